From an optimization exercise on the open Yosys and OpenROAD flow, aimed at small area, a short achievable clock period and few clock cycles per item; shortcuts taken in it are not production practice.
Where RTL was checked, it was by simulation tests only, not by an equivalence proof against the original.
Runs are listed by start time; runs that overlapped did not see each other's results, and the first one shown may already differ from the original design.
Some runs may be left out. An edit can pass the tests and still lose a function that they never use.
No functional check of the RTL was part of runs 2 to 7, 13, 14, 17 and 21.
No activity file was given, so power comes from the tool's default toggle rates.

`design/flow/design.v`:
```
`timescale 1ns/1ns
`default_nettype none
module pixel_loader (
    input  logic          clk,
    input  logic          nrst,
    input  logic          wb_cyc,
    input  logic          wb_stb,
    input  logic          wb_we,
    input  logic [6:0]    wb_adr,
    input  logic [31:0]   wb_wdat,
    input  logic          window_valid,
    input  logic [23:0]   sum,
    input  logic          sum_valid,
    output logic          wb_ack,
    output logic [31:0]   wb_rdat,
    output logic [199:0]  pix_buf,
    output logic [199:0]  weights,
    output logic          start,
    output logic          col_done,
    output logic          first_row
);
    localparam logic [6:0] adr_pix  = 7'd0;
    localparam logic [6:0] adr_wgt  = 7'd32;
    localparam logic [6:0] adr_ctrl = 7'd64;
    localparam logic [6:0] adr_stat = 7'd65;
    localparam logic [6:0] adr_res  = 7'd66;
    logic        ack_q;
    logic [31:0] rdat_q;
    logic [31:0] rdat;
    logic        req;
    logic        wr;
    logic        rd;
    logic [6:0]  pix_idx;
    logic [6:0]  wgt_idx;
    logic        is_pix;
    logic        is_wgt;
    logic        is_ctrl;
    logic        is_res;
    logic [23:0] res_q;
    logic        done_q;
    assign req = wb_cyc && wb_stb && !ack_q;
    assign wr  = req && wb_we;
    assign rd  = req && !wb_we;
    assign pix_idx = wb_adr - adr_pix;
    assign wgt_idx = wb_adr - adr_wgt;
    assign is_pix  = pix_idx < 7'd25;
    assign is_wgt  = wgt_idx < 7'd25;
    assign is_ctrl = wb_adr == adr_ctrl;
    assign is_res  = wb_adr == adr_res;
    always_comb
    begin
        rdat = '0;                                   
        if (is_pix)
        begin
            rdat = {24'd0, pix_buf[pix_idx[4:0]*8 +: 8]};
        end
        else if (is_wgt)
        begin
            rdat = {{24{weights[wgt_idx[4:0]*8 + 7]}}, weights[wgt_idx[4:0]*8 +: 8]};
        end
        else if (wb_adr == adr_stat)
        begin
            rdat = {31'd0, done_q};
        end
        else if (is_res)
        begin
            rdat = {{8{res_q[23]}}, res_q};          
        end
    end
    always_ff @(posedge clk, negedge nrst)
    begin
        if (!nrst)
        begin
            ack_q    <= 1'b0;
            start    <= 1'b0;
            col_done <= 1'b0;
        end
        else
        begin
            ack_q    <= req;
            start    <= wr && is_ctrl && wb_wdat[0];
            col_done <= wr && is_pix && (pix_idx == 7'd24);
        end
    end
    always_ff @(posedge clk)
    begin
        if (rd)
        begin
            rdat_q <= rdat;
        end
    end
    genvar g;
    generate
        for (g = 0; g < 25; g = g + 1)
        begin : g_regs
            always_ff @(posedge clk)
            begin
                if (wr && is_pix && (pix_idx[4:0] == g))
                begin
                    pix_buf[g*8 +: 8] <= wb_wdat[7:0];
                end
                if (wr && is_wgt && (wgt_idx[4:0] == g))
                begin
                    weights[g*8 +: 8] <= wb_wdat[7:0];
                end
            end
        end
    endgenerate
    always_ff @(posedge clk, negedge nrst)
    begin
        if (!nrst)
        begin
            first_row <= 1'b0;
        end
        else if (wr && is_ctrl && wb_wdat[1])
        begin
            first_row <= 1'b1;
        end
        else if (window_valid)
        begin
            first_row <= 1'b0;                       
        end
    end
    always_ff @(posedge clk, negedge nrst)
    begin
        if (!nrst)
        begin
            res_q  <= '0;
            done_q <= 1'b0;
        end
        else if (sum_valid)
        begin
            res_q  <= sum;                           
            done_q <= 1'b1;
        end
        else if (rd && is_res)
        begin
            done_q <= 1'b0;
        end
    end
    assign wb_ack  = ack_q;
    assign wb_rdat = rdat_q;
endmodule
`default_nettype wire
`timescale 1ns/1ns
`default_nettype none
module window_ctrl (
    input  logic          clk,
    input  logic          nrst,
    input  logic [199:0]  pix_buf,
    input  logic          start,
    input  logic          col_done,
    input  logic          first_row,
    output logic [199:0]  win,
    output logic          window_valid
);
    localparam logic [1:0] st_idle  = 2'd0;
    localparam logic [1:0] st_load  = 2'd1;
    localparam logic [1:0] st_emit  = 2'd2;
    localparam logic [1:0] st_shift = 2'd3;
    logic [1:0] state_q;
    logic [1:0] state_d;
    logic [159:0] reuse_q;
    always_ff @(posedge clk, negedge nrst)
    begin
        if (!nrst)
        begin
            state_q <= st_idle;
        end
        else
        begin
            state_q <= state_d;
        end
    end
    always_comb
    begin
        state_d = state_q;
        case (state_q)
            st_idle:
            begin
                if (start)
                begin
                    state_d = st_load;
                end
            end
            st_load:
            begin
                if (col_done)
                begin
                    state_d = st_emit;               
                end
            end
            st_emit:
            begin
                state_d = st_shift;
            end
            default:
            begin
                state_d = st_load;
            end
        endcase
    end
    always_ff @(posedge clk)
    begin
        if ((state_q == st_load) && col_done)
        begin
            if (first_row)
            begin
                win <= pix_buf;
            end
            else
            begin
                win <= {pix_buf[199:160], reuse_q};
            end
        end
    end
    always_ff @(posedge clk)
    begin
        if (state_q == st_shift)
        begin
            reuse_q <= win[199:40];
        end
    end
    assign window_valid = state_q == st_emit;
endmodule
`default_nettype wire
`timescale 1ns/1ns
`default_nettype none
module window_mac (
    input  logic                clk,
    input  logic                nrst,
    input  logic [199:0]        win,
    input  logic [199:0]        weights,
    input  logic                window_valid,
    output logic signed [23:0]  sum,
    output logic                sum_valid
);
    logic signed [16:0] prod_q [0:24];
    logic               prod_valid_q;
    logic signed [23:0] tree_d;
    logic signed [23:0] node [1:63];
    always_comb
    begin
        for (int i = 0; i < 32; i = i + 1)
        begin
            node[32 + i] = (i < 25) ? 24'(prod_q[i < 25 ? i : 0]) : 24'sd0;
        end
        for (int n = 31; n >= 1; n = n - 1)
        begin
            node[n] = node[2*n] + node[2*n + 1];
        end
        tree_d = node[1];
    end
    always_ff @(posedge clk)
    begin
        if (window_valid)
        begin
            for (int i = 0; i < 25; i = i + 1)
            begin
                prod_q[i] <= $signed({1'b0, win[i*8 +: 8]}) * $signed(weights[i*8 +: 8]);
            end
        end
        if (prod_valid_q)
        begin
            sum <= tree_d;
        end
    end
    always_ff @(posedge clk, negedge nrst)
    begin
        if (!nrst)
        begin
            prod_valid_q <= 1'b0;
            sum_valid    <= 1'b0;
        end
        else
        begin
            prod_valid_q <= window_valid;
            sum_valid    <= prod_valid_q;
        end
    end
endmodule
`default_nettype wire
`timescale 1ns/1ns
`default_nettype none
module img2col (
    input  logic        clk,
    input  logic        nrst,
    input  logic        wb_cyc_i,
    input  logic        wb_stb_i,
    input  logic        wb_we_i,
    input  logic [6:0]  wb_adr_i,
    input  logic [31:0] wb_dat_i,
    output logic        wb_ack_o,
    output logic [31:0] wb_dat_o
);
    logic [199:0]       pix_buf;
    logic [199:0]       weights;
    logic [199:0]       win;
    logic               start;
    logic               col_done;
    logic               first_row;
    logic               window_valid;
    logic signed [23:0] sum;
    logic               sum_valid;
    pixel_loader u_loader (
        .clk          (clk),
        .nrst         (nrst),
        .wb_cyc       (wb_cyc_i),
        .wb_stb       (wb_stb_i),
        .wb_we        (wb_we_i),
        .wb_adr       (wb_adr_i),
        .wb_wdat      (wb_dat_i),
        .window_valid (window_valid),
        .sum          (sum),
        .sum_valid    (sum_valid),
        .wb_ack       (wb_ack_o),
        .wb_rdat      (wb_dat_o),
        .pix_buf      (pix_buf),
        .weights      (weights),
        .start        (start),
        .col_done     (col_done),
        .first_row    (first_row)
    );
    window_ctrl u_ctrl (
        .clk          (clk),
        .nrst         (nrst),
        .pix_buf      (pix_buf),
        .start        (start),
        .col_done     (col_done),
        .first_row    (first_row),
        .win          (win),
        .window_valid (window_valid)
    );
    window_mac u_mac (
        .clk          (clk),
        .nrst         (nrst),
        .win          (win),
        .weights      (weights),
        .window_valid (window_valid),
        .sum          (sum),
        .sum_valid    (sum_valid)
    );
endmodule
`default_nettype wire
```
`design/flow/run.sh`:
```
#!/bin/bash
# synth_recipe.tcl (not shown) runs the flow's synth.tcl, then flattens the netlist and writes it again
# the make line also repeats each setting of config.mk as NAME=value (left out here)
make -C /OpenROAD-flow-scripts/flow DESIGN_CONFIG=/design/flow/config.mk WORK_HOME=/design/flow/orfs CLKGATE_MAP_FILE= SYNTH_SCRIPT=/design/flow/synth_recipe.tcl finish
```
`design/flow/config.mk`:
```
export PLATFORM = sky130hd
export DESIGN_NAME = img2col
export DESIGN_NICKNAME = img2col
export VERILOG_FILES = /design/flow/design.v
export SDC_FILE = /design/flow/constraint.sdc
export NUM_CORES = 4
export LEC_CHECK = 0
export CAP_MARGIN = 20
export CORE_MARGIN = 2
export CORE_UTILIZATION = 45
export SLEW_MARGIN = 20
```
`design/flow/constraint.sdc`:
```
create_clock -name core_clock -period 10.0 [get_ports {clk}]
set_input_delay 2.0000 -clock core_clock [delete_from_list [all_inputs] [get_ports {clk}]]
set_output_delay 2.0000 -clock core_clock [all_outputs]
set_load 0.01 [all_outputs]
```
==> results.cfg, run 1 <==
[critical_path]
crit_fanout = 8
slowest_stage = fa_1
end_kind = flop
startpoint = u_mac.prod_q[9][0]
cp_top_family = adder cells
worst-endpoint-arrival_ps = 8460
path_depth = 25
cp_num_buf_inv = 3
cp.required_ps = 10590
reg2regPathDepth = 25
path_class = flop to flop
rr_startpoint = u_mac.prod_q[9][0]
startpoint_type = flop
path_common_cell = fa_1
crit_path_max_incr_delay_ps = 710

[yosys]
ys_seq_area_frac = 0.3362
ys.flop_type = edfxtp_1
synth_edf_count = 1233
syn_inst = 9907
post_synth.cell_area_avg_um2 = 11.36
syn-num-nets = 12400
synthArstFlopShare = 0.02607
synth_seq_cells = 1266
ys_top_cells_by_area = edfxtp_1 33%, fa_1 20%, ha_1 15%
synth_area_mm2 = 0.1126
synth_warnings = 5
yosysTopAreaCellShare = 0.3289
synth_cell_types = 80
synth_area_leader_cell = edfxtp_1

[timing]
grt_setup_unrepaired = false
slew_headroom = 0.2187
max_clock_freq_mhz = 127.0
setup_viol = 0
tns_ps = 0
finalHoldViolCount = 0
skew_ps = 33.16
final_max_slew_viol_count = 0
min_period_over_period = 0.7871
finalCriticalPeriod_ps = 7871
worst_slew_pin_slew_ps = 1142

[die]
initial_core_util = 0.4527
dieArea_mm2 = 0.2542
ios = 77
num_rows = 183
core_area_mm2 = 0.2487
dieWidth_um = 504.2
die_height_um = 504.2

[hold_path]
hold_start = u_loader.pix_buf[176]
min_path_type = flop to flop
holdPathStages = 0

[clock_tree]
numCtsBuffers = 148
cts_setup_buffers = 0
cts_hold_buf = 0
cts_tree = done
clock_path_buffers = 3
htree_levels = 4
clockRootBuffer = clkbuf_16
clk-insertion-delay-late_ps = 820
path_clk_slew_ps = 60
cts_resized = 0
cts.sinks = 1266

[global_routing]
antenna_found_initial = 33
grt_usage = 0.2530
grt_pass1_vias = 76049
gr-total-overflow = 0
grt_pass1_wl_um = 479100
grt_max_degree = 155

[cells_and_area]
stdcell_count = 13468
drive_above_1_share = 0.05957
syn_to_final_growth_pct = 8.086
layout.nets = 12498
final_common_cell = inv_1
mostFrequentLayoutCells = 1609 x inv_1, 1306 x ha_1, 1233 x edfxtp_1, 1141 x fa_1, 862 x and2_1
n_fill_cell = 22365

[route]
firstDrtPassIters = 6
vias_per_cell = 5.503
first_iter_violations = 6199
route.detailed.drc = 0
wire_per_inst_um = 23.66
ant_nets = 0
wl_um = 318600
num_vias = 74115

[pwr]
power.internal_mw = 9.743
ir_worst_vdd_uv = 148.5
p_clk_frac = 0.413
power.density_mw_per_mm2 = 107.2
p_sw_mw = 3.297
p_sw_frac = 0.2528
seq_power_share = 0.487
pwr-share-comb = 0.099
p_leak_nw = 52.91

[status]
status = finished clean

[placed_design]
dp_cells = 13185
portBuffers = 52
gp_congestion = 0.9578
hpwlAfterDp_um = 253700

[run]
drv_cap = 0
[cell families (layout without fill, tap and decap cells)]
kind of cell	count (synthesis)	after routing	share of synthesized area
AND/OR/NAND/NOR	2662	2662	0.1210
adder cells (fa/ha/maj)	2449	2449	0.3483
buffers and inverters	1748	1964	0.05980
flip-flops	1266	1266	0.3362
AO/OA/AOI/OAI	1021	1021	0.05872
XOR/XNOR	457	457	0.03556
multiplexers	304	304	0.04036
other	0	15	0
[layer usage]
| layer | vias to the layer above | part of all wire | global-route usage |
|---|---|---|---|
| li1 | 33327 | - | - |
| met1 | 37617 | 0.42 | 0.3456 |
| met2 | 2621 | 0.45 | 0.3953 |
| met3 | 546 | 0.077 | 0.04483 |
| met4 | 4 | 0.049 | 0.1109 |
| met5 | - | 0.00041 | 0 |
[per-stage QoR]
stage	utilization	setup slack, ps	hold slack (ps)	total power, mW	instance area [µm²]
after floorplan	-	3345	420.7	7.220	112600
after global placement	0.4700	2123	423.6	7.722	116900
after detailed placement	0.4701	2191	431.4	7.734	116900
after CTS	0.4891	2176	444.1	13.10	121600
after global routing	0.4892	1846	455.9	13.40	121600
final	0.4893	2129	442.4	13.04	121700
[synth_stat cells (all sizes together) (14+ instances only)]
cell type and count:
nor2b 100, a31oi 32, nor3 93, a21o 101, clkbuf 96, o21bai 25
mux2 184, a2111oi 14, ha 1308, or2 27, and2 863, inv 1609
nor4 19, mux4 100, o31ai 26, and3 45, or3 48, a211oi 49
dfrtp 33, nand3 98, fa 1141, edfxtp 1233, a21oi 325, nand2 714
nor2 422, xor2 67, xnor2 390, o41ai 22, mux2i 20, o21ai 178
buf 43, o21a 100, o211ai 24, nand2b 198
[worst reg2reg max path: cells and delay by family (launching register included)]
kind / cells / cell delay, ps
adder cells (fa/ha/maj): 8 / 3780
AND/OR/NAND/NOR: 2 / 180
AO/OA/AOI/OAI: 11 / 2640
flip-flops: 1 / 370
XOR/XNOR: 1 / 460
buffers and inverters: 3 / 230
[layout make-up]
class | count | area, µm² | share of cell area
flip-flops and latches | 1266 | 37860 | 0.3111
clock buffers | 181 | 3900 | 0.03205
repair buffers | 87 | 790.8 | 0.006499
inverters | 1609 | 6040 | 0.04964
multi-input cells | 6893 | 68050 | 0.5593
diodes | 15 | 37.54 | 0.0003085
well taps | 3330 | 4167 | 0.03424
clock inverters | 87 | 833.3 | 0.006849
[final timing paths]
| kind | slack [ps] | endpoint |
|---|---|---|
| setup / recovery | 2130 | u_mac.sum[20] |
| hold / removal | 440 | u_ctrl.win[176] |
| setup reg to reg | 2130 | u_mac.sum[20] |
| hold reg to reg | 440 | u_ctrl.win[176] |
| max in group asynchronous | 7900 | u_loader.first_row |
| min in group asynchronous | 1340 | u_loader.res_q[16] |
[registers in the layout, summed over array words and instances, names as in the netlist, 2 cells and up]
signal,count
u_mac.prod_q,425
u_ctrl.win,200
u_loader.pix_buf,200
u_loader.weights,200
u_ctrl.reuse_q,160
u_loader.rdat_q,24
u_loader.res_q,24
u_mac.sum,24
u_ctrl.state_q,2
[power groups by stage]
stage                     clock [mW]  combinational, mW  sequential (mW)
after floorplan                    0              0.850             6.37
after global placement             0               1.27             6.46
after detailed placement           0               1.28             6.46
after CTS                       5.46               1.29             6.35
after global routing            5.66               1.37             6.36
final                           5.39               1.30             6.36
Testbench counts, summed over its fixed seeds: cycles 21,260, windows 1,008.
==> run 2, diff against run 1 <==
==> design/flow/design.v (replaced) <==
`timescale 1ns/1ns
`default_nettype none
module img2col (
    input  logic        clk,
    input  logic        nrst,
    input  logic        wb_cyc_i,
    input  logic        wb_stb_i,
    input  logic        wb_we_i,
    input  logic [6:0]  wb_adr_i,
    input  logic [31:0] wb_dat_i,
    output logic        wb_ack_o,
    output logic [31:0] wb_dat_o
);
    logic req, wr, rd;
    logic is_pix, is_wgt, is_ctrl, is_stat, is_res, fast_rd;
    logic [4:0] idx;
    assign req     = wb_cyc_i & wb_stb_i;
    assign wr      = req & wb_we_i;
    assign rd      = req & ~wb_we_i;
    assign idx     = wb_adr_i[4:0];
    assign is_pix  = (wb_adr_i[6:5] == 2'b00) & (idx < 5'd25);
    assign is_wgt  = (wb_adr_i[6:5] == 2'b01) & (idx < 5'd25);
    assign is_ctrl = wb_adr_i == 7'd64;
    assign is_stat = wb_adr_i == 7'd65;
    assign is_res  = wb_adr_i == 7'd66;
    assign fast_rd = is_stat | is_res;
    logic       slow1_q, slow2_q;    
    logic [2:0] rgrp_q;
    logic [1:0] rrow_q;
    logic       rpix_q, rwgt_q;
    logic [7:0] pix [0:24];
    logic [7:0] wgt [0:24];
    logic [7:0] reuse [0:19];        
    logic [7:0] nw [0:19];           
    logic started_q, first_q;
    logic [2:0] p_q;
    logic ok_q;
    logic [20:0] r_s, r_c, res_s, res_c;
    logic [20:0] res;
    logic resv_q;
    logic pend_q, calc_q;
    logic done_q;
    always_comb
        for (int j = 0; j < 20; j++)
            nw[j] = (first_q | (slow1_q & rpix_q)) ? pix[j] : reuse[j];
    genvar g;
    generate
        for (g = 0; g < 25; g++)
        begin : g_regs
            always_ff @(posedge clk)
            begin
                if (wr && is_pix && idx == g)
                    pix[g] <= wb_dat_i[7:0];
                if (wr && is_wgt && idx == g)
                    wgt[g] <= wb_dat_i[7:0];
            end
        end
    endgenerate
    logic [7:0] rsel;
    assign res = (res_s + res_c) & {21{resv_q}};
    bus_out u_out (
        .wb_cyc_i (wb_cyc_i),
        .wb_stb_i (wb_stb_i),
        .wb_we_i  (wb_we_i),
        .wb_adr_i (wb_adr_i),
        .slow2    (slow2_q),
        .rsel     ({rwgt_q & rsel[7], rsel}),
        .done     (done_q),
        .res      (res),
        .wb_ack_o (wb_ack_o),
        .wb_dat_o (wb_dat_o)
    );
    always_ff @(posedge clk)
    begin
        if (rd & ~fast_rd & ~slow1_q & ~slow2_q)
        begin
            rgrp_q <= 3'(idx / 4);
            rrow_q <= 2'(idx % 4);
            rpix_q <= is_pix;
            rwgt_q <= is_wgt;
        end
    end
    logic trig, ctrl_wr, first_set;
    logic [5:0] mod_grp;             
    logic mod_w5;                    
    logic step_ok, restart, go;
    logic [2:0] p_nogo, p_next, spec_p;
    logic [7:0] p24_in;
    logic [3:0] byp;                 
    assign ctrl_wr   = wr & is_ctrl;
    assign first_set = ctrl_wr & wb_dat_i[1];
    assign trig      = wr & is_pix & (idx == 5'd24) & started_q;
    assign p24_in    = (wr & is_pix & (idx == 5'd24)) ? wb_dat_i[7:0] : pix[24];
    always_comb
    begin
        for (int k = 0; k < 5; k++)
            mod_grp[k] = first_set
                       | (wr & (is_wgt | (is_pix & first_q)) & (idx >= 4*k) & (idx < 4*k + 4));
        mod_w5     = wr & is_wgt & (idx >= 20) & (idx < 24);
        mod_grp[5] = wr & (is_wgt | is_pix) & (idx >= 20) & (idx < 24);
        for (int s = 0; s < 4; s++)
            byp[s] = wr & is_pix & (idx == 20 + s);
    end
    assign step_ok = ~calc_q & (p_q < 3'd6) & ok_q & ~mod_grp[p_q];
    always_comb
    begin
        restart = first_set;
        for (int k = 0; k < 6; k++)
            if (mod_grp[k] && (k < p_q))
                restart = 1'b1;
    end
    assign p_nogo = restart ? 3'd0 : (step_ok ? p_q + 3'd1 : p_q);
    assign spec_p = (ok_q & ~calc_q & (p_q < 3'd6)) ? p_q + 3'd1 : p_q;
    assign go     = (trig | pend_q) & (spec_p == 3'd6) & ~slow1_q;
    assign p_next = go ? 3'd0 : p_nogo;
    always_ff @(posedge clk, negedge nrst)
    begin
        if (!nrst)
        begin
            started_q <= 1'b0;
            first_q   <= 1'b0;
            p_q       <= 3'd0;
            pend_q    <= 1'b0;
            calc_q    <= 1'b0;
            done_q    <= 1'b0;
            resv_q    <= 1'b0;
            slow1_q   <= 1'b0;
            slow2_q   <= 1'b0;
        end
        else
        begin
            if (ctrl_wr & wb_dat_i[0])
                started_q <= 1'b1;
            if (first_set)
                first_q <= 1'b1;
            else if (go)
                first_q <= 1'b0;
            p_q    <= p_next;
            pend_q <= (trig | pend_q) & ~go;
            calc_q <= go;
            if (go)
                done_q <= 1'b1;
            else if (rd & is_res)
                done_q <= 1'b0;
            if (calc_q)
                resv_q <= 1'b1;
            slow1_q <= rd & ~fast_rd & ~slow1_q & ~slow2_q;
            slow2_q <= slow1_q;
        end
    end
    always_ff @(posedge clk)
    begin
        if (go)
        begin
            for (int j = 0; j < 15; j++)
                reuse[j] <= nw[j + 5];
            for (int j = 15; j < 19; j++)
                reuse[j] <= pix[j + 5];
            reuse[19] <= p24_in;
        end
    end
    logic [7:0] an [0:3];            
    logic [7:0] wn [0:3];            
    logic [7:0] a0, a1, a2, a3;
    logic [3:0] bn0, bn1, bn2, bn3;      
    logic [3:0] bo0, bo1, bo2, bo3;      
    logic [3:0] bt0, bt1, bt2, bt3;      
    logic [3:0] en [0:3], eo [0:3], et [0:3];
    logic [8:0] n_d, n_q;
    logic [2:0] lsel;
    assign lsel = slow1_q ? rgrp_q : spec_p;
    always_comb
    begin
        n_d = 9'd0;
        for (int s = 0; s < 4; s++)
        begin
            case (lsel)
                3'd0: begin an[s] = nw[s];      wn[s] = wgt[s];      end
                3'd1: begin an[s] = nw[4 + s];  wn[s] = wgt[4 + s];  end
                3'd2: begin an[s] = nw[8 + s];  wn[s] = wgt[8 + s];  end
                3'd3: begin an[s] = nw[12 + s]; wn[s] = wgt[12 + s]; end
                3'd4: begin an[s] = nw[16 + s]; wn[s] = wgt[16 + s]; end
                3'd5: begin an[s] = byp[s] ? wb_dat_i[7:0] : pix[20 + s]; wn[s] = wgt[20 + s]; end
                default: begin
                    an[s] = (s == 0) ? p24_in : 8'd0;
                    wn[s] = (s == 0) ? wgt[24] : wgt[20 + s];
                end
            endcase
            for (int j = 0; j < 4; j++)
            begin
                logic hi, mid, lo;
                hi  = wn[s][2*j + 1];
                mid = wn[s][2*j];
                lo  = (j == 0) ? 1'b0 : wn[s][2*j - 1];
                en[s][j] = hi;
                eo[s][j] = mid ^ lo;
                et[s][j] = (hi & ~mid & ~lo) | (~hi & mid & lo);
                n_d = n_d + (9'(hi) << (2*j));
            end
        end
    end
    always_ff @(posedge clk)
    begin
        {a0, a1, a2, a3} <= {an[0], an[1], an[2], an[3]};
        {bn0, bn1, bn2, bn3} <= {en[0], en[1], en[2], en[3]};
        {bo0, bo1, bo2, bo3} <= {eo[0], eo[1], eo[2], eo[3]};
        {bt0, bt1, bt2, bt3} <= {et[0], et[1], et[2], et[3]};
        n_q <= n_d;
        ok_q <= ~slow1_q & (spec_p == p_next)
              & ~((p_next == 3'd5) ? mod_w5 : mod_grp[p_next]);
    end
    always_comb
    begin
        logic [3:0] n [0:3];
        logic [3:0] o [0:3];
        logic [7:0] av [0:3];
        logic [7:0] wd [0:3];
        {n[0], n[1], n[2], n[3]} = {bn0, bn1, bn2, bn3};
        {o[0], o[1], o[2], o[3]} = {bo0, bo1, bo2, bo3};
        {av[0], av[1], av[2], av[3]} = {a0, a1, a2, a3};
        for (int s = 0; s < 4; s++)
            for (int j = 0; j < 4; j++)
            begin
                wd[s][2*j + 1] = n[s][j];
                wd[s][2*j]     = o[s][j] ^ ((j == 0) ? 1'b0 : n[s][j - 1]);
            end
        rsel = rpix_q ? av[rrow_q] : (rwgt_q ? wd[rrow_q] : 8'd0);
    end
    logic [20:0] eng_s, eng_c;
    wire e_1 = (((bo0[0] & a0[4]) | (bt0[0] & a0[3])) ^ bn0[0]) ^ (((bo0[1] & a0[2]) | (bt0[1] & a0[1])) ^ bn0[1]) ^ (((bo0[2] & a0[0])) ^ bn0[2]);
    wire e_2 = ((((bo0[0] & a0[4]) | (bt0[0] & a0[3])) ^ bn0[0]) & (((bo0[1] & a0[2]) | (bt0[1] & a0[1])) ^ bn0[1])) | ((((bo0[0] & a0[4]) | (bt0[0] & a0[3])) ^ bn0[0]) & (((bo0[2] & a0[0])) ^ bn0[2])) | ((((bo0[1] & a0[2]) | (bt0[1] & a0[1])) ^ bn0[1]) & (((bo0[2] & a0[0])) ^ bn0[2]));
    wire e_3 = (((bo0[0] & a0[5]) | (bt0[0] & a0[4])) ^ bn0[0]) ^ (((bo0[1] & a0[3]) | (bt0[1] & a0[2])) ^ bn0[1]) ^ (((bo0[2] & a0[1]) | (bt0[2] & a0[0])) ^ bn0[2]);
    wire e_4 = ((((bo0[0] & a0[5]) | (bt0[0] & a0[4])) ^ bn0[0]) & (((bo0[1] & a0[3]) | (bt0[1] & a0[2])) ^ bn0[1])) | ((((bo0[0] & a0[5]) | (bt0[0] & a0[4])) ^ bn0[0]) & (((bo0[2] & a0[1]) | (bt0[2] & a0[0])) ^ bn0[2])) | ((((bo0[1] & a0[3]) | (bt0[1] & a0[2])) ^ bn0[1]) & (((bo0[2] & a0[1]) | (bt0[2] & a0[0])) ^ bn0[2]));
    wire e_5 = (((bo1[0] & a1[5]) | (bt1[0] & a1[4])) ^ bn1[0]) ^ (((bo1[1] & a1[3]) | (bt1[1] & a1[2])) ^ bn1[1]);
    wire e_6 = (((bo1[0] & a1[5]) | (bt1[0] & a1[4])) ^ bn1[0]) & (((bo1[1] & a1[3]) | (bt1[1] & a1[2])) ^ bn1[1]);
    wire e_7 = (((bo0[0] & a0[6]) | (bt0[0] & a0[5])) ^ bn0[0]) ^ (((bo0[1] & a0[4]) | (bt0[1] & a0[3])) ^ bn0[1]) ^ (((bo0[2] & a0[2]) | (bt0[2] & a0[1])) ^ bn0[2]);
    wire e_8 = ((((bo0[0] & a0[6]) | (bt0[0] & a0[5])) ^ bn0[0]) & (((bo0[1] & a0[4]) | (bt0[1] & a0[3])) ^ bn0[1])) | ((((bo0[0] & a0[6]) | (bt0[0] & a0[5])) ^ bn0[0]) & (((bo0[2] & a0[2]) | (bt0[2] & a0[1])) ^ bn0[2])) | ((((bo0[1] & a0[4]) | (bt0[1] & a0[3])) ^ bn0[1]) & (((bo0[2] & a0[2]) | (bt0[2] & a0[1])) ^ bn0[2]));
    wire e_9 = (((bo0[3] & a0[0])) ^ bn0[3]) ^ (((bo1[0] & a1[6]) | (bt1[0] & a1[5])) ^ bn1[0]) ^ (((bo1[1] & a1[4]) | (bt1[1] & a1[3])) ^ bn1[1]);
    wire e_10 = ((((bo0[3] & a0[0])) ^ bn0[3]) & (((bo1[0] & a1[6]) | (bt1[0] & a1[5])) ^ bn1[0])) | ((((bo0[3] & a0[0])) ^ bn0[3]) & (((bo1[1] & a1[4]) | (bt1[1] & a1[3])) ^ bn1[1])) | ((((bo1[0] & a1[6]) | (bt1[0] & a1[5])) ^ bn1[0]) & (((bo1[1] & a1[4]) | (bt1[1] & a1[3])) ^ bn1[1]));
    wire e_11 = (((bo1[2] & a1[2]) | (bt1[2] & a1[1])) ^ bn1[2]) ^ (((bo1[3] & a1[0])) ^ bn1[3]) ^ (((bo2[0] & a2[6]) | (bt2[0] & a2[5])) ^ bn2[0]);
    wire e_12 = ((((bo1[2] & a1[2]) | (bt1[2] & a1[1])) ^ bn1[2]) & (((bo1[3] & a1[0])) ^ bn1[3])) | ((((bo1[2] & a1[2]) | (bt1[2] & a1[1])) ^ bn1[2]) & (((bo2[0] & a2[6]) | (bt2[0] & a2[5])) ^ bn2[0])) | ((((bo1[3] & a1[0])) ^ bn1[3]) & (((bo2[0] & a2[6]) | (bt2[0] & a2[5])) ^ bn2[0]));
    wire e_13 = (((bo2[1] & a2[4]) | (bt2[1] & a2[3])) ^ bn2[1]) ^ (((bo2[2] & a2[2]) | (bt2[2] & a2[1])) ^ bn2[2]) ^ (((bo2[3] & a2[0])) ^ bn2[3]);
    wire e_14 = ((((bo2[1] & a2[4]) | (bt2[1] & a2[3])) ^ bn2[1]) & (((bo2[2] & a2[2]) | (bt2[2] & a2[1])) ^ bn2[2])) | ((((bo2[1] & a2[4]) | (bt2[1] & a2[3])) ^ bn2[1]) & (((bo2[3] & a2[0])) ^ bn2[3])) | ((((bo2[2] & a2[2]) | (bt2[2] & a2[1])) ^ bn2[2]) & (((bo2[3] & a2[0])) ^ bn2[3]));
    wire e_15 = (((bo0[0] & a0[7]) | (bt0[0] & a0[6])) ^ bn0[0]) ^ (((bo0[1] & a0[5]) | (bt0[1] & a0[4])) ^ bn0[1]) ^ (((bo0[2] & a0[3]) | (bt0[2] & a0[2])) ^ bn0[2]);
    wire e_16 = ((((bo0[0] & a0[7]) | (bt0[0] & a0[6])) ^ bn0[0]) & (((bo0[1] & a0[5]) | (bt0[1] & a0[4])) ^ bn0[1])) | ((((bo0[0] & a0[7]) | (bt0[0] & a0[6])) ^ bn0[0]) & (((bo0[2] & a0[3]) | (bt0[2] & a0[2])) ^ bn0[2])) | ((((bo0[1] & a0[5]) | (bt0[1] & a0[4])) ^ bn0[1]) & (((bo0[2] & a0[3]) | (bt0[2] & a0[2])) ^ bn0[2]));
    wire e_17 = (((bo0[3] & a0[1]) | (bt0[3] & a0[0])) ^ bn0[3]) ^ (((bo1[0] & a1[7]) | (bt1[0] & a1[6])) ^ bn1[0]) ^ (((bo1[1] & a1[5]) | (bt1[1] & a1[4])) ^ bn1[1]);
    wire e_18 = ((((bo0[3] & a0[1]) | (bt0[3] & a0[0])) ^ bn0[3]) & (((bo1[0] & a1[7]) | (bt1[0] & a1[6])) ^ bn1[0])) | ((((bo0[3] & a0[1]) | (bt0[3] & a0[0])) ^ bn0[3]) & (((bo1[1] & a1[5]) | (bt1[1] & a1[4])) ^ bn1[1])) | ((((bo1[0] & a1[7]) | (bt1[0] & a1[6])) ^ bn1[0]) & (((bo1[1] & a1[5]) | (bt1[1] & a1[4])) ^ bn1[1]));
    wire e_19 = (((bo1[2] & a1[3]) | (bt1[2] & a1[2])) ^ bn1[2]) ^ (((bo1[3] & a1[1]) | (bt1[3] & a1[0])) ^ bn1[3]) ^ (((bo2[0] & a2[7]) | (bt2[0] & a2[6])) ^ bn2[0]);
    wire e_20 = ((((bo1[2] & a1[3]) | (bt1[2] & a1[2])) ^ bn1[2]) & (((bo1[3] & a1[1]) | (bt1[3] & a1[0])) ^ bn1[3])) | ((((bo1[2] & a1[3]) | (bt1[2] & a1[2])) ^ bn1[2]) & (((bo2[0] & a2[7]) | (bt2[0] & a2[6])) ^ bn2[0])) | ((((bo1[3] & a1[1]) | (bt1[3] & a1[0])) ^ bn1[3]) & (((bo2[0] & a2[7]) | (bt2[0] & a2[6])) ^ bn2[0]));
    wire e_21 = (((bo2[1] & a2[5]) | (bt2[1] & a2[4])) ^ bn2[1]) ^ (((bo2[2] & a2[3]) | (bt2[2] & a2[2])) ^ bn2[2]) ^ (((bo2[3] & a2[1]) | (bt2[3] & a2[0])) ^ bn2[3]);
    wire e_22 = ((((bo2[1] & a2[5]) | (bt2[1] & a2[4])) ^ bn2[1]) & (((bo2[2] & a2[3]) | (bt2[2] & a2[2])) ^ bn2[2])) | ((((bo2[1] & a2[5]) | (bt2[1] & a2[4])) ^ bn2[1]) & (((bo2[3] & a2[1]) | (bt2[3] & a2[0])) ^ bn2[3])) | ((((bo2[2] & a2[3]) | (bt2[2] & a2[2])) ^ bn2[2]) & (((bo2[3] & a2[1]) | (bt2[3] & a2[0])) ^ bn2[3]));
    wire e_23 = (((bo3[0] & a3[7]) | (bt3[0] & a3[6])) ^ bn3[0]) ^ (((bo3[1] & a3[5]) | (bt3[1] & a3[4])) ^ bn3[1]) ^ (((bo3[2] & a3[3]) | (bt3[2] & a3[2])) ^ bn3[2]);
    wire e_24 = ((((bo3[0] & a3[7]) | (bt3[0] & a3[6])) ^ bn3[0]) & (((bo3[1] & a3[5]) | (bt3[1] & a3[4])) ^ bn3[1])) | ((((bo3[0] & a3[7]) | (bt3[0] & a3[6])) ^ bn3[0]) & (((bo3[2] & a3[3]) | (bt3[2] & a3[2])) ^ bn3[2])) | ((((bo3[1] & a3[5]) | (bt3[1] & a3[4])) ^ bn3[1]) & (((bo3[2] & a3[3]) | (bt3[2] & a3[2])) ^ bn3[2]));
    wire e_25 = (((bt0[0] & a0[7])) ^ bn0[0]) ^ (((bo0[1] & a0[6]) | (bt0[1] & a0[5])) ^ bn0[1]) ^ (((bo0[2] & a0[4]) | (bt0[2] & a0[3])) ^ bn0[2]);
    wire e_26 = ((((bt0[0] & a0[7])) ^ bn0[0]) & (((bo0[1] & a0[6]) | (bt0[1] & a0[5])) ^ bn0[1])) | ((((bt0[0] & a0[7])) ^ bn0[0]) & (((bo0[2] & a0[4]) | (bt0[2] & a0[3])) ^ bn0[2])) | ((((bo0[1] & a0[6]) | (bt0[1] & a0[5])) ^ bn0[1]) & (((bo0[2] & a0[4]) | (bt0[2] & a0[3])) ^ bn0[2]));
    wire e_27 = (((bo0[3] & a0[2]) | (bt0[3] & a0[1])) ^ bn0[3]) ^ (((bt1[0] & a1[7])) ^ bn1[0]) ^ (((bo1[1] & a1[6]) | (bt1[1] & a1[5])) ^ bn1[1]);
    wire e_28 = ((((bo0[3] & a0[2]) | (bt0[3] & a0[1])) ^ bn0[3]) & (((bt1[0] & a1[7])) ^ bn1[0])) | ((((bo0[3] & a0[2]) | (bt0[3] & a0[1])) ^ bn0[3]) & (((bo1[1] & a1[6]) | (bt1[1] & a1[5])) ^ bn1[1])) | ((((bt1[0] & a1[7])) ^ bn1[0]) & (((bo1[1] & a1[6]) | (bt1[1] & a1[5])) ^ bn1[1]));
    wire e_29 = (((bo1[2] & a1[4]) | (bt1[2] & a1[3])) ^ bn1[2]) ^ (((bo1[3] & a1[2]) | (bt1[3] & a1[1])) ^ bn1[3]) ^ (((bt2[0] & a2[7])) ^ bn2[0]);
    wire e_30 = ((((bo1[2] & a1[4]) | (bt1[2] & a1[3])) ^ bn1[2]) & (((bo1[3] & a1[2]) | (bt1[3] & a1[1])) ^ bn1[3])) | ((((bo1[2] & a1[4]) | (bt1[2] & a1[3])) ^ bn1[2]) & (((bt2[0] & a2[7])) ^ bn2[0])) | ((((bo1[3] & a1[2]) | (bt1[3] & a1[1])) ^ bn1[3]) & (((bt2[0] & a2[7])) ^ bn2[0]));
    wire e_31 = (((bo2[1] & a2[6]) | (bt2[1] & a2[5])) ^ bn2[1]) ^ (((bo2[2] & a2[4]) | (bt2[2] & a2[3])) ^ bn2[2]) ^ (((bo2[3] & a2[2]) | (bt2[3] & a2[1])) ^ bn2[3]);
    wire e_32 = ((((bo2[1] & a2[6]) | (bt2[1] & a2[5])) ^ bn2[1]) & (((bo2[2] & a2[4]) | (bt2[2] & a2[3])) ^ bn2[2])) | ((((bo2[1] & a2[6]) | (bt2[1] & a2[5])) ^ bn2[1]) & (((bo2[3] & a2[2]) | (bt2[3] & a2[1])) ^ bn2[3])) | ((((bo2[2] & a2[4]) | (bt2[2] & a2[3])) ^ bn2[2]) & (((bo2[3] & a2[2]) | (bt2[3] & a2[1])) ^ bn2[3]));
    wire e_33 = (((bt3[0] & a3[7])) ^ bn3[0]) ^ (((bo3[1] & a3[6]) | (bt3[1] & a3[5])) ^ bn3[1]) ^ (((bo3[2] & a3[4]) | (bt3[2] & a3[3])) ^ bn3[2]);
    wire e_34 = ((((bt3[0] & a3[7])) ^ bn3[0]) & (((bo3[1] & a3[6]) | (bt3[1] & a3[5])) ^ bn3[1])) | ((((bt3[0] & a3[7])) ^ bn3[0]) & (((bo3[2] & a3[4]) | (bt3[2] & a3[3])) ^ bn3[2])) | ((((bo3[1] & a3[6]) | (bt3[1] & a3[5])) ^ bn3[1]) & (((bo3[2] & a3[4]) | (bt3[2] & a3[3])) ^ bn3[2]));
    wire e_35 = (((bo3[3] & a3[2]) | (bt3[3] & a3[1])) ^ bn3[3]) ^ n_q[8];
    wire e_36 = (((bo3[3] & a3[2]) | (bt3[3] & a3[1])) ^ bn3[3]) & n_q[8];
    wire e_37 = ~bn0[0] ^ (((bo0[1] & a0[7]) | (bt0[1] & a0[6])) ^ bn0[1]) ^ (((bo0[2] & a0[5]) | (bt0[2] & a0[4])) ^ bn0[2]);
    wire e_38 = (~bn0[0] & (((bo0[1] & a0[7]) | (bt0[1] & a0[6])) ^ bn0[1])) | (~bn0[0] & (((bo0[2] & a0[5]) | (bt0[2] & a0[4])) ^ bn0[2])) | ((((bo0[1] & a0[7]) | (bt0[1] & a0[6])) ^ bn0[1]) & (((bo0[2] & a0[5]) | (bt0[2] & a0[4])) ^ bn0[2]));
    wire e_39 = (((bo0[3] & a0[3]) | (bt0[3] & a0[2])) ^ bn0[3]) ^ ~bn1[0] ^ (((bo1[1] & a1[7]) | (bt1[1] & a1[6])) ^ bn1[1]);
    wire e_40 = ((((bo0[3] & a0[3]) | (bt0[3] & a0[2])) ^ bn0[3]) & ~bn1[0]) | ((((bo0[3] & a0[3]) | (bt0[3] & a0[2])) ^ bn0[3]) & (((bo1[1] & a1[7]) | (bt1[1] & a1[6])) ^ bn1[1])) | (~bn1[0] & (((bo1[1] & a1[7]) | (bt1[1] & a1[6])) ^ bn1[1]));
    wire e_41 = (((bo1[2] & a1[5]) | (bt1[2] & a1[4])) ^ bn1[2]) ^ (((bo1[3] & a1[3]) | (bt1[3] & a1[2])) ^ bn1[3]) ^ ~bn2[0];
    wire e_42 = ((((bo1[2] & a1[5]) | (bt1[2] & a1[4])) ^ bn1[2]) & (((bo1[3] & a1[3]) | (bt1[3] & a1[2])) ^ bn1[3])) | ((((bo1[2] & a1[5]) | (bt1[2] & a1[4])) ^ bn1[2]) & ~bn2[0]) | ((((bo1[3] & a1[3]) | (bt1[3] & a1[2])) ^ bn1[3]) & ~bn2[0]);
    wire e_43 = (((bo2[1] & a2[7]) | (bt2[1] & a2[6])) ^ bn2[1]) ^ (((bo2[2] & a2[5]) | (bt2[2] & a2[4])) ^ bn2[2]) ^ (((bo2[3] & a2[3]) | (bt2[3] & a2[2])) ^ bn2[3]);
    wire e_44 = ((((bo2[1] & a2[7]) | (bt2[1] & a2[6])) ^ bn2[1]) & (((bo2[2] & a2[5]) | (bt2[2] & a2[4])) ^ bn2[2])) | ((((bo2[1] & a2[7]) | (bt2[1] & a2[6])) ^ bn2[1]) & (((bo2[3] & a2[3]) | (bt2[3] & a2[2])) ^ bn2[3])) | ((((bo2[2] & a2[5]) | (bt2[2] & a2[4])) ^ bn2[2]) & (((bo2[3] & a2[3]) | (bt2[3] & a2[2])) ^ bn2[3]));
    wire e_45 = ~bn3[0] ^ (((bo3[1] & a3[7]) | (bt3[1] & a3[6])) ^ bn3[1]) ^ (((bo3[2] & a3[5]) | (bt3[2] & a3[4])) ^ bn3[2]);
    wire e_46 = (~bn3[0] & (((bo3[1] & a3[7]) | (bt3[1] & a3[6])) ^ bn3[1])) | (~bn3[0] & (((bo3[2] & a3[5]) | (bt3[2] & a3[4])) ^ bn3[2])) | ((((bo3[1] & a3[7]) | (bt3[1] & a3[6])) ^ bn3[1]) & (((bo3[2] & a3[5]) | (bt3[2] & a3[4])) ^ bn3[2]));
    wire e_47 = (((bo3[3] & a3[3]) | (bt3[3] & a3[2])) ^ bn3[3]) ^ r_s[9];
    wire e_48 = (((bo3[3] & a3[3]) | (bt3[3] & a3[2])) ^ bn3[3]) & r_s[9];
    wire e_49 = (((bt0[1] & a0[7])) ^ bn0[1]) ^ (((bo0[2] & a0[6]) | (bt0[2] & a0[5])) ^ bn0[2]) ^ (((bo0[3] & a0[4]) | (bt0[3] & a0[3])) ^ bn0[3]);
    wire e_50 = ((((bt0[1] & a0[7])) ^ bn0[1]) & (((bo0[2] & a0[6]) | (bt0[2] & a0[5])) ^ bn0[2])) | ((((bt0[1] & a0[7])) ^ bn0[1]) & (((bo0[3] & a0[4]) | (bt0[3] & a0[3])) ^ bn0[3])) | ((((bo0[2] & a0[6]) | (bt0[2] & a0[5])) ^ bn0[2]) & (((bo0[3] & a0[4]) | (bt0[3] & a0[3])) ^ bn0[3]));
    wire e_51 = (((bt1[1] & a1[7])) ^ bn1[1]) ^ (((bo1[2] & a1[6]) | (bt1[2] & a1[5])) ^ bn1[2]) ^ (((bo1[3] & a1[4]) | (bt1[3] & a1[3])) ^ bn1[3]);
    wire e_52 = ((((bt1[1] & a1[7])) ^ bn1[1]) & (((bo1[2] & a1[6]) | (bt1[2] & a1[5])) ^ bn1[2])) | ((((bt1[1] & a1[7])) ^ bn1[1]) & (((bo1[3] & a1[4]) | (bt1[3] & a1[3])) ^ bn1[3])) | ((((bo1[2] & a1[6]) | (bt1[2] & a1[5])) ^ bn1[2]) & (((bo1[3] & a1[4]) | (bt1[3] & a1[3])) ^ bn1[3]));
    wire e_53 = (((bt2[1] & a2[7])) ^ bn2[1]) ^ (((bo2[2] & a2[6]) | (bt2[2] & a2[5])) ^ bn2[2]) ^ (((bo2[3] & a2[4]) | (bt2[3] & a2[3])) ^ bn2[3]);
    wire e_54 = ((((bt2[1] & a2[7])) ^ bn2[1]) & (((bo2[2] & a2[6]) | (bt2[2] & a2[5])) ^ bn2[2])) | ((((bt2[1] & a2[7])) ^ bn2[1]) & (((bo2[3] & a2[4]) | (bt2[3] & a2[3])) ^ bn2[3])) | ((((bo2[2] & a2[6]) | (bt2[2] & a2[5])) ^ bn2[2]) & (((bo2[3] & a2[4]) | (bt2[3] & a2[3])) ^ bn2[3]));
    wire e_55 = (((bt3[1] & a3[7])) ^ bn3[1]) ^ (((bo3[2] & a3[6]) | (bt3[2] & a3[5])) ^ bn3[2]);
    wire e_56 = (((bt3[1] & a3[7])) ^ bn3[1]) & (((bo3[2] & a3[6]) | (bt3[2] & a3[5])) ^ bn3[2]);
    wire e_57 = ~bn0[1] ^ (((bo0[2] & a0[7]) | (bt0[2] & a0[6])) ^ bn0[2]) ^ (((bo0[3] & a0[5]) | (bt0[3] & a0[4])) ^ bn0[3]);
    wire e_58 = (~bn0[1] & (((bo0[2] & a0[7]) | (bt0[2] & a0[6])) ^ bn0[2])) | (~bn0[1] & (((bo0[3] & a0[5]) | (bt0[3] & a0[4])) ^ bn0[3])) | ((((bo0[2] & a0[7]) | (bt0[2] & a0[6])) ^ bn0[2]) & (((bo0[3] & a0[5]) | (bt0[3] & a0[4])) ^ bn0[3]));
    wire e_59 = ~bn1[1] ^ (((bo1[2] & a1[7]) | (bt1[2] & a1[6])) ^ bn1[2]) ^ (((bo1[3] & a1[5]) | (bt1[3] & a1[4])) ^ bn1[3]);
    wire e_60 = (~bn1[1] & (((bo1[2] & a1[7]) | (bt1[2] & a1[6])) ^ bn1[2])) | (~bn1[1] & (((bo1[3] & a1[5]) | (bt1[3] & a1[4])) ^ bn1[3])) | ((((bo1[2] & a1[7]) | (bt1[2] & a1[6])) ^ bn1[2]) & (((bo1[3] & a1[5]) | (bt1[3] & a1[4])) ^ bn1[3]));
    wire e_61 = ~bn2[1] ^ (((bo2[2] & a2[7]) | (bt2[2] & a2[6])) ^ bn2[2]);
    wire e_62 = ~bn2[1] & (((bo2[2] & a2[7]) | (bt2[2] & a2[6])) ^ bn2[2]);
    wire e_63 = (((bo0[0] & a0[2]) | (bt0[0] & a0[1])) ^ bn0[0]) ^ (((bo0[1] & a0[0])) ^ bn0[1]) ^ (((bo1[0] & a1[2]) | (bt1[0] & a1[1])) ^ bn1[0]);
    wire e_64 = ((((bo0[0] & a0[2]) | (bt0[0] & a0[1])) ^ bn0[0]) & (((bo0[1] & a0[0])) ^ bn0[1])) | ((((bo0[0] & a0[2]) | (bt0[0] & a0[1])) ^ bn0[0]) & (((bo1[0] & a1[2]) | (bt1[0] & a1[1])) ^ bn1[0])) | ((((bo0[1] & a0[0])) ^ bn0[1]) & (((bo1[0] & a1[2]) | (bt1[0] & a1[1])) ^ bn1[0]));
    wire e_65 = (((bo0[0] & a0[3]) | (bt0[0] & a0[2])) ^ bn0[0]) ^ (((bo0[1] & a0[1]) | (bt0[1] & a0[0])) ^ bn0[1]) ^ (((bo1[0] & a1[3]) | (bt1[0] & a1[2])) ^ bn1[0]);
    wire e_66 = ((((bo0[0] & a0[3]) | (bt0[0] & a0[2])) ^ bn0[0]) & (((bo0[1] & a0[1]) | (bt0[1] & a0[0])) ^ bn0[1])) | ((((bo0[0] & a0[3]) | (bt0[0] & a0[2])) ^ bn0[0]) & (((bo1[0] & a1[3]) | (bt1[0] & a1[2])) ^ bn1[0])) | ((((bo0[1] & a0[1]) | (bt0[1] & a0[0])) ^ bn0[1]) & (((bo1[0] & a1[3]) | (bt1[0] & a1[2])) ^ bn1[0]));
    wire e_67 = (((bo1[1] & a1[1]) | (bt1[1] & a1[0])) ^ bn1[1]) ^ (((bo2[0] & a2[3]) | (bt2[0] & a2[2])) ^ bn2[0]);
    wire e_68 = (((bo1[1] & a1[1]) | (bt1[1] & a1[0])) ^ bn1[1]) & (((bo2[0] & a2[3]) | (bt2[0] & a2[2])) ^ bn2[0]);
    wire e_69 = e_1 ^ (((bo1[0] & a1[4]) | (bt1[0] & a1[3])) ^ bn1[0]) ^ (((bo1[1] & a1[2]) | (bt1[1] & a1[1])) ^ bn1[1]);
    wire e_70 = (e_1 & (((bo1[0] & a1[4]) | (bt1[0] & a1[3])) ^ bn1[0])) | (e_1 & (((bo1[1] & a1[2]) | (bt1[1] & a1[1])) ^ bn1[1])) | ((((bo1[0] & a1[4]) | (bt1[0] & a1[3])) ^ bn1[0]) & (((bo1[1] & a1[2]) | (bt1[1] & a1[1])) ^ bn1[1]));
    wire e_71 = (((bo1[2] & a1[0])) ^ bn1[2]) ^ (((bo2[0] & a2[4]) | (bt2[0] & a2[3])) ^ bn2[0]) ^ (((bo2[1] & a2[2]) | (bt2[1] & a2[1])) ^ bn2[1]);
    wire e_72 = ((((bo1[2] & a1[0])) ^ bn1[2]) & (((bo2[0] & a2[4]) | (bt2[0] & a2[3])) ^ bn2[0])) | ((((bo1[2] & a1[0])) ^ bn1[2]) & (((bo2[1] & a2[2]) | (bt2[1] & a2[1])) ^ bn2[1])) | ((((bo2[0] & a2[4]) | (bt2[0] & a2[3])) ^ bn2[0]) & (((bo2[1] & a2[2]) | (bt2[1] & a2[1])) ^ bn2[1]));
    wire e_73 = (((bo2[2] & a2[0])) ^ bn2[2]) ^ (((bo3[0] & a3[4]) | (bt3[0] & a3[3])) ^ bn3[0]) ^ (((bo3[1] & a3[2]) | (bt3[1] & a3[1])) ^ bn3[1]);
    wire e_74 = ((((bo2[2] & a2[0])) ^ bn2[2]) & (((bo3[0] & a3[4]) | (bt3[0] & a3[3])) ^ bn3[0])) | ((((bo2[2] & a2[0])) ^ bn2[2]) & (((bo3[1] & a3[2]) | (bt3[1] & a3[1])) ^ bn3[1])) | ((((bo3[0] & a3[4]) | (bt3[0] & a3[3])) ^ bn3[0]) & (((bo3[1] & a3[2]) | (bt3[1] & a3[1])) ^ bn3[1]));
    wire e_75 = e_2 ^ e_3 ^ e_5;
    wire e_76 = (e_2 & e_3) | (e_2 & e_5) | (e_3 & e_5);
    wire e_77 = (((bo1[2] & a1[1]) | (bt1[2] & a1[0])) ^ bn1[2]) ^ (((bo2[0] & a2[5]) | (bt2[0] & a2[4])) ^ bn2[0]) ^ (((bo2[1] & a2[3]) | (bt2[1] & a2[2])) ^ bn2[1]);
    wire e_78 = ((((bo1[2] & a1[1]) | (bt1[2] & a1[0])) ^ bn1[2]) & (((bo2[0] & a2[5]) | (bt2[0] & a2[4])) ^ bn2[0])) | ((((bo1[2] & a1[1]) | (bt1[2] & a1[0])) ^ bn1[2]) & (((bo2[1] & a2[3]) | (bt2[1] & a2[2])) ^ bn2[1])) | ((((bo2[0] & a2[5]) | (bt2[0] & a2[4])) ^ bn2[0]) & (((bo2[1] & a2[3]) | (bt2[1] & a2[2])) ^ bn2[1]));
    wire e_79 = (((bo2[2] & a2[1]) | (bt2[2] & a2[0])) ^ bn2[2]) ^ (((bo3[0] & a3[5]) | (bt3[0] & a3[4])) ^ bn3[0]) ^ (((bo3[1] & a3[3]) | (bt3[1] & a3[2])) ^ bn3[1]);
    wire e_80 = ((((bo2[2] & a2[1]) | (bt2[2] & a2[0])) ^ bn2[2]) & (((bo3[0] & a3[5]) | (bt3[0] & a3[4])) ^ bn3[0])) | ((((bo2[2] & a2[1]) | (bt2[2] & a2[0])) ^ bn2[2]) & (((bo3[1] & a3[3]) | (bt3[1] & a3[2])) ^ bn3[1])) | ((((bo3[0] & a3[5]) | (bt3[0] & a3[4])) ^ bn3[0]) & (((bo3[1] & a3[3]) | (bt3[1] & a3[2])) ^ bn3[1]));
    wire e_81 = (((bo3[2] & a3[1]) | (bt3[2] & a3[0])) ^ bn3[2]) ^ n_q[5];
    wire e_82 = (((bo3[2] & a3[1]) | (bt3[2] & a3[0])) ^ bn3[2]) & n_q[5];
    wire e_83 = e_4 ^ e_6 ^ e_7;
    wire e_84 = (e_4 & e_6) | (e_4 & e_7) | (e_6 & e_7);
    wire e_85 = e_9 ^ e_11 ^ e_13;
    wire e_86 = (e_9 & e_11) | (e_9 & e_13) | (e_11 & e_13);
    wire e_87 = (((bo3[0] & a3[6]) | (bt3[0] & a3[5])) ^ bn3[0]) ^ (((bo3[1] & a3[4]) | (bt3[1] & a3[3])) ^ bn3[1]) ^ (((bo3[2] & a3[2]) | (bt3[2] & a3[1])) ^ bn3[2]);
    wire e_88 = ((((bo3[0] & a3[6]) | (bt3[0] & a3[5])) ^ bn3[0]) & (((bo3[1] & a3[4]) | (bt3[1] & a3[3])) ^ bn3[1])) | ((((bo3[0] & a3[6]) | (bt3[0] & a3[5])) ^ bn3[0]) & (((bo3[2] & a3[2]) | (bt3[2] & a3[1])) ^ bn3[2])) | ((((bo3[1] & a3[4]) | (bt3[1] & a3[3])) ^ bn3[1]) & (((bo3[2] & a3[2]) | (bt3[2] & a3[1])) ^ bn3[2]));
    wire e_89 = (((bo3[3] & a3[0])) ^ bn3[3]) ^ n_q[6] ^ r_s[6];
    wire e_90 = ((((bo3[3] & a3[0])) ^ bn3[3]) & n_q[6]) | ((((bo3[3] & a3[0])) ^ bn3[3]) & r_s[6]) | (n_q[6] & r_s[6]);
    wire e_91 = e_8 ^ e_10 ^ e_12;
    wire e_92 = (e_8 & e_10) | (e_8 & e_12) | (e_10 & e_12);
    wire e_93 = e_14 ^ e_15 ^ e_17;
    wire e_94 = (e_14 & e_15) | (e_14 & e_17) | (e_15 & e_17);
    wire e_95 = e_19 ^ e_21 ^ e_23;
    wire e_96 = (e_19 & e_21) | (e_19 & e_23) | (e_21 & e_23);
    wire e_97 = (((bo3[3] & a3[1]) | (bt3[3] & a3[0])) ^ bn3[3]) ^ n_q[7] ^ r_s[7];
    wire e_98 = ((((bo3[3] & a3[1]) | (bt3[3] & a3[0])) ^ bn3[3]) & n_q[7]) | ((((bo3[3] & a3[1]) | (bt3[3] & a3[0])) ^ bn3[3]) & r_s[7]) | (n_q[7] & r_s[7]);
    wire e_99 = e_16 ^ e_18 ^ e_20;
    wire e_100 = (e_16 & e_18) | (e_16 & e_20) | (e_18 & e_20);
    wire e_101 = e_22 ^ e_24 ^ e_25;
    wire e_102 = (e_22 & e_24) | (e_22 & e_25) | (e_24 & e_25);
    wire e_103 = e_27 ^ e_29 ^ e_31;
    wire e_104 = (e_27 & e_29) | (e_27 & e_31) | (e_29 & e_31);
    wire e_105 = e_33 ^ e_35 ^ r_s[8];
    wire e_106 = (e_33 & e_35) | (e_33 & r_s[8]) | (e_35 & r_s[8]);
    wire e_107 = e_26 ^ e_28 ^ e_30;
    wire e_108 = (e_26 & e_28) | (e_26 & e_30) | (e_28 & e_30);
    wire e_109 = e_32 ^ e_34 ^ e_36;
    wire e_110 = (e_32 & e_34) | (e_32 & e_36) | (e_34 & e_36);
    wire e_111 = e_37 ^ e_39 ^ e_41;
    wire e_112 = (e_37 & e_39) | (e_37 & e_41) | (e_39 & e_41);
    wire e_113 = e_43 ^ e_45 ^ e_47;
    wire e_114 = (e_43 & e_45) | (e_43 & e_47) | (e_45 & e_47);
    wire e_115 = e_38 ^ e_40 ^ e_42;
    wire e_116 = (e_38 & e_40) | (e_38 & e_42) | (e_40 & e_42);
    wire e_117 = e_44 ^ e_46 ^ e_48;
    wire e_118 = (e_44 & e_46) | (e_44 & e_48) | (e_46 & e_48);
    wire e_119 = e_49 ^ e_51 ^ e_53;
    wire e_120 = (e_49 & e_51) | (e_49 & e_53) | (e_51 & e_53);
    wire e_121 = e_55 ^ (((bo3[3] & a3[4]) | (bt3[3] & a3[3])) ^ bn3[3]) ^ r_s[10];
    wire e_122 = (e_55 & (((bo3[3] & a3[4]) | (bt3[3] & a3[3])) ^ bn3[3])) | (e_55 & r_s[10]) | ((((bo3[3] & a3[4]) | (bt3[3] & a3[3])) ^ bn3[3]) & r_s[10]);
    wire e_123 = e_50 ^ e_52 ^ e_54;
    wire e_124 = (e_50 & e_52) | (e_50 & e_54) | (e_52 & e_54);
    wire e_125 = e_56 ^ e_57 ^ e_59;
    wire e_126 = (e_56 & e_57) | (e_56 & e_59) | (e_57 & e_59);
    wire e_127 = e_61 ^ (((bo2[3] & a2[5]) | (bt2[3] & a2[4])) ^ bn2[3]) ^ ~bn3[1];
    wire e_128 = (e_61 & (((bo2[3] & a2[5]) | (bt2[3] & a2[4])) ^ bn2[3])) | (e_61 & ~bn3[1]) | ((((bo2[3] & a2[5]) | (bt2[3] & a2[4])) ^ bn2[3]) & ~bn3[1]);
    wire e_129 = (((bo3[2] & a3[7]) | (bt3[2] & a3[6])) ^ bn3[2]) ^ (((bo3[3] & a3[5]) | (bt3[3] & a3[4])) ^ bn3[3]) ^ r_s[11];
    wire e_130 = ((((bo3[2] & a3[7]) | (bt3[2] & a3[6])) ^ bn3[2]) & (((bo3[3] & a3[5]) | (bt3[3] & a3[4])) ^ bn3[3])) | ((((bo3[2] & a3[7]) | (bt3[2] & a3[6])) ^ bn3[2]) & r_s[11]) | ((((bo3[3] & a3[5]) | (bt3[3] & a3[4])) ^ bn3[3]) & r_s[11]);
    wire e_131 = e_58 ^ e_60 ^ e_62;
    wire e_132 = (e_58 & e_60) | (e_58 & e_62) | (e_60 & e_62);
    wire e_133 = (((bt0[2] & a0[7])) ^ bn0[2]) ^ (((bo0[3] & a0[6]) | (bt0[3] & a0[5])) ^ bn0[3]) ^ (((bt1[2] & a1[7])) ^ bn1[2]);
    wire e_134 = ((((bt0[2] & a0[7])) ^ bn0[2]) & (((bo0[3] & a0[6]) | (bt0[3] & a0[5])) ^ bn0[3])) | ((((bt0[2] & a0[7])) ^ bn0[2]) & (((bt1[2] & a1[7])) ^ bn1[2])) | ((((bo0[3] & a0[6]) | (bt0[3] & a0[5])) ^ bn0[3]) & (((bt1[2] & a1[7])) ^ bn1[2]));
    wire e_135 = (((bo1[3] & a1[6]) | (bt1[3] & a1[5])) ^ bn1[3]) ^ (((bt2[2] & a2[7])) ^ bn2[2]) ^ (((bo2[3] & a2[6]) | (bt2[3] & a2[5])) ^ bn2[3]);
    wire e_136 = ((((bo1[3] & a1[6]) | (bt1[3] & a1[5])) ^ bn1[3]) & (((bt2[2] & a2[7])) ^ bn2[2])) | ((((bo1[3] & a1[6]) | (bt1[3] & a1[5])) ^ bn1[3]) & (((bo2[3] & a2[6]) | (bt2[3] & a2[5])) ^ bn2[3])) | ((((bt2[2] & a2[7])) ^ bn2[2]) & (((bo2[3] & a2[6]) | (bt2[3] & a2[5])) ^ bn2[3]));
    wire e_137 = (((bt3[2] & a3[7])) ^ bn3[2]) ^ (((bo3[3] & a3[6]) | (bt3[3] & a3[5])) ^ bn3[3]) ^ r_s[12];
    wire e_138 = ((((bt3[2] & a3[7])) ^ bn3[2]) & (((bo3[3] & a3[6]) | (bt3[3] & a3[5])) ^ bn3[3])) | ((((bt3[2] & a3[7])) ^ bn3[2]) & r_s[12]) | ((((bo3[3] & a3[6]) | (bt3[3] & a3[5])) ^ bn3[3]) & r_s[12]);
    wire e_139 = ~bn0[2] ^ (((bo0[3] & a0[7]) | (bt0[3] & a0[6])) ^ bn0[3]) ^ ~bn1[2];
    wire e_140 = (~bn0[2] & (((bo0[3] & a0[7]) | (bt0[3] & a0[6])) ^ bn0[3])) | (~bn0[2] & ~bn1[2]) | ((((bo0[3] & a0[7]) | (bt0[3] & a0[6])) ^ bn0[3]) & ~bn1[2]);
    wire e_141 = (((bo1[3] & a1[7]) | (bt1[3] & a1[6])) ^ bn1[3]) ^ ~bn2[2] ^ (((bo2[3] & a2[7]) | (bt2[3] & a2[6])) ^ bn2[3]);
    wire e_142 = ((((bo1[3] & a1[7]) | (bt1[3] & a1[6])) ^ bn1[3]) & ~bn2[2]) | ((((bo1[3] & a1[7]) | (bt1[3] & a1[6])) ^ bn1[3]) & (((bo2[3] & a2[7]) | (bt2[3] & a2[6])) ^ bn2[3])) | (~bn2[2] & (((bo2[3] & a2[7]) | (bt2[3] & a2[6])) ^ bn2[3]));
    wire e_143 = ~bn3[2] ^ (((bo3[3] & a3[7]) | (bt3[3] & a3[6])) ^ bn3[3]);
    wire e_144 = ~bn3[2] & (((bo3[3] & a3[7]) | (bt3[3] & a3[6])) ^ bn3[3]);
    wire e_145 = (((bo0[0] & a0[0])) ^ bn0[0]) ^ (((bo1[0] & a1[0])) ^ bn1[0]);
    wire e_146 = (((bo0[0] & a0[0])) ^ bn0[0]) & (((bo1[0] & a1[0])) ^ bn1[0]);
    wire e_147 = (((bo0[0] & a0[1]) | (bt0[0] & a0[0])) ^ bn0[0]) ^ (((bo1[0] & a1[1]) | (bt1[0] & a1[0])) ^ bn1[0]) ^ (((bo2[0] & a2[1]) | (bt2[0] & a2[0])) ^ bn2[0]);
    wire e_148 = ((((bo0[0] & a0[1]) | (bt0[0] & a0[0])) ^ bn0[0]) & (((bo1[0] & a1[1]) | (bt1[0] & a1[0])) ^ bn1[0])) | ((((bo0[0] & a0[1]) | (bt0[0] & a0[0])) ^ bn0[0]) & (((bo2[0] & a2[1]) | (bt2[0] & a2[0])) ^ bn2[0])) | ((((bo1[0] & a1[1]) | (bt1[0] & a1[0])) ^ bn1[0]) & (((bo2[0] & a2[1]) | (bt2[0] & a2[0])) ^ bn2[0]));
    wire e_149 = e_63 ^ (((bo1[1] & a1[0])) ^ bn1[1]) ^ (((bo2[0] & a2[2]) | (bt2[0] & a2[1])) ^ bn2[0]);
    wire e_150 = (e_63 & (((bo1[1] & a1[0])) ^ bn1[1])) | (e_63 & (((bo2[0] & a2[2]) | (bt2[0] & a2[1])) ^ bn2[0])) | ((((bo1[1] & a1[0])) ^ bn1[1]) & (((bo2[0] & a2[2]) | (bt2[0] & a2[1])) ^ bn2[0]));
    wire e_151 = (((bo2[1] & a2[0])) ^ bn2[1]) ^ (((bo3[0] & a3[2]) | (bt3[0] & a3[1])) ^ bn3[0]) ^ (((bo3[1] & a3[0])) ^ bn3[1]);
    wire e_152 = ((((bo2[1] & a2[0])) ^ bn2[1]) & (((bo3[0] & a3[2]) | (bt3[0] & a3[1])) ^ bn3[0])) | ((((bo2[1] & a2[0])) ^ bn2[1]) & (((bo3[1] & a3[0])) ^ bn3[1])) | ((((bo3[0] & a3[2]) | (bt3[0] & a3[1])) ^ bn3[0]) & (((bo3[1] & a3[0])) ^ bn3[1]));
    wire e_153 = e_64 ^ e_65 ^ e_67;
    wire e_154 = (e_64 & e_65) | (e_64 & e_67) | (e_65 & e_67);
    wire e_155 = (((bo2[1] & a2[1]) | (bt2[1] & a2[0])) ^ bn2[1]) ^ (((bo3[0] & a3[3]) | (bt3[0] & a3[2])) ^ bn3[0]) ^ (((bo3[1] & a3[1]) | (bt3[1] & a3[0])) ^ bn3[1]);
    wire e_156 = ((((bo2[1] & a2[1]) | (bt2[1] & a2[0])) ^ bn2[1]) & (((bo3[0] & a3[3]) | (bt3[0] & a3[2])) ^ bn3[0])) | ((((bo2[1] & a2[1]) | (bt2[1] & a2[0])) ^ bn2[1]) & (((bo3[1] & a3[1]) | (bt3[1] & a3[0])) ^ bn3[1])) | ((((bo3[0] & a3[3]) | (bt3[0] & a3[2])) ^ bn3[0]) & (((bo3[1] & a3[1]) | (bt3[1] & a3[0])) ^ bn3[1]));
    wire e_157 = n_q[3] ^ r_s[3];
    wire e_158 = n_q[3] & r_s[3];
    wire e_159 = e_66 ^ e_68 ^ e_69;
    wire e_160 = (e_66 & e_68) | (e_66 & e_69) | (e_68 & e_69);
    wire e_161 = e_71 ^ e_73 ^ (((bo3[2] & a3[0])) ^ bn3[2]);
    wire e_162 = (e_71 & e_73) | (e_71 & (((bo3[2] & a3[0])) ^ bn3[2])) | (e_73 & (((bo3[2] & a3[0])) ^ bn3[2]));
    wire e_163 = n_q[4] ^ r_s[4] ^ r_c[4];
    wire e_164 = (n_q[4] & r_s[4]) | (n_q[4] & r_c[4]) | (r_s[4] & r_c[4]);
    wire e_165 = e_70 ^ e_72 ^ e_74;
    wire e_166 = (e_70 & e_72) | (e_70 & e_74) | (e_72 & e_74);
    wire e_167 = e_75 ^ e_77 ^ e_79;
    wire e_168 = (e_75 & e_77) | (e_75 & e_79) | (e_77 & e_79);
    wire e_169 = e_81 ^ r_s[5] ^ r_c[5];
    wire e_170 = (e_81 & r_s[5]) | (e_81 & r_c[5]) | (r_s[5] & r_c[5]);
    wire e_171 = e_76 ^ e_78 ^ e_80;
    wire e_172 = (e_76 & e_78) | (e_76 & e_80) | (e_78 & e_80);
    wire e_173 = e_82 ^ e_83 ^ e_85;
    wire e_174 = (e_82 & e_83) | (e_82 & e_85) | (e_83 & e_85);
    wire e_175 = e_87 ^ e_89 ^ r_c[6];
    wire e_176 = (e_87 & e_89) | (e_87 & r_c[6]) | (e_89 & r_c[6]);
    wire e_177 = e_84 ^ e_86 ^ e_88;
    wire e_178 = (e_84 & e_86) | (e_84 & e_88) | (e_86 & e_88);
    wire e_179 = e_90 ^ e_91 ^ e_93;
    wire e_180 = (e_90 & e_91) | (e_90 & e_93) | (e_91 & e_93);
    wire e_181 = e_95 ^ e_97 ^ r_c[7];
    wire e_182 = (e_95 & e_97) | (e_95 & r_c[7]) | (e_97 & r_c[7]);
    wire e_183 = e_92 ^ e_94 ^ e_96;
    wire e_184 = (e_92 & e_94) | (e_92 & e_96) | (e_94 & e_96);
    wire e_185 = e_98 ^ e_99 ^ e_101;
    wire e_186 = (e_98 & e_99) | (e_98 & e_101) | (e_99 & e_101);
    wire e_187 = e_103 ^ e_105 ^ r_c[8];
    wire e_188 = (e_103 & e_105) | (e_103 & r_c[8]) | (e_105 & r_c[8]);
    wire e_189 = e_100 ^ e_102 ^ e_104;
    wire e_190 = (e_100 & e_102) | (e_100 & e_104) | (e_102 & e_104);
    wire e_191 = e_106 ^ e_107 ^ e_109;
    wire e_192 = (e_106 & e_107) | (e_106 & e_109) | (e_107 & e_109);
    wire e_193 = e_111 ^ e_113 ^ r_c[9];
    wire e_194 = (e_111 & e_113) | (e_111 & r_c[9]) | (e_113 & r_c[9]);
    wire e_195 = e_108 ^ e_110 ^ e_112;
    wire e_196 = (e_108 & e_110) | (e_108 & e_112) | (e_110 & e_112);
    wire e_197 = e_114 ^ e_115 ^ e_117;
    wire e_198 = (e_114 & e_115) | (e_114 & e_117) | (e_115 & e_117);
    wire e_199 = e_119 ^ e_121 ^ r_c[10];
    wire e_200 = (e_119 & e_121) | (e_119 & r_c[10]) | (e_121 & r_c[10]);
    wire e_201 = e_116 ^ e_118 ^ e_120;
    wire e_202 = (e_116 & e_118) | (e_116 & e_120) | (e_118 & e_120);
    wire e_203 = e_122 ^ e_123 ^ e_125;
    wire e_204 = (e_122 & e_123) | (e_122 & e_125) | (e_123 & e_125);
    wire e_205 = e_127 ^ e_129 ^ r_c[11];
    wire e_206 = (e_127 & e_129) | (e_127 & r_c[11]) | (e_129 & r_c[11]);
    wire e_207 = e_124 ^ e_126 ^ e_128;
    wire e_208 = (e_124 & e_126) | (e_124 & e_128) | (e_126 & e_128);
    wire e_209 = e_130 ^ e_131 ^ e_133;
    wire e_210 = (e_130 & e_131) | (e_130 & e_133) | (e_131 & e_133);
    wire e_211 = e_135 ^ e_137 ^ r_c[12];
    wire e_212 = (e_135 & e_137) | (e_135 & r_c[12]) | (e_137 & r_c[12]);
    wire e_213 = e_132 ^ e_134 ^ e_136;
    wire e_214 = (e_132 & e_134) | (e_132 & e_136) | (e_134 & e_136);
    wire e_215 = e_138 ^ e_139 ^ e_141;
    wire e_216 = (e_138 & e_139) | (e_138 & e_141) | (e_139 & e_141);
    wire e_217 = e_143 ^ r_s[13] ^ r_c[13];
    wire e_218 = (e_143 & r_s[13]) | (e_143 & r_c[13]) | (r_s[13] & r_c[13]);
    wire e_219 = e_140 ^ e_142 ^ e_144;
    wire e_220 = (e_140 & e_142) | (e_140 & e_144) | (e_142 & e_144);
    wire e_221 = (((bt0[3] & a0[7])) ^ bn0[3]) ^ (((bt1[3] & a1[7])) ^ bn1[3]) ^ (((bt2[3] & a2[7])) ^ bn2[3]);
    wire e_222 = ((((bt0[3] & a0[7])) ^ bn0[3]) & (((bt1[3] & a1[7])) ^ bn1[3])) | ((((bt0[3] & a0[7])) ^ bn0[3]) & (((bt2[3] & a2[7])) ^ bn2[3])) | ((((bt1[3] & a1[7])) ^ bn1[3]) & (((bt2[3] & a2[7])) ^ bn2[3]));
    wire e_223 = (((bt3[3] & a3[7])) ^ bn3[3]) ^ r_s[14] ^ r_c[14];
    wire e_224 = ((((bt3[3] & a3[7])) ^ bn3[3]) & r_s[14]) | ((((bt3[3] & a3[7])) ^ bn3[3]) & r_c[14]) | (r_s[14] & r_c[14]);
    wire e_225 = ~bn0[3] ^ ~bn1[3] ^ ~bn2[3];
    wire e_226 = (~bn0[3] & ~bn1[3]) | (~bn0[3] & ~bn2[3]) | (~bn1[3] & ~bn2[3]);
    wire e_227 = ~bn3[3] ^ r_s[15];
    wire e_228 = ~bn3[3] & r_s[15];
    wire e_229 = e_145 ^ (((bo2[0] & a2[0])) ^ bn2[0]) ^ (((bo3[0] & a3[0])) ^ bn3[0]);
    wire e_230 = (e_145 & (((bo2[0] & a2[0])) ^ bn2[0])) | (e_145 & (((bo3[0] & a3[0])) ^ bn3[0])) | ((((bo2[0] & a2[0])) ^ bn2[0]) & (((bo3[0] & a3[0])) ^ bn3[0]));
    wire e_231 = e_146 ^ e_147 ^ (((bo3[0] & a3[1]) | (bt3[0] & a3[0])) ^ bn3[0]);
    wire e_232 = (e_146 & e_147) | (e_146 & (((bo3[0] & a3[1]) | (bt3[0] & a3[0])) ^ bn3[0])) | (e_147 & (((bo3[0] & a3[1]) | (bt3[0] & a3[0])) ^ bn3[0]));
    wire e_233 = n_q[1] ^ r_s[1];
    wire e_234 = n_q[1] & r_s[1];
    wire e_235 = e_148 ^ e_149 ^ e_151;
    wire e_236 = (e_148 & e_149) | (e_148 & e_151) | (e_149 & e_151);
    wire e_237 = n_q[2] ^ r_s[2] ^ r_c[2];
    wire e_238 = (n_q[2] & r_s[2]) | (n_q[2] & r_c[2]) | (r_s[2] & r_c[2]);
    wire e_239 = e_150 ^ e_152 ^ e_153;
    wire e_240 = (e_150 & e_152) | (e_150 & e_153) | (e_152 & e_153);
    wire e_241 = e_155 ^ e_157 ^ r_c[3];
    wire e_242 = (e_155 & e_157) | (e_155 & r_c[3]) | (e_157 & r_c[3]);
    wire e_243 = e_154 ^ e_156 ^ e_158;
    wire e_244 = (e_154 & e_156) | (e_154 & e_158) | (e_156 & e_158);
    wire e_245 = e_159 ^ e_161 ^ e_163;
    wire e_246 = (e_159 & e_161) | (e_159 & e_163) | (e_161 & e_163);
    wire e_247 = e_160 ^ e_162 ^ e_164;
    wire e_248 = (e_160 & e_162) | (e_160 & e_164) | (e_162 & e_164);
    wire e_249 = e_165 ^ e_167 ^ e_169;
    wire e_250 = (e_165 & e_167) | (e_165 & e_169) | (e_167 & e_169);
    wire e_251 = e_166 ^ e_168 ^ e_170;
    wire e_252 = (e_166 & e_168) | (e_166 & e_170) | (e_168 & e_170);
    wire e_253 = e_171 ^ e_173 ^ e_175;
    wire e_254 = (e_171 & e_173) | (e_171 & e_175) | (e_173 & e_175);
    wire e_255 = e_172 ^ e_174 ^ e_176;
    wire e_256 = (e_172 & e_174) | (e_172 & e_176) | (e_174 & e_176);
    wire e_257 = e_177 ^ e_179 ^ e_181;
    wire e_258 = (e_177 & e_179) | (e_177 & e_181) | (e_179 & e_181);
    wire e_259 = e_178 ^ e_180 ^ e_182;
    wire e_260 = (e_178 & e_180) | (e_178 & e_182) | (e_180 & e_182);
    wire e_261 = e_183 ^ e_185 ^ e_187;
    wire e_262 = (e_183 & e_185) | (e_183 & e_187) | (e_185 & e_187);
    wire e_263 = e_184 ^ e_186 ^ e_188;
    wire e_264 = (e_184 & e_186) | (e_184 & e_188) | (e_186 & e_188);
    wire e_265 = e_189 ^ e_191 ^ e_193;
    wire e_266 = (e_189 & e_191) | (e_189 & e_193) | (e_191 & e_193);
    wire e_267 = e_190 ^ e_192 ^ e_194;
    wire e_268 = (e_190 & e_192) | (e_190 & e_194) | (e_192 & e_194);
    wire e_269 = e_195 ^ e_197 ^ e_199;
    wire e_270 = (e_195 & e_197) | (e_195 & e_199) | (e_197 & e_199);
    wire e_271 = e_196 ^ e_198 ^ e_200;
    wire e_272 = (e_196 & e_198) | (e_196 & e_200) | (e_198 & e_200);
    wire e_273 = e_201 ^ e_203 ^ e_205;
    wire e_274 = (e_201 & e_203) | (e_201 & e_205) | (e_203 & e_205);
    wire e_275 = e_202 ^ e_204 ^ e_206;
    wire e_276 = (e_202 & e_204) | (e_202 & e_206) | (e_204 & e_206);
    wire e_277 = e_207 ^ e_209 ^ e_211;
    wire e_278 = (e_207 & e_209) | (e_207 & e_211) | (e_209 & e_211);
    wire e_279 = e_208 ^ e_210 ^ e_212;
    wire e_280 = (e_208 & e_210) | (e_208 & e_212) | (e_210 & e_212);
    wire e_281 = e_213 ^ e_215 ^ e_217;
    wire e_282 = (e_213 & e_215) | (e_213 & e_217) | (e_215 & e_217);
    wire e_283 = e_214 ^ e_216 ^ e_218;
    wire e_284 = (e_214 & e_216) | (e_214 & e_218) | (e_216 & e_218);
    wire e_285 = e_219 ^ e_221 ^ e_223;
    wire e_286 = (e_219 & e_221) | (e_219 & e_223) | (e_221 & e_223);
    wire e_287 = e_220 ^ e_222 ^ e_224;
    wire e_288 = (e_220 & e_222) | (e_220 & e_224) | (e_222 & e_224);
    wire e_289 = e_225 ^ e_227 ^ r_c[15];
    wire e_290 = (e_225 & e_227) | (e_225 & r_c[15]) | (e_227 & r_c[15]);
    wire e_291 = e_226 ^ e_228 ^ r_s[16];
    wire e_292 = (e_226 & e_228) | (e_226 & r_s[16]) | (e_228 & r_s[16]);
    wire e_293 = e_229 ^ n_q[0];
    wire e_294 = e_229 & n_q[0];
    wire e_295 = e_230 ^ e_231 ^ e_233;
    wire e_296 = (e_230 & e_231) | (e_230 & e_233) | (e_231 & e_233);
    wire e_297 = e_232 ^ e_234 ^ e_235;
    wire e_298 = (e_232 & e_234) | (e_232 & e_235) | (e_234 & e_235);
    wire e_299 = e_236 ^ e_238 ^ e_239;
    wire e_300 = (e_236 & e_238) | (e_236 & e_239) | (e_238 & e_239);
    wire e_301 = e_240 ^ e_242 ^ e_243;
    wire e_302 = (e_240 & e_242) | (e_240 & e_243) | (e_242 & e_243);
    wire e_303 = e_244 ^ e_246 ^ e_247;
    wire e_304 = (e_244 & e_246) | (e_244 & e_247) | (e_246 & e_247);
    wire e_305 = e_248 ^ e_250 ^ e_251;
    wire e_306 = (e_248 & e_250) | (e_248 & e_251) | (e_250 & e_251);
    wire e_307 = e_252 ^ e_254 ^ e_255;
    wire e_308 = (e_252 & e_254) | (e_252 & e_255) | (e_254 & e_255);
    wire e_309 = e_256 ^ e_258 ^ e_259;
    wire e_310 = (e_256 & e_258) | (e_256 & e_259) | (e_258 & e_259);
    wire e_311 = e_260 ^ e_262 ^ e_263;
    wire e_312 = (e_260 & e_262) | (e_260 & e_263) | (e_262 & e_263);
    wire e_313 = e_264 ^ e_266 ^ e_267;
    wire e_314 = (e_264 & e_266) | (e_264 & e_267) | (e_266 & e_267);
    wire e_315 = e_268 ^ e_270 ^ e_271;
    wire e_316 = (e_268 & e_270) | (e_268 & e_271) | (e_270 & e_271);
    wire e_317 = e_272 ^ e_274 ^ e_275;
    wire e_318 = (e_272 & e_274) | (e_272 & e_275) | (e_274 & e_275);
    wire e_319 = e_276 ^ e_278 ^ e_279;
    wire e_320 = (e_276 & e_278) | (e_276 & e_279) | (e_278 & e_279);
    wire e_321 = e_280 ^ e_282 ^ e_283;
    wire e_322 = (e_280 & e_282) | (e_280 & e_283) | (e_282 & e_283);
    wire e_323 = e_284 ^ e_286 ^ e_287;
    wire e_324 = (e_284 & e_286) | (e_284 & e_287) | (e_286 & e_287);
    wire e_325 = e_288 ^ e_290 ^ e_291;
    wire e_326 = (e_288 & e_290) | (e_288 & e_291) | (e_290 & e_291);
    wire e_327 = e_292 ^ r_s[17];
    wire e_328 = e_292 & r_s[17];
    wire e_329 = e_293 ^ r_s[0];
    wire e_330 = e_293 & r_s[0];
    wire e_331 = e_294 ^ e_295 ^ r_c[1];
    wire e_332 = (e_294 & e_295) | (e_294 & r_c[1]) | (e_295 & r_c[1]);
    wire e_333 = e_296 ^ e_297 ^ e_237;
    wire e_334 = (e_296 & e_297) | (e_296 & e_237) | (e_297 & e_237);
    wire e_335 = e_298 ^ e_299 ^ e_241;
    wire e_336 = (e_298 & e_299) | (e_298 & e_241) | (e_299 & e_241);
    wire e_337 = e_300 ^ e_301 ^ e_245;
    wire e_338 = (e_300 & e_301) | (e_300 & e_245) | (e_301 & e_245);
    wire e_339 = e_302 ^ e_303 ^ e_249;
    wire e_340 = (e_302 & e_303) | (e_302 & e_249) | (e_303 & e_249);
    wire e_341 = e_304 ^ e_305 ^ e_253;
    wire e_342 = (e_304 & e_305) | (e_304 & e_253) | (e_305 & e_253);
    wire e_343 = e_306 ^ e_307 ^ e_257;
    wire e_344 = (e_306 & e_307) | (e_306 & e_257) | (e_307 & e_257);
    wire e_345 = e_308 ^ e_309 ^ e_261;
    wire e_346 = (e_308 & e_309) | (e_308 & e_261) | (e_309 & e_261);
    wire e_347 = e_310 ^ e_311 ^ e_265;
    wire e_348 = (e_310 & e_311) | (e_310 & e_265) | (e_311 & e_265);
    wire e_349 = e_312 ^ e_313 ^ e_269;
    wire e_350 = (e_312 & e_313) | (e_312 & e_269) | (e_313 & e_269);
    wire e_351 = e_314 ^ e_315 ^ e_273;
    wire e_352 = (e_314 & e_315) | (e_314 & e_273) | (e_315 & e_273);
    wire e_353 = e_316 ^ e_317 ^ e_277;
    wire e_354 = (e_316 & e_317) | (e_316 & e_277) | (e_317 & e_277);
    wire e_355 = e_318 ^ e_319 ^ e_281;
    wire e_356 = (e_318 & e_319) | (e_318 & e_281) | (e_319 & e_281);
    wire e_357 = e_320 ^ e_321 ^ e_285;
    wire e_358 = (e_320 & e_321) | (e_320 & e_285) | (e_321 & e_285);
    wire e_359 = e_322 ^ e_323 ^ e_289;
    wire e_360 = (e_322 & e_323) | (e_322 & e_289) | (e_323 & e_289);
    wire e_361 = e_324 ^ e_325 ^ r_c[16];
    wire e_362 = (e_324 & e_325) | (e_324 & r_c[16]) | (e_325 & r_c[16]);
    wire e_363 = e_326 ^ e_327 ^ r_c[17];
    wire e_364 = (e_326 & e_327) | (e_326 & r_c[17]) | (e_327 & r_c[17]);
    wire e_365 = e_328 ^ r_s[18] ^ r_c[18];
    wire e_366 = (e_328 & r_s[18]) | (e_328 & r_c[18]) | (r_s[18] & r_c[18]);
    wire e_367 = r_s[19] ^ r_c[19];
    wire e_368 = r_s[19] & r_c[19];
    wire e_369 = r_s[20] ^ r_c[20];
    wire e_370 = r_s[20] & r_c[20];
    assign eng_s = {e_368, e_366, e_364, e_362, e_360, e_358, e_356, e_354, e_352, e_350, e_348, e_346, e_344, e_342, e_340, e_338, e_336, e_334, e_332, e_330, e_329};
    assign eng_c = {e_369, e_367, e_365, e_363, e_361, e_359, e_357, e_355, e_353, e_351, e_349, e_347, e_345, e_343, e_341, e_339, e_337, e_335, e_333, e_331, r_c[0]};
    always_ff @(posedge clk)
    begin
        if ((p_next == 3'd0 && !go) || calc_q)
        begin
            r_s <= 21'd878592;
            r_c <= 21'd0;
        end
        else if (step_ok)
        begin
            r_s <= eng_s;
            r_c <= eng_c;
        end
        if (calc_q)
        begin
            res_s <= eng_s;
            res_c <= eng_c;
        end
    end
endmodule
module bus_out (
    input  logic        wb_cyc_i,
    input  logic        wb_stb_i,
    input  logic        wb_we_i,
    input  logic [6:0]  wb_adr_i,
    input  logic        slow2,
    input  logic [8:0]  rsel,        
    input  logic        done,
    input  logic [20:0] res,
    output logic        wb_ack_o,
    output logic [31:0] wb_dat_o
);
    logic fast_rd;
    assign fast_rd  = (wb_adr_i[6:2] == 5'b10000) & (wb_adr_i[1] ^ wb_adr_i[0]);
    assign wb_ack_o = wb_cyc_i & wb_stb_i & (wb_we_i | slow2 | fast_rd);
    assign wb_dat_o = slow2 ? {{24{rsel[8]}}, rsel[7:0]}
                    : (wb_adr_i[0] ? {31'd0, done} : {{11{res[20]}}, res});
endmodule
`default_nettype wire
--- a/design/flow/config.mk
+++ b/design/flow/config.mk
@@ -5,7 +5,10 @@
 export SDC_FILE = /design/flow/constraint.sdc
 export NUM_CORES = 4
 export LEC_CHECK = 0
+export ABC_CLOCK_PERIOD_IN_PS = 4500
 export CAP_MARGIN = 20
 export CORE_MARGIN = 2
 export CORE_UTILIZATION = 45
+export SETUP_SLACK_MARGIN = 5.0
 export SLEW_MARGIN = 20
+export SYNTH_HIERARCHICAL = 1
==> run 2 against run 1 <==
Count of clock-buffer cells in the layout is 79 lower. Worst setup slack better by 2500 ps. Sequential share of layout area grew 19 points. Critical path depth down 13. Via count fell by 68%. Flip-flop and latch count down 516. Non-clock buffer count grew 45.
==> results.cfg, run 2 <==
[status]
status = finished clean

[critical_path]
end_kind = primary output
worst-endpoint-arrival_ps = 3400
crit_fanout = 5
regToRegEndpoint = n_q[7]
path_common_cell = buf_6
reg2regPathDepth = 18
crit_path_max_incr_delay_ps = 440
reg2reg_slack_ps = 5170
cp.required_ps = 8000
path_class = flop to primary output
rr_startpoint = calc_q
path_cells = ha_4, a211oi_4, o21bai_2, a31o_4, a311oi_4, o31ai_2, nand2_1, mux2i_1, nand3_2, a21o_4, buf_6, buf_6
slowest_stage = edfxtp_1
cp_num_buf_inv = 2
startpoint_type = flop
cp_top_family = compound AO/OA/AOI/OAI gates

[timing]
min_period_over_period = 0.5404
grt_setup_unrepaired = true
final_max_slew_viol_count = 0
max_clock_freq_mhz = 185.0
finalCriticalPeriod_ps = 5404
skew_ps = 28.35
tns_ps = 0
finalHoldViolCount = 0
setup_viol = 0
slew_headroom = 0.2552
worst_slew_pin_slew_ps = 1117

[clock_tree]
path_clk_slew_ps = 60
numCtsBuffers = 79
cts_tree = done
htree_levels = 3
clk-insertion-delay-late_ps = 640
cts_hold_buf = 0
clock_path_buffers = 3
clockRootBuffer = clkbuf_16
cts.sinks = 750

[placed_design]
placed_cell_area_mm2 = 0.03920
dp_cells = 3879
hpwlAfterDp_um = 71320
portBuffers = 52
gp_congestion = 0.9338

[cells_and_area]
reg.largest.list = pix x200, wgt x200, reuse x160
multiInputGateArea_mm2 = 0.01547
seqCellArea_mm2 = 0.02118
n_fill_cell = 7055
final_common_cell = edfxtp_1
mostFrequentLayoutCells = 608 x edfxtp_1, 291 x nand2_1, 218 x inv_1, 172 x fa_1, 140 x mux2_2
stdcell_count = 4066
design_area_mm2 = 0.04261
syn_to_final_growth_pct = 12.64
drive_above_1_share = 0.1812
layout.nets = 3182

[die]
ios = 77
core_area_mm2 = 0.08342
dieWidth_um = 293.9
die_height_um = 293.9
num_rows = 106
dieArea_mm2 = 0.08639
initial_core_util = 0.4534

[yosys]
muxShareOfSynthArea = 0.09311
synth-simple-area-share = 0.06556
synth_area_mm2 = 0.03783
synthArstFlopShare = 0.01467
syn-num-nets = 3165
synth_cell_types = 86
synth_area_leader_cell = edfxtp_1
synth_commonest_cells = 608 x edfxtp_1, 292 x nand2_1, 220 x inv_1, 173 x fa_1, 140 x mux2_2
ys.flop_type = edfxtp_1
ys_top_cells_by_area = edfxtp_1 48%, fa_1 9.2%, dfxtp_1 6.9%
syn_inst = 2903
post_synth.cell_area_avg_um2 = 13.03
synth_seq_cells = 750
yosysTopAreaCellShare = 0.4827
synth_comb_area_leader = adder cells
ys_seq_area_frac = 0.5593
synth_warnings = 20
synth_compound_area_frac = 0.08468
yosysMostFrequentCell = edfxtp_1
synth_edf_count = 608
synthXorXnorAreaFrac = 0.04469
synth_fa_ha_area_frac = 0.1064

[run]
drv_cap = 0

[route]
first_iter_violations = 2504
firstDrtPassIters = 6
wire_per_inst_um = 26.66
vias_per_cell = 5.819
wl_um = 108400
route.detailed.drc = 0
ant_nets = 0
num_vias = 23659

[hold_path]
min_path_type = flop to flop
holdPathEnd = reuse[18][2]
holdPathStages = 0
hold_start = pix[23][2]

[global_routing]
grt_pass1_vias = 24092
grt_pass1_wl_um = 159400
gr-total-overflow = 0
grt_usage = 0.2513
grt_max_degree = 161
antenna_found_initial = 2
run 2: cell types whose count changed in the layout (fill, tap and decap cells not counted), moves of 275 or more:
cell / before / now
inv_1: 1609 / 218
ha_1: 1306 / 37
fa_1: 1141 / 172
and2_1: 862 / 21
edfxtp_1: 1233 / 608
nand2_1: 714 / 291
nor2_1: 416 / 109
xnor2_1: 390 / 115
run 2: final cells by class:
type	instances	share of cell area
multi-input cells	1732	0.3631
flip-flops and latches	750	0.4970
inverters	225	0.02003
clock inverters	44	0.01028
diodes	1	0.00005873
clock buffers	102	0.05036
repair buffers	132	0.02743
well taps	1080	0.03171
run 2: how the worst max path moves through the flow:
stage,from,to,slack (ps),depth (start not counted)
detailed placement,wb_adr_i[2],r_c[16],3240,11
global route,res_c[2],wb_dat_o[31],4460,12
global placement,wb_adr_i[2],r_s[17],3320,11
CTS,res_c[2],wb_dat_o[31],4460,12
floorplan,wb_adr_i[2],reuse[0][0],4690,5
finish,res_c[2],wb_dat_o[28],4600,12
run 2: worst register-to-register path, cell delays in order (launching register included):
cell	delay (ps)
dfrtp_4	540
and2b_1	290
a21oi_1	130
o31a_2	360
buf_8	220
buf_12	250
nor2_2	400
buf_4	340
nand2_1	90
a31o_2	280
inv_1	130
fa_1	440
ha_1	220
ha_1	220
ha_1	230
a21o_1	180
a31o_2	250
nand2_1	80
xnor2_1	110
run 2: per-stage QoR:
stage	setup slack, ps	util	hold WS [ps]
6_report	4596	0.5108	437.6
5_1_grt	4457	0.5107	445.4
4_1_cts	4457	0.5078	434.2
3_5_place_dp	3240	0.4699	432.0
3_3_place_gp	3323	0.4699	430.2
2_1_floorplan	4691	-	351.9
run 2: per-module statistics from Yosys, one instance, submodules excluded:
module   cell area (µm²)  flops+latches  copies in the design
bus_out            332.8              0                     1
img2col            37490            750                     1
run 2: cells by family after synthesis:
kind of cell / count (synthesis)
xor gates and xnor gates: 193
muxes: 287
buffers and inverters: 426
and+or+nand+nor: 563
adders and majority gates: 218
DFF: 750
AOI/OAI and AO/OA: 466
run 2: per-layer routing:
metal	routed length [µm]	global-route usage
met1	46570	0.3487
met2	51530	0.4111
met3	7507	0.03814
met4	2783	0.07267
met5	19	0
run 2: what timing repair did:
| item | CTS | global route |
|---|---|---|
| setup buffers | 28 | 6 |
| pin swaps | 40 | 17 |
| cloned | 5 | 0 |
| resized for setup | 228 | 56 |
| setup endpoints to repair | 87 | 45 |
Power of run 2 is not shown: default switching activity piles up to over one toggle a cycle in this logic, so the estimate is an artifact.
==> run 3, diff against run 2 <==
--- a/design/flow/design.v
+++ b/design/flow/design.v
@@ -35,7 +35,7 @@
     logic started_q, first_q;
     logic [2:0] p_q;
     logic ok_q;
-    logic [20:0] r_s, r_c, res_s, res_c;
+    logic [20:0] r_s, r_c, res_q;
     logic [20:0] res;
     logic resv_q;
     logic pend_q, calc_q;
@@ -57,7 +57,7 @@
         end
     endgenerate
     logic [7:0] rsel;
-    assign res = (res_s + res_c) & {21{resv_q}};
+    assign res = res_q & {21{resv_q}};
     bus_out u_out (
         .wb_cyc_i (wb_cyc_i),
         .wb_stb_i (wb_stb_i),
@@ -180,11 +180,7 @@
                 3'd2: begin an[s] = nw[8 + s];  wn[s] = wgt[8 + s];  end
                 3'd3: begin an[s] = nw[12 + s]; wn[s] = wgt[12 + s]; end
                 3'd4: begin an[s] = nw[16 + s]; wn[s] = wgt[16 + s]; end
-                3'd5: begin an[s] = byp[s] ? wb_dat_i[7:0] : pix[20 + s]; wn[s] = wgt[20 + s]; end
-                default: begin
-                    an[s] = (s == 0) ? p24_in : 8'd0;
-                    wn[s] = (s == 0) ? wgt[24] : wgt[20 + s];
-                end
+                default: begin an[s] = byp[s] ? wb_dat_i[7:0] : pix[20 + s]; wn[s] = wgt[20 + s]; end
             endcase
             for (int j = 0; j < 4; j++)
             begin
@@ -224,7 +220,10 @@
                 wd[s][2*j + 1] = n[s][j];
                 wd[s][2*j]     = o[s][j] ^ ((j == 0) ? 1'b0 : n[s][j - 1]);
             end
-        rsel = rpix_q ? av[rrow_q] : (rwgt_q ? wd[rrow_q] : 8'd0);
+        if (rgrp_q == 3'd6)
+            rsel = rpix_q ? pix[24] : (rwgt_q ? wgt[24] : 8'd0);
+        else
+            rsel = rpix_q ? av[rrow_q] : (rwgt_q ? wd[rrow_q] : 8'd0);
     end
     logic [20:0] eng_s, eng_c;
     wire e_1 = (((bo0[0] & a0[4]) | (bt0[0] & a0[3])) ^ bn0[0]) ^ (((bo0[1] & a0[2]) | (bt0[1] & a0[1])) ^ bn0[1]) ^ (((bo0[2] & a0[0])) ^ bn0[2]);
@@ -603,7 +602,7 @@
     begin
         if ((p_next == 3'd0 && !go) || calc_q)
         begin
-            r_s <= 21'd878592;
+            r_s <= 21'd1052672;
             r_c <= 21'd0;
         end
         else if (step_ok)
@@ -611,11 +610,164 @@
             r_s <= eng_s;
             r_c <= eng_c;
         end
-        if (calc_q)
+    end
+    logic [3:0] cn, co, ct;          
+    logic [20:0] cal_s, cal_c;
+    always_comb
+        for (int j = 0; j < 4; j++)
         begin
-            res_s <= eng_s;
-            res_c <= eng_c;
+            logic hi, mid, lo;
+            hi  = wgt[24][2*j + 1];
+            mid = wgt[24][2*j];
+            lo  = (j == 0) ? 1'b0 : wgt[24][2*j - 1];
+            cn[j] = hi;
+            co[j] = mid ^ lo;
+            ct[j] = (hi & ~mid & ~lo) | (~hi & mid & lo);
         end
+    wire c_1 = (((co[0] & pix[24][6]) | (ct[0] & pix[24][5])) ^ cn[0]) ^ (((co[1] & pix[24][4]) | (ct[1] & pix[24][3])) ^ cn[1]);
+    wire c_2 = (((co[0] & pix[24][6]) | (ct[0] & pix[24][5])) ^ cn[0]) & (((co[1] & pix[24][4]) | (ct[1] & pix[24][3])) ^ cn[1]);
+    wire c_3 = (((co[0] & pix[24][7]) | (ct[0] & pix[24][6])) ^ cn[0]) ^ (((co[1] & pix[24][5]) | (ct[1] & pix[24][4])) ^ cn[1]);
+    wire c_4 = (((co[0] & pix[24][7]) | (ct[0] & pix[24][6])) ^ cn[0]) & (((co[1] & pix[24][5]) | (ct[1] & pix[24][4])) ^ cn[1]);
+    wire c_5 = (((ct[0] & pix[24][7])) ^ cn[0]) ^ (((co[1] & pix[24][6]) | (ct[1] & pix[24][5])) ^ cn[1]);
+    wire c_6 = (((ct[0] & pix[24][7])) ^ cn[0]) & (((co[1] & pix[24][6]) | (ct[1] & pix[24][5])) ^ cn[1]);
+    wire c_7 = ~cn[0] ^ (((co[1] & pix[24][7]) | (ct[1] & pix[24][6])) ^ cn[1]) ^ (((co[2] & pix[24][5]) | (ct[2] & pix[24][4])) ^ cn[2]);
+    wire c_8 = (~cn[0] & (((co[1] & pix[24][7]) | (ct[1] & pix[24][6])) ^ cn[1])) | (~cn[0] & (((co[2] & pix[24][5]) | (ct[2] & pix[24][4])) ^ cn[2])) | ((((co[1] & pix[24][7]) | (ct[1] & pix[24][6])) ^ cn[1]) & (((co[2] & pix[24][5]) | (ct[2] & pix[24][4])) ^ cn[2]));
+    wire c_9 = (((ct[1] & pix[24][7])) ^ cn[1]) ^ (((co[2] & pix[24][6]) | (ct[2] & pix[24][5])) ^ cn[2]);
+    wire c_10 = (((ct[1] & pix[24][7])) ^ cn[1]) & (((co[2] & pix[24][6]) | (ct[2] & pix[24][5])) ^ cn[2]);
+    wire c_11 = (((co[0] & pix[24][2]) | (ct[0] & pix[24][1])) ^ cn[0]) ^ (((co[1] & pix[24][0])) ^ cn[1]);
+    wire c_12 = (((co[0] & pix[24][2]) | (ct[0] & pix[24][1])) ^ cn[0]) & (((co[1] & pix[24][0])) ^ cn[1]);
+    wire c_13 = (((co[0] & pix[24][3]) | (ct[0] & pix[24][2])) ^ cn[0]) ^ (((co[1] & pix[24][1]) | (ct[1] & pix[24][0])) ^ cn[1]);
+    wire c_14 = (((co[0] & pix[24][3]) | (ct[0] & pix[24][2])) ^ cn[0]) & (((co[1] & pix[24][1]) | (ct[1] & pix[24][0])) ^ cn[1]);
+    wire c_15 = (((co[0] & pix[24][4]) | (ct[0] & pix[24][3])) ^ cn[0]) ^ (((co[1] & pix[24][2]) | (ct[1] & pix[24][1])) ^ cn[1]) ^ (((co[2] & pix[24][0])) ^ cn[2]);
+    wire c_16 = ((((co[0] & pix[24][4]) | (ct[0] & pix[24][3])) ^ cn[0]) & (((co[1] & pix[24][2]) | (ct[1] & pix[24][1])) ^ cn[1])) | ((((co[0] & pix[24][4]) | (ct[0] & pix[24][3])) ^ cn[0]) & (((co[2] & pix[24][0])) ^ cn[2])) | ((((co[1] & pix[24][2]) | (ct[1] & pix[24][1])) ^ cn[1]) & (((co[2] & pix[24][0])) ^ cn[2]));
+    wire c_17 = cn[2] ^ r_s[4];
+    wire c_18 = cn[2] & r_s[4];
+    wire c_19 = (((co[0] & pix[24][5]) | (ct[0] & pix[24][4])) ^ cn[0]) ^ (((co[1] & pix[24][3]) | (ct[1] & pix[24][2])) ^ cn[1]) ^ (((co[2] & pix[24][1]) | (ct[2] & pix[24][0])) ^ cn[2]);
+    wire c_20 = ((((co[0] & pix[24][5]) | (ct[0] & pix[24][4])) ^ cn[0]) & (((co[1] & pix[24][3]) | (ct[1] & pix[24][2])) ^ cn[1])) | ((((co[0] & pix[24][5]) | (ct[0] & pix[24][4])) ^ cn[0]) & (((co[2] & pix[24][1]) | (ct[2] & pix[24][0])) ^ cn[2])) | ((((co[1] & pix[24][3]) | (ct[1] & pix[24][2])) ^ cn[1]) & (((co[2] & pix[24][1]) | (ct[2] & pix[24][0])) ^ cn[2]));
+    wire c_21 = r_s[5] ^ r_c[5];
+    wire c_22 = r_s[5] & r_c[5];
+    wire c_23 = c_1 ^ (((co[2] & pix[24][2]) | (ct[2] & pix[24][1])) ^ cn[2]) ^ (((co[3] & pix[24][0])) ^ cn[3]);
+    wire c_24 = (c_1 & (((co[2] & pix[24][2]) | (ct[2] & pix[24][1])) ^ cn[2])) | (c_1 & (((co[3] & pix[24][0])) ^ cn[3])) | ((((co[2] & pix[24][2]) | (ct[2] & pix[24][1])) ^ cn[2]) & (((co[3] & pix[24][0])) ^ cn[3]));
+    wire c_25 = cn[3] ^ r_s[6] ^ r_c[6];
+    wire c_26 = (cn[3] & r_s[6]) | (cn[3] & r_c[6]) | (r_s[6] & r_c[6]);
+    wire c_27 = c_2 ^ c_3 ^ (((co[2] & pix[24][3]) | (ct[2] & pix[24][2])) ^ cn[2]);
+    wire c_28 = (c_2 & c_3) | (c_2 & (((co[2] & pix[24][3]) | (ct[2] & pix[24][2])) ^ cn[2])) | (c_3 & (((co[2] & pix[24][3]) | (ct[2] & pix[24][2])) ^ cn[2]));
+    wire c_29 = (((co[3] & pix[24][1]) | (ct[3] & pix[24][0])) ^ cn[3]) ^ r_s[7] ^ r_c[7];
+    wire c_30 = ((((co[3] & pix[24][1]) | (ct[3] & pix[24][0])) ^ cn[3]) & r_s[7]) | ((((co[3] & pix[24][1]) | (ct[3] & pix[24][0])) ^ cn[3]) & r_c[7]) | (r_s[7] & r_c[7]);
+    wire c_31 = c_4 ^ c_5 ^ (((co[2] & pix[24][4]) | (ct[2] & pix[24][3])) ^ cn[2]);
+    wire c_32 = (c_4 & c_5) | (c_4 & (((co[2] & pix[24][4]) | (ct[2] & pix[24][3])) ^ cn[2])) | (c_5 & (((co[2] & pix[24][4]) | (ct[2] & pix[24][3])) ^ cn[2]));
+    wire c_33 = (((co[3] & pix[24][2]) | (ct[3] & pix[24][1])) ^ cn[3]) ^ r_s[8] ^ r_c[8];
+    wire c_34 = ((((co[3] & pix[24][2]) | (ct[3] & pix[24][1])) ^ cn[3]) & r_s[8]) | ((((co[3] & pix[24][2]) | (ct[3] & pix[24][1])) ^ cn[3]) & r_c[8]) | (r_s[8] & r_c[8]);
+    wire c_35 = c_6 ^ c_7 ^ (((co[3] & pix[24][3]) | (ct[3] & pix[24][2])) ^ cn[3]);
+    wire c_36 = (c_6 & c_7) | (c_6 & (((co[3] & pix[24][3]) | (ct[3] & pix[24][2])) ^ cn[3])) | (c_7 & (((co[3] & pix[24][3]) | (ct[3] & pix[24][2])) ^ cn[3]));
+    wire c_37 = r_s[9] ^ r_c[9] ^ 1'b1;
+    wire c_38 = (r_s[9] & r_c[9]) | (r_s[9] & 1'b1) | (r_c[9] & 1'b1);
+    wire c_39 = c_8 ^ c_9 ^ (((co[3] & pix[24][4]) | (ct[3] & pix[24][3])) ^ cn[3]);
+    wire c_40 = (c_8 & c_9) | (c_8 & (((co[3] & pix[24][4]) | (ct[3] & pix[24][3])) ^ cn[3])) | (c_9 & (((co[3] & pix[24][4]) | (ct[3] & pix[24][3])) ^ cn[3]));
+    wire c_41 = r_s[10] ^ r_c[10] ^ 1'b1;
+    wire c_42 = (r_s[10] & r_c[10]) | (r_s[10] & 1'b1) | (r_c[10] & 1'b1);
+    wire c_43 = c_10 ^ ~cn[1] ^ (((co[2] & pix[24][7]) | (ct[2] & pix[24][6])) ^ cn[2]);
+    wire c_44 = (c_10 & ~cn[1]) | (c_10 & (((co[2] & pix[24][7]) | (ct[2] & pix[24][6])) ^ cn[2])) | (~cn[1] & (((co[2] & pix[24][7]) | (ct[2] & pix[24][6])) ^ cn[2]));
+    wire c_45 = (((co[3] & pix[24][5]) | (ct[3] & pix[24][4])) ^ cn[3]) ^ r_s[11] ^ r_c[11];
+    wire c_46 = ((((co[3] & pix[24][5]) | (ct[3] & pix[24][4])) ^ cn[3]) & r_s[11]) | ((((co[3] & pix[24][5]) | (ct[3] & pix[24][4])) ^ cn[3]) & r_c[11]) | (r_s[11] & r_c[11]);
+    wire c_47 = (((ct[2] & pix[24][7])) ^ cn[2]) ^ (((co[3] & pix[24][6]) | (ct[3] & pix[24][5])) ^ cn[3]) ^ r_s[12];
+    wire c_48 = ((((ct[2] & pix[24][7])) ^ cn[2]) & (((co[3] & pix[24][6]) | (ct[3] & pix[24][5])) ^ cn[3])) | ((((ct[2] & pix[24][7])) ^ cn[2]) & r_s[12]) | ((((co[3] & pix[24][6]) | (ct[3] & pix[24][5])) ^ cn[3]) & r_s[12]);
+    wire c_49 = r_c[12] ^ 1'b1;
+    wire c_50 = r_c[12] & 1'b1;
+    wire c_51 = ~cn[2] ^ (((co[3] & pix[24][7]) | (ct[3] & pix[24][6])) ^ cn[3]) ^ r_s[13];
+    wire c_52 = (~cn[2] & (((co[3] & pix[24][7]) | (ct[3] & pix[24][6])) ^ cn[3])) | (~cn[2] & r_s[13]) | ((((co[3] & pix[24][7]) | (ct[3] & pix[24][6])) ^ cn[3]) & r_s[13]);
+    wire c_53 = (((ct[3] & pix[24][7])) ^ cn[3]) ^ r_s[14];
+    wire c_54 = (((ct[3] & pix[24][7])) ^ cn[3]) & r_s[14];
+    wire c_55 = (((co[0] & pix[24][0])) ^ cn[0]) ^ cn[0];
+    wire c_56 = (((co[0] & pix[24][0])) ^ cn[0]) & cn[0];
+    wire c_57 = (((co[0] & pix[24][1]) | (ct[0] & pix[24][0])) ^ cn[0]) ^ r_s[1];
+    wire c_58 = (((co[0] & pix[24][1]) | (ct[0] & pix[24][0])) ^ cn[0]) & r_s[1];
+    wire c_59 = c_11 ^ cn[1] ^ r_s[2];
+    wire c_60 = (c_11 & cn[1]) | (c_11 & r_s[2]) | (cn[1] & r_s[2]);
+    wire c_61 = c_12 ^ c_13 ^ r_s[3];
+    wire c_62 = (c_12 & c_13) | (c_12 & r_s[3]) | (c_13 & r_s[3]);
+    wire c_63 = c_14 ^ c_15 ^ c_17;
+    wire c_64 = (c_14 & c_15) | (c_14 & c_17) | (c_15 & c_17);
+    wire c_65 = c_16 ^ c_18 ^ c_19;
+    wire c_66 = (c_16 & c_18) | (c_16 & c_19) | (c_18 & c_19);
+    wire c_67 = c_20 ^ c_22 ^ c_23;
+    wire c_68 = (c_20 & c_22) | (c_20 & c_23) | (c_22 & c_23);
+    wire c_69 = c_24 ^ c_26 ^ c_27;
+    wire c_70 = (c_24 & c_26) | (c_24 & c_27) | (c_26 & c_27);
+    wire c_71 = c_28 ^ c_30 ^ c_31;
+    wire c_72 = (c_28 & c_30) | (c_28 & c_31) | (c_30 & c_31);
+    wire c_73 = c_32 ^ c_34 ^ c_35;
+    wire c_74 = (c_32 & c_34) | (c_32 & c_35) | (c_34 & c_35);
+    wire c_75 = c_36 ^ c_38 ^ c_39;
+    wire c_76 = (c_36 & c_38) | (c_36 & c_39) | (c_38 & c_39);
+    wire c_77 = c_40 ^ c_42 ^ c_43;
+    wire c_78 = (c_40 & c_42) | (c_40 & c_43) | (c_42 & c_43);
+    wire c_79 = c_44 ^ c_46 ^ c_47;
+    wire c_80 = (c_44 & c_46) | (c_44 & c_47) | (c_46 & c_47);
+    wire c_81 = c_48 ^ c_50 ^ c_51;
+    wire c_82 = (c_48 & c_50) | (c_48 & c_51) | (c_50 & c_51);
+    wire c_83 = c_52 ^ c_53 ^ r_c[14];
+    wire c_84 = (c_52 & c_53) | (c_52 & r_c[14]) | (c_53 & r_c[14]);
+    wire c_85 = c_54 ^ ~cn[3] ^ r_s[15];
+    wire c_86 = (c_54 & ~cn[3]) | (c_54 & r_s[15]) | (~cn[3] & r_s[15]);
+    wire c_87 = r_s[16] ^ r_c[16];
+    wire c_88 = r_s[16] & r_c[16];
+    wire c_89 = r_s[17] ^ r_c[17];
+    wire c_90 = r_s[17] & r_c[17];
+    wire c_91 = r_s[18] ^ r_c[18];
+    wire c_92 = r_s[18] & r_c[18];
+    wire c_93 = r_s[19] ^ r_c[19];
+    wire c_94 = r_s[19] & r_c[19];
+    wire c_95 = r_s[20] ^ r_c[20];
+    wire c_96 = r_s[20] & r_c[20];
+    wire c_97 = c_55 ^ r_s[0];
+    wire c_98 = c_55 & r_s[0];
+    wire c_99 = c_56 ^ c_57 ^ r_c[1];
+    wire c_100 = (c_56 & c_57) | (c_56 & r_c[1]) | (c_57 & r_c[1]);
+    wire c_101 = c_58 ^ c_59 ^ r_c[2];
+    wire c_102 = (c_58 & c_59) | (c_58 & r_c[2]) | (c_59 & r_c[2]);
+    wire c_103 = c_60 ^ c_61 ^ r_c[3];
+    wire c_104 = (c_60 & c_61) | (c_60 & r_c[3]) | (c_61 & r_c[3]);
+    wire c_105 = c_62 ^ c_63 ^ r_c[4];
+    wire c_106 = (c_62 & c_63) | (c_62 & r_c[4]) | (c_63 & r_c[4]);
+    wire c_107 = c_64 ^ c_65 ^ c_21;
+    wire c_108 = (c_64 & c_65) | (c_64 & c_21) | (c_65 & c_21);
+    wire c_109 = c_66 ^ c_67 ^ c_25;
+    wire c_110 = (c_66 & c_67) | (c_66 & c_25) | (c_67 & c_25);
+    wire c_111 = c_68 ^ c_69 ^ c_29;
+    wire c_112 = (c_68 & c_69) | (c_68 & c_29) | (c_69 & c_29);
+    wire c_113 = c_70 ^ c_71 ^ c_33;
+    wire c_114 = (c_70 & c_71) | (c_70 & c_33) | (c_71 & c_33);
+    wire c_115 = c_72 ^ c_73 ^ c_37;
+    wire c_116 = (c_72 & c_73) | (c_72 & c_37) | (c_73 & c_37);
+    wire c_117 = c_74 ^ c_75 ^ c_41;
+    wire c_118 = (c_74 & c_75) | (c_74 & c_41) | (c_75 & c_41);
+    wire c_119 = c_76 ^ c_77 ^ c_45;
+    wire c_120 = (c_76 & c_77) | (c_76 & c_45) | (c_77 & c_45);
+    wire c_121 = c_78 ^ c_79 ^ c_49;
+    wire c_122 = (c_78 & c_79) | (c_78 & c_49) | (c_79 & c_49);
+    wire c_123 = c_80 ^ c_81 ^ r_c[13];
+    wire c_124 = (c_80 & c_81) | (c_80 & r_c[13]) | (c_81 & r_c[13]);
+    wire c_125 = c_82 ^ c_83 ^ 1'b1;
+    wire c_126 = (c_82 & c_83) | (c_82 & 1'b1) | (c_83 & 1'b1);
+    wire c_127 = c_84 ^ c_85 ^ r_c[15];
+    wire c_128 = (c_84 & c_85) | (c_84 & r_c[15]) | (c_85 & r_c[15]);
+    wire c_129 = c_86 ^ c_87 ^ 1'b1;
+    wire c_130 = (c_86 & c_87) | (c_86 & 1'b1) | (c_87 & 1'b1);
+    wire c_131 = c_88 ^ c_89 ^ 1'b1;
+    wire c_132 = (c_88 & c_89) | (c_88 & 1'b1) | (c_89 & 1'b1);
+    wire c_133 = c_90 ^ c_91 ^ 1'b1;
+    wire c_134 = (c_90 & c_91) | (c_90 & 1'b1) | (c_91 & 1'b1);
+    wire c_135 = c_92 ^ c_93 ^ 1'b1;
+    wire c_136 = (c_92 & c_93) | (c_92 & 1'b1) | (c_93 & 1'b1);
+    wire c_137 = c_94 ^ c_95 ^ 1'b1;
+    wire c_138 = (c_94 & c_95) | (c_94 & 1'b1) | (c_95 & 1'b1);
+    assign cal_s = {c_136, c_134, c_132, c_130, c_128, c_126, c_124, c_122, c_120, c_118, c_116, c_114, c_112, c_110, c_108, c_106, c_104, c_102, c_100, c_98, c_97};
+    assign cal_c = {c_137, c_135, c_133, c_131, c_129, c_127, c_125, c_123, c_121, c_119, c_117, c_115, c_113, c_111, c_109, c_107, c_105, c_103, c_101, c_99, r_c[0]};
+    always_ff @(posedge clk)
+    begin
+        if (calc_q)
+            res_q <= cal_s + cal_c;
     end
 endmodule
 module bus_out (
==> run 3 against run 2 <==
Die area up 4.6%. Utilization up 0.89 points. Fmax down 1.2%. Clock skew up 20 ps. Area after synthesis up 4.6%. Critical path depth up 7. Largest cell class unchanged.
==> results.cfg, run 3 <==
[status]
status = finished clean

[timing]
skew_ps = 48.67
setup_viol = 0
slew_headroom = 0.2378
finalHoldViolCount = 0
tns_ps = 0
grt_setup_unrepaired = true
finalCriticalPeriod_ps = 5468
final_max_slew_viol_count = 0
fin_ws_ps = 4532
min_period_over_period = 0.5468
worst_slew_pin_slew_ps = 1139
max_clock_freq_mhz = 182.9

[cells_and_area]
layout.nets = 3674
final_common_cell = edfxtp_1
design_area_mm2 = 0.04522
reg.largest.list = pix x200, wgt x200, reuse x160
mostFrequentLayoutCells = 588 x edfxtp_1, 350 x nand2_1, 313 x inv_1, 213 x fa_1, 145 x a21oi_1
fin_util = 0.5196
syn_to_final_growth_pct = 14.25
drive_above_1_share = 0.1682

[clock_tree]
cts_tree = done
path_clk_slew_ps = 60
clk-insertion-delay-late_ps = 670
numCtsBuffers = 78
htree_levels = 3
clock_path_buffers = 3
cts_hold_buf = 0
clockRootBuffer = clkbuf_16
cts.sinks = 730

[die]
die_height_um = 300.6
core_area_mm2 = 0.08702
initial_core_util = 0.4548
num_rows = 108
ios = 77
dieArea_mm2 = 0.09034
dieWidth_um = 300.6

[yosys]
synth_edf_count = 588
ys_seq_area_frac = 0.5193
synth_area_leader_cell = edfxtp_1
ys_top_cells_by_area = edfxtp_1 45%, fa_1 11%, dfxtp_1 6.6%
synthArstFlopShare = 0.01507
syn_inst = 3294
yosysTopAreaCellShare = 0.4461
synth_cell_types = 86
syn-num-nets = 3619
synth_warnings = 20
synth_commonest_cells = 588 x edfxtp_1, 354 x nand2_1, 317 x inv_1, 214 x fa_1, 175 x clkbuf_1
synth_seq_cells = 730
ys.flop_type = edfxtp_1
synth_area_mm2 = 0.03958
yosysMostFrequentCell = edfxtp_1
post_synth.cell_area_avg_um2 = 12.02

[critical_path]
reg2regPathDepth = 19
path_class = flop to flop
startpoint = wgt[24][3]
end_kind = flop
crit_fanout = 8
startpoint_type = flop
rr_startpoint = wgt[24][3]
crit_end = res_q[20]
regToRegEndpoint = res_q[20]
worst-endpoint-arrival_ps = 5840
reg2reg_slack_ps = 4530
cp.required_ps = 10370

[global_routing]
grt_usage = 0.2553
grt_pass1_wl_um = 170800
met2_usage = 0.3956
top_usage_layer = met2
use_met1 = 0.3641
gr-total-overflow = 0
grt_pass1_vias = 25860
grt_max_degree = 161
met3_usage = 0.05411
antenna_found_initial = 2

[route]
wire_per_inst_um = 25.53
vias_per_cell = 5.756
first_iter_violations = 2851
num_vias = 26299
route.detailed.drc = 0
firstDrtPassIters = 6
ant_nets = 0
wl_um = 116600

[hold_path]
min_path_type = flop to flop

[placed_design]
placed_cell_area_mm2 = 0.04102
gp_congestion = 0.9315
portBuffers = 52
hpwlAfterDp_um = 78900
dp_slack_ps = 3442

[run]
drv_cap = 0
## run 3: per-module statistics from Yosys (local to each module, per instance)
module	area, µm²	cells	copies in the design
bus_out	332.8	45	1
img2col	39250	3249	1
## run 3: cells by family after synthesis
kind of cell               after synthesis  share of synthesized area
DFF                                    730                     0.5193
muxes                                  239                    0.07009
and+or+nand+nor                        679                    0.07587
buffers and inverters                  562                    0.05599
adders and majority gates              293                     0.1325
xor gates and xnor gates               204                    0.04514
AOI/OAI and AO/OA                      587                     0.1011
## run 3: timing repair
item,in CTS,in global routing
gates resized for setup,172,87
gates cloned,9,2
pin swaps,24,23
setup buffers,74,34
endpoints found under the setup margin,226,156
## run 3: worst min path at each step
stage,start,end,slack (ps),cells past startpoint
2_1_floorplan,slow1_q,slow2_q,390,0
6_report,pix[21][6],reuse[16][6],450,0
4_1_cts,pix[22][1],reuse[17][1],450,0
5_1_grt,pix[21][6],reuse[16][6],450,0
3_3_place_gp,pix[22][1],reuse[17][1],430,0
3_5_place_dp,pix[21][4],reuse[16][4],440,0
## run 3: critical path: stages (launching register included)
cell	delay, ps
edfxtp_1	430
buf_12	170
buf_4	140
nor2_4	230
a21oi_1	110
o21ai_2	160
fa_2	470
fa_1	500
inv_2	40
fa_1	510
fa_1	450
ha_4	280
and2_4	180
a2111oi_4	320
nor3_2	90
a41o_1	230
or4_4	510
a31oi_4	180
o21ai_2	70
xnor2_1	120
## run 3: stage by stage
| stage | hold slack, ps | cells |
|---|---|---|
| 2_1_floorplan | 391.0 | 3294 |
| 3_3_place_gp | 427.4 | 4304 |
| 3_5_place_dp | 435.7 | 4304 |
| 4_1_cts | 445.2 | 4530 |
| 5_1_grt | 452.5 | 4567 |
| 6_report | 448.0 | 4569 |
## run 3: layout make-up
class,instances,area [µm²]
tap,1155,1445
inverter,323,1227
clock inverter,45,524.3
multi-input combinational,2008,17430
clock buffer,98,2111
timing repair buffer,208,1903
antenna,2,5.005
sequential,730,20570
fill,7477,41800
## run 3: per-layer routing
metal  share of wire  up-vias
met5               0        -
met4           0.026        0
met3           0.092      153
met2            0.45     1192
met1            0.43    13329
li1                -    11625
Power of run 3 is left out for the same reason.
==> run 4, diff against run 3 <==
==> design/flow/design.v: back to that of run 2 <==
--- a/design/flow/config.mk
+++ b/design/flow/config.mk
@@ -5,7 +5,7 @@
 export SDC_FILE = /design/flow/constraint.sdc
 export NUM_CORES = 4
 export LEC_CHECK = 0
-export ABC_CLOCK_PERIOD_IN_PS = 4500
+export ABC_CLOCK_PERIOD_IN_PS = 3000
 export CAP_MARGIN = 20
 export CORE_MARGIN = 2
 export CORE_UTILIZATION = 45
==> run 4 against run 3 <==
Routed wire length is 7.1% lower. Cell count is 11% lower. Flip-flop and latch count is 20 higher. Via count is 10% lower. Utilization is 0.89 points lower. Critical endpoint is now wb_dat_o[28]. Largest cell class unchanged.
==> results.cfg, run 4 <==
[global_routing]
met2_usage = 0.4111
use_met1 = 0.3487
grt_pass1_vias = 24092
antenna_found_initial = 2
grt_usage = 0.2513
met3_usage = 0.03814
gr-total-overflow = 0
grt_pass1_wl_um = 159400
grt_max_degree = 161
top_usage_layer = met2

[route]
vias_per_cell = 5.819
ant_nets = 0
route.detailed.drc = 0
first_iter_violations = 2504
num_vias = 23659
wire_per_inst_um = 26.66
firstDrtPassIters = 6
wl_um = 108400

[yosys]
syn-num-nets = 3165
synth_area_mm2 = 0.03783
synth_edf_count = 608
yosysTopAreaCellShare = 0.4827
ys_seq_area_frac = 0.5593
ys_top_cells_by_area = edfxtp_1 48%, fa_1 9.2%, dfxtp_1 6.9%
synthArstFlopShare = 0.01467
yosysMostFrequentCell = edfxtp_1
synth_area_leader_cell = edfxtp_1
synth_cell_types = 86
synth_commonest_cells = 608 x edfxtp_1, 292 x nand2_1, 220 x inv_1, 173 x fa_1, 140 x mux2_2
ys.flop_type = edfxtp_1
synth_seq_cells = 750
synth_warnings = 20
post_synth.cell_area_avg_um2 = 13.03
syn_inst = 2903

[critical_path]
rr_startpoint = calc_q
regToRegEndpoint = n_q[7]
end_kind = primary output
reg2reg_slack_ps = 5170
crit_fanout = 5
reg2regPathDepth = 18
path_class = flop to primary output
startpoint_type = flop
cp.required_ps = 8000
worst-endpoint-arrival_ps = 3400

[cells_and_area]
syn_to_final_growth_pct = 12.64
mostFrequentLayoutCells = 608 x edfxtp_1, 291 x nand2_1, 218 x inv_1, 172 x fa_1, 140 x mux2_2
design_area_mm2 = 0.04261
drive_above_1_share = 0.1812
reg.largest.list = pix x200, wgt x200, reuse x160
final_common_cell = edfxtp_1
fin_util = 0.5108
layout.nets = 3182

[timing]
tns_ps = 0
slew_headroom = 0.2552
finalCriticalPeriod_ps = 5404
grt_setup_unrepaired = true
final_max_slew_viol_count = 0
setup_viol = 0
finalHoldViolCount = 0
skew_ps = 28.35
worst_slew_pin_slew_ps = 1117
max_clock_freq_mhz = 185.0
min_period_over_period = 0.5404

[die]
core_area_mm2 = 0.08342
initial_core_util = 0.4534
die_height_um = 293.9
dieArea_mm2 = 0.08639
num_rows = 106
ios = 77
dieWidth_um = 293.9

[clock_tree]
numCtsBuffers = 79
clk-insertion-delay-late_ps = 640
cts_hold_buf = 0
htree_levels = 3
clock_path_buffers = 3
path_clk_slew_ps = 60
clockRootBuffer = clkbuf_16
cts.sinks = 750
cts_tree = done

[run]
drv_cap = 0

[status]
status = finished clean

[hold_path]
holdPathStages = 0
min_path_type = flop to flop
hold_start = pix[23][2]
holdPathEnd = reuse[18][2]

[placed_design]
hpwlAfterDp_um = 71320
portBuffers = 52
placed_cell_area_mm2 = 0.03920
gp_congestion = 0.9338
## run 4: how the worst max path moves through the flow
stage	from	end	slack, ps	depth (start not counted)
global route	res_c[2]	wb_dat_o[31]	4460	12
detailed placement	wb_adr_i[2]	r_c[16]	3240	11
finish	res_c[2]	wb_dat_o[28]	4600	12
floorplan	wb_adr_i[2]	reuse[0][0]	4690	5
global placement	wb_adr_i[2]	r_s[17]	3320	11
CTS	res_c[2]	wb_dat_o[31]	4460	12
## run 4: layout make-up
| cell class | count | area [µm²] |
|---|---|---|
| diodes | 1 | 2.502 |
| clock buffers | 102 | 2146 |
| clock inverters | 44 | 437.9 |
| fillers | 7055 | 40810 |
| inverters | 225 | 853.3 |
| multi-input cells | 1732 | 15470 |
| flip-flops and latches | 750 | 21180 |
| well taps | 1080 | 1351 |
| repair buffers | 132 | 1169 |
## run 4: layer usage
layer,vias up,part of all wire
li1,10349,-
met1,12200,0.43
met2,937,0.48
met3,171,0.069
met4,2,0.026
met5,-,0.00018
## run 4: critical path, cell delays in order (launching register included)
cell,delay (ps)
edfxtp_1,440
ha_4,280
a211oi_4,270
o21bai_2,120
a31o_4,250
a311oi_4,280
o31ai_2,110
nand2_1,100
mux2i_1,220
nand3_2,190
a21o_4,280
buf_6,120
buf_6,110
## run 4: per-module statistics from Yosys (local to each module, per instance)
module | flip-flops and latches | cells | times used
bus_out | 0 | 45 | 1
img2col | 750 | 2858 | 1
## run 4: cell families after synthesis
| kind of cell | Yosys count | share of synthesized area |
|---|---|---|
| AND/OR/NAND/NOR | 563 | 0.06556 |
| buffers and inverters | 426 | 0.04624 |
| adder cells (fa/ha/maj) | 218 | 0.1064 |
| XOR/XNOR | 193 | 0.04469 |
| multiplexers | 287 | 0.09311 |
| flip-flops | 750 | 0.5593 |
| AO/OA/AOI/OAI | 466 | 0.08468 |
## run 4: timing repair
action / CTS / global route
pin swaps: 40 / 17
gates cloned: 5 / 0
setup endpoints to repair: 87 / 45
setup buffers: 28 / 6
gates resized for setup: 228 / 56
## run 4: per-stage QoR
stage                     hold slack (ps)  std cells  worst slack (ps)
final                               437.6       4066              4596
after global routing                445.4       4065              4457
after CTS                           434.2       4058              4457
after detailed placement            432.0       3879              3240
after global placement              430.2       3879              3323
after floorplan                     351.9       2903              4691
Power of run 4 is left out for the same reason.
==> run 5, diff against run 4 <==
--- a/design/flow/config.mk
+++ b/design/flow/config.mk
@@ -9,6 +9,8 @@
 export CAP_MARGIN = 20
 export CORE_MARGIN = 2
 export CORE_UTILIZATION = 45
+export CTS_BUF_LIST = sky130_fd_sc_hd__clkbuf_8
+export CTS_CLUSTER_SIZE = 30
 export SETUP_SLACK_MARGIN = 5.0
 export SLEW_MARGIN = 20
 export SYNTH_HIERARCHICAL = 1
==> run 5 against run 4 <==
First-iteration DRC count rose by 2.4%. Via count increased by 0.84%. Synthesized cell count is the same. Still clean on timing, DRC and antenna.
==> results.cfg, run 5 <==
[status]
status = finished clean

[critical_path]
path_cells = ha_4, a211oi_4, o21bai_2, a31o_4, a311oi_4, o31ai_2, nand2_1, mux2i_1, nand3_2, a21o_4, buf_6, buf_6
reg2reg_slack_ps = 5160
startpoint_type = flop
rr_startpoint = slow1_q
reg2regPathDepth = 13
crit_path_max_incr_delay_ps = 440
cp_top_family = compound AO/OA/AOI/OAI gates
path_depth = 12
crit_end = wb_dat_o[31]
regToRegEndpoint = n_q[8]
slowest_stage = edfxtp_1
cp.required_ps = 8000
end_kind = primary output
startpoint = res_c[2]
path_class = flop to primary output
cp_num_buf_inv = 2
worst-endpoint-arrival_ps = 3540
path_common_cell = buf_6
crit_fanout = 5

[yosys]
synth_cell_types = 86
synth_area_leader_cell = edfxtp_1
ys_top_cells_by_area = edfxtp_1 48%, fa_1 9.2%, dfxtp_1 6.9%
post_synth.cell_area_avg_um2 = 13.03
syn-num-nets = 3165
ys.flop_type = edfxtp_1
yosysTopAreaCellShare = 0.4827
synth_commonest_cells = 608 x edfxtp_1, 292 x nand2_1, 220 x inv_1, 173 x fa_1, 140 x mux2_2
synth_edf_count = 608
syn_inst = 2903
synthArstFlopShare = 0.01467
yosysMostFrequentCell = edfxtp_1
synth_warnings = 20
ys_seq_area_frac = 0.5593
synth_area_mm2 = 0.03783
synth_seq_cells = 750

[clock_tree]
clockRootBuffer = clkbuf_8
path_clk_slew_ps = 70
cts_hold_buf = 0
cts.sinks = 750
clk-insertion-delay-late_ps = 790
clock_path_buffers = 3
cts_tree = done
htree_levels = 3
numCtsBuffers = 119

[route]
num_vias = 23857
firstDrtPassIters = 5
ant_nets = 0
route.detailed.drc = 0
wl_um = 108800
first_iter_violations = 2563
wire_per_inst_um = 26.26
vias_per_cell = 5.758

[placed_design]
portBuffers = 52
gp_congestion = 0.9338
hpwlAfterDp_um = 71320

[cells_and_area]
final_common_cell = edfxtp_1
reg.largest.list = pix x200, wgt x200, reuse x160
layout.nets = 3224
syn_to_final_growth_pct = 12.38
drive_above_1_share = 0.1973
mostFrequentLayoutCells = 608 x edfxtp_1, 291 x nand2_1, 255 x inv_1, 172 x fa_1, 141 x clkbuf_8

[timing]
final_max_slew_viol_count = 0
worst_slew_pin_slew_ps = 1086
finalHoldViolCount = 0
finalCriticalPeriod_ps = 5544
setup_viol = 0
min_period_over_period = 0.5544
max_clock_freq_mhz = 180.4
grt_setup_unrepaired = true
tns_ps = 0
skew_ps = 47.43
slew_headroom = 0.2750

[die]
initial_core_util = 0.4534
dieArea_mm2 = 0.08639
num_rows = 106
core_area_mm2 = 0.08342
dieWidth_um = 293.9
die_height_um = 293.9
ios = 77

[run]
drv_cap = 0

[global_routing]
grt_pass1_wl_um = 160000
grt_usage = 0.2526
grt_max_degree = 161
grt_pass1_vias = 24530
antenna_found_initial = 5
gr-total-overflow = 0

[hold_path]
holdPathStages = 0
min_path_type = flop to flop
run 5: per-stage QoR:
| stage | instances | util | hold WS, ps | area [µm²] | setup WS (ps) |
|---|---|---|---|---|---|
| 4_1_cts | 4133 | 0.5057 | 446.0 | 42190 | 4299 |
| 5_1_grt | 4143 | 0.5096 | 456.3 | 42510 | 4308 |
| 6_report | 4143 | 0.5096 | 447.1 | 42510 | 4456 |
| 3_3_place_gp | 3879 | 0.4699 | 430.2 | 39200 | 3323 |
| 3_5_place_dp | 3879 | 0.4699 | 432.0 | 39200 | 3240 |
| 2_1_floorplan | 2903 | - | 351.9 | 37870 | 4691 |
run 5: cells by family after synthesis:
family,synth area share
flops,0.5593
simple gates,0.06556
compound gates,0.08468
buf+inv,0.04624
mux,0.09311
fa+ha+maj,0.1064
xor+xnor,0.04469
run 5: layout make-up:
class                   instances  area, µm²
multi-input cells            1732      15520
fillers                      7097      40910
well taps                    1080       1351
diodes                          1      2.502
repair buffers                134       1170
clock buffers                 139       1913
clock inverters                82      518.0
flip-flops and latches        750      21180
inverters                     225      855.8
run 5: per-module statistics from Yosys (local to each module, per instance):
| module | copies in the design | cell area, µm² |
|---|---|---|
| img2col | 1 | 37490 |
| bus_out | 1 | 332.8 |
run 5: how the worst min path moves through the flow:
stage                          start            to  slack [ps]
after floorplan              slow1_q       slow2_q         350
after global placement    pix[21][5]  reuse[16][5]         430
after detailed placement  pix[23][7]  reuse[18][7]         430
after CTS                 pix[20][6]  reuse[15][6]         450
after global routing      pix[21][2]  reuse[16][2]         460
final                     pix[23][2]  reuse[18][2]         450
run 5: metal layers:
metal | part of all wire | GRT usage | vias to the layer above
met2 | 0.48 | 0.4118 | 1022
li1 | - | - | 10470
met5 | 0.00023 | 0 | -
met4 | 0.026 | 0.08176 | 4
met3 | 0.077 | 0.04094 | 175
met1 | 0.42 | 0.3466 | 12186
run 5: repair_timing:
item	4_1_cts	5_1_grt
setup buffers	28	8
endpoints found under the setup margin	87	59
resized for setup	240	67
cloned	5	0
pin swaps	39	19
Power of run 5 is left out for the same reason.
==> run 6, diff against run 5 <==
--- a/design/flow/design.v
+++ b/design/flow/design.v
@@ -57,7 +57,9 @@
         end
     endgenerate
     logic [7:0] rsel;
-    assign res = (res_s + res_c) & {21{resv_q}};
+    logic [20:0] res_sum;
+    res_add u_add (.a(res_s), .b(res_c), .sum(res_sum));
+    assign res = res_sum & {21{resv_q}};
     bus_out u_out (
         .wb_cyc_i (wb_cyc_i),
         .wb_stb_i (wb_stb_i),
@@ -618,6 +620,32 @@
         end
     end
 endmodule
+module res_add (
+    input  logic [20:0] a,
+    input  logic [20:0] b,
+    output logic [20:0] sum
+);
+    logic [20:0] gen [0:5];
+    logic [20:0] prp [0:5];
+    always_comb
+    begin
+        gen[0] = a & b;
+        prp[0] = a ^ b;
+        for (int l = 0; l < 5; l++)
+            for (int i = 0; i < 21; i++)
+                if (i >= (1 << l))
+                begin
+                    gen[l + 1][i] = gen[l][i] | (prp[l][i] & gen[l][i - (1 << l)]);
+                    prp[l + 1][i] = prp[l][i] & prp[l][i - (1 << l)];
+                end
+                else
+                begin
+                    gen[l + 1][i] = gen[l][i];
+                    prp[l + 1][i] = prp[l][i];
+                end
+        sum = prp[0] ^ {gen[5][19:0], 1'b0};
+    end
+endmodule
 module bus_out (
     input  logic        wb_cyc_i,
     input  logic        wb_stb_i,
==> design/flow/config.mk (replaced) <==
export PLATFORM = sky130hd
export DESIGN_NAME = img2col
export DESIGN_NICKNAME = img2col
export VERILOG_FILES = /design/flow/design.v
export SDC_FILE = /design/flow/constraint.sdc
export NUM_CORES = 4
export LEC_CHECK = 0
export ABC_CLOCK_PERIOD_IN_PS = 4500
export CAP_MARGIN = 20
export CORE_MARGIN = 2
export CORE_UTILIZATION = 45
export SETUP_SLACK_MARGIN = 5.0
export SLEW_MARGIN = 20
export SYNTH_HIERARCHICAL = 1
==> run 6 against run 5 <==
Die area rose by 1.0%. Utilization rose by 0.80 points. Hold slack improved by 5.3 ps.
==> results.cfg, run 6 <==
[status]
status = finished clean

[global_routing]
gr-total-overflow = 0
top_usage_layer = met2
grt_pass1_wl_um = 171100
antenna_found_initial = 1
grt_max_degree = 80
met3_usage = 0.04293
grt_usage = 0.2664
met2_usage = 0.4193
grt_pass1_vias = 25926
use_met1 = 0.3733

[yosys]
syn_inst = 3255
yosysMostFrequentCell = nand2_1
synth_commonest_cells = 664 x nand2_1, 608 x edfxtp_1, 215 x inv_1, 173 x fa_1, 151 x a21oi_1
synthArstFlopShare = 0.01467
ys.flop_type = edfxtp_1
synthXorXnorAreaFrac = 0.04632
synth_warnings = 23
ys_seq_area_frac = 0.5535
synth_comb_area_leader = simple AND/OR/NAND/NOR gates
synth_fa_ha_area_frac = 0.1057
synth_area_mm2 = 0.03822
synth_edf_count = 608
synth_seq_cells = 750
synth_area_leader_cell = edfxtp_1
post_synth.cell_area_avg_um2 = 11.74
synth_cell_types = 103
synth-simple-area-share = 0.1089
ys_top_cells_by_area = edfxtp_1 48%, fa_1 9.1%, dfxtp_1 6.9%
synth_compound_area_frac = 0.1011
yosysTopAreaCellShare = 0.4776
syn-num-nets = 3518
muxShareOfSynthArea = 0.03578

[placed_design]
dp_slack_ps = 3670
gp_congestion = 0.9297
hpwlAfterDp_um = 77790
portBuffers = 52

[timing]
skew_ps = 32.78
finalCriticalPeriod_ps = 5163
worst_slew_pin_slew_ps = 1160
slew_headroom = 0.2064
final_max_slew_viol_count = 0
tns_ps = 0
max_clock_freq_mhz = 193.7
min_period_over_period = 0.5163
grt_setup_unrepaired = true
finalHoldViolCount = 0
fin_ws_ps = 4837
setup_viol = 0

[die]
die_height_um = 295.5
dieWidth_um = 295.5
ios = 77
core_area_mm2 = 0.08382
num_rows = 106
dieArea_mm2 = 0.08729
initial_core_util = 0.4560

[hold_path]
min_path_type = flop to flop

[clock_tree]
cts_tree = done
clock_path_buffers = 3
cts.sinks = 750
htree_levels = 3
clk-insertion-delay-late_ps = 650
clockRootBuffer = clkbuf_16
numCtsBuffers = 79
cts_hold_buf = 0
path_clk_slew_ps = 60

[critical_path]
slowest_stage = edfxtp_1
path_class = flop to primary output
startpoint_type = flop
path_cells = ha_4, a21oi_1, o21ai_0, a221oi_1, o31ai_2, xor2_1, and2_1, a21o_1, dlygate4sd2_1
cp_num_buf_inv = 1
cp_top_family = compound AO/OA/AOI/OAI gates
crit_path_max_incr_delay_ps = 440
cp.required_ps = 8000
crit_fanout = 8
end_kind = primary output
worst-endpoint-arrival_ps = 3160

[cells_and_area]
antennaDiodeCount = 0
seqCellArea_mm2 = 0.02118
final_common_cell = nand2_1
syn_to_final_growth_pct = 13.50
drive_above_1_share = 0.1431
mostFrequentLayoutCells = 661 x nand2_1, 608 x edfxtp_1, 214 x inv_1, 172 x fa_1, 135 x a21oi_1
n_fill_cell = 7284
reg.largest.list = pix x200, wgt x200, reuse x160
layout.nets = 3540
multiInputGateArea_mm2 = 0.01597

[route]
num_vias = 26019
ant_nets = 0
route.detailed.drc = 0
wl_um = 116700
vias_per_cell = 5.816
wire_per_inst_um = 26.08
firstDrtPassIters = 5
first_iter_violations = 2871

[run]
drv_cap = 0
run 6: cell count changes in the layout (fill, tap and decap cells not counted), sizes merged, moves of 10 or more:
cell / delta
buf: +13
o21ai: +10
mux2: -111
mux4: -21
a21oi: +44
xnor2: +13
inv: -44
clkbuf: -12
nand2: +373
a22oi: +14
mux2i: -42
run 6: per-stage QoR:
step | cell area (µm²) | instances | utilization | hold WS [ps]
after global placement | 39620 | 4264 | 0.4727 | 425.6
after floorplan | 38360 | 3255 | - | 365.9
after CTS | 43040 | 4450 | 0.5135 | 439.7
after detailed placement | 39670 | 4265 | 0.4733 | 433.8
final | 43380 | 4474 | 0.5176 | 452.4
after global routing | 43380 | 4474 | 0.5176 | 456.7
run 6: timing repair:
item | in CTS | in global routing
setup buffers | 38 | 21
hold endpoints to repair | 0 | 0
gates cloned | 3 | 3
endpoints found under the setup margin | 268 | 48
resized for setup | 196 | 101
pin swaps | 31 | 30
run 6: kinds of logic after synthesis:
kind of cell               after synthesis
xor gates and xnor gates               200
buffers and inverters                  450
DFF                                    750
adders and majority gates              219
and+or+nand+nor                        963
AOI/OAI and AO/OA                      559
other                                    1
muxes                                  113
run 6: cell type report:
| class | count | area share |
|---|---|---|
| clock buffer | 106 | 0.04955 |
| timing repair buffer | 169 | 0.03374 |
| inverter | 221 | 0.01921 |
| tap | 1134 | 0.03271 |
| clock inverter | 38 | 0.008537 |
| sequential | 750 | 0.4881 |
| multi-input combinational | 2056 | 0.3681 |
run 6: Yosys stat by module, one instance, submodules excluded:
module   cell area (µm²)  cells inside  copies in the design
res_add             1154           151                     1
bus_out            332.8            45                     1
img2col            36740          3059                     1
run 6: final timing paths:
kind,slack [ps],to,cells past startpoint,from
setup / recovery,4840,wb_dat_o[16],9,res_s[11]
hold / removal,450,reuse[18][5],0,pix[23][5]
setup reg to reg,5150,n_q[8],16,calc_q
hold reg to reg,450,reuse[18][5],0,pix[23][5]
max in group asynchronous,7820,slow1_q,1,nrst
min in group asynchronous,1730,p_q[2],1,nrst
run 6: layer usage:
layer	vias to the layer above	wire length (µm)	share of wire
li1	11368	-	-
met1	13181	48600	0.42
met2	1231	53990	0.46
met3	237	9761	0.084
met4	2	4347	0.037
met5	-	7	0.000060
run 6: worst reg2reg max path, stage by stage (launching register included):
cell and delay [ps]:
dfrtp_2 450, buf_12 220, nor2b_2 100, and4b_2 300
or3_4 530, buf_6 260, nor3_2 190, buf_4 270
a22oi_1 150, a31oi_2 470, inv_1 140, fa_1 540
inv_1 60, ha_1 200, ha_1 340, a31o_2 270
a31o_2 240
Power of run 6 is left out for the same reason.
==> run 7, diff against run 6 <==
--- a/design/flow/design.v
+++ b/design/flow/design.v
@@ -57,9 +57,7 @@
         end
     endgenerate
     logic [7:0] rsel;
-    logic [20:0] res_sum;
-    res_add u_add (.a(res_s), .b(res_c), .sum(res_sum));
-    assign res = res_sum & {21{resv_q}};
+    assign res = (res_s + res_c) & {21{resv_q}};
     bus_out u_out (
         .wb_cyc_i (wb_cyc_i),
         .wb_stb_i (wb_stb_i),
@@ -620,32 +618,6 @@
         end
     end
 endmodule
-module res_add (
-    input  logic [20:0] a,
-    input  logic [20:0] b,
-    output logic [20:0] sum
-);
-    logic [20:0] gen [0:5];
-    logic [20:0] prp [0:5];
-    always_comb
-    begin
-        gen[0] = a & b;
-        prp[0] = a ^ b;
-        for (int l = 0; l < 5; l++)
-            for (int i = 0; i < 21; i++)
-                if (i >= (1 << l))
-                begin
-                    gen[l + 1][i] = gen[l][i] | (prp[l][i] & gen[l][i - (1 << l)]);
-                    prp[l + 1][i] = prp[l][i] & prp[l][i - (1 << l)];
-                end
-                else
-                begin
-                    gen[l + 1][i] = gen[l][i];
-                    prp[l + 1][i] = prp[l][i];
-                end
-        sum = prp[0] ^ {gen[5][19:0], 1'b0};
-    end
-endmodule
 module bus_out (
     input  logic        wb_cyc_i,
     input  logic        wb_stb_i,
--- a/design/flow/config.mk
+++ b/design/flow/config.mk
@@ -9,6 +9,8 @@
 export CAP_MARGIN = 20
 export CORE_MARGIN = 2
 export CORE_UTILIZATION = 45
+export CTS_CLUSTER_DIAMETER = 120
+export CTS_CLUSTER_SIZE = 24
 export SETUP_SLACK_MARGIN = 5.0
 export SLEW_MARGIN = 20
 export SYNTH_HIERARCHICAL = 1
==> run 7 against run 6 <==
Still clean on timing, DRC and antenna. Hold slack better by 5.1 ps. Critical path depth up 3. Register-to-register slack better by 90 ps. Fmax down 4.2%. Critical path type unchanged.
==> results.cfg, run 7 <==
[clock_tree]
clock_path_buffers = 3
clk-insertion-delay-late_ps = 620
cts_tree = done
numCtsBuffers = 38
path_clk_slew_ps = 100
htree_levels = 2
cts_hold_buf = 0
clockRootBuffer = clkbuf_16
cts.sinks = 750

[critical_path]
cp.required_ps = 8000
worst-endpoint-arrival_ps = 3390
path_class = flop to primary output
cp_num_buf_inv = 2
crit_fanout = 5
startpoint_type = flop
path_cells = ha_4, a211oi_4, o21bai_2, a31o_4, a311oi_4, o31ai_2, nand2_1, mux2i_1, nand3_2, a21o_4, buf_6, buf_2
end_kind = primary output
cp_top_family = compound AO/OA/AOI/OAI gates
crit_path_max_incr_delay_ps = 450
slowest_stage = edfxtp_1

[timing]
worst_slew_pin_slew_ps = 1090
slew_headroom = 0.2707
setup_viol = 0
final_max_slew_viol_count = 0
grt_setup_unrepaired = true
max_clock_freq_mhz = 185.5
finalHoldViolCount = 0
finalCriticalPeriod_ps = 5389
min_period_over_period = 0.5389
skew_ps = 40.90
tns_ps = 0

[cells_and_area]
antennaDiodeCount = 0
seqCellArea_mm2 = 0.02118
final_common_cell = edfxtp_1
layout.nets = 3151
n_fill_cell = 7190
multiInputGateArea_mm2 = 0.01546
mostFrequentLayoutCells = 608 x edfxtp_1, 291 x nand2_1, 218 x inv_1, 172 x fa_1, 140 x mux2_2
drive_above_1_share = 0.1641
design_area_mm2 = 0.04121
reg.largest.list = pix x200, wgt x200, reuse x160
syn_to_final_growth_pct = 8.951

[yosys]
yosysMostFrequentCell = edfxtp_1
ys_seq_area_frac = 0.5593
syn-num-nets = 3165
synth_area_leader_cell = edfxtp_1
ys.flop_type = edfxtp_1
synth_commonest_cells = 608 x edfxtp_1, 292 x nand2_1, 220 x inv_1, 173 x fa_1, 140 x mux2_2
syn_inst = 2903
ys_top_cells_by_area = edfxtp_1 48%, fa_1 9.2%, dfxtp_1 6.9%
synth_seq_cells = 750
synth_edf_count = 608
post_synth.cell_area_avg_um2 = 13.03
synth_cell_types = 86
synth_warnings = 20
yosysTopAreaCellShare = 0.4827
synth_area_mm2 = 0.03783
synthArstFlopShare = 0.01467

[die]
die_height_um = 293.9
num_rows = 106
initial_core_util = 0.4534
ios = 77
dieWidth_um = 293.9
core_area_mm2 = 0.08342
dieArea_mm2 = 0.08639

[status]
status = finished clean

[route]
first_iter_violations = 2604
num_vias = 23317
ant_nets = 0
firstDrtPassIters = 5
vias_per_cell = 5.831
wl_um = 107200
route.detailed.drc = 0
wire_per_inst_um = 26.81

[global_routing]
grt_usage = 0.2482
grt_max_degree = 161
grt_pass1_vias = 23605
gr-total-overflow = 0
antenna_found_initial = 1
grt_pass1_wl_um = 157600

[placed_design]
portBuffers = 52
placed_cell_area_mm2 = 0.03920
hpwlAfterDp_um = 71320
gp_congestion = 0.9338

[run]
drv_cap = 0

[hold_path]
min_path_type = flop to flop
[run 7: final timing paths]
| kind | slack (ps) | endpoint | startpoint | cells after the start |
|---|---|---|---|---|
| hold reg to reg | 460 | reuse[17][6] | pix[22][6] | 0 |
| min in group asynchronous | 1780 | p_q[0] | nrst | 1 |
| setup reg to reg | 5240 | n_q[7] | calc_q | 17 |
| hold / removal | 460 | reuse[17][6] | pix[22][6] | 0 |
| max in group asynchronous | 7740 | calc_q | nrst | 1 |
| setup / recovery | 4610 | wb_dat_o[26] | res_c[2] | 12 |
[run 7: layout make-up]
| class | instances | share of cell area |
|---|---|---|
| timing repair buffer | 142 | 0.02969 |
| multi-input combinational | 1732 | 0.3751 |
| clock buffer | 62 | 0.02526 |
| inverter | 225 | 0.02077 |
| clock inverter | 8 | 0.002581 |
| tap | 1080 | 0.03279 |
| sequential | 750 | 0.5138 |
[run 7: logic make-up (layout without fill, tap and decap cells)]
kind of cell	Yosys count	count (layout)	synth area share
AO/OA/AOI/OAI	466	469	0.08468
AND/OR/NAND/NOR	563	565	0.06556
multiplexers	287	287	0.09311
flip-flops	750	750	0.5593
buffers and inverters	426	437	0.04624
XOR/XNOR	193	193	0.04469
adder cells (fa/ha/maj)	218	218	0.1064
[run 7: per-layer routing]
layer	routed length [µm]	global-route usage
met5	0	0
met1	46210	0.3502
met3	7066	0.03218
met2	51640	0.4087
met4	2278	0.06073
[run 7: through the flow]
step	util	cells	hold WS [ps]	setup slack (ps)
global placement	0.4699	3879	430.2	3323
finish	0.4940	3999	457.5	4611
CTS	0.4904	3984	454.6	4452
floorplan	-	2903	351.9	4691
detailed placement	0.4699	3879	432.0	3240
global route	0.4940	3999	470.0	4438
[run 7: timing repair]
action	CTS	global route
pin swaps	40	24
gates resized for setup	227	57
setup buffers	30	14
gates cloned	5	0
endpoints found under the setup margin	99	40
[run 7: Yosys stat by module, one instance, submodules excluded]
module / times used / flip-flops and latches / area, µm² / cells inside
bus_out: 1 / 0 / 332.8 / 45
img2col: 1 / 750 / 37490 / 2858
Power of run 7 is left out for the same reason.
==> run 8, diff against run 7 <==
--- a/design/flow/design.v
+++ b/design/flow/design.v
@@ -36,7 +36,6 @@
     logic [2:0] p_q;
     logic ok_q;
     logic [20:0] r_s, r_c, res_s, res_c;
-    logic [20:0] res;
     logic resv_q;
     logic pend_q, calc_q;
     logic done_q;
@@ -57,7 +56,8 @@
         end
     endgenerate
     logic [7:0] rsel;
-    assign res = (res_s + res_c) & {21{resv_q}};
+    logic [20:0] res_sum;
+    res_add u_add (.a(res_s), .b(res_c), .sum(res_sum));
     bus_out u_out (
         .wb_cyc_i (wb_cyc_i),
         .wb_stb_i (wb_stb_i),
@@ -66,7 +66,8 @@
         .slow2    (slow2_q),
         .rsel     ({rwgt_q & rsel[7], rsel}),
         .done     (done_q),
-        .res      (res),
+        .resv     (resv_q),
+        .res      (res_sum),
         .wb_ack_o (wb_ack_o),
         .wb_dat_o (wb_dat_o)
     );
@@ -144,7 +145,7 @@
                 done_q <= 1'b0;
             if (calc_q)
                 resv_q <= 1'b1;
-            slow1_q <= rd & ~fast_rd & ~slow1_q & ~slow2_q;
+            slow1_q <= slow1_d;
             slow2_q <= slow1_q;
         end
     end
@@ -167,25 +168,34 @@
     logic [3:0] bt0, bt1, bt2, bt3;      
     logic [3:0] en [0:3], eo [0:3], et [0:3];
     logic [8:0] n_d, n_q;
-    logic [2:0] lsel;
-    assign lsel = slow1_q ? rgrp_q : spec_p;
+    logic       ok_d, slow1_d;
+    logic [2:0] rgrp_d, spec_d, lsel_d;
+    logic [6:0] lsel_q;
+    assign ok_d    = ~slow1_q & (spec_p == p_next)
+                   & ~((p_next == 3'd5) ? mod_w5 : mod_grp[p_next]);
+    assign slow1_d = rd & ~fast_rd & ~slow1_q & ~slow2_q;
+    assign rgrp_d  = slow1_d ? 3'(idx / 4) : rgrp_q;
+    assign spec_d  = (ok_d & ~go & (p_next < 3'd6)) ? p_next + 3'd1 : p_next;
+    assign lsel_d  = slow1_d ? rgrp_d : spec_d;
     always_comb
     begin
         n_d = 9'd0;
         for (int s = 0; s < 4; s++)
         begin
-            case (lsel)
-                3'd0: begin an[s] = nw[s];      wn[s] = wgt[s];      end
-                3'd1: begin an[s] = nw[4 + s];  wn[s] = wgt[4 + s];  end
-                3'd2: begin an[s] = nw[8 + s];  wn[s] = wgt[8 + s];  end
-                3'd3: begin an[s] = nw[12 + s]; wn[s] = wgt[12 + s]; end
-                3'd4: begin an[s] = nw[16 + s]; wn[s] = wgt[16 + s]; end
-                3'd5: begin an[s] = byp[s] ? wb_dat_i[7:0] : pix[20 + s]; wn[s] = wgt[20 + s]; end
-                default: begin
-                    an[s] = (s == 0) ? p24_in : 8'd0;
-                    wn[s] = (s == 0) ? wgt[24] : wgt[20 + s];
-                end
-            endcase
+            an[s] = ({8{lsel_q[0]}} & nw[s])
+                  | ({8{lsel_q[1]}} & nw[4 + s])
+                  | ({8{lsel_q[2]}} & nw[8 + s])
+                  | ({8{lsel_q[3]}} & nw[12 + s])
+                  | ({8{lsel_q[4]}} & nw[16 + s])
+                  | ({8{lsel_q[5]}} & (byp[s] ? wb_dat_i[7:0] : pix[20 + s]))
+                  | ({8{lsel_q[6] && s == 0}} & p24_in);
+            wn[s] = ({8{lsel_q[0]}} & wgt[s])
+                  | ({8{lsel_q[1]}} & wgt[4 + s])
+                  | ({8{lsel_q[2]}} & wgt[8 + s])
+                  | ({8{lsel_q[3]}} & wgt[12 + s])
+                  | ({8{lsel_q[4]}} & wgt[16 + s])
+                  | ({8{lsel_q[5] || (lsel_q[6] && s != 0)}} & wgt[20 + s])
+                  | ({8{lsel_q[6] && s == 0}} & wgt[24]);
             for (int j = 0; j < 4; j++)
             begin
                 logic hi, mid, lo;
@@ -206,8 +216,19 @@
         {bo0, bo1, bo2, bo3} <= {eo[0], eo[1], eo[2], eo[3]};
         {bt0, bt1, bt2, bt3} <= {et[0], et[1], et[2], et[3]};
         n_q <= n_d;
-        ok_q <= ~slow1_q & (spec_p == p_next)
-              & ~((p_next == 3'd5) ? mod_w5 : mod_grp[p_next]);
+    end
+    always_ff @(posedge clk, negedge nrst)
+    begin
+        if (!nrst)
+        begin
+            ok_q   <= 1'b0;
+            lsel_q <= 7'b0000001;
+        end
+        else
+        begin
+            ok_q   <= ok_d;
+            lsel_q <= 7'(1) << lsel_d;
+        end
     end
     always_comb
     begin
@@ -618,6 +639,32 @@
         end
     end
 endmodule
+module res_add (
+    input  logic [20:0] a,
+    input  logic [20:0] b,
+    output logic [20:0] sum
+);
+    logic [20:0] gen [0:5];
+    logic [20:0] prp [0:5];
+    always_comb
+    begin
+        gen[0] = a & b;
+        prp[0] = a ^ b;
+        for (int l = 0; l < 5; l++)
+            for (int i = 0; i < 21; i++)
+                if (i >= (1 << l))
+                begin
+                    gen[l + 1][i] = gen[l][i] | (prp[l][i] & gen[l][i - (1 << l)]);
+                    prp[l + 1][i] = prp[l][i] & prp[l][i - (1 << l)];
+                end
+                else
+                begin
+                    gen[l + 1][i] = gen[l][i];
+                    prp[l + 1][i] = prp[l][i];
+                end
+        sum = prp[0] ^ {gen[5][19:0], 1'b0};
+    end
+endmodule
 module bus_out (
     input  logic        wb_cyc_i,
     input  logic        wb_stb_i,
@@ -626,6 +673,7 @@
     input  logic        slow2,
     input  logic [8:0]  rsel,        
     input  logic        done,
+    input  logic        resv,        
     input  logic [20:0] res,
     output logic        wb_ack_o,
     output logic [31:0] wb_dat_o
@@ -634,6 +682,6 @@
     assign fast_rd  = (wb_adr_i[6:2] == 5'b10000) & (wb_adr_i[1] ^ wb_adr_i[0]);
     assign wb_ack_o = wb_cyc_i & wb_stb_i & (wb_we_i | slow2 | fast_rd);
     assign wb_dat_o = slow2 ? {{24{rsel[8]}}, rsel[7:0]}
-                    : (wb_adr_i[0] ? {31'd0, done} : {{11{res[20]}}, res});
+                    : (wb_adr_i[0] ? {31'd0, done} : ({{11{res[20]}}, res} & {32{resv}}));
 endmodule
 `default_nettype wire
--- a/design/flow/config.mk
+++ b/design/flow/config.mk
@@ -9,8 +9,6 @@
 export CAP_MARGIN = 20
 export CORE_MARGIN = 2
 export CORE_UTILIZATION = 45
-export CTS_CLUSTER_DIAMETER = 120
-export CTS_CLUSTER_SIZE = 24
 export SETUP_SLACK_MARGIN = 5.0
 export SLEW_MARGIN = 20
 export SYNTH_HIERARCHICAL = 1
==> run 8 against run 7 <==
Still clean. Via count decreased by 1.2%. Die area shrank 1.6%. Clock skew fell by 13 ps. Cell count decreased by 2.5%. Synthesized cell count fell by 4.5%. Utilization up 1.7 points. Non-clock buffer count fell by 36. Area after synthesis decreased by 1.6%. Highest routed layer is now met5.
==> results.cfg, run 8 <==
[yosys]
syn-num-nets = 3035
ys_seq_area_frac = 0.5707
synth_edf_count = 605
synth_warnings = 23
ys.flop_type = edfxtp_1
ys_top_cells_by_area = edfxtp_1 49%, fa_1 9.3%, dfxtp_1 7.0%
syn_inst = 2771
yosysTopAreaCellShare = 0.4880
synth_commonest_cells = 605 x edfxtp_1, 258 x nand2_1, 229 x inv_1, 185 x mux2_2, 173 x fa_1
synth_area_leader_cell = edfxtp_1
synthArstFlopShare = 0.02520
yosysMostFrequentCell = edfxtp_1
synth_area_mm2 = 0.03723
synth_cell_types = 98
synth_seq_cells = 754
post_synth.cell_area_avg_um2 = 13.44

[timing]
worst_slew_pin_slew_ps = 1359
final_max_slew_viol_count = 0
slew_headroom = 0.09399
fin_ws_ps = 4997
finalCriticalPeriod_ps = 5003
grt_setup_unrepaired = false
max_clock_freq_mhz = 199.9
finalHoldViolCount = 0
setup_viol = 0
min_period_over_period = 0.5003
skew_ps = 27.47
tns_ps = 0

[hold_path]
min_path_type = flop to flop

[route]
wl_um = 104400
first_iter_violations = 2809
wire_per_inst_um = 26.77
num_vias = 23047
ant_nets = 0
route.detailed.drc = 0
vias_per_cell = 5.909
firstDrtPassIters = 8

[critical_path]
worst-endpoint-arrival_ps = 3000
end_kind = primary output
crit_fanout = 10
cp.required_ps = 8000
startpoint_type = flop
path_class = flop to primary output

[die]
core_area_mm2 = 0.08198
dieArea_mm2 = 0.08505
initial_core_util = 0.4542
ios = 77
num_rows = 105
die_height_um = 291.6
dieWidth_um = 291.6

[cells_and_area]
layout.nets = 3026
final_common_cell = edfxtp_1
drive_above_1_share = 0.1929
syn_to_final_growth_pct = 12.50
reg.largest.list = pix x200, wgt x200, reuse x160
antennaDiodeCount = 0
mostFrequentLayoutCells = 605 x edfxtp_1, 257 x nand2_1, 228 x inv_1, 185 x mux2_2, 172 x fa_1

[clock_tree]
cts.sinks = 754
clockRootBuffer = clkbuf_16
path_clk_slew_ps = 60
clk-insertion-delay-late_ps = 630
cts_hold_buf = 0
htree_levels = 3
clock_path_buffers = 3
cts_tree = done
numCtsBuffers = 81

[placed_design]
portBuffers = 52
dp_slack_ps = 3314
gp_congestion = 0.9503
hpwlAfterDp_um = 69150

[global_routing]
grt_max_degree = 162
grt_usage = 0.2421
antenna_found_initial = 6
grt_pass1_vias = 23338
grt_pass1_wl_um = 152800
gr-total-overflow = 0

[run]
drv_cap = 0

[status]
status = finished clean
## run 8: cell type report
| class | instances | area, µm² |
|---|---|---|
| Timing Repair Buffer | 106 | 897.1 |
| Inverter | 236 | 889.6 |
| Sequential cell | 754 | 21270 |
| Clock inverter | 39 | 499.2 |
| Fill cell | 6988 | 40100 |
| Multi-Input combinational cell | 1583 | 14750 |
| Tap cell | 1070 | 1339 |
| Clock buffer | 112 | 2240 |
## run 8: cells by family (layout without fill, tap and decap cells)
kind of cell / Yosys count / count (layout) / synth area share
AOI/OAI and AO/OA: 470 / 471 / 0.09978
xor gates and xnor gates: 196 / 196 / 0.04611
adders and majority gates: 220 / 220 / 0.1088
buffers and inverters: 437 / 493 / 0.04769
DFF: 754 / 754 / 0.5707
muxes: 201 / 201 / 0.06563
other: 1 / 1 / 0.0001007
and+or+nand+nor: 492 / 494 / 0.06120
## run 8: metrics by stage
| stage | instances | hold WS [ps] | area (µm²) | utilization |
|---|---|---|---|---|
| after floorplan | 2771 | 420.4 | 37270 | - |
| after detailed placement | 3719 | 429.6 | 38510 | 0.4698 |
| after global placement | 3719 | 425.8 | 38510 | 0.4697 |
| after CTS | 3885 | 443.3 | 41480 | 0.5060 |
| final | 3900 | 444.8 | 41880 | 0.5109 |
| after global routing | 3900 | 453.3 | 41880 | 0.5109 |
## run 8: Yosys stat by module (local to each module, per instance)
module,times used,cells,flip-flops and latches,cell area (µm²)
img2col,1,2573,754,35730
bus_out,1,47,0,351.6
res_add,1,151,0,1154
## run 8: worst max-delay path, cell delays in order, from the launching register on
cell	delay, ps
dfxtp_1	680
xnor2_1	140
mux4_2	450
o21ai_0	610
a22o_1	260
clkdlybuf4s15_2	220
## run 8: path summary, 6_finish.rpt
kind,start,end,slack [ps],cells past startpoint
max,bn0[0],wb_dat_o[2],5000,5
min,pix[20][1],reuse[15][1],440,0
max reg2reg,a1[3],r_c[10],5300,13
min reg2reg,pix[20][1],reuse[15][1],440,0
max in group asynchronous,nrst,lsel_q[1],7450,1
min in group asynchronous,nrst,pend_q,1910,1
## run 8: routing by layer
metal	up-vias	global-route usage	wire length, µm
met5	-	0	24
met4	4	0.06575	2420
met3	175	0.04696	8475
met2	1012	0.3915	49310
met1	11795	0.3352	44190
li1	10061	-	-
## run 8: timing repair
item                       4_1_cts  5_1_grt
setup endpoints to repair      226       46
gates cloned                     4        1
resized for setup              172       54
pin swaps                        8       10
setup buffers                   11       14
Testbench counts for the RTL of run 8, summed over its fixed seeds: cycles 8,614, windows 1,008.
Power of run 8 is left out for the same reason.
==> run 9, diff against run 8 <==
--- a/design/flow/config.mk
+++ b/design/flow/config.mk
@@ -9,6 +9,8 @@
 export CAP_MARGIN = 20
 export CORE_MARGIN = 2
 export CORE_UTILIZATION = 45
+export CTS_CLUSTER_DIAMETER = 120
+export CTS_CLUSTER_SIZE = 24
 export SETUP_SLACK_MARGIN = 5.0
 export SLEW_MARGIN = 20
 export SYNTH_HIERARCHICAL = 1
==> run 9 against run 8 <==
Via count is 1.7% lower. Critical path depth is 1 higher. Design area down 4.1%. First-iteration DRC count up 1.4%. Largest cell class unchanged. Cell count down 2.1%. Clock skew about the same. Count of clock-buffer cells in the layout decreased by 48. Register-to-register slack hardly changed. Flip-flop and latch count stayed put. Non-clock buffer count decreased by 4. Sequential share of layout area up 2.2 points. Still clean.
==> results.cfg, run 9 <==
[yosys]
yosysMostFrequentCell = edfxtp_1
syn-num-nets = 3035
yosysTopAreaCellShare = 0.4880
synth_area_mm2 = 0.03723
ys_seq_area_frac = 0.5707
synth_edf_count = 605
syn_inst = 2771
synth_seq_cells = 754
synth_commonest_cells = 605 x edfxtp_1, 258 x nand2_1, 229 x inv_1, 185 x mux2_2, 173 x fa_1
synth_warnings = 23
ys.flop_type = edfxtp_1
ys_top_cells_by_area = edfxtp_1 49%, fa_1 9.3%, dfxtp_1 7.0%
post_synth.cell_area_avg_um2 = 13.44
synthArstFlopShare = 0.02520
synth_cell_types = 98
synth_area_leader_cell = edfxtp_1

[clock_tree]
clockRootBuffer = clkbuf_16
cts_tree = done
cts.sinks = 754
path_clk_slew_ps = 90
htree_levels = 2
clk-insertion-delay-late_ps = 620
clock_path_buffers = 3
numCtsBuffers = 38

[cells_and_area]
design_area_mm2 = 0.04015
seqCellArea_mm2 = 0.02127
syn_to_final_growth_pct = 7.830
final_common_cell = edfxtp_1
multiInputGateArea_mm2 = 0.01468
n_fill_cell = 7156
fin_util = 0.4897
reg.largest.list = pix x200, wgt x200, reuse x160
drive_above_1_share = 0.1705
layout.nets = 2979
mostFrequentLayoutCells = 605 x edfxtp_1, 257 x nand2_1, 228 x inv_1, 185 x mux2_2, 173 x fa_1

[die]
dieArea_mm2 = 0.08505
ios = 77
num_rows = 105
initial_core_util = 0.4542
dieWidth_um = 291.6
die_height_um = 291.6
core_area_mm2 = 0.08198

[placed_design]
hpwlAfterDp_um = 69150
placed_cell_area_mm2 = 0.03851
gp_congestion = 0.9503
portBuffers = 52

[route]
firstDrtPassIters = 6
vias_per_cell = 5.935
first_iter_violations = 2849
wire_per_inst_um = 27.10
wl_um = 103400
ant_nets = 0
route.detailed.drc = 0
num_vias = 22652

[global_routing]
met2_usage = 0.3909
grt_max_degree = 162
grt_pass1_vias = 22764
grt_pass1_wl_um = 151300
antenna_found_initial = 4
use_met1 = 0.3371
top_usage_layer = met2
grt_usage = 0.2396
met3_usage = 0.03722
gr-total-overflow = 0

[timing]
tns_ps = 0
setup_viol = 0
finalCriticalPeriod_ps = 5032
grt_setup_unrepaired = true
min_period_over_period = 0.5032
worst_slew_pin_slew_ps = 1219
skew_ps = 27.48
fin_hold_ws_ps = 454.5
final_max_slew_viol_count = 0
slew_headroom = 0.1843
max_clock_freq_mhz = 198.7
finalHoldViolCount = 0

[critical_path]
path_class = input port to primary output
crit_fanout = 16
cp_num_buf_inv = 4
worst-endpoint-arrival_ps = 3030
path_common_cell = buf_12
cp_top_family = buffers and inverters
cp.required_ps = 8000
slowest_stage = dlygate4sd2_1
startpoint_type = input port
crit_path_max_incr_delay_ps = 270
path_cells = buf_12, nor3b_4, buf_6, buf_12, a21o_4, dlygate4sd2_1
end_kind = primary output

[run]
drv_cap = 0

[hold_path]
min_path_type = flop to flop

[status]
status = finished clean
==> run 9: cell counts after synthesis <==
No cell type changed its count.
==> run 9: path summary, 6_finish.rpt <==
kind,start,end,cells after the start,slack (ps)
worst max-delay path,wb_adr_i[0],wb_dat_o[24],6,4970
worst max register to register,a1[2],r_c[10],13,5310
min in group asynchronous,nrst,first_q,1,1900
worst min register to register,pix[22][3],reuse[17][3],0,450
worst min-delay path,pix[22][3],reuse[17][3],0,450
max in group asynchronous,nrst,lsel_q[5],1,7470
==> run 9: metal layers <==
layer  wire length [µm]  vias up
met1              44190    11643
met4               2378        2
met2              49060      959
met3               7784      134
met5                 14        -
li1                   -     9914
==> run 9: kinds of logic (layout without fill, tap and decap cells) <==
kind of cell / Yosys count / in the layout / synth area share
and+or+nand+nor: 492 / 494 / 0.06120
DFF: 754 / 754 / 0.5707
other: 1 / 3 / 0.0001007
muxes: 201 / 201 / 0.06563
buffers and inverters: 437 / 408 / 0.04769
xor gates and xnor gates: 196 / 196 / 0.04611
adders and majority gates: 220 / 220 / 0.1088
AOI/OAI and AO/OA: 470 / 471 / 0.09978
==> run 9: per-module statistics from Yosys, one instance, submodules excluded <==
module   copies in the design  area (µm²)  flops+latches
img2col                     1       35730            754
bus_out                     1       351.6              0
res_add                     1        1154              0
==> run 9: area by class of cell <==
class,instances,area share
Multi-Input combinational cell,1583,0.3656
Inverter,236,0.02216
Clock buffer,64,0.02637
Tap cell,1070,0.03335
Antenna cell,2,0.0001247
Timing Repair Buffer,102,0.02023
Sequential cell,754,0.5298
Clock inverter,6,0.002337
==> run 9: what timing repair did <==
action,in CTS,in global routing
gates cloned,4,1
gates resized for setup,173,59
setup endpoints to repair,230,46
hold buffers,0,0
pin swaps,7,3
setup buffers,10,11
==> run 9: per-stage QoR <==
stage / cells / setup WS, ps
global route: 3815 / 4897
detailed placement: 3719 / 3314
global placement: 3719 / 3232
floorplan: 2771 / 4569
CTS: 3803 / 4949
finish: 3817 / 4968
Power of run 9 is left out for the same reason.
==> run 10, diff against run 9 <==
--- a/design/flow/config.mk
+++ b/design/flow/config.mk
@@ -8,7 +8,7 @@
 export ABC_CLOCK_PERIOD_IN_PS = 4500
 export CAP_MARGIN = 20
 export CORE_MARGIN = 2
-export CORE_UTILIZATION = 45
+export CORE_UTILIZATION = 60
 export CTS_CLUSTER_DIAMETER = 120
 export CTS_CLUSTER_SIZE = 24
 export SETUP_SLACK_MARGIN = 5.0
==> run 10 against run 9 <==
Highest routed layer unchanged. Global-route usage up 7.5 points. Worst setup slack gained 35 ps. Clock skew up 23 ps. Utilization grew 15 points. Critical endpoint is now wb_ack_o. Cell count fell by 7.6%. Routed wire length fell by 3.4%. Fmax is 0.70% higher. Still clean on timing, DRC and antenna. Hold slack got worse by 5.4 ps. Via count increased by 0.59%.
==> results.cfg, run 10 <==
[cells_and_area]
fin_util = 0.6441
syn_to_final_growth_pct = 6.362
mostFrequentLayoutCells = 605 x edfxtp_1, 257 x nand2_1, 228 x inv_1, 185 x mux2_2, 173 x fa_1
stdcell_count = 3528
final_common_cell = edfxtp_1
drive_above_1_share = 0.1644
multiInputGateArea_mm2 = 0.01457
reg.largest.list = pix x200, wgt x200, reuse x160
design_area_mm2 = 0.03960
n_fill_cell = 4645
layout.nets = 2972
seqCellArea_mm2 = 0.02126
antennaDiodeCount = 0

[yosys]
yosysMostFrequentCell = edfxtp_1
synthArstFlopShare = 0.02520
synth_area_leader_cell = edfxtp_1
synth_edf_count = 605
synth_warnings = 23
ys_top_cells_by_area = edfxtp_1 49%, fa_1 9.3%, dfxtp_1 7.0%
synth_commonest_cells = 605 x edfxtp_1, 258 x nand2_1, 229 x inv_1, 185 x mux2_2, 173 x fa_1
synth_area_mm2 = 0.03723
synth_cell_types = 98
post_synth.cell_area_avg_um2 = 13.44
synth_seq_cells = 754
syn_inst = 2771
ys.flop_type = edfxtp_1
yosysTopAreaCellShare = 0.4880
syn-num-nets = 3035
ys_seq_area_frac = 0.5707

[route]
vias_per_cell = 6.459
route.detailed.drc = 0
num_vias = 22786
ant_nets = 0
wire_per_inst_um = 28.31
first_iter_violations = 3312
met3WireLength_um = 8692
wl_met1_um = 41920
firstDrtPassIters = 6
wl_um = 99880
top_layer_used = met5
routed-wl-met2_um = 45550

[timing]
final_max_slew_viol_count = 0
finalHoldViolCount = 0
finalCriticalPeriod_ps = 4998
grt_setup_unrepaired = true
tns_ps = 0
worst_slew_pin_slew_ps = 1170
max_clock_freq_mhz = 200.1
setup_viol = 0
slew_headroom = 0.2199
skew_ps = 50.55
min_period_over_period = 0.4998

[clock_tree]
cts_tree = done
htree_levels = 2
path_clk_slew_ps = 100
clock_path_buffers = 3
clockRootBuffer = clkbuf_16
cts.sinks = 754
numCtsBuffers = 38
clk-insertion-delay-late_ps = 630
cts_hold_buf = 0

[global_routing]
grt_pass1_vias = 22762
grt_max_degree = 162
grt_pass1_wl_um = 146700
antenna_found_initial = 4
gr-total-overflow = 0
grt_usage = 0.3150

[die]
ios = 77
dieArea_mm2 = 0.06406
core_area_mm2 = 0.06148
initial_core_util = 0.6055
dieWidth_um = 253.1
die_height_um = 253.1
num_rows = 91

[hold_path]
min_path_type = flop to flop

[critical_path]
cp.required_ps = 8000
path_cells = clkbuf_4, or3b_4, o31ai_4, buf_2
slowest_stage = or3b_4
crit_fanout = 7
worst-endpoint-arrival_ps = 3000
crit_path_max_incr_delay_ps = 400
startpoint_type = input port
path_class = input port to primary output
cp_top_family = simple AND/OR/NAND/NOR gates
cp_num_buf_inv = 2
end_kind = primary output

[placed_design]
hpwlAfterDp_um = 67980
gp_congestion = 0.9455
placed_cell_area_mm2 = 0.03819
portBuffers = 52
dp_cells = 3447

[run]
drv_cap = 0

[status]
status = finished clean
## run 10: changes by cell type in the layout (fill, tap and decap cells not counted), sizes merged
| cell | delta |
|---|---|
| bufinv | +1 |
| clkbuf | -3 |
| clkdlybuf4s50 | -1 |
| buf | +6 |
| diode | -2 |
| dlygate4sd2 | -1 |
| clkdlybuf4s15 | -9 |
## run 10: worst paths after layout
path	endpoint	cells past startpoint	start	slack (ps)
max	wb_ack_o	4	wb_adr_i[6]	5000
min	reuse[17][3]	0	pix[22][3]	450
max reg2reg	r_c[8]	13	a2[1]	5380
min reg2reg	reuse[17][3]	0	pix[22][3]	450
max in group asynchronous	lsel_q[3]	1	nrst	8260
min in group asynchronous	p_q[2]	1	nrst	1330
## run 10: Yosys stat by module, one instance, submodules excluded
module	flip-flops and latches	area, µm²
bus_out	0	351.6
img2col	754	35730
res_add	0	1154
## run 10: kinds of logic (layout without fill, tap and decap cells)
group | Yosys count | count (layout) | share of synthesized area
AOI/OAI and AO/OA | 470 | 471 | 0.09978
xor gates and xnor gates | 196 | 196 | 0.04611
adders and majority gates | 220 | 220 | 0.1088
buffers and inverters | 437 | 401 | 0.04769
DFF | 754 | 754 | 0.5707
muxes | 201 | 201 | 0.06563
other | 1 | 1 | 0.0001007
and+or+nand+nor | 492 | 494 | 0.06120
## run 10: through the flow
| step | hold slack [ps] | worst slack [ps] |
|---|---|---|
| final | 449.1 | 5002 |
| after global routing | 451.3 | 4968 |
| after CTS | 441.9 | 4950 |
| after detailed placement | 429.8 | 3399 |
| after global placement | 426.9 | 3453 |
| after floorplan | 420.4 | 4569 |
## run 10: worst reg2reg max path, delay by kind of cell (launching register included)
family / cells / cell delay (ps)
adder cells (fa/ha/maj): 6 / 2950
buffers and inverters: 3 / 170
AND/OR/NAND/NOR: 1 / 50
XOR/XNOR: 1 / 200
AO/OA/AOI/OAI: 2 / 370
flip-flops: 1 / 800
## run 10: layer usage
layer | vias to the layer above | global-route usage
li1 | 9898 | -
met1 | 11552 | 0.4601
met2 | 1150 | 0.4869
met3 | 184 | 0.04626
met4 | 2 | 0.1112
met5 | - | 0
## run 10: layout make-up
| class | count | share of cell area |
|---|---|---|
| Inverter | 236 | 0.02247 |
| Multi-Input combinational cell | 1583 | 0.3678 |
| Tap cell | 790 | 0.02496 |
| Timing Repair Buffer | 95 | 0.01842 |
| Clock inverter | 7 | 0.003096 |
| Sequential cell | 754 | 0.5369 |
| Clock buffer | 63 | 0.02638 |
## run 10: timing repair
action,CTS,global route
gates cloned,5,1
endpoints found under the hold margin,0,0
endpoints found under the setup margin,145,42
gates resized for setup,184,48
setup buffers,4,1
pin swaps,7,16
Power of run 10 is left out for the same reason.
==> run 11, diff against run 10 <==
--- a/design/flow/config.mk
+++ b/design/flow/config.mk
@@ -8,7 +8,7 @@
 export ABC_CLOCK_PERIOD_IN_PS = 4500
 export CAP_MARGIN = 20
 export CORE_MARGIN = 2
-export CORE_UTILIZATION = 60
+export CORE_UTILIZATION = 70
 export CTS_CLUSTER_DIAMETER = 120
 export CTS_CLUSTER_SIZE = 24
 export SETUP_SLACK_MARGIN = 5.0
==> run 11 against run 10 <==
Die area is 14% lower. Highest routed layer is now met4. Critical endpoint is now wb_dat_o[1]. Cell count is 2.5% lower. Still clean. Utilization is 11 points higher. Global-route usage is 4.0 points higher. Clock skew is 26 ps lower. Count of clock-buffer cells in the layout is 1 higher.
==> results.cfg, run 11 <==
[yosys]
synth_commonest_cells = 605 x edfxtp_1, 258 x nand2_1, 229 x inv_1, 185 x mux2_2, 173 x fa_1
synth_area_leader_cell = edfxtp_1
yosysTopAreaCellShare = 0.4880
synth_edf_count = 605
yosysMostFrequentCell = edfxtp_1
syn_inst = 2771
ys_seq_area_frac = 0.5707
synthArstFlopShare = 0.02520
synth_seq_cells = 754
ys.flop_type = edfxtp_1
ys_top_cells_by_area = edfxtp_1 49%, fa_1 9.3%, dfxtp_1 7.0%
post_synth.cell_area_avg_um2 = 13.44
synth_area_mm2 = 0.03723
synth_cell_types = 98
synth_warnings = 23
syn-num-nets = 3035

[critical_path]
cp_top_family = buffers and inverters
cp_num_buf_inv = 6
path_common_cell = buf_6
path_cells = buf_6, buf_6, nor3b_4, buf_6, buf_12, buf_12, a22o_4, buf_6
path_class = input port to primary output
path_depth = 8
end_kind = primary output
reg2regPathDepth = 13
rr_startpoint = a2[3]
worst-endpoint-arrival_ps = 3030
startpoint_type = input port
startpoint = wb_adr_i[0]
crit_fanout = 5
cp.required_ps = 8000
slowest_stage = nor3b_4
crit_path_max_incr_delay_ps = 170

[clock_tree]
htree_levels = 2
clock_path_buffers = 3
clockRootBuffer = clkbuf_16
cts.sinks = 754
numCtsBuffers = 37
path_clk_slew_ps = 90
cts_hold_buf = 0
cts_tree = done
clk-insertion-delay-late_ps = 620

[route]
wl_um = 98450
first_iter_violations = 3814
vias_per_cell = 6.799
num_vias = 23397
wire_per_inst_um = 28.61
route.detailed.drc = 0
firstDrtPassIters = 7
ant_nets = 0

[placed_design]
dp_slack_ps = 3349
gp_congestion = 0.9727
hpwlAfterDp_um = 64920
portBuffers = 52

[die]
initial_core_util = 0.7085
ios = 77
die_height_um = 234.6
dieArea_mm2 = 0.05505
num_rows = 84
core_area_mm2 = 0.05255
dieWidth_um = 234.6

[global_routing]
grt_pass1_wl_um = 145700
grt_max_degree = 162
antenna_found_initial = 0
grt_usage = 0.3548
gr-total-overflow = 0
grt_pass1_vias = 22893

[run]
drv_cap = 0

[timing]
setup_viol = 0
fin_ws_ps = 4974
finalCriticalPeriod_ps = 5026
finalHoldViolCount = 0
max_clock_freq_mhz = 199.0
tns_ps = 0
skew_ps = 24.20
fin_hold_ws_ps = 455.4
final_max_slew_viol_count = 0
grt_setup_unrepaired = true
worst_slew_pin_slew_ps = 1219
min_period_over_period = 0.5026
slew_headroom = 0.1876

[hold_path]
hold_start = pix[22][5]
holdPathStages = 0
min_path_type = flop to flop

[status]
status = finished clean

[cells_and_area]
antennaDiodeCount = 0
n_fill_cell = 3331
reg.largest.list = pix x200, wgt x200, reuse x160
final_common_cell = edfxtp_1
syn_to_final_growth_pct = 6.520
drive_above_1_share = 0.1656
fin_util = 0.7547
mostFrequentLayoutCells = 605 x edfxtp_1, 257 x nand2_1, 228 x inv_1, 185 x mux2_2, 173 x fa_1
layout.nets = 2988
run 11: changes by cell type in the layout (fill, tap and decap cells not counted), moves of 4 or more:
| cell | before | now |
|---|---|---|
| dfxtp_1 | 125 | 129 |
| buf_4 | 33 | 41 |
| dfxtp_2 | 5 | 1 |
| buf_6 | 5 | 15 |
| nor2_1 | 62 | 66 |
| nor2_2 | 14 | 8 |
run 11: layout make-up:
cell class / count / area (µm²) / area share
clock buffers: 64 / 1049 / 0.02644
flip-flops and latches: 754 / 21250 / 0.5359
repair buffers: 112 / 960.9 / 0.02423
well taps: 688 / 860.8 / 0.02171
inverters: 236 / 889.6 / 0.02243
multi-input cells: 1583 / 14580 / 0.3677
clock inverters: 4 / 60.06 / 0.001514
run 11: stage by stage:
step                      std cells  cell area, µm²
after CTS                      3428           39400
final                          3441           39660
after global placement         3346           38070
after floorplan                2771           37270
after detailed placement       3346           38080
after global routing           3441           39660
run 11: timing repair:
item	in CTS	in global routing
endpoints found under the hold margin	0	0
gates cloned	5	1
gates resized for setup	194	41
pin swaps	5	16
setup buffers	9	10
endpoints found under the setup margin	97	76
run 11: logic make-up (layout without fill, tap and decap cells):
kind of cell	count (synthesis)	count (layout)	synth area share
and+or+nand+nor	492	494	0.06120
muxes	201	201	0.06563
AOI/OAI and AO/OA	470	471	0.09978
DFF	754	754	0.5707
buffers and inverters	437	416	0.04769
other	1	1	0.0001007
xor gates and xnor gates	196	196	0.04611
adders and majority gates	220	220	0.1088
run 11: worst paths after layout:
kind,endpoint,slack [ps]
max in group asynchronous,lsel_q[2],8260
setup reg to reg,r_c[8],5160
hold reg to reg,reuse[17][5],460
min in group asynchronous,resv_q,1350
setup / recovery,wb_dat_o[1],4970
hold / removal,reuse[17][5],460
run 11: modules after synthesis (local to each module, per instance):
module	cells inside	flip-flops and latches	times used	area, µm²
res_add	151	0	1	1154
bus_out	47	0	1	351.6
img2col	2573	754	1	35730
run 11: routing by layer:
layer	track usage	routed length, µm
met1	0.5191	38270
met2	0.5356	44800
met3	0.06931	11470
met4	0.1348	3916
met5	0	0
Power of run 11 is left out for the same reason.
==> run 12, diff against run 11 <==
--- a/design/flow/config.mk
+++ b/design/flow/config.mk
@@ -6,11 +6,12 @@
 export NUM_CORES = 4
 export LEC_CHECK = 0
 export ABC_CLOCK_PERIOD_IN_PS = 4500
-export CAP_MARGIN = 20
+export CAP_MARGIN = 10
 export CORE_MARGIN = 2
-export CORE_UTILIZATION = 70
+export CORE_UTILIZATION = 60
 export CTS_CLUSTER_DIAMETER = 120
 export CTS_CLUSTER_SIZE = 24
+export PLACE_DENSITY = 0.75
 export SETUP_SLACK_MARGIN = 5.0
-export SLEW_MARGIN = 20
+export SLEW_MARGIN = 10
 export SYNTH_HIERARCHICAL = 1
==> run 12 against run 11 <==
Clock skew down 2.3 ps. Fmax up 0.44%. Routed wire length down 0.23%. Die area up 16%. Design area down 0.48%.
==> results.cfg, run 12 <==
[critical_path]
worst-endpoint-arrival_ps = 3000
path_class = input port to primary output
crit_fanout = 16
end_kind = primary output
startpoint_type = input port
path_cells = buf_6, nor3b_4, buf_4, buf_12, a21o_4, clkdlybuf4s15_2
crit_path_max_incr_delay_ps = 220
slowest_stage = clkdlybuf4s15_2
cp.required_ps = 8000

[route]
ant_nets = 0
num_vias = 22999
wl_um = 98230
wire_per_inst_um = 27.85
first_iter_violations = 3062
route.detailed.drc = 0
vias_per_cell = 6.521
firstDrtPassIters = 9

[timing]
max_clock_freq_mhz = 199.8
slew_headroom = 0.1632
skew_ps = 21.89
final_max_slew_viol_count = 0
min_period_over_period = 0.5004
finalCriticalPeriod_ps = 5004
grt_setup_unrepaired = true
tns_ps = 0
fin_ws_ps = 4996
setup_viol = 0
finalHoldViolCount = 0
worst_slew_pin_slew_ps = 1255

[global_routing]
met2_usage = 0.5013
antenna_found_initial = 4
gr-total-overflow = 0
met3_usage = 0.04924
grt_usage = 0.3134
grt_max_degree = 162
use_met1 = 0.4242
grt_pass1_wl_um = 147700
top_usage_layer = met2
grt_pass1_vias = 23439

[status]
status = finished clean

[clock_tree]
cts.sinks = 754
clk-insertion-delay-late_ps = 610
numCtsBuffers = 37
path_clk_slew_ps = 90
cts_tree = done
htree_levels = 2
clock_path_buffers = 3
clockRootBuffer = clkbuf_16

[cells_and_area]
design_area_mm2 = 0.03947
syn_to_final_growth_pct = 6.012
layout.nets = 2969
final_common_cell = edfxtp_1
reg.largest.list = pix x200, wgt x200, reuse x160
n_fill_cell = 4463
mostFrequentLayoutCells = 605 x edfxtp_1, 257 x nand2_1, 228 x inv_1, 185 x mux2_2, 173 x fa_1
drive_above_1_share = 0.1628

[yosys]
synth_cell_types = 98
synth_edf_count = 605
synth_warnings = 23
synth_area_mm2 = 0.03723
ys.flop_type = edfxtp_1
synthArstFlopShare = 0.02520
synth_seq_cells = 754
syn-num-nets = 3035
ys_top_cells_by_area = edfxtp_1 49%, fa_1 9.3%, dfxtp_1 7.0%
ys_seq_area_frac = 0.5707
synth_area_leader_cell = edfxtp_1
syn_inst = 2771
yosysMostFrequentCell = edfxtp_1
synth_commonest_cells = 605 x edfxtp_1, 258 x nand2_1, 229 x inv_1, 185 x mux2_2, 173 x fa_1
yosysTopAreaCellShare = 0.4880
post_synth.cell_area_avg_um2 = 13.44

[placed_design]
portBuffers = 52
gp_congestion = 0.9938
placed_cell_area_mm2 = 0.03814
hpwlAfterDp_um = 67140
dp_slack_ps = 3598

[die]
dieWidth_um = 253.1
core_area_mm2 = 0.06148
initial_core_util = 0.6055
num_rows = 91
dieArea_mm2 = 0.06406
die_height_um = 253.1
ios = 77

[hold_path]
min_path_type = flop to flop

[run]
drv_cap = 0
run 12: cell types whose count changed in the layout (fill, tap and decap cells not counted), sizes merged, moves of 2 or more:
cell / change
and2: -2
dlymetal6s2s: -2
clkdlybuf4s15: +6
dlygate4sd2: +2
buf: -39
diode: +3
clkbuf: +15
run 12: Yosys stat by module (local to each module, per instance):
module / cells / flip-flops and latches / cell area [µm²] / copies in the design
img2col: 2573 / 754 / 35730 / 1
res_add: 151 / 0 / 1154 / 1
bus_out: 47 / 0 / 351.6 / 1
run 12: kinds of logic (layout without fill, tap and decap cells):
group,after synthesis,after routing,synth area share
buffers and inverters,437,399,0.04769
AO/OA/AOI/OAI,470,471,0.09978
other,1,4,0.0001007
XOR/XNOR,196,196,0.04611
multiplexers,201,201,0.06563
adder cells (fa/ha/maj),220,220,0.1088
flip-flops,754,754,0.5707
AND/OR/NAND/NOR,492,492,0.06120
run 12: per-stage QoR:
step / hold slack [ps] / instances / utilization
2_1_floorplan: 420.4 / 2771 / -
3_3_place_gp: 425.6 / 3443 / 0.6203
3_5_place_dp: 429.8 / 3443 / 0.6203
4_1_cts: 452.1 / 3523 / 0.6421
5_1_grt: 463.1 / 3524 / 0.6418
6_report: 451.8 / 3527 / 0.6419
run 12: area by class of cell:
class / instances / area (µm²) / share of cell area
Antenna cell: 3 / 7.507 / 0.0001902
Clock buffer: 64 / 1049 / 0.02657
Clock inverter: 4 / 53.80 / 0.001363
Inverter: 236 / 889.6 / 0.02254
Multi-Input combinational cell: 1581 / 14520 / 0.3678
Sequential cell: 754 / 21270 / 0.5388
Tap cell: 790 / 988.4 / 0.02504
Timing Repair Buffer: 95 / 699.4 / 0.01772
run 12: what timing repair did:
item,in CTS,in global routing
gates resized for setup,142,70
hold buffers,0,0
pin swaps,5,8
endpoints found under the setup margin,107,73
gates cloned,2,0
setup buffers,10,1
run 12: worst paths after layout:
kind | start | end | slack, ps | depth (start not counted)
worst min-delay path | pix[21][2] | reuse[16][2] | 450 | 0
min in group asynchronous | nrst | p_q[2] | 1940 | 1
max in group asynchronous | nrst | lsel_q[4] | 7370 | 1
worst max register to register | a0[5] | r_c[11] | 5180 | 14
worst max-delay path | wb_adr_i[0] | wb_dat_o[28] | 5000 | 6
worst min register to register | pix[21][2] | reuse[16][2] | 450 | 0
run 12: worst max-delay path: cells and delay by family:
kind                   cells  cell delay (ps)
and+or+nand+nor            1              200
buffers and inverters      4              640
AOI/OAI and AO/OA          1              150
run 12: routing by layer:
layer / up-vias / routed length, µm
li1: 9887 / -
met1: 11584 / 38180
met2: 1280 / 45980
met3: 246 / 8891
met4: 2 / 5160
met5: - / 16
Power of run 12 is left out for the same reason.
==> run 13, diff against run 12 <==
==> design/flow/design.v (replaced) <==
`timescale 1ns/1ns
`default_nettype none
module img2col (
    input  logic        clk,
    input  logic        nrst,
    input  logic        wb_cyc_i,
    input  logic        wb_stb_i,
    input  logic        wb_we_i,
    input  logic [6:0]  wb_adr_i,
    input  logic [31:0] wb_dat_i,
    output logic        wb_ack_o,
    output logic [31:0] wb_dat_o
);
    logic req, wr, rd;
    logic is_pix, is_wgt, is_ctrl, is_stat, is_res, fast_rd;
    logic [4:0] idx;
    assign req     = wb_cyc_i & wb_stb_i;
    assign wr      = req & wb_we_i;
    assign rd      = req & ~wb_we_i;
    assign idx     = wb_adr_i[4:0];
    assign is_pix  = (wb_adr_i[6:5] == 2'b00) & (idx < 5'd25);
    assign is_wgt  = (wb_adr_i[6:5] == 2'b01) & (idx < 5'd25);
    assign is_ctrl = wb_adr_i == 7'd64;
    assign is_stat = wb_adr_i == 7'd65;
    assign is_res  = wb_adr_i == 7'd66;
    assign fast_rd = is_stat | is_res;
    logic       slow1_q, slow2_q;    
    logic [2:0] rgrp_q;
    logic [1:0] rrow_q;
    logic       rpix_q, rwgt_q;
    logic [7:0] pix [0:24];
    logic [7:0] wgt [0:24];
    logic [7:0] reuse [0:19];        
    logic [7:0] nw [0:19];           
    logic started_q, first_q;
    logic [2:0] p_q;
    logic ok_q;
    logic [20:0] r_s, r_c, res_s, res_c;
    logic resv_q;
    logic pend_q, calc_q;
    logic done_q;
    always_comb
        for (int j = 0; j < 20; j++)
            nw[j] = (first_q | (slow1_q & rpix_q)) ? pix[j] : reuse[j];
    genvar g;
    generate
        for (g = 0; g < 25; g++)
        begin : g_regs
            always_ff @(posedge clk)
            begin
                if (wr && is_pix && idx == g)
                    pix[g] <= wb_dat_i[7:0];
                if (wr && is_wgt && idx == g)
                    wgt[g] <= wb_dat_i[7:0];
            end
        end
    endgenerate
    logic [7:0] rsel;
    logic [20:0] res_sum;
    res_add u_add (.a(res_s), .b(res_c), .sum(res_sum));
    bus_out u_out (
        .wb_cyc_i (wb_cyc_i),
        .wb_stb_i (wb_stb_i),
        .wb_we_i  (wb_we_i),
        .wb_adr_i (wb_adr_i),
        .slow2    (slow2_q),
        .rsel     ({rwgt_q & rsel[7], rsel}),
        .done     (done_q),
        .resv     (resv_q),
        .res      (res_sum),
        .wb_ack_o (wb_ack_o),
        .wb_dat_o (wb_dat_o)
    );
    always_ff @(posedge clk)
    begin
        if (rd & ~fast_rd & ~slow1_q & ~slow2_q)
        begin
            rgrp_q <= 3'(idx / 4);
            rrow_q <= 2'(idx % 4);
            rpix_q <= is_pix;
            rwgt_q <= is_wgt;
        end
    end
    logic trig, ctrl_wr, first_set;
    logic [5:0] mod_grp;             
    logic mod_w5;                    
    logic step_ok, restart, go;
    logic [2:0] p_nogo, p_next, spec_p;
    logic [7:0] p24_in;
    logic [3:0] byp;                 
    assign ctrl_wr   = wr & is_ctrl;
    assign first_set = ctrl_wr & wb_dat_i[1];
    assign trig      = wr & is_pix & (idx == 5'd24) & started_q;
    assign p24_in    = (wr & is_pix & (idx == 5'd24)) ? wb_dat_i[7:0] : pix[24];
    always_comb
    begin
        for (int k = 0; k < 5; k++)
            mod_grp[k] = first_set
                       | (wr & (is_wgt | (is_pix & first_q)) & (idx >= 4*k) & (idx < 4*k + 4));
        mod_w5     = wr & is_wgt & (idx >= 20) & (idx < 24);
        mod_grp[5] = wr & (is_wgt | is_pix) & (idx >= 20) & (idx < 24);
        for (int s = 0; s < 4; s++)
            byp[s] = wr & is_pix & (idx == 20 + s);
    end
    assign step_ok = ~calc_q & (p_q < 3'd6) & ok_q & ~mod_grp[p_q];
    always_comb
    begin
        restart = first_set;
        for (int k = 0; k < 6; k++)
            if (mod_grp[k] && (k < p_q))
                restart = 1'b1;
    end
    assign p_nogo = restart ? 3'd0 : (step_ok ? p_q + 3'd1 : p_q);
    assign spec_p = (ok_q & ~calc_q & (p_q < 3'd6)) ? p_q + 3'd1 : p_q;
    assign go     = (trig | pend_q) & (spec_p == 3'd6) & ~slow1_q;
    assign p_next = go ? 3'd0 : p_nogo;
    always_ff @(posedge clk, negedge nrst)
    begin
        if (!nrst)
        begin
            started_q <= 1'b0;
            first_q   <= 1'b0;
            p_q       <= 3'd0;
            pend_q    <= 1'b0;
            calc_q    <= 1'b0;
            done_q    <= 1'b0;
            resv_q    <= 1'b0;
            slow1_q   <= 1'b0;
            slow2_q   <= 1'b0;
        end
        else
        begin
            if (ctrl_wr & wb_dat_i[0])
                started_q <= 1'b1;
            if (first_set)
                first_q <= 1'b1;
            else if (go)
                first_q <= 1'b0;
            p_q    <= p_next;
            pend_q <= (trig | pend_q) & ~go;
            calc_q <= go;
            if (go)
                done_q <= 1'b1;
            else if (rd & is_res)
                done_q <= 1'b0;
            if (calc_q)
                resv_q <= 1'b1;
            slow1_q <= slow1_d;
            slow2_q <= slow1_q;
        end
    end
    always_ff @(posedge clk)
    begin
        if (go)
        begin
            for (int j = 0; j < 15; j++)
                reuse[j] <= nw[j + 5];
            for (int j = 15; j < 19; j++)
                reuse[j] <= pix[j + 5];
            reuse[19] <= p24_in;
        end
    end
    logic [7:0] an [0:3];            
    logic [7:0] wn [0:3];            
    logic [7:0] a0, a1, a2, a3;
    logic [3:0] bn0, bn1, bn2, bn3;      
    logic [3:0] bo0, bo1, bo2, bo3;      
    logic [3:0] bt0, bt1, bt2, bt3;      
    logic [3:0] en [0:3], eo [0:3], et [0:3];
    logic [8:0] n_d, n_q;
    logic       ok_d, slow1_d;
    logic [2:0] rgrp_d, spec_d, lsel_d;
    logic [6:0] lsel_q;
    assign ok_d    = ~slow1_q & (spec_p == p_next)
                   & ~((p_next == 3'd5) ? mod_w5 : mod_grp[p_next]);
    assign slow1_d = rd & ~fast_rd & ~slow1_q & ~slow2_q;
    assign rgrp_d  = slow1_d ? 3'(idx / 4) : rgrp_q;
    assign spec_d  = (ok_d & ~go & (p_next < 3'd6)) ? p_next + 3'd1 : p_next;
    assign lsel_d  = slow1_d ? rgrp_d : spec_d;
    always_comb
    begin
        n_d = 9'd0;
        for (int s = 0; s < 4; s++)
        begin
            an[s] = ({8{lsel_q[0]}} & nw[s])
                  | ({8{lsel_q[1]}} & nw[4 + s])
                  | ({8{lsel_q[2]}} & nw[8 + s])
                  | ({8{lsel_q[3]}} & nw[12 + s])
                  | ({8{lsel_q[4]}} & nw[16 + s])
                  | ({8{lsel_q[5]}} & (byp[s] ? wb_dat_i[7:0] : pix[20 + s]))
                  | ({8{lsel_q[6] && s == 0}} & p24_in);
            wn[s] = ({8{lsel_q[0]}} & wgt[s])
                  | ({8{lsel_q[1]}} & wgt[4 + s])
                  | ({8{lsel_q[2]}} & wgt[8 + s])
                  | ({8{lsel_q[3]}} & wgt[12 + s])
                  | ({8{lsel_q[4]}} & wgt[16 + s])
                  | ({8{lsel_q[5] || (lsel_q[6] && s != 0)}} & wgt[20 + s])
                  | ({8{lsel_q[6] && s == 0}} & wgt[24]);
            for (int j = 0; j < 4; j++)
            begin
                logic hi, mid, lo;
                hi  = wn[s][2*j + 1];
                mid = wn[s][2*j];
                lo  = (j == 0) ? 1'b0 : wn[s][2*j - 1];
                en[s][j] = hi;
                eo[s][j] = mid ^ lo;
                et[s][j] = (hi & ~mid & ~lo) | (~hi & mid & lo);
                n_d = n_d + (9'(hi) << (2*j));
            end
        end
    end
    always_ff @(posedge clk)
    begin
        {a0, a1, a2, a3} <= {an[0], an[1], an[2], an[3]};
        {bn0, bn1, bn2, bn3} <= {en[0], en[1], en[2], en[3]};
        {bo0, bo1, bo2, bo3} <= {eo[0], eo[1], eo[2], eo[3]};
        {bt0, bt1, bt2, bt3} <= {et[0], et[1], et[2], et[3]};
        n_q <= n_d;
    end
    always_ff @(posedge clk, negedge nrst)
    begin
        if (!nrst)
        begin
            ok_q   <= 1'b0;
            lsel_q <= 7'b0000001;
        end
        else
        begin
            ok_q   <= ok_d;
            lsel_q <= 7'(1) << lsel_d;
        end
    end
    always_comb
    begin
        logic [3:0] n [0:3];
        logic [3:0] o [0:3];
        logic [7:0] av [0:3];
        logic [7:0] wd [0:3];
        {n[0], n[1], n[2], n[3]} = {bn0, bn1, bn2, bn3};
        {o[0], o[1], o[2], o[3]} = {bo0, bo1, bo2, bo3};
        {av[0], av[1], av[2], av[3]} = {a0, a1, a2, a3};
        for (int s = 0; s < 4; s++)
            for (int j = 0; j < 4; j++)
            begin
                wd[s][2*j + 1] = n[s][j];
                wd[s][2*j]     = o[s][j] ^ ((j == 0) ? 1'b0 : n[s][j - 1]);
            end
        rsel = rpix_q ? av[rrow_q] : (rwgt_q ? wd[rrow_q] : 8'd0);
    end
    logic [20:0] eng_s, eng_c;
    wire e_1, e_2;
    assign {e_2, e_1} = {1'b0, (((bo0[0] & a0[4]) | (bt0[0] & a0[3])) ^ bn0[0])} + {1'b0, (((bo0[1] & a0[2]) | (bt0[1] & a0[1])) ^ bn0[1])} + {1'b0, (((bo0[2] & a0[0])) ^ bn0[2])};
    wire e_3, e_4;
    assign {e_4, e_3} = {1'b0, (((bo0[0] & a0[5]) | (bt0[0] & a0[4])) ^ bn0[0])} + {1'b0, (((bo0[1] & a0[3]) | (bt0[1] & a0[2])) ^ bn0[1])} + {1'b0, (((bo0[2] & a0[1]) | (bt0[2] & a0[0])) ^ bn0[2])};
    wire e_5 = (((bo1[0] & a1[5]) | (bt1[0] & a1[4])) ^ bn1[0]) ^ (((bo1[1] & a1[3]) | (bt1[1] & a1[2])) ^ bn1[1]);
    wire e_6 = (((bo1[0] & a1[5]) | (bt1[0] & a1[4])) ^ bn1[0]) & (((bo1[1] & a1[3]) | (bt1[1] & a1[2])) ^ bn1[1]);
    wire e_7, e_8;
    assign {e_8, e_7} = {1'b0, (((bo0[0] & a0[6]) | (bt0[0] & a0[5])) ^ bn0[0])} + {1'b0, (((bo0[1] & a0[4]) | (bt0[1] & a0[3])) ^ bn0[1])} + {1'b0, (((bo0[2] & a0[2]) | (bt0[2] & a0[1])) ^ bn0[2])};
    wire e_9, e_10;
    assign {e_10, e_9} = {1'b0, (((bo0[3] & a0[0])) ^ bn0[3])} + {1'b0, (((bo1[0] & a1[6]) | (bt1[0] & a1[5])) ^ bn1[0])} + {1'b0, (((bo1[1] & a1[4]) | (bt1[1] & a1[3])) ^ bn1[1])};
    wire e_11, e_12;
    assign {e_12, e_11} = {1'b0, (((bo1[2] & a1[2]) | (bt1[2] & a1[1])) ^ bn1[2])} + {1'b0, (((bo1[3] & a1[0])) ^ bn1[3])} + {1'b0, (((bo2[0] & a2[6]) | (bt2[0] & a2[5])) ^ bn2[0])};
    wire e_13, e_14;
    assign {e_14, e_13} = {1'b0, (((bo2[1] & a2[4]) | (bt2[1] & a2[3])) ^ bn2[1])} + {1'b0, (((bo2[2] & a2[2]) | (bt2[2] & a2[1])) ^ bn2[2])} + {1'b0, (((bo2[3] & a2[0])) ^ bn2[3])};
    wire e_15, e_16;
    assign {e_16, e_15} = {1'b0, (((bo0[0] & a0[7]) | (bt0[0] & a0[6])) ^ bn0[0])} + {1'b0, (((bo0[1] & a0[5]) | (bt0[1] & a0[4])) ^ bn0[1])} + {1'b0, (((bo0[2] & a0[3]) | (bt0[2] & a0[2])) ^ bn0[2])};
    wire e_17, e_18;
    assign {e_18, e_17} = {1'b0, (((bo0[3] & a0[1]) | (bt0[3] & a0[0])) ^ bn0[3])} + {1'b0, (((bo1[0] & a1[7]) | (bt1[0] & a1[6])) ^ bn1[0])} + {1'b0, (((bo1[1] & a1[5]) | (bt1[1] & a1[4])) ^ bn1[1])};
    wire e_19, e_20;
    assign {e_20, e_19} = {1'b0, (((bo1[2] & a1[3]) | (bt1[2] & a1[2])) ^ bn1[2])} + {1'b0, (((bo1[3] & a1[1]) | (bt1[3] & a1[0])) ^ bn1[3])} + {1'b0, (((bo2[0] & a2[7]) | (bt2[0] & a2[6])) ^ bn2[0])};
    wire e_21, e_22;
    assign {e_22, e_21} = {1'b0, (((bo2[1] & a2[5]) | (bt2[1] & a2[4])) ^ bn2[1])} + {1'b0, (((bo2[2] & a2[3]) | (bt2[2] & a2[2])) ^ bn2[2])} + {1'b0, (((bo2[3] & a2[1]) | (bt2[3] & a2[0])) ^ bn2[3])};
    wire e_23, e_24;
    assign {e_24, e_23} = {1'b0, (((bo3[0] & a3[7]) | (bt3[0] & a3[6])) ^ bn3[0])} + {1'b0, (((bo3[1] & a3[5]) | (bt3[1] & a3[4])) ^ bn3[1])} + {1'b0, (((bo3[2] & a3[3]) | (bt3[2] & a3[2])) ^ bn3[2])};
    wire e_25, e_26;
    assign {e_26, e_25} = {1'b0, (((bt0[0] & a0[7])) ^ bn0[0])} + {1'b0, (((bo0[1] & a0[6]) | (bt0[1] & a0[5])) ^ bn0[1])} + {1'b0, (((bo0[2] & a0[4]) | (bt0[2] & a0[3])) ^ bn0[2])};
    wire e_27, e_28;
    assign {e_28, e_27} = {1'b0, (((bo0[3] & a0[2]) | (bt0[3] & a0[1])) ^ bn0[3])} + {1'b0, (((bt1[0] & a1[7])) ^ bn1[0])} + {1'b0, (((bo1[1] & a1[6]) | (bt1[1] & a1[5])) ^ bn1[1])};
    wire e_29, e_30;
    assign {e_30, e_29} = {1'b0, (((bo1[2] & a1[4]) | (bt1[2] & a1[3])) ^ bn1[2])} + {1'b0, (((bo1[3] & a1[2]) | (bt1[3] & a1[1])) ^ bn1[3])} + {1'b0, (((bt2[0] & a2[7])) ^ bn2[0])};
    wire e_31, e_32;
    assign {e_32, e_31} = {1'b0, (((bo2[1] & a2[6]) | (bt2[1] & a2[5])) ^ bn2[1])} + {1'b0, (((bo2[2] & a2[4]) | (bt2[2] & a2[3])) ^ bn2[2])} + {1'b0, (((bo2[3] & a2[2]) | (bt2[3] & a2[1])) ^ bn2[3])};
    wire e_33, e_34;
    assign {e_34, e_33} = {1'b0, (((bt3[0] & a3[7])) ^ bn3[0])} + {1'b0, (((bo3[1] & a3[6]) | (bt3[1] & a3[5])) ^ bn3[1])} + {1'b0, (((bo3[2] & a3[4]) | (bt3[2] & a3[3])) ^ bn3[2])};
    wire e_35 = (((bo3[3] & a3[2]) | (bt3[3] & a3[1])) ^ bn3[3]) ^ n_q[8];
    wire e_36 = (((bo3[3] & a3[2]) | (bt3[3] & a3[1])) ^ bn3[3]) & n_q[8];
    wire e_37, e_38;
    assign {e_38, e_37} = {1'b0, ~bn0[0]} + {1'b0, (((bo0[1] & a0[7]) | (bt0[1] & a0[6])) ^ bn0[1])} + {1'b0, (((bo0[2] & a0[5]) | (bt0[2] & a0[4])) ^ bn0[2])};
    wire e_39, e_40;
    assign {e_40, e_39} = {1'b0, (((bo0[3] & a0[3]) | (bt0[3] & a0[2])) ^ bn0[3])} + {1'b0, ~bn1[0]} + {1'b0, (((bo1[1] & a1[7]) | (bt1[1] & a1[6])) ^ bn1[1])};
    wire e_41, e_42;
    assign {e_42, e_41} = {1'b0, (((bo1[2] & a1[5]) | (bt1[2] & a1[4])) ^ bn1[2])} + {1'b0, (((bo1[3] & a1[3]) | (bt1[3] & a1[2])) ^ bn1[3])} + {1'b0, ~bn2[0]};
    wire e_43, e_44;
    assign {e_44, e_43} = {1'b0, (((bo2[1] & a2[7]) | (bt2[1] & a2[6])) ^ bn2[1])} + {1'b0, (((bo2[2] & a2[5]) | (bt2[2] & a2[4])) ^ bn2[2])} + {1'b0, (((bo2[3] & a2[3]) | (bt2[3] & a2[2])) ^ bn2[3])};
    wire e_45, e_46;
    assign {e_46, e_45} = {1'b0, ~bn3[0]} + {1'b0, (((bo3[1] & a3[7]) | (bt3[1] & a3[6])) ^ bn3[1])} + {1'b0, (((bo3[2] & a3[5]) | (bt3[2] & a3[4])) ^ bn3[2])};
    wire e_47 = (((bo3[3] & a3[3]) | (bt3[3] & a3[2])) ^ bn3[3]) ^ r_s[9];
    wire e_48 = (((bo3[3] & a3[3]) | (bt3[3] & a3[2])) ^ bn3[3]) & r_s[9];
    wire e_49, e_50;
    assign {e_50, e_49} = {1'b0, (((bt0[1] & a0[7])) ^ bn0[1])} + {1'b0, (((bo0[2] & a0[6]) | (bt0[2] & a0[5])) ^ bn0[2])} + {1'b0, (((bo0[3] & a0[4]) | (bt0[3] & a0[3])) ^ bn0[3])};
    wire e_51, e_52;
    assign {e_52, e_51} = {1'b0, (((bt1[1] & a1[7])) ^ bn1[1])} + {1'b0, (((bo1[2] & a1[6]) | (bt1[2] & a1[5])) ^ bn1[2])} + {1'b0, (((bo1[3] & a1[4]) | (bt1[3] & a1[3])) ^ bn1[3])};
    wire e_53, e_54;
    assign {e_54, e_53} = {1'b0, (((bt2[1] & a2[7])) ^ bn2[1])} + {1'b0, (((bo2[2] & a2[6]) | (bt2[2] & a2[5])) ^ bn2[2])} + {1'b0, (((bo2[3] & a2[4]) | (bt2[3] & a2[3])) ^ bn2[3])};
    wire e_55 = (((bt3[1] & a3[7])) ^ bn3[1]) ^ (((bo3[2] & a3[6]) | (bt3[2] & a3[5])) ^ bn3[2]);
    wire e_56 = (((bt3[1] & a3[7])) ^ bn3[1]) & (((bo3[2] & a3[6]) | (bt3[2] & a3[5])) ^ bn3[2]);
    wire e_57, e_58;
    assign {e_58, e_57} = {1'b0, ~bn0[1]} + {1'b0, (((bo0[2] & a0[7]) | (bt0[2] & a0[6])) ^ bn0[2])} + {1'b0, (((bo0[3] & a0[5]) | (bt0[3] & a0[4])) ^ bn0[3])};
    wire e_59, e_60;
    assign {e_60, e_59} = {1'b0, ~bn1[1]} + {1'b0, (((bo1[2] & a1[7]) | (bt1[2] & a1[6])) ^ bn1[2])} + {1'b0, (((bo1[3] & a1[5]) | (bt1[3] & a1[4])) ^ bn1[3])};
    wire e_61 = ~bn2[1] ^ (((bo2[2] & a2[7]) | (bt2[2] & a2[6])) ^ bn2[2]);
    wire e_62 = ~bn2[1] & (((bo2[2] & a2[7]) | (bt2[2] & a2[6])) ^ bn2[2]);
    wire e_63, e_64;
    assign {e_64, e_63} = {1'b0, (((bo0[0] & a0[2]) | (bt0[0] & a0[1])) ^ bn0[0])} + {1'b0, (((bo0[1] & a0[0])) ^ bn0[1])} + {1'b0, (((bo1[0] & a1[2]) | (bt1[0] & a1[1])) ^ bn1[0])};
    wire e_65, e_66;
    assign {e_66, e_65} = {1'b0, (((bo0[0] & a0[3]) | (bt0[0] & a0[2])) ^ bn0[0])} + {1'b0, (((bo0[1] & a0[1]) | (bt0[1] & a0[0])) ^ bn0[1])} + {1'b0, (((bo1[0] & a1[3]) | (bt1[0] & a1[2])) ^ bn1[0])};
    wire e_67 = (((bo1[1] & a1[1]) | (bt1[1] & a1[0])) ^ bn1[1]) ^ (((bo2[0] & a2[3]) | (bt2[0] & a2[2])) ^ bn2[0]);
    wire e_68 = (((bo1[1] & a1[1]) | (bt1[1] & a1[0])) ^ bn1[1]) & (((bo2[0] & a2[3]) | (bt2[0] & a2[2])) ^ bn2[0]);
    wire e_69, e_70;
    assign {e_70, e_69} = {1'b0, e_1} + {1'b0, (((bo1[0] & a1[4]) | (bt1[0] & a1[3])) ^ bn1[0])} + {1'b0, (((bo1[1] & a1[2]) | (bt1[1] & a1[1])) ^ bn1[1])};
    wire e_71, e_72;
    assign {e_72, e_71} = {1'b0, (((bo1[2] & a1[0])) ^ bn1[2])} + {1'b0, (((bo2[0] & a2[4]) | (bt2[0] & a2[3])) ^ bn2[0])} + {1'b0, (((bo2[1] & a2[2]) | (bt2[1] & a2[1])) ^ bn2[1])};
    wire e_73, e_74;
    assign {e_74, e_73} = {1'b0, (((bo2[2] & a2[0])) ^ bn2[2])} + {1'b0, (((bo3[0] & a3[4]) | (bt3[0] & a3[3])) ^ bn3[0])} + {1'b0, (((bo3[1] & a3[2]) | (bt3[1] & a3[1])) ^ bn3[1])};
    wire e_75, e_76;
    assign {e_76, e_75} = {1'b0, e_2} + {1'b0, e_3} + {1'b0, e_5};
    wire e_77, e_78;
    assign {e_78, e_77} = {1'b0, (((bo1[2] & a1[1]) | (bt1[2] & a1[0])) ^ bn1[2])} + {1'b0, (((bo2[0] & a2[5]) | (bt2[0] & a2[4])) ^ bn2[0])} + {1'b0, (((bo2[1] & a2[3]) | (bt2[1] & a2[2])) ^ bn2[1])};
    wire e_79, e_80;
    assign {e_80, e_79} = {1'b0, (((bo2[2] & a2[1]) | (bt2[2] & a2[0])) ^ bn2[2])} + {1'b0, (((bo3[0] & a3[5]) | (bt3[0] & a3[4])) ^ bn3[0])} + {1'b0, (((bo3[1] & a3[3]) | (bt3[1] & a3[2])) ^ bn3[1])};
    wire e_81 = (((bo3[2] & a3[1]) | (bt3[2] & a3[0])) ^ bn3[2]) ^ n_q[5];
    wire e_82 = (((bo3[2] & a3[1]) | (bt3[2] & a3[0])) ^ bn3[2]) & n_q[5];
    wire e_83, e_84;
    assign {e_84, e_83} = {1'b0, e_4} + {1'b0, e_6} + {1'b0, e_7};
    wire e_85, e_86;
    assign {e_86, e_85} = {1'b0, e_9} + {1'b0, e_11} + {1'b0, e_13};
    wire e_87, e_88;
    assign {e_88, e_87} = {1'b0, (((bo3[0] & a3[6]) | (bt3[0] & a3[5])) ^ bn3[0])} + {1'b0, (((bo3[1] & a3[4]) | (bt3[1] & a3[3])) ^ bn3[1])} + {1'b0, (((bo3[2] & a3[2]) | (bt3[2] & a3[1])) ^ bn3[2])};
    wire e_89, e_90;
    assign {e_90, e_89} = {1'b0, (((bo3[3] & a3[0])) ^ bn3[3])} + {1'b0, n_q[6]} + {1'b0, r_s[6]};
    wire e_91, e_92;
    assign {e_92, e_91} = {1'b0, e_8} + {1'b0, e_10} + {1'b0, e_12};
    wire e_93, e_94;
    assign {e_94, e_93} = {1'b0, e_14} + {1'b0, e_15} + {1'b0, e_17};
    wire e_95, e_96;
    assign {e_96, e_95} = {1'b0, e_19} + {1'b0, e_21} + {1'b0, e_23};
    wire e_97, e_98;
    assign {e_98, e_97} = {1'b0, (((bo3[3] & a3[1]) | (bt3[3] & a3[0])) ^ bn3[3])} + {1'b0, n_q[7]} + {1'b0, r_s[7]};
    wire e_99, e_100;
    assign {e_100, e_99} = {1'b0, e_16} + {1'b0, e_18} + {1'b0, e_20};
    wire e_101, e_102;
    assign {e_102, e_101} = {1'b0, e_22} + {1'b0, e_24} + {1'b0, e_25};
    wire e_103, e_104;
    assign {e_104, e_103} = {1'b0, e_27} + {1'b0, e_29} + {1'b0, e_31};
    wire e_105, e_106;
    assign {e_106, e_105} = {1'b0, e_33} + {1'b0, e_35} + {1'b0, r_s[8]};
    wire e_107, e_108;
    assign {e_108, e_107} = {1'b0, e_26} + {1'b0, e_28} + {1'b0, e_30};
    wire e_109, e_110;
    assign {e_110, e_109} = {1'b0, e_32} + {1'b0, e_34} + {1'b0, e_36};
    wire e_111, e_112;
    assign {e_112, e_111} = {1'b0, e_37} + {1'b0, e_39} + {1'b0, e_41};
    wire e_113, e_114;
    assign {e_114, e_113} = {1'b0, e_43} + {1'b0, e_45} + {1'b0, e_47};
    wire e_115, e_116;
    assign {e_116, e_115} = {1'b0, e_38} + {1'b0, e_40} + {1'b0, e_42};
    wire e_117, e_118;
    assign {e_118, e_117} = {1'b0, e_44} + {1'b0, e_46} + {1'b0, e_48};
    wire e_119, e_120;
    assign {e_120, e_119} = {1'b0, e_49} + {1'b0, e_51} + {1'b0, e_53};
    wire e_121, e_122;
    assign {e_122, e_121} = {1'b0, e_55} + {1'b0, (((bo3[3] & a3[4]) | (bt3[3] & a3[3])) ^ bn3[3])} + {1'b0, r_s[10]};
    wire e_123, e_124;
    assign {e_124, e_123} = {1'b0, e_50} + {1'b0, e_52} + {1'b0, e_54};
    wire e_125, e_126;
    assign {e_126, e_125} = {1'b0, e_56} + {1'b0, e_57} + {1'b0, e_59};
    wire e_127, e_128;
    assign {e_128, e_127} = {1'b0, e_61} + {1'b0, (((bo2[3] & a2[5]) | (bt2[3] & a2[4])) ^ bn2[3])} + {1'b0, ~bn3[1]};
    wire e_129, e_130;
    assign {e_130, e_129} = {1'b0, (((bo3[2] & a3[7]) | (bt3[2] & a3[6])) ^ bn3[2])} + {1'b0, (((bo3[3] & a3[5]) | (bt3[3] & a3[4])) ^ bn3[3])} + {1'b0, r_s[11]};
    wire e_131, e_132;
    assign {e_132, e_131} = {1'b0, e_58} + {1'b0, e_60} + {1'b0, e_62};
    wire e_133, e_134;
    assign {e_134, e_133} = {1'b0, (((bt0[2] & a0[7])) ^ bn0[2])} + {1'b0, (((bo0[3] & a0[6]) | (bt0[3] & a0[5])) ^ bn0[3])} + {1'b0, (((bt1[2] & a1[7])) ^ bn1[2])};
    wire e_135, e_136;
    assign {e_136, e_135} = {1'b0, (((bo1[3] & a1[6]) | (bt1[3] & a1[5])) ^ bn1[3])} + {1'b0, (((bt2[2] & a2[7])) ^ bn2[2])} + {1'b0, (((bo2[3] & a2[6]) | (bt2[3] & a2[5])) ^ bn2[3])};
    wire e_137, e_138;
    assign {e_138, e_137} = {1'b0, (((bt3[2] & a3[7])) ^ bn3[2])} + {1'b0, (((bo3[3] & a3[6]) | (bt3[3] & a3[5])) ^ bn3[3])} + {1'b0, r_s[12]};
    wire e_139, e_140;
    assign {e_140, e_139} = {1'b0, ~bn0[2]} + {1'b0, (((bo0[3] & a0[7]) | (bt0[3] & a0[6])) ^ bn0[3])} + {1'b0, ~bn1[2]};
    wire e_141, e_142;
    assign {e_142, e_141} = {1'b0, (((bo1[3] & a1[7]) | (bt1[3] & a1[6])) ^ bn1[3])} + {1'b0, ~bn2[2]} + {1'b0, (((bo2[3] & a2[7]) | (bt2[3] & a2[6])) ^ bn2[3])};
    wire e_143 = ~bn3[2] ^ (((bo3[3] & a3[7]) | (bt3[3] & a3[6])) ^ bn3[3]);
    wire e_144 = ~bn3[2] & (((bo3[3] & a3[7]) | (bt3[3] & a3[6])) ^ bn3[3]);
    wire e_145 = (((bo0[0] & a0[0])) ^ bn0[0]) ^ (((bo1[0] & a1[0])) ^ bn1[0]);
    wire e_146 = (((bo0[0] & a0[0])) ^ bn0[0]) & (((bo1[0] & a1[0])) ^ bn1[0]);
    wire e_147, e_148;
    assign {e_148, e_147} = {1'b0, (((bo0[0] & a0[1]) | (bt0[0] & a0[0])) ^ bn0[0])} + {1'b0, (((bo1[0] & a1[1]) | (bt1[0] & a1[0])) ^ bn1[0])} + {1'b0, (((bo2[0] & a2[1]) | (bt2[0] & a2[0])) ^ bn2[0])};
    wire e_149, e_150;
    assign {e_150, e_149} = {1'b0, e_63} + {1'b0, (((bo1[1] & a1[0])) ^ bn1[1])} + {1'b0, (((bo2[0] & a2[2]) | (bt2[0] & a2[1])) ^ bn2[0])};
    wire e_151, e_152;
    assign {e_152, e_151} = {1'b0, (((bo2[1] & a2[0])) ^ bn2[1])} + {1'b0, (((bo3[0] & a3[2]) | (bt3[0] & a3[1])) ^ bn3[0])} + {1'b0, (((bo3[1] & a3[0])) ^ bn3[1])};
    wire e_153, e_154;
    assign {e_154, e_153} = {1'b0, e_64} + {1'b0, e_65} + {1'b0, e_67};
    wire e_155, e_156;
    assign {e_156, e_155} = {1'b0, (((bo2[1] & a2[1]) | (bt2[1] & a2[0])) ^ bn2[1])} + {1'b0, (((bo3[0] & a3[3]) | (bt3[0] & a3[2])) ^ bn3[0])} + {1'b0, (((bo3[1] & a3[1]) | (bt3[1] & a3[0])) ^ bn3[1])};
    wire e_157 = n_q[3] ^ r_s[3];
    wire e_158 = n_q[3] & r_s[3];
    wire e_159, e_160;
    assign {e_160, e_159} = {1'b0, e_66} + {1'b0, e_68} + {1'b0, e_69};
    wire e_161, e_162;
    assign {e_162, e_161} = {1'b0, e_71} + {1'b0, e_73} + {1'b0, (((bo3[2] & a3[0])) ^ bn3[2])};
    wire e_163, e_164;
    assign {e_164, e_163} = {1'b0, n_q[4]} + {1'b0, r_s[4]} + {1'b0, r_c[4]};
    wire e_165, e_166;
    assign {e_166, e_165} = {1'b0, e_70} + {1'b0, e_72} + {1'b0, e_74};
    wire e_167, e_168;
    assign {e_168, e_167} = {1'b0, e_75} + {1'b0, e_77} + {1'b0, e_79};
    wire e_169, e_170;
    assign {e_170, e_169} = {1'b0, e_81} + {1'b0, r_s[5]} + {1'b0, r_c[5]};
    wire e_171, e_172;
    assign {e_172, e_171} = {1'b0, e_76} + {1'b0, e_78} + {1'b0, e_80};
    wire e_173, e_174;
    assign {e_174, e_173} = {1'b0, e_82} + {1'b0, e_83} + {1'b0, e_85};
    wire e_175, e_176;
    assign {e_176, e_175} = {1'b0, e_87} + {1'b0, e_89} + {1'b0, r_c[6]};
    wire e_177, e_178;
    assign {e_178, e_177} = {1'b0, e_84} + {1'b0, e_86} + {1'b0, e_88};
    wire e_179, e_180;
    assign {e_180, e_179} = {1'b0, e_90} + {1'b0, e_91} + {1'b0, e_93};
    wire e_181, e_182;
    assign {e_182, e_181} = {1'b0, e_95} + {1'b0, e_97} + {1'b0, r_c[7]};
    wire e_183, e_184;
    assign {e_184, e_183} = {1'b0, e_92} + {1'b0, e_94} + {1'b0, e_96};
    wire e_185, e_186;
    assign {e_186, e_185} = {1'b0, e_98} + {1'b0, e_99} + {1'b0, e_101};
    wire e_187, e_188;
    assign {e_188, e_187} = {1'b0, e_103} + {1'b0, e_105} + {1'b0, r_c[8]};
    wire e_189, e_190;
    assign {e_190, e_189} = {1'b0, e_100} + {1'b0, e_102} + {1'b0, e_104};
    wire e_191, e_192;
    assign {e_192, e_191} = {1'b0, e_106} + {1'b0, e_107} + {1'b0, e_109};
    wire e_193, e_194;
    assign {e_194, e_193} = {1'b0, e_111} + {1'b0, e_113} + {1'b0, r_c[9]};
    wire e_195, e_196;
    assign {e_196, e_195} = {1'b0, e_108} + {1'b0, e_110} + {1'b0, e_112};
    wire e_197, e_198;
    assign {e_198, e_197} = {1'b0, e_114} + {1'b0, e_115} + {1'b0, e_117};
    wire e_199, e_200;
    assign {e_200, e_199} = {1'b0, e_119} + {1'b0, e_121} + {1'b0, r_c[10]};
    wire e_201, e_202;
    assign {e_202, e_201} = {1'b0, e_116} + {1'b0, e_118} + {1'b0, e_120};
    wire e_203, e_204;
    assign {e_204, e_203} = {1'b0, e_122} + {1'b0, e_123} + {1'b0, e_125};
    wire e_205, e_206;
    assign {e_206, e_205} = {1'b0, e_127} + {1'b0, e_129} + {1'b0, r_c[11]};
    wire e_207, e_208;
    assign {e_208, e_207} = {1'b0, e_124} + {1'b0, e_126} + {1'b0, e_128};
    wire e_209, e_210;
    assign {e_210, e_209} = {1'b0, e_130} + {1'b0, e_131} + {1'b0, e_133};
    wire e_211, e_212;
    assign {e_212, e_211} = {1'b0, e_135} + {1'b0, e_137} + {1'b0, r_c[12]};
    wire e_213, e_214;
    assign {e_214, e_213} = {1'b0, e_132} + {1'b0, e_134} + {1'b0, e_136};
    wire e_215, e_216;
    assign {e_216, e_215} = {1'b0, e_138} + {1'b0, e_139} + {1'b0, e_141};
    wire e_217, e_218;
    assign {e_218, e_217} = {1'b0, e_143} + {1'b0, r_s[13]} + {1'b0, r_c[13]};
    wire e_219, e_220;
    assign {e_220, e_219} = {1'b0, e_140} + {1'b0, e_142} + {1'b0, e_144};
    wire e_221, e_222;
    assign {e_222, e_221} = {1'b0, (((bt0[3] & a0[7])) ^ bn0[3])} + {1'b0, (((bt1[3] & a1[7])) ^ bn1[3])} + {1'b0, (((bt2[3] & a2[7])) ^ bn2[3])};
    wire e_223, e_224;
    assign {e_224, e_223} = {1'b0, (((bt3[3] & a3[7])) ^ bn3[3])} + {1'b0, r_s[14]} + {1'b0, r_c[14]};
    wire e_225, e_226;
    assign {e_226, e_225} = {1'b0, ~bn0[3]} + {1'b0, ~bn1[3]} + {1'b0, ~bn2[3]};
    wire e_227 = ~bn3[3] ^ r_s[15];
    wire e_228 = ~bn3[3] & r_s[15];
    wire e_229, e_230;
    assign {e_230, e_229} = {1'b0, e_145} + {1'b0, (((bo2[0] & a2[0])) ^ bn2[0])} + {1'b0, (((bo3[0] & a3[0])) ^ bn3[0])};
    wire e_231, e_232;
    assign {e_232, e_231} = {1'b0, e_146} + {1'b0, e_147} + {1'b0, (((bo3[0] & a3[1]) | (bt3[0] & a3[0])) ^ bn3[0])};
    wire e_233 = n_q[1] ^ r_s[1];
    wire e_234 = n_q[1] & r_s[1];
    wire e_235, e_236;
    assign {e_236, e_235} = {1'b0, e_148} + {1'b0, e_149} + {1'b0, e_151};
    wire e_237, e_238;
    assign {e_238, e_237} = {1'b0, n_q[2]} + {1'b0, r_s[2]} + {1'b0, r_c[2]};
    wire e_239, e_240;
    assign {e_240, e_239} = {1'b0, e_150} + {1'b0, e_152} + {1'b0, e_153};
    wire e_241, e_242;
    assign {e_242, e_241} = {1'b0, e_155} + {1'b0, e_157} + {1'b0, r_c[3]};
    wire e_243, e_244;
    assign {e_244, e_243} = {1'b0, e_154} + {1'b0, e_156} + {1'b0, e_158};
    wire e_245, e_246;
    assign {e_246, e_245} = {1'b0, e_159} + {1'b0, e_161} + {1'b0, e_163};
    wire e_247, e_248;
    assign {e_248, e_247} = {1'b0, e_160} + {1'b0, e_162} + {1'b0, e_164};
    wire e_249, e_250;
    assign {e_250, e_249} = {1'b0, e_165} + {1'b0, e_167} + {1'b0, e_169};
    wire e_251, e_252;
    assign {e_252, e_251} = {1'b0, e_166} + {1'b0, e_168} + {1'b0, e_170};
    wire e_253, e_254;
    assign {e_254, e_253} = {1'b0, e_171} + {1'b0, e_173} + {1'b0, e_175};
    wire e_255, e_256;
    assign {e_256, e_255} = {1'b0, e_172} + {1'b0, e_174} + {1'b0, e_176};
    wire e_257, e_258;
    assign {e_258, e_257} = {1'b0, e_177} + {1'b0, e_179} + {1'b0, e_181};
    wire e_259, e_260;
    assign {e_260, e_259} = {1'b0, e_178} + {1'b0, e_180} + {1'b0, e_182};
    wire e_261, e_262;
    assign {e_262, e_261} = {1'b0, e_183} + {1'b0, e_185} + {1'b0, e_187};
    wire e_263, e_264;
    assign {e_264, e_263} = {1'b0, e_184} + {1'b0, e_186} + {1'b0, e_188};
    wire e_265, e_266;
    assign {e_266, e_265} = {1'b0, e_189} + {1'b0, e_191} + {1'b0, e_193};
    wire e_267, e_268;
    assign {e_268, e_267} = {1'b0, e_190} + {1'b0, e_192} + {1'b0, e_194};
    wire e_269, e_270;
    assign {e_270, e_269} = {1'b0, e_195} + {1'b0, e_197} + {1'b0, e_199};
    wire e_271, e_272;
    assign {e_272, e_271} = {1'b0, e_196} + {1'b0, e_198} + {1'b0, e_200};
    wire e_273, e_274;
    assign {e_274, e_273} = {1'b0, e_201} + {1'b0, e_203} + {1'b0, e_205};
    wire e_275, e_276;
    assign {e_276, e_275} = {1'b0, e_202} + {1'b0, e_204} + {1'b0, e_206};
    wire e_277, e_278;
    assign {e_278, e_277} = {1'b0, e_207} + {1'b0, e_209} + {1'b0, e_211};
    wire e_279, e_280;
    assign {e_280, e_279} = {1'b0, e_208} + {1'b0, e_210} + {1'b0, e_212};
    wire e_281, e_282;
    assign {e_282, e_281} = {1'b0, e_213} + {1'b0, e_215} + {1'b0, e_217};
    wire e_283, e_284;
    assign {e_284, e_283} = {1'b0, e_214} + {1'b0, e_216} + {1'b0, e_218};
    wire e_285, e_286;
    assign {e_286, e_285} = {1'b0, e_219} + {1'b0, e_221} + {1'b0, e_223};
    wire e_287, e_288;
    assign {e_288, e_287} = {1'b0, e_220} + {1'b0, e_222} + {1'b0, e_224};
    wire e_289, e_290;
    assign {e_290, e_289} = {1'b0, e_225} + {1'b0, e_227} + {1'b0, r_c[15]};
    wire e_291, e_292;
    assign {e_292, e_291} = {1'b0, e_226} + {1'b0, e_228} + {1'b0, r_s[16]};
    wire e_293 = e_229 ^ n_q[0];
    wire e_294 = e_229 & n_q[0];
    wire e_295, e_296;
    assign {e_296, e_295} = {1'b0, e_230} + {1'b0, e_231} + {1'b0, e_233};
    wire e_297, e_298;
    assign {e_298, e_297} = {1'b0, e_232} + {1'b0, e_234} + {1'b0, e_235};
    wire e_299, e_300;
    assign {e_300, e_299} = {1'b0, e_236} + {1'b0, e_238} + {1'b0, e_239};
    wire e_301, e_302;
    assign {e_302, e_301} = {1'b0, e_240} + {1'b0, e_242} + {1'b0, e_243};
    wire e_303, e_304;
    assign {e_304, e_303} = {1'b0, e_244} + {1'b0, e_246} + {1'b0, e_247};
    wire e_305, e_306;
    assign {e_306, e_305} = {1'b0, e_248} + {1'b0, e_250} + {1'b0, e_251};
    wire e_307, e_308;
    assign {e_308, e_307} = {1'b0, e_252} + {1'b0, e_254} + {1'b0, e_255};
    wire e_309, e_310;
    assign {e_310, e_309} = {1'b0, e_256} + {1'b0, e_258} + {1'b0, e_259};
    wire e_311, e_312;
    assign {e_312, e_311} = {1'b0, e_260} + {1'b0, e_262} + {1'b0, e_263};
    wire e_313, e_314;
    assign {e_314, e_313} = {1'b0, e_264} + {1'b0, e_266} + {1'b0, e_267};
    wire e_315, e_316;
    assign {e_316, e_315} = {1'b0, e_268} + {1'b0, e_270} + {1'b0, e_271};
    wire e_317, e_318;
    assign {e_318, e_317} = {1'b0, e_272} + {1'b0, e_274} + {1'b0, e_275};
    wire e_319, e_320;
    assign {e_320, e_319} = {1'b0, e_276} + {1'b0, e_278} + {1'b0, e_279};
    wire e_321, e_322;
    assign {e_322, e_321} = {1'b0, e_280} + {1'b0, e_282} + {1'b0, e_283};
    wire e_323, e_324;
    assign {e_324, e_323} = {1'b0, e_284} + {1'b0, e_286} + {1'b0, e_287};
    wire e_325, e_326;
    assign {e_326, e_325} = {1'b0, e_288} + {1'b0, e_290} + {1'b0, e_291};
    wire e_327 = e_292 ^ r_s[17];
    wire e_328 = e_292 & r_s[17];
    wire e_329 = e_293 ^ r_s[0];
    wire e_330 = e_293 & r_s[0];
    wire e_331, e_332;
    assign {e_332, e_331} = {1'b0, e_294} + {1'b0, e_295} + {1'b0, r_c[1]};
    wire e_333, e_334;
    assign {e_334, e_333} = {1'b0, e_296} + {1'b0, e_297} + {1'b0, e_237};
    wire e_335, e_336;
    assign {e_336, e_335} = {1'b0, e_298} + {1'b0, e_299} + {1'b0, e_241};
    wire e_337, e_338;
    assign {e_338, e_337} = {1'b0, e_300} + {1'b0, e_301} + {1'b0, e_245};
    wire e_339, e_340;
    assign {e_340, e_339} = {1'b0, e_302} + {1'b0, e_303} + {1'b0, e_249};
    wire e_341, e_342;
    assign {e_342, e_341} = {1'b0, e_304} + {1'b0, e_305} + {1'b0, e_253};
    wire e_343, e_344;
    assign {e_344, e_343} = {1'b0, e_306} + {1'b0, e_307} + {1'b0, e_257};
    wire e_345, e_346;
    assign {e_346, e_345} = {1'b0, e_308} + {1'b0, e_309} + {1'b0, e_261};
    wire e_347, e_348;
    assign {e_348, e_347} = {1'b0, e_310} + {1'b0, e_311} + {1'b0, e_265};
    wire e_349, e_350;
    assign {e_350, e_349} = {1'b0, e_312} + {1'b0, e_313} + {1'b0, e_269};
    wire e_351, e_352;
    assign {e_352, e_351} = {1'b0, e_314} + {1'b0, e_315} + {1'b0, e_273};
    wire e_353, e_354;
    assign {e_354, e_353} = {1'b0, e_316} + {1'b0, e_317} + {1'b0, e_277};
    wire e_355, e_356;
    assign {e_356, e_355} = {1'b0, e_318} + {1'b0, e_319} + {1'b0, e_281};
    wire e_357, e_358;
    assign {e_358, e_357} = {1'b0, e_320} + {1'b0, e_321} + {1'b0, e_285};
    wire e_359, e_360;
    assign {e_360, e_359} = {1'b0, e_322} + {1'b0, e_323} + {1'b0, e_289};
    wire e_361, e_362;
    assign {e_362, e_361} = {1'b0, e_324} + {1'b0, e_325} + {1'b0, r_c[16]};
    wire e_363, e_364;
    assign {e_364, e_363} = {1'b0, e_326} + {1'b0, e_327} + {1'b0, r_c[17]};
    wire e_365, e_366;
    assign {e_366, e_365} = {1'b0, e_328} + {1'b0, r_s[18]} + {1'b0, r_c[18]};
    wire e_367 = r_s[19] ^ r_c[19];
    wire e_368 = r_s[19] & r_c[19];
    wire e_369 = r_s[20] ^ r_c[20];
    wire e_370 = r_s[20] & r_c[20];
    assign eng_s = {e_368, e_366, e_364, e_362, e_360, e_358, e_356, e_354, e_352, e_350, e_348, e_346, e_344, e_342, e_340, e_338, e_336, e_334, e_332, e_330, e_329};
    assign eng_c = {e_369, e_367, e_365, e_363, e_361, e_359, e_357, e_355, e_353, e_351, e_349, e_347, e_345, e_343, e_341, e_339, e_337, e_335, e_333, e_331, r_c[0]};
    always_ff @(posedge clk)
    begin
        if ((p_next == 3'd0 && !go) || calc_q)
        begin
            r_s <= 21'd878592;
            r_c <= 21'd0;
        end
        else if (step_ok)
        begin
            r_s <= eng_s;
            r_c <= eng_c;
        end
        if (calc_q)
        begin
            res_s <= eng_s;
            res_c <= eng_c;
        end
    end
endmodule
module res_add (
    input  logic [20:0] a,
    input  logic [20:0] b,
    output logic [20:0] sum
);
    logic [20:0] gen [0:5];
    logic [20:0] prp [0:5];
    always_comb
    begin
        gen[0] = a & b;
        prp[0] = a ^ b;
        for (int l = 0; l < 5; l++)
            for (int i = 0; i < 21; i++)
                if (i >= (1 << l))
                begin
                    gen[l + 1][i] = gen[l][i] | (prp[l][i] & gen[l][i - (1 << l)]);
                    prp[l + 1][i] = prp[l][i] & prp[l][i - (1 << l)];
                end
                else
                begin
                    gen[l + 1][i] = gen[l][i];
                    prp[l + 1][i] = prp[l][i];
                end
        sum = prp[0] ^ {gen[5][19:0], 1'b0};
    end
endmodule
module bus_out (
    input  logic        wb_cyc_i,
    input  logic        wb_stb_i,
    input  logic        wb_we_i,
    input  logic [6:0]  wb_adr_i,
    input  logic        slow2,
    input  logic [8:0]  rsel,        
    input  logic        done,
    input  logic        resv,        
    input  logic [20:0] res,
    output logic        wb_ack_o,
    output logic [31:0] wb_dat_o
);
    logic fast_rd;
    assign fast_rd  = (wb_adr_i[6:2] == 5'b10000) & (wb_adr_i[1] ^ wb_adr_i[0]);
    assign wb_ack_o = wb_cyc_i & wb_stb_i & (wb_we_i | slow2 | fast_rd);
    assign wb_dat_o = slow2 ? {{24{rsel[8]}}, rsel[7:0]}
                    : (wb_adr_i[0] ? {31'd0, done} : ({{11{res[20]}}, res} & {32{resv}}));
endmodule
`default_nettype wire
--- a/design/flow/config.mk
+++ b/design/flow/config.mk
@@ -11,7 +11,6 @@
 export CORE_UTILIZATION = 60
 export CTS_CLUSTER_DIAMETER = 120
 export CTS_CLUSTER_SIZE = 24
-export PLACE_DENSITY = 0.75
 export SETUP_SLACK_MARGIN = 5.0
 export SLEW_MARGIN = 10
 export SYNTH_HIERARCHICAL = 1
==> run 13 against run 12 <==
Critical path depth up 3. Hold slack better by 3.6 ps. Clock skew up 21 ps. Area after synthesis down 1.6%. Synthesized cell count down 4.9%. Global-route usage down 0.81 points. Non-clock buffer count up 15. Critical path type is now flop to primary output. Highest routed layer is now met4.
==> results.cfg, run 13 <==
[status]
status = finished clean

[route]
ant_nets = 0
firstDrtPassIters = 8
route.detailed.drc = 0
num_vias = 22135
wl_um = 95540
wire_per_inst_um = 28.03
vias_per_cell = 6.493
first_iter_violations = 2947

[die]
num_rows = 90
core_area_mm2 = 0.06036
initial_core_util = 0.6067
ios = 77
die_height_um = 251.1
dieWidth_um = 251.1
dieArea_mm2 = 0.06303

[clock_tree]
clockRootBuffer = clkbuf_16
numCtsBuffers = 37
cts_hold_buf = 0
clk-insertion-delay-late_ps = 610
htree_levels = 2
clock_path_buffers = 3
cts_tree = done
path_clk_slew_ps = 100
cts.sinks = 754

[timing]
setup_viol = 0
min_period_over_period = 0.5101
skew_ps = 42.62
finalHoldViolCount = 0
worst_slew_pin_slew_ps = 1224
tns_ps = 0
max_clock_freq_mhz = 196.0
grt_setup_unrepaired = true
finalCriticalPeriod_ps = 5101
slew_headroom = 0.1841
final_max_slew_viol_count = 0

[global_routing]
antenna_found_initial = 0
grt_max_degree = 162
gr-total-overflow = 0
grt_usage = 0.3053
grt_pass1_wl_um = 142400
grt_pass1_vias = 22017

[hold_path]
min_path_type = flop to flop
hold_start = pix[23][1]
holdPathStages = 0

[cells_and_area]
design_area_mm2 = 0.03904
reg.largest.list = pix x200, wgt x200, reuse x160
antennaDiodeCount = 0
final_common_cell = edfxtp_1
syn_to_final_growth_pct = 6.597
drive_above_1_share = 0.1690
mostFrequentLayoutCells = 605 x edfxtp_1, 193 x mux2_2, 180 x nand2_1, 172 x fa_1, 168 x a22oi_1
layout.nets = 2862

[yosys]
synth_area_leader_cell = edfxtp_1
synth_cell_types = 85
ys_top_cells_by_area = edfxtp_1 50%, fa_1 9.5%, dfxtp_1 7.1%
post_synth.cell_area_avg_um2 = 13.89
synth_warnings = 23
synth_commonest_cells = 605 x edfxtp_1, 193 x mux2_2, 183 x nand2_1, 173 x fa_1, 168 x a22oi_1
synthArstFlopShare = 0.02520
synth_area_mm2 = 0.03662
syn-num-nets = 2900
synth_seq_cells = 754
syn_inst = 2636
ys.flop_type = edfxtp_1
synth_edf_count = 605
yosysTopAreaCellShare = 0.4961
yosysMostFrequentCell = edfxtp_1
ys_seq_area_frac = 0.5802

[critical_path]
path_class = flop to primary output
reg2regPathDepth = 11
cp.required_ps = 8000
rr_startpoint = a0[3]
crit_path_max_incr_delay_ps = 440
crit_fanout = 6
startpoint_type = flop
startpoint = res_c[1]
slowest_stage = edfxtp_1
path_cells = fa_2, a211oi_2, o211ai_1, nand2_2, o21ai_4, a221oi_4, xnor2_2, a21o_4, buf_6
worst-endpoint-arrival_ps = 3100
end_kind = primary output

[run]
drv_cap = 0

[placed_design]
gp_congestion = 0.9213
placed_cell_area_mm2 = 0.03769
portBuffers = 52
hpwlAfterDp_um = 64770
[run 13: changes by cell type after synthesis, sizes merged, moves of 7 or more]
cell | previous run | this run
a211oi | 10 | 35
a21oi | 60 | 38
a221o | 9 | 0
a22oi | 161 | 169
buf | 48 | 38
inv | 233 | 161
mux2 | 185 | 193
nand2 | 260 | 183
nand3 | 53 | 64
nand4 | 10 | 17
nor2 | 78 | 98
[run 13: layout make-up]
cell class / instances / area [µm²]
Clock buffer: 64 / 1027
Clock inverter: 4 / 78.83
Fill cell: 4484 / 21320
Inverter: 162 / 611.8
Multi-Input combinational cell: 1533 / 14200
Sequential cell: 754 / 21260
Tap cell: 782 / 978.4
Timing Repair Buffer: 110 / 880.8
[run 13: critical path: cells and delay by family, from the launching register on]
family	cells	cell delay (ps)
xor gates and xnor gates	1	150
buffers and inverters	1	130
AOI/OAI and AO/OA	5	1180
adders and majority gates	1	430
and+or+nand+nor	1	160
DFF	1	440
[run 13: metrics by stage]
step                worst slack [ps]  hold slack (ps)  utilization  instances
CTS                             4877            454.9       0.6445       3405
detailed placement              3863            432.4       0.6245       3321
global route                    4787            463.9       0.6468       3409
global placement                3909            427.4       0.6245       3321
finish                          4899            455.4       0.6468       3409
floorplan                       4515            420.4            -       2636
[run 13: what timing repair did]
item                                    CTS  global route
cloned                                    5             0
setup buffers                            11             4
resized for setup                       193            30
pin swaps                                14            16
endpoints found under the setup margin   77            39
hold endpoints to repair                  0             0
[run 13: Yosys stat by module, one instance, submodules excluded]
| module | area (µm²) | flip-flops and latches |
|---|---|---|
| bus_out | 351.6 | 0 |
| img2col | 35200 | 754 |
| res_add | 1075 | 0 |
[run 13: final timing paths]
path / endpoint / slack (ps)
min in group asynchronous: done_q / 1910
max: wb_dat_o[27] / 4900
min: reuse[18][1] / 460
min reg2reg: reuse[18][1] / 460
max in group asynchronous: lsel_q[4] / 7460
max reg2reg: res_c[5] / 5410
[run 13: per-layer routing]
| layer | vias to the layer above | share of wire | global-route usage |
|---|---|---|---|
| li1 | 9619 | - | - |
| met1 | 11353 | 0.43 | 0.4611 |
| met2 | 1040 | 0.47 | 0.4788 |
| met3 | 123 | 0.074 | 0.02982 |
| met4 | 0 | 0.028 | 0.08503 |
| met5 | - | 0 | 0 |
[run 13: logic make-up after synthesis]
group,count (synthesis),share of synthesized area
adders and majority gates,220,0.1106
xor gates and xnor gates,196,0.04688
and+or+nand+nor,453,0.05822
muxes,211,0.06973
DFF,754,0.5802
other,1,0.0001024
AOI/OAI and AO/OA,451,0.09638
buffers and inverters,350,0.03789
Power of run 13 is left out for the same reason.
==> run 14, diff against run 13 <==
==> design/flow/design.v (replaced) <==
`timescale 1ns/1ns
`default_nettype none
module img2col (
    input  logic        clk,
    input  logic        nrst,
    input  logic        wb_cyc_i,
    input  logic        wb_stb_i,
    input  logic        wb_we_i,
    input  logic [6:0]  wb_adr_i,
    input  logic [31:0] wb_dat_i,
    output logic        wb_ack_o,
    output logic [31:0] wb_dat_o
);
    logic req, wr, rd;
    logic is_pix, is_wgt, is_ctrl, is_stat, is_res, fast_rd;
    logic [4:0] idx;
    assign req     = wb_cyc_i & wb_stb_i;
    assign wr      = req & wb_we_i;
    assign rd      = req & ~wb_we_i;
    assign idx     = wb_adr_i[4:0];
    assign is_pix  = (wb_adr_i[6:5] == 2'b00) & (idx < 5'd25);
    assign is_wgt  = (wb_adr_i[6:5] == 2'b01) & (idx < 5'd25);
    assign is_ctrl = wb_adr_i == 7'd64;
    assign is_stat = wb_adr_i == 7'd65;
    assign is_res  = wb_adr_i == 7'd66;
    assign fast_rd = is_stat | is_res;
    logic       slow1_q, slow2_q;    
    logic [2:0] rgrp_q;
    logic [1:0] rrow_q;
    logic       rpix_q, rwgt_q;
    logic [7:0] pix [0:24];
    logic [7:0] wgt [0:24];
    logic [7:0] reuse [0:19];        
    logic [7:0] nw [0:19];           
    logic started_q, first_q;
    logic [2:0] p_q;
    logic ok_q;
    logic [20:0] r_s, r_c, res_s, res_c;
    logic resv_q;
    logic pend_q, calc_q;
    logic done_q;
    always_comb
        for (int j = 0; j < 20; j++)
            nw[j] = (first_q | (slow1_q & rpix_q)) ? pix[j] : reuse[j];
    genvar g;
    generate
        for (g = 0; g < 25; g++)
        begin : g_regs
            always_ff @(posedge clk)
            begin
                if (wr && is_pix && idx == g)
                    pix[g] <= wb_dat_i[7:0];
                if (wr && is_wgt && idx == g)
                    wgt[g] <= wb_dat_i[7:0];
            end
        end
    endgenerate
    logic [7:0] rsel;
    logic [20:0] res_sum;
    res_add u_add (.a(res_s), .b(res_c), .sum(res_sum));
    bus_out u_out (
        .wb_cyc_i (wb_cyc_i),
        .wb_stb_i (wb_stb_i),
        .wb_we_i  (wb_we_i),
        .wb_adr_i (wb_adr_i),
        .slow2    (slow2_q),
        .rsel     ({rwgt_q & rsel[7], rsel}),
        .done     (done_q),
        .resv     (resv_q),
        .res      (res_sum),
        .wb_ack_o (wb_ack_o),
        .wb_dat_o (wb_dat_o)
    );
    always_ff @(posedge clk)
    begin
        if (rd & ~fast_rd & ~slow1_q & ~slow2_q)
        begin
            rgrp_q <= 3'(idx / 4);
            rrow_q <= 2'(idx % 4);
            rpix_q <= is_pix;
            rwgt_q <= is_wgt;
        end
    end
    logic trig, ctrl_wr, first_set;
    logic [5:0] mod_grp;             
    logic mod_w5;                    
    logic step_ok, restart, go;
    logic [2:0] p_nogo, p_next, spec_p;
    logic [7:0] p24_in;
    logic [3:0] byp;                 
    assign ctrl_wr   = wr & is_ctrl;
    assign first_set = ctrl_wr & wb_dat_i[1];
    assign trig      = wr & is_pix & (idx == 5'd24) & started_q;
    assign p24_in    = (wr & is_pix & (idx == 5'd24)) ? wb_dat_i[7:0] : pix[24];
    always_comb
    begin
        for (int k = 0; k < 5; k++)
            mod_grp[k] = first_set
                       | (wr & (is_wgt | (is_pix & first_q)) & (idx >= 4*k) & (idx < 4*k + 4));
        mod_w5     = wr & is_wgt & (idx >= 20) & (idx < 24);
        mod_grp[5] = wr & (is_wgt | is_pix) & (idx >= 20) & (idx < 24);
        for (int s = 0; s < 4; s++)
            byp[s] = wr & is_pix & (idx == 20 + s);
    end
    assign step_ok = ~calc_q & (p_q < 3'd6) & ok_q & ~mod_grp[p_q];
    always_comb
    begin
        restart = first_set;
        for (int k = 0; k < 6; k++)
            if (mod_grp[k] && (k < p_q))
                restart = 1'b1;
    end
    assign p_nogo = restart ? 3'd0 : (step_ok ? p_q + 3'd1 : p_q);
    assign spec_p = (ok_q & ~calc_q & (p_q < 3'd6)) ? p_q + 3'd1 : p_q;
    assign go     = (trig | pend_q) & (spec_p == 3'd6) & ~slow1_q;
    assign p_next = go ? 3'd0 : p_nogo;
    always_ff @(posedge clk, negedge nrst)
    begin
        if (!nrst)
        begin
            started_q <= 1'b0;
            first_q   <= 1'b0;
            p_q       <= 3'd0;
            pend_q    <= 1'b0;
            calc_q    <= 1'b0;
            done_q    <= 1'b0;
            resv_q    <= 1'b0;
            slow1_q   <= 1'b0;
            slow2_q   <= 1'b0;
        end
        else
        begin
            if (ctrl_wr & wb_dat_i[0])
                started_q <= 1'b1;
            if (first_set)
                first_q <= 1'b1;
            else if (go)
                first_q <= 1'b0;
            p_q    <= p_next;
            pend_q <= (trig | pend_q) & ~go;
            calc_q <= go;
            if (go)
                done_q <= 1'b1;
            else if (rd & is_res)
                done_q <= 1'b0;
            if (calc_q)
                resv_q <= 1'b1;
            slow1_q <= slow1_d;
            slow2_q <= slow1_q;
        end
    end
    always_ff @(posedge clk)
    begin
        if (go)
        begin
            for (int j = 0; j < 15; j++)
                reuse[j] <= nw[j + 5];
            for (int j = 15; j < 19; j++)
                reuse[j] <= pix[j + 5];
            reuse[19] <= p24_in;
        end
    end
    logic [7:0] an [0:3];            
    logic [7:0] wn [0:3];            
    logic [7:0] a0, a1, a2, a3;
    logic [3:0] bn0, bn1, bn2, bn3;      
    logic [3:0] bo0, bo1, bo2, bo3;      
    logic [3:0] bt0, bt1, bt2, bt3;      
    logic [3:0] en [0:3], eo [0:3], et [0:3];
    logic [8:0] n_d, n_q;
    logic       ok_d, slow1_d, useful;
    logic [2:0] rgrp_d, spec_d, lsel_d, p_one;
    logic [6:0] lsel_q;
    logic [6:0] modl;                
    always_comb
    begin
        modl[4:0] = mod_grp[4:0];
        modl[5]   = mod_w5;
        modl[6]   = 1'b0;
    end
    assign ok_d    = ~slow1_q & lsel_q[p_next] & ~modl[p_next];
    assign slow1_d = rd & ~fast_rd & ~slow1_q & ~slow2_q;
    assign rgrp_d  = slow1_d ? 3'(idx / 4) : rgrp_q;
    assign p_one   = step_ok ? p_q + 3'd1 : p_q;
    assign useful  = ~slow1_q & lsel_q[p_one] & ~modl[p_one];
    assign spec_d  = (useful & (p_one < 3'd6)) ? p_one + 3'd1 : p_one;
    assign lsel_d  = slow1_d ? rgrp_d : (go ? 3'd0 : spec_d);
    always_comb
    begin
        n_d = 9'd0;
        for (int s = 0; s < 4; s++)
        begin
            an[s] = ({8{lsel_q[0]}} & nw[s])
                  | ({8{lsel_q[1]}} & nw[4 + s])
                  | ({8{lsel_q[2]}} & nw[8 + s])
                  | ({8{lsel_q[3]}} & nw[12 + s])
                  | ({8{lsel_q[4]}} & nw[16 + s])
                  | ({8{lsel_q[5]}} & (byp[s] ? wb_dat_i[7:0] : pix[20 + s]))
                  | ({8{lsel_q[6] && s == 0}} & p24_in);
            wn[s] = ({8{lsel_q[0]}} & wgt[s])
                  | ({8{lsel_q[1]}} & wgt[4 + s])
                  | ({8{lsel_q[2]}} & wgt[8 + s])
                  | ({8{lsel_q[3]}} & wgt[12 + s])
                  | ({8{lsel_q[4]}} & wgt[16 + s])
                  | ({8{lsel_q[5] || (lsel_q[6] && s != 0)}} & wgt[20 + s])
                  | ({8{lsel_q[6] && s == 0}} & wgt[24]);
            for (int j = 0; j < 4; j++)
            begin
                logic hi, mid, lo;
                hi  = wn[s][2*j + 1];
                mid = wn[s][2*j];
                lo  = (j == 0) ? 1'b0 : wn[s][2*j - 1];
                en[s][j] = hi;
                eo[s][j] = mid ^ lo;
                et[s][j] = (hi & ~mid & ~lo) | (~hi & mid & lo);
                n_d = n_d + (9'(hi) << (2*j));
            end
        end
    end
    always_ff @(posedge clk)
    begin
        {a0, a1, a2, a3} <= {an[0], an[1], an[2], an[3]};
        {bn0, bn1, bn2, bn3} <= {en[0], en[1], en[2], en[3]};
        {bo0, bo1, bo2, bo3} <= {eo[0], eo[1], eo[2], eo[3]};
        {bt0, bt1, bt2, bt3} <= {et[0], et[1], et[2], et[3]};
        n_q <= n_d;
    end
    always_ff @(posedge clk, negedge nrst)
    begin
        if (!nrst)
        begin
            ok_q   <= 1'b0;
            lsel_q <= 7'b0000001;
        end
        else
        begin
            ok_q   <= ok_d;
            lsel_q <= 7'(1) << lsel_d;
        end
    end
    always_comb
    begin
        logic [3:0] n [0:3];
        logic [3:0] o [0:3];
        logic [7:0] av [0:3];
        logic [7:0] wd [0:3];
        {n[0], n[1], n[2], n[3]} = {bn0, bn1, bn2, bn3};
        {o[0], o[1], o[2], o[3]} = {bo0, bo1, bo2, bo3};
        {av[0], av[1], av[2], av[3]} = {a0, a1, a2, a3};
        for (int s = 0; s < 4; s++)
            for (int j = 0; j < 4; j++)
            begin
                wd[s][2*j + 1] = n[s][j];
                wd[s][2*j]     = o[s][j] ^ ((j == 0) ? 1'b0 : n[s][j - 1]);
            end
        rsel = rpix_q ? av[rrow_q] : (rwgt_q ? wd[rrow_q] : 8'd0);
    end
    logic [20:0] eng_s, eng_c;
    wire e_1 = (((bo0[0] & a0[4]) | (bt0[0] & a0[3])) ^ bn0[0]) ^ (((bo0[1] & a0[2]) | (bt0[1] & a0[1])) ^ bn0[1]) ^ (((bo0[2] & a0[0])) ^ bn0[2]);
    wire e_2 = ((((bo0[0] & a0[4]) | (bt0[0] & a0[3])) ^ bn0[0]) & (((bo0[1] & a0[2]) | (bt0[1] & a0[1])) ^ bn0[1])) | ((((bo0[0] & a0[4]) | (bt0[0] & a0[3])) ^ bn0[0]) & (((bo0[2] & a0[0])) ^ bn0[2])) | ((((bo0[1] & a0[2]) | (bt0[1] & a0[1])) ^ bn0[1]) & (((bo0[2] & a0[0])) ^ bn0[2]));
    wire e_3 = (((bo0[0] & a0[5]) | (bt0[0] & a0[4])) ^ bn0[0]) ^ (((bo0[1] & a0[3]) | (bt0[1] & a0[2])) ^ bn0[1]) ^ (((bo0[2] & a0[1]) | (bt0[2] & a0[0])) ^ bn0[2]);
    wire e_4 = ((((bo0[0] & a0[5]) | (bt0[0] & a0[4])) ^ bn0[0]) & (((bo0[1] & a0[3]) | (bt0[1] & a0[2])) ^ bn0[1])) | ((((bo0[0] & a0[5]) | (bt0[0] & a0[4])) ^ bn0[0]) & (((bo0[2] & a0[1]) | (bt0[2] & a0[0])) ^ bn0[2])) | ((((bo0[1] & a0[3]) | (bt0[1] & a0[2])) ^ bn0[1]) & (((bo0[2] & a0[1]) | (bt0[2] & a0[0])) ^ bn0[2]));
    wire e_5 = (((bo1[0] & a1[5]) | (bt1[0] & a1[4])) ^ bn1[0]) ^ (((bo1[1] & a1[3]) | (bt1[1] & a1[2])) ^ bn1[1]);
    wire e_6 = (((bo1[0] & a1[5]) | (bt1[0] & a1[4])) ^ bn1[0]) & (((bo1[1] & a1[3]) | (bt1[1] & a1[2])) ^ bn1[1]);
    wire e_7 = (((bo0[0] & a0[6]) | (bt0[0] & a0[5])) ^ bn0[0]) ^ (((bo0[1] & a0[4]) | (bt0[1] & a0[3])) ^ bn0[1]) ^ (((bo0[2] & a0[2]) | (bt0[2] & a0[1])) ^ bn0[2]);
    wire e_8 = ((((bo0[0] & a0[6]) | (bt0[0] & a0[5])) ^ bn0[0]) & (((bo0[1] & a0[4]) | (bt0[1] & a0[3])) ^ bn0[1])) | ((((bo0[0] & a0[6]) | (bt0[0] & a0[5])) ^ bn0[0]) & (((bo0[2] & a0[2]) | (bt0[2] & a0[1])) ^ bn0[2])) | ((((bo0[1] & a0[4]) | (bt0[1] & a0[3])) ^ bn0[1]) & (((bo0[2] & a0[2]) | (bt0[2] & a0[1])) ^ bn0[2]));
    wire e_9 = (((bo0[3] & a0[0])) ^ bn0[3]) ^ (((bo1[0] & a1[6]) | (bt1[0] & a1[5])) ^ bn1[0]) ^ (((bo1[1] & a1[4]) | (bt1[1] & a1[3])) ^ bn1[1]);
    wire e_10 = ((((bo0[3] & a0[0])) ^ bn0[3]) & (((bo1[0] & a1[6]) | (bt1[0] & a1[5])) ^ bn1[0])) | ((((bo0[3] & a0[0])) ^ bn0[3]) & (((bo1[1] & a1[4]) | (bt1[1] & a1[3])) ^ bn1[1])) | ((((bo1[0] & a1[6]) | (bt1[0] & a1[5])) ^ bn1[0]) & (((bo1[1] & a1[4]) | (bt1[1] & a1[3])) ^ bn1[1]));
    wire e_11 = (((bo1[2] & a1[2]) | (bt1[2] & a1[1])) ^ bn1[2]) ^ (((bo1[3] & a1[0])) ^ bn1[3]) ^ (((bo2[0] & a2[6]) | (bt2[0] & a2[5])) ^ bn2[0]);
    wire e_12 = ((((bo1[2] & a1[2]) | (bt1[2] & a1[1])) ^ bn1[2]) & (((bo1[3] & a1[0])) ^ bn1[3])) | ((((bo1[2] & a1[2]) | (bt1[2] & a1[1])) ^ bn1[2]) & (((bo2[0] & a2[6]) | (bt2[0] & a2[5])) ^ bn2[0])) | ((((bo1[3] & a1[0])) ^ bn1[3]) & (((bo2[0] & a2[6]) | (bt2[0] & a2[5])) ^ bn2[0]));
    wire e_13 = (((bo2[1] & a2[4]) | (bt2[1] & a2[3])) ^ bn2[1]) ^ (((bo2[2] & a2[2]) | (bt2[2] & a2[1])) ^ bn2[2]) ^ (((bo2[3] & a2[0])) ^ bn2[3]);
    wire e_14 = ((((bo2[1] & a2[4]) | (bt2[1] & a2[3])) ^ bn2[1]) & (((bo2[2] & a2[2]) | (bt2[2] & a2[1])) ^ bn2[2])) | ((((bo2[1] & a2[4]) | (bt2[1] & a2[3])) ^ bn2[1]) & (((bo2[3] & a2[0])) ^ bn2[3])) | ((((bo2[2] & a2[2]) | (bt2[2] & a2[1])) ^ bn2[2]) & (((bo2[3] & a2[0])) ^ bn2[3]));
    wire e_15 = (((bo0[0] & a0[7]) | (bt0[0] & a0[6])) ^ bn0[0]) ^ (((bo0[1] & a0[5]) | (bt0[1] & a0[4])) ^ bn0[1]) ^ (((bo0[2] & a0[3]) | (bt0[2] & a0[2])) ^ bn0[2]);
    wire e_16 = ((((bo0[0] & a0[7]) | (bt0[0] & a0[6])) ^ bn0[0]) & (((bo0[1] & a0[5]) | (bt0[1] & a0[4])) ^ bn0[1])) | ((((bo0[0] & a0[7]) | (bt0[0] & a0[6])) ^ bn0[0]) & (((bo0[2] & a0[3]) | (bt0[2] & a0[2])) ^ bn0[2])) | ((((bo0[1] & a0[5]) | (bt0[1] & a0[4])) ^ bn0[1]) & (((bo0[2] & a0[3]) | (bt0[2] & a0[2])) ^ bn0[2]));
    wire e_17 = (((bo0[3] & a0[1]) | (bt0[3] & a0[0])) ^ bn0[3]) ^ (((bo1[0] & a1[7]) | (bt1[0] & a1[6])) ^ bn1[0]) ^ (((bo1[1] & a1[5]) | (bt1[1] & a1[4])) ^ bn1[1]);
    wire e_18 = ((((bo0[3] & a0[1]) | (bt0[3] & a0[0])) ^ bn0[3]) & (((bo1[0] & a1[7]) | (bt1[0] & a1[6])) ^ bn1[0])) | ((((bo0[3] & a0[1]) | (bt0[3] & a0[0])) ^ bn0[3]) & (((bo1[1] & a1[5]) | (bt1[1] & a1[4])) ^ bn1[1])) | ((((bo1[0] & a1[7]) | (bt1[0] & a1[6])) ^ bn1[0]) & (((bo1[1] & a1[5]) | (bt1[1] & a1[4])) ^ bn1[1]));
    wire e_19 = (((bo1[2] & a1[3]) | (bt1[2] & a1[2])) ^ bn1[2]) ^ (((bo1[3] & a1[1]) | (bt1[3] & a1[0])) ^ bn1[3]) ^ (((bo2[0] & a2[7]) | (bt2[0] & a2[6])) ^ bn2[0]);
    wire e_20 = ((((bo1[2] & a1[3]) | (bt1[2] & a1[2])) ^ bn1[2]) & (((bo1[3] & a1[1]) | (bt1[3] & a1[0])) ^ bn1[3])) | ((((bo1[2] & a1[3]) | (bt1[2] & a1[2])) ^ bn1[2]) & (((bo2[0] & a2[7]) | (bt2[0] & a2[6])) ^ bn2[0])) | ((((bo1[3] & a1[1]) | (bt1[3] & a1[0])) ^ bn1[3]) & (((bo2[0] & a2[7]) | (bt2[0] & a2[6])) ^ bn2[0]));
    wire e_21 = (((bo2[1] & a2[5]) | (bt2[1] & a2[4])) ^ bn2[1]) ^ (((bo2[2] & a2[3]) | (bt2[2] & a2[2])) ^ bn2[2]) ^ (((bo2[3] & a2[1]) | (bt2[3] & a2[0])) ^ bn2[3]);
    wire e_22 = ((((bo2[1] & a2[5]) | (bt2[1] & a2[4])) ^ bn2[1]) & (((bo2[2] & a2[3]) | (bt2[2] & a2[2])) ^ bn2[2])) | ((((bo2[1] & a2[5]) | (bt2[1] & a2[4])) ^ bn2[1]) & (((bo2[3] & a2[1]) | (bt2[3] & a2[0])) ^ bn2[3])) | ((((bo2[2] & a2[3]) | (bt2[2] & a2[2])) ^ bn2[2]) & (((bo2[3] & a2[1]) | (bt2[3] & a2[0])) ^ bn2[3]));
    wire e_23 = (((bo3[0] & a3[7]) | (bt3[0] & a3[6])) ^ bn3[0]) ^ (((bo3[1] & a3[5]) | (bt3[1] & a3[4])) ^ bn3[1]) ^ (((bo3[2] & a3[3]) | (bt3[2] & a3[2])) ^ bn3[2]);
    wire e_24 = ((((bo3[0] & a3[7]) | (bt3[0] & a3[6])) ^ bn3[0]) & (((bo3[1] & a3[5]) | (bt3[1] & a3[4])) ^ bn3[1])) | ((((bo3[0] & a3[7]) | (bt3[0] & a3[6])) ^ bn3[0]) & (((bo3[2] & a3[3]) | (bt3[2] & a3[2])) ^ bn3[2])) | ((((bo3[1] & a3[5]) | (bt3[1] & a3[4])) ^ bn3[1]) & (((bo3[2] & a3[3]) | (bt3[2] & a3[2])) ^ bn3[2]));
    wire e_25 = (((bt0[0] & a0[7])) ^ bn0[0]) ^ (((bo0[1] & a0[6]) | (bt0[1] & a0[5])) ^ bn0[1]) ^ (((bo0[2] & a0[4]) | (bt0[2] & a0[3])) ^ bn0[2]);
    wire e_26 = ((((bt0[0] & a0[7])) ^ bn0[0]) & (((bo0[1] & a0[6]) | (bt0[1] & a0[5])) ^ bn0[1])) | ((((bt0[0] & a0[7])) ^ bn0[0]) & (((bo0[2] & a0[4]) | (bt0[2] & a0[3])) ^ bn0[2])) | ((((bo0[1] & a0[6]) | (bt0[1] & a0[5])) ^ bn0[1]) & (((bo0[2] & a0[4]) | (bt0[2] & a0[3])) ^ bn0[2]));
    wire e_27 = (((bo0[3] & a0[2]) | (bt0[3] & a0[1])) ^ bn0[3]) ^ (((bt1[0] & a1[7])) ^ bn1[0]) ^ (((bo1[1] & a1[6]) | (bt1[1] & a1[5])) ^ bn1[1]);
    wire e_28 = ((((bo0[3] & a0[2]) | (bt0[3] & a0[1])) ^ bn0[3]) & (((bt1[0] & a1[7])) ^ bn1[0])) | ((((bo0[3] & a0[2]) | (bt0[3] & a0[1])) ^ bn0[3]) & (((bo1[1] & a1[6]) | (bt1[1] & a1[5])) ^ bn1[1])) | ((((bt1[0] & a1[7])) ^ bn1[0]) & (((bo1[1] & a1[6]) | (bt1[1] & a1[5])) ^ bn1[1]));
    wire e_29 = (((bo1[2] & a1[4]) | (bt1[2] & a1[3])) ^ bn1[2]) ^ (((bo1[3] & a1[2]) | (bt1[3] & a1[1])) ^ bn1[3]) ^ (((bt2[0] & a2[7])) ^ bn2[0]);
    wire e_30 = ((((bo1[2] & a1[4]) | (bt1[2] & a1[3])) ^ bn1[2]) & (((bo1[3] & a1[2]) | (bt1[3] & a1[1])) ^ bn1[3])) | ((((bo1[2] & a1[4]) | (bt1[2] & a1[3])) ^ bn1[2]) & (((bt2[0] & a2[7])) ^ bn2[0])) | ((((bo1[3] & a1[2]) | (bt1[3] & a1[1])) ^ bn1[3]) & (((bt2[0] & a2[7])) ^ bn2[0]));
    wire e_31 = (((bo2[1] & a2[6]) | (bt2[1] & a2[5])) ^ bn2[1]) ^ (((bo2[2] & a2[4]) | (bt2[2] & a2[3])) ^ bn2[2]) ^ (((bo2[3] & a2[2]) | (bt2[3] & a2[1])) ^ bn2[3]);
    wire e_32 = ((((bo2[1] & a2[6]) | (bt2[1] & a2[5])) ^ bn2[1]) & (((bo2[2] & a2[4]) | (bt2[2] & a2[3])) ^ bn2[2])) | ((((bo2[1] & a2[6]) | (bt2[1] & a2[5])) ^ bn2[1]) & (((bo2[3] & a2[2]) | (bt2[3] & a2[1])) ^ bn2[3])) | ((((bo2[2] & a2[4]) | (bt2[2] & a2[3])) ^ bn2[2]) & (((bo2[3] & a2[2]) | (bt2[3] & a2[1])) ^ bn2[3]));
    wire e_33 = (((bt3[0] & a3[7])) ^ bn3[0]) ^ (((bo3[1] & a3[6]) | (bt3[1] & a3[5])) ^ bn3[1]) ^ (((bo3[2] & a3[4]) | (bt3[2] & a3[3])) ^ bn3[2]);
    wire e_34 = ((((bt3[0] & a3[7])) ^ bn3[0]) & (((bo3[1] & a3[6]) | (bt3[1] & a3[5])) ^ bn3[1])) | ((((bt3[0] & a3[7])) ^ bn3[0]) & (((bo3[2] & a3[4]) | (bt3[2] & a3[3])) ^ bn3[2])) | ((((bo3[1] & a3[6]) | (bt3[1] & a3[5])) ^ bn3[1]) & (((bo3[2] & a3[4]) | (bt3[2] & a3[3])) ^ bn3[2]));
    wire e_35 = (((bo3[3] & a3[2]) | (bt3[3] & a3[1])) ^ bn3[3]) ^ n_q[8];
    wire e_36 = (((bo3[3] & a3[2]) | (bt3[3] & a3[1])) ^ bn3[3]) & n_q[8];
    wire e_37 = ~bn0[0] ^ (((bo0[1] & a0[7]) | (bt0[1] & a0[6])) ^ bn0[1]) ^ (((bo0[2] & a0[5]) | (bt0[2] & a0[4])) ^ bn0[2]);
    wire e_38 = (~bn0[0] & (((bo0[1] & a0[7]) | (bt0[1] & a0[6])) ^ bn0[1])) | (~bn0[0] & (((bo0[2] & a0[5]) | (bt0[2] & a0[4])) ^ bn0[2])) | ((((bo0[1] & a0[7]) | (bt0[1] & a0[6])) ^ bn0[1]) & (((bo0[2] & a0[5]) | (bt0[2] & a0[4])) ^ bn0[2]));
    wire e_39 = (((bo0[3] & a0[3]) | (bt0[3] & a0[2])) ^ bn0[3]) ^ ~bn1[0] ^ (((bo1[1] & a1[7]) | (bt1[1] & a1[6])) ^ bn1[1]);
    wire e_40 = ((((bo0[3] & a0[3]) | (bt0[3] & a0[2])) ^ bn0[3]) & ~bn1[0]) | ((((bo0[3] & a0[3]) | (bt0[3] & a0[2])) ^ bn0[3]) & (((bo1[1] & a1[7]) | (bt1[1] & a1[6])) ^ bn1[1])) | (~bn1[0] & (((bo1[1] & a1[7]) | (bt1[1] & a1[6])) ^ bn1[1]));
    wire e_41 = (((bo1[2] & a1[5]) | (bt1[2] & a1[4])) ^ bn1[2]) ^ (((bo1[3] & a1[3]) | (bt1[3] & a1[2])) ^ bn1[3]) ^ ~bn2[0];
    wire e_42 = ((((bo1[2] & a1[5]) | (bt1[2] & a1[4])) ^ bn1[2]) & (((bo1[3] & a1[3]) | (bt1[3] & a1[2])) ^ bn1[3])) | ((((bo1[2] & a1[5]) | (bt1[2] & a1[4])) ^ bn1[2]) & ~bn2[0]) | ((((bo1[3] & a1[3]) | (bt1[3] & a1[2])) ^ bn1[3]) & ~bn2[0]);
    wire e_43 = (((bo2[1] & a2[7]) | (bt2[1] & a2[6])) ^ bn2[1]) ^ (((bo2[2] & a2[5]) | (bt2[2] & a2[4])) ^ bn2[2]) ^ (((bo2[3] & a2[3]) | (bt2[3] & a2[2])) ^ bn2[3]);
    wire e_44 = ((((bo2[1] & a2[7]) | (bt2[1] & a2[6])) ^ bn2[1]) & (((bo2[2] & a2[5]) | (bt2[2] & a2[4])) ^ bn2[2])) | ((((bo2[1] & a2[7]) | (bt2[1] & a2[6])) ^ bn2[1]) & (((bo2[3] & a2[3]) | (bt2[3] & a2[2])) ^ bn2[3])) | ((((bo2[2] & a2[5]) | (bt2[2] & a2[4])) ^ bn2[2]) & (((bo2[3] & a2[3]) | (bt2[3] & a2[2])) ^ bn2[3]));
    wire e_45 = ~bn3[0] ^ (((bo3[1] & a3[7]) | (bt3[1] & a3[6])) ^ bn3[1]) ^ (((bo3[2] & a3[5]) | (bt3[2] & a3[4])) ^ bn3[2]);
    wire e_46 = (~bn3[0] & (((bo3[1] & a3[7]) | (bt3[1] & a3[6])) ^ bn3[1])) | (~bn3[0] & (((bo3[2] & a3[5]) | (bt3[2] & a3[4])) ^ bn3[2])) | ((((bo3[1] & a3[7]) | (bt3[1] & a3[6])) ^ bn3[1]) & (((bo3[2] & a3[5]) | (bt3[2] & a3[4])) ^ bn3[2]));
    wire e_47 = (((bo3[3] & a3[3]) | (bt3[3] & a3[2])) ^ bn3[3]) ^ r_s[9];
    wire e_48 = (((bo3[3] & a3[3]) | (bt3[3] & a3[2])) ^ bn3[3]) & r_s[9];
    wire e_49 = (((bt0[1] & a0[7])) ^ bn0[1]) ^ (((bo0[2] & a0[6]) | (bt0[2] & a0[5])) ^ bn0[2]) ^ (((bo0[3] & a0[4]) | (bt0[3] & a0[3])) ^ bn0[3]);
    wire e_50 = ((((bt0[1] & a0[7])) ^ bn0[1]) & (((bo0[2] & a0[6]) | (bt0[2] & a0[5])) ^ bn0[2])) | ((((bt0[1] & a0[7])) ^ bn0[1]) & (((bo0[3] & a0[4]) | (bt0[3] & a0[3])) ^ bn0[3])) | ((((bo0[2] & a0[6]) | (bt0[2] & a0[5])) ^ bn0[2]) & (((bo0[3] & a0[4]) | (bt0[3] & a0[3])) ^ bn0[3]));
    wire e_51 = (((bt1[1] & a1[7])) ^ bn1[1]) ^ (((bo1[2] & a1[6]) | (bt1[2] & a1[5])) ^ bn1[2]) ^ (((bo1[3] & a1[4]) | (bt1[3] & a1[3])) ^ bn1[3]);
    wire e_52 = ((((bt1[1] & a1[7])) ^ bn1[1]) & (((bo1[2] & a1[6]) | (bt1[2] & a1[5])) ^ bn1[2])) | ((((bt1[1] & a1[7])) ^ bn1[1]) & (((bo1[3] & a1[4]) | (bt1[3] & a1[3])) ^ bn1[3])) | ((((bo1[2] & a1[6]) | (bt1[2] & a1[5])) ^ bn1[2]) & (((bo1[3] & a1[4]) | (bt1[3] & a1[3])) ^ bn1[3]));
    wire e_53 = (((bt2[1] & a2[7])) ^ bn2[1]) ^ (((bo2[2] & a2[6]) | (bt2[2] & a2[5])) ^ bn2[2]) ^ (((bo2[3] & a2[4]) | (bt2[3] & a2[3])) ^ bn2[3]);
    wire e_54 = ((((bt2[1] & a2[7])) ^ bn2[1]) & (((bo2[2] & a2[6]) | (bt2[2] & a2[5])) ^ bn2[2])) | ((((bt2[1] & a2[7])) ^ bn2[1]) & (((bo2[3] & a2[4]) | (bt2[3] & a2[3])) ^ bn2[3])) | ((((bo2[2] & a2[6]) | (bt2[2] & a2[5])) ^ bn2[2]) & (((bo2[3] & a2[4]) | (bt2[3] & a2[3])) ^ bn2[3]));
    wire e_55 = (((bt3[1] & a3[7])) ^ bn3[1]) ^ (((bo3[2] & a3[6]) | (bt3[2] & a3[5])) ^ bn3[2]);
    wire e_56 = (((bt3[1] & a3[7])) ^ bn3[1]) & (((bo3[2] & a3[6]) | (bt3[2] & a3[5])) ^ bn3[2]);
    wire e_57 = ~bn0[1] ^ (((bo0[2] & a0[7]) | (bt0[2] & a0[6])) ^ bn0[2]) ^ (((bo0[3] & a0[5]) | (bt0[3] & a0[4])) ^ bn0[3]);
    wire e_58 = (~bn0[1] & (((bo0[2] & a0[7]) | (bt0[2] & a0[6])) ^ bn0[2])) | (~bn0[1] & (((bo0[3] & a0[5]) | (bt0[3] & a0[4])) ^ bn0[3])) | ((((bo0[2] & a0[7]) | (bt0[2] & a0[6])) ^ bn0[2]) & (((bo0[3] & a0[5]) | (bt0[3] & a0[4])) ^ bn0[3]));
    wire e_59 = ~bn1[1] ^ (((bo1[2] & a1[7]) | (bt1[2] & a1[6])) ^ bn1[2]) ^ (((bo1[3] & a1[5]) | (bt1[3] & a1[4])) ^ bn1[3]);
    wire e_60 = (~bn1[1] & (((bo1[2] & a1[7]) | (bt1[2] & a1[6])) ^ bn1[2])) | (~bn1[1] & (((bo1[3] & a1[5]) | (bt1[3] & a1[4])) ^ bn1[3])) | ((((bo1[2] & a1[7]) | (bt1[2] & a1[6])) ^ bn1[2]) & (((bo1[3] & a1[5]) | (bt1[3] & a1[4])) ^ bn1[3]));
    wire e_61 = ~bn2[1] ^ (((bo2[2] & a2[7]) | (bt2[2] & a2[6])) ^ bn2[2]);
    wire e_62 = ~bn2[1] & (((bo2[2] & a2[7]) | (bt2[2] & a2[6])) ^ bn2[2]);
    wire e_63 = (((bo0[0] & a0[2]) | (bt0[0] & a0[1])) ^ bn0[0]) ^ (((bo0[1] & a0[0])) ^ bn0[1]) ^ (((bo1[0] & a1[2]) | (bt1[0] & a1[1])) ^ bn1[0]);
    wire e_64 = ((((bo0[0] & a0[2]) | (bt0[0] & a0[1])) ^ bn0[0]) & (((bo0[1] & a0[0])) ^ bn0[1])) | ((((bo0[0] & a0[2]) | (bt0[0] & a0[1])) ^ bn0[0]) & (((bo1[0] & a1[2]) | (bt1[0] & a1[1])) ^ bn1[0])) | ((((bo0[1] & a0[0])) ^ bn0[1]) & (((bo1[0] & a1[2]) | (bt1[0] & a1[1])) ^ bn1[0]));
    wire e_65 = (((bo0[0] & a0[3]) | (bt0[0] & a0[2])) ^ bn0[0]) ^ (((bo0[1] & a0[1]) | (bt0[1] & a0[0])) ^ bn0[1]) ^ (((bo1[0] & a1[3]) | (bt1[0] & a1[2])) ^ bn1[0]);
    wire e_66 = ((((bo0[0] & a0[3]) | (bt0[0] & a0[2])) ^ bn0[0]) & (((bo0[1] & a0[1]) | (bt0[1] & a0[0])) ^ bn0[1])) | ((((bo0[0] & a0[3]) | (bt0[0] & a0[2])) ^ bn0[0]) & (((bo1[0] & a1[3]) | (bt1[0] & a1[2])) ^ bn1[0])) | ((((bo0[1] & a0[1]) | (bt0[1] & a0[0])) ^ bn0[1]) & (((bo1[0] & a1[3]) | (bt1[0] & a1[2])) ^ bn1[0]));
    wire e_67 = (((bo1[1] & a1[1]) | (bt1[1] & a1[0])) ^ bn1[1]) ^ (((bo2[0] & a2[3]) | (bt2[0] & a2[2])) ^ bn2[0]);
    wire e_68 = (((bo1[1] & a1[1]) | (bt1[1] & a1[0])) ^ bn1[1]) & (((bo2[0] & a2[3]) | (bt2[0] & a2[2])) ^ bn2[0]);
    wire e_69 = e_1 ^ (((bo1[0] & a1[4]) | (bt1[0] & a1[3])) ^ bn1[0]) ^ (((bo1[1] & a1[2]) | (bt1[1] & a1[1])) ^ bn1[1]);
    wire e_70 = (e_1 & (((bo1[0] & a1[4]) | (bt1[0] & a1[3])) ^ bn1[0])) | (e_1 & (((bo1[1] & a1[2]) | (bt1[1] & a1[1])) ^ bn1[1])) | ((((bo1[0] & a1[4]) | (bt1[0] & a1[3])) ^ bn1[0]) & (((bo1[1] & a1[2]) | (bt1[1] & a1[1])) ^ bn1[1]));
    wire e_71 = (((bo1[2] & a1[0])) ^ bn1[2]) ^ (((bo2[0] & a2[4]) | (bt2[0] & a2[3])) ^ bn2[0]) ^ (((bo2[1] & a2[2]) | (bt2[1] & a2[1])) ^ bn2[1]);
    wire e_72 = ((((bo1[2] & a1[0])) ^ bn1[2]) & (((bo2[0] & a2[4]) | (bt2[0] & a2[3])) ^ bn2[0])) | ((((bo1[2] & a1[0])) ^ bn1[2]) & (((bo2[1] & a2[2]) | (bt2[1] & a2[1])) ^ bn2[1])) | ((((bo2[0] & a2[4]) | (bt2[0] & a2[3])) ^ bn2[0]) & (((bo2[1] & a2[2]) | (bt2[1] & a2[1])) ^ bn2[1]));
    wire e_73 = (((bo2[2] & a2[0])) ^ bn2[2]) ^ (((bo3[0] & a3[4]) | (bt3[0] & a3[3])) ^ bn3[0]) ^ (((bo3[1] & a3[2]) | (bt3[1] & a3[1])) ^ bn3[1]);
    wire e_74 = ((((bo2[2] & a2[0])) ^ bn2[2]) & (((bo3[0] & a3[4]) | (bt3[0] & a3[3])) ^ bn3[0])) | ((((bo2[2] & a2[0])) ^ bn2[2]) & (((bo3[1] & a3[2]) | (bt3[1] & a3[1])) ^ bn3[1])) | ((((bo3[0] & a3[4]) | (bt3[0] & a3[3])) ^ bn3[0]) & (((bo3[1] & a3[2]) | (bt3[1] & a3[1])) ^ bn3[1]));
    wire e_75 = e_2 ^ e_3 ^ e_5;
    wire e_76 = (e_2 & e_3) | (e_2 & e_5) | (e_3 & e_5);
    wire e_77 = (((bo1[2] & a1[1]) | (bt1[2] & a1[0])) ^ bn1[2]) ^ (((bo2[0] & a2[5]) | (bt2[0] & a2[4])) ^ bn2[0]) ^ (((bo2[1] & a2[3]) | (bt2[1] & a2[2])) ^ bn2[1]);
    wire e_78 = ((((bo1[2] & a1[1]) | (bt1[2] & a1[0])) ^ bn1[2]) & (((bo2[0] & a2[5]) | (bt2[0] & a2[4])) ^ bn2[0])) | ((((bo1[2] & a1[1]) | (bt1[2] & a1[0])) ^ bn1[2]) & (((bo2[1] & a2[3]) | (bt2[1] & a2[2])) ^ bn2[1])) | ((((bo2[0] & a2[5]) | (bt2[0] & a2[4])) ^ bn2[0]) & (((bo2[1] & a2[3]) | (bt2[1] & a2[2])) ^ bn2[1]));
    wire e_79 = (((bo2[2] & a2[1]) | (bt2[2] & a2[0])) ^ bn2[2]) ^ (((bo3[0] & a3[5]) | (bt3[0] & a3[4])) ^ bn3[0]) ^ (((bo3[1] & a3[3]) | (bt3[1] & a3[2])) ^ bn3[1]);
    wire e_80 = ((((bo2[2] & a2[1]) | (bt2[2] & a2[0])) ^ bn2[2]) & (((bo3[0] & a3[5]) | (bt3[0] & a3[4])) ^ bn3[0])) | ((((bo2[2] & a2[1]) | (bt2[2] & a2[0])) ^ bn2[2]) & (((bo3[1] & a3[3]) | (bt3[1] & a3[2])) ^ bn3[1])) | ((((bo3[0] & a3[5]) | (bt3[0] & a3[4])) ^ bn3[0]) & (((bo3[1] & a3[3]) | (bt3[1] & a3[2])) ^ bn3[1]));
    wire e_81 = (((bo3[2] & a3[1]) | (bt3[2] & a3[0])) ^ bn3[2]) ^ n_q[5];
    wire e_82 = (((bo3[2] & a3[1]) | (bt3[2] & a3[0])) ^ bn3[2]) & n_q[5];
    wire e_83 = e_4 ^ e_6 ^ e_7;
    wire e_84 = (e_4 & e_6) | (e_4 & e_7) | (e_6 & e_7);
    wire e_85 = e_9 ^ e_11 ^ e_13;
    wire e_86 = (e_9 & e_11) | (e_9 & e_13) | (e_11 & e_13);
    wire e_87 = (((bo3[0] & a3[6]) | (bt3[0] & a3[5])) ^ bn3[0]) ^ (((bo3[1] & a3[4]) | (bt3[1] & a3[3])) ^ bn3[1]) ^ (((bo3[2] & a3[2]) | (bt3[2] & a3[1])) ^ bn3[2]);
    wire e_88 = ((((bo3[0] & a3[6]) | (bt3[0] & a3[5])) ^ bn3[0]) & (((bo3[1] & a3[4]) | (bt3[1] & a3[3])) ^ bn3[1])) | ((((bo3[0] & a3[6]) | (bt3[0] & a3[5])) ^ bn3[0]) & (((bo3[2] & a3[2]) | (bt3[2] & a3[1])) ^ bn3[2])) | ((((bo3[1] & a3[4]) | (bt3[1] & a3[3])) ^ bn3[1]) & (((bo3[2] & a3[2]) | (bt3[2] & a3[1])) ^ bn3[2]));
    wire e_89 = (((bo3[3] & a3[0])) ^ bn3[3]) ^ n_q[6] ^ r_s[6];
    wire e_90 = ((((bo3[3] & a3[0])) ^ bn3[3]) & n_q[6]) | ((((bo3[3] & a3[0])) ^ bn3[3]) & r_s[6]) | (n_q[6] & r_s[6]);
    wire e_91 = e_8 ^ e_10 ^ e_12;
    wire e_92 = (e_8 & e_10) | (e_8 & e_12) | (e_10 & e_12);
    wire e_93 = e_14 ^ e_15 ^ e_17;
    wire e_94 = (e_14 & e_15) | (e_14 & e_17) | (e_15 & e_17);
    wire e_95 = e_19 ^ e_21 ^ e_23;
    wire e_96 = (e_19 & e_21) | (e_19 & e_23) | (e_21 & e_23);
    wire e_97 = (((bo3[3] & a3[1]) | (bt3[3] & a3[0])) ^ bn3[3]) ^ n_q[7] ^ r_s[7];
    wire e_98 = ((((bo3[3] & a3[1]) | (bt3[3] & a3[0])) ^ bn3[3]) & n_q[7]) | ((((bo3[3] & a3[1]) | (bt3[3] & a3[0])) ^ bn3[3]) & r_s[7]) | (n_q[7] & r_s[7]);
    wire e_99 = e_16 ^ e_18 ^ e_20;
    wire e_100 = (e_16 & e_18) | (e_16 & e_20) | (e_18 & e_20);
    wire e_101 = e_22 ^ e_24 ^ e_25;
    wire e_102 = (e_22 & e_24) | (e_22 & e_25) | (e_24 & e_25);
    wire e_103 = e_27 ^ e_29 ^ e_31;
    wire e_104 = (e_27 & e_29) | (e_27 & e_31) | (e_29 & e_31);
    wire e_105 = e_33 ^ e_35 ^ r_s[8];
    wire e_106 = (e_33 & e_35) | (e_33 & r_s[8]) | (e_35 & r_s[8]);
    wire e_107 = e_26 ^ e_28 ^ e_30;
    wire e_108 = (e_26 & e_28) | (e_26 & e_30) | (e_28 & e_30);
    wire e_109 = e_32 ^ e_34 ^ e_36;
    wire e_110 = (e_32 & e_34) | (e_32 & e_36) | (e_34 & e_36);
    wire e_111 = e_37 ^ e_39 ^ e_41;
    wire e_112 = (e_37 & e_39) | (e_37 & e_41) | (e_39 & e_41);
    wire e_113 = e_43 ^ e_45 ^ e_47;
    wire e_114 = (e_43 & e_45) | (e_43 & e_47) | (e_45 & e_47);
    wire e_115 = e_38 ^ e_40 ^ e_42;
    wire e_116 = (e_38 & e_40) | (e_38 & e_42) | (e_40 & e_42);
    wire e_117 = e_44 ^ e_46 ^ e_48;
    wire e_118 = (e_44 & e_46) | (e_44 & e_48) | (e_46 & e_48);
    wire e_119 = e_49 ^ e_51 ^ e_53;
    wire e_120 = (e_49 & e_51) | (e_49 & e_53) | (e_51 & e_53);
    wire e_121 = e_55 ^ (((bo3[3] & a3[4]) | (bt3[3] & a3[3])) ^ bn3[3]) ^ r_s[10];
    wire e_122 = (e_55 & (((bo3[3] & a3[4]) | (bt3[3] & a3[3])) ^ bn3[3])) | (e_55 & r_s[10]) | ((((bo3[3] & a3[4]) | (bt3[3] & a3[3])) ^ bn3[3]) & r_s[10]);
    wire e_123 = e_50 ^ e_52 ^ e_54;
    wire e_124 = (e_50 & e_52) | (e_50 & e_54) | (e_52 & e_54);
    wire e_125 = e_56 ^ e_57 ^ e_59;
    wire e_126 = (e_56 & e_57) | (e_56 & e_59) | (e_57 & e_59);
    wire e_127 = e_61 ^ (((bo2[3] & a2[5]) | (bt2[3] & a2[4])) ^ bn2[3]) ^ ~bn3[1];
    wire e_128 = (e_61 & (((bo2[3] & a2[5]) | (bt2[3] & a2[4])) ^ bn2[3])) | (e_61 & ~bn3[1]) | ((((bo2[3] & a2[5]) | (bt2[3] & a2[4])) ^ bn2[3]) & ~bn3[1]);
    wire e_129 = (((bo3[2] & a3[7]) | (bt3[2] & a3[6])) ^ bn3[2]) ^ (((bo3[3] & a3[5]) | (bt3[3] & a3[4])) ^ bn3[3]) ^ r_s[11];
    wire e_130 = ((((bo3[2] & a3[7]) | (bt3[2] & a3[6])) ^ bn3[2]) & (((bo3[3] & a3[5]) | (bt3[3] & a3[4])) ^ bn3[3])) | ((((bo3[2] & a3[7]) | (bt3[2] & a3[6])) ^ bn3[2]) & r_s[11]) | ((((bo3[3] & a3[5]) | (bt3[3] & a3[4])) ^ bn3[3]) & r_s[11]);
    wire e_131 = e_58 ^ e_60 ^ e_62;
    wire e_132 = (e_58 & e_60) | (e_58 & e_62) | (e_60 & e_62);
    wire e_133 = (((bt0[2] & a0[7])) ^ bn0[2]) ^ (((bo0[3] & a0[6]) | (bt0[3] & a0[5])) ^ bn0[3]) ^ (((bt1[2] & a1[7])) ^ bn1[2]);
    wire e_134 = ((((bt0[2] & a0[7])) ^ bn0[2]) & (((bo0[3] & a0[6]) | (bt0[3] & a0[5])) ^ bn0[3])) | ((((bt0[2] & a0[7])) ^ bn0[2]) & (((bt1[2] & a1[7])) ^ bn1[2])) | ((((bo0[3] & a0[6]) | (bt0[3] & a0[5])) ^ bn0[3]) & (((bt1[2] & a1[7])) ^ bn1[2]));
    wire e_135 = (((bo1[3] & a1[6]) | (bt1[3] & a1[5])) ^ bn1[3]) ^ (((bt2[2] & a2[7])) ^ bn2[2]) ^ (((bo2[3] & a2[6]) | (bt2[3] & a2[5])) ^ bn2[3]);
    wire e_136 = ((((bo1[3] & a1[6]) | (bt1[3] & a1[5])) ^ bn1[3]) & (((bt2[2] & a2[7])) ^ bn2[2])) | ((((bo1[3] & a1[6]) | (bt1[3] & a1[5])) ^ bn1[3]) & (((bo2[3] & a2[6]) | (bt2[3] & a2[5])) ^ bn2[3])) | ((((bt2[2] & a2[7])) ^ bn2[2]) & (((bo2[3] & a2[6]) | (bt2[3] & a2[5])) ^ bn2[3]));
    wire e_137 = (((bt3[2] & a3[7])) ^ bn3[2]) ^ (((bo3[3] & a3[6]) | (bt3[3] & a3[5])) ^ bn3[3]) ^ r_s[12];
    wire e_138 = ((((bt3[2] & a3[7])) ^ bn3[2]) & (((bo3[3] & a3[6]) | (bt3[3] & a3[5])) ^ bn3[3])) | ((((bt3[2] & a3[7])) ^ bn3[2]) & r_s[12]) | ((((bo3[3] & a3[6]) | (bt3[3] & a3[5])) ^ bn3[3]) & r_s[12]);
    wire e_139 = ~bn0[2] ^ (((bo0[3] & a0[7]) | (bt0[3] & a0[6])) ^ bn0[3]) ^ ~bn1[2];
    wire e_140 = (~bn0[2] & (((bo0[3] & a0[7]) | (bt0[3] & a0[6])) ^ bn0[3])) | (~bn0[2] & ~bn1[2]) | ((((bo0[3] & a0[7]) | (bt0[3] & a0[6])) ^ bn0[3]) & ~bn1[2]);
    wire e_141 = (((bo1[3] & a1[7]) | (bt1[3] & a1[6])) ^ bn1[3]) ^ ~bn2[2] ^ (((bo2[3] & a2[7]) | (bt2[3] & a2[6])) ^ bn2[3]);
    wire e_142 = ((((bo1[3] & a1[7]) | (bt1[3] & a1[6])) ^ bn1[3]) & ~bn2[2]) | ((((bo1[3] & a1[7]) | (bt1[3] & a1[6])) ^ bn1[3]) & (((bo2[3] & a2[7]) | (bt2[3] & a2[6])) ^ bn2[3])) | (~bn2[2] & (((bo2[3] & a2[7]) | (bt2[3] & a2[6])) ^ bn2[3]));
    wire e_143 = ~bn3[2] ^ (((bo3[3] & a3[7]) | (bt3[3] & a3[6])) ^ bn3[3]);
    wire e_144 = ~bn3[2] & (((bo3[3] & a3[7]) | (bt3[3] & a3[6])) ^ bn3[3]);
    wire e_145 = (((bo0[0] & a0[0])) ^ bn0[0]) ^ (((bo1[0] & a1[0])) ^ bn1[0]);
    wire e_146 = (((bo0[0] & a0[0])) ^ bn0[0]) & (((bo1[0] & a1[0])) ^ bn1[0]);
    wire e_147 = (((bo0[0] & a0[1]) | (bt0[0] & a0[0])) ^ bn0[0]) ^ (((bo1[0] & a1[1]) | (bt1[0] & a1[0])) ^ bn1[0]) ^ (((bo2[0] & a2[1]) | (bt2[0] & a2[0])) ^ bn2[0]);
    wire e_148 = ((((bo0[0] & a0[1]) | (bt0[0] & a0[0])) ^ bn0[0]) & (((bo1[0] & a1[1]) | (bt1[0] & a1[0])) ^ bn1[0])) | ((((bo0[0] & a0[1]) | (bt0[0] & a0[0])) ^ bn0[0]) & (((bo2[0] & a2[1]) | (bt2[0] & a2[0])) ^ bn2[0])) | ((((bo1[0] & a1[1]) | (bt1[0] & a1[0])) ^ bn1[0]) & (((bo2[0] & a2[1]) | (bt2[0] & a2[0])) ^ bn2[0]));
    wire e_149 = e_63 ^ (((bo1[1] & a1[0])) ^ bn1[1]) ^ (((bo2[0] & a2[2]) | (bt2[0] & a2[1])) ^ bn2[0]);
    wire e_150 = (e_63 & (((bo1[1] & a1[0])) ^ bn1[1])) | (e_63 & (((bo2[0] & a2[2]) | (bt2[0] & a2[1])) ^ bn2[0])) | ((((bo1[1] & a1[0])) ^ bn1[1]) & (((bo2[0] & a2[2]) | (bt2[0] & a2[1])) ^ bn2[0]));
    wire e_151 = (((bo2[1] & a2[0])) ^ bn2[1]) ^ (((bo3[0] & a3[2]) | (bt3[0] & a3[1])) ^ bn3[0]) ^ (((bo3[1] & a3[0])) ^ bn3[1]);
    wire e_152 = ((((bo2[1] & a2[0])) ^ bn2[1]) & (((bo3[0] & a3[2]) | (bt3[0] & a3[1])) ^ bn3[0])) | ((((bo2[1] & a2[0])) ^ bn2[1]) & (((bo3[1] & a3[0])) ^ bn3[1])) | ((((bo3[0] & a3[2]) | (bt3[0] & a3[1])) ^ bn3[0]) & (((bo3[1] & a3[0])) ^ bn3[1]));
    wire e_153 = e_64 ^ e_65 ^ e_67;
    wire e_154 = (e_64 & e_65) | (e_64 & e_67) | (e_65 & e_67);
    wire e_155 = (((bo2[1] & a2[1]) | (bt2[1] & a2[0])) ^ bn2[1]) ^ (((bo3[0] & a3[3]) | (bt3[0] & a3[2])) ^ bn3[0]) ^ (((bo3[1] & a3[1]) | (bt3[1] & a3[0])) ^ bn3[1]);
    wire e_156 = ((((bo2[1] & a2[1]) | (bt2[1] & a2[0])) ^ bn2[1]) & (((bo3[0] & a3[3]) | (bt3[0] & a3[2])) ^ bn3[0])) | ((((bo2[1] & a2[1]) | (bt2[1] & a2[0])) ^ bn2[1]) & (((bo3[1] & a3[1]) | (bt3[1] & a3[0])) ^ bn3[1])) | ((((bo3[0] & a3[3]) | (bt3[0] & a3[2])) ^ bn3[0]) & (((bo3[1] & a3[1]) | (bt3[1] & a3[0])) ^ bn3[1]));
    wire e_157 = n_q[3] ^ r_s[3];
    wire e_158 = n_q[3] & r_s[3];
    wire e_159 = e_66 ^ e_68 ^ e_69;
    wire e_160 = (e_66 & e_68) | (e_66 & e_69) | (e_68 & e_69);
    wire e_161 = e_71 ^ e_73 ^ (((bo3[2] & a3[0])) ^ bn3[2]);
    wire e_162 = (e_71 & e_73) | (e_71 & (((bo3[2] & a3[0])) ^ bn3[2])) | (e_73 & (((bo3[2] & a3[0])) ^ bn3[2]));
    wire e_163 = n_q[4] ^ r_s[4] ^ r_c[4];
    wire e_164 = (n_q[4] & r_s[4]) | (n_q[4] & r_c[4]) | (r_s[4] & r_c[4]);
    wire e_165 = e_70 ^ e_72 ^ e_74;
    wire e_166 = (e_70 & e_72) | (e_70 & e_74) | (e_72 & e_74);
    wire e_167 = e_75 ^ e_77 ^ e_79;
    wire e_168 = (e_75 & e_77) | (e_75 & e_79) | (e_77 & e_79);
    wire e_169 = e_81 ^ r_s[5] ^ r_c[5];
    wire e_170 = (e_81 & r_s[5]) | (e_81 & r_c[5]) | (r_s[5] & r_c[5]);
    wire e_171 = e_76 ^ e_78 ^ e_80;
    wire e_172 = (e_76 & e_78) | (e_76 & e_80) | (e_78 & e_80);
    wire e_173 = e_82 ^ e_83 ^ e_85;
    wire e_174 = (e_82 & e_83) | (e_82 & e_85) | (e_83 & e_85);
    wire e_175 = e_87 ^ e_89 ^ r_c[6];
    wire e_176 = (e_87 & e_89) | (e_87 & r_c[6]) | (e_89 & r_c[6]);
    wire e_177 = e_84 ^ e_86 ^ e_88;
    wire e_178 = (e_84 & e_86) | (e_84 & e_88) | (e_86 & e_88);
    wire e_179 = e_90 ^ e_91 ^ e_93;
    wire e_180 = (e_90 & e_91) | (e_90 & e_93) | (e_91 & e_93);
    wire e_181 = e_95 ^ e_97 ^ r_c[7];
    wire e_182 = (e_95 & e_97) | (e_95 & r_c[7]) | (e_97 & r_c[7]);
    wire e_183 = e_92 ^ e_94 ^ e_96;
    wire e_184 = (e_92 & e_94) | (e_92 & e_96) | (e_94 & e_96);
    wire e_185 = e_98 ^ e_99 ^ e_101;
    wire e_186 = (e_98 & e_99) | (e_98 & e_101) | (e_99 & e_101);
    wire e_187 = e_103 ^ e_105 ^ r_c[8];
    wire e_188 = (e_103 & e_105) | (e_103 & r_c[8]) | (e_105 & r_c[8]);
    wire e_189 = e_100 ^ e_102 ^ e_104;
    wire e_190 = (e_100 & e_102) | (e_100 & e_104) | (e_102 & e_104);
    wire e_191 = e_106 ^ e_107 ^ e_109;
    wire e_192 = (e_106 & e_107) | (e_106 & e_109) | (e_107 & e_109);
    wire e_193 = e_111 ^ e_113 ^ r_c[9];
    wire e_194 = (e_111 & e_113) | (e_111 & r_c[9]) | (e_113 & r_c[9]);
    wire e_195 = e_108 ^ e_110 ^ e_112;
    wire e_196 = (e_108 & e_110) | (e_108 & e_112) | (e_110 & e_112);
    wire e_197 = e_114 ^ e_115 ^ e_117;
    wire e_198 = (e_114 & e_115) | (e_114 & e_117) | (e_115 & e_117);
    wire e_199 = e_119 ^ e_121 ^ r_c[10];
    wire e_200 = (e_119 & e_121) | (e_119 & r_c[10]) | (e_121 & r_c[10]);
    wire e_201 = e_116 ^ e_118 ^ e_120;
    wire e_202 = (e_116 & e_118) | (e_116 & e_120) | (e_118 & e_120);
    wire e_203 = e_122 ^ e_123 ^ e_125;
    wire e_204 = (e_122 & e_123) | (e_122 & e_125) | (e_123 & e_125);
    wire e_205 = e_127 ^ e_129 ^ r_c[11];
    wire e_206 = (e_127 & e_129) | (e_127 & r_c[11]) | (e_129 & r_c[11]);
    wire e_207 = e_124 ^ e_126 ^ e_128;
    wire e_208 = (e_124 & e_126) | (e_124 & e_128) | (e_126 & e_128);
    wire e_209 = e_130 ^ e_131 ^ e_133;
    wire e_210 = (e_130 & e_131) | (e_130 & e_133) | (e_131 & e_133);
    wire e_211 = e_135 ^ e_137 ^ r_c[12];
    wire e_212 = (e_135 & e_137) | (e_135 & r_c[12]) | (e_137 & r_c[12]);
    wire e_213 = e_132 ^ e_134 ^ e_136;
    wire e_214 = (e_132 & e_134) | (e_132 & e_136) | (e_134 & e_136);
    wire e_215 = e_138 ^ e_139 ^ e_141;
    wire e_216 = (e_138 & e_139) | (e_138 & e_141) | (e_139 & e_141);
    wire e_217 = e_143 ^ r_s[13] ^ r_c[13];
    wire e_218 = (e_143 & r_s[13]) | (e_143 & r_c[13]) | (r_s[13] & r_c[13]);
    wire e_219 = e_140 ^ e_142 ^ e_144;
    wire e_220 = (e_140 & e_142) | (e_140 & e_144) | (e_142 & e_144);
    wire e_221 = (((bt0[3] & a0[7])) ^ bn0[3]) ^ (((bt1[3] & a1[7])) ^ bn1[3]) ^ (((bt2[3] & a2[7])) ^ bn2[3]);
    wire e_222 = ((((bt0[3] & a0[7])) ^ bn0[3]) & (((bt1[3] & a1[7])) ^ bn1[3])) | ((((bt0[3] & a0[7])) ^ bn0[3]) & (((bt2[3] & a2[7])) ^ bn2[3])) | ((((bt1[3] & a1[7])) ^ bn1[3]) & (((bt2[3] & a2[7])) ^ bn2[3]));
    wire e_223 = (((bt3[3] & a3[7])) ^ bn3[3]) ^ r_s[14] ^ r_c[14];
    wire e_224 = ((((bt3[3] & a3[7])) ^ bn3[3]) & r_s[14]) | ((((bt3[3] & a3[7])) ^ bn3[3]) & r_c[14]) | (r_s[14] & r_c[14]);
    wire e_225 = ~bn0[3] ^ ~bn1[3] ^ ~bn2[3];
    wire e_226 = (~bn0[3] & ~bn1[3]) | (~bn0[3] & ~bn2[3]) | (~bn1[3] & ~bn2[3]);
    wire e_227 = ~bn3[3] ^ r_s[15];
    wire e_228 = ~bn3[3] & r_s[15];
    wire e_229 = e_145 ^ (((bo2[0] & a2[0])) ^ bn2[0]) ^ (((bo3[0] & a3[0])) ^ bn3[0]);
    wire e_230 = (e_145 & (((bo2[0] & a2[0])) ^ bn2[0])) | (e_145 & (((bo3[0] & a3[0])) ^ bn3[0])) | ((((bo2[0] & a2[0])) ^ bn2[0]) & (((bo3[0] & a3[0])) ^ bn3[0]));
    wire e_231 = e_146 ^ e_147 ^ (((bo3[0] & a3[1]) | (bt3[0] & a3[0])) ^ bn3[0]);
    wire e_232 = (e_146 & e_147) | (e_146 & (((bo3[0] & a3[1]) | (bt3[0] & a3[0])) ^ bn3[0])) | (e_147 & (((bo3[0] & a3[1]) | (bt3[0] & a3[0])) ^ bn3[0]));
    wire e_233 = n_q[1] ^ r_s[1];
    wire e_234 = n_q[1] & r_s[1];
    wire e_235 = e_148 ^ e_149 ^ e_151;
    wire e_236 = (e_148 & e_149) | (e_148 & e_151) | (e_149 & e_151);
    wire e_237 = n_q[2] ^ r_s[2] ^ r_c[2];
    wire e_238 = (n_q[2] & r_s[2]) | (n_q[2] & r_c[2]) | (r_s[2] & r_c[2]);
    wire e_239 = e_150 ^ e_152 ^ e_153;
    wire e_240 = (e_150 & e_152) | (e_150 & e_153) | (e_152 & e_153);
    wire e_241 = e_155 ^ e_157 ^ r_c[3];
    wire e_242 = (e_155 & e_157) | (e_155 & r_c[3]) | (e_157 & r_c[3]);
    wire e_243 = e_154 ^ e_156 ^ e_158;
    wire e_244 = (e_154 & e_156) | (e_154 & e_158) | (e_156 & e_158);
    wire e_245 = e_159 ^ e_161 ^ e_163;
    wire e_246 = (e_159 & e_161) | (e_159 & e_163) | (e_161 & e_163);
    wire e_247 = e_160 ^ e_162 ^ e_164;
    wire e_248 = (e_160 & e_162) | (e_160 & e_164) | (e_162 & e_164);
    wire e_249 = e_165 ^ e_167 ^ e_169;
    wire e_250 = (e_165 & e_167) | (e_165 & e_169) | (e_167 & e_169);
    wire e_251 = e_166 ^ e_168 ^ e_170;
    wire e_252 = (e_166 & e_168) | (e_166 & e_170) | (e_168 & e_170);
    wire e_253 = e_171 ^ e_173 ^ e_175;
    wire e_254 = (e_171 & e_173) | (e_171 & e_175) | (e_173 & e_175);
    wire e_255 = e_172 ^ e_174 ^ e_176;
    wire e_256 = (e_172 & e_174) | (e_172 & e_176) | (e_174 & e_176);
    wire e_257 = e_177 ^ e_179 ^ e_181;
    wire e_258 = (e_177 & e_179) | (e_177 & e_181) | (e_179 & e_181);
    wire e_259 = e_178 ^ e_180 ^ e_182;
    wire e_260 = (e_178 & e_180) | (e_178 & e_182) | (e_180 & e_182);
    wire e_261 = e_183 ^ e_185 ^ e_187;
    wire e_262 = (e_183 & e_185) | (e_183 & e_187) | (e_185 & e_187);
    wire e_263 = e_184 ^ e_186 ^ e_188;
    wire e_264 = (e_184 & e_186) | (e_184 & e_188) | (e_186 & e_188);
    wire e_265 = e_189 ^ e_191 ^ e_193;
    wire e_266 = (e_189 & e_191) | (e_189 & e_193) | (e_191 & e_193);
    wire e_267 = e_190 ^ e_192 ^ e_194;
    wire e_268 = (e_190 & e_192) | (e_190 & e_194) | (e_192 & e_194);
    wire e_269 = e_195 ^ e_197 ^ e_199;
    wire e_270 = (e_195 & e_197) | (e_195 & e_199) | (e_197 & e_199);
    wire e_271 = e_196 ^ e_198 ^ e_200;
    wire e_272 = (e_196 & e_198) | (e_196 & e_200) | (e_198 & e_200);
    wire e_273 = e_201 ^ e_203 ^ e_205;
    wire e_274 = (e_201 & e_203) | (e_201 & e_205) | (e_203 & e_205);
    wire e_275 = e_202 ^ e_204 ^ e_206;
    wire e_276 = (e_202 & e_204) | (e_202 & e_206) | (e_204 & e_206);
    wire e_277 = e_207 ^ e_209 ^ e_211;
    wire e_278 = (e_207 & e_209) | (e_207 & e_211) | (e_209 & e_211);
    wire e_279 = e_208 ^ e_210 ^ e_212;
    wire e_280 = (e_208 & e_210) | (e_208 & e_212) | (e_210 & e_212);
    wire e_281 = e_213 ^ e_215 ^ e_217;
    wire e_282 = (e_213 & e_215) | (e_213 & e_217) | (e_215 & e_217);
    wire e_283 = e_214 ^ e_216 ^ e_218;
    wire e_284 = (e_214 & e_216) | (e_214 & e_218) | (e_216 & e_218);
    wire e_285 = e_219 ^ e_221 ^ e_223;
    wire e_286 = (e_219 & e_221) | (e_219 & e_223) | (e_221 & e_223);
    wire e_287 = e_220 ^ e_222 ^ e_224;
    wire e_288 = (e_220 & e_222) | (e_220 & e_224) | (e_222 & e_224);
    wire e_289 = e_225 ^ e_227 ^ r_c[15];
    wire e_290 = (e_225 & e_227) | (e_225 & r_c[15]) | (e_227 & r_c[15]);
    wire e_291 = e_226 ^ e_228 ^ r_s[16];
    wire e_292 = (e_226 & e_228) | (e_226 & r_s[16]) | (e_228 & r_s[16]);
    wire e_293 = e_229 ^ n_q[0];
    wire e_294 = e_229 & n_q[0];
    wire e_295 = e_230 ^ e_231 ^ e_233;
    wire e_296 = (e_230 & e_231) | (e_230 & e_233) | (e_231 & e_233);
    wire e_297 = e_232 ^ e_234 ^ e_235;
    wire e_298 = (e_232 & e_234) | (e_232 & e_235) | (e_234 & e_235);
    wire e_299 = e_236 ^ e_238 ^ e_239;
    wire e_300 = (e_236 & e_238) | (e_236 & e_239) | (e_238 & e_239);
    wire e_301 = e_240 ^ e_242 ^ e_243;
    wire e_302 = (e_240 & e_242) | (e_240 & e_243) | (e_242 & e_243);
    wire e_303 = e_244 ^ e_246 ^ e_247;
    wire e_304 = (e_244 & e_246) | (e_244 & e_247) | (e_246 & e_247);
    wire e_305 = e_248 ^ e_250 ^ e_251;
    wire e_306 = (e_248 & e_250) | (e_248 & e_251) | (e_250 & e_251);
    wire e_307 = e_252 ^ e_254 ^ e_255;
    wire e_308 = (e_252 & e_254) | (e_252 & e_255) | (e_254 & e_255);
    wire e_309 = e_256 ^ e_258 ^ e_259;
    wire e_310 = (e_256 & e_258) | (e_256 & e_259) | (e_258 & e_259);
    wire e_311 = e_260 ^ e_262 ^ e_263;
    wire e_312 = (e_260 & e_262) | (e_260 & e_263) | (e_262 & e_263);
    wire e_313 = e_264 ^ e_266 ^ e_267;
    wire e_314 = (e_264 & e_266) | (e_264 & e_267) | (e_266 & e_267);
    wire e_315 = e_268 ^ e_270 ^ e_271;
    wire e_316 = (e_268 & e_270) | (e_268 & e_271) | (e_270 & e_271);
    wire e_317 = e_272 ^ e_274 ^ e_275;
    wire e_318 = (e_272 & e_274) | (e_272 & e_275) | (e_274 & e_275);
    wire e_319 = e_276 ^ e_278 ^ e_279;
    wire e_320 = (e_276 & e_278) | (e_276 & e_279) | (e_278 & e_279);
    wire e_321 = e_280 ^ e_282 ^ e_283;
    wire e_322 = (e_280 & e_282) | (e_280 & e_283) | (e_282 & e_283);
    wire e_323 = e_284 ^ e_286 ^ e_287;
    wire e_324 = (e_284 & e_286) | (e_284 & e_287) | (e_286 & e_287);
    wire e_325 = e_288 ^ e_290 ^ e_291;
    wire e_326 = (e_288 & e_290) | (e_288 & e_291) | (e_290 & e_291);
    wire e_327 = e_292 ^ r_s[17];
    wire e_328 = e_292 & r_s[17];
    wire e_329 = e_293 ^ r_s[0];
    wire e_330 = e_293 & r_s[0];
    wire e_331 = e_294 ^ e_295 ^ r_c[1];
    wire e_332 = (e_294 & e_295) | (e_294 & r_c[1]) | (e_295 & r_c[1]);
    wire e_333 = e_296 ^ e_297 ^ e_237;
    wire e_334 = (e_296 & e_297) | (e_296 & e_237) | (e_297 & e_237);
    wire e_335 = e_298 ^ e_299 ^ e_241;
    wire e_336 = (e_298 & e_299) | (e_298 & e_241) | (e_299 & e_241);
    wire e_337 = e_300 ^ e_301 ^ e_245;
    wire e_338 = (e_300 & e_301) | (e_300 & e_245) | (e_301 & e_245);
    wire e_339 = e_302 ^ e_303 ^ e_249;
    wire e_340 = (e_302 & e_303) | (e_302 & e_249) | (e_303 & e_249);
    wire e_341 = e_304 ^ e_305 ^ e_253;
    wire e_342 = (e_304 & e_305) | (e_304 & e_253) | (e_305 & e_253);
    wire e_343 = e_306 ^ e_307 ^ e_257;
    wire e_344 = (e_306 & e_307) | (e_306 & e_257) | (e_307 & e_257);
    wire e_345 = e_308 ^ e_309 ^ e_261;
    wire e_346 = (e_308 & e_309) | (e_308 & e_261) | (e_309 & e_261);
    wire e_347 = e_310 ^ e_311 ^ e_265;
    wire e_348 = (e_310 & e_311) | (e_310 & e_265) | (e_311 & e_265);
    wire e_349 = e_312 ^ e_313 ^ e_269;
    wire e_350 = (e_312 & e_313) | (e_312 & e_269) | (e_313 & e_269);
    wire e_351 = e_314 ^ e_315 ^ e_273;
    wire e_352 = (e_314 & e_315) | (e_314 & e_273) | (e_315 & e_273);
    wire e_353 = e_316 ^ e_317 ^ e_277;
    wire e_354 = (e_316 & e_317) | (e_316 & e_277) | (e_317 & e_277);
    wire e_355 = e_318 ^ e_319 ^ e_281;
    wire e_356 = (e_318 & e_319) | (e_318 & e_281) | (e_319 & e_281);
    wire e_357 = e_320 ^ e_321 ^ e_285;
    wire e_358 = (e_320 & e_321) | (e_320 & e_285) | (e_321 & e_285);
    wire e_359 = e_322 ^ e_323 ^ e_289;
    wire e_360 = (e_322 & e_323) | (e_322 & e_289) | (e_323 & e_289);
    wire e_361 = e_324 ^ e_325 ^ r_c[16];
    wire e_362 = (e_324 & e_325) | (e_324 & r_c[16]) | (e_325 & r_c[16]);
    wire e_363 = e_326 ^ e_327 ^ r_c[17];
    wire e_364 = (e_326 & e_327) | (e_326 & r_c[17]) | (e_327 & r_c[17]);
    wire e_365 = e_328 ^ r_s[18] ^ r_c[18];
    wire e_366 = (e_328 & r_s[18]) | (e_328 & r_c[18]) | (r_s[18] & r_c[18]);
    wire e_367 = r_s[19] ^ r_c[19];
    wire e_368 = r_s[19] & r_c[19];
    wire e_369 = r_s[20] ^ r_c[20];
    wire e_370 = r_s[20] & r_c[20];
    assign eng_s = {e_368, e_366, e_364, e_362, e_360, e_358, e_356, e_354, e_352, e_350, e_348, e_346, e_344, e_342, e_340, e_338, e_336, e_334, e_332, e_330, e_329};
    assign eng_c = {e_369, e_367, e_365, e_363, e_361, e_359, e_357, e_355, e_353, e_351, e_349, e_347, e_345, e_343, e_341, e_339, e_337, e_335, e_333, e_331, r_c[0]};
    always_ff @(posedge clk)
    begin
        if (step_ok)
        begin
            r_s <= eng_s;
            r_c <= eng_c;
        end
        else if (p_q == 3'd0 || calc_q)
        begin
            r_s <= 21'd878592;
            r_c <= 21'd0;
        end
        if (calc_q)
        begin
            res_s <= eng_s;
            res_c <= eng_c;
        end
    end
endmodule
module res_add (
    input  logic [20:0] a,
    input  logic [20:0] b,
    output logic [20:0] sum
);
    logic [20:0] gen [0:5];
    logic [20:0] prp [0:5];
    always_comb
    begin
        gen[0] = a & b;
        prp[0] = a ^ b;
        for (int l = 0; l < 5; l++)
            for (int i = 0; i < 21; i++)
                if (i >= (1 << l))
                begin
                    gen[l + 1][i] = gen[l][i] | (prp[l][i] & gen[l][i - (1 << l)]);
                    prp[l + 1][i] = prp[l][i] & prp[l][i - (1 << l)];
                end
                else
                begin
                    gen[l + 1][i] = gen[l][i];
                    prp[l + 1][i] = prp[l][i];
                end
        sum = prp[0] ^ {gen[5][19:0], 1'b0};
    end
endmodule
module bus_out (
    input  logic        wb_cyc_i,
    input  logic        wb_stb_i,
    input  logic        wb_we_i,
    input  logic [6:0]  wb_adr_i,
    input  logic        slow2,
    input  logic [8:0]  rsel,        
    input  logic        done,
    input  logic        resv,        
    input  logic [20:0] res,
    output logic        wb_ack_o,
    output logic [31:0] wb_dat_o
);
    logic fast_rd;
    assign fast_rd  = (wb_adr_i[6:2] == 5'b10000) & (wb_adr_i[1] ^ wb_adr_i[0]);
    assign wb_ack_o = wb_cyc_i & wb_stb_i & (wb_we_i | slow2 | fast_rd);
    assign wb_dat_o = slow2 ? {{24{rsel[8]}}, rsel[7:0]}
                    : (wb_adr_i[0] ? {31'd0, done} : ({{11{res[20]}}, res} & {32{resv}}));
endmodule
`default_nettype wire
==> run 14 against run 13 <==
Count of clock-buffer cells in the layout fell by 1. Critical path depth fell by 1. Clock skew fell by 25 ps. Routed wire length rose by 3.8%. Hold slack got worse by 4.4 ps. Non-clock buffer count rose by 12. Register-to-register slack got worse by 130 ps. First-iteration DRC count fell by 6.4%. Fmax fell by 0.33%. Sequential share of layout area rose by 0.29 points. Largest cell class unchanged. Highest routed layer is now met5.
==> results.cfg, run 14 <==
[cells_and_area]
reg.largest.list = pix x200, wgt x200, reuse x160
mostFrequentLayoutCells = 646 x edfxtp_1, 228 x inv_1, 172 x mux2_2, 172 x fa_1, 160 x a22oi_1
antennaDiodeCount = 0
drive_above_1_share = 0.1681
layout.nets = 2849
syn_to_final_growth_pct = 6.721
n_fill_cell = 4519
final_common_cell = edfxtp_1

[yosys]
synth_area_leader_cell = edfxtp_1
synth_warnings = 23
synth_cell_types = 93
synth_seq_cells = 754
yosysTopAreaCellShare = 0.5231
ys.flop_type = edfxtp_1
syn_inst = 2610
synth_area_mm2 = 0.03708
syn-num-nets = 2875
yosysMostFrequentCell = edfxtp_1
synthArstFlopShare = 0.02520
synth_commonest_cells = 646 x edfxtp_1, 229 x inv_1, 173 x fa_1, 172 x mux2_2, 161 x a22oi_1
ys_top_cells_by_area = edfxtp_1 52%, fa_1 9.3%, mux2_2 5.2%
post_synth.cell_area_avg_um2 = 14.21
synth_edf_count = 646
ys_seq_area_frac = 0.5840

[clock_tree]
clockRootBuffer = clkbuf_16
cts_tree = done
clk-insertion-delay-late_ps = 600
htree_levels = 2
numCtsBuffers = 37
path_clk_slew_ps = 90
cts.sinks = 754
clock_path_buffers = 3

[route]
first_iter_violations = 2758
ant_nets = 0
firstDrtPassIters = 6
wire_per_inst_um = 29.15
wl_um = 99170
num_vias = 21923
vias_per_cell = 6.444
route.detailed.drc = 0

[critical_path]
rr_startpoint = a0[2]
cp.required_ps = 8000
startpoint = wb_adr_i[0]
regToRegEndpoint = r_c[6]
worst-endpoint-arrival_ps = 3120
startpoint_type = input port
end_kind = primary output
crit_fanout = 3
reg2regPathDepth = 11
crit_end = wb_dat_o[7]
reg2reg_slack_ps = 5280
path_class = input port to primary output

[placed_design]
hpwlAfterDp_um = 66990
portBuffers = 52
gp_congestion = 0.9492

[timing]
setup_viol = 0
final_max_slew_viol_count = 0
min_period_over_period = 0.5118
skew_ps = 17.46
tns_ps = 0
worst_slew_pin_slew_ps = 1240
finalHoldViolCount = 0
max_clock_freq_mhz = 195.4
slew_headroom = 0.1736
grt_setup_unrepaired = true
finalCriticalPeriod_ps = 5118

[global_routing]
grt_pass1_vias = 22345
grt_max_degree = 161
grt_pass1_wl_um = 145700
antenna_found_initial = 4
use_met1 = 0.4288
grt_usage = 0.3146
top_usage_layer = met2
met3_usage = 0.04346
gr-total-overflow = 0
met2_usage = 0.5167

[die]
dieWidth_um = 252.6
dieArea_mm2 = 0.06381
initial_core_util = 0.6042
num_rows = 91
core_area_mm2 = 0.06137
die_height_um = 252.6
ios = 77

[hold_path]
min_path_type = flop to flop

[status]
status = finished clean

[run]
drv_cap = 0
run 14: changes by cell type in the layout (fill, tap and decap cells not counted), moves of 17 or more:
cell,delta
nand3_1,-42
o211ai_1,+17
edfxtp_1,+41
dfxtp_1,-39
mux2i_1,+32
inv_1,+75
mux2_2,-21
nand2_1,-64
a211oi_1,-27
and2_1,+39
run 14: layer usage:
layer / part of all wire / wire (µm)
met5: 0.00013 / 13
met4: 0.043 / 4229
met3: 0.076 / 7496
met2: 0.48 / 47950
met1: 0.40 / 39470
run 14: worst min-delay path by stage:
stage,from,end,cells after the start
3_3_place_gp,pix[22][1],reuse[17][1],0
3_5_place_dp,pix[22][0],reuse[17][0],0
4_1_cts,pix[22][0],reuse[17][0],0
2_1_floorplan,pix[20][0],reuse[15][0],0
5_1_grt,pix[22][0],reuse[17][0],0
6_report,pix[22][0],reuse[17][0],0
run 14: Yosys stat by module, one instance, submodules excluded:
| module | cell area (µm²) | cells inside |
|---|---|---|
| img2col | 35580 | 2412 |
| res_add | 1154 | 151 |
| bus_out | 351.6 | 47 |
run 14: timing repair:
item / in CTS / in global routing
pin swaps: 9 / 11
gates cloned: 6 / 0
endpoints found under the setup margin: 297 / 152
endpoints found under the hold margin: 0 / 0
gates resized for setup: 204 / 30
hold buffers: 0 / 0
setup buffers: 22 / 5
run 14: worst max-delay path, cell delays in order:
cell and delay [ps]:
buf_6 90, buf_12 120, nor3b_4 300, buf_6 160, buf_6 100, buf_6 90
a22o_1 120, buf_2 130
run 14: logic make-up after synthesis:
family / count (synthesis) / share of synthesized area
flops: 754 / 0.5840
other cells: 1 / 0.0001011
fa+ha+maj: 221 / 0.1096
compound gates: 433 / 0.09272
mux: 222 / 0.07113
simple gates: 357 / 0.04987
xor+xnor: 197 / 0.04704
buf+inv: 425 / 0.04552
run 14: layout make-up:
class,instances,area (µm²),area share
Sequential cell,754,21670,0.5475
Multi-Input combinational cell,1435,14030,0.3544
Clock buffer,63,1023,0.02586
Tap cell,790,988.4,0.02498
Timing Repair Buffer,122,950.9,0.02403
Inverter,234,884.6,0.02235
Clock inverter,4,35.03,0.0008853
run 14: metrics by stage:
stage               cells  hold slack [ps]    util  instance area, µm²  worst slack [ps]
global placement     3302            427.8  0.6222               38180              3423
CTS                  3397            452.9  0.6426               39440              4901
finish               3402            451.0  0.6448               39570              4882
global route         3402            458.2  0.6448               39570              4866
floorplan            2610            425.7       -               37150              3552
detailed placement   3302            431.5  0.6222               38180              3294
Power of run 14 is left out for the same reason.
==> run 15, diff against run 14 <==
--- a/design/flow/design.v
+++ b/design/flow/design.v
@@ -168,23 +168,15 @@
     logic [3:0] bt0, bt1, bt2, bt3;      
     logic [3:0] en [0:3], eo [0:3], et [0:3];
     logic [8:0] n_d, n_q;
-    logic       ok_d, slow1_d, useful;
-    logic [2:0] rgrp_d, spec_d, lsel_d, p_one;
+    logic       ok_d, slow1_d;
+    logic [2:0] rgrp_d, spec_d, lsel_d;
     logic [6:0] lsel_q;
-    logic [6:0] modl;                
-    always_comb
-    begin
-        modl[4:0] = mod_grp[4:0];
-        modl[5]   = mod_w5;
-        modl[6]   = 1'b0;
-    end
-    assign ok_d    = ~slow1_q & lsel_q[p_next] & ~modl[p_next];
+    assign ok_d    = ~slow1_q & (spec_p == p_next)
+                   & ~((p_next == 3'd5) ? mod_w5 : mod_grp[p_next]);
     assign slow1_d = rd & ~fast_rd & ~slow1_q & ~slow2_q;
     assign rgrp_d  = slow1_d ? 3'(idx / 4) : rgrp_q;
-    assign p_one   = step_ok ? p_q + 3'd1 : p_q;
-    assign useful  = ~slow1_q & lsel_q[p_one] & ~modl[p_one];
-    assign spec_d  = (useful & (p_one < 3'd6)) ? p_one + 3'd1 : p_one;
-    assign lsel_d  = slow1_d ? rgrp_d : (go ? 3'd0 : spec_d);
+    assign spec_d  = (ok_d & ~go & (p_next < 3'd6)) ? p_next + 3'd1 : p_next;
+    assign lsel_d  = slow1_d ? rgrp_d : spec_d;
     always_comb
     begin
         n_d = 9'd0;
@@ -630,16 +622,16 @@
     assign eng_c = {e_369, e_367, e_365, e_363, e_361, e_359, e_357, e_355, e_353, e_351, e_349, e_347, e_345, e_343, e_341, e_339, e_337, e_335, e_333, e_331, r_c[0]};
     always_ff @(posedge clk)
     begin
-        if (step_ok)
-        begin
-            r_s <= eng_s;
-            r_c <= eng_c;
-        end
-        else if (p_q == 3'd0 || calc_q)
+        if ((p_next == 3'd0 && !go) || calc_q)
         begin
             r_s <= 21'd878592;
             r_c <= 21'd0;
         end
+        else if (step_ok)
+        begin
+            r_s <= eng_s;
+            r_c <= eng_c;
+        end
         if (calc_q)
         begin
             res_s <= eng_s;
==> run 15 against run 14 <==
Still clean. First-iteration DRC count grew 16%. Synthesized cell count grew 6.2%. Clock skew grew 46 ps. Die area grew 0.40%. Via count grew 4.5%. Register-to-register slack gained 80 ps. Largest cell class unchanged. Highest routed layer unchanged.
==> results.cfg, run 15 <==
[critical_path]
slowest_stage = or3b_4
cp.required_ps = 8000
worst-endpoint-arrival_ps = 2960
startpoint = wb_adr_i[4]
reg2reg_slack_ps = 5360
path_cells = buf_4, or3b_4, o31ai_2, buf_2
rr_startpoint = a1[2]
reg2regPathDepth = 13
crit_fanout = 18
startpoint_type = input port
crit_path_max_incr_delay_ps = 390
end_kind = primary output
regToRegEndpoint = r_c[10]
path_class = input port to primary output

[timing]
setup_viol = 0
min_period_over_period = 0.4959
finalHoldViolCount = 0
final_max_slew_viol_count = 0
grt_setup_unrepaired = true
slew_headroom = 0.1632
tns_ps = 0
max_clock_freq_mhz = 201.7
skew_ps = 63.28
worst_slew_pin_slew_ps = 1251
finalCriticalPeriod_ps = 4959

[cells_and_area]
n_fill_cell = 4567
antennaDiodeCount = 0
mostFrequentLayoutCells = 605 x edfxtp_1, 257 x nand2_1, 228 x inv_1, 185 x mux2_2, 172 x fa_1
multiInputGateArea_mm2 = 0.01460
seqCellArea_mm2 = 0.02126
layout.nets = 2977
reg.largest.list = pix x200, wgt x200, reuse x160
drive_above_1_share = 0.1659
final_common_cell = edfxtp_1
syn_to_final_growth_pct = 6.540

[route]
vias_per_cell = 6.481
num_vias = 22899
firstDrtPassIters = 6
route.detailed.drc = 0
first_iter_violations = 3209
met3WireLength_um = 8930
routed-wl-met2_um = 45850
wl_um = 100400
top_layer_used = met5
ant_nets = 0
wire_per_inst_um = 28.42
wl_met1_um = 42250

[yosys]
post_synth.cell_area_avg_um2 = 13.44
synth_seq_cells = 754
synth_cell_types = 98
syn-num-nets = 3035
synth_warnings = 23
synth_area_mm2 = 0.03723
ys_top_cells_by_area = edfxtp_1 49%, fa_1 9.3%, dfxtp_1 7.0%
yosysMostFrequentCell = edfxtp_1
ys_seq_area_frac = 0.5707
syn_inst = 2771
yosysTopAreaCellShare = 0.4880
synth_commonest_cells = 605 x edfxtp_1, 258 x nand2_1, 229 x inv_1, 185 x mux2_2, 173 x fa_1
synthArstFlopShare = 0.02520
synth_edf_count = 605
synth_area_leader_cell = edfxtp_1
ys.flop_type = edfxtp_1

[die]
dieArea_mm2 = 0.06406
die_height_um = 253.1
core_area_mm2 = 0.06148
num_rows = 91
ios = 77
initial_core_util = 0.6055
dieWidth_um = 253.1

[clock_tree]
clock_path_buffers = 3
numCtsBuffers = 38
cts.sinks = 754
clk-insertion-delay-late_ps = 630
htree_levels = 2
cts_tree = done
path_clk_slew_ps = 100
clockRootBuffer = clkbuf_16

[global_routing]
grt_pass1_vias = 22732
gr-total-overflow = 0
grt_usage = 0.3164
grt_max_degree = 162
grt_pass1_wl_um = 147500
antenna_found_initial = 3

[hold_path]
holdPathEnd = reuse[17][5]
holdPathStages = 0
hold_start = pix[22][5]
min_path_type = flop to flop

[run]
drv_cap = 0

[status]
status = finished clean

[placed_design]
gp_congestion = 0.9455
portBuffers = 52
hpwlAfterDp_um = 67940
==> run 15: worst max-delay path, delay by kind of cell <==
kind	cells	cell delay [ps]
compound gates	1	210
buf+inv	2	360
simple gates	1	390
==> run 15: area by class of cell <==
| cell class | instances | share of cell area |
|---|---|---|
| well taps | 790 | 0.02492 |
| repair buffers | 100 | 0.01943 |
| clock inverters | 6 | 0.002807 |
| clock buffers | 64 | 0.02643 |
| flip-flops and latches | 754 | 0.5360 |
| inverters | 236 | 0.02243 |
| multi-input cells | 1583 | 0.3680 |
==> run 15: timing repair <==
action | CTS | global route
setup endpoints to repair | 135 | 59
endpoints found under the hold margin | 0 | 0
pin swaps | 5 | 15
setup buffers | 3 | 8
resized for setup | 191 | 52
hold buffers | 0 | 0
gates cloned | 5 | 1
==> run 15: worst max path at each step <==
stage,endpoint
detailed placement,lsel_q[5]
finish,wb_ack_o
floorplan,reuse[0][0]
global placement,lsel_q[5]
CTS,wb_dat_o[26]
global route,wb_dat_o[11]
==> run 15: metal layers <==
metal  vias to the layer above  track usage
met3                       172      0.04677
met1                     11632       0.4668
met4                         2      0.09637
met2                      1172       0.4907
li1                       9921            -
met5                         -            0
==> run 15: per-module statistics from Yosys (local to each module, per instance) <==
module   times used  cell area, µm²
res_add           1            1154
bus_out           1           351.6
img2col           1           35730
==> run 15: metrics by stage <==
stage / setup slack (ps) / util / hold WS (ps) / std cells / cell area [µm²]
floorplan: 4569 / - / 420.4 / 2771 / 37270
global placement: 3453 / 0.6211 / 426.9 / 3446 / 38190
detailed placement: 3417 / 0.6211 / 431.3 / 3446 / 38190
CTS: 4934 / 0.6433 / 439.4 / 3524 / 39550
global route: 4974 / 0.6451 / 448.0 / 3533 / 39670
finish: 5041 / 0.6451 / 432.8 / 3533 / 39670
==> run 15: cells by family after synthesis <==
| kind of cell | count (synthesis) | synth area share |
|---|---|---|
| AND/OR/NAND/NOR | 492 | 0.06120 |
| flip-flops | 754 | 0.5707 |
| adder cells (fa/ha/maj) | 220 | 0.1088 |
| buffers and inverters | 437 | 0.04769 |
| XOR/XNOR | 196 | 0.04611 |
| AO/OA/AOI/OAI | 470 | 0.09978 |
| other | 1 | 0.0001007 |
| multiplexers | 201 | 0.06563 |
Testbench counts for the RTL of run 15, summed over its fixed seeds: cycles 8,614, windows 1,008.
Power of run 15 is left out for the same reason.
==> run 16, diff against run 15 <==
--- a/design/flow/config.mk
+++ b/design/flow/config.mk
@@ -11,6 +11,7 @@
 export CORE_UTILIZATION = 60
 export CTS_CLUSTER_DIAMETER = 120
 export CTS_CLUSTER_SIZE = 24
+export PLACE_DENSITY = 0.65
 export SETUP_SLACK_MARGIN = 5.0
 export SLEW_MARGIN = 10
 export SYNTH_HIERARCHICAL = 1
==> run 16 against run 15 <==
Still clean. Worst setup slack got worse by 5.6 ps. Die area unchanged. Register-to-register slack got worse by 70 ps. Critical endpoint unchanged.
==> results.cfg, run 16 <==
[cells_and_area]
antennaDiodeCount = 0
fin_util = 0.6446
mostFrequentLayoutCells = 605 x edfxtp_1, 257 x nand2_1, 228 x inv_1, 185 x mux2_2, 173 x fa_1
final_common_cell = edfxtp_1
syn_to_final_growth_pct = 6.452
stdcell_count = 3535
reg.largest.list = pix x200, wgt x200, reuse x160
layout.nets = 2981
drive_above_1_share = 0.1665

[hold_path]
hold_start = pix[21][0]
holdPathEnd = reuse[16][0]
holdPathStages = 0
min_path_type = flop to flop

[die]
num_rows = 91
die_height_um = 253.1
initial_core_util = 0.6055
dieWidth_um = 253.1
core_area_mm2 = 0.06148
dieArea_mm2 = 0.06406
ios = 77

[yosys]
synth_seq_cells = 754
synthArstFlopShare = 0.02520
synth_commonest_cells = 605 x edfxtp_1, 258 x nand2_1, 229 x inv_1, 185 x mux2_2, 173 x fa_1
syn-num-nets = 3035
ys.flop_type = edfxtp_1
synth_cell_types = 98
post_synth.cell_area_avg_um2 = 13.44
yosysTopAreaCellShare = 0.4880
synth_warnings = 23
yosysMostFrequentCell = edfxtp_1
ys_top_cells_by_area = edfxtp_1 49%, fa_1 9.3%, dfxtp_1 7.0%
syn_inst = 2771
synth_area_mm2 = 0.03723
ys_seq_area_frac = 0.5707
synth_edf_count = 605
synth_area_leader_cell = edfxtp_1

[global_routing]
grt_usage = 0.3145
grt_pass1_wl_um = 147300
gr-total-overflow = 0
grt_pass1_vias = 22976
grt_max_degree = 162
antenna_found_initial = 3

[placed_design]
portBuffers = 52
dp_cells = 3446
hpwlAfterDp_um = 68010
gp_congestion = 0.9830

[critical_path]
rr_startpoint = a2[5]
reg2regPathDepth = 14
startpoint_type = input port
reg2reg_slack_ps = 5290
crit_fanout = 18
end_kind = primary output
worst-endpoint-arrival_ps = 2960
regToRegEndpoint = r_c[9]
path_class = input port to primary output
slowest_stage = or3b_1
crit_path_max_incr_delay_ps = 410
cp.required_ps = 8000
path_cells = buf_4, or3b_1, o31ai_2, buf_2

[route]
wire_per_inst_um = 28.25
vias_per_cell = 6.504
wl_um = 99880
firstDrtPassIters = 9
ant_nets = 0
first_iter_violations = 3174
route.detailed.drc = 0
num_vias = 22992

[clock_tree]
path_clk_slew_ps = 90
cts.sinks = 754
clock_path_buffers = 3
cts_tree = done
cts_hold_buf = 0
numCtsBuffers = 37
htree_levels = 2
clk-insertion-delay-late_ps = 620
clockRootBuffer = clkbuf_16

[timing]
max_clock_freq_mhz = 201.4
min_period_over_period = 0.4964
finalCriticalPeriod_ps = 4964
grt_setup_unrepaired = false
finalHoldViolCount = 0
slew_headroom = 0.2050
skew_ps = 36.03
worst_slew_pin_slew_ps = 1192
fin_hold_ws_ps = 456.9
final_max_slew_viol_count = 0
setup_viol = 0
tns_ps = 0

[run]
drv_cap = 0

[status]
status = finished clean
## run 16: cell counts after synthesis
No cell type changed its count.
## run 16: worst max-delay path by stage
stage,start,to,depth (start not counted)
final,wb_adr_i[4],wb_ack_o,4
after global routing,res_s[4],wb_dat_o[15],8
after CTS,res_s[12],wb_dat_o[27],7
after detailed placement,wb_adr_i[2],r_c[1],10
after global placement,wb_adr_i[2],r_s[2],10
after floorplan,wb_adr_i[1],reuse[0][0],6
## run 16: what timing repair did
action / in CTS / in global routing
gates resized for setup: 169 / 53
pin swaps: 4 / 4
cloned: 2 / 1
setup endpoints to repair: 108 / 76
setup buffers: 7 / 12
## run 16: area by class of cell
class,count,area [µm²]
multi-input cells,1581,14550
repair buffers,107,832.0
clock inverters,3,55.05
inverters,236,889.6
flip-flops and latches,754,21270
well taps,790,988.4
fillers,4578,21850
clock buffers,64,1049
## run 16: cell families (layout without fill, tap and decap cells)
group / Yosys count / after routing / synth area share
buf+inv: 437 / 410 / 0.04769
mux: 201 / 201 / 0.06563
flops: 754 / 754 / 0.5707
xor+xnor: 196 / 196 / 0.04611
other cells: 1 / 1 / 0.0001007
simple gates: 492 / 492 / 0.06120
fa+ha+maj: 220 / 220 / 0.1088
compound gates: 470 / 471 / 0.09978
## run 16: metrics by stage
step	area [µm²]	setup slack [ps]
finish	39630	5036
detailed placement	38190	3589
floorplan	37270	4569
global route	39630	4999
CTS	39460	4991
global placement	38190	3522
## run 16: layer usage
metal | share of wire | global-route usage
met3 | 0.10 | 0.05870
met1 | 0.41 | 0.4556
met5 | 0.00027 | 0
met2 | 0.46 | 0.4862
met4 | 0.033 | 0.09890
## run 16: modules after synthesis (local to each module, per instance)
module   cells  cell area, µm²  flip-flops and latches
bus_out     47           351.6                       0
img2col   2573           35730                     754
res_add    151            1154                       0
## run 16: worst max-delay path, delay by kind of cell
kind	cells	cell delay, ps
and+or+nand+nor	1	410
AOI/OAI and AO/OA	1	200
buffers and inverters	2	360
Power of run 16 is left out for the same reason.
==> run 17, diff against run 16 <==
==> design/flow/design.v: back to that of run 13 <==
--- a/design/flow/config.mk
+++ b/design/flow/config.mk
@@ -8,10 +8,9 @@
 export ABC_CLOCK_PERIOD_IN_PS = 4500
 export CAP_MARGIN = 10
 export CORE_MARGIN = 2
-export CORE_UTILIZATION = 60
+export CORE_UTILIZATION = 55
 export CTS_CLUSTER_DIAMETER = 120
 export CTS_CLUSTER_SIZE = 24
-export PLACE_DENSITY = 0.65
 export SETUP_SLACK_MARGIN = 5.0
 export SLEW_MARGIN = 10
 export SYNTH_HIERARCHICAL = 1
==> run 17 against run 16 <==
Cell count down 1.4%. Still clean. Synthesized cell count decreased by 4.9%. Clock skew fell by 14 ps. Fmax shrank 3.6%. Area after synthesis down 1.6%. Design area is 0.76% lower.
==> results.cfg, run 17 <==
[clock_tree]
cts_hold_buf = 0
cts.sinks = 754
numCtsBuffers = 37
clk-insertion-delay-late_ps = 610
clockRootBuffer = clkbuf_16
path_clk_slew_ps = 100
htree_levels = 2
cts_tree = done
clock_path_buffers = 3

[yosys]
synth_cell_types = 85
synth_edf_count = 605
synth_commonest_cells = 605 x edfxtp_1, 193 x mux2_2, 183 x nand2_1, 173 x fa_1, 168 x a22oi_1
syn_inst = 2636
synth_seq_cells = 754
synthArstFlopShare = 0.02520
yosysTopAreaCellShare = 0.4961
yosysMostFrequentCell = edfxtp_1
ys_top_cells_by_area = edfxtp_1 50%, fa_1 9.5%, dfxtp_1 7.1%
ys_seq_area_frac = 0.5802
post_synth.cell_area_avg_um2 = 13.89
synth_area_leader_cell = edfxtp_1
synth_area_mm2 = 0.03662
syn-num-nets = 2900
synth_warnings = 23
ys.flop_type = edfxtp_1

[hold_path]
holdPathEnd = reuse[15][1]
hold_start = pix[20][1]
holdPathStages = 0
min_path_type = flop to flop

[critical_path]
reg2reg_slack_ps = 5360
cp_num_buf_inv = 3
regToRegEndpoint = r_c[5]
worst-endpoint-arrival_ps = 3150
path_class = flop to primary output
crit_path_max_incr_delay_ps = 460
crit_fanout = 2
reg2regPathDepth = 11
path_common_cell = o211ai_1
cp_top_family = compound AO/OA/AOI/OAI gates
startpoint_type = flop
end_kind = primary output
rr_startpoint = a0[4]
slowest_stage = edfxtp_1
path_cells = fa_2, a211oi_4, o211ai_1, nand2_1, buf_4, buf_6, o211ai_1, a31oi_1, xnor2_1, a21o_1, buf_2
cp.required_ps = 8000

[cells_and_area]
n_fill_cell = 5223
antennaDiodeCount = 0
design_area_mm2 = 0.03933
layout.nets = 2857
mostFrequentLayoutCells = 605 x edfxtp_1, 193 x mux2_2, 181 x nand2_1, 172 x fa_1, 168 x a22oi_1
drive_above_1_share = 0.1751
final_common_cell = edfxtp_1
fin_util = 0.5972
reg.largest.list = pix x200, wgt x200, reuse x160
syn_to_final_growth_pct = 7.404

[die]
core_area_mm2 = 0.06586
num_rows = 94
die_height_um = 262.0
dieArea_mm2 = 0.06867
initial_core_util = 0.5560
dieWidth_um = 262.0
ios = 77

[global_routing]
antenna_found_initial = 2
grt_usage = 0.2903
grt_max_degree = 162
gr-total-overflow = 0
grt_pass1_vias = 21965
grt_pass1_wl_um = 145100

[placed_design]
placed_cell_area_mm2 = 0.03777
hpwlAfterDp_um = 65480
portBuffers = 52
gp_congestion = 0.9101
dp_slack_ps = 3837

[route]
vias_per_cell = 6.313
firstDrtPassIters = 10
first_iter_violations = 2748
wl_um = 98520
num_vias = 22001
ant_nets = 0
route.detailed.drc = 0
wire_per_inst_um = 28.27

[timing]
worst_slew_pin_slew_ps = 1223
skew_ps = 21.54
fin_ws_ps = 4848
max_clock_freq_mhz = 194.1
grt_setup_unrepaired = true
finalHoldViolCount = 0
min_period_over_period = 0.5152
slew_headroom = 0.1845
tns_ps = 0
final_max_slew_viol_count = 0
finalCriticalPeriod_ps = 5152
setup_viol = 0

[status]
status = finished clean

[run]
drv_cap = 0
[run 17: cell types whose count changed in the layout (fill, tap and decap cells not counted), sizes merged, moves of 6 or more]
cell / delta
a21oi: -22
nand2: -77
nor2: +20
buf: +13
nand3: +11
and2: -6
clkbuf: -16
a22oi: +8
inv: -71
a221o: -9
nand4: +7
a211oi: +25
mux2: +8
[run 17: how the worst max path moves through the flow]
stage	cells past startpoint	end	startpoint	slack, ps
6_report	11	wb_dat_o[16]	res_s[1]	4850
5_1_grt	9	wb_dat_o[27]	res_s[1]	4730
4_1_cts	9	wb_dat_o[31]	res_c[1]	4780
3_5_place_dp	6	wb_dat_o[31]	wb_adr_i[0]	3840
3_3_place_gp	6	wb_dat_o[26]	wb_adr_i[0]	3860
2_1_floorplan	6	reuse[0][0]	wb_adr_i[1]	4520
[run 17: stage by stage]
stage / hold WS (ps) / std cells
6_report: 440.4 / 3485
4_1_cts: 444.7 / 3479
5_1_grt: 469.8 / 3485
2_1_floorplan: 420.4 / 2636
3_3_place_gp: 426.5 / 3398
3_5_place_dp: 430.4 / 3398
[run 17: cell families (layout without fill, tap and decap cells)]
| group | Yosys count | count (layout) | synth area share |
|---|---|---|---|
| AND/OR/NAND/NOR | 453 | 453 | 0.05822 |
| flip-flops | 754 | 754 | 0.5802 |
| XOR/XNOR | 196 | 196 | 0.04688 |
| adder cells (fa/ha/maj) | 220 | 220 | 0.1106 |
| multiplexers | 211 | 211 | 0.06973 |
| buffers and inverters | 350 | 334 | 0.03789 |
| AO/OA/AOI/OAI | 451 | 452 | 0.09638 |
| other | 1 | 1 | 0.0001024 |
[run 17: Yosys stat by module (local to each module, per instance)]
module   flops+latches  times used  cells inside  area (µm²)
bus_out              0           1            47       351.6
res_add              0           1           148        1075
img2col            754           1          2441       35200
[run 17: final cells by class]
| type | count | area, µm² | share of cell area |
|---|---|---|---|
| Sequential cell | 754 | 21260 | 0.5405 |
| Multi-Input combinational cell | 1533 | 14380 | 0.3657 |
| Tap cell | 864 | 1081 | 0.02748 |
| Clock buffer | 62 | 1041 | 0.02647 |
| Timing Repair Buffer | 105 | 898.4 | 0.02284 |
| Inverter | 162 | 611.8 | 0.01556 |
| Clock inverter | 5 | 58.81 | 0.001495 |
[run 17: repair_timing]
action,4_1_cts,5_1_grt
resized for setup,223,41
endpoints found under the setup margin,247,103
pin swaps,29,21
cloned,4,0
setup buffers,10,6
hold endpoints to repair,0,0
[run 17: routing by layer]
layer / wire [µm] / vias up / global-route usage
li1: - / 9607 / -
met1: 42000 / 11313 / 0.4228
met2: 46080 / 956 / 0.4602
met3: 7466 / 125 / 0.03742
met4: 2971 / 0 / 0.08647
met5: 0 / - / 0
Power of run 17 is left out for the same reason.
==> run 18, diff against run 17 <==
==> design/flow/design.v: back to that of run 8 <==
--- a/design/flow/config.mk
+++ b/design/flow/config.mk
@@ -5,10 +5,10 @@
 export SDC_FILE = /design/flow/constraint.sdc
 export NUM_CORES = 4
 export LEC_CHECK = 0
-export ABC_CLOCK_PERIOD_IN_PS = 4500
+export ABC_AREA = 1
 export CAP_MARGIN = 10
 export CORE_MARGIN = 2
-export CORE_UTILIZATION = 55
+export CORE_UTILIZATION = 60
 export CTS_CLUSTER_DIAMETER = 120
 export CTS_CLUSTER_SIZE = 24
 export SETUP_SLACK_MARGIN = 5.0
==> run 18 against run 17 <==
Critical path type is now input port to primary output. Highest routed layer is now met5. Global-route usage up 5.0 points. Die area shrank 5.3%. First-iteration DRC count increased by 30%. Still clean. Via count increased by 21%. Fmax is 3.4% higher. Hold slack better by 11 ps. Critical endpoint is now wb_dat_o[6]. Register-to-register slack worse by 230 ps.
==> results.cfg, run 18 <==
[status]
status = finished clean

[die]
core_area_mm2 = 0.06274
dieArea_mm2 = 0.06505
ios = 77
num_rows = 92
initial_core_util = 0.6028
dieWidth_um = 255.1
die_height_um = 255.1

[critical_path]
end_kind = primary output
startpoint_type = input port
crit_fanout = 5
path_class = input port to primary output
cp.required_ps = 8000
path_common_cell = buf_6
worst-endpoint-arrival_ps = 2980
crit_path_max_incr_delay_ps = 250
path_cells = buf_6, buf_6, clkinv_8, nand2_8, buf_6, o21ai_4, clkdlybuf4s15_2
slowest_stage = clkdlybuf4s15_2
cp_top_family = buffers and inverters
cp_num_buf_inv = 5

[yosys]
synth_warnings = 23
synth_seq_cells = 754
yosysTopAreaCellShare = 0.4804
syn_inst = 3559
synth_edf_count = 605
ys_top_cells_by_area = edfxtp_1 48%, fa_1 9.2%, nand2_1 8.6%
synth_area_leader_cell = edfxtp_1
ys_seq_area_frac = 0.5618
ys.flop_type = edfxtp_1
syn-num-nets = 3823
synth_area_mm2 = 0.03782
synth_cell_types = 52
yosysMostFrequentCell = nand2_1
post_synth.cell_area_avg_um2 = 10.63
synth_commonest_cells = 869 x nand2_1, 605 x edfxtp_1, 433 x inv_1, 196 x nor2_1, 173 x fa_1
synthArstFlopShare = 0.02520

[clock_tree]
path_clk_slew_ps = 100
cts.sinks = 754
htree_levels = 2
numCtsBuffers = 37
clock_path_buffers = 3
cts_tree = done
cts_hold_buf = 0
clk-insertion-delay-late_ps = 610
clockRootBuffer = clkbuf_16

[global_routing]
grt_usage = 0.3406
antenna_found_initial = 8
gr-total-overflow = 0
grt_max_degree = 163
grt_pass1_vias = 25350
grt_pass1_wl_um = 160900

[placed_design]
dp_slack_ps = 3287
dp_cells = 4362
gp_congestion = 1.028
hpwlAfterDp_um = 77150
portBuffers = 52

[timing]
finalHoldViolCount = 0
slew_headroom = 0.1600
tns_ps = 0
grt_setup_unrepaired = true
finalCriticalPeriod_ps = 4983
fin_ws_ps = 5017
min_period_over_period = 0.4983
setup_viol = 0
max_clock_freq_mhz = 200.7
worst_slew_pin_slew_ps = 1259
skew_ps = 20.66
final_max_slew_viol_count = 0

[cells_and_area]
final_common_cell = nand2_1
mostFrequentLayoutCells = 863 x nand2_1, 605 x edfxtp_1, 430 x inv_1, 178 x nor2_1, 173 x fa_1
n_fill_cell = 4878
reg.largest.list = pix x200, wgt x200, reuse x160
seqCellArea_mm2 = 0.02126
multiInputGateArea_mm2 = 0.01449
syn_to_final_growth_pct = 7.838
layout.nets = 3844
stdcell_count = 4455
drive_above_1_share = 0.08814

[route]
ant_nets = 0
wire_per_inst_um = 24.58
first_iter_violations = 3565
num_vias = 26662
firstDrtPassIters = 6
route.detailed.drc = 0
vias_per_cell = 5.985
wl_um = 109500

[hold_path]
min_path_type = flop to flop

[run]
drv_cap = 0
-- run 18: cell types whose count changed after synthesis, sizes merged, moves of 116 or more --
| cell | change |
|---|---|
| nand2 | +714 |
| o22ai | +126 |
| a22oi | -169 |
| inv | +301 |
| nor2 | +116 |
| mux2 | -193 |
-- run 18: area by class of cell --
class	count	area share
clock buffer	65	0.02580
inverter	481	0.04522
multi-input combinational	2192	0.3552
tap	846	0.02596
antenna	1	0.00006136
timing repair buffer	114	0.02562
clock inverter	2	0.0007977
sequential	754	0.5214
-- run 18: per-module statistics from Yosys, one instance, submodules excluded --
module / flip-flops and latches / copies in the design
res_add: 0 / 1
bus_out: 0 / 1
img2col: 754 / 1
-- run 18: path summary, 6_finish.rpt --
path	startpoint	end	slack, ps	depth (start not counted)
worst min register to register	pix[22][0]	reuse[17][0]	450	0
worst max register to register	a1[4]	r_c[7]	5130	14
worst min-delay path	pix[22][0]	reuse[17][0]	450	0
max in group asynchronous	nrst	lsel_q[4]	7430	1
worst max-delay path	wb_adr_i[0]	wb_dat_o[6]	5020	7
min in group asynchronous	nrst	p_q[1]	1920	1
-- run 18: repair_timing --
| action | 4_1_cts | 5_1_grt |
|---|---|---|
| pin swaps | 16 | 10 |
| setup endpoints to repair | 82 | 59 |
| resized for setup | 160 | 49 |
| setup buffers | 13 | 6 |
| gates cloned | 5 | 0 |
-- run 18: logic make-up after synthesis --
kind of cell             Yosys count  share of synthesized area
AND/OR/NAND/NOR                 1314                     0.1484
flip-flops                       754                     0.5618
buffers and inverters            617                    0.06349
AO/OA/AOI/OAI                    480                    0.07901
adder cells (fa/ha/maj)          220                     0.1071
XOR/XNOR                         173                    0.04007
other                              1                 0.00009916
-- run 18: layer usage --
layer  part of all wire  GRT usage
met2               0.44     0.5074
met4              0.037     0.1128
met3               0.10    0.07109
met5            0.00035          0
met1               0.42     0.5030
-- run 18: per-stage QoR --
| step | hold slack [ps] | instance area, µm² | utilization |
|---|---|---|---|
| final | 451.8 | 40780 | 0.6501 |
| after global routing | 465.9 | 40780 | 0.6500 |
| after CTS | 442.8 | 40570 | 0.6467 |
| after detailed placement | 430.7 | 39150 | 0.6240 |
| after global placement | 425.7 | 39150 | 0.6240 |
| after floorplan | 414.5 | 37840 | - |
Testbench counts for the RTL of run 18, summed over its fixed seeds: cycles 8,614, windows 1,008.
Power of run 18 is left out for the same reason.
==> run 19, diff against run 18 <==
--- a/design/flow/config.mk
+++ b/design/flow/config.mk
@@ -5,7 +5,7 @@
 export SDC_FILE = /design/flow/constraint.sdc
 export NUM_CORES = 4
 export LEC_CHECK = 0
-export ABC_AREA = 1
+export ABC_CLOCK_PERIOD_IN_PS = 4500
 export CAP_MARGIN = 10
 export CORE_MARGIN = 2
 export CORE_UTILIZATION = 60
@@ -14,3 +14,4 @@
 export SETUP_SLACK_MARGIN = 5.0
 export SLEW_MARGIN = 10
 export SYNTH_HIERARCHICAL = 1
+export TNS_END_PERCENT = 20
==> run 19 against run 18 <==
Still clean. Via count decreased by 14%. Count of clock-buffer cells in the layout decreased by 1. Register-to-register slack improved by 230 ps. Critical path type unchanged. Critical endpoint is now wb_ack_o. Highest routed layer is now met4.
==> results.cfg, run 19 <==
[status]
status = finished clean

[global_routing]
gr-total-overflow = 0
grt_pass1_wl_um = 147500
grt_usage = 0.3164
grt_max_degree = 162
grt_pass1_vias = 22732
antenna_found_initial = 3

[cells_and_area]
drive_above_1_share = 0.1614
n_fill_cell = 4569
reg.largest.list = pix x200, wgt x200, reuse x160
fin_util = 0.6437
mostFrequentLayoutCells = 605 x edfxtp_1, 257 x nand2_1, 228 x inv_1, 185 x mux2_2, 173 x fa_1
syn_to_final_growth_pct = 6.295
design_area_mm2 = 0.03957
final_common_cell = edfxtp_1
layout.nets = 2972

[route]
vias_per_cell = 6.497
wl_um = 100400
route.detailed.drc = 0
ant_nets = 0
first_iter_violations = 3221
wire_per_inst_um = 28.45
firstDrtPassIters = 8
num_vias = 22933

[yosys]
synth_area_mm2 = 0.03723
post_synth.cell_area_avg_um2 = 13.44
synth_area_leader_cell = edfxtp_1
synth_edf_count = 605
ys.flop_type = edfxtp_1
ys_seq_area_frac = 0.5707
ys_top_cells_by_area = edfxtp_1 49%, fa_1 9.3%, dfxtp_1 7.0%
synth_cell_types = 98
syn_inst = 2771
syn-num-nets = 3035
synth_seq_cells = 754
synth_commonest_cells = 605 x edfxtp_1, 258 x nand2_1, 229 x inv_1, 185 x mux2_2, 173 x fa_1
synthArstFlopShare = 0.02520
yosysMostFrequentCell = edfxtp_1
synth_warnings = 23
yosysTopAreaCellShare = 0.4880

[placed_design]
dp_slack_ps = 3417
hpwlAfterDp_um = 67940
portBuffers = 52
placed_cell_area_mm2 = 0.03819
gp_congestion = 0.9455

[timing]
final_max_slew_viol_count = 0
finalHoldViolCount = 0
max_clock_freq_mhz = 197.7
worst_slew_pin_slew_ps = 1273
grt_setup_unrepaired = true
tns_ps = 0
slew_headroom = 0.1481
skew_ps = 58.51
finalCriticalPeriod_ps = 5058
fin_ws_ps = 4942
setup_viol = 0
min_period_over_period = 0.5058

[clock_tree]
htree_levels = 2
cts_hold_buf = 0
cts_tree = done
cts.sinks = 754
path_clk_slew_ps = 100
numCtsBuffers = 38
clockRootBuffer = clkbuf_16
clock_path_buffers = 3
clk-insertion-delay-late_ps = 630

[die]
die_height_um = 253.1
num_rows = 91
initial_core_util = 0.6055
ios = 77
core_area_mm2 = 0.06148
dieArea_mm2 = 0.06406
dieWidth_um = 253.1

[critical_path]
path_class = input port to primary output
startpoint_type = input port
end_kind = primary output
worst-endpoint-arrival_ps = 3060
cp.required_ps = 8000
crit_fanout = 5

[hold_path]
min_path_type = flop to flop

[run]
drv_cap = 0
[run 19: final timing paths]
kind                       startpoint      endpoint  slack [ps]  cells after the start
max                           wb_we_i      wb_ack_o        4940                      4
min                        pix[22][5]  reuse[17][5]         440                      0
max reg2reg                     a1[3]       r_c[10]        5360                     13
min reg2reg                pix[22][5]  reuse[17][5]         440                      0
max in group asynchronous        nrst     lsel_q[3]        7330                      1
min in group asynchronous        nrst        p_q[2]        1950                      1
[run 19: final cells by class]
| type | instances | area, µm² | share of cell area |
|---|---|---|---|
| tap | 790 | 988.4 | 0.02498 |
| sequential | 754 | 21260 | 0.5372 |
| antenna | 2 | 5.005 | 0.0001265 |
| inverter | 236 | 889.6 | 0.02248 |
| timing repair buffer | 95 | 734.5 | 0.01856 |
| clock inverter | 6 | 111.4 | 0.002814 |
| clock buffer | 64 | 1049 | 0.02649 |
| multi-input combinational | 1583 | 14540 | 0.3674 |
[run 19: kinds of logic after synthesis]
group | Yosys count | synth area share
fa+ha+maj | 220 | 0.1088
xor+xnor | 196 | 0.04611
simple gates | 492 | 0.06120
compound gates | 470 | 0.09978
mux | 201 | 0.06563
buf+inv | 437 | 0.04769
flops | 754 | 0.5707
other cells | 1 | 0.0001007
[run 19: Yosys stat by module, one instance, submodules excluded]
module	times used	cells
img2col	1	2573
res_add	1	151
bus_out	1	47
[run 19: critical path, cell delays in order]
cell and delay (ps):
clkdlybuf4s50_1 520, o211ai_1 260, o31ai_2 120, buf_2 160
[run 19: per-stage QoR]
| stage | hold WS [ps] | instances |
|---|---|---|
| after floorplan | 420.4 | 2771 |
| after global placement | 426.9 | 3446 |
| after detailed placement | 431.3 | 3446 |
| after CTS | 439.4 | 3524 |
| after global routing | 448.0 | 3528 |
| final | 436.0 | 3530 |
[run 19: repair_timing]
| action | 4_1_cts | 5_1_grt |
|---|---|---|
| setup buffers | 3 | 3 |
| gates resized for setup | 185 | 28 |
| gates cloned | 5 | 1 |
| endpoints found under the setup margin | 135 | 85 |
| pin swaps | 5 | 2 |
[run 19: per-layer routing]
layer  wire, µm  GRT usage
met5          0          0
met4       3235    0.09637
met3       9135    0.04677
met2      45950     0.4907
met1      42120     0.4668
Power of run 19 is left out for the same reason.
==> run 20, diff against run 19 <==
--- a/design/flow/config.mk
+++ b/design/flow/config.mk
@@ -8,10 +8,9 @@
 export ABC_CLOCK_PERIOD_IN_PS = 4500
 export CAP_MARGIN = 10
 export CORE_MARGIN = 2
-export CORE_UTILIZATION = 60
+export CORE_UTILIZATION = 65
 export CTS_CLUSTER_DIAMETER = 120
 export CTS_CLUSTER_SIZE = 24
 export SETUP_SLACK_MARGIN = 5.0
 export SLEW_MARGIN = 10
 export SYNTH_HIERARCHICAL = 1
-export TNS_END_PERCENT = 20
==> run 20 against run 19 <==
Largest cell class unchanged. Critical path type unchanged. Worst setup slack lost 14 ps. Routed wire length shrank 3.2%. Count of clock-buffer cells in the layout is 1 higher.
==> results.cfg, run 20 <==
[status]
status = finished clean

[route]
vias_per_cell = 6.637
num_vias = 23215
first_iter_violations = 3459
wire_per_inst_um = 27.79
route.detailed.drc = 0
wl_um = 97210
firstDrtPassIters = 9
ant_nets = 0

[timing]
tns_ps = 0
finalHoldViolCount = 0
max_clock_freq_mhz = 197.2
finalCriticalPeriod_ps = 5072
slew_headroom = 0.1273
grt_setup_unrepaired = true
final_max_slew_viol_count = 0
worst_slew_pin_slew_ps = 1304
skew_ps = 20.20
min_period_over_period = 0.5072
setup_viol = 0

[die]
core_area_mm2 = 0.05650
ios = 77
dieArea_mm2 = 0.05921
dieWidth_um = 243.3
initial_core_util = 0.6590
die_height_um = 243.3
num_rows = 87

[yosys]
ys_seq_area_frac = 0.5707
synth_area_leader_cell = edfxtp_1
synth_seq_cells = 754
yosysTopAreaCellShare = 0.4880
post_synth.cell_area_avg_um2 = 13.44
synthArstFlopShare = 0.02520
ys.flop_type = edfxtp_1
ys_top_cells_by_area = edfxtp_1 49%, fa_1 9.3%, dfxtp_1 7.0%
synth_area_mm2 = 0.03723
synth_cell_types = 98
yosysMostFrequentCell = edfxtp_1
synth_commonest_cells = 605 x edfxtp_1, 258 x nand2_1, 229 x inv_1, 185 x mux2_2, 173 x fa_1
syn_inst = 2771
synth_edf_count = 605
syn-num-nets = 3035
synth_warnings = 23

[cells_and_area]
antennaDiodeCount = 0
seqCellArea_mm2 = 0.02126
multiInputGateArea_mm2 = 0.01453
layout.nets = 2977
final_common_cell = edfxtp_1
mostFrequentLayoutCells = 605 x edfxtp_1, 257 x nand2_1, 228 x inv_1, 185 x mux2_2, 173 x fa_1
reg.largest.list = pix x200, wgt x200, reuse x160
n_fill_cell = 3928
drive_above_1_share = 0.1590
syn_to_final_growth_pct = 6.311

[clock_tree]
clockRootBuffer = clkbuf_16
clk-insertion-delay-late_ps = 600
clock_path_buffers = 3
htree_levels = 2
cts_tree = done
cts.sinks = 754
cts_hold_buf = 0
numCtsBuffers = 37
path_clk_slew_ps = 90

[critical_path]
crit_fanout = 7
cp_num_buf_inv = 2
startpoint = wb_adr_i[6]
worst-endpoint-arrival_ps = 3070
path_cells = clkdlybuf4s15_2, or3b_1, o31ai_2, buf_2
startpoint_type = input port
end_kind = primary output
cp.required_ps = 8000
path_class = input port to primary output
cp_top_family = buffers and inverters
crit_path_max_incr_delay_ps = 410
rr_startpoint = a2[3]
slowest_stage = or3b_1

[hold_path]
min_path_type = flop to flop
hold_start = pix[21][2]

[global_routing]
grt_usage = 0.3294
antenna_found_initial = 1
grt_pass1_vias = 23227
grt_pass1_wl_um = 145100
grt_max_degree = 162
gr-total-overflow = 0

[placed_design]
portBuffers = 52
hpwlAfterDp_um = 65520
gp_congestion = 0.9637

[run]
drv_cap = 0
-- run 20: cell type report --
type / count / area share
inverter: 236 / 0.02248
multi-input combinational: 1583 / 0.3672
clock inverter: 3 / 0.001391
sequential: 754 / 0.5370
clock buffer: 65 / 0.02668
timing repair buffer: 101 / 0.02137
tap: 756 / 0.02390
-- run 20: stage by stage --
| step | worst slack (ps) | hold slack [ps] | std cells | util | cell area, µm² |
|---|---|---|---|---|---|
| floorplan | 4569 | 420.4 | 2771 | - | 37270 |
| global placement | 3448 | 423.5 | 3413 | 0.6751 | 38140 |
| detailed placement | 3423 | 431.8 | 3413 | 0.6751 | 38140 |
| CTS | 4965 | 430.5 | 3496 | 0.6972 | 39390 |
| global route | 4866 | 449.7 | 3498 | 0.7006 | 39580 |
| finish | 4928 | 427.6 | 3498 | 0.7006 | 39580 |
-- run 20: Yosys stat by module, one instance, submodules excluded --
module | flops+latches | copies in the design | cells
img2col | 754 | 1 | 2573
res_add | 0 | 1 | 151
bus_out | 0 | 1 | 47
-- run 20: cell families (layout without fill, tap and decap cells) --
group                      count (synthesis)  in the layout  synth area share
DFF                                      754            754            0.5707
and+or+nand+nor                          492            494           0.06120
AOI/OAI and AO/OA                        470            471           0.09978
buffers and inverters                    437            405           0.04769
adders and majority gates                220            220            0.1088
muxes                                    201            201           0.06563
xor gates and xnor gates                 196            196           0.04611
other                                      1              1         0.0001007
-- run 20: worst paths after layout --
| path | to | slack (ps) | cells past startpoint |
|---|---|---|---|
| max in group asynchronous | lsel_q[1] | 7390 | 1 |
| setup / recovery | wb_ack_o | 4930 | 4 |
| hold reg to reg | reuse[16][2] | 430 | 0 |
| hold / removal | reuse[16][2] | 430 | 0 |
| setup reg to reg | r_c[8] | 5360 | 13 |
| min in group asynchronous | slow2_q | 1940 | 1 |
-- run 20: what timing repair did --
action,CTS,global route
setup endpoints to repair,117,39
setup buffers,11,1
pin swaps,7,7
gates cloned,4,1
resized for setup,163,40
-- run 20: routing by layer --
metal	track usage	share of wire
met5	0	0
met4	0.1182	0.038
met3	0.04010	0.090
met2	0.5181	0.46
met1	0.4807	0.41
-- run 20: worst register-to-register path, stage by stage, from the launching register on --
cell and delay [ps]:
dfxtp_1 790, a22oi_1 240, xor2_1 210, fa_1 520
fa_1 540, inv_1 60, fa_1 510, inv_1 50
fa_1 380, fa_1 510, inv_1 50, fa_1 520
nand2_1 50, a21oi_1 130
Power of run 20 is left out for the same reason.
==> run 21, diff against run 20 <==
--- a/design/flow/design.v
+++ b/design/flow/design.v
@@ -23,7 +23,7 @@
     assign is_ctrl = wb_adr_i == 7'd64;
     assign is_stat = wb_adr_i == 7'd65;
     assign is_res  = wb_adr_i == 7'd66;
-    assign fast_rd = is_stat | is_res;
+    assign fast_rd = wb_adr_i[6:2] == 5'b10000;
     logic       slow1_q, slow2_q;    
     logic [2:0] rgrp_q;
     logic [1:0] rrow_q;
@@ -168,15 +168,23 @@
     logic [3:0] bt0, bt1, bt2, bt3;      
     logic [3:0] en [0:3], eo [0:3], et [0:3];
     logic [8:0] n_d, n_q;
-    logic       ok_d, slow1_d;
-    logic [2:0] rgrp_d, spec_d, lsel_d;
+    logic       ok_d, slow1_d, useful;
+    logic [2:0] rgrp_d, spec_d, lsel_d, p_one;
     logic [6:0] lsel_q;
-    assign ok_d    = ~slow1_q & (spec_p == p_next)
-                   & ~((p_next == 3'd5) ? mod_w5 : mod_grp[p_next]);
+    logic [6:0] modl;                
+    always_comb
+    begin
+        modl[4:0] = mod_grp[4:0];
+        modl[5]   = mod_w5;
+        modl[6]   = 1'b0;
+    end
+    assign ok_d    = ~slow1_q & lsel_q[p_next] & ~modl[p_next];
     assign slow1_d = rd & ~fast_rd & ~slow1_q & ~slow2_q;
     assign rgrp_d  = slow1_d ? 3'(idx / 4) : rgrp_q;
-    assign spec_d  = (ok_d & ~go & (p_next < 3'd6)) ? p_next + 3'd1 : p_next;
-    assign lsel_d  = slow1_d ? rgrp_d : spec_d;
+    assign p_one   = step_ok ? p_q + 3'd1 : p_q;
+    assign useful  = ~slow1_q & lsel_q[p_one] & ~modl[p_one];
+    assign spec_d  = (useful & (p_one < 3'd6)) ? p_one + 3'd1 : p_one;
+    assign lsel_d  = slow1_d ? rgrp_d : (go ? 3'd0 : spec_d);
     always_comb
     begin
         n_d = 9'd0;
@@ -622,16 +630,16 @@
     assign eng_c = {e_369, e_367, e_365, e_363, e_361, e_359, e_357, e_355, e_353, e_351, e_349, e_347, e_345, e_343, e_341, e_339, e_337, e_335, e_333, e_331, r_c[0]};
     always_ff @(posedge clk)
     begin
-        if ((p_next == 3'd0 && !go) || calc_q)
-        begin
-            r_s <= 21'd878592;
-            r_c <= 21'd0;
-        end
-        else if (step_ok)
+        if (step_ok)
         begin
             r_s <= eng_s;
             r_c <= eng_c;
         end
+        else if (p_q == 3'd0 || calc_q)
+        begin
+            r_s <= 21'd878592;
+            r_c <= 21'd0;
+        end
         if (calc_q)
         begin
             res_s <= eng_s;
@@ -679,9 +687,18 @@
     output logic [31:0] wb_dat_o
 );
     logic fast_rd;
-    assign fast_rd  = (wb_adr_i[6:2] == 5'b10000) & (wb_adr_i[1] ^ wb_adr_i[0]);
+    assign fast_rd  = wb_adr_i[6:2] == 5'b10000;
     assign wb_ack_o = wb_cyc_i & wb_stb_i & (wb_we_i | slow2 | fast_rd);
-    assign wb_dat_o = slow2 ? {{24{rsel[8]}}, rsel[7:0]}
-                    : (wb_adr_i[0] ? {31'd0, done} : ({{11{res[20]}}, res} & {32{resv}}));
+    always_comb
+    begin
+        if (slow2)
+            wb_dat_o = {{24{rsel[8]}}, rsel[7:0]};
+        else if (wb_adr_i[1:0] == 2'b01)
+            wb_dat_o = {31'd0, done};
+        else if (wb_adr_i[1:0] == 2'b10)
+            wb_dat_o = {{11{res[20]}}, res} & {32{resv}};
+        else
+            wb_dat_o = 32'd0;
+    end
 endmodule
 `default_nettype wire
--- a/design/flow/config.mk
+++ b/design/flow/config.mk
@@ -8,7 +8,7 @@
 export ABC_CLOCK_PERIOD_IN_PS = 4500
 export CAP_MARGIN = 10
 export CORE_MARGIN = 2
-export CORE_UTILIZATION = 65
+export CORE_UTILIZATION = 60
 export CTS_CLUSTER_DIAMETER = 120
 export CTS_CLUSTER_SIZE = 24
 export SETUP_SLACK_MARGIN = 5.0
==> run 21 against run 20 <==
Register-to-register slack got worse by 30 ps. Fmax rose by 1.2%. Worst setup slack improved by 59 ps. Critical path depth rose by 2. Die area rose by 8.4%. Routed wire length rose by 2.0%. Sequential share of layout area rose by 0.54 points.
==> results.cfg, run 21 <==
[timing]
slew_headroom = 0.1819
finalHoldViolCount = 0
fin_ws_ps = 4987
finalCriticalPeriod_ps = 5013
worst_slew_pin_slew_ps = 1223
final_max_slew_viol_count = 0
grt_setup_unrepaired = true
max_clock_freq_mhz = 199.5
setup_viol = 0
tns_ps = 0
skew_ps = 39.07
min_period_over_period = 0.5013

[run]
drv_cap = 0

[die]
die_height_um = 253.3
dieArea_mm2 = 0.06416
initial_core_util = 0.6054
dieWidth_um = 253.3
ios = 77
core_area_mm2 = 0.06160
num_rows = 91

[critical_path]
path_class = input port to primary output
crit_fanout = 5
startpoint = wb_adr_i[0]
rr_startpoint = bn0[1]
path_common_cell = buf_6
crit_end = wb_dat_o[27]
startpoint_type = input port
cp.required_ps = 8000
reg2reg_slack_ps = 5330
regToRegEndpoint = r_c[11]
worst-endpoint-arrival_ps = 3010
slowest_stage = nand4bb_4
path_cells = buf_12, nand4bb_4, o21ai_4, buf_6, buf_6, clkbuf_2
end_kind = primary output
reg2regPathDepth = 12
cp_top_family = buffers and inverters
path_depth = 6
crit_path_max_incr_delay_ps = 340
cp_num_buf_inv = 4

[global_routing]
grt_max_degree = 162
gr-total-overflow = 0
grt_pass1_wl_um = 145300
antenna_found_initial = 2
grt_pass1_vias = 22131
grt_usage = 0.3127

[yosys]
ys_seq_area_frac = 0.5808
synth_area_mm2 = 0.03729
synth_fa_ha_area_frac = 0.1090
synth_compound_area_frac = 0.09392
syn_inst = 2646
ys.flop_type = edfxtp_1
synth_commonest_cells = 646 x edfxtp_1, 247 x inv_1, 173 x fa_1, 169 x mux2_2, 160 x a22oi_1
muxShareOfSynthArea = 0.07050
post_synth.cell_area_avg_um2 = 14.09
syn-num-nets = 2911
synth_edf_count = 646
ys_top_cells_by_area = edfxtp_1 52%, fa_1 9.3%, mux2_2 5.1%
synth_cell_types = 100
synthXorXnorAreaFrac = 0.04671
synth_area_leader_cell = edfxtp_1
yosysTopAreaCellShare = 0.5202
synth-simple-area-share = 0.05040
yosysMostFrequentCell = edfxtp_1
synth_seq_cells = 754
synthArstFlopShare = 0.02520
synth_warnings = 24
synth_comb_area_leader = adder cells

[route]
wire_per_inst_um = 28.50
firstDrtPassIters = 7
wl_um = 99170
num_vias = 22107
first_iter_violations = 3157
route.detailed.drc = 0
ant_nets = 0
vias_per_cell = 6.353

[placed_design]
portBuffers = 52
dp_slack_ps = 3291
hpwlAfterDp_um = 67480
placed_cell_area_mm2 = 0.03827
gp_congestion = 0.9218

[clock_tree]
htree_levels = 2
cts_tree = done
clk-insertion-delay-late_ps = 620
numCtsBuffers = 37
clock_path_buffers = 3
cts.sinks = 754
path_clk_slew_ps = 90
clockRootBuffer = clkbuf_16
cts_hold_buf = 0

[cells_and_area]
design_area_mm2 = 0.03996
fin_util = 0.6488
reg.largest.list = pix x200, wgt x200, reuse x160
seqCellArea_mm2 = 0.02167
final_common_cell = edfxtp_1
layout.nets = 2878
syn_to_final_growth_pct = 7.167
multiInputGateArea_mm2 = 0.01420
mostFrequentLayoutCells = 646 x edfxtp_1, 242 x inv_1, 172 x fa_1, 169 x mux2_2, 160 x a22oi_1
n_fill_cell = 4466
drive_above_1_share = 0.1715

[status]
status = finished clean

[hold_path]
min_path_type = flop to flop
## run 21: cell count changes after synthesis, sizes merged, moves of 28 or more
cell,before,now
and2,12,41
dfxtp,130,89
nand2,260,125
edfxtp,605,646
mux2i,0,35
nand3,53,25
## run 21: worst min-delay path by stage
stage,startpoint,depth (start not counted),endpoint
CTS,pix[21][5],0,reuse[16][5]
floorplan,slow1_q,0,slow2_q
finish,pix[21][5],0,reuse[16][5]
global route,pix[22][7],0,reuse[17][7]
global placement,pix[23][7],0,reuse[18][7]
detailed placement,pix[21][5],0,reuse[16][5]
## run 21: layout make-up
| type | instances | share of cell area |
|---|---|---|
| clock inverter | 4 | 0.001503 |
| timing repair buffer | 122 | 0.02420 |
| sequential | 754 | 0.5424 |
| inverter | 253 | 0.02405 |
| antenna | 1 | 0.00006262 |
| clock buffer | 64 | 0.02624 |
| multi-input combinational | 1445 | 0.3554 |
| tap | 837 | 0.02621 |
## run 21: cell families after synthesis
kind of cell,after synthesis
AOI/OAI and AO/OA,444
xor gates and xnor gates,198
DFF,754
muxes,221
other,1
buffers and inverters,448
adders and majority gates,221
and+or+nand+nor,359
## run 21: timing repair
action / CTS / global route
hold endpoints to repair: 0 / 0
pin swaps: 6 / 23
gates cloned: 1 / 0
setup buffers: 25 / 15
setup endpoints to repair: 304 / 52
resized for setup: 123 / 110
## run 21: per-layer routing
layer | share of wire | GRT usage | up-vias
met5 | 0.00013 | 0 | -
met4 | 0.037 | 0.1126 | 2
met3 | 0.088 | 0.05150 | 170
met2 | 0.46 | 0.4783 | 1110
met1 | 0.42 | 0.4570 | 11251
li1 | - | - | 9574
## run 21: per-module statistics from Yosys (local to each module, per instance)
module / flops+latches / cells / copies in the design / area (µm²)
bus_out: 0 / 57 / 1 / 356.6
img2col: 754 / 2438 / 1 / 35780
res_add: 0 / 151 / 1 / 1154
## run 21: stage by stage
| step | hold slack (ps) | instances |
|---|---|---|
| finish | 457.6 | 3480 |
| global route | 463.6 | 3480 |
| floorplan | 351.9 | 2646 |
| CTS | 455.5 | 3464 |
| global placement | 430.0 | 3370 |
| detailed placement | 436.1 | 3370 |
Power of run 21 is left out for the same reason.

## re-timing with driven ports
How much do the figures lean on ideal ports? The routed layouts below were timed once more, with nothing changed but the port constraints. Step 1: set_driving_cell puts a clkbuf_16 on clk and a buf_2 on each other input, an assumption about the parent block. Step 2 adds t to the input delays and takes it off the output delays; t is the mean of the earliest and latest rising clock arrival at the registers after step 1. Input paths then give back, and output paths get back, about the clock's delay inside the block. a / b / c = no drivers / after step 1 / after step 2; a / b = the first two.
run | t, ns | setup WS [ns] | worst setup path after step 2 | worst slew at a driven data input, ns | cell pins on the clock port's net
run 1 | 0.905 | 2.129 / 2.129 / 2.129 | register to register | 0.23 | 1
run 2 | 0.698 | 4.596 / 4.526 / 4.453 | input to register | 0.04 | 1
run 3 | 0.708 | 4.532 / 4.532 / 4.438 | input to register | 0.03 | 1
run 4 | 0.698 | 4.596 / 4.526 / 4.453 | input to register | 0.04 | 1
run 5 | 0.823 | 4.456 / 4.397 / 4.435 | input to register | 0.04 | 1
run 6 | 0.695 | 4.837 / 4.774 / 4.473 | input to register | 0.08 | 1
run 7 | 0.665 | 4.611 / 4.549 / 4.517 | input to register | 0.04 | 1
run 8 | 0.683 | 4.997 / 4.934 / 4.676 | input to register | 0.09 | 1
run 9 | 0.670 | 4.968 / 4.920 / 4.650 | input to register | 0.08 | 1
run 10 | 0.667 | 5.002 / 4.968 / 4.507 | input to register | 0.06 | 1
run 11 | 0.671 | 4.974 / 4.937 / 4.493 | input to register | 0.05 | 1
run 12 | 0.655 | 4.996 / 4.961 / 4.594 | input to register | 0.06 | 1
run 13 | 0.654 | 4.899 / 4.835 / 4.511 | input to register | 0.05 | 1
run 14 | 0.647 | 4.882 / 4.849 / 4.459 | input to register | 0.07 | 1
run 15 | 0.673 | 5.041 / 4.998 / 4.527 | input to register | 0.06 | 1
run 16 | 0.663 | 5.036 / 5.003 / 4.649 | input to register | 0.06 | 1
run 17 | 0.660 | 4.848 / 4.783 / 4.580 | input to register | 0.04 | 1
run 18 | 0.667 | 5.017 / 4.970 / 4.606 | input to register | 0.10 | 1
run 19 | 0.672 | 4.942 / 4.895 / 4.515 | input to register | 0.06 | 1
run 20 | 0.655 | 4.928 / 4.896 / 4.510 | input to register | 0.06 | 1
run 21 | 0.663 | 4.987 / 4.941 / 4.460 | input to register | 0.06 | 1
After both steps setup and hold are still met in every run listed. For run 21, which loses most, drivers alone change the setup slack by -0.046 ns; drivers and shift together by -0.527 ns.
